From an optimization exercise on the open Yosys and OpenROAD flow, aimed at small area, a short achievable clock period and few clock cycles per item; shortcuts taken in it are not production practice.
RTL that was checked went through simulation tests only; none was proved equivalent to the original.
The runs stand in the order in which they began. Some may have run side by side, so a run need not build on the results above it, and the first need not be the original design.
Some runs may be left out. An edit can pass the tests and still lose a function that they never use.
For runs 3 to 6, 10, 11 and 25, only the layout was checked, not whether the RTL still works.
Power is estimated from default activity; no workload was simulated.

==> flow/run.sh <==
#!/bin/bash
# synth_recipe.tcl (not shown) runs the flow's synth.tcl, then flattens the netlist and writes it again
# the make line also repeats each setting of config.mk as NAME=value (left out here)
make -C /OpenROAD-flow-scripts/flow DESIGN_CONFIG=/design/flow/config.mk WORK_HOME=/design/flow/orfs CLKGATE_MAP_FILE= SYNTH_SCRIPT=/design/flow/synth_recipe.tcl finish
==> flow/config.mk <==
export PLATFORM = sky130hd
export DESIGN_NAME = matvec3
export DESIGN_NICKNAME = matvec3
export VERILOG_FILES = /design/flow/design.v
export SDC_FILE = /design/flow/constraint.sdc
export NUM_CORES = 4
export LEC_CHECK = 0
export CAP_MARGIN = 20
export CORE_MARGIN = 2
export CORE_UTILIZATION = 40
export SLEW_MARGIN = 20
==> flow/constraint.sdc <==
create_clock -name core_clock -period 7.0 [get_ports {clk}]
set_input_delay 1.4000 -clock core_clock [delete_from_list [all_inputs] [get_ports {clk}]]
set_output_delay 1.4000 -clock core_clock [all_outputs]
set_load 0.01 [all_outputs]
==> flow/design.v <==
`default_nettype none
package matvec_pkg;
    localparam int vec_len = 3;
    localparam int mat_words = 9;
    localparam int sample_width = 14;
    localparam int result_width = 28;
    localparam int w_addr_width = 4;
    localparam int x_addr_width = 2;
    typedef logic signed [sample_width-1:0] sample_t;
    typedef logic signed [result_width-1:0] result_t;
    typedef logic [w_addr_width-1:0] w_addr_t;
    typedef logic [x_addr_width-1:0] x_addr_t;
    typedef struct packed {
        logic    en;
        w_addr_t addr;
        sample_t data;
    } coef_wr_t;
    typedef struct packed {
        logic en_product;
        logic en_acc;
        logic clear_acc;
    } mac_ctrl_t;
endpackage
`default_nettype wire
`timescale 1ns/1ps
`default_nettype none
module coef_memory
#(
    parameter int depth = 9
) (
    input  logic     clk,
    input  matvec_pkg::coef_wr_t wr,
    input  matvec_pkg::w_addr_t  rd_addr,
    output matvec_pkg::sample_t  rd_data
);
    matvec_pkg::sample_t mem [depth];
    always_ff @(posedge clk) begin
        if (wr.en) begin
            mem[wr.addr[$clog2(depth)-1:0]] <= wr.data;
        end
    end
    always_ff @(posedge clk) begin
        rd_data <= mem[rd_addr[$clog2(depth)-1:0]];
    end
endmodule
`default_nettype wire
`timescale 1ns/1ps
`default_nettype none
module load_sequencer
(
    input  logic     clk,
    input  logic     reset,
    input  logic     input_valid,
    input  matvec_pkg::sample_t  input_data,
    input  logic     rows_done,
    output logic     input_ready,
    output matvec_pkg::coef_wr_t w_wr,
    output matvec_pkg::coef_wr_t x_wr,
    output logic     load_done
);
    logic    loading;
    matvec_pkg::w_addr_t word_cnt;
    logic    accept;
    logic    last_word;
    logic    to_matrix;
    assign input_ready = loading;
    assign accept = input_valid && loading;
    assign last_word = (word_cnt == matvec_pkg::w_addr_t'(matvec_pkg::mat_words + matvec_pkg::vec_len - 1));
    assign to_matrix = (word_cnt < matvec_pkg::w_addr_t'(matvec_pkg::mat_words));
    always_comb begin
        w_wr.en   = accept && to_matrix;
        w_wr.addr = word_cnt;
        w_wr.data = input_data;
        x_wr.en   = accept && !to_matrix;
        x_wr.addr = word_cnt - matvec_pkg::w_addr_t'(matvec_pkg::mat_words);
        x_wr.data = input_data;
    end
    always_ff @(posedge clk) begin
        if (reset) begin
            loading   <= 1'b1;
            word_cnt  <= '0;
            load_done <= 1'b0;
        end else begin
            load_done <= 1'b0;
            if (accept) begin
                if (last_word) begin
                    loading   <= 1'b0;
                    word_cnt  <= '0;
                    load_done <= 1'b1;
                end else begin
                    word_cnt <= word_cnt + 1'b1;
                end
            end else if (rows_done) begin
                loading <= 1'b1;
            end
        end
    end
endmodule
`default_nettype wire
`timescale 1ns/1ps
`default_nettype none
module row_sequencer
(
    input  logic      clk,
    input  logic      reset,
    input  logic      load_done,
    input  logic      output_ready,
    output matvec_pkg::w_addr_t   w_rd_addr,
    output matvec_pkg::x_addr_t   x_rd_addr,
    output matvec_pkg::mac_ctrl_t mac_ctrl,
    output logic      output_valid,
    output logic      rows_done
);
    typedef struct packed {
        logic valid;
        logic first;
        logic last;
    } term_tag_t;
    logic [1:0] row;
    matvec_pkg::x_addr_t    col;
    logic       issuing;
    logic       last_col;
    logic       last_row;
    logic       transfer;
    term_tag_t  issue_tag;
    term_tag_t  rd_tag;
    term_tag_t  prod_tag;
    logic       acc_last;
    assign last_col = (col == matvec_pkg::x_addr_t'(matvec_pkg::vec_len - 1));
    assign last_row = (row == 2'(matvec_pkg::vec_len - 1));
    assign transfer = output_valid && output_ready;
    assign w_rd_addr = matvec_pkg::w_addr_t'(row) * matvec_pkg::w_addr_t'(matvec_pkg::vec_len) + matvec_pkg::w_addr_t'(col);
    assign x_rd_addr = col;
    always_comb begin
        issue_tag.valid = issuing;
        issue_tag.first = issuing && (col == '0);
        issue_tag.last  = issuing && last_col;
    end
    always_comb begin
        mac_ctrl.en_product = rd_tag.valid;
        mac_ctrl.en_acc     = prod_tag.valid;
        mac_ctrl.clear_acc  = prod_tag.valid && prod_tag.first;
    end
    always_ff @(posedge clk) begin
        if (reset) begin
            row          <= '0;
            col          <= '0;
            issuing      <= 1'b0;
            rd_tag       <= '0;
            prod_tag     <= '0;
            acc_last     <= 1'b0;
            output_valid <= 1'b0;
            rows_done    <= 1'b0;
        end else begin
            rd_tag    <= issue_tag;
            prod_tag  <= rd_tag;
            acc_last  <= prod_tag.valid && prod_tag.last;
            rows_done <= 1'b0;
            if (issuing) begin
                if (last_col) begin
                    issuing <= 1'b0;
                    col     <= '0;
                end else begin
                    col <= col + 1'b1;
                end
            end
            if (load_done) begin
                issuing <= 1'b1;
            end
            if (transfer) begin
                output_valid <= 1'b0;
                if (last_row) begin
                    row       <= '0;
                    rows_done <= 1'b1;
                end else begin
                    row     <= row + 1'b1;
                    issuing <= 1'b1;
                end
            end else if (acc_last) begin
                output_valid <= 1'b1;
            end
        end
    end
endmodule
`default_nettype wire
`timescale 1ns/1ps
`default_nettype none
module mac_unit
(
    input  logic      clk,
    input  logic      reset,
    input  matvec_pkg::mac_ctrl_t mac_ctrl,
    input  matvec_pkg::sample_t   w_data,
    input  matvec_pkg::sample_t   x_data,
    output matvec_pkg::result_t   acc_value
);
    matvec_pkg::result_t product;
    matvec_pkg::result_t acc;
    assign acc_value = acc;
    always_ff @(posedge clk) begin
        if (mac_ctrl.en_product) begin
            product <= w_data * x_data;
        end
    end
    always_ff @(posedge clk) begin
        if (reset) begin
            acc <= '0;
        end else begin
            case ({mac_ctrl.clear_acc, mac_ctrl.en_acc})
                2'b11: begin
                    acc <= product;
                end
                2'b10: begin
                    acc <= '0;
                end
                2'b01: begin
                    acc <= acc + product;
                end
                default: begin
                    acc <= acc;
                end
            endcase
        end
    end
endmodule
`default_nettype wire
`timescale 1ns/1ps
`default_nettype none
module matvec3
(
    input  logic    clk,
    input  logic    reset,
    input  logic    input_valid,
    output logic    input_ready,
    input  matvec_pkg::sample_t input_data,
    output logic    output_valid,
    input  logic    output_ready,
    output matvec_pkg::result_t output_data
);
    matvec_pkg::coef_wr_t  w_wr;
    matvec_pkg::coef_wr_t  x_wr;
    logic      load_done;
    logic      rows_done;
    matvec_pkg::w_addr_t   w_rd_addr;
    matvec_pkg::x_addr_t   x_rd_addr;
    matvec_pkg::sample_t   w_data;
    matvec_pkg::sample_t   x_data;
    matvec_pkg::mac_ctrl_t mac_ctrl;
    load_sequencer load_seq_i (
        .clk         (clk),
        .reset       (reset),
        .input_valid (input_valid),
        .input_data  (input_data),
        .rows_done   (rows_done),
        .input_ready (input_ready),
        .w_wr        (w_wr),
        .x_wr        (x_wr),
        .load_done   (load_done)
    );
    row_sequencer row_seq_i (
        .clk          (clk),
        .reset        (reset),
        .load_done    (load_done),
        .output_ready (output_ready),
        .w_rd_addr    (w_rd_addr),
        .x_rd_addr    (x_rd_addr),
        .mac_ctrl     (mac_ctrl),
        .output_valid (output_valid),
        .rows_done    (rows_done)
    );
    coef_memory #(.depth(matvec_pkg::mat_words)) matrix_mem (
        .clk     (clk),
        .wr      (w_wr),
        .rd_addr (w_rd_addr),
        .rd_data (w_data)
    );
    coef_memory #(.depth(matvec_pkg::vec_len)) vector_mem (
        .clk     (clk),
        .wr      (x_wr),
        .rd_addr (matvec_pkg::w_addr_t'(x_rd_addr)),
        .rd_data (x_data)
    );
    mac_unit mac_i (
        .clk       (clk),
        .reset     (reset),
        .mac_ctrl  (mac_ctrl),
        .w_data    (w_data),
        .x_data    (x_data),
        .acc_value (output_data)
    );
endmodule
`default_nettype wire
==> results of run 1 <==
-- final timing paths --
path	from	endpoint	slack [ns]	cells after the start
worst max-delay path	matrix_mem.rd_data[7]	mac_i.product[27]	0.57	24
worst min register to register	row_seq_i.rd_tag[0]	row_seq_i.prod_tag[0]	0.44	1
worst max register to register	matrix_mem.rd_data[7]	mac_i.product[27]	0.57	24
worst min-delay path	row_seq_i.rd_tag[0]	row_seq_i.prod_tag[0]	0.44	1
-- area by class of cell --
| cell class | count | share of cell area (%) |
|---|---|---|
| multi-input cells | 1061 | 49.13 |
| well taps | 607 | 3.620 |
| clock buffers | 32 | 3.614 |
| flip-flops and latches | 272 | 35.33 |
| clock inverters | 23 | 1.282 |
| inverters | 247 | 4.419 |
| repair buffers | 58 | 2.612 |
-- kinds of logic (layout without fill, tap and decap cells) --
group	count (synthesis)	in the layout	synth area share [%]
compound gates	223	223	7.700
xor+xnor	46	46	2.139
fa+ha+maj	304	304	28.09
buf+inv	316	360	6.305
flops	272	272	39.33
mux	70	70	5.587
simple gates	418	418	10.85
-- metrics by stage --
stage | cells | cell area [um2] | util (%)
4_1_cts | 2300 | 20970 | 45.04
6_report | 2300 | 20980 | 45.06
5_1_grt | 2300 | 20980 | 45.06
2_1_floorplan | 1649 | 18830 | -
3_3_place_gp | 2245 | 19940 | 42.83
3_5_place_dp | 2245 | 19940 | 42.83
-- layer usage --
layer | global-route usage (%) | vias up | share of wire, %
li1 | - | 5528 | -
met1 | 20.92 | 5496 | 48
met2 | 26.03 | 143 | 47
met3 | 2.045 | 55 | 2.9
met4 | 3.247 | 0 | 1.9
met5 | 0 | - | 0
-- sequential cells by signal, summed over array words and instances (netlist names), 4 cells and up --
signal,cells
matrix_mem.rd_data,14
load_seq_i.word_cnt,4
matrix_mem.mem,126
vector_mem.mem,42
mac_i.acc,28
mac_i.product,28
vector_mem.rd_data,14
-- power breakdown --
part	total (mW)	internal (mW)	leakage, nW	switching [mW]
combinational	3.47	1.59	5.50	1.88
sequential	1.97	1.95	2.40	0.0266
clock	1.61	0.943	0.499	0.667
-- Yosys cell counts, types with 16 or more instances --
cell type	count
nor2_1	73
a21oi_1	53
dfxtp_1	76
xnor2_1	34
inv_1	246
fa_1	198
ha_1	106
edfxtp_1	196
and2_1	111
mux2i_1	41
nand2_1	150
clkbuf_1	61
a211oi_1	16
o21ai_0	67
mux4_2	28
nand3_1	16
==> impl_metrics.ini, run 1 <==
[clocking]
clk_pin_slew_worst_paths_ns = 0.06
insertion_delay_ns = 0.59
cts_made_buffers = 30
post-cts-setup-buffer-count = 0
cts_resized = 0
root_buffer = clkbuf_16
cts.sinks = 272
ctsHoldBuffers = 0
tritoncts = built
cts_buffer_depth = 3
htreeDepth = 1

[final_layout]
area_growth_pct = 11.39
regArea_um2 = 7411
multiInputGateArea_um2 = 10310
num-fill-cells = 4239
nNetsFinal = 1992
final_cell_mix = 246 x inv_1, 198 x fa_1, 196 x edfxtp_1
diodes = 0
final_common_cell = inv_1
drive_gt1_share_pct = 7.029

[power]
powerDensity_nw_per_um2 = 336.3
p_leak_nw = 8.396
ir_drop_mv = 0.2158
finalPower_mw = 7.055

[critical_path]
slowest_delay_ns = 0.53
critPathBufInv = 7
cp.required_ns = 7.31
setup.worst_path.end_class = flop
critPathKind = flop to flop
slowest_stage = fa_1
start_kind = flop
cp_max_fo = 14
cp_cell_sequence = and2_1 -> fa_1 -> inv_1 -> fa_1 -> inv_1 -> fa_1 -> inv_1 -> fa_1 -> inv_1 -> fa_1 -> inv_1 -> fa_1 -> inv_1 -> ha_1 -> or3_4 -> a21oi_1 -> o21ai_1 -> a21oi_2 -> a2111oi_0 -> buf_4 -> o31ai_2 -> o21ai_0 -> a21oi_1 -> xnor2_1
critical-path-top-delay-family = adder cells
worstPathArrival_ns = 6.74

[min_path]
hp-class = flop to flop

[yosys]
ys.flop_type = edfxtp_1
syn_inst = 1649
async_reset_ff_share_pct = 0
avgSynthCellArea_um2 = 11.42
synth_area_um2 = 18830
synth-edff-count = 196
synth_top_area_share_pct = 31.25
synthDistinctLibCells = 65
synth_area_leaders = edfxtp_1 31%, fa_1 21%, dfxtp_1 8.1%
synth_fp_nets = 1971
ys_warn_count = 5
seq_area_frac_synth_pct = 39.33
synth_seq_cells = 272
synth.largest_area_cell = edfxtp_1

[sta]
finClkSkew_ns = 0.04257
min_period_ns = 6.430
setup_viol = 0
layout_worst_path_cycle_share_pct = 91.85
rsz0062_at_grt = false
setup_tns_ns = 0
whs_ns = 0.4351
final_max_slew_viol_count = 0
hold_viol_final = 0
fmax_ghz = 0.1555
setup_ws_ns = 0.5703
tightest_slew_ns = 1.066
relSlewSlack_pct = 28.85

[global_routing]
globalRouteTotalUtil_pct = 15.29
grt_max_degree = 54
grt-ovfl-total = 0
antenna_found_initial = 1
grt_pass1_wl_um = 61270
grt_pass1_vias = 11840

[drt]
dr.pass1.iters = 8
num_vias = 11220
postRouteAntennaNets = 0
route.detailed.drc = 0
wl_um = 36420
drt_first_iter_violations = 629
avgRoutedWirePerCell_um = 15.83
vias_per_cell = 4.879

[floorplanning]
initial_core_util_pct = 40.45
placementRows = 79
dieHeight_um = 221.0
boundaryPins = 48
dieArea_um2 = 48830
die_x_um = 221.0
core_area_um2 = 46560

[run_status]
outcome = no timing/DRC/antenna violations

[placement]
place_congestion = 0.8543
dp_hpwl_um = 27230
dp_slack_ns = 0.5085
io_buffers = 47

[job]
maxCapViolCount = 0
Testbench counts, summed over its fixed seeds: cycles 13,432, items 1,152.
==> run 2: changes to the inputs <==
==> flow/design.v (replaced) <==
`timescale 1ns/1ps
`default_nettype none
module matvec3
(
    input  logic               clk,
    input  logic               reset,
    input  logic               input_valid,
    output logic               input_ready,
    input  logic signed [13:0] input_data,
    output logic               output_valid,
    input  logic               output_ready,
    output logic signed [27:0] output_data
);
    logic [3:0]         ph;        
    logic signed [13:0] ring [12];
    logic [3:0]         wc;
    logic               active;    
    logic [3:0]         pi;        
    logic [1:0]         pr;        
    logic [1:0]         pc;        
    logic [1:0]         xl;        
    logic signed [27:0] acc;
    logic signed [13:0] x_op;
    logic [3:0]         pi_ph;     
    logic slot_free;
    logic accept;
    logic fire;
    logic stall_out;
    always_comb begin
        if (wc < 4'd9)       slot_free = !active || (pi > wc);
        else if (wc == 4'd9) slot_free = !active;
        else                 slot_free = 1'b1;
    end
    assign input_ready = (ph == wc) && slot_free;
    assign accept      = input_valid && input_ready;
    assign stall_out   = output_valid && !output_ready;
    assign pi_ph       = (pi < 4'd2) ? pi + 4'd10 : pi - 4'd2;
    assign fire        = active && (ph == pi_ph) && (xl > pc) && !stall_out;
    assign output_data = acc;
    always_comb begin
        case (pr)
            2'd0:    x_op = ring[0];
            2'd1:    x_op = ring[3];
            default: x_op = ring[6];
        endcase
    end
    always_ff @(posedge clk) begin
        ring[0] <= accept ? input_data : ring[11];
        for (int k = 1; k < 12; k++) ring[k] <= ring[k-1];
    end
    always_ff @(posedge clk) begin
        if (fire) begin
            acc <= ((pc == 2'd0) ? 28'sd0 : acc) + ring[9] * x_op;
        end
    end
    always_ff @(posedge clk) begin
        if (reset) begin
            ph           <= '0;
            wc           <= '0;
            active       <= 1'b0;
            pi           <= '0;
            pr           <= '0;
            pc           <= '0;
            xl           <= '0;
            output_valid <= 1'b0;
        end else begin
            ph <= (ph == 4'd11) ? 4'd0 : ph + 4'd1;
            if (accept) begin
                wc <= (wc == 4'd11) ? 4'd0 : wc + 4'd1;
                if (wc == 4'd9) begin
                    active <= 1'b1;
                    pi     <= '0;
                    pr     <= '0;
                    pc     <= '0;
                    xl     <= 2'd1;
                end else if (wc > 4'd9) begin
                    xl <= xl + 2'd1;
                end
            end
            if (fire) begin
                pi <= pi + 4'd1;
                if (pc == 2'd2) begin
                    pc <= '0;
                    pr <= pr + 2'd1;
                end else begin
                    pc <= pc + 2'd1;
                end
                if (pi == 4'd8) active <= 1'b0;
            end
            if (fire && pc == 2'd2) output_valid <= 1'b1;
            else if (output_ready)  output_valid <= 1'b0;
        end
    end
endmodule
`default_nettype wire
==> run 2 against run 1 <==
Still clean; final cell count shrank 15%; synthesized cell count decreased by 16%; worst setup slack got worse by 0.24 ns; register-to-register slack lost 0.24 ns.
==> impl_metrics.ini, run 2 <==
[yosys]
avgSynthCellArea_um2 = 10.62
synth_area_leaders = fa_1 31%, dfxtp_1 25%, ha_1 8.3%
async_reset_ff_share_pct = 0
synth.largest_area_cell = fa_1
synth_area_um2 = 14770
synth_seq_cells = 216
ys.flop_type = dfxtp_1
synth_top_area_share_pct = 31.18
seq_area_frac_synth_pct = 31.18
synthDistinctLibCells = 56
yosysMostFrequentCell = inv_1
syn_inst = 1391
synth_fp_nets = 1737
ys_warn_count = 2
synth-edff-count = 28
netlist_top_cells_count = 281 x inv_1, 230 x fa_1, 188 x dfxtp_1

[drt]
avgRoutedWirePerCell_um = 15.40
wl_um = 30140
route.detailed.drc = 0
dr.pass1.iters = 4
postRouteAntennaNets = 0
vias_per_cell = 4.727
num_vias = 9251
drt_first_iter_violations = 392

[job]
maxCapViolCount = 0

[final_layout]
largest_register_ffs = 168
drive_gt1_share_pct = 9.469
final_common_cell = inv_1
nNetsFinal = 1818
final_cell_mix = 280 x inv_1, 230 x fa_1, 188 x dfxtp_1
final_core_util_pct = 46.62
diodes = 0
area_growth_pct = 15.29
num-fill-cells = 3355

[clocking]
cts.sinks = 216
htreeDepth = 1
cts_made_buffers = 23
ctsHoldBuffers = 0
tritoncts = built
clk_pin_slew_worst_paths_ns = 0.07
insertion_delay_ns = 0.53
root_buffer = clkbuf_16
cts_buffer_depth = 3

[global_routing]
antenna_found_initial = 0
grt_pass1_vias = 10260
grt-ovfl-total = 0
grt_max_degree = 35
globalRouteTotalUtil_pct = 16.95
grt_pass1_wl_um = 52010

[critical_path]
critical-path-top-delay-family = adder cells
critPathKind = flop to flop
start_kind = flop
cp_max_fo = 14
slowest_stage = fa_1
worstPathArrival_ns = 6.96
critPathBufInv = 6
cp.required_ns = 7.29
setup.worst_path.end_class = flop
crit_top_cell = fa_1
slowest_delay_ns = 0.55
cp_cell_sequence = inv_1 -> ha_1 -> buf_6 -> a22oi_1 -> nand2_4 -> nand2_1 -> fa_1 -> fa_1 -> inv_1 -> fa_1 -> fa_1 -> fa_1 -> inv_1 -> fa_1 -> inv_1 -> ha_1 -> o21ai_0 -> nand2b_1 -> a41oi_2 -> o211ai_1 -> buf_4 -> a221oi_4 -> nor3_1 -> a211o_1

[floorplanning]
placementRows = 70
initial_core_util_pct = 40.44
core_area_um2 = 36520
dieArea_um2 = 38470
boundaryPins = 48
die_x_um = 196.1
dieHeight_um = 196.1

[sta]
final_max_slew_viol_count = 0
tightest_slew_ns = 0.9452
hold_viol_final = 0
fmax_ghz = 0.1500
relSlewSlack_pct = 36.79
layout_worst_path_cycle_share_pct = 95.26
finClkSkew_ns = 0.01732
setup_tns_ns = 0
min_period_ns = 6.668
setup_viol = 0

[placement]
dp_hpwl_um = 23530
io_buffers = 47
place_congestion = 0.7836

[run_status]
outcome = no timing/DRC/antenna violations

[min_path]
hp-class = flop to flop
==> run 2: cell count changes after synthesis, sizes merged, moves of 14 or more <==
cell / before / now
edfxtp: 196 / 28
dfxtp: 76 / 188
o21ai: 69 / 18
nor2: 73 / 31
mux2i: 41 / 4
inv: 246 / 282
fa: 198 / 230
mux4: 28 / 0
a21oi: 56 / 29
clkbuf: 61 / 37
mux2: 1 / 15
==> run 2: cell families (layout without fill, tap and decap cells) <==
| kind of cell | Yosys count | in the layout | synth area share (%) |
|---|---|---|---|
| compound gates | 117 | 117 | 5.541 |
| xor+xnor | 46 | 46 | 2.728 |
| fa+ha+maj | 328 | 328 | 39.48 |
| buf+inv | 326 | 424 | 8.481 |
| flops | 216 | 216 | 31.18 |
| mux | 19 | 19 | 1.415 |
| simple gates | 339 | 339 | 11.18 |
==> run 2: path summary, 6_finish.rpt <==
path / from / end / slack [ns] / depth (start not counted)
hold reg to reg: ring[8][8] / ring[9][8] / 0.32 / 0
setup / recovery: pr[0] / acc[24] / 0.33 / 24
hold / removal: ring[8][8] / ring[9][8] / 0.32 / 0
setup reg to reg: pr[0] / acc[24] / 0.33 / 24
==> run 2: layer usage <==
metal / GRT usage [%] / share of wire (%) / vias to the layer above
li1: - / - / 4400
met1: 22.01 / 45 / 4675
met2: 30.33 / 50 / 145
met3: 2.252 / 3.5 / 31
met4: 3.479 / 2.0 / 0
met5: 0 / 0 / -
==> run 2: area by class of cell <==
class	instances	area [um2]	area share, %
Clock inverter	13	206.4	1.213
Inverter	282	1062	6.239
Multi-Input combinational cell	849	9020	52.98
Tap cell	468	585.6	3.439
Timing Repair Buffer	100	909.6	5.342
Clock buffer	29	638.1	3.748
Sequential cell	216	4604	27.04
==> run 2: stage by stage <==
stage | area (um2) | setup slack [ns] | instances | hold WS, ns
floorplan | 14770 | 0.02478 | 1391 | 0.3096
global route | 17030 | -0.02077 | 1957 | 0.3239
detailed placement | 16010 | -0.04340 | 1906 | 0.3121
global placement | 16010 | 0.1222 | 1906 | 0.3097
CTS | 16860 | 0.01583 | 1948 | 0.3178
finish | 17030 | 0.3317 | 1957 | 0.3211
==> run 2: repair_timing <==
item                                    CTS  global route
pin swaps                                 0             6
endpoints found under the hold margin     0             0
endpoints found under the setup margin    3            10
setup buffers                             0             9
gates resized for setup                   3            20
Testbench counts for the RTL of run 2, summed over its fixed seeds: cycles 4,672, items 1,152.
Power of run 2 is left out: the tool's default activity adds up to more than one toggle a clock period on the data nets, which glitch-free logic cannot reach.
--- run 3: outline of the changes from run 2 ---
flow/design.v: 95 -> 469 lines; modules unchanged: 0
  mul_csa: new, 350 lines, shown in part
  matvec3: edited, 92 -> 116 lines
==> module mul_csa as of run 3, first 39 of 350 lines <==
module mul_csa (
    input  wire [13:0] w,
    input  wire [13:0] x,
    output wire [27:0] r0,
    output wire [27:0] r1
);
    wire t1 = w[0] ^ 1'b0;
    wire t2 = (w[1] & ~w[0] & ~1'b0) | (~w[1] & w[0] & 1'b0);
    wire t3 = (t1 & x[0]) ^ w[1];
    wire t4 = ((t1 & x[1]) | (t2 & x[0])) ^ w[1];
    wire t5 = ((t1 & x[2]) | (t2 & x[1])) ^ w[1];
    wire t6 = ((t1 & x[3]) | (t2 & x[2])) ^ w[1];
    wire t7 = ((t1 & x[4]) | (t2 & x[3])) ^ w[1];
    wire t8 = ((t1 & x[5]) | (t2 & x[4])) ^ w[1];
    wire t9 = ((t1 & x[6]) | (t2 & x[5])) ^ w[1];
    wire t10 = ((t1 & x[7]) | (t2 & x[6])) ^ w[1];
    wire t11 = ((t1 & x[8]) | (t2 & x[7])) ^ w[1];
    wire t12 = ((t1 & x[9]) | (t2 & x[8])) ^ w[1];
    wire t13 = ((t1 & x[10]) | (t2 & x[9])) ^ w[1];
    wire t14 = ((t1 & x[11]) | (t2 & x[10])) ^ w[1];
    wire t15 = ((t1 & x[12]) | (t2 & x[11])) ^ w[1];
    wire t16 = ((t1 & x[13]) | (t2 & x[12])) ^ w[1];
    wire t17 = ~(((t1 & x[13]) | (t2 & x[13])) ^ w[1]);
    wire t18 = w[2] ^ w[1];
    wire t19 = (w[3] & ~w[2] & ~w[1]) | (~w[3] & w[2] & w[1]);
    wire t20 = (t18 & x[0]) ^ w[3];
    wire t21 = ((t18 & x[1]) | (t19 & x[0])) ^ w[3];
    wire t22 = ((t18 & x[2]) | (t19 & x[1])) ^ w[3];
    wire t23 = ((t18 & x[3]) | (t19 & x[2])) ^ w[3];
    wire t24 = ((t18 & x[4]) | (t19 & x[3])) ^ w[3];
    wire t25 = ((t18 & x[5]) | (t19 & x[4])) ^ w[3];
    wire t26 = ((t18 & x[6]) | (t19 & x[5])) ^ w[3];
    wire t27 = ((t18 & x[7]) | (t19 & x[6])) ^ w[3];
    wire t28 = ((t18 & x[8]) | (t19 & x[7])) ^ w[3];
    wire t29 = ((t18 & x[9]) | (t19 & x[8])) ^ w[3];
    wire t30 = ((t18 & x[10]) | (t19 & x[9])) ^ w[3];
    wire t31 = ((t18 & x[11]) | (t19 & x[10])) ^ w[3];
    wire t32 = ((t18 & x[12]) | (t19 & x[11])) ^ w[3];
    wire t33 = ((t18 & x[13]) | (t19 & x[12])) ^ w[3];
==> module matvec3 as of run 3 <==
module matvec3
(
    input  logic               clk,
    input  logic               reset,
    input  logic               input_valid,
    output logic               input_ready,
    input  logic signed [13:0] input_data,
    output logic               output_valid,
    input  logic               output_ready,
    output logic signed [27:0] output_data
);
    logic [3:0]         ph;        
    logic signed [13:0] ring [12];
    logic [3:0]         wc;
    logic               active;    
    logic [3:0]         pi;        
    logic [1:0]         pr;        
    logic [1:0]         pc;        
    logic [1:0]         xl;        
    logic               fire_d;
    logic               first_d;
    logic               last_d;
    logic [27:0]        s_q;
    logic [27:0]        c_q;
    logic signed [27:0] acc;
    logic signed [13:0] x_op;
    logic [27:0]        s_d;
    logic [27:0]        c_d;
    logic [3:0]         pi_ph;     
    logic slot_free;
    logic accept;
    logic fire;
    logic cancel;
    logic retire;
    always_comb begin
        if (wc < 4'd9)       slot_free = !active || (pi > wc);
        else if (wc == 4'd9) slot_free = !active;
        else                 slot_free = 1'b1;
    end
    assign input_ready = (ph == wc) && slot_free;
    assign accept      = input_valid && input_ready;
    assign pi_ph       = (pi < 4'd2) ? pi + 4'd10 : pi - 4'd2;
    assign cancel      = fire_d && first_d && output_valid && !output_ready;
    assign retire      = fire_d && !cancel;
    assign fire        = active && (ph == pi_ph) && (xl > pc) && !cancel;
    assign output_data = acc;
    always_comb begin
        case (pr)
            2'd0:    x_op = ring[0];
            2'd1:    x_op = ring[3];
            default: x_op = ring[6];
        endcase
    end
    mul_csa mul_i (
        .w  (ring[9]),
        .x  (x_op),
        .r0 (s_d),
        .r1 (c_d)
    );
    always_ff @(posedge clk) begin
        ring[0] <= accept ? input_data : ring[11];
        for (int k = 1; k < 12; k++) ring[k] <= ring[k-1];
        s_q     <= s_d;
        c_q     <= c_d;
        first_d <= (pc == 2'd0);
        last_d  <= (pc == 2'd2);
    end
    always_ff @(posedge clk) begin
        if (retire) begin
            acc <= (first_d ? 28'sd0 : acc) + s_q + c_q;
        end
    end
    always_ff @(posedge clk) begin
        if (reset) begin
            ph           <= '0;
            wc           <= '0;
            active       <= 1'b0;
            pi           <= '0;
            pr           <= '0;
            pc           <= '0;
            xl           <= '0;
            fire_d       <= 1'b0;
            output_valid <= 1'b0;
        end else begin
            ph     <= (ph == 4'd11) ? 4'd0 : ph + 4'd1;
            fire_d <= fire;
            if (accept) begin
                wc <= (wc == 4'd11) ? 4'd0 : wc + 4'd1;
                if (wc == 4'd9) begin
                    active <= 1'b1;
                    pi     <= '0;
                    pr     <= '0;
                    pc     <= '0;
                    xl     <= 2'd1;
                end else if (wc > 4'd9) begin
                    xl <= xl + 2'd1;
                end
            end
            if (fire) begin
                pi <= pi + 4'd1;
                if (pc == 2'd2) begin
                    pc <= '0;
                    pr <= pr + 2'd1;
                end else begin
                    pc <= pc + 2'd1;
                end
                if (pi == 4'd8) active <= 1'b0;
            end else if (cancel) begin
                pi <= pi - 4'd1;
                pc <= '0;
            end
            if (retire && last_d)   output_valid <= 1'b1;
            else if (output_ready)  output_valid <= 1'b0;
        end
    end
endmodule
==> run 3 against run 2 <==
Critical endpoint is now c_q[14]; maximum frequency grew 36%; critical path depth shrank 9; count of clock-buffer cells in the layout grew 5.
==> impl_metrics.ini, run 3 <==
[sta]
rsz0062_at_grt = false
finClkSkew_ns = 0.01914
final_max_slew_viol_count = 0
min_period_ns = 4.885
setup_viol = 0
setup_tns_ns = 0
hold_viol_final = 0
setup_ws_ns = 2.115
whs_ns = 0.3052
layout_worst_path_cycle_share_pct = 69.79
relSlewSlack_pct = 19.47
fmax_ghz = 0.2047
tightest_slew_ns = 1.208

[yosys]
synth.largest_area_cell = dfxtp_1
synth_mux_area_share_pct = 1.502
synth_area_um2 = 15320
synthDistinctLibCells = 81
avgSynthCellArea_um2 = 9.243
synth-compound-area-share_pct = 21.76
seq_area_frac_synth_pct = 37.10
synth-xor-area-share_pct = 3.372
async_reset_ff_share_pct = 0
synth-simple-area-share_pct = 11.00
synth-edff-count = 28
synth_fa_ha_area_share_pct = 18.84
syn_inst = 1658
synth_seq_cells = 270
netlist_top_cells_count = 242 x dfxtp_1, 172 x a21oi_1, 112 x nand2_1
synth_top_area_share_pct = 31.61
ys.flop_type = dfxtp_1
synth_comb_area_leader = compound AO/OA/AOI/OAI gates
yosysMostFrequentCell = dfxtp_1
synth_fp_nets = 1826
ys_warn_count = 3
synth_area_leaders = dfxtp_1 32%, fa_1 11%, a21oi_1 5.6%

[floorplanning]
boundaryPins = 48
placementRows = 71
core_area_um2 = 37670
dieArea_um2 = 39890
die_x_um = 199.7
initial_core_util_pct = 40.69
dieHeight_um = 199.7

[final_layout]
nNetsFinal = 1772
drive_gt1_share_pct = 7.626
final_core_util_pct = 45.20
largest_register_ffs = 168
final_cell_mix = 235 x dfxtp_1, 172 x a21oi_1, 112 x nand2_1
diodes = 0
final_common_cell = dfxtp_1
num-fill-cells = 3613
area_growth_pct = 11.10

[clocking]
insertion_delay_ns = 0.57
cts_made_buffers = 28
post-cts-setup-buffer-count = 0
cts.sinks = 270
tritoncts = built
root_buffer = clkbuf_16
ctsHoldBuffers = 0
htreeDepth = 1
clk_pin_slew_worst_paths_ns = 0.08
cts_buffer_depth = 3
cts_resized = 0

[global_routing]
grt_busiest_layer = met2
grt-ovfl-total = 0
grtUsageMet1_pct = 29.02
antenna_found_initial = 0
met3_usage_pct = 2.487
grt_max_degree = 84
grt_pass1_wl_um = 61620
met2_usage_pct = 29.51
grt_pass1_vias = 11010
globalRouteTotalUtil_pct = 19.31

[drt]
avgRoutedWirePerCell_um = 17.66
dr.pass1.iters = 5
vias_per_cell = 5.539
drt_first_iter_violations = 1222
num_vias = 11840
route.detailed.drc = 0
wl_um = 37750
postRouteAntennaNets = 0

[placement]
place_congestion = 0.8548
io_buffers = 47
dp_hpwl_um = 26300
dp_slack_ns = 1.983

[min_path]
hp-class = flop to flop

[critical_path]
cp_max_fo = 27
start_kind = flop
worstPathArrival_ns = 5.32
cp.required_ns = 7.43
critPathKind = flop to flop
cp_cell_sequence = inv_1 -> ha_1 -> nor2_4 -> a21oi_1 -> nor2_1 -> a21oi_1 -> o22ai_1 -> a21o_1 -> fa_1 -> inv_1 -> fa_1 -> inv_1 -> fa_1 -> inv_1 -> fa_1
slowest_delay_ns = 1.01
setup.worst_path.end_class = flop
slowest_stage = a21oi_1

[job]
maxCapViolCount = 0

[run_status]
outcome = no timing/DRC/antenna violations
[run 3: cell types whose count changed after synthesis, moves of 67 or more]
| cell | delta |
|---|---|
| and2_1 | -96 |
| nor2_1 | +78 |
| a21oi_1 | +146 |
| fa_1 | -146 |
| o22ai_1 | +67 |
| inv_1 | -200 |
| clkbuf_1 | +71 |
[run 3: cells by family after synthesis]
kind of cell / Yosys count
AO/OA/AOI/OAI: 514
XOR/XNOR: 59
adder cells (fa/ha/maj): 188
buffers and inverters: 245
flip-flops: 270
multiplexers: 21
AND/OR/NAND/NOR: 361
[run 3: cell type report]
type	instances	area [um2]	share of cell area (%)
Tap cell	511	639.4	3.755
Timing Repair Buffer	76	688.2	4.042
Sequential cell	270	5697	33.46
Inverter	85	319.1	1.874
Multi-Input combinational cell	1143	8663	50.89
Clock inverter	18	244.0	1.433
Clock buffer	34	774.5	4.549
[run 3: final timing paths]
| check | start | endpoint | slack, ns | depth (start not counted) |
|---|---|---|---|---|
| max reg2reg | pr[0] | c_q[14] | 2.11 | 15 |
| min reg2reg | ring[8][12] | ring[9][12] | 0.31 | 0 |
| max | pr[0] | c_q[14] | 2.11 | 15 |
| min | ring[8][12] | ring[9][12] | 0.31 | 0 |
[run 3: through the flow]
step | cell area [um2] | instances
floorplan | 15320 | 1658
global placement | 15980 | 2083
detailed placement | 15990 | 2084
CTS | 17010 | 2136
global route | 17030 | 2137
finish | 17030 | 2137
[run 3: worst max-delay path: cells and delay by family, from the launching register on]
family                     cells  cell delay, ns
and+or+nand+nor                2            0.39
AOI/OAI and AO/OA              4            1.48
adders and majority gates      5            2.25
buffers and inverters          4            0.30
DFF                            1            0.31
[run 3: layer usage]
layer	vias up	routed length [um]
met5	-	0
met4	0	768
met3	57	2152
met2	388	16340
met1	5652	18480
li1	5740	-
Power of run 3 is not shown: the default activity estimate is doubtful for this run.
==> run 4: changes to the inputs <==
--- a/flow/design.v
+++ b/flow/design.v
@@ -367,5 +367,4 @@
     logic               active;    
     logic [3:0]         pi;        
-    logic [1:0]         pr;        
     logic [1:0]         pc;        
     logic [1:0]         xl;        
@@ -376,5 +375,6 @@
     logic [27:0]        c_q;
     logic signed [27:0] acc;
-    logic signed [13:0] x_op;
+    logic signed [13:0] x_q;       
+    logic signed [13:0] ring0_d;
     logic [27:0]        s_d;
     logic [27:0]        c_d;
@@ -397,19 +397,18 @@
     assign fire        = active && (ph == pi_ph) && (xl > pc) && !cancel;
     assign output_data = acc;
-    always_comb begin
-        case (pr)
-            2'd0:    x_op = ring[0];
-            2'd1:    x_op = ring[3];
-            default: x_op = ring[6];
-        endcase
+    assign ring0_d = accept ? input_data : ring[11];
+    always_ff @(posedge clk) begin
+        if (ph >= 4'd9)      x_q <= ring0_d;
+        else if (ph <= 4'd2) x_q <= ring[2];
+        else                 x_q <= ring[5];
     end
     mul_csa mul_i (
         .w  (ring[9]),
-        .x  (x_op),
+        .x  (x_q),
         .r0 (s_d),
         .r1 (c_d)
     );
     always_ff @(posedge clk) begin
-        ring[0] <= accept ? input_data : ring[11];
+        ring[0] <= ring0_d;
         for (int k = 1; k < 12; k++) ring[k] <= ring[k-1];
         s_q     <= s_d;
@@ -429,5 +428,4 @@
             active       <= 1'b0;
             pi           <= '0;
-            pr           <= '0;
             pc           <= '0;
             xl           <= '0;
@@ -442,5 +440,4 @@
                     active <= 1'b1;
                     pi     <= '0;
-                    pr     <= '0;
                     pc     <= '0;
                     xl     <= 2'd1;
@@ -451,10 +448,5 @@
             if (fire) begin
                 pi <= pi + 4'd1;
-                if (pc == 2'd2) begin
-                    pc <= '0;
-                    pr <= pr + 2'd1;
-                end else begin
-                    pc <= pc + 2'd1;
-                end
+                pc <= (pc == 2'd2) ? 2'd0 : pc + 2'd1;
                 if (pi == 4'd8) active <= 1'b0;
             end else if (cancel) begin
==> run 4 against run 3 <==
Hold slack improved by 0.016 ns; final cell count fell by 1.6%; wire length fell by 3.1%; via count fell by 3.2%; sequential cell count rose by 12; critical endpoint is now c_q[16]; largest cell class unchanged.
==> impl_metrics.ini, run 4 <==
[run_status]
outcome = no timing/DRC/antenna violations

[critical_path]
slowest_stage = dfxtp_1
rrSetupSlack_ns = 2.07
rr_endpoint = c_q[16]
critPathKind = flop to flop
worstPathArrival_ns = 5.37
start_kind = flop
cp_cell_sequence = inv_1 -> nor2_1 -> a21oi_1 -> o221ai_1 -> fa_1 -> fa_1 -> fa_1 -> inv_1 -> fa_1
cp_max_fo = 31
r2r_cells = 9
crit_top_cell = fa_1
slowest_delay_ns = 0.99
reg2reg_from = ring[9][2]
cp.required_ns = 7.44
setup.worst_path.end_class = flop

[global_routing]
globalRouteTotalUtil_pct = 18.88
met3_usage_pct = 2.578
grt_pass1_wl_um = 58820
grtUsageMet1_pct = 27.77
grt_busiest_layer = met2
met2_usage_pct = 28.72
grt_pass1_vias = 10740
grt_max_degree = 74
grt-ovfl-total = 0
antenna_found_initial = 0

[floorplanning]
die_x_um = 197.6
dieHeight_um = 197.6
dieArea_um2 = 39040
placementRows = 70
core_area_um2 = 36790
initial_core_util_pct = 40.76
boundaryPins = 48

[yosys]
async_reset_ff_share_pct = 0
synth.largest_area_cell = dfxtp_1
synth_fp_nets = 1802
synthDistinctLibCells = 70
synth-edff-count = 28
synth_area_um2 = 14990
yosysMostFrequentCell = dfxtp_1
avgSynthCellArea_um2 = 9.181
netlist_top_cells_count = 254 x dfxtp_1, 163 x a21oi_1, 131 x nand2_1
synth_top_area_share_pct = 33.92
synth_seq_cells = 282
ys_warn_count = 3
seq_area_frac_synth_pct = 39.53
ys.flop_type = dfxtp_1
syn_inst = 1633
synth_area_leaders = dfxtp_1 34%, fa_1 11%, edfxtp_1 5.6%

[placement]
dp_hpwl_um = 25490
place_congestion = 0.8693
io_buffers = 47

[drt]
avgRoutedWirePerCell_um = 17.41
num_vias = 11460
drt_first_iter_violations = 997
wl_um = 36590
vias_per_cell = 5.450
dr.pass1.iters = 5
route.detailed.drc = 0
postRouteAntennaNets = 0

[clocking]
insertion_delay_ns = 0.57
clk_pin_slew_worst_paths_ns = 0.06
tritoncts = built
cts.sinks = 282
htreeDepth = 1
ctsHoldBuffers = 0
root_buffer = clkbuf_16
post-cts-setup-buffer-count = 0
cts_buffer_depth = 3
cts_resized = 0
cts_made_buffers = 29

[sta]
min_period_ns = 4.928
layout_worst_path_cycle_share_pct = 70.39
finClkSkew_ns = 0.01714
final_max_slew_viol_count = 0
hold_viol_final = 0
relSlewSlack_pct = 25.48
fmax_ghz = 0.2029
setup_tns_ns = 0
setup_viol = 0
rsz0062_at_grt = false
tightest_slew_ns = 1.116

[min_path]
worstHoldEndpoint = ring[7][1]
hold_depth = 0
hp-class = flop to flop
min_from = ring[6][1]

[job]
maxCapViolCount = 0

[final_layout]
nNetsFinal = 1780
largest_register_ffs = 168
final_cell_mix = 251 x dfxtp_1, 163 x a21oi_1, 131 x nand2_1
drive_gt1_share_pct = 7.038
final_common_cell = dfxtp_1
area_growth_pct = 11.85
diodes = 0
==> run 4: critical path: cells and delay by family, from the launching register on <==
family | cells | cell delay (ns)
AND/OR/NAND/NOR | 1 | 0.84
AO/OA/AOI/OAI | 2 | 0.44
adder cells (fa/ha/maj) | 4 | 1.85
buffers and inverters | 2 | 0.68
flip-flops | 1 | 0.99
==> run 4: logic make-up after synthesis <==
family	Yosys count	synth area share, %
simple gates	402	12.10
buf+inv	231	5.934
compound gates	471	19.57
xor+xnor	58	3.388
flops	282	39.53
mux	21	1.536
fa+ha+maj	168	17.94
==> run 4: how the worst max path moves through the flow <==
stage                 start  slack (ns)      end
2_1_floorplan  output_ready        2.99   acc[0]
3_5_place_dp     ring[9][2]        2.13  c_q[16]
3_3_place_gp     ring[9][2]        2.29  c_q[16]
5_1_grt          ring[9][2]        1.78  c_q[16]
6_report         ring[9][2]        2.07  c_q[16]
4_1_cts          ring[9][2]        2.09  c_q[16]
==> run 4: layer usage <==
metal,up-vias,part of all wire (%),wire [um]
met1,5424,47,17370
met4,0,2.8,1034
met2,353,43,15820
li1,5620,-,-
met3,59,6.5,2368
met5,-,0,0
==> run 4: layout make-up <==
class                           count  area, um2
Timing Repair Buffer               73      665.6
Fill cell                        3508      20020
Clock inverter                     12      160.2
Multi-Input combinational cell   1120       8188
Clock buffer                       42      845.8
Tap cell                          468      585.6
Inverter                          105      394.1
Sequential cell                   282       5929
==> run 4: through the flow <==
step | util, % | cell area, um2 | hold slack [ns] | cells | worst slack, ns
3_3_place_gp | 42.85 | 15760 | 0.3096 | 2048 | 2.286
4_1_cts | 45.58 | 16770 | 0.3185 | 2102 | 2.093
5_1_grt | 45.59 | 16770 | 0.3187 | 2102 | 1.778
2_1_floorplan | - | 14990 | 0.3096 | 1633 | 2.991
6_report | 45.59 | 16770 | 0.3210 | 2102 | 2.072
3_5_place_dp | 42.85 | 15760 | 0.3121 | 2048 | 2.131
Power of run 4 is not shown: the default activity estimate is doubtful for this run.
==> run 5: changes to the inputs <==
--- a/flow/config.mk
+++ b/flow/config.mk
@@ -9,3 +9,4 @@
 export CORE_MARGIN = 2
 export CORE_UTILIZATION = 40
+export SETUP_SLACK_MARGIN = 4.0
 export SLEW_MARGIN = 20
==> run 5 against run 4 <==
Still clean; non-clock buffer count increased by 149; clock skew decreased by 0.0030 ns; core utilization increased by 9.1 points; worst setup slack improved by 1.5 ns; count of clock-buffer cells in the layout decreased by 4; wire length increased by 21%.
==> impl_metrics.ini, run 5 <==
[yosys]
synthDistinctLibCells = 70
synth_fa_ha_area_share_pct = 17.94
syn_inst = 1633
synth-simple-area-share_pct = 12.10
synth_fp_nets = 1802
synth_seq_cells = 282
avgSynthCellArea_um2 = 9.181
seq_area_frac_synth_pct = 39.53
synth.largest_area_cell = dfxtp_1
synth-xor-area-share_pct = 3.388
netlist_top_cells_count = 254 x dfxtp_1, 163 x a21oi_1, 131 x nand2_1
ys_warn_count = 3
synth_top_area_share_pct = 33.92
synth-compound-area-share_pct = 19.57
synth_mux_area_share_pct = 1.536
async_reset_ff_share_pct = 0
synth_comb_area_leader = compound AO/OA/AOI/OAI gates
synth_area_um2 = 14990
synth-edff-count = 28
synth_area_leaders = dfxtp_1 34%, fa_1 11%, edfxtp_1 5.6%
yosysMostFrequentCell = dfxtp_1
ys.flop_type = dfxtp_1

[critical_path]
critPathLaunch = wc[1]
setup.worst_path.end = input_ready
worstPathArrival_ns = 2.06
start_kind = flop
reg2reg_from = first_d
rr_endpoint = acc[25]
setup.worst_path.end_class = output port
cp_cell_sequence = inv_4 -> ha_4 -> nor2b_4 -> o211ai_1 -> a21o_2 -> and3_4 -> nor2b_1 -> buf_2
cp.required_ns = 5.60
cp_max_fo = 4
rrSetupSlack_ns = 3.69
slowest_delay_ns = 0.36
critPathKind = flop to output port
slowest_stage = dfxtp_4
r2r_cells = 12

[clocking]
clk_pin_slew_worst_paths_ns = 0.06
htreeDepth = 1
insertion_delay_ns = 0.57
cts.sinks = 282
cts_made_buffers = 29
cts_buffer_depth = 3
ctsHoldBuffers = 0
tritoncts = built
root_buffer = clkbuf_16

[global_routing]
grt_pass1_wl_um = 65290
grt-ovfl-total = 0
grt_pass1_vias = 11800
grt_max_degree = 55
globalRouteTotalUtil_pct = 21.19
antenna_found_initial = 0

[final_layout]
area_growth_pct = 34.23
largest_register_ffs = 168
diodes = 0
multiInputGateArea_um2 = 9454
nNetsFinal = 1932
final_cell_mix = 224 x dfxtp_1, 134 x a21oi_1, 126 x nand2_1
regArea_um2 = 6018
final_common_cell = dfxtp_1
fin_cells = 2254
drive_gt1_share_pct = 29.84
final_core_util_pct = 54.71
num-fill-cells = 3112

[sta]
whs_ns = 0.3207
final_max_slew_viol_count = 0
setup_tns_ns = 0
finClkSkew_ns = 0.01417
layout_worst_path_cycle_share_pct = 49.38
tightest_slew_ns = 1.075
setup_viol = 0
rsz0062_at_grt = true
hold_viol_final = 0
relSlewSlack_pct = 28.12
fmax_ghz = 0.2893
min_period_ns = 3.457

[floorplanning]
placementRows = 70
dieHeight_um = 197.6
core_area_um2 = 36790
dieArea_um2 = 39040
die_x_um = 197.6
initial_core_util_pct = 40.76
boundaryPins = 48

[drt]
drt_first_iter_violations = 1357
route.detailed.drc = 0
num_vias = 12770
vias_per_cell = 5.664
wl_um = 44220
dr.pass1.iters = 6
postRouteAntennaNets = 0
avgRoutedWirePerCell_um = 19.62

[placement]
dp_hpwl_um = 25680
io_buffers = 47
dpl.cell_count = 2046
place_congestion = 0.8866

[job]
maxCapViolCount = 0

[min_path]
hp-class = flop to flop

[run_status]
outcome = no timing/DRC/antenna violations
[run 5: cell counts after synthesis]
Identical to the previous run, type by type.
[run 5: routing by layer]
metal	track usage (%)	vias up	share of wire (%)
li1	-	5941	-
met1	28.86	6018	43
met2	33.78	638	44
met3	3.756	170	8.6
met4	7.630	0	4.7
met5	0	-	0
[run 5: kinds of logic (layout without fill, tap and decap cells)]
| family | count (synthesis) | count (layout) |
|---|---|---|
| flops | 282 | 282 |
| mux | 21 | 21 |
| simple gates | 402 | 402 |
| buf+inv | 231 | 384 |
| fa+ha+maj | 168 | 168 |
| compound gates | 471 | 471 |
| xor+xnor | 58 | 58 |
[run 5: final cells by class]
class	count	area share (%)
Multi-Input combinational cell	1120	46.98
Inverter	105	2.381
Clock buffer	38	4.234
Sequential cell	282	29.91
Timing Repair inverter	3	0.09948
Tap cell	468	2.910
Clock inverter	16	0.9948
Timing Repair Buffer	222	12.50
[run 5: worst max-delay path, delay by kind of cell (launching register included)]
kind | cells | cell delay (ns)
buffers and inverters | 2 | 0.20
AOI/OAI and AO/OA | 2 | 0.29
DFF | 1 | 0.36
and+or+nand+nor | 3 | 0.39
adders and majority gates | 1 | 0.26
[run 5: how the worst min path moves through the flow]
stage          depth (start not counted)   startpoint          end  slack [ns]
6_report                               0   ring[7][2]   ring[8][2]        0.32
4_1_cts                                0   ring[7][2]   ring[8][2]        0.32
5_1_grt                                0   ring[0][3]   ring[1][3]        0.33
2_1_floorplan                          0  ring[10][0]  ring[11][0]        0.31
3_5_place_dp                           0  ring[10][9]  ring[11][9]        0.31
3_3_place_gp                           0  ring[4][11]  ring[5][11]        0.31
[run 5: what timing repair did]
item	4_1_cts	5_1_grt
pin swaps	67	87
setup buffers	80	53
resized for setup	272	168
endpoints found under the setup margin	56	55
cloned	14	7
[run 5: metrics by stage]
stage          area (um2)  worst slack (ns)
3_3_place_gp        15830             2.605
5_1_grt             20120             3.433
4_1_cts             18910             3.527
6_report            20120             3.543
3_5_place_dp        15830             2.504
2_1_floorplan       15310             3.973
Power of run 5 is not shown: the default activity estimate is doubtful for this run.
==> run 6: changes to the inputs <==
--- a/flow/config.mk
+++ b/flow/config.mk
@@ -6,7 +6,7 @@
 export NUM_CORES = 4
 export LEC_CHECK = 0
+export ABC_AREA = 1
 export CAP_MARGIN = 20
 export CORE_MARGIN = 2
 export CORE_UTILIZATION = 40
-export SETUP_SLACK_MARGIN = 4.0
 export SLEW_MARGIN = 20
==> run 6 against run 5 <==
First-iteration DRC count fell by 59%; cell area fell by 24%; count of clock-buffer cells in the layout rose by 8; maximum frequency fell by 21%; sequential cell count did not move; non-clock buffer count fell by 171.
==> impl_metrics.ini, run 6 <==
[yosys]
yosysMostFrequentCell = dfxtp_1
synth_top_area_share_pct = 37.62
netlist_top_cells_count = 254 x dfxtp_1, 206 x inv_1, 202 x nand2_1
ys_warn_count = 3
seq_area_frac_synth_pct = 43.84
synth-compound-area-share_pct = 9.942
synth_area_leaders = dfxtp_1 38%, fa_1 12%, xor2_1 8.0%
synth.largest_area_cell = dfxtp_1
synth_fa_ha_area_share_pct = 18.64
synth_seq_cells = 282
synth_area_um2 = 13520
syn_inst = 1434
synth_mux_area_share_pct = 0.07405
synth_comb_area_leader = adder cells
avgSynthCellArea_um2 = 9.426
synthDistinctLibCells = 40
async_reset_ff_share_pct = 0
synth-xor-area-share_pct = 8.424
synth_fp_nets = 1603
synth-simple-area-share_pct = 11.29
synth-edff-count = 28
ys.flop_type = dfxtp_1

[critical_path]
worstPathArrival_ns = 4.78
start_kind = flop
setup.worst_path.end_class = flop
cp.required_ns = 7.41
reg2reg_from = ring[9][9]
critPathKind = flop to flop
cp_cell_sequence = inv_1 -> o21ai_1 -> o22ai_1 -> xor2_1 -> fa_1 -> fa_1 -> inv_1 -> fa_1 -> inv_1 -> fa_1
rrSetupSlack_ns = 2.63
cp_max_fo = 13
critPathLaunch = ring[9][9]
slowest_delay_ns = 0.83
crit_top_cell = fa_1
slowest_stage = o21ai_1

[sta]
setup_viol = 0
layout_worst_path_cycle_share_pct = 62.47
relSlewSlack_pct = 33.80
hold_viol_final = 0
rsz0062_at_grt = false
fmax_ghz = 0.2287
tightest_slew_ns = 0.9918
min_period_ns = 4.373
setup_tns_ns = 0
final_max_slew_viol_count = 0
finClkSkew_ns = 0.03714

[clocking]
htreeDepth = 1
root_buffer = clkbuf_16
cts.sinks = 282
clk_pin_slew_worst_paths_ns = 0.06
cts_made_buffers = 30
ctsHoldBuffers = 0
cts_resized = 0
tritoncts = built
cts_buffer_depth = 3
post-cts-setup-buffer-count = 0
insertion_delay_ns = 0.57

[final_layout]
diodes = 0
final_common_cell = dfxtp_1
final_cell_mix = 254 x dfxtp_1, 205 x inv_1, 202 x nand2_1
area_growth_pct = 13.42
largest_register_ffs = 168
fin_cells = 1938
nNetsFinal = 1635
drive_gt1_share_pct = 5.369

[min_path]
hp-class = flop to flop
min_from = ring[3][7]

[floorplanning]
initial_core_util_pct = 40.51
dieArea_um2 = 35280
die_x_um = 187.8
placementRows = 67
core_area_um2 = 33360
boundaryPins = 48
dieHeight_um = 187.8

[drt]
num_vias = 9252
drt_first_iter_violations = 554
wl_um = 28190
route.detailed.drc = 0
dr.pass1.iters = 5
postRouteAntennaNets = 0
avgRoutedWirePerCell_um = 14.55
vias_per_cell = 4.774

[placement]
dp_hpwl_um = 21070
place_congestion = 0.9015
io_buffers = 47
dpl.cell_count = 1882

[job]
maxCapViolCount = 0

[global_routing]
grt-ovfl-total = 0
grt_pass1_vias = 9082
grt_pass1_wl_um = 46370
grt_max_degree = 39
antenna_found_initial = 0
globalRouteTotalUtil_pct = 16.11

[run_status]
outcome = no timing/DRC/antenna violations
[run 6: cell types whose count changed in the layout (fill, tap and decap cells not counted), moves of 24 or more]
cell     previous run  this run
inv_1              76       205
buf_4             109         4
xor2_1             21       123
nand2_1           126       202
a21oi_1           134        60
o22ai_1            20        90
o21ai_0            73        28
dfxtp_1           224       254
ha_1               39        67
xnor2_1            35         7
fa_1               60        84
fa_2               24         0
[run 6: cell families (layout without fill, tap and decap cells)]
group | count (synthesis) | in the layout
AOI/OAI and AO/OA | 228 | 228
xor gates and xnor gates | 130 | 130
adders and majority gates | 151 | 151
buffers and inverters | 268 | 324
DFF | 282 | 282
muxes | 1 | 1
and+or+nand+nor | 374 | 374
[run 6: per-stage QoR]
stage / instance area, um2 / utilization (%) / hold WS, ns / setup slack (ns)
after floorplan: 13520 / - / 0.3096 / 3.629
after global placement: 14340 / 42.98 / 0.3098 / 2.483
after detailed placement: 14340 / 42.98 / 0.3121 / 2.683
after CTS: 15330 / 45.95 / 0.3261 / 2.651
after global routing: 15330 / 45.95 / 0.3267 / 2.410
final: 15330 / 45.95 / 0.3231 / 2.627
[run 6: worst paths after layout]
kind,endpoint,depth (start not counted)
setup / recovery,c_q[15],10
hold / removal,ring[4][7],0
setup reg to reg,c_q[15],10
hold reg to reg,ring[4][7],0
[run 6: area by class of cell]
type	instances	area [um2]
clock buffer	46	875.8
clock inverter	10	115.1
fill	3272	18030
inverter	217	814.5
multi-input combinational	884	6539
sequential	282	5926
tap	448	560.5
timing repair buffer	51	500.5
[run 6: layer usage]
layer	up-vias	share of wire, %	global-route usage [%]
met1	4305	49	22.86
li1	4648	-	-
met2	233	43	25.26
met5	-	0	0
met3	66	4.7	2.433
met4	0	3.2	5.209
[run 6: worst max-delay path: cells and delay by family, from the launching register on]
kind	cells	cell delay [ns]
buffers and inverters	3	0.58
adders and majority gates	4	1.73
AOI/OAI and AO/OA	2	1.01
xor gates and xnor gates	1	0.21
DFF	1	0.68
Power of run 6 is not shown: the default activity estimate is doubtful for this run.
## Run 7: large edit since run 6, in outline
flow/design.v: 461 -> 495 lines; modules unchanged: 0
  mul_csa: edited, 350 -> 338 lines, shown in part
  matvec3: edited, 108 -> 154 lines, not shown
==> module mul_csa as of run 7, first 35 of 338 lines <==
module mul_csa (
    input  wire [13:0] w,
    input  wire [6:0]  one,
    input  wire [6:0]  two,
    input  wire [6:0]  neg,
    output wire [27:0] r0,
    output wire [27:0] r1
);
    wire t1 = (one[0] & w[0]) ^ neg[0];
    wire t2 = ((one[0] & w[1]) | (two[0] & w[0])) ^ neg[0];
    wire t3 = ((one[0] & w[2]) | (two[0] & w[1])) ^ neg[0];
    wire t4 = ((one[0] & w[3]) | (two[0] & w[2])) ^ neg[0];
    wire t5 = ((one[0] & w[4]) | (two[0] & w[3])) ^ neg[0];
    wire t6 = ((one[0] & w[5]) | (two[0] & w[4])) ^ neg[0];
    wire t7 = ((one[0] & w[6]) | (two[0] & w[5])) ^ neg[0];
    wire t8 = ((one[0] & w[7]) | (two[0] & w[6])) ^ neg[0];
    wire t9 = ((one[0] & w[8]) | (two[0] & w[7])) ^ neg[0];
    wire t10 = ((one[0] & w[9]) | (two[0] & w[8])) ^ neg[0];
    wire t11 = ((one[0] & w[10]) | (two[0] & w[9])) ^ neg[0];
    wire t12 = ((one[0] & w[11]) | (two[0] & w[10])) ^ neg[0];
    wire t13 = ((one[0] & w[12]) | (two[0] & w[11])) ^ neg[0];
    wire t14 = ((one[0] & w[13]) | (two[0] & w[12])) ^ neg[0];
    wire t15 = ~(((one[0] & w[13]) | (two[0] & w[13])) ^ neg[0]);
    wire t16 = (one[1] & w[0]) ^ neg[1];
    wire t17 = ((one[1] & w[1]) | (two[1] & w[0])) ^ neg[1];
    wire t18 = ((one[1] & w[2]) | (two[1] & w[1])) ^ neg[1];
    wire t19 = ((one[1] & w[3]) | (two[1] & w[2])) ^ neg[1];
    wire t20 = ((one[1] & w[4]) | (two[1] & w[3])) ^ neg[1];
    wire t21 = ((one[1] & w[5]) | (two[1] & w[4])) ^ neg[1];
    wire t22 = ((one[1] & w[6]) | (two[1] & w[5])) ^ neg[1];
    wire t23 = ((one[1] & w[7]) | (two[1] & w[6])) ^ neg[1];
    wire t24 = ((one[1] & w[8]) | (two[1] & w[7])) ^ neg[1];
    wire t25 = ((one[1] & w[9]) | (two[1] & w[8])) ^ neg[1];
    wire t26 = ((one[1] & w[10]) | (two[1] & w[9])) ^ neg[1];
    wire t27 = ((one[1] & w[11]) | (two[1] & w[10])) ^ neg[1];
--- a/flow/config.mk
+++ b/flow/config.mk
@@ -10,3 +10,4 @@
 export CORE_MARGIN = 2
 export CORE_UTILIZATION = 40
+export SETUP_SLACK_MARGIN = 3.8
 export SLEW_MARGIN = 20
==> run 7 against run 6 <==
Count of clock-buffer cells in the layout shrank 7; area after synthesis is 3.1% higher; first-iteration DRC count rose by 50%; via count grew 7.1%; synthesized cell count is 4.3% higher; wire length up 12%; maximum frequency increased by 39%; sequential share of layout area is 1.0 points lower; non-clock buffer count increased by 49; critical endpoint is now c_q[16].
==> impl_metrics.ini, run 7 <==
[run_status]
outcome = no timing/DRC/antenna violations

[drt]
vias_per_cell = 4.814
postRouteAntennaNets = 0
drt_first_iter_violations = 833
dr.pass1.iters = 5
wl_um = 31680
avgRoutedWirePerCell_um = 15.39
route.detailed.drc = 0
num_vias = 9913

[yosys]
synth-compound-area-share_pct = 8.957
ys.flop_type = dfxtp_1
synth_seq_cells = 292
synth_fp_nets = 1664
synth_fa_ha_area_share_pct = 17.99
synthDistinctLibCells = 39
synth-edff-count = 28
netlist_top_cells_count = 264 x dfxtp_1, 217 x inv_1, 217 x nand2_1
yosysMostFrequentCell = dfxtp_1
avgSynthCellArea_um2 = 9.319
synth.largest_area_cell = dfxtp_1
synth_mux_area_share_pct = 0.07180
synth-xor-area-share_pct = 8.104
syn_inst = 1496
async_reset_ff_share_pct = 0
synth-simple-area-share_pct = 13.26
synth_area_um2 = 13940
ys_warn_count = 3
seq_area_frac_synth_pct = 43.94
synth_area_leaders = dfxtp_1 38%, fa_1 12%, xor2_1 7.5%
synth_top_area_share_pct = 37.91
synth_comb_area_leader = adder cells

[critical_path]
cp_max_fo = 9
start_kind = flop
setup.worst_path.end_class = flop
critPathKind = flop to flop
worstPathArrival_ns = 3.58
cp.required_ns = 7.44

[clocking]
root_buffer = clkbuf_16
cts_made_buffers = 29
cts.sinks = 292
tritoncts = built
insertion_delay_ns = 0.57
clk_pin_slew_worst_paths_ns = 0.06
cts_buffer_depth = 3
htreeDepth = 1

[sta]
rsz0062_at_grt = false
min_period_ns = 3.144
tightest_slew_ns = 0.9703
relSlewSlack_pct = 35.07
setup_tns_ns = 0
setup_viol = 0
fmax_ghz = 0.3181
finClkSkew_ns = 0.01806
final_max_slew_viol_count = 0
hold_viol_final = 0
layout_worst_path_cycle_share_pct = 44.91

[final_layout]
final_cell_mix = 254 x dfxtp_1, 216 x nand2_1, 198 x inv_1
area_growth_pct = 17.20
diodes = 0
nNetsFinal = 1749
drive_gt1_share_pct = 11.66
num-fill-cells = 3295
largest_register_ffs = 168
final_common_cell = dfxtp_1
final_core_util_pct = 47.41

[floorplanning]
boundaryPins = 48
initial_core_util_pct = 40.46
core_area_um2 = 34460
die_x_um = 190.7
dieArea_um2 = 36360
dieHeight_um = 190.7
placementRows = 68

[global_routing]
grt_max_degree = 29
antenna_found_initial = 0
globalRouteTotalUtil_pct = 17.39
grt_pass1_wl_um = 50340
grt-ovfl-total = 0
grt_pass1_vias = 9628

[min_path]
hp-class = flop to flop

[placement]
io_buffers = 47
dp_hpwl_um = 23540
place_congestion = 0.8935

[job]
maxCapViolCount = 0
## run 7: cell type report
class                      instances  area [um2]  share of cell area, %
tap                              455       569.3                  3.484
inverter                         226       924.6                  5.659
sequential                       292        6146                  37.62
clock inverter                    15       178.9                  1.095
clock buffer                      39       844.6                  5.169
timing repair buffer             100       878.3                  5.376
timing repair inverter             1       5.005                0.03063
multi-input combinational        931        6792                  41.57
## run 7: timing repair
item                                    CTS  global route
endpoints found under the setup margin   14            20
gates resized for setup                  15            31
pin swaps                                 0             2
hold buffers                              0             0
gates cloned                              0             1
setup buffers                            12            40
## run 7: worst max-delay path, cell delays in order (launching register included)
cell	delay, ns
dfxtp_4	0.43
clkinvlp_4	0.21
o22ai_1	0.24
xor2_1	0.24
fa_1	0.47
fa_1	0.46
fa_1	0.52
inv_1	0.05
fa_1	0.41
## run 7: path summary, 6_finish.rpt
kind	startpoint	end	slack [ns]	depth (start not counted)
setup / recovery	ring[9][13]	c_q[16]	3.86	8
hold / removal	ring[8][11]	ring[9][11]	0.32	0
setup reg to reg	ring[9][13]	c_q[16]	3.86	8
hold reg to reg	ring[8][11]	ring[9][11]	0.32	0
## run 7: kinds of logic after synthesis
family,Yosys count
AOI/OAI and AO/OA,205
adders and majority gates,150
xor gates and xnor gates,129
and+or+nand+nor,446
DFF,292
muxes,1
buffers and inverters,273
## run 7: routing by layer
metal	vias up	part of all wire, %	GRT usage (%)
met5	-	0	0
met4	0	3.1	4.919
met3	56	5.3	2.466
met2	294	45	28.97
met1	4636	47	23.57
li1	4927	-	-
## run 7: through the flow
stage | worst slack, ns | area, um2 | hold slack [ns] | cells
6_report | 3.856 | 16340 | 0.3181 | 2059
5_1_grt | 3.782 | 16340 | 0.3196 | 2059
4_1_cts | 3.801 | 15940 | 0.3189 | 2018
3_5_place_dp | 3.005 | 14770 | 0.3121 | 1952
3_3_place_gp | 3.099 | 14770 | 0.3096 | 1952
2_1_floorplan | 3.819 | 13940 | 0.3096 | 1496
Testbench counts for the RTL of run 7, summed over its fixed seeds: cycles 4,680, items 1,152.
Power of run 7 is not shown: the default activity estimate is doubtful for this run.
==> run 8: changes to the inputs <==
--- a/flow/config.mk
+++ b/flow/config.mk
@@ -10,4 +10,3 @@
 export CORE_MARGIN = 2
 export CORE_UTILIZATION = 40
-export SETUP_SLACK_MARGIN = 3.8
 export SLEW_MARGIN = 20
==> run 8 against run 7 <==
Still clean on timing, DRC and antenna; synthesized cell count stayed put; worst setup slack worse by 0.40 ns; cell area is 2.9% lower; via count is 2.7% lower; sequential cell count stayed put; maximum frequency is 11% lower; final cell count is 2.3% lower; wire length is 3.9% lower; clock skew is 0.010 ns lower; non-clock buffer count is 51 lower; critical endpoint unchanged; highest routed layer unchanged.
==> impl_metrics.ini, run 8 <==
[clocking]
clk_pin_slew_worst_paths_ns = 0.06
cts.sinks = 292
ctsHoldBuffers = 0
post-cts-setup-buffer-count = 0
root_buffer = clkbuf_16
cts_made_buffers = 31
tritoncts = built
cts_buffer_depth = 3
insertion_delay_ns = 0.57
htreeDepth = 1
cts_resized = 0

[yosys]
synthDistinctLibCells = 39
synth-edff-count = 28
netlist_top_cells_count = 264 x dfxtp_1, 217 x inv_1, 217 x nand2_1
synth.largest_area_cell = dfxtp_1
syn_inst = 1496
async_reset_ff_share_pct = 0
synth_area_leaders = dfxtp_1 38%, fa_1 12%, xor2_1 7.5%
yosysMostFrequentCell = dfxtp_1
synth_seq_cells = 292
seq_area_frac_synth_pct = 43.94
synth_area_um2 = 13940
avgSynthCellArea_um2 = 9.319
synth_fp_nets = 1664
synth_top_area_share_pct = 37.91
ys_warn_count = 3
ys.flop_type = dfxtp_1

[global_routing]
grt_max_degree = 29
grt_pass1_wl_um = 49490
globalRouteTotalUtil_pct = 17.08
grt-ovfl-total = 0
antenna_found_initial = 0
grt_pass1_vias = 9465

[sta]
min_period_ns = 3.546
final_max_slew_viol_count = 0
tightest_slew_ns = 0.9480
whs_ns = 0.3180
fmax_ghz = 0.2820
hold_viol_final = 0
rsz0062_at_grt = false
setup_tns_ns = 0
setup_viol = 0
layout_worst_path_cycle_share_pct = 50.65
finClkSkew_ns = 0.007927
relSlewSlack_pct = 36.56

[critical_path]
cp.required_ns = 7.45
crit_top_cell = fa_1
critPathKind = flop to flop
critical-path-top-delay-family = adder cells
slowest_stage = dfxtp_1
setup.worst_path.end_class = flop
worstPathArrival_ns = 3.99
start_kind = flop
slowest_delay_ns = 0.76
cp_max_fo = 12
critPathBufInv = 2
cp_cell_sequence = clkinv_1 -> xor2_1 -> fa_1 -> fa_1 -> fa_1 -> inv_1 -> fa_1

[placement]
dp_hpwl_um = 23220
io_buffers = 47
place_congestion = 0.9036
place_area_um2 = 14770

[final_layout]
nNetsFinal = 1699
largest_register_ffs = 168
final_core_util_pct = 46.04
final_common_cell = dfxtp_1
diodes = 0
fin_area_um2 = 15870
final_cell_mix = 264 x dfxtp_1, 217 x nand2_1, 216 x inv_1
drive_gt1_share_pct = 6.362
area_growth_pct = 13.80

[run_status]
outcome = no timing/DRC/antenna violations

[floorplanning]
initial_core_util_pct = 40.46
boundaryPins = 48
dieArea_um2 = 36360
dieHeight_um = 190.7
die_x_um = 190.7
core_area_um2 = 34460
placementRows = 68

[drt]
vias_per_cell = 4.797
postRouteAntennaNets = 0
drt_first_iter_violations = 640
num_vias = 9647
avgRoutedWirePerCell_um = 15.14
dr.pass1.iters = 5
route.detailed.drc = 0
wl_um = 30440

[job]
maxCapViolCount = 0

[min_path]
hp-class = flop to flop
## run 8: cell counts after synthesis
Identical to the previous run, type by type.
## run 8: kinds of logic (layout without fill, tap and decap cells)
kind of cell / Yosys count / in the layout / synth area share [%]
simple gates: 446 / 446 / 13.26
flops: 292 / 292 / 43.94
buf+inv: 273 / 333 / 7.683
compound gates: 205 / 205 / 8.957
fa+ha+maj: 150 / 150 / 17.99
xor+xnor: 129 / 129 / 8.105
mux: 1 / 1 / 0.07180
## run 8: metrics by stage
stage | setup slack (ns) | cells
2_1_floorplan | 3.768 | 1496
3_3_place_gp | 3.018 | 1952
3_5_place_dp | 2.970 | 1952
4_1_cts | 3.453 | 2010
5_1_grt | 3.319 | 2011
6_report | 3.455 | 2011
## run 8: worst paths after layout
kind	cells past startpoint	start	endpoint	slack, ns
max	7	neg_q[1]	c_q[16]	3.45
min	0	ring[1][1]	ring[2][1]	0.32
max reg2reg	7	neg_q[1]	c_q[16]	3.45
min reg2reg	0	ring[1][1]	ring[2][1]	0.32
## run 8: layout make-up
class,count,area [um2]
inverter,226,850.8
clock inverter,17,196.4
timing repair buffer,49,503.0
fill,3299,18590
clock buffer,41,875.8
tap,455,569.3
sequential,292,6126
multi-input combinational,931,6744
## run 8: layer usage
| layer | vias to the layer above | wire, um | GRT usage (%) | share of wire (%) |
|---|---|---|---|---|
| met5 | - | 0 | 0 | 0 |
| met1 | 4479 | 14770 | 23.95 | 49 |
| li1 | 4835 | - | - | - |
| met4 | 0 | 1039 | 5.516 | 3.4 |
| met3 | 64 | 1382 | 2.558 | 4.5 |
| met2 | 269 | 13250 | 27.03 | 44 |
Power of run 8 is not shown: the default activity estimate is doubtful for this run.
==> run 9: changes to the inputs <==
--- a/flow/config.mk
+++ b/flow/config.mk
@@ -9,4 +9,5 @@
 export CAP_MARGIN = 20
 export CORE_MARGIN = 2
-export CORE_UTILIZATION = 40
+export CORE_UTILIZATION = 65
+export SETUP_SLACK_MARGIN = 3.8
 export SLEW_MARGIN = 20
==> run 9 against run 8 <==
Hold slack gained 0.0053 ns; core utilization is 30 points higher; via count grew 6.2%; cell area grew 0.48%; non-clock buffer count increased by 45; first-iteration DRC count is 18% lower; register-to-register slack better by 0.37 ns; global-route usage is 12 points higher; largest cell class unchanged.
==> impl_metrics.ini, run 9 <==
[floorplanning]
core_area_um2 = 21020
dieHeight_um = 150.5
initial_core_util_pct = 66.32
die_x_um = 150.5
boundaryPins = 48
placementRows = 53
dieArea_um2 = 22640

[yosys]
synth-edff-count = 28
yosysMostFrequentCell = dfxtp_1
netlist_top_cells_count = 264 x dfxtp_1, 217 x inv_1, 217 x nand2_1
synth_fp_nets = 1664
synth_area_um2 = 13940
ys_warn_count = 3
synth_top_area_share_pct = 37.91
seq_area_frac_synth_pct = 43.94
synthDistinctLibCells = 39
synth_area_leaders = dfxtp_1 38%, fa_1 12%, xor2_1 7.5%
avgSynthCellArea_um2 = 9.319
synth_seq_cells = 292
async_reset_ff_share_pct = 0
syn_inst = 1496
ys.flop_type = dfxtp_1
synth.largest_area_cell = dfxtp_1

[placement]
io_buffers = 47
place_congestion = 0.9385
dp_hpwl_um = 23050
dp_slack_ns = 3.077
dpl.cell_count = 1773

[final_layout]
final_cell_mix = 253 x dfxtp_1, 216 x nand2_1, 196 x inv_1
final_common_cell = dfxtp_1
largest_register_ffs = 168
fin_cells = 1867
area_growth_pct = 14.35
num-fill-cells = 1456
drive_gt1_share_pct = 11.18
diodes = 0
nNetsFinal = 1742

[sta]
relSlewSlack_pct = 35.20
setup_ws_ns = 3.824
final_max_slew_viol_count = 0
setup_tns_ns = 0
whs_ns = 0.3233
fmax_ghz = 0.3148
finClkSkew_ns = 0.02202
rsz0062_at_grt = true
layout_worst_path_cycle_share_pct = 45.38
setup_viol = 0
hold_viol_final = 0
min_period_ns = 3.176
tightest_slew_ns = 0.9683

[run_status]
outcome = no timing/DRC/antenna violations

[global_routing]
grt_pass1_wl_um = 50770
grt_max_degree = 29
grt_pass1_vias = 10040
antenna_found_initial = 0
globalRouteTotalUtil_pct = 28.59
grt-ovfl-total = 0

[min_path]
hold_depth = 0
min_from = ring[8][9]
hp-class = flop to flop
worstHoldEndpoint = ring[9][9]

[drt]
num_vias = 10240
dr.pass1.iters = 6
route.detailed.drc = 0
avgRoutedWirePerCell_um = 17.39
wl_um = 32470
postRouteAntennaNets = 0
drt_first_iter_violations = 524
vias_per_cell = 5.485

[clocking]
tritoncts = built
cts_buffer_depth = 3
htreeDepth = 1
clk_pin_slew_worst_paths_ns = 0.06
root_buffer = clkbuf_16
cts.sinks = 292
ctsHoldBuffers = 0
insertion_delay_ns = 0.55
cts_made_buffers = 28

[critical_path]
cp_max_fo = 10
setup.worst_path.end_class = flop
rrSetupSlack_ns = 3.82
reg2reg_from = ring[9][10]
critPathKind = flop to flop
cp.required_ns = 7.41
worstPathArrival_ns = 3.59
r2r_cells = 8
rr_endpoint = c_q[13]
start_kind = flop

[job]
maxCapViolCount = 0
run 9: through the flow:
stage	area [um2]	util [%]
after floorplan	13940	-
after global placement	14550	69.23
after detailed placement	14550	69.23
after CTS	15520	73.81
after global routing	15940	75.83
final	15940	75.83
run 9: final cells by class:
class	instances	area, um2	share of cell area [%]
Inverter	226	932.1	5.847
Sequential cell	292	6145	38.54
Tap cell	275	344.1	2.158
Timing Repair inverter	1	5.005	0.03139
Multi-Input combinational cell	931	6799	42.65
Clock buffer	37	785.8	4.929
Timing Repair Buffer	94	838.3	5.259
Clock inverter	11	92.59	0.5808
run 9: how the worst max path moves through the flow:
| stage | from | to | cells after the start |
|---|---|---|---|
| floorplan | input_valid | input_ready | 17 |
| global placement | output_ready | input_ready | 17 |
| detailed placement | input_valid | input_ready | 17 |
| CTS | neg_q[1] | c_q[16] | 7 |
| global route | ring[9][10] | c_q[13] | 8 |
| finish | ring[9][10] | c_q[13] | 8 |
run 9: cells by family (layout without fill, tap and decap cells):
family | Yosys count | after routing | share of synthesized area [%]
AOI/OAI and AO/OA | 205 | 205 | 8.957
xor gates and xnor gates | 129 | 129 | 8.105
adders and majority gates | 150 | 150 | 17.99
buffers and inverters | 273 | 369 | 7.683
DFF | 292 | 292 | 43.94
muxes | 1 | 1 | 0.07180
and+or+nand+nor | 446 | 446 | 13.26
run 9: critical path, stage by stage (launching register included):
cell	delay (ns)
dfxtp_1	0.37
clkinvlp_4	0.23
o22ai_1	0.31
xor2_1	0.25
fa_1	0.48
fa_1	0.43
fa_1	0.51
inv_1	0.05
fa_1	0.42
run 9: layer usage:
metal / global-route usage [%] / share of wire [%] / wire length [um]
met1: 35.87 / 41 / 13420
met2: 49.41 / 49 / 15760
met3: 3.606 / 5.4 / 1746
met4: 12.92 / 4.7 / 1539
met5: 0 / 0 / 0
run 9: repair_timing:
action	in CTS	in global routing
setup endpoints to repair	17	17
resized for setup	11	41
setup buffers	7	38
hold endpoints to repair	0	0
cloned	0	1
pin swaps	0	2
Power of run 9 is not shown: the default activity estimate is doubtful for this run.
==> run 10: changes to the inputs <==
--- a/flow/design.v
+++ b/flow/design.v
@@ -337,4 +337,271 @@
     assign r1[27] = 1'b0;
 endmodule
+module add3 (
+    input  wire [27:0] a,
+    input  wire [27:0] b,
+    input  wire [27:0] c,
+    output wire [27:0] y
+);
+    wire u1 = a[0] ^ b[0] ^ c[0];
+    wire u2 = (a[0] & b[0]) | (a[0] & c[0]) | (b[0] & c[0]);
+    wire u3 = a[1] ^ b[1] ^ c[1];
+    wire u4 = (a[1] & b[1]) | (a[1] & c[1]) | (b[1] & c[1]);
+    wire u5 = a[2] ^ b[2] ^ c[2];
+    wire u6 = (a[2] & b[2]) | (a[2] & c[2]) | (b[2] & c[2]);
+    wire u7 = a[3] ^ b[3] ^ c[3];
+    wire u8 = (a[3] & b[3]) | (a[3] & c[3]) | (b[3] & c[3]);
+    wire u9 = a[4] ^ b[4] ^ c[4];
+    wire u10 = (a[4] & b[4]) | (a[4] & c[4]) | (b[4] & c[4]);
+    wire u11 = a[5] ^ b[5] ^ c[5];
+    wire u12 = (a[5] & b[5]) | (a[5] & c[5]) | (b[5] & c[5]);
+    wire u13 = a[6] ^ b[6] ^ c[6];
+    wire u14 = (a[6] & b[6]) | (a[6] & c[6]) | (b[6] & c[6]);
+    wire u15 = a[7] ^ b[7] ^ c[7];
+    wire u16 = (a[7] & b[7]) | (a[7] & c[7]) | (b[7] & c[7]);
+    wire u17 = a[8] ^ b[8] ^ c[8];
+    wire u18 = (a[8] & b[8]) | (a[8] & c[8]) | (b[8] & c[8]);
+    wire u19 = a[9] ^ b[9] ^ c[9];
+    wire u20 = (a[9] & b[9]) | (a[9] & c[9]) | (b[9] & c[9]);
+    wire u21 = a[10] ^ b[10] ^ c[10];
+    wire u22 = (a[10] & b[10]) | (a[10] & c[10]) | (b[10] & c[10]);
+    wire u23 = a[11] ^ b[11] ^ c[11];
+    wire u24 = (a[11] & b[11]) | (a[11] & c[11]) | (b[11] & c[11]);
+    wire u25 = a[12] ^ b[12] ^ c[12];
+    wire u26 = (a[12] & b[12]) | (a[12] & c[12]) | (b[12] & c[12]);
+    wire u27 = a[13] ^ b[13] ^ c[13];
+    wire u28 = (a[13] & b[13]) | (a[13] & c[13]) | (b[13] & c[13]);
+    wire u29 = a[14] ^ b[14] ^ c[14];
+    wire u30 = (a[14] & b[14]) | (a[14] & c[14]) | (b[14] & c[14]);
+    wire u31 = a[15] ^ b[15] ^ c[15];
+    wire u32 = (a[15] & b[15]) | (a[15] & c[15]) | (b[15] & c[15]);
+    wire u33 = a[16] ^ b[16] ^ c[16];
+    wire u34 = (a[16] & b[16]) | (a[16] & c[16]) | (b[16] & c[16]);
+    wire u35 = a[17] ^ b[17] ^ c[17];
+    wire u36 = (a[17] & b[17]) | (a[17] & c[17]) | (b[17] & c[17]);
+    wire u37 = a[18] ^ b[18] ^ c[18];
+    wire u38 = (a[18] & b[18]) | (a[18] & c[18]) | (b[18] & c[18]);
+    wire u39 = a[19] ^ b[19] ^ c[19];
+    wire u40 = (a[19] & b[19]) | (a[19] & c[19]) | (b[19] & c[19]);
+    wire u41 = a[20] ^ b[20] ^ c[20];
+    wire u42 = (a[20] & b[20]) | (a[20] & c[20]) | (b[20] & c[20]);
+    wire u43 = a[21] ^ b[21] ^ c[21];
+    wire u44 = (a[21] & b[21]) | (a[21] & c[21]) | (b[21] & c[21]);
+    wire u45 = a[22] ^ b[22] ^ c[22];
+    wire u46 = (a[22] & b[22]) | (a[22] & c[22]) | (b[22] & c[22]);
+    wire u47 = a[23] ^ b[23] ^ c[23];
+    wire u48 = (a[23] & b[23]) | (a[23] & c[23]) | (b[23] & c[23]);
+    wire u49 = a[24] ^ b[24] ^ c[24];
+    wire u50 = (a[24] & b[24]) | (a[24] & c[24]) | (b[24] & c[24]);
+    wire u51 = a[25] ^ b[25] ^ c[25];
+    wire u52 = (a[25] & b[25]) | (a[25] & c[25]) | (b[25] & c[25]);
+    wire u53 = a[26] ^ b[26] ^ c[26];
+    wire u54 = (a[26] & b[26]) | (a[26] & c[26]) | (b[26] & c[26]);
+    wire u55 = a[27] ^ b[27] ^ c[27];
+    wire u56 = u3 ^ u2;
+    wire u57 = u3 & u2;
+    wire u58 = u5 ^ u4;
+    wire u59 = u5 & u4;
+    wire u60 = u7 ^ u6;
+    wire u61 = u7 & u6;
+    wire u62 = u9 ^ u8;
+    wire u63 = u9 & u8;
+    wire u64 = u11 ^ u10;
+    wire u65 = u11 & u10;
+    wire u66 = u13 ^ u12;
+    wire u67 = u13 & u12;
+    wire u68 = u15 ^ u14;
+    wire u69 = u15 & u14;
+    wire u70 = u17 ^ u16;
+    wire u71 = u17 & u16;
+    wire u72 = u19 ^ u18;
+    wire u73 = u19 & u18;
+    wire u74 = u21 ^ u20;
+    wire u75 = u21 & u20;
+    wire u76 = u23 ^ u22;
+    wire u77 = u23 & u22;
+    wire u78 = u25 ^ u24;
+    wire u79 = u25 & u24;
+    wire u80 = u27 ^ u26;
+    wire u81 = u27 & u26;
+    wire u82 = u29 ^ u28;
+    wire u83 = u29 & u28;
+    wire u84 = u31 ^ u30;
+    wire u85 = u31 & u30;
+    wire u86 = u33 ^ u32;
+    wire u87 = u33 & u32;
+    wire u88 = u35 ^ u34;
+    wire u89 = u35 & u34;
+    wire u90 = u37 ^ u36;
+    wire u91 = u37 & u36;
+    wire u92 = u39 ^ u38;
+    wire u93 = u39 & u38;
+    wire u94 = u41 ^ u40;
+    wire u95 = u41 & u40;
+    wire u96 = u43 ^ u42;
+    wire u97 = u43 & u42;
+    wire u98 = u45 ^ u44;
+    wire u99 = u45 & u44;
+    wire u100 = u47 ^ u46;
+    wire u101 = u47 & u46;
+    wire u102 = u49 ^ u48;
+    wire u103 = u49 & u48;
+    wire u104 = u51 ^ u50;
+    wire u105 = u51 & u50;
+    wire u106 = u53 ^ u52;
+    wire u107 = u53 & u52;
+    wire u108 = u55 ^ u54;
+    wire u109 = u55 & u54;
+    wire u110 = u57 | (u56 & 1'b0);
+    wire u111 = u56 & u1;
+    wire u112 = u61 | (u60 & u59);
+    wire u113 = u60 & u58;
+    wire u114 = u65 | (u64 & u63);
+    wire u115 = u64 & u62;
+    wire u116 = u69 | (u68 & u67);
+    wire u117 = u68 & u66;
+    wire u118 = u73 | (u72 & u71);
+    wire u119 = u72 & u70;
+    wire u120 = u77 | (u76 & u75);
+    wire u121 = u76 & u74;
+    wire u122 = u81 | (u80 & u79);
+    wire u123 = u80 & u78;
+    wire u124 = u85 | (u84 & u83);
+    wire u125 = u84 & u82;
+    wire u126 = u89 | (u88 & u87);
+    wire u127 = u88 & u86;
+    wire u128 = u93 | (u92 & u91);
+    wire u129 = u92 & u90;
+    wire u130 = u97 | (u96 & u95);
+    wire u131 = u96 & u94;
+    wire u132 = u101 | (u100 & u99);
+    wire u133 = u100 & u98;
+    wire u134 = u105 | (u104 & u103);
+    wire u135 = u104 & u102;
+    wire u136 = u109 | (u108 & u107);
+    wire u137 = u108 & u106;
+    wire u138 = u112 | (u113 & u110);
+    wire u139 = u113 & u111;
+    wire u140 = u116 | (u117 & u114);
+    wire u141 = u117 & u115;
+    wire u142 = u120 | (u121 & u118);
+    wire u143 = u121 & u119;
+    wire u144 = u124 | (u125 & u122);
+    wire u145 = u125 & u123;
+    wire u146 = u128 | (u129 & u126);
+    wire u147 = u129 & u127;
+    wire u148 = u132 | (u133 & u130);
+    wire u149 = u133 & u131;
+    wire u150 = u136 | (u137 & u134);
+    wire u151 = u137 & u135;
+    wire u152 = u140 | (u141 & u138);
+    wire u153 = u141 & u139;
+    wire u154 = u144 | (u145 & u142);
+    wire u155 = u145 & u143;
+    wire u156 = u148 | (u149 & u146);
+    wire u157 = u149 & u147;
+    wire u158 = u154 | (u155 & u152);
+    wire u159 = u155 & u153;
+    wire u160 = u156 | (u157 & u158);
+    wire u161 = u157 & u159;
+    wire u162 = u142 | (u143 & u152);
+    wire u163 = u143 & u153;
+    wire u164 = u146 | (u147 & u158);
+    wire u165 = u147 & u159;
+    wire u166 = u150 | (u151 & u160);
+    wire u167 = u151 & u161;
+    wire u168 = u114 | (u115 & u138);
+    wire u169 = u115 & u139;
+    wire u170 = u118 | (u119 & u152);
+    wire u171 = u119 & u153;
+    wire u172 = u122 | (u123 & u162);
+    wire u173 = u123 & u163;
+    wire u174 = u126 | (u127 & u158);
+    wire u175 = u127 & u159;
+    wire u176 = u130 | (u131 & u164);
+    wire u177 = u131 & u165;
+    wire u178 = u134 | (u135 & u160);
+    wire u179 = u135 & u161;
+    wire u180 = u59 | (u58 & u110);
+    wire u181 = u58 & u111;
+    wire u182 = u63 | (u62 & u138);
+    wire u183 = u62 & u139;
+    wire u184 = u67 | (u66 & u168);
+    wire u185 = u66 & u169;
+    wire u186 = u71 | (u70 & u152);
+    wire u187 = u70 & u153;
+    wire u188 = u75 | (u74 & u170);
+    wire u189 = u74 & u171;
+    wire u190 = u79 | (u78 & u162);
+    wire u191 = u78 & u163;
+    wire u192 = u83 | (u82 & u172);
+    wire u193 = u82 & u173;
+    wire u194 = u87 | (u86 & u158);
+    wire u195 = u86 & u159;
+    wire u196 = u91 | (u90 & u174);
+    wire u197 = u90 & u175;
+    wire u198 = u95 | (u94 & u164);
+    wire u199 = u94 & u165;
+    wire u200 = u99 | (u98 & u176);
+    wire u201 = u98 & u177;
+    wire u202 = u103 | (u102 & u160);
+    wire u203 = u102 & u161;
+    wire u204 = u107 | (u106 & u178);
+    wire u205 = u106 & u179;
+    wire u206 = u56 ^ 1'b0;
+    wire u207 = u58 ^ u110;
+    wire u208 = u60 ^ u180;
+    wire u209 = u62 ^ u138;
+    wire u210 = u64 ^ u182;
+    wire u211 = u66 ^ u168;
+    wire u212 = u68 ^ u184;
+    wire u213 = u70 ^ u152;
+    wire u214 = u72 ^ u186;
+    wire u215 = u74 ^ u170;
+    wire u216 = u76 ^ u188;
+    wire u217 = u78 ^ u162;
+    wire u218 = u80 ^ u190;
+    wire u219 = u82 ^ u172;
+    wire u220 = u84 ^ u192;
+    wire u221 = u86 ^ u158;
+    wire u222 = u88 ^ u194;
+    wire u223 = u90 ^ u174;
+    wire u224 = u92 ^ u196;
+    wire u225 = u94 ^ u164;
+    wire u226 = u96 ^ u198;
+    wire u227 = u98 ^ u176;
+    wire u228 = u100 ^ u200;
+    wire u229 = u102 ^ u160;
+    wire u230 = u104 ^ u202;
+    wire u231 = u106 ^ u178;
+    wire u232 = u108 ^ u204;
+    assign y[0] = u1;
+    assign y[1] = u206;
+    assign y[2] = u207;
+    assign y[3] = u208;
+    assign y[4] = u209;
+    assign y[5] = u210;
+    assign y[6] = u211;
+    assign y[7] = u212;
+    assign y[8] = u213;
+    assign y[9] = u214;
+    assign y[10] = u215;
+    assign y[11] = u216;
+    assign y[12] = u217;
+    assign y[13] = u218;
+    assign y[14] = u219;
+    assign y[15] = u220;
+    assign y[16] = u221;
+    assign y[17] = u222;
+    assign y[18] = u223;
+    assign y[19] = u224;
+    assign y[20] = u225;
+    assign y[21] = u226;
+    assign y[22] = u227;
+    assign y[23] = u228;
+    assign y[24] = u229;
+    assign y[25] = u230;
+    assign y[26] = u231;
+    assign y[27] = u232;
+endmodule
 `timescale 1ns/1ps
 `default_nettype none
@@ -458,12 +725,15 @@
     end
     logic [27:0] a_m;
-    logic [27:0] t_s;
-    logic [27:0] t_c;
+    logic [27:0] sum;
     assign a_m = first_d ? 28'd0 : acc;
-    assign t_s = a_m ^ s_q ^ c_q;
-    assign t_c = (a_m & s_q) | (a_m & c_q) | (s_q & c_q);
+    add3 add_i (
+        .a (a_m),
+        .b (s_q),
+        .c (c_q),
+        .y (sum)
+    );
     always_ff @(posedge clk) begin
         if (retire) begin
-            acc <= t_s + {t_c[26:0], 1'b0};
+            acc <= sum;
         end
     end
--- a/flow/config.mk
+++ b/flow/config.mk
@@ -9,5 +9,7 @@
 export CAP_MARGIN = 20
 export CORE_MARGIN = 2
-export CORE_UTILIZATION = 65
+export CORE_UTILIZATION = 40
+export CTS_BUF_LIST = sky130_fd_sc_hd__clkbuf_4
+export CTS_CLUSTER_DIAMETER = 100
 export SETUP_SLACK_MARGIN = 3.8
 export SLEW_MARGIN = 20
==> run 10 against run 9 <==
Core utilization fell by 26 points; maximum frequency fell by 0.43%; register-to-register slack barely moved; count of clock-buffer cells in the layout rose by 65; critical path type unchanged; hold slack got worse by 0.035 ns; largest cell class unchanged; final cell count rose by 8.4%; still clean on timing, DRC and antenna; first-iteration DRC count rose by 15%; global-route usage fell by 12 points; area after synthesis fell by 2.5%.
==> impl_metrics.ini, run 10 <==
[run_status]
outcome = no timing/DRC/antenna violations

[sta]
setup_viol = 0
setup_tns_ns = 0
finClkSkew_ns = 0.06093
hold_viol_final = 0
layout_worst_path_cycle_share_pct = 45.57
rsz0062_at_grt = true
tightest_slew_ns = 0.7083
final_max_slew_viol_count = 0
min_period_ns = 3.190
fmax_ghz = 0.3135
relSlewSlack_pct = 52.61

[drt]
drt_first_iter_violations = 600
vias_per_cell = 4.712
postRouteAntennaNets = 0
route.detailed.drc = 0
wl_um = 29480
num_vias = 9537
avgRoutedWirePerCell_um = 14.56
dr.pass1.iters = 6

[global_routing]
grt_pass1_vias = 9358
globalRouteTotalUtil_pct = 16.12
grt_max_degree = 29
grt-ovfl-total = 0
grt_pass1_wl_um = 46130
antenna_found_initial = 2

[final_layout]
num-fill-cells = 3069
largest_register_ffs = 168
final_common_cell = dfxtp_1
fin_area_um2 = 16620
multiInputGateArea_um2 = 6779
nNetsFinal = 1708
area_growth_pct = 22.25
drive_gt1_share_pct = 23.25
final_cell_mix = 250 x dfxtp_1, 201 x inv_1, 167 x nand2_1
regArea_um2 = 6156

[min_path]
hold_depth = 0
hp-class = flop to flop

[yosys]
synth_area_leaders = dfxtp_1 39%, fa_1 14%, xor2_1 7.3%
synth_top_area_share_pct = 38.88
ys.flop_type = dfxtp_1
synth-edff-count = 28
synthDistinctLibCells = 46
ys_warn_count = 3
seq_area_frac_synth_pct = 45.07
synth_area_um2 = 13590
synth.largest_area_cell = dfxtp_1
synth_seq_cells = 292
syn_inst = 1356
async_reset_ff_share_pct = 0
yosysMostFrequentCell = dfxtp_1
avgSynthCellArea_um2 = 10.02
synth_fp_nets = 1535
netlist_top_cells_count = 264 x dfxtp_1, 228 x inv_1, 184 x nand2_1

[critical_path]
path_depth = 16
r2r_cells = 16
critPathKind = flop to flop
cp_cell_sequence = buf_12 -> inv_8 -> nand2_1 -> fa_1 -> inv_2 -> ha_4 -> nand4_1 -> nor3_2 -> nand2_4 -> nand2_4 -> buf_4 -> nand2_1 -> nand2_1 -> inv_1 -> fa_2 -> inv_1
start_kind = flop
slowest_stage = fa_1
worstPathArrival_ns = 3.66
critPathBufInv = 6
crit_top_cell = nand2_1
critical-path-top-delay-family = adder cells
cp.required_ns = 7.47
slowest_delay_ns = 0.58
setup.worst_path.end_class = flop
cp_max_fo = 4

[clocking]
cts_buffer_depth = 3
htreeDepth = 3
cts.sinks = 292
cts_made_buffers = 77
tritoncts = built
root_buffer = clkbuf_4
insertion_delay_ns = 0.71
clk_pin_slew_worst_paths_ns = 0.06

[placement]
io_buffers = 47
place_congestion = 0.8896
place_area_um2 = 14420
dp_hpwl_um = 19610

[floorplanning]
placementRows = 67
boundaryPins = 48
core_area_um2 = 33530
dieArea_um2 = 35470
dieHeight_um = 188.3
initial_core_util_pct = 40.53
die_x_um = 188.3

[job]
maxCapViolCount = 0
==> run 10: changes by cell type in the layout (fill, tap and decap cells not counted), sizes merged, moves of 6 or more <==
cell and change:
a21oi -7, buf +43, clkbuf +65, clkinv +8, fa +12, inv +13, nand2 -23, nand4 -12
nor2 -82, o21ai -21, or2 -13, xor2 -6
==> run 10: per-stage QoR <==
step,utilization (%),cells,hold WS (ns),setup slack (ns)
after floorplan,-,1356,0.3096,3.800
after global placement,43.01,1805,0.3097,2.947
after detailed placement,43.01,1805,0.3121,2.820
after CTS,46.35,1944,0.2695,3.665
after global routing,49.55,2024,0.2865,3.668
final,49.55,2024,0.2884,3.810
==> run 10: timing repair <==
| item | CTS | global route |
|---|---|---|
| setup buffers | 14 | 75 |
| cloned | 1 | 3 |
| setup endpoints to repair | 35 | 21 |
| hold buffers | 0 | 0 |
| gates resized for setup | 23 | 113 |
| pin swaps | 7 | 47 |
==> run 10: area by class of cell <==
type,count,area share [%]
timing repair buffer,137,7.056
clock buffer,102,4.608
tap,448,3.374
multi-input combinational,778,40.80
sequential,292,37.05
inverter,239,5.986
timing repair inverter,4,0.1581
clock inverter,22,0.9413
antenna,2,0.03012
==> run 10: worst paths after layout <==
path | startpoint | end | slack (ns)
setup reg to reg | first_d | acc[20] | 3.81
hold reg to reg | ring[6][12] | ring[7][12] | 0.29
hold / removal | ring[6][12] | ring[7][12] | 0.29
setup / recovery | first_d | acc[20] | 3.81
==> run 10: logic make-up after synthesis <==
kind of cell	after synthesis	synth area share, %
AOI/OAI and AO/OA	177	8.396
buffers and inverters	286	8.267
xor gates and xnor gates	126	8.119
adders and majority gates	161	20.12
and+or+nand+nor	314	10.02
DFF	292	45.07
==> run 10: worst register-to-register path: stages (launching register included) <==
cell and delay, ns:
dfxtp_4 0.36, buf_12 0.15, inv_8 0.08, nand2_1 0.07, fa_1 0.58, inv_2 0.07, ha_4 0.26, nand4_1 0.13
nor3_2 0.28, nand2_4 0.08, nand2_4 0.10, buf_4 0.12, nand2_1 0.04, nand2_1 0.08, inv_1 0.06, fa_2 0.51
inv_1 0.04
==> run 10: layer usage <==
| metal | vias up | wire length (um) | global-route usage, % |
|---|---|---|---|
| met5 | - | 0 | 0 |
| met2 | 324 | 13920 | 26.14 |
| met4 | 0 | 708 | 7.302 |
| met3 | 78 | 1706 | 3.651 |
| met1 | 4481 | 13140 | 20.60 |
| li1 | 4654 | - | - |
Power of run 10 is not shown: the default activity estimate is doubtful for this run.
==> run 11: changes to the inputs <==
--- a/flow/config.mk
+++ b/flow/config.mk
@@ -10,6 +10,4 @@
 export CORE_MARGIN = 2
 export CORE_UTILIZATION = 40
-export CTS_BUF_LIST = sky130_fd_sc_hd__clkbuf_4
-export CTS_CLUSTER_DIAMETER = 100
 export SETUP_SLACK_MARGIN = 3.8
 export SLEW_MARGIN = 20
==> run 11 against run 10 <==
First-iteration DRC count down 10%; critical path depth grew 1; global-route usage shrank 0.47 points; critical endpoint is now acc[27]; die area stayed put; sequential share of layout area grew 0.34 points; clock skew is 0.049 ns lower; non-clock buffer count decreased by 14; final cell count down 4.2%; still clean on timing, DRC and antenna; cell area fell by 0.97%.
==> impl_metrics.ini, run 11 <==
[yosys]
synth-simple-area-share_pct = 10.02
ys_warn_count = 3
ys.flop_type = dfxtp_1
yosysMostFrequentCell = dfxtp_1
synth_seq_cells = 292
synth-edff-count = 28
synth_mux_area_share_pct = 0
synthDistinctLibCells = 46
netlist_top_cells_count = 264 x dfxtp_1, 228 x inv_1, 184 x nand2_1
synth_area_leaders = dfxtp_1 39%, fa_1 14%, xor2_1 7.3%
async_reset_ff_share_pct = 0
avgSynthCellArea_um2 = 10.02
synth-compound-area-share_pct = 8.395
synth_area_um2 = 13590
synth-xor-area-share_pct = 8.119
synth_fa_ha_area_share_pct = 20.12
synth_fp_nets = 1535
synth.largest_area_cell = dfxtp_1
synth_top_area_share_pct = 38.88
synth_comb_area_leader = adder cells
seq_area_frac_synth_pct = 45.07
syn_inst = 1356

[min_path]
hold_depth = 0
hp-class = flop to flop

[floorplanning]
dieArea_um2 = 35470
placementRows = 67
boundaryPins = 48
dieHeight_um = 188.3
core_area_um2 = 33530
die_x_um = 188.3
initial_core_util_pct = 40.53

[clocking]
cts_buffer_depth = 3
htreeDepth = 1
ctsHoldBuffers = 0
cts_made_buffers = 30
tritoncts = built
clk_pin_slew_worst_paths_ns = 0.06
insertion_delay_ns = 0.54
root_buffer = clkbuf_16
cts.sinks = 292

[global_routing]
globalRouteTotalUtil_pct = 15.66
grt_max_degree = 29
grt_pass1_wl_um = 45460
antenna_found_initial = 0
grt-ovfl-total = 0
grt_pass1_vias = 9003

[drt]
dr.pass1.iters = 5
route.detailed.drc = 0
avgRoutedWirePerCell_um = 14.83
postRouteAntennaNets = 0
vias_per_cell = 4.742
wl_um = 28750
drt_first_iter_violations = 539
num_vias = 9194

[final_layout]
final_core_util_pct = 49.07
final_cell_mix = 251 x dfxtp_1, 208 x inv_1, 172 x nand2_1
largest_register_ffs = 168
drive_gt1_share_pct = 17.30
area_growth_pct = 21.06
nNetsFinal = 1646
diodes = 0
final_common_cell = dfxtp_1

[critical_path]
start_kind = flop
critPathKind = flop to flop
setup.worst_path.end = acc[27]
rr_endpoint = acc[27]
cp.required_ns = 7.30
r2r_cells = 17
setup.worst_path.end_class = flop
cp_max_fo = 7
rrSetupSlack_ns = 3.75
reg2reg_from = first_d
worstPathArrival_ns = 3.55
critPathLaunch = first_d

[sta]
relSlewSlack_pct = 53.11
fmax_ghz = 0.3080
rsz0062_at_grt = true
layout_worst_path_cycle_share_pct = 46.38
tightest_slew_ns = 0.7009
finClkSkew_ns = 0.01202
setup_viol = 0
min_period_ns = 3.247
final_max_slew_viol_count = 0
hold_viol_final = 0
setup_tns_ns = 0

[placement]
dp_hpwl_um = 19610
io_buffers = 47
place_congestion = 0.8896

[run_status]
outcome = no timing/DRC/antenna violations

[job]
maxCapViolCount = 0
-- run 11: changes by cell type in the layout (fill, tap and decap cells not counted), sizes merged --
cell	before	now
clkinvlp	27	23
buf	90	75
dlygate4sd2	0	1
clkinv	16	9
clkbuf	102	43
diode	2	0
inv	220	222
dlymetal6s2s	1	0
-- run 11: worst min path at each step --
stage	startpoint	end
after global routing	ring[8][8]	ring[9][8]
final	ring[7][12]	ring[8][12]
after CTS	ring[7][12]	ring[8][12]
after floorplan	ring[10][0]	ring[11][0]
after detailed placement	ring[10][2]	ring[11][2]
after global placement	ring[8][8]	ring[9][8]
-- run 11: cell type report --
| type | instances | area [um2] |
|---|---|---|
| multi-input combinational | 778 | 6674 |
| tap | 448 | 560.5 |
| clock buffer | 42 | 878.3 |
| timing repair inverter | 3 | 18.77 |
| timing repair buffer | 123 | 1042 |
| inverter | 239 | 980.9 |
| sequential | 292 | 6152 |
| clock inverter | 14 | 147.6 |
| fill | 3049 | 17080 |
-- run 11: metal layers --
layer / track usage (%) / vias to the layer above / wire length, um
met1: 21.03 / 4375 / 13080
met2: 26.34 / 255 / 13400
li1: - / 4491 / -
met4: 4.657 / 0 / 822
met3: 2.198 / 73 / 1452
met5: 0 / - / 0
-- run 11: kinds of logic (layout without fill, tap and decap cells) --
family	Yosys count	in the layout
XOR/XNOR	126	126
adder cells (fa/ha/maj)	161	161
AO/OA/AOI/OAI	177	177
AND/OR/NAND/NOR	314	314
flip-flops	292	292
buffers and inverters	286	421
-- run 11: critical path, stage by stage, from the launching register on --
cell and delay [ns]:
dfxtp_4 0.41, inv_8 0.10, nand2_1 0.08, fa_1 0.59, inv_1 0.06, ha_1 0.22, a21oi_4 0.17, o21ai_2 0.09
a21oi_2 0.17, nand2_4 0.09, nand2_4 0.07, nand2_4 0.06, nand2_2 0.06, nand2_2 0.05, fa_2 0.40, xnor2_2 0.15
xor2_1 0.16, inv_1 0.05
-- run 11: repair_timing --
item	4_1_cts	5_1_grt
resized for setup	42	57
pin swaps	18	28
setup buffers	11	64
cloned	1	2
endpoints found under the setup margin	34	18
-- run 11: metrics by stage --
stage	instance area (um2)	worst slack, ns	hold slack, ns	instances
finish	16450	3.753	0.3210	1939
global route	16450	3.612	0.3225	1939
CTS	15750	3.712	0.3234	1873
detailed placement	14420	2.820	0.3121	1805
global placement	14420	2.947	0.3097	1805
floorplan	13620	3.800	0.3096	1356
Power of run 11 is not shown: the default activity estimate is doubtful for this run.
==> run 12: changes to the inputs <==
==> flow/design.v: back to that of run 7 <==
--- a/flow/config.mk
+++ b/flow/config.mk
@@ -10,4 +10,6 @@
 export CORE_MARGIN = 2
 export CORE_UTILIZATION = 40
+export CTS_BUF_LIST = sky130_fd_sc_hd__clkbuf_8
+export CTS_CLUSTER_SIZE = 40
 export SETUP_SLACK_MARGIN = 3.8
 export SLEW_MARGIN = 20
==> run 12 against run 11 <==
Largest cell class unchanged; core utilization fell by 2.0 points; clock skew is 0.037 ns higher; via count increased by 7.8%; area after synthesis grew 2.6%; die area increased by 2.5%; first-iteration DRC count up 19%; sequential cell count unchanged; maximum frequency increased by 3.4%; count of clock-buffer cells in the layout grew 13; non-clock buffer count is 21 lower; global-route usage is 2.0 points higher.
==> impl_metrics.ini, run 12 <==
[yosys]
synthDistinctLibCells = 39
yosysMostFrequentCell = dfxtp_1
syn_inst = 1496
seq_area_frac_synth_pct = 43.94
synth_seq_cells = 292
synth.largest_area_cell = dfxtp_1
ys.flop_type = dfxtp_1
async_reset_ff_share_pct = 0
netlist_top_cells_count = 264 x dfxtp_1, 217 x inv_1, 217 x nand2_1
avgSynthCellArea_um2 = 9.319
synth-edff-count = 28
synth_fp_nets = 1664
synth_top_area_share_pct = 37.91
synth_area_um2 = 13940
ys_warn_count = 3
synth_area_leaders = dfxtp_1 38%, fa_1 12%, xor2_1 7.5%

[drt]
num_vias = 9909
dr.pass1.iters = 6
route.detailed.drc = 0
avgRoutedWirePerCell_um = 15.31
wl_um = 31920
postRouteAntennaNets = 0
wl_met1_um = 14860
vias_per_cell = 4.753
met2_wirelength_um = 14360
drt_first_iter_violations = 643
wl_met3_um = 1579
top_layer = met4

[final_layout]
diodes = 0
final_common_cell = dfxtp_1
final_cell_mix = 255 x dfxtp_1, 216 x nand2_1, 212 x inv_1
drive_gt1_share_pct = 12.15
area_growth_pct = 16.27
largest_register_ffs = 168
nNetsFinal = 1770

[critical_path]
start_kind = flop
crit_top_cell = fa_1
slowest_delay_ns = 0.54
cp_max_fo = 13
cp_cell_sequence = clkinvlp_4 -> o22ai_1 -> xor2_1 -> fa_1 -> inv_1 -> fa_1 -> fa_1 -> inv_1 -> fa_1
critPathBufInv = 3
setup.worst_path.end_class = flop
cp.required_ns = 7.47
slowest_stage = fa_1
critical-path-top-delay-family = adder cells
critPathKind = flop to flop
worstPathArrival_ns = 3.61

[clocking]
htreeDepth = 2
tritoncts = built
clk_pin_slew_worst_paths_ns = 0.06
cts.sinks = 292
cts_made_buffers = 48
insertion_delay_ns = 0.61
cts_buffer_depth = 3
root_buffer = clkbuf_8

[floorplanning]
placementRows = 68
core_area_um2 = 34460
initial_core_util_pct = 40.46
dieHeight_um = 190.7
die_x_um = 190.7
boundaryPins = 48
dieArea_um2 = 36360

[sta]
min_period_ns = 3.138
whs_ns = 0.2915
setup_viol = 0
layout_worst_path_cycle_share_pct = 44.83
relSlewSlack_pct = 36.97
setup_tns_ns = 0
fmax_ghz = 0.3186
rsz0062_at_grt = true
final_max_slew_viol_count = 0
tightest_slew_ns = 0.9419
hold_viol_final = 0
finClkSkew_ns = 0.04865

[global_routing]
globalRouteTotalUtil_pct = 17.70
antenna_found_initial = 0
grt-ovfl-total = 0
grt_max_degree = 29
grt_pass1_vias = 9817
grt_pass1_wl_um = 50720

[job]
maxCapViolCount = 0

[min_path]
hp-class = flop to flop

[placement]
dp_hpwl_um = 23540
io_buffers = 47
place_congestion = 0.8935

[run_status]
outcome = no timing/DRC/antenna violations
## run 12: cell count changes in the layout (fill, tap and decap cells not counted), sizes merged, moves of 6 or more
| cell | before | now |
|---|---|---|
| or2 | 3 | 16 |
| o21ai | 34 | 55 |
| buf | 75 | 55 |
| clkbuf | 43 | 55 |
| xor2 | 114 | 120 |
| a21oi | 37 | 44 |
| nand2 | 196 | 219 |
| fa | 96 | 84 |
| nand4 | 6 | 18 |
| nor2 | 60 | 142 |
## run 12: layout make-up
| type | count | area [um2] |
|---|---|---|
| multi-input combinational | 931 | 6777 |
| fill | 3338 | 18250 |
| tap | 455 | 569.3 |
| sequential | 292 | 6142 |
| inverter | 226 | 924.6 |
| timing repair buffer | 102 | 893.4 |
| clock buffer | 55 | 757.0 |
| clock inverter | 23 | 141.4 |
| timing repair inverter | 1 | 5.005 |
## run 12: logic make-up (layout without fill, tap and decap cells)
kind of cell | after synthesis | in the layout | synth area share (%)
buffers and inverters | 273 | 407 | 7.683
multiplexers | 1 | 1 | 0.07180
AND/OR/NAND/NOR | 446 | 446 | 13.26
flip-flops | 292 | 292 | 43.94
XOR/XNOR | 129 | 129 | 8.105
adder cells (fa/ha/maj) | 150 | 150 | 17.99
AO/OA/AOI/OAI | 205 | 205 | 8.957
## run 12: path summary, 6_finish.rpt
kind,start,endpoint,slack (ns),cells after the start
worst max register to register,two_q[2],c_q[15],3.86,9
worst min register to register,ring[8][11],ring[9][11],0.29,0
worst min-delay path,ring[8][11],ring[9][11],0.29,0
worst max-delay path,two_q[2],c_q[15],3.86,9
## run 12: what timing repair did
action                     in CTS  in global routing
gates resized for setup        10                 32
hold buffers                    0                  0
pin swaps                       0                  1
setup endpoints to repair      12                 16
cloned                          0                  1
setup buffers                   6                 48
## run 12: routing by layer
layer / up-vias / global-route usage, %
met5: - / 0
met4: 0 / 6.828
met3: 73 / 2.871
met2: 272 / 28.64
met1: 4593 / 23.74
li1: 4971 / -
## run 12: through the flow
stage | instances | instance area, um2 | setup slack, ns | util [%]
finish | 2085 | 16210 | 3.862 | 47.04
global route | 2085 | 16210 | 3.770 | 47.04
CTS | 2036 | 15750 | 3.800 | 45.70
detailed placement | 1952 | 14770 | 3.005 | 42.86
global placement | 1952 | 14770 | 3.099 | 42.86
floorplan | 1496 | 13940 | 3.819 | -
Testbench counts for the RTL of run 12, summed over its fixed seeds: cycles 4,680, items 1,152.
Power of run 12 is not shown: the default activity estimate is doubtful for this run.
==> run 13: changes to the inputs <==
--- a/flow/config.mk
+++ b/flow/config.mk
@@ -12,4 +12,4 @@
 export CTS_BUF_LIST = sky130_fd_sc_hd__clkbuf_8
 export CTS_CLUSTER_SIZE = 40
-export SETUP_SLACK_MARGIN = 3.8
+export SETUP_SLACK_MARGIN = 4.4
 export SLEW_MARGIN = 20
==> run 13 against run 12 <==
Register-to-register slack better by 0.23 ns; highest routed layer unchanged; non-clock buffer count is 81 higher; global-route usage is 2.1 points higher; sequential cell count stayed put.
==> impl_metrics.ini, run 13 <==
[critical_path]
cp.required_ns = 7.53
reg2reg_from = one_q[3]
setup.worst_path.end_class = flop
start_kind = flop
critPathKind = flop to flop
worstPathArrival_ns = 3.44
cp_max_fo = 5
critPathLaunch = one_q[3]

[yosys]
syn_inst = 1496
seq_area_frac_synth_pct = 43.94
ys.flop_type = dfxtp_1
synth_fa_ha_area_share_pct = 17.99
synthDistinctLibCells = 39
netlist_top_cells_count = 264 x dfxtp_1, 217 x inv_1, 217 x nand2_1
synth_area_leaders = dfxtp_1 38%, fa_1 12%, xor2_1 7.5%
synth-compound-area-share_pct = 8.957
synth_mux_area_share_pct = 0.07180
synth_fp_nets = 1664
synth_area_um2 = 13940
synth-simple-area-share_pct = 13.26
ys_warn_count = 3
async_reset_ff_share_pct = 0
avgSynthCellArea_um2 = 9.319
synth-xor-area-share_pct = 8.104
synth_top_area_share_pct = 37.91
synth-edff-count = 28
synth_seq_cells = 292
yosysMostFrequentCell = dfxtp_1
synth.largest_area_cell = dfxtp_1
synth_comb_area_leader = adder cells

[final_layout]
area_growth_pct = 33.25
regArea_um2 = 6211
num-fill-cells = 3013
final_core_util_pct = 53.91
nNetsFinal = 1853
final_common_cell = dfxtp_1
final_cell_mix = 230 x dfxtp_1, 165 x inv_1, 164 x nand2_1
multiInputGateArea_um2 = 8243
drive_gt1_share_pct = 35.86
largest_register_ffs = 168
diodes = 0

[global_routing]
grt_pass1_wl_um = 56410
globalRouteTotalUtil_pct = 19.80
grt_max_degree = 29
grt-ovfl-total = 0
antenna_found_initial = 0
grt_pass1_vias = 10690

[sta]
hold_viol_final = 0
rsz0062_at_grt = true
relSlewSlack_pct = 37.99
min_period_ns = 2.913
setup_tns_ns = 0
tightest_slew_ns = 0.9267
layout_worst_path_cycle_share_pct = 41.62
finClkSkew_ns = 0.02470
fmax_ghz = 0.3433
final_max_slew_viol_count = 0
setup_viol = 0

[clocking]
cts_buffer_depth = 3
clk_pin_slew_worst_paths_ns = 0.07
root_buffer = clkbuf_8
cts.sinks = 292
htreeDepth = 2
insertion_delay_ns = 0.60
cts_made_buffers = 48
ctsHoldBuffers = 0
tritoncts = built

[floorplanning]
dieArea_um2 = 36360
dieHeight_um = 190.7
placementRows = 68
boundaryPins = 48
core_area_um2 = 34460
initial_core_util_pct = 40.46
die_x_um = 190.7

[drt]
vias_per_cell = 4.889
drt_first_iter_violations = 775
num_vias = 10610
postRouteAntennaNets = 0
route.detailed.drc = 0
avgRoutedWirePerCell_um = 17.11
wl_um = 37130
dr.pass1.iters = 5

[run_status]
outcome = no timing/DRC/antenna violations

[placement]
place_congestion = 0.8825
dp_hpwl_um = 23900
io_buffers = 47

[job]
maxCapViolCount = 0

[min_path]
hp-class = flop to flop
min_from = ring[8][7]
## run 13: cell counts after synthesis
Identical to the previous run, type by type.
## run 13: layer usage
layer / wire [um] / up-vias / GRT usage [%]
met5: 0 / - / 0
met4: 1518 / 0 / 8.468
met3: 1934 / 107 / 3.607
met2: 17190 / 343 / 32.10
met1: 16490 / 5017 / 25.94
li1: - / 5143 / -
## run 13: cell families (layout without fill, tap and decap cells)
logic type,Yosys count,count (layout)
AO/OA/AOI/OAI,205,205
AND/OR/NAND/NOR,446,447
adder cells (fa/ha/maj),150,150
XOR/XNOR,129,129
flip-flops,292,292
multiplexers,1,1
buffers and inverters,273,491
## run 13: metrics by stage
stage | cells | cell area [um2] | setup WS (ns) | hold slack (ns)
after global routing | 2170 | 18580 | 4.010 | 0.3239
after detailed placement | 1952 | 14920 | 3.090 | 0.3121
after CTS | 2132 | 17760 | 4.122 | 0.3105
after floorplan | 1496 | 14290 | 3.958 | 0.3095
final | 2170 | 18580 | 4.087 | 0.3016
after global placement | 1952 | 14920 | 3.167 | 0.3098
## run 13: worst paths after layout
| path | to | slack (ns) | depth (start not counted) |
|---|---|---|---|
| hold / removal | ring[9][7] | 0.30 | 0 |
| setup / recovery | c_q[15] | 4.09 | 9 |
| setup reg to reg | c_q[15] | 4.09 | 9 |
| hold reg to reg | ring[9][7] | 0.30 | 0 |
## run 13: final cells by class
cell class | instances | area share, %
Clock inverter | 24 | 1.414
Multi-Input combinational cell | 932 | 44.37
Timing Repair inverter | 2 | 0.06735
Clock buffer | 56 | 4.149
Inverter | 226 | 5.429
Timing Repair Buffer | 183 | 8.069
Tap cell | 455 | 3.065
Sequential cell | 292 | 33.43
## run 13: critical path: stages (launching register included)
cell,delay [ns]
dfxtp_2,0.35
clkinvlp_4,0.16
o22ai_2,0.21
xor2_1,0.12
fa_1,0.56
inv_1,0.06
fa_2,0.34
fa_1,0.50
inv_1,0.05
fa_2,0.51
## run 13: timing repair
| action | 4_1_cts | 5_1_grt |
|---|---|---|
| endpoints found under the hold margin | 0 | 0 |
| pin swaps | 115 | 111 |
| cloned | 5 | 1 |
| resized for setup | 428 | 143 |
| setup endpoints to repair | 118 | 52 |
| setup buffers | 95 | 37 |
Power of run 13 is left out: the tool's default activity adds up to more than one toggle a clock period on the data nets, which glitch-free logic cannot reach.
==> run 14: changes to the inputs <==
--- a/flow/config.mk
+++ b/flow/config.mk
@@ -12,4 +12,4 @@
 export CTS_BUF_LIST = sky130_fd_sc_hd__clkbuf_8
 export CTS_CLUSTER_SIZE = 40
-export SETUP_SLACK_MARGIN = 4.4
+export SETUP_SLACK_MARGIN = 4.1
 export SLEW_MARGIN = 20
==> run 14 against run 13 <==
Synthesized cell count stayed put; final cell count is 2.7% lower; sequential cell count stayed put; clock skew is 0.016 ns higher; via count is 3.9% lower; count of clock-buffer cells in the layout is 3 higher; area after synthesis stayed put; global-route usage is 0.96 points lower; register-to-register slack worse by 0.14 ns; critical endpoint is now c_q[17]; largest cell class unchanged.
==> impl_metrics.ini, run 14 <==
[global_routing]
grt-ovfl-total = 0
grt_pass1_vias = 10290
grt_pass1_wl_um = 54080
grt_max_degree = 29
antenna_found_initial = 0
globalRouteTotalUtil_pct = 18.84

[placement]
io_buffers = 47
place_congestion = 0.8856
dp_hpwl_um = 24260

[final_layout]
area_growth_pct = 21.94
largest_register_ffs = 168
num-fill-cells = 3244
final_cell_mix = 242 x dfxtp_1, 210 x nand2_1, 196 x inv_1
drive_gt1_share_pct = 19.73
diodes = 0
multiInputGateArea_um2 = 7151
nNetsFinal = 1786
regArea_um2 = 6166
final_common_cell = dfxtp_1

[floorplanning]
core_area_um2 = 34460
dieHeight_um = 190.7
boundaryPins = 48
die_x_um = 190.7
dieArea_um2 = 36360
initial_core_util_pct = 40.46
placementRows = 68

[critical_path]
rr_endpoint = c_q[17]
rrSetupSlack_ns = 3.94
worstPathArrival_ns = 3.51
slowest_delay_ns = 0.50
critPathBufInv = 2
cp_cell_sequence = clkinvlp_4 -> o22ai_2 -> xor2_1 -> fa_1 -> fa_2 -> fa_1 -> inv_1 -> fa_1
critical-path-top-delay-family = adder cells
critPathKind = flop to flop
r2r_cells = 8
setup.worst_path.end_class = flop
slowest_stage = fa_1
start_kind = flop
cp.required_ns = 7.45
crit_top_cell = fa_1
reg2reg_from = one_q[2]
cp_max_fo = 8

[yosys]
yosysMostFrequentCell = dfxtp_1
ys.flop_type = dfxtp_1
ys_warn_count = 3
seq_area_frac_synth_pct = 43.94
synth_top_area_share_pct = 37.91
synth_area_leaders = dfxtp_1 38%, fa_1 12%, xor2_1 7.5%
synthDistinctLibCells = 39
synth_fp_nets = 1664
synth_area_um2 = 13940
async_reset_ff_share_pct = 0
synth_seq_cells = 292
netlist_top_cells_count = 264 x dfxtp_1, 217 x inv_1, 217 x nand2_1
synth.largest_area_cell = dfxtp_1
syn_inst = 1496
avgSynthCellArea_um2 = 9.319
synth-edff-count = 28

[sta]
final_max_slew_viol_count = 0
rsz0062_at_grt = true
min_period_ns = 3.056
tightest_slew_ns = 0.9102
finClkSkew_ns = 0.04034
setup_tns_ns = 0
relSlewSlack_pct = 39.09
hold_viol_final = 0
setup_viol = 0
fmax_ghz = 0.3272
whs_ns = 0.3206
layout_worst_path_cycle_share_pct = 43.66

[job]
maxCapViolCount = 0

[drt]
top_layer = met4
wl_um = 33800
vias_per_cell = 4.826
postRouteAntennaNets = 0
avgRoutedWirePerCell_um = 16.00
drt_first_iter_violations = 581
wl_met3_um = 1674
wl_met1_um = 15470
met2_wirelength_um = 15430
route.detailed.drc = 0
dr.pass1.iters = 5
num_vias = 10190

[clocking]
insertion_delay_ns = 0.59
cts.sinks = 292
cts_made_buffers = 48
clk_pin_slew_worst_paths_ns = 0.06
tritoncts = built
ctsHoldBuffers = 0
root_buffer = clkbuf_8
htreeDepth = 2
cts_buffer_depth = 3

[min_path]
hold_depth = 0
worstHoldEndpoint = ring[1][4]
min_from = ring[0][4]
hp-class = flop to flop

[run_status]
outcome = no timing/DRC/antenna violations
-- run 14: cell counts after synthesis --
Identical to the previous run, type by type.
-- run 14: logic make-up after synthesis --
family                     share of synthesized area (%)
adders and majority gates                          17.99
muxes                                            0.07180
xor gates and xnor gates                           8.105
DFF                                                43.94
and+or+nand+nor                                    13.26
buffers and inverters                              7.683
AOI/OAI and AO/OA                                  8.957
-- run 14: final cells by class --
cell class	instances	share of cell area [%]
well taps	455	3.349
repair buffers	119	6.345
clock buffers	59	4.777
flip-flops and latches	292	36.27
multi-input cells	931	42.07
inverters	226	5.513
clock inverters	30	1.678
-- run 14: repair_timing --
item | CTS | global route
cloned | 1 | 0
resized for setup | 105 | 73
setup buffers | 59 | 12
endpoints found under the setup margin | 63 | 43
pin swaps | 31 | 22
-- run 14: layer usage --
| layer | vias to the layer above | GRT usage (%) |
|---|---|---|
| met5 | - | 0 |
| met4 | 0 | 7.961 |
| met1 | 4822 | 25.32 |
| met2 | 284 | 30.11 |
| li1 | 5013 | - |
| met3 | 74 | 3.055 |
-- run 14: through the flow --
stage / util, % / setup slack (ns) / cells / instance area (um2)
after floorplan: - / 3.958 / 1496 / 14010
after global placement: 42.93 / 3.141 / 1951 / 14790
after detailed placement: 42.93 / 3.085 / 1951 / 14790
after CTS: 48.18 / 3.995 / 2100 / 16600
after global routing: 49.33 / 3.862 / 2112 / 17000
final: 49.33 / 3.944 / 2112 / 17000
-- run 14: worst max path at each step --
stage | endpoint | from | slack (ns) | cells past startpoint
2_1_floorplan | input_ready | input_valid | 3.96 | 17
3_3_place_gp | input_ready | output_ready | 3.14 | 17
3_5_place_dp | input_ready | output_ready | 3.09 | 17
4_1_cts | acc[18] | first_d | 3.99 | 10
5_1_grt | c_q[17] | one_q[2] | 3.86 | 8
6_report | c_q[17] | one_q[2] | 3.94 | 8
-- run 14: worst register-to-register path, cell delays in order, from the launching register on --
cell        delay (ns)
dfxtp_4           0.36
clkinvlp_4        0.20
o22ai_2           0.25
xor2_1            0.27
fa_1              0.50
fa_2              0.40
fa_1              0.49
inv_1             0.05
fa_1              0.42
Power of run 14 is not shown: the default activity estimate is doubtful for this run.
==> run 15: changes to the inputs <==
--- a/flow/config.mk
+++ b/flow/config.mk
@@ -12,4 +12,4 @@
 export CTS_BUF_LIST = sky130_fd_sc_hd__clkbuf_8
 export CTS_CLUSTER_SIZE = 40
-export SETUP_SLACK_MARGIN = 4.1
+export SETUP_SLACK_MARGIN = 3.65
 export SLEW_MARGIN = 20
==> run 15 against run 14 <==
Cell area shrank 6.5%; first-iteration DRC count grew 0.17%; register-to-register slack lost 0.17 ns; die area is the same; largest cell class unchanged.
==> impl_metrics.ini, run 15 <==
[sta]
setup_viol = 0
tightest_slew_ns = 0.9321
finClkSkew_ns = 0.03734
rsz0062_at_grt = true
layout_worst_path_cycle_share_pct = 46.03
fmax_ghz = 0.3104
hold_viol_final = 0
min_period_ns = 3.222
setup_tns_ns = 0
relSlewSlack_pct = 37.63
final_max_slew_viol_count = 0

[global_routing]
grtUsageMet1_pct = 23.80
antenna_found_initial = 0
met3_usage_pct = 3.128
grt_pass1_wl_um = 49930
met2_usage_pct = 27.17
grt_busiest_layer = met2
grt_max_degree = 29
globalRouteTotalUtil_pct = 17.31
grt_pass1_vias = 9649
grt-ovfl-total = 0

[yosys]
synth_top_area_share_pct = 37.91
avgSynthCellArea_um2 = 9.319
ys_warn_count = 3
synth-edff-count = 28
yosysMostFrequentCell = dfxtp_1
seq_area_frac_synth_pct = 43.94
ys.flop_type = dfxtp_1
synth_area_um2 = 13940
synth.largest_area_cell = dfxtp_1
synth_area_leaders = dfxtp_1 38%, fa_1 12%, xor2_1 7.5%
synth_fp_nets = 1664
netlist_top_cells_count = 264 x dfxtp_1, 217 x inv_1, 217 x nand2_1
synth_seq_cells = 292
async_reset_ff_share_pct = 0
syn_inst = 1496
synthDistinctLibCells = 39

[drt]
num_vias = 9745
avgRoutedWirePerCell_um = 15.09
route.detailed.drc = 0
postRouteAntennaNets = 0
dr.pass1.iters = 6
wl_um = 30880
drt_first_iter_violations = 582
vias_per_cell = 4.763

[critical_path]
crit_top_cell = fa_1
cp_cell_sequence = clkinvlp_4 -> o22ai_1 -> xor2_1 -> fa_1 -> inv_1 -> fa_1 -> fa_1 -> inv_1 -> fa_1
cp_max_fo = 14
slowest_stage = fa_1
setup.worst_path.end_class = flop
slowest_delay_ns = 0.56
cp.required_ns = 7.46
critPathBufInv = 3
critPathKind = flop to flop
start_kind = flop
rrSetupSlack_ns = 3.78
worstPathArrival_ns = 3.68
critical-path-top-delay-family = adder cells

[floorplanning]
initial_core_util_pct = 40.46
boundaryPins = 48
dieArea_um2 = 36360
die_x_um = 190.7
core_area_um2 = 34460
dieHeight_um = 190.7
placementRows = 68

[clocking]
cts.sinks = 292
insertion_delay_ns = 0.58
tritoncts = built
cts_made_buffers = 47
clk_pin_slew_worst_paths_ns = 0.06
cts_buffer_depth = 3
htreeDepth = 2
ctsHoldBuffers = 0
root_buffer = clkbuf_8

[final_layout]
final_common_cell = dfxtp_1
area_growth_pct = 14.03
largest_register_ffs = 168
nNetsFinal = 1721
diodes = 0
drive_gt1_share_pct = 8.799
final_cell_mix = 261 x dfxtp_1, 221 x inv_1, 217 x nand2_1

[placement]
io_buffers = 47
place_congestion = 0.9036
dp_hpwl_um = 23220

[min_path]
hp-class = flop to flop

[run_status]
outcome = no timing/DRC/antenna violations

[job]
maxCapViolCount = 0
## run 15: cell types whose count changed in the layout (fill, tap and decap cells not counted), sizes merged
cell	previous run	this run
clkinv	19	14
bufinv	5	3
dlygate4sd2	22	0
dlymetal6s2s	9	0
inv	210	231
clkbuf	60	57
clkinvlp	22	9
buf	71	7
clkdlybuf4s50	16	47
## run 15: path summary, 6_finish.rpt
kind              startpoint    endpoint  cells after the start
setup / recovery  ring[9][9]     c_q[15]                      9
hold / removal    ring[8][0]  ring[9][0]                      0
setup reg to reg  ring[9][9]     c_q[15]                      9
hold reg to reg   ring[8][0]  ring[9][0]                      0
## run 15: routing by layer
metal,share of wire (%),up-vias
met1,48,4517
li1,-,4880
met5,0,-
met4,3.1,0
met2,44,276
met3,5.3,72
## run 15: area by class of cell
type	instances	area (um2)
clock inverter	31	241.5
inverter	226	879.6
fill	3335	18560
multi-input combinational	931	6754
timing repair buffer	55	551.8
clock buffer	56	770.7
tap	455	569.3
sequential	292	6130
## run 15: repair_timing
item,in CTS,in global routing
endpoints found under the setup margin,11,4
resized for setup,4,12
setup buffers,0,6
hold endpoints to repair,0,0
## run 15: cell families (layout without fill, tap and decap cells)
group | after synthesis | in the layout | synth area share [%]
flip-flops | 292 | 292 | 43.94
adder cells (fa/ha/maj) | 150 | 150 | 17.99
buffers and inverters | 273 | 368 | 7.683
AO/OA/AOI/OAI | 205 | 205 | 8.957
multiplexers | 1 | 1 | 0.07180
XOR/XNOR | 129 | 129 | 8.105
AND/OR/NAND/NOR | 446 | 446 | 13.26
## run 15: metrics by stage
stage / area (um2) / utilization [%] / hold WS, ns / worst slack [ns] / cells
floorplan: 13940 / - / 0.3096 / 3.768 / 1496
global placement: 14770 / 42.86 / 0.3097 / 3.018 / 1952
detailed placement: 14770 / 42.86 / 0.3121 / 2.970 / 1952
CTS: 15790 / 45.81 / 0.3017 / 3.684 / 2039
global route: 15900 / 46.13 / 0.3060 / 3.632 / 2046
finish: 15900 / 46.13 / 0.2958 / 3.778 / 2046
Power of run 15 is not shown: the default activity estimate is doubtful for this run.
==> run 16: changes to the inputs <==
--- a/flow/config.mk
+++ b/flow/config.mk
@@ -12,4 +12,4 @@
 export CTS_BUF_LIST = sky130_fd_sc_hd__clkbuf_8
 export CTS_CLUSTER_SIZE = 40
-export SETUP_SLACK_MARGIN = 3.65
+export SETUP_SLACK_MARGIN = 3.5
 export SLEW_MARGIN = 20
==> run 16 against run 15 <==
Hold slack got worse by 0.0018 ns; die area unchanged; wire length decreased by 0.19%; worst setup slack worse by 0.13 ns; clock skew grew 0.0017 ns; count of clock-buffer cells in the layout unchanged; still clean; core utilization decreased by 0.21 points; first-iteration DRC count is 3.4% lower; cell area down 0.46%; via count barely moved; area after synthesis is the same.
==> impl_metrics.ini, run 16 <==
[run_status]
outcome = no timing/DRC/antenna violations

[final_layout]
final_common_cell = dfxtp_1
area_growth_pct = 13.51
final_cell_mix = 262 x dfxtp_1, 228 x inv_1, 217 x nand2_1
largest_register_ffs = 168
num-fill-cells = 3335
final_core_util_pct = 45.92
nNetsFinal = 1716
drive_gt1_share_pct = 7.945
fin_area_um2 = 15820
diodes = 0

[yosys]
async_reset_ff_share_pct = 0
synthDistinctLibCells = 39
synth-edff-count = 28
synth.largest_area_cell = dfxtp_1
synth_seq_cells = 292
netlist_top_cells_count = 264 x dfxtp_1, 217 x inv_1, 217 x nand2_1
synth_top_area_share_pct = 37.91
seq_area_frac_synth_pct = 43.94
ys.flop_type = dfxtp_1
syn_inst = 1496
avgSynthCellArea_um2 = 9.319
synth_area_um2 = 13940
yosysMostFrequentCell = dfxtp_1
synth_fp_nets = 1664
synth_area_leaders = dfxtp_1 38%, fa_1 12%, xor2_1 7.5%
ys_warn_count = 3

[sta]
min_period_ns = 3.350
final_max_slew_viol_count = 0
setup_tns_ns = 0
setup_viol = 0
setup_ws_ns = 3.650
rsz0062_at_grt = false
tightest_slew_ns = 0.9316
finClkSkew_ns = 0.03906
relSlewSlack_pct = 37.66
hold_viol_final = 0
layout_worst_path_cycle_share_pct = 47.86
fmax_ghz = 0.2985

[drt]
wl_um = 30820
vias_per_cell = 4.771
avgRoutedWirePerCell_um = 15.10
postRouteAntennaNets = 0
num_vias = 9738
route.detailed.drc = 0
drt_first_iter_violations = 562
dr.pass1.iters = 5

[critical_path]
r2r_cells = 8
slowest_delay_ns = 0.57
slowest_stage = dfxtp_1
start_kind = flop
rr_endpoint = c_q[16]
worstPathArrival_ns = 3.81
setup.worst_path.end_class = flop
crit_top_cell = fa_1
cp_max_fo = 9
cp.required_ns = 7.46
reg2reg_from = ring[9][13]
rrSetupSlack_ns = 3.65
cp_cell_sequence = inv_1 -> o22ai_1 -> xor2_1 -> fa_1 -> fa_1 -> fa_1 -> inv_1 -> fa_1
critPathKind = flop to flop

[clocking]
cts.sinks = 292
cts_made_buffers = 47
cts_buffer_depth = 3
tritoncts = built
htreeDepth = 2
clk_pin_slew_worst_paths_ns = 0.06
insertion_delay_ns = 0.58
root_buffer = clkbuf_8

[floorplanning]
dieArea_um2 = 36360
dieHeight_um = 190.7
boundaryPins = 48
placementRows = 68
core_area_um2 = 34460
die_x_um = 190.7
initial_core_util_pct = 40.46

[placement]
place_area_um2 = 14770
place_congestion = 0.9036
dp_slack_ns = 2.970
io_buffers = 47
dp_hpwl_um = 23220

[global_routing]
globalRouteTotalUtil_pct = 17.31
grt_pass1_vias = 9649
grt-ovfl-total = 0
grt_pass1_wl_um = 49930
grt_max_degree = 29
antenna_found_initial = 0

[job]
maxCapViolCount = 0

[min_path]
worstHoldEndpoint = ring[9][0]
hp-class = flop to flop
min_from = ring[8][0]
hold_depth = 0
-- run 16: cell counts after synthesis --
Identical to the previous run, type by type.
-- run 16: through the flow --
| stage | std cells | hold slack, ns |
|---|---|---|
| detailed placement | 1952 | 0.3121 |
| global placement | 1952 | 0.3097 |
| CTS | 2039 | 0.3017 |
| finish | 2041 | 0.2940 |
| global route | 2041 | 0.3060 |
| floorplan | 1496 | 0.3096 |
-- run 16: what timing repair did --
action / CTS / global route
setup buffers: 0 / 1
endpoints found under the hold margin: 0 / 0
setup endpoints to repair: 4 / 2
gates resized for setup: 1 / 4
hold buffers: 0 / 0
-- run 16: layout make-up --
class                           count  area, um2  area share, %
Inverter                          226      852.1          5.385
Multi-Input combinational cell    931       6751          42.67
Tap cell                          455      569.3          3.598
Sequential cell                   292       6128          38.73
Clock buffer                       56      770.7          4.871
Clock inverter                     31      241.5          1.526
Timing Repair Buffer               50      510.5          3.226
-- run 16: worst max-delay path: cells and delay by family, from the launching register on --
family                     cells  cell delay (ns)
adders and majority gates      4             1.85
DFF                            1             0.57
buffers and inverters          2             0.32
AOI/OAI and AO/OA              1             0.28
xor gates and xnor gates       1             0.25
-- run 16: worst max path at each step --
stage / depth (start not counted) / slack [ns] / to / start
detailed placement: 17 / 2.97 / input_ready / input_valid
floorplan: 17 / 3.77 / input_ready / input_valid
finish: 8 / 3.65 / c_q[16] / ring[9][13]
CTS: 17 / 3.58 / input_ready / input_valid
global route: 8 / 3.54 / c_q[16] / ring[9][13]
global placement: 17 / 3.02 / input_ready / input_valid
-- run 16: logic make-up (layout without fill, tap and decap cells) --
kind of cell    count (synthesis)  in the layout  share of synthesized area [%]
compound gates                205            205                          8.957
xor+xnor                      129            129                          8.105
fa+ha+maj                     150            150                          17.99
buf+inv                       273            363                          7.683
flops                         292            292                          43.94
mux                             1              1                        0.07180
simple gates                  446            446                          13.26
-- run 16: metal layers --
metal  global-route usage [%]  wire length (um)  part of all wire (%)  vias up
li1                         -                 -                     -     4869
met1                    23.80             14830                    48     4513
met2                    27.17             13460                    44      284
met3                    3.128              1554                   5.0       72
met4                    6.470               974                   3.2        0
met5                        0                 0                     0        -
Power of run 16 is not shown: the default activity estimate is doubtful for this run.
==> run 17: changes to the inputs <==
--- a/flow/design.v
+++ b/flow/design.v
@@ -5,5 +5,6 @@
     input  wire [6:0]  neg,
     output wire [27:0] r0,
-    output wire [27:0] r1
+    output wire [27:0] r1,
+    output wire [27:0] r2
 );
     wire t1 = (one[0] & w[0]) ^ neg[0];
@@ -232,108 +233,88 @@
     wire t224 = t89 ^ t102;
     wire t225 = t89 & t102;
-    wire t226 = t3 ^ t16;
-    wire t227 = t3 & t16;
-    wire t228 = t4 ^ t17;
-    wire t229 = t4 & t17;
-    wire t230 = t31 ^ neg[2] ^ t186;
-    wire t231 = (t31 & neg[2]) | (t31 & t186) | (neg[2] & t186);
-    wire t232 = t32 ^ t187 ^ t188;
-    wire t233 = (t32 & t187) | (t32 & t188) | (t187 & t188);
-    wire t234 = t130 ^ t189 ^ t190;
-    wire t235 = (t130 & t189) | (t130 & t190) | (t189 & t190);
-    wire t236 = t132 ^ t191 ^ t192;
-    wire t237 = (t132 & t191) | (t132 & t192) | (t191 & t192);
-    wire t238 = t136 ^ t193 ^ t194;
-    wire t239 = (t136 & t193) | (t136 & t194) | (t193 & t194);
-    wire t240 = t140 ^ t195 ^ t196;
-    wire t241 = (t140 & t195) | (t140 & t196) | (t195 & t196);
-    wire t242 = t144 ^ t197 ^ t198;
-    wire t243 = (t144 & t197) | (t144 & t198) | (t197 & t198);
-    wire t244 = t148 ^ t199 ^ t200;
-    wire t245 = (t148 & t199) | (t148 & t200) | (t199 & t200);
-    wire t246 = t152 ^ t201 ^ t202;
-    wire t247 = (t152 & t201) | (t152 & t202) | (t201 & t202);
-    wire t248 = t156 ^ t203 ^ t204;
-    wire t249 = (t156 & t203) | (t156 & t204) | (t203 & t204);
-    wire t250 = t160 ^ t205 ^ t206;
-    wire t251 = (t160 & t205) | (t160 & t206) | (t205 & t206);
-    wire t252 = t164 ^ t207 ^ t208;
-    wire t253 = (t164 & t207) | (t164 & t208) | (t207 & t208);
-    wire t254 = t168 ^ t209 ^ t210;
-    wire t255 = (t168 & t209) | (t168 & t210) | (t209 & t210);
-    wire t256 = t172 ^ t211 ^ t212;
-    wire t257 = (t172 & t211) | (t172 & t212) | (t211 & t212);
-    wire t258 = t176 ^ t213 ^ t214;
-    wire t259 = (t176 & t213) | (t176 & t214) | (t213 & t214);
-    wire t260 = t180 ^ t215 ^ t216;
-    wire t261 = (t180 & t215) | (t180 & t216) | (t215 & t216);
-    wire t262 = t182 ^ t217 ^ t218;
-    wire t263 = (t182 & t217) | (t182 & t218) | (t217 & t218);
-    wire t264 = t184 ^ t219 ^ t220;
-    wire t265 = (t184 & t219) | (t184 & t220) | (t219 & t220);
-    wire t266 = t185 ^ t221 ^ t222;
-    wire t267 = (t185 & t221) | (t185 & t222) | (t221 & t222);
-    wire t268 = 1'b1 ^ t223 ^ t224;
-    wire t269 = (1'b1 & t223) | (1'b1 & t224) | (t223 & t224);
-    wire t270 = t90 ^ t103 ^ t225;
-    wire t271 = (t90 & t103) | (t90 & t225) | (t103 & t225);
-    wire t272 = t104 ^ 1'b1;
-    wire t273 = t104 & 1'b1;
     assign r0[0] = t1;
     assign r0[1] = t2;
-    assign r0[2] = neg[1];
-    assign r0[3] = t227;
-    assign r0[4] = t229;
-    assign r0[5] = t231;
-    assign r0[6] = t233;
-    assign r0[7] = t235;
-    assign r0[8] = t237;
-    assign r0[9] = t239;
-    assign r0[10] = t241;
-    assign r0[11] = t243;
-    assign r0[12] = t245;
-    assign r0[13] = t247;
-    assign r0[14] = t249;
-    assign r0[15] = t251;
-    assign r0[16] = t253;
-    assign r0[17] = t255;
-    assign r0[18] = t257;
-    assign r0[19] = t259;
-    assign r0[20] = t261;
-    assign r0[21] = t263;
-    assign r0[22] = t265;
-    assign r0[23] = t267;
-    assign r0[24] = t269;
-    assign r0[25] = t271;
+    assign r0[2] = t3;
+    assign r0[3] = t4;
+    assign r0[4] = t31;
+    assign r0[5] = t32;
+    assign r0[6] = t130;
+    assign r0[7] = t132;
+    assign r0[8] = t136;
+    assign r0[9] = t140;
+    assign r0[10] = t144;
+    assign r0[11] = t148;
+    assign r0[12] = t152;
+    assign r0[13] = t156;
+    assign r0[14] = t160;
+    assign r0[15] = t164;
+    assign r0[16] = t168;
+    assign r0[17] = t172;
+    assign r0[18] = t176;
+    assign r0[19] = t180;
+    assign r0[20] = t182;
+    assign r0[21] = t184;
+    assign r0[22] = t185;
+    assign r0[23] = 1'b1;
+    assign r0[24] = t90;
+    assign r0[25] = t104;
     assign r0[26] = t105;
     assign r0[27] = 1'b1;
     assign r1[0] = neg[0];
     assign r1[1] = 1'b0;
-    assign r1[2] = t226;
-    assign r1[3] = t228;
-    assign r1[4] = t230;
-    assign r1[5] = t232;
-    assign r1[6] = t234;
-    assign r1[7] = t236;
-    assign r1[8] = t238;
-    assign r1[9] = t240;
-    assign r1[10] = t242;
-    assign r1[11] = t244;
-    assign r1[12] = t246;
-    assign r1[13] = t248;
-    assign r1[14] = t250;
-    assign r1[15] = t252;
-    assign r1[16] = t254;
-    assign r1[17] = t256;
-    assign r1[18] = t258;
-    assign r1[19] = t260;
-    assign r1[20] = t262;
-    assign r1[21] = t264;
-    assign r1[22] = t266;
-    assign r1[23] = t268;
-    assign r1[24] = t270;
-    assign r1[25] = t272;
-    assign r1[26] = t273;
+    assign r1[2] = t16;
+    assign r1[3] = t17;
+    assign r1[4] = neg[2];
+    assign r1[5] = t187;
+    assign r1[6] = t189;
+    assign r1[7] = t191;
+    assign r1[8] = t193;
+    assign r1[9] = t195;
+    assign r1[10] = t197;
+    assign r1[11] = t199;
+    assign r1[12] = t201;
+    assign r1[13] = t203;
+    assign r1[14] = t205;
+    assign r1[15] = t207;
+    assign r1[16] = t209;
+    assign r1[17] = t211;
+    assign r1[18] = t213;
+    assign r1[19] = t215;
+    assign r1[20] = t217;
+    assign r1[21] = t219;
+    assign r1[22] = t221;
+    assign r1[23] = t223;
+    assign r1[24] = t103;
+    assign r1[25] = 1'b1;
+    assign r1[26] = 1'b0;
     assign r1[27] = 1'b0;
+    assign r2[0] = 1'b0;
+    assign r2[1] = 1'b0;
+    assign r2[2] = neg[1];
+    assign r2[3] = 1'b0;
+    assign r2[4] = t186;
+    assign r2[5] = t188;
+    assign r2[6] = t190;
+    assign r2[7] = t192;
+    assign r2[8] = t194;
+    assign r2[9] = t196;
+    assign r2[10] = t198;
+    assign r2[11] = t200;
+    assign r2[12] = t202;
+    assign r2[13] = t204;
+    assign r2[14] = t206;
+    assign r2[15] = t208;
+    assign r2[16] = t210;
+    assign r2[17] = t212;
+    assign r2[18] = t214;
+    assign r2[19] = t216;
+    assign r2[20] = t218;
+    assign r2[21] = t220;
+    assign r2[22] = t222;
+    assign r2[23] = t224;
+    assign r2[24] = t225;
+    assign r2[25] = 1'b0;
+    assign r2[26] = 1'b0;
+    assign r2[27] = 1'b0;
 endmodule
 `timescale 1ns/1ps
@@ -367,7 +348,9 @@
     logic [27:0]        s_q;
     logic [27:0]        c_q;
+    logic [27:0]        e_q;
     logic [27:0]        acc;
     logic [27:0]        s_d;
     logic [27:0]        c_d;
+    logic [27:0]        e_d;
     logic [3:0]         pi_ph;     
     logic [3:0]         ph_n;
@@ -447,5 +430,6 @@
         .neg(neg_q),
         .r0 (s_d),
-        .r1 (c_d)
+        .r1 (c_d),
+        .r2 (e_d)
     );
     always_ff @(posedge clk) begin
@@ -454,13 +438,18 @@
         s_q     <= s_d;
         c_q     <= c_d;
+        e_q     <= e_d;
         first_d <= (pc == 2'd0);
         last_d  <= (pc == 2'd2);
     end
     logic [27:0] a_m;
+    logic [27:0] p_s;
+    logic [27:0] p_c;
     logic [27:0] t_s;
     logic [27:0] t_c;
     assign a_m = first_d ? 28'd0 : acc;
-    assign t_s = a_m ^ s_q ^ c_q;
-    assign t_c = (a_m & s_q) | (a_m & c_q) | (s_q & c_q);
+    assign p_s = s_q ^ c_q ^ e_q;
+    assign p_c = (s_q & c_q) | (s_q & e_q) | (c_q & e_q);
+    assign t_s = a_m ^ p_s ^ {p_c[26:0], 1'b0};
+    assign t_c = (a_m & p_s) | (a_m & {p_c[26:0], 1'b0}) | (p_s & {p_c[26:0], 1'b0});
     always_ff @(posedge clk) begin
         if (retire) begin
--- a/flow/config.mk
+++ b/flow/config.mk
@@ -12,4 +12,4 @@
 export CTS_BUF_LIST = sky130_fd_sc_hd__clkbuf_8
 export CTS_CLUSTER_SIZE = 40
-export SETUP_SLACK_MARGIN = 3.5
+export SETUP_SLACK_MARGIN = 3.8
 export SLEW_MARGIN = 20
==> run 17 against run 16 <==
Clock skew is 0.0041 ns lower; first-iteration DRC count is 19% higher; die area is 2.9% higher; register-to-register slack better by 0.19 ns; worst setup slack better by 0.19 ns; maximum frequency is 6.2% higher; area after synthesis is 3.0% higher; final cell count is 1.3% higher; core utilization is 0.62 points higher; global-route usage is 0.10 points higher; critical endpoint is now acc[22]; largest cell class unchanged; highest routed layer unchanged.
==> impl_metrics.ini, run 17 <==
[min_path]
hp-class = flop to flop

[drt]
drt_first_iter_violations = 669
postRouteAntennaNets = 0
num_vias = 10060
dr.pass1.iters = 5
avgRoutedWirePerCell_um = 15.74
wl_um = 32530
route.detailed.drc = 0
vias_per_cell = 4.868

[clocking]
htreeDepth = 2
cts_buffer_depth = 3
cts_made_buffers = 52
root_buffer = clkbuf_8
tritoncts = built
clk_pin_slew_worst_paths_ns = 0.06
cts.sinks = 311
insertion_delay_ns = 0.60
ctsHoldBuffers = 0

[global_routing]
globalRouteTotalUtil_pct = 17.41
grt_busiest_layer = met2
grt_pass1_vias = 10280
grt_pass1_wl_um = 53030
met3_usage_pct = 2.911
grt-ovfl-total = 0
grtUsageMet1_pct = 23.74
antenna_found_initial = 0
grt_max_degree = 29
met2_usage_pct = 27.29

[critical_path]
cp.required_ns = 7.33
critPathKind = flop to flop
setup.worst_path.end_class = flop
worstPathArrival_ns = 3.48
cp_max_fo = 4
start_kind = flop

[floorplanning]
dieHeight_um = 193.5
core_area_um2 = 35480
boundaryPins = 48
initial_core_util_pct = 40.46
placementRows = 69
dieArea_um2 = 37420
die_x_um = 193.5

[final_layout]
final_common_cell = dfxtp_1
drive_gt1_share_pct = 9.091
diodes = 0
final_cell_mix = 282 x dfxtp_1, 240 x nand2_1, 236 x inv_1
nNetsFinal = 1738
area_growth_pct = 15.01
largest_register_ffs = 168

[sta]
rsz0062_at_grt = true
final_max_slew_viol_count = 0
min_period_ns = 3.156
layout_worst_path_cycle_share_pct = 45.08
tightest_slew_ns = 0.8958
relSlewSlack_pct = 40.20
fmax_ghz = 0.3169
setup_viol = 0
finClkSkew_ns = 0.03493
setup_tns_ns = 0
hold_viol_final = 0

[job]
maxCapViolCount = 0

[yosys]
synth_top_area_share_pct = 39.46
netlist_top_cells_count = 283 x dfxtp_1, 244 x nand2_1, 225 x inv_1
synth_area_um2 = 14360
seq_area_frac_synth_pct = 45.32
synth_seq_cells = 311
yosysMostFrequentCell = dfxtp_1
synth.largest_area_cell = dfxtp_1
ys_warn_count = 3
ys.flop_type = dfxtp_1
syn_inst = 1509
synthDistinctLibCells = 37
avgSynthCellArea_um2 = 9.515
synth_area_leaders = dfxtp_1 39%, fa_1 12%, xor2_1 7.4%
async_reset_ff_share_pct = 0
synth_fp_nets = 1679
synth-edff-count = 28

[placement]
dp_hpwl_um = 24240
io_buffers = 47
place_congestion = 0.9756

[run_status]
outcome = no timing/DRC/antenna violations
[run 17: routing by layer]
layer	vias up	part of all wire (%)
met5	-	0
met4	0	3.7
met3	90	4.8
met2	309	45
met1	4728	47
li1	4936	-
[run 17: kinds of logic (layout without fill, tap and decap cells)]
family | after synthesis | after routing | synth area share, %
simple gates | 418 | 418 | 12.19
flops | 311 | 311 | 45.32
buf+inv | 284 | 381 | 7.678
compound gates | 211 | 211 | 9.011
fa+ha+maj | 152 | 152 | 17.69
xor+xnor | 133 | 133 | 8.113
[run 17: path summary, 6_finish.rpt]
kind | depth (start not counted) | end | slack [ns] | startpoint
setup / recovery | 13 | acc[22] | 3.84 | s_q[7]
hold / removal | 0 | ring[2][11] | 0.31 | ring[1][11]
setup reg to reg | 13 | acc[22] | 3.84 | s_q[7]
hold reg to reg | 0 | ring[2][11] | 0.31 | ring[1][11]
[run 17: critical path, stage by stage, from the launching register on]
cell,delay [ns]
dfxtp_1,0.31
fa_1,0.53
inv_1,0.05
fa_1,0.50
inv_1,0.04
ha_1,0.33
a21oi_2,0.20
nor2_1,0.06
nor2_1,0.24
nor2_1,0.09
o21ai_0,0.27
nand3_1,0.12
nand2_1,0.07
nand2_1,0.08
[run 17: area by class of cell]
class | instances | area (um2)
fillers | 3356 | 18970
well taps | 461 | 576.8
clock inverters | 24 | 200.2
repair buffers | 53 | 530.5
inverters | 235 | 890.9
repair inverters | 1 | 7.507
clock buffers | 68 | 935.9
multi-input cells | 914 | 6864
flip-flops and latches | 311 | 6507
[run 17: stage by stage]
stage	cell area [um2]	hold WS (ns)	setup slack, ns	instances	utilization, %
2_1_floorplan	14360	0.3096	3.954	1509	-
3_3_place_gp	15190	0.3098	2.980	1969	42.82
3_5_place_dp	15190	0.3121	2.920	1969	42.82
4_1_cts	16380	0.3104	3.804	2064	46.17
5_1_grt	16510	0.3115	3.753	2067	46.54
6_report	16510	0.3091	3.844	2067	46.54
[run 17: timing repair]
action / 4_1_cts / 5_1_grt
setup buffers: 3 / 2
pin swaps: 0 / 0
gates resized for setup: 10 / 30
endpoints found under the setup margin: 14 / 13
hold endpoints to repair: 0 / 0
cloned: 0 / 1
Testbench counts for the RTL of run 17, summed over its fixed seeds: cycles 4,680, items 1,152.
Power of run 17 is not shown: default switching activity piles up to over one toggle a cycle in this logic, so the estimate is an artifact.
==> run 18: changes to the inputs <==
--- a/flow/config.mk
+++ b/flow/config.mk
@@ -12,4 +12,4 @@
 export CTS_BUF_LIST = sky130_fd_sc_hd__clkbuf_8
 export CTS_CLUSTER_SIZE = 40
-export SETUP_SLACK_MARGIN = 3.8
+export SETUP_SLACK_MARGIN = 4.3
 export SLEW_MARGIN = 20
==> run 18 against run 17 <==
Still clean; global-route usage rose by 1.1 points; die area unchanged; final cell count increased by 4.1%; critical endpoint is now acc[27]; highest routed layer unchanged.
==> impl_metrics.ini, run 18 <==
[yosys]
synth_seq_cells = 311
synthDistinctLibCells = 37
synth_mux_area_share_pct = 0
avgSynthCellArea_um2 = 9.515
synth_area_um2 = 14360
synth.largest_area_cell = dfxtp_1
seq_area_frac_synth_pct = 45.32
synth_comb_area_leader = adder cells
netlist_top_cells_count = 283 x dfxtp_1, 244 x nand2_1, 225 x inv_1
ys.flop_type = dfxtp_1
synth-xor-area-share_pct = 8.113
synth_top_area_share_pct = 39.46
synth_fa_ha_area_share_pct = 17.69
synth-compound-area-share_pct = 9.011
synth-edff-count = 28
ys_warn_count = 3
synth_area_leaders = dfxtp_1 39%, fa_1 12%, xor2_1 7.4%
yosysMostFrequentCell = dfxtp_1
syn_inst = 1509
synth_fp_nets = 1679
synth-simple-area-share_pct = 12.19
async_reset_ff_share_pct = 0

[global_routing]
grt_max_degree = 24
globalRouteTotalUtil_pct = 18.47
antenna_found_initial = 0
grt_pass1_wl_um = 55990
grt-ovfl-total = 0
grt_pass1_vias = 10610

[floorplanning]
placementRows = 69
core_area_um2 = 35480
dieArea_um2 = 37420
die_x_um = 193.5
initial_core_util_pct = 40.46
dieHeight_um = 193.5
boundaryPins = 48

[clocking]
insertion_delay_ns = 0.61
tritoncts = built
root_buffer = clkbuf_8
clk_pin_slew_worst_paths_ns = 0.07
htreeDepth = 2
cts_buffer_depth = 3
cts.sinks = 311
cts_made_buffers = 50

[sta]
rsz0062_at_grt = true
relSlewSlack_pct = 50.57
setup_tns_ns = 0
setup_viol = 0
hold_viol_final = 0
min_period_ns = 2.865
tightest_slew_ns = 0.7392
fmax_ghz = 0.3490
layout_worst_path_cycle_share_pct = 40.93
final_max_slew_viol_count = 0
finClkSkew_ns = 0.02971

[final_layout]
final_common_cell = dfxtp_1
final_cell_mix = 262 x dfxtp_1, 206 x nand2_1, 199 x inv_1
regArea_um2 = 6543
drive_gt1_share_pct = 25.25
nNetsFinal = 1823
multiInputGateArea_um2 = 7739
diodes = 0
num-fill-cells = 3187
largest_register_ffs = 168
area_growth_pct = 25.87

[critical_path]
setup.worst_path.end_class = flop
crit_top_cell = nand2_2
rrSetupSlack_ns = 4.13
critPathKind = flop to flop
slowest_delay_ns = 0.54
r2r_cells = 15
start_kind = flop
cp.required_ns = 7.35
critPathLaunch = s_q[7]
rr_endpoint = acc[27]
cp_cell_sequence = fa_1 -> inv_1 -> fa_1 -> inv_2 -> ha_4 -> buf_12 -> nand2_8 -> nor2_4 -> nor2_4 -> nand2_4 -> nand2_2 -> nand2_2 -> nand2_2 -> nand3b_1 -> nand2_1
reg2reg_from = s_q[7]
slowest_stage = fa_1
cp_max_fo = 5
worstPathArrival_ns = 3.21
setup.worst_path.end = acc[27]

[run_status]
outcome = no timing/DRC/antenna violations

[drt]
drt_first_iter_violations = 653
avgRoutedWirePerCell_um = 16.43
route.detailed.drc = 0
vias_per_cell = 4.904
dr.pass1.iters = 5
postRouteAntennaNets = 0
num_vias = 10550
wl_um = 35350

[placement]
place_congestion = 0.9685
io_buffers = 47
dp_hpwl_um = 24340

[job]
maxCapViolCount = 0

[min_path]
hp-class = flop to flop
run 18: timing repair:
| item | in CTS | in global routing |
|---|---|---|
| pin swaps | 46 | 51 |
| hold buffers | 0 | 0 |
| gates resized for setup | 231 | 121 |
| cloned | 1 | 2 |
| setup buffers | 39 | 50 |
| setup endpoints to repair | 95 | 39 |
run 18: worst max-delay path, delay by kind of cell, from the launching register on:
kind          cells  cell delay [ns]
fa+ha+maj         3             1.37
buf+inv           3             0.21
flops             1             0.32
simple gates      9             0.72
run 18: logic make-up (layout without fill, tap and decap cells):
kind of cell / Yosys count / count (layout)
flops: 311 / 311
xor+xnor: 133 / 133
buf+inv: 284 / 466
fa+ha+maj: 152 / 152
simple gates: 418 / 418
compound gates: 211 / 211
run 18: how the worst min path moves through the flow:
stage / start / slack (ns) / endpoint / depth (start not counted)
3_3_place_gp: ring[7][2] / 0.31 / ring[8][2] / 0
5_1_grt: ring[6][6] / 0.32 / ring[7][6] / 0
4_1_cts: ring[6][6] / 0.32 / ring[7][6] / 0
2_1_floorplan: ring[10][0] / 0.31 / ring[11][0] / 0
6_report: ring[6][6] / 0.32 / ring[7][6] / 0
3_5_place_dp: ring[10][4] / 0.31 / ring[11][4] / 0
run 18: final cells by class:
cell class                 instances  area share (%)
clock buffer                      62           4.722
sequential                       311           36.20
multi-input combinational        914           42.82
timing repair buffer             139           6.556
inverter                         235           5.414
tap                              461           3.192
timing repair inverter             2         0.06923
clock inverter                    28           1.025
run 18: per-layer routing:
layer | up-vias | global-route usage, % | part of all wire, %
li1 | 5122 | - | -
met1 | 4998 | 24.56 | 45
met2 | 331 | 29.74 | 46
met3 | 102 | 3.208 | 5.0
met4 | 0 | 7.803 | 4.3
met5 | - | 0 | 0
run 18: stage by stage:
step | util [%] | setup slack, ns | hold WS, ns | area (um2) | std cells
2_1_floorplan | - | 4.029 | 0.3096 | 14400 | 1509
5_1_grt | 50.93 | 4.013 | 0.3247 | 18070 | 2152
4_1_cts | 48.67 | 4.125 | 0.3219 | 17270 | 2100
3_5_place_dp | 42.95 | 2.899 | 0.3121 | 15240 | 1970
6_report | 50.93 | 4.135 | 0.3163 | 18070 | 2152
3_3_place_gp | 42.90 | 2.929 | 0.3099 | 15220 | 1969
Power of run 18 is left out for the same reason.
==> run 19: changes to the inputs <==
--- a/flow/config.mk
+++ b/flow/config.mk
@@ -12,4 +12,4 @@
 export CTS_BUF_LIST = sky130_fd_sc_hd__clkbuf_8
 export CTS_CLUSTER_SIZE = 40
-export SETUP_SLACK_MARGIN = 4.3
+export SETUP_SLACK_MARGIN = 4.5
 export SLEW_MARGIN = 20
==> run 19 against run 18 <==
Cell area up 1.1%; critical path depth decreased by 5; synthesized cell count is the same; sequential cell count unchanged; worst setup slack gained 0.092 ns; largest cell class unchanged; area after synthesis unchanged; highest routed layer unchanged; first-iteration DRC count is 15% higher; still clean on timing, DRC and antenna; critical path type unchanged; count of clock-buffer cells in the layout rose by 1; clock skew grew 0.0067 ns; final cell count grew 0.84%; sequential share of layout area fell by 0.29 points; global-route usage fell by 0.17 points.
==> impl_metrics.ini, run 19 <==
[run_status]
outcome = no timing/DRC/antenna violations

[drt]
route.detailed.drc = 0
postRouteAntennaNets = 0
dr.pass1.iters = 5
drt_first_iter_violations = 754
avgRoutedWirePerCell_um = 16.27
vias_per_cell = 4.873
num_vias = 10580
wl_um = 35310

[final_layout]
multiInputGateArea_um2 = 7784
fin_cells = 2170
num-fill-cells = 3197
regArea_um2 = 6560
final_common_cell = dfxtp_1
largest_register_ffs = 168
nNetsFinal = 1842
diodes = 0
area_growth_pct = 27.23
final_cell_mix = 256 x dfxtp_1, 209 x nand2_1, 194 x inv_1
fin_area_um2 = 18270
drive_gt1_share_pct = 27.91

[yosys]
avgSynthCellArea_um2 = 9.515
async_reset_ff_share_pct = 0
syn_inst = 1509
synthDistinctLibCells = 37
synth-edff-count = 28
synth_fp_nets = 1679
synth.largest_area_cell = dfxtp_1
synth_seq_cells = 311
ys_warn_count = 3
yosysMostFrequentCell = dfxtp_1
synth_top_area_share_pct = 39.46
synth_area_um2 = 14360
netlist_top_cells_count = 283 x dfxtp_1, 244 x nand2_1, 225 x inv_1
synth_area_leaders = dfxtp_1 39%, fa_1 12%, xor2_1 7.4%
seq_area_frac_synth_pct = 45.32
ys.flop_type = dfxtp_1

[min_path]
hp-class = flop to flop

[sta]
rsz0062_at_grt = true
tightest_slew_ns = 0.7617
min_period_ns = 2.774
layout_worst_path_cycle_share_pct = 39.62
fmax_ghz = 0.3605
hold_viol_final = 0
setup_viol = 0
setup_tns_ns = 0
final_max_slew_viol_count = 0
relSlewSlack_pct = 49.06
finClkSkew_ns = 0.03641

[job]
maxCapViolCount = 0

[placement]
place_congestion = 0.8991
io_buffers = 47
dp_hpwl_um = 24190
dpl.cell_count = 1969
place_area_um2 = 15600

[critical_path]
cp_max_fo = 4
setup.worst_path.end_class = flop
start_kind = flop
rrSetupSlack_ns = 4.23
cp.required_ns = 7.34
critPathKind = flop to flop
worstPathArrival_ns = 3.12

[floorplanning]
dieHeight_um = 193.5
dieArea_um2 = 37420
die_x_um = 193.5
initial_core_util_pct = 40.46
boundaryPins = 48
placementRows = 69
core_area_um2 = 35480

[clocking]
root_buffer = clkbuf_8
tritoncts = built
cts_buffer_depth = 3
insertion_delay_ns = 0.60
ctsHoldBuffers = 0
cts.sinks = 311
htreeDepth = 2
cts_made_buffers = 49
clk_pin_slew_worst_paths_ns = 0.06

[global_routing]
grt_max_degree = 24
grt-ovfl-total = 0
antenna_found_initial = 0
grt_pass1_wl_um = 55360
globalRouteTotalUtil_pct = 18.31
grt_pass1_vias = 10550
-- run 19: final timing paths --
| kind | from | end | depth (start not counted) |
|---|---|---|---|
| worst min-delay path | ring[7][4] | ring[8][4] | 0 |
| worst min register to register | ring[7][4] | ring[8][4] | 0 |
| worst max-delay path | s_q[20] | acc[22] | 10 |
| worst max register to register | s_q[20] | acc[22] | 10 |
-- run 19: area by class of cell --
cell class / count / area share [%]
clock inverter: 25 / 1.562
clock buffer: 63 / 4.747
multi-input combinational: 915 / 42.61
timing repair inverter: 2 / 0.08219
inverter: 235 / 5.418
timing repair buffer: 158 / 6.514
sequential: 311 / 35.91
tap: 461 / 3.158
-- run 19: metal layers --
| metal | vias to the layer above | wire [um] | global-route usage [%] |
|---|---|---|---|
| met5 | - | 0 | 0 |
| met4 | 0 | 1360 | 8.001 |
| met3 | 86 | 1665 | 3.033 |
| met2 | 312 | 16350 | 29.21 |
| met1 | 5020 | 15930 | 24.56 |
| li1 | 5157 | - | - |
-- run 19: through the flow --
stage | setup WS [ns] | hold slack (ns) | utilization, %
3_5_place_dp | 2.903 | 0.3121 | 43.97
4_1_cts | 4.207 | 0.3165 | 50.13
2_1_floorplan | 4.029 | 0.3096 | -
5_1_grt | 4.092 | 0.3256 | 51.48
3_3_place_gp | 2.918 | 0.3099 | 43.97
6_report | 4.226 | 0.3036 | 51.48
-- run 19: kinds of logic after synthesis --
| family | Yosys count | share of synthesized area, % |
|---|---|---|
| AO/OA/AOI/OAI | 211 | 9.011 |
| XOR/XNOR | 133 | 8.113 |
| adder cells (fa/ha/maj) | 152 | 17.69 |
| buffers and inverters | 284 | 7.678 |
| flip-flops | 311 | 45.32 |
| AND/OR/NAND/NOR | 418 | 12.19 |
-- run 19: worst max-delay path, cell delays in order, from the launching register on --
cell and delay [ns]:
dfxtp_1 0.32, fa_1 0.56, fa_1 0.43, ha_2 0.41
nand2_1 0.14, nor2_4 0.13, nand2_1 0.06, inv_1 0.08
nand4_1 0.16, nand4_1 0.15, nand2_2 0.08
-- run 19: timing repair --
action	CTS	global route
gates cloned	2	1
setup buffers	82	28
gates resized for setup	269	65
endpoints found under the setup margin	131	71
pin swaps	55	40
Power of run 19 is left out for the same reason.
==> run 20: changes to the inputs <==
--- a/flow/config.mk
+++ b/flow/config.mk
@@ -12,4 +12,4 @@
 export CTS_BUF_LIST = sky130_fd_sc_hd__clkbuf_8
 export CTS_CLUSTER_SIZE = 40
-export SETUP_SLACK_MARGIN = 4.5
+export SETUP_SLACK_MARGIN = 4.1
 export SLEW_MARGIN = 20
==> run 20 against run 19 <==
Sequential cell count did not move; hold slack got worse by 0.0093 ns; non-clock buffer count fell by 91; cell area fell by 5.7%; final cell count fell by 4.1%; clock skew barely moved; worst setup slack got worse by 0.068 ns; sequential share of layout area rose by 2.0 points; register-to-register slack got worse by 0.07 ns; maximum frequency fell by 2.4%; area after synthesis did not move; wire length fell by 5.7%; highest routed layer unchanged.
==> impl_metrics.ini, run 20 <==
[yosys]
seq_area_frac_synth_pct = 45.32
synth_mux_area_share_pct = 0
synthDistinctLibCells = 37
synth_fa_ha_area_share_pct = 17.69
synth-xor-area-share_pct = 8.113
synth-compound-area-share_pct = 9.011
syn_inst = 1509
synth-edff-count = 28
synth_area_leaders = dfxtp_1 39%, fa_1 12%, xor2_1 7.4%
synth_seq_cells = 311
synth.largest_area_cell = dfxtp_1
yosysMostFrequentCell = dfxtp_1
synth-simple-area-share_pct = 12.19
ys_warn_count = 3
synth_area_um2 = 14360
ys.flop_type = dfxtp_1
netlist_top_cells_count = 283 x dfxtp_1, 244 x nand2_1, 225 x inv_1
synth_fp_nets = 1679
synth_top_area_share_pct = 39.46
async_reset_ff_share_pct = 0
avgSynthCellArea_um2 = 9.515
synth_comb_area_leader = adder cells

[clocking]
htreeDepth = 2
cts_made_buffers = 50
cts_buffer_depth = 3
tritoncts = built
insertion_delay_ns = 0.58
root_buffer = clkbuf_8
clk_pin_slew_worst_paths_ns = 0.07
cts.sinks = 311

[sta]
finClkSkew_ns = 0.03608
rsz0062_at_grt = true
hold_viol_final = 0
final_max_slew_viol_count = 0
setup_viol = 0
layout_worst_path_cycle_share_pct = 40.60
relSlewSlack_pct = 42.97
tightest_slew_ns = 0.8542
fmax_ghz = 0.3519
min_period_ns = 2.842
setup_tns_ns = 0
setup_ws_ns = 4.158

[global_routing]
grt_pass1_vias = 10130
antenna_found_initial = 0
grt_pass1_wl_um = 52880
grt-ovfl-total = 0
grt_max_degree = 29
globalRouteTotalUtil_pct = 17.51

[drt]
drt_first_iter_violations = 634
avgRoutedWirePerCell_um = 16.01
route.detailed.drc = 0
dr.pass1.iters = 5
vias_per_cell = 4.850
num_vias = 10090
postRouteAntennaNets = 0
wl_um = 33300

[final_layout]
area_growth_pct = 20.01
largest_register_ffs = 168
drive_gt1_share_pct = 15.87
final_common_cell = dfxtp_1
final_cell_mix = 273 x dfxtp_1, 232 x inv_1, 219 x nand2_1
fin_cells = 2080
diodes = 0
nNetsFinal = 1750
num-fill-cells = 3219

[min_path]
hp-class = flop to flop
min_from = ring[10][2]

[critical_path]
slowest_delay_ns = 0.52
critical-path-top-delay-family = adder cells
cp.required_ns = 7.34
slowest_stage = fa_1
critPathLaunch = first_d
critPathBufInv = 3
cp_cell_sequence = buf_12 -> nor2_1 -> fa_1 -> ha_4 -> inv_1 -> fa_2 -> inv_2 -> nand3_1 -> nand2_2 -> nand2_1 -> nand2_4 -> nand2_1 -> nand2_2 -> nand2_2 -> nand3b_1 -> nand2_1
critPathKind = flop to flop
cp_max_fo = 6
reg2reg_from = first_d
worstPathArrival_ns = 3.18
setup.worst_path.end_class = flop
start_kind = flop

[job]
maxCapViolCount = 0

[floorplanning]
initial_core_util_pct = 40.46
core_area_um2 = 35480
boundaryPins = 48
die_x_um = 193.5
dieArea_um2 = 37420
placementRows = 69
dieHeight_um = 193.5

[placement]
dp_slack_ns = 2.917
place_congestion = 0.9229
dp_hpwl_um = 24240
dpl.cell_count = 1969
io_buffers = 47

[run_status]
outcome = no timing/DRC/antenna violations
[run 20: cell counts after synthesis]
Identical to the previous run, type by type.
[run 20: worst paths after layout]
path,end,slack (ns),cells after the start
worst max-delay path,acc[27],4.16,16
worst min-delay path,ring[11][2],0.29,0
worst max register to register,acc[27],4.16,16
worst min register to register,ring[11][2],0.29,0
[run 20: metal layers]
layer  GRT usage, %  wire [um]  vias to the layer above
met2          27.94      14980                      270
met1          23.58      15490                     4771
li1               -          -                     4962
met4          7.464       1369                        0
met3          2.894       1470                       86
met5              0          0                        -
[run 20: layout make-up]
class / count / area (um2) / area share [%]
multi-input combinational: 914 / 7435 / 43.15
sequential: 311 / 6524 / 37.86
inverter: 235 / 902.1 / 5.236
clock buffer: 60 / 825.8 / 4.793
timing repair buffer: 67 / 623.1 / 3.616
tap: 461 / 576.8 / 3.348
clock inverter: 31 / 336.6 / 1.953
timing repair inverter: 1 / 7.507 / 0.04357
[run 20: through the flow]
stage	utilization [%]	instance area, um2	hold slack, ns
2_1_floorplan	-	14390	0.3096
3_3_place_gp	42.86	15210	0.3095
3_5_place_dp	42.86	15210	0.3121
4_1_cts	46.92	16650	0.2945
5_1_grt	48.56	17230	0.3162
6_report	48.56	17230	0.2943
[run 20: cell families (layout without fill, tap and decap cells)]
family                   count (synthesis)  after routing
adder cells (fa/ha/maj)                152            152
AO/OA/AOI/OAI                          211            211
XOR/XNOR                               133            133
buffers and inverters                  284            394
AND/OR/NAND/NOR                        418            418
flip-flops                             311            311
[run 20: repair_timing]
| action | CTS | global route |
|---|---|---|
| hold endpoints to repair | 0 | 0 |
| hold buffers | 0 | 0 |
| endpoints found under the setup margin | 73 | 33 |
| cloned | 0 | 2 |
| pin swaps | 4 | 32 |
| gates resized for setup | 86 | 125 |
| setup buffers | 7 | 11 |
Power of run 20 is left out for the same reason.
==> run 21: changes to the inputs <==
--- a/flow/config.mk
+++ b/flow/config.mk
@@ -6,5 +6,5 @@
 export NUM_CORES = 4
 export LEC_CHECK = 0
-export ABC_AREA = 1
+export ABC_AREA = 0
 export CAP_MARGIN = 20
 export CORE_MARGIN = 2
==> run 21 against run 20 <==
Maximum frequency is 16% lower; sequential share of layout area is 0.98 points higher; highest routed layer unchanged; still clean; wire length is 13% lower; sequential cell count stayed put.
==> impl_metrics.ini, run 21 <==
[sta]
min_period_ns = 3.374
finClkSkew_ns = 0.02162
final_max_slew_viol_count = 0
setup_viol = 0
rsz0062_at_grt = true
fmax_ghz = 0.2964
tightest_slew_ns = 0.9693
layout_worst_path_cycle_share_pct = 48.20
setup_tns_ns = 0
hold_viol_final = 0
relSlewSlack_pct = 35.29
setup_ws_ns = 3.626

[final_layout]
final_cell_mix = 277 x dfxtp_1, 129 x inv_1, 98 x xnor2_1
fin_area_um2 = 16790
diodes = 0
final_core_util_pct = 48.84
num-fill-cells = 3117
largest_register_ffs = 168
nNetsFinal = 1499
area_growth_pct = 20.65
drive_gt1_share_pct = 15.94
final_common_cell = dfxtp_1

[floorplanning]
placementRows = 68
initial_core_util_pct = 40.48
core_area_um2 = 34370
dieHeight_um = 190.5
boundaryPins = 48
dieArea_um2 = 36290
die_x_um = 190.5

[yosys]
syn_inst = 1249
ys.flop_type = dfxtp_1
synth_seq_cells = 311
netlist_top_cells_count = 283 x dfxtp_1, 118 x inv_1, 98 x xnor2_1
synth_fp_nets = 1419
seq_area_frac_synth_pct = 46.76
synth_area_leaders = dfxtp_1 41%, fa_1 12%, xnor2_1 6.2%
synth.largest_area_cell = dfxtp_1
ys_warn_count = 3
synth_area_um2 = 13910
yosysMostFrequentCell = dfxtp_1
synthDistinctLibCells = 63
avgSynthCellArea_um2 = 11.14
synth_top_area_share_pct = 40.72
async_reset_ff_share_pct = 0
synth-edff-count = 28

[min_path]
worstHoldEndpoint = ring[11][4]
min_from = ring[10][4]
hp-class = flop to flop
hold_depth = 0

[clocking]
tritoncts = built
insertion_delay_ns = 0.57
root_buffer = clkbuf_8
cts_made_buffers = 50
cts_buffer_depth = 3
htreeDepth = 2
clk_pin_slew_worst_paths_ns = 0.06
ctsHoldBuffers = 0
cts.sinks = 311

[critical_path]
worstPathArrival_ns = 3.67
critPathBufInv = 1
critPathKind = flop to flop
slowest_delay_ns = 0.55
slowest_stage = fa_1
crit_top_cell = fa_1
rr_endpoint = acc[24]
cp_cell_sequence = fa_1 -> fa_1 -> ha_4 -> a21o_1 -> o21bai_4 -> o311ai_4 -> nand3_2 -> a211oi_4 -> buf_6 -> a31o_1 -> xnor2_1
cp.required_ns = 7.30
start_kind = flop
critical-path-top-delay-family = adder cells
reg2reg_from = s_q[5]
rrSetupSlack_ns = 3.63
setup.worst_path.end_class = flop
r2r_cells = 11
cp_max_fo = 4

[placement]
io_buffers = 47
dp_hpwl_um = 20010
place_congestion = 0.8231
dp_slack_ns = 2.704
place_area_um2 = 14850

[global_routing]
grt_pass1_vias = 9079
globalRouteTotalUtil_pct = 16.35
grt_max_degree = 29
grt_pass1_wl_um = 47490
antenna_found_initial = 0
grt-ovfl-total = 0

[drt]
vias_per_cell = 4.934
num_vias = 8994
route.detailed.drc = 0
avgRoutedWirePerCell_um = 15.94
postRouteAntennaNets = 0
drt_first_iter_violations = 421
dr.pass1.iters = 5
wl_um = 29060

[run_status]
outcome = no timing/DRC/antenna violations

[job]
maxCapViolCount = 0
[run 21: logic make-up (layout without fill, tap and decap cells)]
family / after synthesis / in the layout / synth area share [%]
compound gates: 242 / 242 / 12.71
xor+xnor: 146 / 146 / 9.190
fa+ha+maj: 152 / 152 / 18.25
buf+inv: 181 / 300 / 5.107
flops: 311 / 311 / 46.76
mux: 12 / 12 / 0.8902
simple gates: 205 / 205 / 7.095
[run 21: final cells by class]
class / count / area, um2 / area share [%]
tap: 455 / 569.3 / 3.391
clock inverter: 28 / 200.2 / 1.193
sequential: 311 / 6521 / 38.85
timing repair buffer: 91 / 915.9 / 5.456
multi-input combinational: 757 / 7271 / 43.31
clock buffer: 63 / 867.1 / 5.165
inverter: 118 / 442.9 / 2.638
[run 21: what timing repair did]
item / 4_1_cts / 5_1_grt
endpoints found under the hold margin: 0 / 0
gates resized for setup: 61 / 66
setup buffers: 29 / 11
pin swaps: 34 / 29
endpoints found under the setup margin: 47 / 34
cloned: 1 / 0
[run 21: worst reg2reg max path, stage by stage, from the launching register on]
cell      delay (ns)
dfxtp_2         0.32
fa_1            0.55
fa_1            0.45
ha_4            0.24
a21o_1          0.19
o21bai_4        0.20
o311ai_4        0.33
nand3_2         0.16
a211oi_4        0.27
buf_6           0.16
a31o_1          0.16
xnor2_1         0.09
[run 21: routing by layer]
layer | global-route usage [%] | vias up | part of all wire (%)
li1 | - | 4360 | -
met1 | 23.29 | 4385 | 49
met2 | 25.09 | 196 | 44
met3 | 2.576 | 53 | 3.8
met4 | 5.993 | 0 | 2.9
met5 | 0 | - | 0
[run 21: per-stage QoR]
step	hold WS, ns	std cells
after floorplan	0.3096	1249
after global placement	0.3097	1691
after detailed placement	0.3121	1691
after CTS	0.3112	1812
after global routing	0.3253	1823
final	0.3184	1823
[run 21: worst max-delay path by stage]
stage | cells past startpoint | from | endpoint
floorplan | 13 | output_ready | input_ready
global placement | 11 | input_valid | input_ready
detailed placement | 11 | input_valid | input_ready
CTS | 14 | first_d | acc[27]
global route | 14 | first_d | acc[23]
finish | 11 | s_q[5] | acc[24]
Power of run 21 is left out for the same reason.
==> run 22: changes to the inputs <==
--- a/flow/config.mk
+++ b/flow/config.mk
@@ -6,8 +6,8 @@
 export NUM_CORES = 4
 export LEC_CHECK = 0
-export ABC_AREA = 0
+export ABC_AREA = 1
 export CAP_MARGIN = 20
 export CORE_MARGIN = 2
-export CORE_UTILIZATION = 40
+export CORE_UTILIZATION = 55
 export CTS_BUF_LIST = sky130_fd_sc_hd__clkbuf_8
 export CTS_CLUSTER_SIZE = 40
==> run 22 against run 21 <==
Still clean on timing, DRC and antenna; sequential cell count did not move; non-clock buffer count fell by 12; sequential share of layout area fell by 0.82 points.
==> impl_metrics.ini, run 22 <==
[global_routing]
grt_pass1_vias = 10050
grt-ovfl-total = 0
globalRouteTotalUtil_pct = 24.43
antenna_found_initial = 0
grt_max_degree = 29
grt_pass1_wl_um = 51840

[critical_path]
cp_max_fo = 5
cp.required_ns = 7.35
critPathKind = flop to flop
worstPathArrival_ns = 3.28
rrSetupSlack_ns = 4.06
start_kind = flop
setup.worst_path.end_class = flop

[floorplanning]
initial_core_util_pct = 55.57
boundaryPins = 48
dieHeight_um = 165.6
dieArea_um2 = 27410
core_area_um2 = 25840
die_x_um = 165.6
placementRows = 59

[yosys]
synthDistinctLibCells = 37
yosysMostFrequentCell = dfxtp_1
synth_top_area_share_pct = 39.46
syn_inst = 1509
synth.largest_area_cell = dfxtp_1
ys.flop_type = dfxtp_1
synth-edff-count = 28
avgSynthCellArea_um2 = 9.515
netlist_top_cells_count = 283 x dfxtp_1, 244 x nand2_1, 225 x inv_1
ys_warn_count = 3
seq_area_frac_synth_pct = 45.32
synth_area_um2 = 14360
synth_seq_cells = 311
synth_fp_nets = 1679
synth_area_leaders = dfxtp_1 39%, fa_1 12%, xor2_1 7.4%
async_reset_ff_share_pct = 0

[final_layout]
fin_cells = 1966
largest_register_ffs = 168
fin_area_um2 = 17150
drive_gt1_share_pct = 16.92
nNetsFinal = 1761
diodes = 0
area_growth_pct = 19.48
final_common_cell = dfxtp_1
final_cell_mix = 272 x dfxtp_1, 226 x inv_1, 219 x nand2_1

[drt]
wl_um = 33520
avgRoutedWirePerCell_um = 17.05
num_vias = 10200
vias_per_cell = 5.190
drt_first_iter_violations = 634
dr.pass1.iters = 5
postRouteAntennaNets = 0
route.detailed.drc = 0

[sta]
final_max_slew_viol_count = 0
setup_tns_ns = 0
tightest_slew_ns = 0.8605
setup_viol = 0
layout_worst_path_cycle_share_pct = 41.99
finClkSkew_ns = 0.01806
rsz0062_at_grt = true
fmax_ghz = 0.3402
hold_viol_final = 0
min_period_ns = 2.940
relSlewSlack_pct = 42.56

[clocking]
tritoncts = built
cts_buffer_depth = 3
cts_made_buffers = 50
cts.sinks = 311
root_buffer = clkbuf_8
ctsHoldBuffers = 0
insertion_delay_ns = 0.59
clk_pin_slew_worst_paths_ns = 0.06
htreeDepth = 2

[min_path]
hp-class = flop to flop

[run_status]
outcome = no timing/DRC/antenna violations

[placement]
place_congestion = 0.9143
dpl.cell_count = 1844
io_buffers = 47
dp_hpwl_um = 24650
place_area_um2 = 15060

[job]
maxCapViolCount = 0
[run 22: layer usage]
layer | share of wire [%] | GRT usage (%) | wire length, um
met1 | 43 | 31.23 | 14570
met2 | 48 | 41.53 | 16010
met3 | 4.7 | 3.422 | 1591
met4 | 4.0 | 10.42 | 1350
met5 | 0 | 0 | 0
[run 22: stage by stage]
step / utilization [%] / setup WS, ns / hold slack (ns)
2_1_floorplan: - / 4.029 / 0.3096
3_3_place_gp: 58.28 / 2.982 / 0.3098
3_5_place_dp: 58.28 / 2.923 / 0.3121
4_1_cts: 64.16 / 4.045 / 0.3222
5_1_grt: 66.39 / 3.981 / 0.3272
6_report: 66.39 / 4.061 / 0.3192
[run 22: layout make-up]
class	instances	area, um2
Fill cell	2156	8683
Inverter	235	902.1
Clock inverter	33	382.9
Timing Repair Buffer	79	704.4
Sequential cell	311	6523
Tap cell	335	419.2
Clock buffer	59	812.0
Multi-Input combinational cell	914	7411
[run 22: kinds of logic after synthesis]
family / after synthesis / synth area share (%)
fa+ha+maj: 152 / 17.69
buf+inv: 284 / 7.678
xor+xnor: 133 / 8.113
flops: 311 / 45.32
compound gates: 211 / 9.011
simple gates: 418 / 12.19
[run 22: path summary, 6_finish.rpt]
| kind | from | cells past startpoint | to |
|---|---|---|---|
| hold / removal | ring[8][8] | 0 | ring[9][8] |
| setup / recovery | s_q[14] | 11 | acc[23] |
| hold reg to reg | ring[8][8] | 0 | ring[9][8] |
| setup reg to reg | s_q[14] | 11 | acc[23] |
[run 22: what timing repair did]
action,in CTS,in global routing
setup endpoints to repair,80,25
setup buffers,11,19
gates resized for setup,92,122
pin swaps,9,41
[run 22: critical path: stages, from the launching register on]
cell and delay [ns]:
dfxtp_2 0.32, fa_1 0.52, inv_1 0.05, fa_1 0.51
inv_2 0.04, ha_4 0.31, nand4_1 0.20, buf_4 0.20
nor3_2 0.23, nand3_1 0.15, nand4_1 0.10, nand2_1 0.06
Power of run 22 is left out for the same reason.
==> run 23: changes to the inputs <==
--- a/flow/config.mk
+++ b/flow/config.mk
@@ -9,6 +9,6 @@
 export CAP_MARGIN = 20
 export CORE_MARGIN = 2
-export CORE_UTILIZATION = 55
-export CTS_BUF_LIST = sky130_fd_sc_hd__clkbuf_8
+export CORE_UTILIZATION = 40
+export CTS_BUF_LIST = sky130_fd_sc_hd__clkbuf_4
 export CTS_CLUSTER_SIZE = 40
 export SETUP_SLACK_MARGIN = 4.1
==> run 23 against run 22 <==
Core utilization down 18 points; critical path depth up 1; worst setup slack better by 0.062 ns; clock skew up 0.037 ns; via count up 0.83%; final cell count up 8.3%; synthesized cell count unchanged; critical endpoint is now acc[21]; largest cell class unchanged; sequential cell count unchanged.
==> impl_metrics.ini, run 23 <==
[run_status]
outcome = no timing/DRC/antenna violations

[sta]
min_period_ns = 2.878
finClkSkew_ns = 0.05534
layout_worst_path_cycle_share_pct = 41.11
setup_tns_ns = 0
setup_viol = 0
tightest_slew_ns = 0.8408
final_max_slew_viol_count = 0
fmax_ghz = 0.3475
rsz0062_at_grt = true
hold_viol_final = 0
relSlewSlack_pct = 43.87

[yosys]
synthDistinctLibCells = 37
seq_area_frac_synth_pct = 45.32
yosysMostFrequentCell = dfxtp_1
ys.flop_type = dfxtp_1
synth-edff-count = 28
synth_fp_nets = 1679
netlist_top_cells_count = 283 x dfxtp_1, 244 x nand2_1, 225 x inv_1
synth_area_um2 = 14360
synth_top_area_share_pct = 39.46
synth.largest_area_cell = dfxtp_1
syn_inst = 1509
synth_area_leaders = dfxtp_1 39%, fa_1 12%, xor2_1 7.4%
async_reset_ff_share_pct = 0
synth_seq_cells = 311
ys_warn_count = 3
avgSynthCellArea_um2 = 9.515

[final_layout]
drive_gt1_share_pct = 18.78
final_cell_mix = 271 x dfxtp_1, 215 x inv_1, 215 x nand2_1
final_common_cell = dfxtp_1
num-fill-cells = 3313
largest_register_ffs = 168
area_growth_pct = 19.04
nNetsFinal = 1782

[critical_path]
start_kind = flop
critPathKind = flop to flop
rr_endpoint = acc[21]
reg2reg_from = s_q[14]
r2r_cells = 12
cp.required_ns = 7.43
rrSetupSlack_ns = 4.12
worstPathArrival_ns = 3.31
setup.worst_path.end_class = flop
cp_max_fo = 5

[clocking]
cts_buffer_depth = 3
cts.sinks = 311
clk_pin_slew_worst_paths_ns = 0.07
ctsHoldBuffers = 0
root_buffer = clkbuf_4
cts_made_buffers = 78
insertion_delay_ns = 0.70
tritoncts = built
htreeDepth = 3

[global_routing]
grt_pass1_wl_um = 53780
grt_max_degree = 29
grt_pass1_vias = 10440
antenna_found_initial = 1
grt-ovfl-total = 0
globalRouteTotalUtil_pct = 17.86

[placement]
dp_hpwl_um = 24240
io_buffers = 47
place_congestion = 0.9229

[drt]
drt_first_iter_violations = 633
avgRoutedWirePerCell_um = 15.70
vias_per_cell = 4.832
wl_um = 33430
route.detailed.drc = 0
postRouteAntennaNets = 0
num_vias = 10290
dr.pass1.iters = 5

[floorplanning]
dieHeight_um = 193.5
die_x_um = 193.5
dieArea_um2 = 37420
placementRows = 69
initial_core_util_pct = 40.46
boundaryPins = 48
core_area_um2 = 35480

[min_path]
min_from = ring[7][4]
worstHoldEndpoint = ring[8][4]
hp-class = flop to flop
hold_depth = 0

[job]
maxCapViolCount = 0
## run 23: worst max-delay path by stage
stage	start	end	slack, ns	cells past startpoint
3_3_place_gp	input_valid	input_ready	2.95	14
3_5_place_dp	input_valid	input_ready	2.92	14
2_1_floorplan	output_ready	input_ready	4.03	18
5_1_grt	s_q[14]	acc[21]	4.01	12
4_1_cts	s_q[19]	acc[22]	4.01	12
6_report	s_q[14]	acc[21]	4.12	12
## run 23: through the flow
| stage | utilization [%] | hold WS [ns] | std cells | setup slack [ns] | area (um2) |
|---|---|---|---|---|---|
| 2_1_floorplan | - | 0.3096 | 1509 | 4.029 | 14390 |
| 3_3_place_gp | 42.86 | 0.3095 | 1969 | 2.945 | 15210 |
| 3_5_place_dp | 42.86 | 0.3121 | 1969 | 2.917 | 15210 |
| 4_1_cts | 46.77 | 0.2875 | 2117 | 4.014 | 16590 |
| 5_1_grt | 48.17 | 0.3213 | 2129 | 4.014 | 17090 |
| 6_report | 48.17 | 0.3015 | 2129 | 4.122 | 17090 |
## run 23: per-layer routing
layer	global-route usage [%]	up-vias	share of wire (%)
li1	-	5067	-
met5	0	-	0
met3	3.504	101	4.7
met2	28.32	314	45
met4	8.595	0	4.4
met1	23.44	4806	46
## run 23: worst max-delay path, stage by stage (launching register included)
cell and delay [ns]:
dfxtp_1 0.32, fa_1 0.52, inv_1 0.05, fa_1 0.50
inv_1 0.07, ha_4 0.31, nand2_2 0.10, nor4_4 0.34
nand2_1 0.12, nand2_2 0.10, nand2_1 0.08, nand3_1 0.08
nand2_1 0.06
## run 23: cell type report
cell class / count / area, um2 / area share (%)
antenna: 1 / 2.502 / 0.01464
clock buffer: 114 / 855.8 / 5.007
clock inverter: 21 / 150.1 / 0.8785
inverter: 235 / 905.9 / 5.300
multi-input combinational: 914 / 7427 / 43.46
sequential: 311 / 6526 / 38.18
tap: 461 / 576.8 / 3.375
timing repair buffer: 71 / 641.9 / 3.755
timing repair inverter: 1 / 5.005 / 0.02928
## run 23: kinds of logic after synthesis
| group | count (synthesis) | synth area share [%] |
|---|---|---|
| AND/OR/NAND/NOR | 418 | 12.19 |
| flip-flops | 311 | 45.32 |
| buffers and inverters | 284 | 7.678 |
| AO/OA/AOI/OAI | 211 | 9.011 |
| adder cells (fa/ha/maj) | 152 | 17.69 |
| XOR/XNOR | 133 | 8.113 |
## run 23: repair_timing
| item | in CTS | in global routing |
|---|---|---|
| setup buffers | 12 | 11 |
| setup endpoints to repair | 84 | 25 |
| pin swaps | 13 | 36 |
| resized for setup | 113 | 107 |
| gates cloned | 1 | 0 |
Power of run 23 is left out for the same reason.
==> run 24: changes to the inputs <==
==> flow/flow/run.sh (new file) <==
#!/bin/bash
# The standard layout, with clock tree synthesis told not to add dummy
# loads for balancing. Everything else is standard.sh.
set -o pipefail
export CTS_ARGS="-sink_clustering_enable -repair_clock_nets -sink_clustering_size 40 -buf_list sky130_fd_sc_hd__clkbuf_8 -dont_use_dummy_load"
bash standard.sh > standard.log 2>&1
==> flow/standard.sh (new file) <==
#!/bin/bash
# synth_recipe.tcl (not shown) runs the flow's synth.tcl, then flattens the netlist and writes it again
# the make line also repeats each setting of config.mk as NAME=value (left out here)
make -C /OpenROAD-flow-scripts/flow DESIGN_CONFIG=/design/flow/config.mk WORK_HOME=/design/flow/orfs CLKGATE_MAP_FILE= SYNTH_SCRIPT=/design/flow/synth_recipe.tcl "${@:-finish}"
--- a/flow/config.mk
+++ b/flow/config.mk
@@ -10,5 +10,5 @@
 export CORE_MARGIN = 2
 export CORE_UTILIZATION = 40
-export CTS_BUF_LIST = sky130_fd_sc_hd__clkbuf_4
+export CTS_BUF_LIST = sky130_fd_sc_hd__clkbuf_8
 export CTS_CLUSTER_SIZE = 40
 export SETUP_SLACK_MARGIN = 4.1
removed: flow/run.sh
==> run 24 against run 23 <==
Die area stayed put; area after synthesis unchanged; highest routed layer unchanged; still clean on timing, DRC and antenna; global-route usage down 0.44 points; clock skew is 0.013 ns higher.
==> impl_metrics.ini, run 24 <==
[critical_path]
cp_cell_sequence = fa_1 -> inv_1 -> fa_1 -> inv_1 -> ha_4 -> nand2_1 -> nand2_1 -> nor2_2 -> nand2_4 -> buf_4 -> nand3_1 -> nand3_1 -> nand2_1 -> nand2_1
start_kind = flop
rrSetupSlack_ns = 4.14
slowest_delay_ns = 0.52
r2r_cells = 14
cp_max_fo = 5
slowest_stage = fa_1
critPathBufInv = 3
rr_endpoint = acc[25]
crit_top_cell = nand2_1
reg2reg_from = s_q[8]
critPathKind = flop to flop
worstPathArrival_ns = 3.14
critical-path-top-delay-family = adder cells
setup.worst_path.end_class = flop
cp.required_ns = 7.28

[yosys]
ys.flop_type = dfxtp_1
synth_mux_area_share_pct = 0
synth_top_area_share_pct = 39.46
synth-edff-count = 28
synthDistinctLibCells = 37
avgSynthCellArea_um2 = 9.515
synth_area_um2 = 14360
synth_comb_area_leader = adder cells
syn_inst = 1509
ys_warn_count = 3
synth_fa_ha_area_share_pct = 17.69
async_reset_ff_share_pct = 0
yosysMostFrequentCell = dfxtp_1
synth_area_leaders = dfxtp_1 39%, fa_1 12%, xor2_1 7.4%
netlist_top_cells_count = 283 x dfxtp_1, 244 x nand2_1, 225 x inv_1
synth-xor-area-share_pct = 8.113
synth-compound-area-share_pct = 9.011
synth_fp_nets = 1679
synth_seq_cells = 311
synth-simple-area-share_pct = 12.19
synth.largest_area_cell = dfxtp_1
seq_area_frac_synth_pct = 45.32

[final_layout]
fin_area_um2 = 16730
nNetsFinal = 1751
drive_gt1_share_pct = 14.69
diodes = 0
final_cell_mix = 272 x dfxtp_1, 217 x inv_1, 217 x nand2_1
largest_register_ffs = 168
final_common_cell = dfxtp_1
area_growth_pct = 16.55

[clocking]
cts.sinks = 311
htreeDepth = 2
clk_pin_slew_worst_paths_ns = 0.06
tritoncts = built
ctsHoldBuffers = 0
cts_made_buffers = 50
cts_buffer_depth = 3
root_buffer = clkbuf_8
insertion_delay_ns = 0.56

[min_path]
worstHoldEndpoint = ring[11][2]
min_from = ring[10][2]
hp-class = flop to flop
hold_depth = 0

[floorplanning]
placementRows = 69
core_area_um2 = 35480
initial_core_util_pct = 40.46
die_x_um = 193.5
boundaryPins = 48
dieArea_um2 = 37420
dieHeight_um = 193.5

[sta]
min_period_ns = 2.858
finClkSkew_ns = 0.06813
tightest_slew_ns = 0.8509
rsz0062_at_grt = true
fmax_ghz = 0.3498
layout_worst_path_cycle_share_pct = 40.84
setup_tns_ns = 0
setup_viol = 0
hold_viol_final = 0
final_max_slew_viol_count = 0
relSlewSlack_pct = 43.19

[run_status]
outcome = no timing/DRC/antenna violations

[global_routing]
grt_pass1_vias = 10070
grt_pass1_wl_um = 52500
antenna_found_initial = 0
grt_max_degree = 29
grt-ovfl-total = 0
globalRouteTotalUtil_pct = 17.42

[drt]
dr.pass1.iters = 5
route.detailed.drc = 0
avgRoutedWirePerCell_um = 16.03
vias_per_cell = 4.892
num_vias = 9980
wl_um = 32710
drt_first_iter_violations = 738
postRouteAntennaNets = 0

[placement]
dp_hpwl_um = 24240
place_area_um2 = 15210
place_congestion = 0.9229
io_buffers = 47

[job]
maxCapViolCount = 0
## run 24: changes by cell type in the layout (fill, tap and decap cells not counted), moves of 3 or more
| cell | change |
|---|---|
| clkinv_1 | -12 |
| clkbuf_4 | -114 |
| dlygate4sd2_1 | -27 |
| clkinv_2 | -4 |
| clkdlybuf4s50_1 | +26 |
| nand2_2 | -3 |
| o21ai_1 | -3 |
| clkbuf_8 | +50 |
## run 24: worst max-delay path by stage
stage	depth (start not counted)	endpoint	from
final	14	acc[25]	s_q[8]
after global routing	10	acc[26]	s_q[4]
after CTS	18	input_ready	output_ready
after detailed placement	14	input_ready	input_valid
after global placement	14	input_ready	input_valid
after floorplan	18	input_ready	output_ready
## run 24: layout make-up
cell class | count | area, um2
sequential | 311 | 6525
inverter | 235 | 905.9
timing repair inverter | 1 | 5.005
timing repair buffer | 68 | 640.6
multi-input combinational | 914 | 7392
tap | 461 | 576.8
fill | 3295 | 18750
clock buffer | 50 | 688.2
## run 24: metal layers
layer | vias to the layer above | GRT usage (%) | wire [um]
met2 | 286 | 27.71 | 14730
li1 | 4927 | - | -
met4 | 0 | 7.181 | 1248
met3 | 81 | 2.981 | 1554
met1 | 4686 | 23.55 | 15180
met5 | - | 0 | 0
## run 24: logic make-up (layout without fill, tap and decap cells)
kind of cell | Yosys count | in the layout
AND/OR/NAND/NOR | 418 | 418
flip-flops | 311 | 311
buffers and inverters | 284 | 354
AO/OA/AOI/OAI | 211 | 211
adder cells (fa/ha/maj) | 152 | 152
XOR/XNOR | 133 | 133
## run 24: through the flow
step | std cells | worst slack, ns | util (%) | hold WS (ns)
6_report | 2040 | 4.142 | 47.16 | 0.2598
5_1_grt | 2040 | 4.025 | 47.16 | 0.2615
4_1_cts | 2031 | 3.993 | 45.75 | 0.2418
3_5_place_dp | 1969 | 2.917 | 42.86 | 0.3121
3_3_place_gp | 1969 | 2.945 | 42.86 | 0.3095
2_1_floorplan | 1509 | 4.029 | - | 0.3096
## run 24: repair_timing
action	in CTS	in global routing
setup buffers	11	9
endpoints found under the setup margin	57	54
gates cloned	1	0
pin swaps	7	33
resized for setup	71	112
Power of run 24 is left out for the same reason.
==> run 25: changes to the inputs <==
--- a/flow/design.v
+++ b/flow/design.v
@@ -113,205 +113,231 @@
     wire t104 = ((one[6] & w[13]) | (two[6] & w[12])) ^ neg[6];
     wire t105 = ~(((one[6] & w[13]) | (two[6] & w[13])) ^ neg[6]);
-    wire t106 = t11 ^ t24;
-    wire t107 = t11 & t24;
-    wire t108 = t12 ^ t25;
-    wire t109 = t12 & t25;
-    wire t110 = t13 ^ t26 ^ t39;
-    wire t111 = (t13 & t26) | (t13 & t39) | (t26 & t39);
-    wire t112 = t52 ^ t65;
-    wire t113 = t52 & t65;
-    wire t114 = t14 ^ t27 ^ t40;
-    wire t115 = (t14 & t27) | (t14 & t40) | (t27 & t40);
-    wire t116 = t53 ^ t66;
-    wire t117 = t53 & t66;
-    wire t118 = t15 ^ t28 ^ t41;
-    wire t119 = (t15 & t28) | (t15 & t41) | (t28 & t41);
-    wire t120 = t54 ^ t67 ^ t80;
-    wire t121 = (t54 & t67) | (t54 & t80) | (t67 & t80);
-    wire t122 = t29 ^ t42 ^ t55;
-    wire t123 = (t29 & t42) | (t29 & t55) | (t42 & t55);
-    wire t124 = t68 ^ t81;
-    wire t125 = t68 & t81;
-    wire t126 = t30 ^ t43 ^ t56;
-    wire t127 = (t30 & t43) | (t30 & t56) | (t43 & t56);
-    wire t128 = t44 ^ t57;
-    wire t129 = t44 & t57;
-    wire t130 = t7 ^ t20;
-    wire t131 = t7 & t20;
-    wire t132 = t8 ^ t21;
-    wire t133 = t8 & t21;
-    wire t134 = t9 ^ t22 ^ t35;
-    wire t135 = (t9 & t22) | (t9 & t35) | (t22 & t35);
-    wire t136 = t48 ^ t61;
-    wire t137 = t48 & t61;
+    wire t106 = t3 ^ t16 ^ neg[1];
+    wire t107 = (t3 & t16) | (t3 & neg[1]) | (t16 & neg[1]);
+    wire t108 = t4 ^ t17 ^ t107;
+    wire t109 = (t4 & t17) | (t4 & t107) | (t17 & t107);
+    wire t110 = t5 ^ t18 ^ t31;
+    wire t111 = (t5 & t18) | (t5 & t31) | (t18 & t31);
+    wire t112 = neg[2] ^ t110 ^ t109;
+    wire t113 = (neg[2] & t110) | (neg[2] & t109) | (t110 & t109);
+    wire t114 = t6 ^ t19 ^ t32;
+    wire t115 = (t6 & t19) | (t6 & t32) | (t19 & t32);
+    wire t116 = t111 ^ t114;
+    wire t117 = t111 & t114;
+    wire t118 = t7 ^ t20 ^ t33;
+    wire t119 = (t7 & t20) | (t7 & t33) | (t20 & t33);
+    wire t120 = t46 ^ neg[3] ^ t115;
+    wire t121 = (t46 & neg[3]) | (t46 & t115) | (neg[3] & t115);
+    wire t122 = t118 ^ t117 ^ t120;
+    wire t123 = (t118 & t117) | (t118 & t120) | (t117 & t120);
+    wire t124 = t8 ^ t21 ^ t34;
+    wire t125 = (t8 & t21) | (t8 & t34) | (t21 & t34);
+    wire t126 = t47 ^ t119 ^ t124;
+    wire t127 = (t47 & t119) | (t47 & t124) | (t119 & t124);
+    wire t128 = t121 ^ t126;
+    wire t129 = t121 & t126;
+    wire t130 = t9 ^ t22 ^ t35;
+    wire t131 = (t9 & t22) | (t9 & t35) | (t22 & t35);
+    wire t132 = t48 ^ t61 ^ neg[4];
+    wire t133 = (t48 & t61) | (t48 & neg[4]) | (t61 & neg[4]);
+    wire t134 = t125 ^ t130 ^ t132;
+    wire t135 = (t125 & t130) | (t125 & t132) | (t130 & t132);
+    wire t136 = t127 ^ t134;
+    wire t137 = t127 & t134;
     wire t138 = t10 ^ t23 ^ t36;
     wire t139 = (t10 & t23) | (t10 & t36) | (t23 & t36);
-    wire t140 = t49 ^ t62;
-    wire t141 = t49 & t62;
-    wire t142 = t37 ^ t50 ^ t63;
-    wire t143 = (t37 & t50) | (t37 & t63) | (t50 & t63);
-    wire t144 = t76 ^ neg[5] ^ t106;
-    wire t145 = (t76 & neg[5]) | (t76 & t106) | (neg[5] & t106);
-    wire t146 = t38 ^ t51 ^ t64;
-    wire t147 = (t38 & t51) | (t38 & t64) | (t51 & t64);
-    wire t148 = t77 ^ t107 ^ t108;
-    wire t149 = (t77 & t107) | (t77 & t108) | (t107 & t108);
-    wire t150 = t78 ^ t91 ^ neg[6];
-    wire t151 = (t78 & t91) | (t78 & neg[6]) | (t91 & neg[6]);
-    wire t152 = t109 ^ t110 ^ t112;
-    wire t153 = (t109 & t110) | (t109 & t112) | (t110 & t112);
-    wire t154 = t79 ^ t92 ^ t111;
-    wire t155 = (t79 & t92) | (t79 & t111) | (t92 & t111);
-    wire t156 = t113 ^ t114 ^ t116;
-    wire t157 = (t113 & t114) | (t113 & t116) | (t114 & t116);
-    wire t158 = t93 ^ 1'b1 ^ t115;
-    wire t159 = (t93 & 1'b1) | (t93 & t115) | (1'b1 & t115);
-    wire t160 = t117 ^ t118 ^ t120;
-    wire t161 = (t117 & t118) | (t117 & t120) | (t118 & t120);
-    wire t162 = t94 ^ 1'b1 ^ t119;
-    wire t163 = (t94 & 1'b1) | (t94 & t119) | (1'b1 & t119);
-    wire t164 = t121 ^ t122 ^ t124;
-    wire t165 = (t121 & t122) | (t121 & t124) | (t122 & t124);
-    wire t166 = t69 ^ t82 ^ t95;
-    wire t167 = (t69 & t82) | (t69 & t95) | (t82 & t95);
-    wire t168 = t123 ^ t125 ^ t126;
-    wire t169 = (t123 & t125) | (t123 & t126) | (t125 & t126);
-    wire t170 = t70 ^ t83 ^ t96;
-    wire t171 = (t70 & t83) | (t70 & t96) | (t83 & t96);
-    wire t172 = 1'b1 ^ t127 ^ t128;
-    wire t173 = (1'b1 & t127) | (1'b1 & t128) | (t127 & t128);
-    wire t174 = t45 ^ t58 ^ t71;
-    wire t175 = (t45 & t58) | (t45 & t71) | (t58 & t71);
-    wire t176 = t84 ^ t97 ^ t129;
-    wire t177 = (t84 & t97) | (t84 & t129) | (t97 & t129);
-    wire t178 = t59 ^ t72 ^ t85;
-    wire t179 = (t59 & t72) | (t59 & t85) | (t72 & t85);
-    wire t180 = t98 ^ 1'b1;
-    wire t181 = t98 & 1'b1;
-    wire t182 = t60 ^ t73 ^ t86;
-    wire t183 = (t60 & t73) | (t60 & t86) | (t73 & t86);
-    wire t184 = t74 ^ t87;
-    wire t185 = t74 & t87;
-    wire t186 = t5 ^ t18;
-    wire t187 = t5 & t18;
-    wire t188 = t6 ^ t19;
-    wire t189 = t6 & t19;
-    wire t190 = t33 ^ t46 ^ neg[3];
-    wire t191 = (t33 & t46) | (t33 & neg[3]) | (t46 & neg[3]);
-    wire t192 = t34 ^ t47 ^ t131;
-    wire t193 = (t34 & t47) | (t34 & t131) | (t47 & t131);
-    wire t194 = neg[4] ^ t133 ^ t134;
-    wire t195 = (neg[4] & t133) | (neg[4] & t134) | (t133 & t134);
-    wire t196 = t135 ^ t137 ^ t138;
-    wire t197 = (t135 & t137) | (t135 & t138) | (t137 & t138);
-    wire t198 = t139 ^ t141 ^ t142;
-    wire t199 = (t139 & t141) | (t139 & t142) | (t141 & t142);
-    wire t200 = t143 ^ t145 ^ t146;
-    wire t201 = (t143 & t145) | (t143 & t146) | (t145 & t146);
-    wire t202 = t147 ^ t149 ^ t150;
-    wire t203 = (t147 & t149) | (t147 & t150) | (t149 & t150);
-    wire t204 = t151 ^ t153 ^ t154;
-    wire t205 = (t151 & t153) | (t151 & t154) | (t153 & t154);
-    wire t206 = t155 ^ t157 ^ t158;
-    wire t207 = (t155 & t157) | (t155 & t158) | (t157 & t158);
-    wire t208 = t159 ^ t161 ^ t162;
-    wire t209 = (t159 & t161) | (t159 & t162) | (t161 & t162);
-    wire t210 = t163 ^ t165 ^ t166;
-    wire t211 = (t163 & t165) | (t163 & t166) | (t165 & t166);
-    wire t212 = t167 ^ t169 ^ t170;
-    wire t213 = (t167 & t169) | (t167 & t170) | (t169 & t170);
-    wire t214 = t171 ^ t173 ^ t174;
-    wire t215 = (t171 & t173) | (t171 & t174) | (t173 & t174);
-    wire t216 = t175 ^ t177 ^ t178;
-    wire t217 = (t175 & t177) | (t175 & t178) | (t177 & t178);
-    wire t218 = t99 ^ t179 ^ t181;
-    wire t219 = (t99 & t179) | (t99 & t181) | (t179 & t181);
-    wire t220 = t100 ^ 1'b1 ^ t183;
-    wire t221 = (t100 & 1'b1) | (t100 & t183) | (1'b1 & t183);
-    wire t222 = t75 ^ t88 ^ t101;
-    wire t223 = (t75 & t88) | (t75 & t101) | (t88 & t101);
-    wire t224 = t89 ^ t102;
-    wire t225 = t89 & t102;
+    wire t140 = t49 ^ t62 ^ t131;
+    wire t141 = (t49 & t62) | (t49 & t131) | (t62 & t131);
+    wire t142 = t133 ^ t138 ^ t135;
+    wire t143 = (t133 & t138) | (t133 & t135) | (t138 & t135);
+    wire t144 = t11 ^ t24 ^ t37;
+    wire t145 = (t11 & t24) | (t11 & t37) | (t24 & t37);
+    wire t146 = t50 ^ t63 ^ t76;
+    wire t147 = (t50 & t63) | (t50 & t76) | (t63 & t76);
+    wire t148 = neg[5] ^ t139 ^ t144;
+    wire t149 = (neg[5] & t139) | (neg[5] & t144) | (t139 & t144);
+    wire t150 = t146 ^ t141 ^ t148;
+    wire t151 = (t146 & t141) | (t146 & t148) | (t141 & t148);
+    wire t152 = t12 ^ t25 ^ t38;
+    wire t153 = (t12 & t25) | (t12 & t38) | (t25 & t38);
+    wire t154 = t51 ^ t64 ^ t77;
+    wire t155 = (t51 & t64) | (t51 & t77) | (t64 & t77);
+    wire t156 = t145 ^ t147 ^ t152;
+    wire t157 = (t145 & t147) | (t145 & t152) | (t147 & t152);
+    wire t158 = t154 ^ t149 ^ t156;
+    wire t159 = (t154 & t149) | (t154 & t156) | (t149 & t156);
+    wire t160 = t13 ^ t26 ^ t39;
+    wire t161 = (t13 & t26) | (t13 & t39) | (t26 & t39);
+    wire t162 = t52 ^ t65 ^ t78;
+    wire t163 = (t52 & t65) | (t52 & t78) | (t65 & t78);
+    wire t164 = t91 ^ neg[6] ^ t153;
+    wire t165 = (t91 & neg[6]) | (t91 & t153) | (neg[6] & t153);
+    wire t166 = t155 ^ t160 ^ t162;
+    wire t167 = (t155 & t160) | (t155 & t162) | (t160 & t162);
+    wire t168 = t157 ^ t164 ^ t166;
+    wire t169 = (t157 & t164) | (t157 & t166) | (t164 & t166);
+    wire t170 = t14 ^ t27 ^ t40;
+    wire t171 = (t14 & t27) | (t14 & t40) | (t27 & t40);
+    wire t172 = t53 ^ t66 ^ t79;
+    wire t173 = (t53 & t66) | (t53 & t79) | (t66 & t79);
+    wire t174 = t92 ^ t161 ^ t163;
+    wire t175 = (t92 & t161) | (t92 & t163) | (t161 & t163);
+    wire t176 = t170 ^ t172 ^ t165;
+    wire t177 = (t170 & t172) | (t170 & t165) | (t172 & t165);
+    wire t178 = t167 ^ t174;
+    wire t179 = t167 & t174;
+    wire t180 = t15 ^ t28 ^ t41;
+    wire t181 = (t15 & t28) | (t15 & t41) | (t28 & t41);
+    wire t182 = t54 ^ t67 ^ t80;
+    wire t183 = (t54 & t67) | (t54 & t80) | (t67 & t80);
+    wire t184 = t93 ^ 1'b1 ^ t171;
+    wire t185 = (t93 & 1'b1) | (t93 & t171) | (1'b1 & t171);
+    wire t186 = t173 ^ t180 ^ t182;
+    wire t187 = (t173 & t180) | (t173 & t182) | (t180 & t182);
+    wire t188 = t175 ^ t184 ^ t186;
+    wire t189 = (t175 & t184) | (t175 & t186) | (t184 & t186);
+    wire t190 = t29 ^ t42 ^ t55;
+    wire t191 = (t29 & t42) | (t29 & t55) | (t42 & t55);
+    wire t192 = t68 ^ t81 ^ t94;
+    wire t193 = (t68 & t81) | (t68 & t94) | (t81 & t94);
+    wire t194 = 1'b1 ^ t181 ^ t183;
+    wire t195 = (1'b1 & t181) | (1'b1 & t183) | (t181 & t183);
+    wire t196 = t190 ^ t192 ^ t185;
+    wire t197 = (t190 & t192) | (t190 & t185) | (t192 & t185);
+    wire t198 = t187 ^ t194;
+    wire t199 = t187 & t194;
+    wire t200 = t30 ^ t43 ^ t56;
+    wire t201 = (t30 & t43) | (t30 & t56) | (t43 & t56);
+    wire t202 = t69 ^ t82 ^ t95;
+    wire t203 = (t69 & t82) | (t69 & t95) | (t82 & t95);
+    wire t204 = t191 ^ t193 ^ t200;
+    wire t205 = (t191 & t193) | (t191 & t200) | (t193 & t200);
+    wire t206 = t202 ^ t195 ^ t204;
+    wire t207 = (t202 & t195) | (t202 & t204) | (t195 & t204);
+    wire t208 = t44 ^ t57 ^ t70;
+    wire t209 = (t44 & t57) | (t44 & t70) | (t57 & t70);
+    wire t210 = t83 ^ t96 ^ 1'b1;
+    wire t211 = (t83 & t96) | (t83 & 1'b1) | (t96 & 1'b1);
+    wire t212 = t201 ^ t203 ^ t208;
+    wire t213 = (t201 & t203) | (t201 & t208) | (t203 & t208);
+    wire t214 = t210 ^ t205 ^ t212;
+    wire t215 = (t210 & t205) | (t210 & t212) | (t205 & t212);
+    wire t216 = t45 ^ t58 ^ t71;
+    wire t217 = (t45 & t58) | (t45 & t71) | (t58 & t71);
+    wire t218 = t84 ^ t97 ^ t209;
+    wire t219 = (t84 & t97) | (t84 & t209) | (t97 & t209);
+    wire t220 = t211 ^ t216 ^ t213;
+    wire t221 = (t211 & t216) | (t211 & t213) | (t216 & t213);
+    wire t222 = t59 ^ t72 ^ t85;
+    wire t223 = (t59 & t72) | (t59 & t85) | (t72 & t85);
+    wire t224 = t98 ^ 1'b1 ^ t217;
+    wire t225 = (t98 & 1'b1) | (t98 & t217) | (1'b1 & t217);
+    wire t226 = t222 ^ t219 ^ t224;
+    wire t227 = (t222 & t219) | (t222 & t224) | (t219 & t224);
+    wire t228 = t60 ^ t73 ^ t86;
+    wire t229 = (t60 & t73) | (t60 & t86) | (t73 & t86);
+    wire t230 = t99 ^ t223 ^ t228;
+    wire t231 = (t99 & t223) | (t99 & t228) | (t223 & t228);
+    wire t232 = t225 ^ t230;
+    wire t233 = t225 & t230;
+    wire t234 = t74 ^ t87 ^ t100;
+    wire t235 = (t74 & t87) | (t74 & t100) | (t87 & t100);
+    wire t236 = 1'b1 ^ t229 ^ t234;
+    wire t237 = (1'b1 & t229) | (1'b1 & t234) | (t229 & t234);
+    wire t238 = t231 ^ t236;
+    wire t239 = t231 & t236;
+    wire t240 = t75 ^ t88 ^ t101;
+    wire t241 = (t75 & t88) | (t75 & t101) | (t88 & t101);
+    wire t242 = t235 ^ t240 ^ t237;
+    wire t243 = (t235 & t240) | (t235 & t237) | (t240 & t237);
+    wire t244 = t89 ^ t102 ^ 1'b1;
+    wire t245 = (t89 & t102) | (t89 & 1'b1) | (t102 & 1'b1);
+    wire t246 = t241 ^ t244;
+    wire t247 = t241 & t244;
+    wire t248 = t90 ^ t103 ^ t245;
+    wire t249 = (t90 & t103) | (t90 & t245) | (t103 & t245);
+    wire t250 = t104 ^ 1'b1 ^ t249;
+    wire t251 = (t104 & 1'b1) | (t104 & t249) | (1'b1 & t249);
     assign r0[0] = t1;
     assign r0[1] = t2;
-    assign r0[2] = t3;
-    assign r0[3] = t4;
-    assign r0[4] = t31;
-    assign r0[5] = t32;
-    assign r0[6] = t130;
-    assign r0[7] = t132;
-    assign r0[8] = t136;
+    assign r0[2] = t106;
+    assign r0[3] = t108;
+    assign r0[4] = t112;
+    assign r0[5] = t113;
+    assign r0[6] = t122;
+    assign r0[7] = t123;
+    assign r0[8] = t129;
     assign r0[9] = t140;
-    assign r0[10] = t144;
-    assign r0[11] = t148;
-    assign r0[12] = t152;
-    assign r0[13] = t156;
-    assign r0[14] = t160;
-    assign r0[15] = t164;
-    assign r0[16] = t168;
-    assign r0[17] = t172;
-    assign r0[18] = t176;
-    assign r0[19] = t180;
-    assign r0[20] = t182;
-    assign r0[21] = t184;
-    assign r0[22] = t185;
-    assign r0[23] = 1'b1;
-    assign r0[24] = t90;
-    assign r0[25] = t104;
+    assign r0[10] = t143;
+    assign r0[11] = t151;
+    assign r0[12] = t159;
+    assign r0[13] = t169;
+    assign r0[14] = t177;
+    assign r0[15] = t189;
+    assign r0[16] = t197;
+    assign r0[17] = t207;
+    assign r0[18] = t218;
+    assign r0[19] = t221;
+    assign r0[20] = t227;
+    assign r0[21] = t233;
+    assign r0[22] = t239;
+    assign r0[23] = t243;
+    assign r0[24] = t247;
+    assign r0[25] = t250;
     assign r0[26] = t105;
     assign r0[27] = 1'b1;
     assign r1[0] = neg[0];
     assign r1[1] = 1'b0;
-    assign r1[2] = t16;
-    assign r1[3] = t17;
-    assign r1[4] = neg[2];
-    assign r1[5] = t187;
-    assign r1[6] = t189;
-    assign r1[7] = t191;
-    assign r1[8] = t193;
-    assign r1[9] = t195;
-    assign r1[10] = t197;
-    assign r1[11] = t199;
-    assign r1[12] = t201;
-    assign r1[13] = t203;
-    assign r1[14] = t205;
-    assign r1[15] = t207;
-    assign r1[16] = t209;
-    assign r1[17] = t211;
-    assign r1[18] = t213;
-    assign r1[19] = t215;
-    assign r1[20] = t217;
-    assign r1[21] = t219;
-    assign r1[22] = t221;
-    assign r1[23] = t223;
-    assign r1[24] = t103;
-    assign r1[25] = 1'b1;
-    assign r1[26] = 1'b0;
+    assign r1[2] = 1'b0;
+    assign r1[3] = 1'b0;
+    assign r1[4] = 1'b0;
+    assign r1[5] = t116;
+    assign r1[6] = 1'b0;
+    assign r1[7] = t128;
+    assign r1[8] = t136;
+    assign r1[9] = t137;
+    assign r1[10] = t150;
+    assign r1[11] = t158;
+    assign r1[12] = t168;
+    assign r1[13] = t176;
+    assign r1[14] = t179;
+    assign r1[15] = t196;
+    assign r1[16] = t199;
+    assign r1[17] = t214;
+    assign r1[18] = t215;
+    assign r1[19] = t226;
+    assign r1[20] = t232;
+    assign r1[21] = t238;
+    assign r1[22] = t242;
+    assign r1[23] = t246;
+    assign r1[24] = t248;
+    assign r1[25] = 1'b0;
+    assign r1[26] = t251;
     assign r1[27] = 1'b0;
     assign r2[0] = 1'b0;
     assign r2[1] = 1'b0;
-    assign r2[2] = neg[1];
+    assign r2[2] = 1'b0;
     assign r2[3] = 1'b0;
-    assign r2[4] = t186;
-    assign r2[5] = t188;
-    assign r2[6] = t190;
-    assign r2[7] = t192;
-    assign r2[8] = t194;
-    assign r2[9] = t196;
-    assign r2[10] = t198;
-    assign r2[11] = t200;
-    assign r2[12] = t202;
-    assign r2[13] = t204;
-    assign r2[14] = t206;
-    assign r2[15] = t208;
-    assign r2[16] = t210;
-    assign r2[17] = t212;
-    assign r2[18] = t214;
-    assign r2[19] = t216;
-    assign r2[20] = t218;
-    assign r2[21] = t220;
-    assign r2[22] = t222;
-    assign r2[23] = t224;
-    assign r2[24] = t225;
+    assign r2[4] = 1'b0;
+    assign r2[5] = 1'b0;
+    assign r2[6] = 1'b0;
+    assign r2[7] = 1'b0;
+    assign r2[8] = 1'b0;
+    assign r2[9] = t142;
+    assign r2[10] = 1'b0;
+    assign r2[11] = 1'b0;
+    assign r2[12] = 1'b0;
+    assign r2[13] = t178;
+    assign r2[14] = t188;
+    assign r2[15] = t198;
+    assign r2[16] = t206;
+    assign r2[17] = 1'b0;
+    assign r2[18] = t220;
+    assign r2[19] = 1'b0;
+    assign r2[20] = 1'b0;
+    assign r2[21] = 1'b0;
+    assign r2[22] = 1'b0;
+    assign r2[23] = 1'b0;
+    assign r2[24] = 1'b0;
     assign r2[25] = 1'b0;
     assign r2[26] = 1'b0;
@@ -443,16 +469,8 @@
     end
     logic [27:0] a_m;
-    logic [27:0] p_s;
-    logic [27:0] p_c;
-    logic [27:0] t_s;
-    logic [27:0] t_c;
     assign a_m = first_d ? 28'd0 : acc;
-    assign p_s = s_q ^ c_q ^ e_q;
-    assign p_c = (s_q & c_q) | (s_q & e_q) | (c_q & e_q);
-    assign t_s = a_m ^ p_s ^ {p_c[26:0], 1'b0};
-    assign t_c = (a_m & p_s) | (a_m & {p_c[26:0], 1'b0}) | (p_s & {p_c[26:0], 1'b0});
     always_ff @(posedge clk) begin
         if (retire) begin
-            acc <= t_s + {t_c[26:0], 1'b0};
+            acc <= a_m + s_q + c_q + e_q;
         end
     end
==> flow/run.sh (new file) <==
#!/bin/bash
# synth_recipe.tcl (not shown) runs the flow's synth.tcl, then flattens the netlist and writes it again
# the make line also repeats each setting of config.mk as NAME=value (left out here)
make -C /OpenROAD-flow-scripts/flow DESIGN_CONFIG=/design/flow/config.mk WORK_HOME=/design/flow/orfs CLKGATE_MAP_FILE= SYNTH_SCRIPT=/design/flow/synth_recipe.tcl finish
--- a/flow/config.mk
+++ b/flow/config.mk
@@ -10,5 +10,5 @@
 export CORE_MARGIN = 2
 export CORE_UTILIZATION = 40
-export CTS_BUF_LIST = sky130_fd_sc_hd__clkbuf_8
+export CTS_BUF_LIST = sky130_fd_sc_hd__clkbuf_4
 export CTS_CLUSTER_SIZE = 40
 export SETUP_SLACK_MARGIN = 4.1
removed: flow/flow/run.sh
removed: flow/standard.sh
==> run 25 against run 24 <==
Still clean on timing, DRC and antenna; first-iteration DRC count down 27%; core utilization up 3.2 points; via count up 2.0%; wire length up 1.6%; sequential share of layout area down 3.5 points; sequential cell count down 18; hold slack better by 0.055 ns; register-to-register slack about the same; die area down 2.6%; count of clock-buffer cells in the layout up 46; critical endpoint is now acc[19]; largest cell class unchanged.
==> impl_metrics.ini, run 25 <==
[clocking]
clk_pin_slew_worst_paths_ns = 0.07
insertion_delay_ns = 0.69
cts_buffer_depth = 3
ctsHoldBuffers = 0
cts_made_buffers = 76
htreeDepth = 3
cts.sinks = 293
root_buffer = clkbuf_4
tritoncts = built

[critical_path]
worstPathArrival_ns = 3.39
setup.worst_path.end_class = flop
start_kind = flop
cp_max_fo = 6
critPathKind = flop to flop
cp.required_ns = 7.51

[global_routing]
globalRouteTotalUtil_pct = 18.31
grt_max_degree = 29
grt_pass1_wl_um = 52460
grt_pass1_vias = 10270
grt-ovfl-total = 0
antenna_found_initial = 1

[min_path]
hp-class = flop to flop

[sta]
setup_viol = 0
layout_worst_path_cycle_share_pct = 41.00
relSlewSlack_pct = 38.53
fmax_ghz = 0.3484
rsz0062_at_grt = true
min_period_ns = 2.870
tightest_slew_ns = 0.9186
hold_viol_final = 0
setup_tns_ns = 0
finClkSkew_ns = 0.03886
final_max_slew_viol_count = 0

[floorplanning]
initial_core_util_pct = 40.54
core_area_um2 = 34460
dieArea_um2 = 36440
dieHeight_um = 190.9
boundaryPins = 48
die_x_um = 190.9
placementRows = 68

[yosys]
synthDistinctLibCells = 39
syn_inst = 1471
avgSynthCellArea_um2 = 9.498
synth_seq_cells = 293
synth_area_leaders = dfxtp_1 38%, fa_1 12%, xor2_1 7.6%
yosysMostFrequentCell = dfxtp_1
synth.largest_area_cell = dfxtp_1
synth_fp_nets = 1655
ys_warn_count = 3
seq_area_frac_synth_pct = 43.99
ys.flop_type = dfxtp_1
synth_area_um2 = 13970
async_reset_ff_share_pct = 0
synth-edff-count = 28
synth_top_area_share_pct = 37.97
netlist_top_cells_count = 265 x dfxtp_1, 208 x inv_1, 185 x nand2_1

[final_layout]
final_common_cell = dfxtp_1
area_growth_pct = 24.26
final_cell_mix = 256 x dfxtp_1, 195 x inv_1, 152 x nand2_1
num-fill-cells = 3205
nNetsFinal = 1781
multiInputGateArea_um2 = 7961
regArea_um2 = 6162
largest_register_ffs = 168
drive_gt1_share_pct = 22.60

[drt]
drt_first_iter_violations = 537
dr.pass1.iters = 5
num_vias = 10180
route.detailed.drc = 0
avgRoutedWirePerCell_um = 15.80
wl_um = 33220
vias_per_cell = 4.841
postRouteAntennaNets = 0

[job]
maxCapViolCount = 0

[run_status]
outcome = no timing/DRC/antenna violations

[placement]
place_congestion = 0.8928
dp_hpwl_um = 22900
io_buffers = 47
==> run 25: cell count changes after synthesis, sizes merged, moves of 13 or more <==
cell	before	now
nand2	252	186
nor2	80	139
inv	233	214
dfxtp	283	265
ha	67	84
nand3	58	42
a21oi	60	45
or2	0	13
==> run 25: kinds of logic (layout without fill, tap and decap cells) <==
logic type | count (synthesis) | count (layout) | share of synthesized area, %
buf+inv | 266 | 440 | 7.442
other cells | 0 | 1 | 0
simple gates | 402 | 403 | 11.81
compound gates | 209 | 209 | 9.010
fa+ha+maj | 166 | 166 | 19.27
flops | 293 | 293 | 43.99
mux | 1 | 1 | 0.07165
xor+xnor | 134 | 134 | 8.400
==> run 25: routing by layer <==
| metal | wire length, um | global-route usage (%) | share of wire [%] | vias up |
|---|---|---|---|---|
| li1 | - | - | - | 5009 |
| met1 | 15030 | 23.52 | 45 | 4802 |
| met2 | 15480 | 30.14 | 47 | 285 |
| met3 | 1602 | 3.929 | 4.8 | 79 |
| met4 | 1114 | 7.036 | 3.4 | 0 |
| met5 | 0 | 0 | 0 | - |
==> run 25: final cells by class <==
type	count	area share [%]
antenna	1	0.01441
tap	455	3.279
multi-input combinational	913	45.86
timing repair buffer	96	5.218
clock inverter	31	1.088
clock buffer	96	4.151
inverter	217	4.894
sequential	293	35.50
==> run 25: path summary, 6_finish.rpt <==
check,start,end,slack (ns),depth (start not counted)
setup reg to reg,first_d,acc[19],4.13,13
setup / recovery,first_d,acc[19],4.13,13
hold / removal,ring[6][0],ring[7][0],0.31,0
hold reg to reg,ring[6][0],ring[7][0],0.31,0
==> run 25: through the flow <==
stage | utilization, % | setup slack (ns) | hold slack [ns] | cell area (um2) | instances
after global routing | 50.38 | 4.026 | 0.3139 | 17360 | 2102
after detailed placement | 43.07 | 2.740 | 0.3121 | 14840 | 1926
after floorplan | - | 4.018 | 0.3096 | 14030 | 1471
final | 50.38 | 4.130 | 0.3147 | 17360 | 2102
after CTS | 48.25 | 4.006 | 0.3142 | 16630 | 2075
after global placement | 43.07 | 2.843 | 0.3100 | 14840 | 1926
==> run 25: worst max-delay path, stage by stage, from the launching register on <==
cell and delay [ns]:
dfxtp_4 0.36, buf_12 0.15, buf_4 0.15, nor2_4 0.10, fa_2 0.46, ha_4 0.26, ha_4 0.32, nand2_4 0.09
nor2_4 0.14, nand2_2 0.11, inv_2 0.08, nand4_1 0.15, nand3_2 0.15, xor2_1 0.18
==> run 25: what timing repair did <==
action / CTS / global route
gates cloned: 3 / 0
gates resized for setup: 182 / 104
pin swaps: 39 / 67
setup buffers: 19 / 26
setup endpoints to repair: 63 / 21
Power of run 25 is left out for the same reason.
==> run 26: changes to the inputs <==
--- a/flow/design.v
+++ b/flow/design.v
@@ -344,4 +344,159 @@
     assign r2[27] = 1'b0;
 endmodule
+module acc_add (
+    input  wire [27:0] a,
+    input  wire [27:0] r0,
+    input  wire [27:0] r1,
+    input  wire [27:0] r2,
+    output wire [27:0] y
+);
+    wire [27:0] x0;
+    wire [27:0] x1;
+    wire v1 = r0[9] ^ r1[9];
+    wire v2 = r0[9] & r1[9];
+    wire v3 = r0[10] ^ r1[10];
+    wire v4 = r0[10] & r1[10];
+    wire v5 = r0[11] ^ r1[11];
+    wire v6 = r0[11] & r1[11];
+    wire v7 = r0[12] ^ r1[12];
+    wire v8 = r0[12] & r1[12];
+    wire v9 = r0[13] ^ r1[13] ^ r2[13];
+    wire v10 = (r0[13] & r1[13]) | (r0[13] & r2[13]) | (r1[13] & r2[13]);
+    wire v11 = r0[14] ^ r1[14] ^ r2[14];
+    wire v12 = (r0[14] & r1[14]) | (r0[14] & r2[14]) | (r1[14] & r2[14]);
+    wire v13 = r0[15] ^ r1[15] ^ r2[15];
+    wire v14 = (r0[15] & r1[15]) | (r0[15] & r2[15]) | (r1[15] & r2[15]);
+    wire v15 = r0[16] ^ r1[16] ^ r2[16];
+    wire v16 = (r0[16] & r1[16]) | (r0[16] & r2[16]) | (r1[16] & r2[16]);
+    wire v17 = r0[17] ^ r1[17];
+    wire v18 = r0[17] & r1[17];
+    wire v19 = r0[18] ^ r1[18] ^ r2[18];
+    wire v20 = (r0[18] & r1[18]) | (r0[18] & r2[18]) | (r1[18] & r2[18]);
+    wire v21 = r0[19] ^ r1[19];
+    wire v22 = r0[19] & r1[19];
+    wire v23 = r0[20] ^ r1[20];
+    wire v24 = r0[20] & r1[20];
+    wire v25 = r0[21] ^ r1[21];
+    wire v26 = r0[21] & r1[21];
+    wire v27 = r0[22] ^ r1[22];
+    wire v28 = r0[22] & r1[22];
+    wire v29 = r0[23] ^ r1[23];
+    wire v30 = r0[23] & r1[23];
+    wire v31 = r0[24] ^ r1[24];
+    wire v32 = r0[24] & r1[24];
+    wire v33 = r0[0] ^ r1[0];
+    wire v34 = r0[0] & r1[0];
+    wire v35 = r0[1] ^ a[1];
+    wire v36 = r0[1] & a[1];
+    wire v37 = r0[2] ^ a[2];
+    wire v38 = r0[2] & a[2];
+    wire v39 = r0[3] ^ a[3];
+    wire v40 = r0[3] & a[3];
+    wire v41 = r0[4] ^ a[4];
+    wire v42 = r0[4] & a[4];
+    wire v43 = r0[5] ^ r1[5] ^ a[5];
+    wire v44 = (r0[5] & r1[5]) | (r0[5] & a[5]) | (r1[5] & a[5]);
+    wire v45 = r0[6] ^ a[6];
+    wire v46 = r0[6] & a[6];
+    wire v47 = r0[7] ^ r1[7] ^ a[7];
+    wire v48 = (r0[7] & r1[7]) | (r0[7] & a[7]) | (r1[7] & a[7]);
+    wire v49 = r0[8] ^ r1[8] ^ a[8];
+    wire v50 = (r0[8] & r1[8]) | (r0[8] & a[8]) | (r1[8] & a[8]);
+    wire v51 = r2[9] ^ a[9] ^ v1;
+    wire v52 = (r2[9] & a[9]) | (r2[9] & v1) | (a[9] & v1);
+    wire v53 = a[10] ^ v2 ^ v3;
+    wire v54 = (a[10] & v2) | (a[10] & v3) | (v2 & v3);
+    wire v55 = a[11] ^ v4 ^ v5;
+    wire v56 = (a[11] & v4) | (a[11] & v5) | (v4 & v5);
+    wire v57 = a[12] ^ v6 ^ v7;
+    wire v58 = (a[12] & v6) | (a[12] & v7) | (v6 & v7);
+    wire v59 = a[13] ^ v8 ^ v9;
+    wire v60 = (a[13] & v8) | (a[13] & v9) | (v8 & v9);
+    wire v61 = a[14] ^ v10 ^ v11;
+    wire v62 = (a[14] & v10) | (a[14] & v11) | (v10 & v11);
+    wire v63 = a[15] ^ v12 ^ v13;
+    wire v64 = (a[15] & v12) | (a[15] & v13) | (v12 & v13);
+    wire v65 = a[16] ^ v14 ^ v15;
+    wire v66 = (a[16] & v14) | (a[16] & v15) | (v14 & v15);
+    wire v67 = a[17] ^ v16 ^ v17;
+    wire v68 = (a[17] & v16) | (a[17] & v17) | (v16 & v17);
+    wire v69 = a[18] ^ v18 ^ v19;
+    wire v70 = (a[18] & v18) | (a[18] & v19) | (v18 & v19);
+    wire v71 = a[19] ^ v20 ^ v21;
+    wire v72 = (a[19] & v20) | (a[19] & v21) | (v20 & v21);
+    wire v73 = a[20] ^ v22 ^ v23;
+    wire v74 = (a[20] & v22) | (a[20] & v23) | (v22 & v23);
+    wire v75 = a[21] ^ v24 ^ v25;
+    wire v76 = (a[21] & v24) | (a[21] & v25) | (v24 & v25);
+    wire v77 = a[22] ^ v26 ^ v27;
+    wire v78 = (a[22] & v26) | (a[22] & v27) | (v26 & v27);
+    wire v79 = a[23] ^ v28 ^ v29;
+    wire v80 = (a[23] & v28) | (a[23] & v29) | (v28 & v29);
+    wire v81 = a[24] ^ v30 ^ v31;
+    wire v82 = (a[24] & v30) | (a[24] & v31) | (v30 & v31);
+    wire v83 = r0[25] ^ a[25] ^ v32;
+    wire v84 = (r0[25] & a[25]) | (r0[25] & v32) | (a[25] & v32);
+    wire v85 = r0[26] ^ r1[26] ^ a[26];
+    wire v86 = (r0[26] & r1[26]) | (r0[26] & a[26]) | (r1[26] & a[26]);
+    wire v87 = 1'b1 ^ a[27];
+    wire v88 = 1'b1 & a[27];
+    assign x0[0] = a[0];
+    assign x1[0] = v33;
+    assign x0[1] = v34;
+    assign x1[1] = v35;
+    assign x0[2] = v36;
+    assign x1[2] = v37;
+    assign x0[3] = v38;
+    assign x1[3] = v39;
+    assign x0[4] = v40;
+    assign x1[4] = v41;
+    assign x0[5] = v42;
+    assign x1[5] = v43;
+    assign x0[6] = v44;
+    assign x1[6] = v45;
+    assign x0[7] = v46;
+    assign x1[7] = v47;
+    assign x0[8] = v48;
+    assign x1[8] = v49;
+    assign x0[9] = v50;
+    assign x1[9] = v51;
+    assign x0[10] = v52;
+    assign x1[10] = v53;
+    assign x0[11] = v54;
+    assign x1[11] = v55;
+    assign x0[12] = v56;
+    assign x1[12] = v57;
+    assign x0[13] = v58;
+    assign x1[13] = v59;
+    assign x0[14] = v60;
+    assign x1[14] = v61;
+    assign x0[15] = v62;
+    assign x1[15] = v63;
+    assign x0[16] = v64;
+    assign x1[16] = v65;
+    assign x0[17] = v66;
+    assign x1[17] = v67;
+    assign x0[18] = v68;
+    assign x1[18] = v69;
+    assign x0[19] = v70;
+    assign x1[19] = v71;
+    assign x0[20] = v72;
+    assign x1[20] = v73;
+    assign x0[21] = v74;
+    assign x1[21] = v75;
+    assign x0[22] = v76;
+    assign x1[22] = v77;
+    assign x0[23] = v78;
+    assign x1[23] = v79;
+    assign x0[24] = v80;
+    assign x1[24] = v81;
+    assign x0[25] = v82;
+    assign x1[25] = v83;
+    assign x0[26] = v84;
+    assign x1[26] = v85;
+    assign x0[27] = v86;
+    assign x1[27] = v87;
+    assign y = x0 + x1;
+endmodule
 `timescale 1ns/1ps
 `default_nettype none
@@ -470,7 +625,15 @@
     logic [27:0] a_m;
     assign a_m = first_d ? 28'd0 : acc;
+    logic [27:0] sum;
+    acc_add add_i (
+        .a  (a_m),
+        .r0 (s_q),
+        .r1 (c_q),
+        .r2 (e_q),
+        .y  (sum)
+    );
     always_ff @(posedge clk) begin
         if (retire) begin
-            acc <= a_m + s_q + c_q + e_q;
+            acc <= sum;
         end
     end
--- a/flow/config.mk
+++ b/flow/config.mk
@@ -10,5 +10,5 @@
 export CORE_MARGIN = 2
 export CORE_UTILIZATION = 40
-export CTS_BUF_LIST = sky130_fd_sc_hd__clkbuf_4
+export CTS_BUF_LIST = sky130_fd_sc_hd__clkbuf_8
 export CTS_CLUSTER_SIZE = 40
 export SETUP_SLACK_MARGIN = 4.1
==> run 26 against run 25 <==
Die area grew 2.1%; final cell count grew 0.48%; sequential cell count is the same; count of clock-buffer cells in the layout shrank 37; via count shrank 0.69%; clock skew shrank 0.0079 ns; non-clock buffer count shrank 35; critical path depth shrank 7; maximum frequency grew 2.3%; register-to-register slack gained 0.07 ns.
==> impl_metrics.ini, run 26 <==
[critical_path]
cp.required_ns = 7.43
r2r_cells = 6
critPathBufInv = 2
path_depth = 6
critPathKind = flop to flop
rrSetupSlack_ns = 4.20
critical-path-top-delay-family = adder cells
setup.worst_path.end_class = flop
crit_top_cell = fa_1
cp_cell_sequence = clkinv_1 -> xor2_1 -> fa_1 -> inv_1 -> fa_1 -> fa_1
slowest_delay_ns = 0.56
worstPathArrival_ns = 3.24
start_kind = flop
cp_max_fo = 11
slowest_stage = dfxtp_2

[min_path]
hp-class = flop to flop
hold_depth = 0

[final_layout]
final_common_cell = dfxtp_1
area_growth_pct = 16.98
final_cell_mix = 254 x dfxtp_1, 253 x inv_1, 230 x nand2_1
final_core_util_pct = 47.18
diodes = 0
largest_register_ffs = 168
drive_gt1_share_pct = 14.35
nNetsFinal = 1788

[drt]
route.detailed.drc = 0
postRouteAntennaNets = 0
dr.pass1.iters = 6
avgRoutedWirePerCell_um = 15.54
drt_first_iter_violations = 676
num_vias = 10110
vias_per_cell = 4.785
wl_um = 32820

[floorplanning]
dieArea_um2 = 37220
initial_core_util_pct = 40.33
die_x_um = 192.9
boundaryPins = 48
dieHeight_um = 192.9
placementRows = 69
core_area_um2 = 35400

[yosys]
synth_top_area_share_pct = 37.16
synthDistinctLibCells = 44
seq_area_frac_synth_pct = 43.05
yosysMostFrequentCell = dfxtp_1
ys_warn_count = 3
synth_seq_cells = 293
synth_area_leaders = dfxtp_1 37%, fa_1 11%, xor2_1 7.8%
syn_inst = 1549
async_reset_ff_share_pct = 0
avgSynthCellArea_um2 = 9.216
synth_area_um2 = 14280
ys.flop_type = dfxtp_1
netlist_top_cells_count = 265 x dfxtp_1, 249 x inv_1, 246 x nand2_1
synth_fp_nets = 1725
synth.largest_area_cell = dfxtp_1
synth-edff-count = 28

[sta]
setup_tns_ns = 0
hold_viol_final = 0
finClkSkew_ns = 0.03096
min_period_ns = 2.804
whs_ns = 0.3089
fmax_ghz = 0.3566
setup_viol = 0
rsz0062_at_grt = true
tightest_slew_ns = 0.7289
layout_worst_path_cycle_share_pct = 40.06
final_max_slew_viol_count = 0
relSlewSlack_pct = 51.25

[clocking]
cts.sinks = 293
tritoncts = built
root_buffer = clkbuf_8
cts_made_buffers = 47
clk_pin_slew_worst_paths_ns = 0.07
insertion_delay_ns = 0.58
cts_buffer_depth = 3
htreeDepth = 2

[global_routing]
grt-ovfl-total = 0
grt_busiest_layer = met2
antenna_found_initial = 0
globalRouteTotalUtil_pct = 18.16
grtUsageMet1_pct = 24.91
met3_usage_pct = 2.564
grt_pass1_wl_um = 53070
grt_pass1_vias = 10200
grt_max_degree = 29
met2_usage_pct = 29.25

[placement]
place_congestion = 0.8789
dp_hpwl_um = 24410
io_buffers = 47

[job]
maxCapViolCount = 0

[run_status]
outcome = no timing/DRC/antenna violations
## run 26: changes by cell type after synthesis, moves of 4 or more
cell      before  now
o21ai_0       46   29
nand3_1       42   65
inv_1        208  249
nor2_1       138   92
o211ai_1       0    4
xor2_1       122  127
nand2_1      185  246
xnor2_1       12    3
or2_2         12    3
o211ai_2       0    7
nand2_2        1    9
ha_1          84   77
inv_2          6   16
## run 26: metal layers
layer / vias up / part of all wire (%)
li1: 5049 / -
met1: 4711 / 48
met2: 275 / 45
met3: 70 / 4.6
met4: 0 / 2.9
met5: - / 0
## run 26: path summary, 6_finish.rpt
kind | start | endpoint
min | ring[10][13] | ring[11][13]
min reg2reg | ring[10][13] | ring[11][13]
max reg2reg | neg_q[3] | add_i.r1[12]
max | neg_q[3] | add_i.r1[12]
## run 26: cells by family (layout without fill, tap and decap cells)
| group | after synthesis | in the layout | synth area share (%) |
|---|---|---|---|
| simple gates | 451 | 452 | 13.49 |
| flops | 293 | 293 | 43.05 |
| fa+ha+maj | 158 | 158 | 18.11 |
| buf+inv | 319 | 420 | 8.677 |
| xor+xnor | 131 | 131 | 8.089 |
| compound gates | 197 | 197 | 8.589 |
## run 26: repair_timing
item | in CTS | in global routing
gates cloned | 1 | 1
setup buffers | 1 | 11
setup endpoints to repair | 53 | 30
pin swaps | 2 | 16
gates resized for setup | 61 | 88
hold buffers | 0 | 0
## run 26: metrics by stage
step / setup WS (ns) / instance area (um2) / instances
2_1_floorplan: 4.084 / 14320 / 1549
3_3_place_gp: 3.197 / 15140 / 2010
3_5_place_dp: 3.147 / 15140 / 2010
4_1_cts: 3.971 / 16310 / 2100
5_1_grt: 4.049 / 16700 / 2112
6_report: 4.196 / 16700 / 2112
## run 26: layout make-up
type                       count  area, um2
clock inverter                29      257.7
timing repair buffer          61      563.0
sequential                   293       6165
tap                          461      576.8
fill                        3419      18700
clock buffer                  59      812.0
inverter                     270       1036
timing repair inverter         1      7.507
multi-input combinational    938       7283
Testbench counts for the RTL of run 26, summed over its fixed seeds: cycles 4,680, items 1,152.
Power of run 26 is not shown: the default activity estimate is doubtful for this run.
==> run 27: changes to the inputs <==
--- a/flow/config.mk
+++ b/flow/config.mk
@@ -10,5 +10,5 @@
 export CORE_MARGIN = 2
 export CORE_UTILIZATION = 40
-export CTS_BUF_LIST = sky130_fd_sc_hd__clkbuf_8
+export CTS_BUF_LIST = sky130_fd_sc_hd__clkbuf_4
 export CTS_CLUSTER_SIZE = 40
 export SETUP_SLACK_MARGIN = 4.1
==> run 27 against run 26 <==
Largest cell class unchanged; non-clock buffer count is 3 higher; global-route usage increased by 0.41 points; cell area fell by 0.56%; area after synthesis unchanged; count of clock-buffer cells in the layout grew 43; core utilization fell by 0.27 points; via count up 2.3%; critical endpoint is now input_ready.
==> impl_metrics.ini, run 27 <==
[run_status]
outcome = no timing/DRC/antenna violations

[yosys]
synth.largest_area_cell = dfxtp_1
syn_inst = 1549
avgSynthCellArea_um2 = 9.216
ys_warn_count = 3
seq_area_frac_synth_pct = 43.05
yosysMostFrequentCell = dfxtp_1
synth_fp_nets = 1725
async_reset_ff_share_pct = 0
synth_area_um2 = 14280
synth_seq_cells = 293
synth_top_area_share_pct = 37.16
ys.flop_type = dfxtp_1
synthDistinctLibCells = 44
synth_area_leaders = dfxtp_1 37%, fa_1 11%, xor2_1 7.8%
netlist_top_cells_count = 265 x dfxtp_1, 249 x inv_1, 246 x nand2_1
synth-edff-count = 28

[final_layout]
fin_cells = 2154
nNetsFinal = 1818
drive_gt1_share_pct = 15.96
num-fill-cells = 3443
final_core_util_pct = 46.92
area_growth_pct = 16.33
final_common_cell = dfxtp_1
final_cell_mix = 256 x dfxtp_1, 241 x inv_1, 230 x nand2_1
largest_register_ffs = 168

[placement]
dp_hpwl_um = 24410
dpl.cell_count = 2010
place_congestion = 0.8789
io_buffers = 47

[sta]
finClkSkew_ns = 0.07919
final_max_slew_viol_count = 0
relSlewSlack_pct = 51.88
rsz0062_at_grt = true
setup_viol = 0
whs_ns = 0.2838
min_period_ns = 3.085
fmax_ghz = 0.3242
setup_tns_ns = 0
tightest_slew_ns = 0.7195
layout_worst_path_cycle_share_pct = 44.07
hold_viol_final = 0

[clocking]
cts.sinks = 293
root_buffer = clkbuf_4
cts_made_buffers = 75
clk_pin_slew_worst_paths_ns = 0.07
insertion_delay_ns = 0.72
cts_buffer_depth = 3
ctsHoldBuffers = 0
htreeDepth = 3
tritoncts = built

[critical_path]
r2r_cells = 6
critPathKind = primary input to flop
rr_endpoint = add_i.r1[12]
start_kind = primary input
reg2reg_from = neg_q[5]
worstPathArrival_ns = 3.68
rrSetupSlack_ns = 4.19
setup.worst_path.end_class = flop
cp.required_ns = 7.60
cp_max_fo = 26

[floorplanning]
dieHeight_um = 192.9
dieArea_um2 = 37220
core_area_um2 = 35400
initial_core_util_pct = 40.33
die_x_um = 192.9
boundaryPins = 48
placementRows = 69

[global_routing]
grt-ovfl-total = 0
globalRouteTotalUtil_pct = 18.57
antenna_found_initial = 1
grt_pass1_wl_um = 54130
grt_pass1_vias = 10550
grt_max_degree = 29

[min_path]
min_from = ring[6][4]
hold_depth = 0
worstHoldEndpoint = ring[7][4]
hp-class = flop to flop

[drt]
wl_um = 33150
dr.pass1.iters = 6
drt_first_iter_violations = 729
num_vias = 10330
route.detailed.drc = 0
avgRoutedWirePerCell_um = 15.39
vias_per_cell = 4.798
postRouteAntennaNets = 0

[job]
maxCapViolCount = 0
## run 27: changes by cell type in the layout (fill, tap and decap cells not counted), moves of 4 or more
cell / change
clkbuf_4: +102
clkbuf_8: -59
clkinv_1: +14
dlymetal6s2s_1: -4
ha_1: +5
ha_2: -9
ha_4: +4
inv_1: -12
## run 27: worst max-delay path by stage
stage | end | depth (start not counted) | slack, ns | from
6_report | input_ready | 17 | 3.92 | input_valid
5_1_grt | input_ready | 17 | 3.81 | input_valid
2_1_floorplan | input_ready | 17 | 4.08 | input_valid
4_1_cts | input_ready | 1 | 3.88 | input_ready
3_5_place_dp | input_ready | 15 | 3.15 | input_valid
3_3_place_gp | input_ready | 15 | 3.20 | input_valid
## run 27: routing by layer
metal | vias up | GRT usage, % | share of wire (%) | wire (um)
met2 | 293 | 29.60 | 45 | 15040
met1 | 4819 | 24.61 | 46 | 15390
met3 | 90 | 3.619 | 4.9 | 1625
met5 | - | 0 | 0 | 0
li1 | 5132 | - | - | -
met4 | 0 | 8.013 | 3.3 | 1098
## run 27: metrics by stage
step / cell area [um2] / setup WS [ns]
floorplan: 14320 / 4.084
finish: 16610 / 3.915
CTS: 16170 / 3.883
detailed placement: 15140 / 3.147
global placement: 15140 / 3.197
global route: 16610 / 3.814
## run 27: cells by family after synthesis
kind of cell | after synthesis | synth area share, %
flip-flops | 293 | 43.05
adder cells (fa/ha/maj) | 158 | 18.11
AO/OA/AOI/OAI | 197 | 8.589
buffers and inverters | 319 | 8.677
XOR/XNOR | 131 | 8.089
AND/OR/NAND/NOR | 451 | 13.49
## run 27: cell type report
type                            instances  area [um2]  share of cell area (%)
Clock buffer                          102       765.7                   4.611
Inverter                              270        1036                   6.238
Multi-Input combinational cell        937        7315                   44.04
Tap cell                              461       576.8                   3.473
Timing Repair inverter                  1       7.507                 0.04520
Antenna cell                            1       2.502                 0.01507
Sequential cell                       293        6162                   37.11
Timing Repair Buffer                   64       579.3                   3.488
Clock inverter                         25       162.7                  0.9794
## run 27: worst max-delay path, stage by stage
cell             delay, ns
clkdlybuf4s50_1       0.63
nand2_8               0.21
nor2_4                0.16
nand2_1               0.08
nand3_1               0.09
nand2_1               0.05
o21ai_1               0.09
inv_1                 0.07
ha_1                  0.32
a21oi_1               0.15
o21ai_1               0.08
o21ai_1               0.07
nand2_1               0.06
nand2_1               0.05
nand3_1               0.06
nand2_1               0.07
inv_1                 0.04
## run 27: what timing repair did
item	in CTS	in global routing
pin swaps	2	15
resized for setup	60	88
endpoints found under the setup margin	56	31
cloned	1	0
setup buffers	4	11
Power of run 27 is not shown: the default activity estimate is doubtful for this run.
==> run 28: changes to the inputs <==
==> flow/design.v: back to that of run 17 <==
==> flow/flow/run.sh (new file) <==
#!/bin/bash
# The standard layout (standard.sh) with two changes:
# - clock tree synthesis adds no dummy loads to balance the tree;
# - the port buffers are buf_1 cells.
set -o pipefail
export CTS_ARGS="-sink_clustering_enable -repair_clock_nets -sink_clustering_size 40 -buf_list sky130_fd_sc_hd__clkbuf_8 -dont_use_dummy_load"
export BUFFER_PORTS_ARGS="-buffer_cell sky130_fd_sc_hd__buf_1"
bash standard.sh > standard.log 2>&1
==> flow/standard.sh (new file) <==
#!/bin/bash
# synth_recipe.tcl (not shown) runs the flow's synth.tcl, then flattens the netlist and writes it again
# the make line also repeats each setting of config.mk as NAME=value (left out here)
make -C /OpenROAD-flow-scripts/flow DESIGN_CONFIG=/design/flow/config.mk WORK_HOME=/design/flow/orfs CLKGATE_MAP_FILE= SYNTH_SCRIPT=/design/flow/synth_recipe.tcl "${@:-finish}"
--- a/flow/config.mk
+++ b/flow/config.mk
@@ -10,5 +10,5 @@
 export CORE_MARGIN = 2
 export CORE_UTILIZATION = 40
-export CTS_BUF_LIST = sky130_fd_sc_hd__clkbuf_4
+export CTS_BUF_LIST = sky130_fd_sc_hd__clkbuf_8
 export CTS_CLUSTER_SIZE = 40
 export SETUP_SLACK_MARGIN = 4.1
removed: flow/run.sh
==> run 28 against run 27 <==
Sequential share of layout area grew 2.3 points; global-route usage shrank 1.4 points; non-clock buffer count grew 10; critical path type is now flop to flop; still clean on timing, DRC and antenna; count of clock-buffer cells in the layout shrank 53; critical path depth shrank 7; via count shrank 3.3%; core utilization shrank 0.31 points; synthesized cell count shrank 2.6%; final cell count shrank 5.1%; sequential cell count grew 18; register-to-register slack lost 0.06 ns; die area grew 0.56%.
==> impl_metrics.ini, run 28 <==
[run_status]
outcome = no timing/DRC/antenna violations

[clocking]
cts_buffer_depth = 3
insertion_delay_ns = 0.58
clk_pin_slew_worst_paths_ns = 0.06
cts_made_buffers = 49
tritoncts = built
cts.sinks = 311
root_buffer = clkbuf_8
ctsHoldBuffers = 0
htreeDepth = 2

[drt]
vias_per_cell = 4.887
wl_um = 32820
avgRoutedWirePerCell_um = 16.05
route.detailed.drc = 0
postRouteAntennaNets = 0
drt_first_iter_violations = 534
dr.pass1.iters = 5
num_vias = 9990

[yosys]
synth_top_area_share_pct = 39.46
yosysMostFrequentCell = dfxtp_1
synthDistinctLibCells = 37
netlist_top_cells_count = 283 x dfxtp_1, 244 x nand2_1, 225 x inv_1
synth.largest_area_cell = dfxtp_1
synth-edff-count = 28
avgSynthCellArea_um2 = 9.515
synth_area_leaders = dfxtp_1 39%, fa_1 12%, xor2_1 7.4%
ys.flop_type = dfxtp_1
synth_area_um2 = 14360
async_reset_ff_share_pct = 0
synth_seq_cells = 311
seq_area_frac_synth_pct = 45.32
syn_inst = 1509
synth_fp_nets = 1679
ys_warn_count = 3

[placement]
dp_hpwl_um = 24290
place_congestion = 0.9186
io_buffers = 47
dpl.cell_count = 1970

[floorplanning]
dieHeight_um = 193.5
core_area_um2 = 35480
die_x_um = 193.5
boundaryPins = 48
dieArea_um2 = 37420
placementRows = 69
initial_core_util_pct = 40.46

[global_routing]
grtUsageMet1_pct = 23.97
met2_usage_pct = 26.73
grt-ovfl-total = 0
grt_pass1_wl_um = 51800
grt_pass1_vias = 9825
antenna_found_initial = 0
grt_busiest_layer = met2
globalRouteTotalUtil_pct = 17.19
met3_usage_pct = 2.964
grt_max_degree = 24

[sta]
relSlewSlack_pct = 37.11
setup_viol = 0
finClkSkew_ns = 0.06380
rsz0062_at_grt = true
layout_worst_path_cycle_share_pct = 41.02
tightest_slew_ns = 0.9434
min_period_ns = 2.872
setup_tns_ns = 0
final_max_slew_viol_count = 0
hold_viol_final = 0
fmax_ghz = 0.3482

[critical_path]
start_kind = flop
critPathKind = flop to flop
worstPathArrival_ns = 3.14
cp.required_ns = 7.27
setup.worst_path.end_class = flop
cp_max_fo = 5

[final_layout]
multiInputGateArea_um2 = 7456
drive_gt1_share_pct = 15.73
largest_register_ffs = 168
final_cell_mix = 271 x dfxtp_1, 218 x nand2_1, 211 x inv_1
final_common_cell = dfxtp_1
diodes = 0
fin_cells = 2044
area_growth_pct = 15.18
regArea_um2 = 6524
nNetsFinal = 1755
num-fill-cells = 3338

[min_path]
hp-class = flop to flop

[job]
maxCapViolCount = 0
run 28: cell type report:
cell class / count / share of cell area (%)
timing repair buffer: 74 / 2.421
sequential: 311 / 39.45
multi-input combinational: 914 / 45.09
inverter: 235 / 5.478
clock buffer: 49 / 4.078
tap: 461 / 3.488
run 28: kinds of logic (layout without fill, tap and decap cells):
family,Yosys count,after routing,synth area share (%)
and+or+nand+nor,418,418,12.19
DFF,311,311,45.32
AOI/OAI and AO/OA,211,211,9.011
adders and majority gates,152,152,17.69
buffers and inverters,284,358,7.678
xor gates and xnor gates,133,133,8.113
run 28: metrics by stage:
step                      setup WS (ns)  utilization, %  hold slack, ns  cell area, um2
after floorplan                   4.029               -          0.3096           14390
after global placement            3.342           42.03          0.3096           14910
after detailed placement          3.320           42.07          0.3121           14930
after CTS                         4.001           44.86          0.3134           15920
after global routing              4.034           46.61          0.3160           16540
final                             4.128           46.61          0.3142           16540
run 28: timing repair:
item                       in CTS  in global routing
setup endpoints to repair      24                 22
setup buffers                   7                 18
pin swaps                      13                 46
hold endpoints to repair        0                  0
resized for setup              64                126
run 28: worst max-delay path, stage by stage (launching register included):
cell     delay (ns)
dfxtp_2        0.32
fa_1           0.55
inv_2          0.04
fa_1           0.49
inv_1          0.06
ha_4           0.30
nand4_1        0.23
nor3_2         0.26
nand3_1        0.16
nand4_1        0.11
nand2_1        0.07
run 28: worst paths after layout:
kind	start	end	slack, ns	depth (start not counted)
hold reg to reg	ring[6][12]	ring[7][12]	0.31	0
hold / removal	ring[6][12]	ring[7][12]	0.31	0
setup reg to reg	e_q[14]	acc[23]	4.13	10
setup / recovery	e_q[14]	acc[23]	4.13	10
run 28: routing by layer:
metal | vias to the layer above | wire length [um]
met5 | - | 0
met3 | 89 | 1598
li1 | 4928 | -
met1 | 4672 | 15500
met2 | 301 | 14590
met4 | 0 | 1129
Testbench counts for the RTL of run 28, summed over its fixed seeds: cycles 4,680, items 1,152.
Power of run 28 is left out: the tool's default activity adds up to more than one toggle a clock period on the data nets, which glitch-free logic cannot reach.
==> run 29: changes to the inputs <==
==> flow/design.v: back to that of run 26 <==
--- a/flow/config.mk
+++ b/flow/config.mk
@@ -12,4 +12,4 @@
 export CTS_BUF_LIST = sky130_fd_sc_hd__clkbuf_8
 export CTS_CLUSTER_SIZE = 40
-export SETUP_SLACK_MARGIN = 4.1
+export SETUP_SLACK_MARGIN = 4.3
 export SLEW_MARGIN = 20
==> run 29 against run 28 <==
Register-to-register slack better by 0.096 ns; still clean; sequential share of layout area is 4.0 points lower; non-clock buffer count is 87 higher; wire length is 6.8% higher; clock skew is 0.036 ns lower; via count is 7.3% higher; final cell count is 6.6% higher; critical path depth stayed put; highest routed layer unchanged; cell area is 6.2% higher.
==> impl_metrics.ini, run 29 <==
[run_status]
outcome = no timing/DRC/antenna violations

[clocking]
root_buffer = clkbuf_8
insertion_delay_ns = 0.56
clk_pin_slew_worst_paths_ns = 0.06
cts_made_buffers = 47
htreeDepth = 2
tritoncts = built
cts.sinks = 293
cts_buffer_depth = 3
ctsHoldBuffers = 0

[global_routing]
met2_usage_pct = 28.96
globalRouteTotalUtil_pct = 18.24
grt_busiest_layer = met2
grt_pass1_wl_um = 53560
grt_max_degree = 29
grt-ovfl-total = 0
met3_usage_pct = 3.455
antenna_found_initial = 0
grtUsageMet1_pct = 24.67
grt_pass1_vias = 10280

[floorplanning]
placementRows = 69
die_x_um = 192.9
boundaryPins = 48
core_area_um2 = 35400
dieArea_um2 = 37220
dieHeight_um = 192.9
initial_core_util_pct = 40.33

[sta]
tightest_slew_ns = 0.8552
final_max_slew_viol_count = 0
rsz0062_at_grt = true
setup_tns_ns = 0
finClkSkew_ns = 0.02798
setup_viol = 0
hold_viol_final = 0
relSlewSlack_pct = 42.99
layout_worst_path_cycle_share_pct = 39.66
fmax_ghz = 0.3602
min_period_ns = 2.776

[yosys]
seq_area_frac_synth_pct = 43.05
synth.largest_area_cell = dfxtp_1
ys.flop_type = dfxtp_1
synth_seq_cells = 293
synth_top_area_share_pct = 37.16
synth_area_leaders = dfxtp_1 37%, fa_1 11%, xor2_1 7.8%
async_reset_ff_share_pct = 0
synth_fp_nets = 1725
ys_warn_count = 3
yosysMostFrequentCell = dfxtp_1
synthDistinctLibCells = 44
netlist_top_cells_count = 265 x dfxtp_1, 249 x inv_1, 246 x nand2_1
synth-edff-count = 28
avgSynthCellArea_um2 = 9.216
synth_area_um2 = 14280
syn_inst = 1549

[drt]
vias_per_cell = 4.920
dr.pass1.iters = 5
postRouteAntennaNets = 0
route.detailed.drc = 0
avgRoutedWirePerCell_um = 16.08
wl_um = 35040
drt_first_iter_violations = 697
num_vias = 10720

[final_layout]
num-fill-cells = 3214
largest_register_ffs = 168
nNetsFinal = 1896
regArea_um2 = 6220
multiInputGateArea_um2 = 7787
area_growth_pct = 22.96
diodes = 0
final_cell_mix = 228 x dfxtp_1, 211 x nand2_1, 202 x inv_1
final_common_cell = dfxtp_1
drive_gt1_share_pct = 26.02

[placement]
place_congestion = 0.8975
io_buffers = 47
dp_hpwl_um = 23990

[critical_path]
start_kind = flop
critPathKind = flop to flop
critPathBufInv = 0
slowest_delay_ns = 0.55
cp.required_ns = 7.29
cp_max_fo = 4
critical-path-top-delay-family = adder cells
worstPathArrival_ns = 3.06
slowest_stage = fa_1
setup.worst_path.end_class = flop
critPathLaunch = s_q[14]
reg2reg_from = s_q[14]
cp_cell_sequence = fa_1 -> fa_1 -> ha_4 -> nand2_4 -> nor4_4 -> nand2_1 -> nand2_2 -> nand2_2 -> nand3_1 -> nand2_1

[min_path]
min_from = ring[4][9]
hp-class = flop to flop

[job]
maxCapViolCount = 0
==> run 29: cell count changes after synthesis, moves of 8 or more <==
cell / previous run / this run
inv_1: 225 / 249
o21ai_0: 37 / 29
a21oi_1: 49 / 39
nand3_1: 56 / 65
nor2_1: 77 / 92
ha_1: 67 / 77
dfxtp_1: 283 / 265
xnor2_1: 12 / 3
inv_2: 8 / 16
==> run 29: worst paths after layout <==
| path | end | slack [ns] | cells past startpoint |
|---|---|---|---|
| max | acc[20] | 4.22 | 10 |
| min | ring[5][9] | 0.31 | 0 |
| max reg2reg | acc[20] | 4.22 | 10 |
| min reg2reg | ring[5][9] | 0.31 | 0 |
==> run 29: per-stage QoR <==
stage | setup WS [ns] | std cells | area, um2 | hold WS [ns] | util (%)
after floorplan | 4.084 | 1549 | 14330 | 0.3096 | -
final | 4.224 | 2179 | 17550 | 0.3076 | 49.59
after global placement | 3.562 | 2010 | 14860 | 0.3096 | 41.98
after CTS | 4.240 | 2091 | 16310 | 0.3129 | 46.09
after detailed placement | 3.507 | 2010 | 14860 | 0.3121 | 41.98
after global routing | 4.122 | 2179 | 17550 | 0.3154 | 49.59
==> run 29: cells by family (layout without fill, tap and decap cells) <==
kind of cell | count (synthesis) | count (layout) | share of synthesized area (%)
adders and majority gates | 158 | 158 | 18.11
AOI/OAI and AO/OA | 197 | 197 | 8.589
and+or+nand+nor | 451 | 452 | 13.49
buffers and inverters | 319 | 487 | 8.677
DFF | 293 | 293 | 43.05
xor gates and xnor gates | 131 | 131 | 8.089
==> run 29: layout make-up <==
class                      count  share of cell area, %
clock buffer                  47                  3.685
inverter                     270                  6.436
multi-input combinational    938                  44.36
sequential                   293                  35.43
tap                          461                  3.286
timing repair buffer         161                  6.458
timing repair inverter         9                 0.3421
==> run 29: per-layer routing <==
metal	vias up	routed length (um)
met5	-	0
met4	0	1363
met3	113	2248
met2	392	15880
met1	4989	15550
li1	5226	-
==> run 29: what timing repair did <==
| item | 4_1_cts | 5_1_grt |
|---|---|---|
| gates cloned | 2 | 9 |
| resized for setup | 131 | 160 |
| pin swaps | 26 | 49 |
| endpoints found under the setup margin | 37 | 36 |
| setup buffers | 32 | 79 |
Testbench counts for the RTL of run 29, summed over its fixed seeds: cycles 4,680, items 1,152.
Power of run 29 is left out for the same reason.
==> run 30: changes to the inputs <==
--- a/flow/config.mk
+++ b/flow/config.mk
@@ -12,4 +12,4 @@
 export CTS_BUF_LIST = sky130_fd_sc_hd__clkbuf_8
 export CTS_CLUSTER_SIZE = 40
-export SETUP_SLACK_MARGIN = 4.3
+export SETUP_SLACK_MARGIN = 4.5
 export SLEW_MARGIN = 20
==> run 30 against run 29 <==
Synthesized cell count unchanged; first-iteration DRC count up 30%; maximum frequency down 2.3%; via count up 4.7%; highest routed layer unchanged; count of clock-buffer cells in the layout unchanged; worst setup slack worse by 0.065 ns; register-to-register slack worse by 0.07 ns; wire length up 11%; final cell count up 1.9%.
==> impl_metrics.ini, run 30 <==
[run_status]
outcome = no timing/DRC/antenna violations

[clocking]
insertion_delay_ns = 0.57
htreeDepth = 2
ctsHoldBuffers = 0
cts_made_buffers = 47
cts.sinks = 293
cts_buffer_depth = 3
clk_pin_slew_worst_paths_ns = 0.06
tritoncts = built
root_buffer = clkbuf_8

[final_layout]
diodes = 0
nNetsFinal = 1937
final_common_cell = dfxtp_1
num-fill-cells = 3116
area_growth_pct = 30.46
largest_register_ffs = 168
final_cell_mix = 226 x dfxtp_1, 202 x nand2_1, 185 x inv_1
drive_gt1_share_pct = 34.79

[placement]
dp_hpwl_um = 24080
place_congestion = 0.9766
io_buffers = 47

[yosys]
ys_warn_count = 3
synth-compound-area-share_pct = 8.589
synth_fp_nets = 1725
synth-edff-count = 28
avgSynthCellArea_um2 = 9.216
ys.flop_type = dfxtp_1
synth_mux_area_share_pct = 0
synth_area_leaders = dfxtp_1 37%, fa_1 11%, xor2_1 7.8%
synth.largest_area_cell = dfxtp_1
synth-xor-area-share_pct = 8.089
synth_fa_ha_area_share_pct = 18.11
yosysMostFrequentCell = dfxtp_1
synth-simple-area-share_pct = 13.49
netlist_top_cells_count = 265 x dfxtp_1, 249 x inv_1, 246 x nand2_1
seq_area_frac_synth_pct = 43.05
async_reset_ff_share_pct = 0
synth_top_area_share_pct = 37.16
synth_seq_cells = 293
synthDistinctLibCells = 44
synth_comb_area_leader = adder cells
synth_area_um2 = 14280
syn_inst = 1549

[global_routing]
antenna_found_initial = 0
grt-ovfl-total = 0
grt_max_degree = 29
globalRouteTotalUtil_pct = 20.13
grt_pass1_vias = 10890
grt_pass1_wl_um = 58100

[drt]
avgRoutedWirePerCell_um = 17.49
drt_first_iter_violations = 904
vias_per_cell = 5.055
num_vias = 11220
wl_um = 38820
route.detailed.drc = 0
dr.pass1.iters = 7
postRouteAntennaNets = 0

[critical_path]
setup.worst_path.end_class = flop
slowest_delay_ns = 0.53
critPathKind = flop to flop
cp_max_fo = 4
start_kind = flop
worstPathArrival_ns = 3.33
slowest_stage = fa_2
critPathBufInv = 4
cp.required_ns = 7.49
cp_cell_sequence = buf_6 -> buf_6 -> clkinvlp_4 -> o22ai_2 -> xor2_1 -> fa_2 -> inv_1 -> fa_1 -> fa_2
critical-path-top-delay-family = adder cells

[sta]
final_max_slew_viol_count = 0
finClkSkew_ns = 0.03719
tightest_slew_ns = 0.8917
layout_worst_path_cycle_share_pct = 40.59
hold_viol_final = 0
min_period_ns = 2.842
setup_viol = 0
rsz0062_at_grt = true
setup_tns_ns = 0
fmax_ghz = 0.3519
relSlewSlack_pct = 40.55

[floorplanning]
core_area_um2 = 35400
dieHeight_um = 192.9
placementRows = 69
die_x_um = 192.9
boundaryPins = 48
initial_core_util_pct = 40.33
dieArea_um2 = 37220

[job]
maxCapViolCount = 0

[min_path]
hp-class = flop to flop
-- run 30: cell counts after synthesis --
Identical to the previous run, type by type.
-- run 30: worst paths after layout --
path	start	end	slack (ns)	cells past startpoint
worst max-delay path	ring[9][10]	add_i.r1[11]	4.16	9
worst min-delay path	ring[3][0]	ring[4][0]	0.31	0
worst max register to register	ring[9][10]	add_i.r1[11]	4.16	9
worst min register to register	ring[3][0]	ring[4][0]	0.31	0
-- run 30: kinds of logic (layout without fill, tap and decap cells) --
kind of cell,count (synthesis),count (layout)
and+or+nand+nor,451,453
adders and majority gates,158,158
xor gates and xnor gates,131,131
AOI/OAI and AO/OA,197,197
DFF,293,293
buffers and inverters,319,527
-- run 30: per-layer routing --
layer	global-route usage [%]	wire length [um]	vias up
met5	0	0	-
met4	8.829	2028	0
li1	-	-	5309
met1	26.06	16490	5284
met2	32.60	17700	463
met3	4.092	2607	167
-- run 30: final cells by class --
class	instances	area, um2	share of cell area (%)
multi-input combinational	939	8294	44.53
sequential	293	6245	33.53
timing repair buffer	198	1603	8.605
inverter	270	1170	6.281
clock buffer	47	646.9	3.473
tap	461	576.8	3.097
timing repair inverter	12	90.09	0.4837
-- run 30: metrics by stage --
step / setup WS [ns] / utilization, % / area [um2] / std cells / hold WS, ns
after detailed placement: 3.525 / 42.69 / 15110 / 2009 / 0.3121
after global placement: 3.586 / 42.69 / 15110 / 2009 / 0.3100
after CTS: 4.233 / 48.74 / 17250 / 2168 / 0.3122
after floorplan: 4.084 / - / 14630 / 1549 / 0.3096
final: 4.158 / 52.62 / 18630 / 2220 / 0.3115
after global routing: 4.076 / 52.62 / 18630 / 2220 / 0.3211
-- run 30: timing repair --
item,4_1_cts,5_1_grt
cloned,11,3
setup buffers,101,49
gates resized for setup,196,240
setup endpoints to repair,95,109
pin swaps,47,86
Power of run 30 is not shown: the default activity estimate is doubtful for this run.
==> run 31: changes to the inputs <==
--- a/flow/config.mk
+++ b/flow/config.mk
@@ -12,4 +12,4 @@
 export CTS_BUF_LIST = sky130_fd_sc_hd__clkbuf_8
 export CTS_CLUSTER_SIZE = 40
-export SETUP_SLACK_MARGIN = 4.5
+export SETUP_SLACK_MARGIN = 4.1
 export SLEW_MARGIN = 20
==> run 31 against run 30 <==
Maximum frequency shrank 0.21%; area after synthesis stayed put; register-to-register slack barely moved; via count fell by 11%; clock skew grew 0.049 ns; die area unchanged; critical path depth is 3 lower; sequential cell count unchanged; final cell count is 6.4% lower; largest cell class unchanged.
==> impl_metrics.ini, run 31 <==
[global_routing]
grt_max_degree = 29
grt-ovfl-total = 0
grt_pass1_vias = 9931
globalRouteTotalUtil_pct = 17.69
grt_pass1_wl_um = 51560
antenna_found_initial = 0

[drt]
wl_um = 32420
num_vias = 9998
route.detailed.drc = 0
postRouteAntennaNets = 0
dr.pass1.iters = 7
vias_per_cell = 4.814
drt_first_iter_violations = 569
avgRoutedWirePerCell_um = 15.61

[yosys]
ys_warn_count = 3
synth-compound-area-share_pct = 8.589
ys.flop_type = dfxtp_1
synth_seq_cells = 293
syn_inst = 1549
synth_top_area_share_pct = 37.16
synth_area_um2 = 14280
synth_area_leaders = dfxtp_1 37%, fa_1 11%, xor2_1 7.8%
synth-simple-area-share_pct = 13.49
avgSynthCellArea_um2 = 9.216
synth.largest_area_cell = dfxtp_1
yosysMostFrequentCell = dfxtp_1
synth_fa_ha_area_share_pct = 18.11
async_reset_ff_share_pct = 0
synth-xor-area-share_pct = 8.089
synth_fp_nets = 1725
synth_mux_area_share_pct = 0
netlist_top_cells_count = 265 x dfxtp_1, 249 x inv_1, 246 x nand2_1
synth_comb_area_leader = adder cells
synth-edff-count = 28
synthDistinctLibCells = 44
seq_area_frac_synth_pct = 43.05

[sta]
finClkSkew_ns = 0.08587
setup_tns_ns = 0
relSlewSlack_pct = 44.44
final_max_slew_viol_count = 0
min_period_ns = 2.848
whs_ns = 0.3109
tightest_slew_ns = 0.8334
rsz0062_at_grt = true
hold_viol_final = 0
setup_viol = 0
fmax_ghz = 0.3512
layout_worst_path_cycle_share_pct = 40.68

[placement]
place_area_um2 = 14850
place_congestion = 0.9009
io_buffers = 47
dp_hpwl_um = 24300

[floorplanning]
dieArea_um2 = 37220
core_area_um2 = 35400
die_x_um = 192.9
dieHeight_um = 192.9
placementRows = 69
boundaryPins = 48
initial_core_util_pct = 40.33

[critical_path]
worstPathArrival_ns = 3.28
setup.worst_path.end_class = flop
start_kind = flop
cp.required_ns = 7.43
cp_max_fo = 11
critPathKind = flop to flop

[final_layout]
final_common_cell = dfxtp_1
drive_gt1_share_pct = 11.76
diodes = 0
fin_area_um2 = 15970
largest_register_ffs = 168
area_growth_pct = 11.86
nNetsFinal = 1794
final_cell_mix = 258 x dfxtp_1, 241 x inv_1, 238 x nand2_1

[clocking]
htreeDepth = 2
tritoncts = built
cts_made_buffers = 48
root_buffer = clkbuf_8
ctsHoldBuffers = 0
insertion_delay_ns = 0.58
clk_pin_slew_worst_paths_ns = 0.05
cts_buffer_depth = 3
cts.sinks = 293

[run_status]
outcome = no timing/DRC/antenna violations

[job]
maxCapViolCount = 0

[min_path]
hp-class = flop to flop
-- run 31: cell counts after synthesis --
Identical to the previous run, type by type.
-- run 31: area by class of cell --
| class | count | area, um2 |
|---|---|---|
| Timing Repair inverter | 1 | 7.507 |
| Clock buffer | 48 | 660.6 |
| Tap cell | 461 | 576.8 |
| Inverter | 270 | 1044 |
| Multi-Input combinational cell | 938 | 7168 |
| Fill cell | 3481 | 19430 |
| Timing Repair Buffer | 66 | 355.3 |
| Sequential cell | 293 | 6157 |
-- run 31: final timing paths --
path | start | end | slack, ns | cells past startpoint
hold reg to reg | ring[7][4] | ring[8][4] | 0.31 | 0
setup / recovery | neg_q[5] | add_i.r1[12] | 4.15 | 6
hold / removal | ring[7][4] | ring[8][4] | 0.31 | 0
setup reg to reg | neg_q[5] | add_i.r1[12] | 4.15 | 6
-- run 31: metrics by stage --
stage / setup WS, ns / std cells / utilization (%)
6_report: 4.152 / 2077 / 45.11
5_1_grt: 4.054 / 2077 / 45.11
4_1_cts: 4.015 / 2061 / 44.00
3_5_place_dp: 3.541 / 2010 / 41.95
3_3_place_gp: 3.574 / 2010 / 41.95
2_1_floorplan: 4.084 / 1549 / -
-- run 31: worst max-delay path: stages (launching register included) --
cell and delay, ns:
dfxtp_2 0.59, clkinv_1 0.41, xor2_1 0.28, fa_1 0.49
inv_1 0.05, fa_1 0.49, fa_1 0.40
-- run 31: cell families (layout without fill, tap and decap cells) --
kind of cell / after synthesis / in the layout
and+or+nand+nor: 451 / 452
buffers and inverters: 319 / 385
DFF: 293 / 293
AOI/OAI and AO/OA: 197 / 197
adders and majority gates: 158 / 158
xor gates and xnor gates: 131 / 131
-- run 31: what timing repair did --
item / in CTS / in global routing
pin swaps: 0 / 9
setup endpoints to repair: 28 / 23
setup buffers: 2 / 15
gates cloned: 1 / 1
resized for setup: 18 / 68
-- run 31: layer usage --
| metal | GRT usage, % | up-vias | share of wire, % |
|---|---|---|---|
| li1 | - | 5004 | - |
| met1 | 24.02 | 4653 | 47 |
| met4 | 6.614 | 0 | 3.2 |
| met5 | 0 | - | 0 |
| met3 | 2.891 | 81 | 4.6 |
| met2 | 28.40 | 260 | 45 |
Power of run 31 is not shown: the default activity estimate is doubtful for this run.
==> run 32: changes to the inputs <==
--- a/flow/config.mk
+++ b/flow/config.mk
@@ -12,4 +12,4 @@
 export CTS_BUF_LIST = sky130_fd_sc_hd__clkbuf_8
 export CTS_CLUSTER_SIZE = 40
-export SETUP_SLACK_MARGIN = 4.1
+export SETUP_SLACK_MARGIN = 3.9
 export SLEW_MARGIN = 20
==> run 32 against run 31 <==
Core utilization fell by 1.0 points; non-clock buffer count down 16; final cell count down 0.82%; critical path type unchanged; largest cell class unchanged; highest routed layer unchanged.
==> impl_metrics.ini, run 32 <==
[run_status]
outcome = no timing/DRC/antenna violations

[floorplanning]
core_area_um2 = 35400
dieHeight_um = 192.9
placementRows = 69
initial_core_util_pct = 40.33
boundaryPins = 48
dieArea_um2 = 37220
die_x_um = 192.9

[drt]
vias_per_cell = 4.774
avgRoutedWirePerCell_um = 15.19
wl_met3_um = 1679
postRouteAntennaNets = 0
top_layer = met4
wl_met1_um = 14700
drt_first_iter_violations = 531
route.detailed.drc = 0
wl_um = 31290
met2_wirelength_um = 13960
num_vias = 9835
dr.pass1.iters = 7

[critical_path]
critPathKind = flop to flop
r2r_cells = 8
cp.required_ns = 7.25
cp_max_fo = 4
setup.worst_path.end_class = flop
worstPathArrival_ns = 3.29
rrSetupSlack_ns = 3.97
start_kind = flop

[sta]
finClkSkew_ns = 0.06481
rsz0062_at_grt = true
setup_tns_ns = 0
relSlewSlack_pct = 42.32
hold_viol_final = 0
whs_ns = 0.3031
fmax_ghz = 0.3295
final_max_slew_viol_count = 0
setup_viol = 0
min_period_ns = 3.035
tightest_slew_ns = 0.8652
layout_worst_path_cycle_share_pct = 43.35

[clocking]
insertion_delay_ns = 0.57
cts.sinks = 293
cts_buffer_depth = 3
clk_pin_slew_worst_paths_ns = 0.06
htreeDepth = 2
tritoncts = built
ctsHoldBuffers = 0
cts_made_buffers = 49
root_buffer = clkbuf_8

[global_routing]
grt_pass1_wl_um = 51450
grt-ovfl-total = 0
grt_max_degree = 29
globalRouteTotalUtil_pct = 17.49
antenna_found_initial = 0
grt_pass1_vias = 9926

[final_layout]
num-fill-cells = 3520
diodes = 0
drive_gt1_share_pct = 8.068
final_cell_mix = 262 x dfxtp_1, 248 x inv_1, 244 x nand2_1
largest_register_ffs = 168
fin_cells = 2060
final_common_cell = dfxtp_1
area_growth_pct = 9.360
nNetsFinal = 1777

[placement]
dp_hpwl_um = 23770
dpl.cell_count = 2010
io_buffers = 47
place_congestion = 0.9460

[yosys]
synth_fp_nets = 1725
synth.largest_area_cell = dfxtp_1
async_reset_ff_share_pct = 0
synth_seq_cells = 293
ys.flop_type = dfxtp_1
synth_area_um2 = 14280
netlist_top_cells_count = 265 x dfxtp_1, 249 x inv_1, 246 x nand2_1
seq_area_frac_synth_pct = 43.05
syn_inst = 1549
synth_top_area_share_pct = 37.16
synthDistinctLibCells = 44
ys_warn_count = 3
avgSynthCellArea_um2 = 9.216
yosysMostFrequentCell = dfxtp_1
synth-edff-count = 28
synth_area_leaders = dfxtp_1 37%, fa_1 11%, xor2_1 7.8%

[min_path]
hp-class = flop to flop
hold_depth = 0

[job]
maxCapViolCount = 0
==> run 32: repair_timing <==
item	CTS	global route
setup endpoints to repair	19	19
setup buffers	1	0
pin swaps	0	1
resized for setup	6	28
==> run 32: layer usage <==
| layer | track usage (%) | up-vias |
|---|---|---|
| met5 | 0 | - |
| li1 | - | 4989 |
| met3 | 3.219 | 69 |
| met1 | 23.74 | 4497 |
| met2 | 27.86 | 280 |
| met4 | 6.469 | 0 |
==> run 32: cells by family after synthesis <==
family | count (synthesis) | synth area share, %
fa+ha+maj | 158 | 18.11
compound gates | 197 | 8.589
buf+inv | 319 | 8.677
flops | 293 | 43.05
simple gates | 451 | 13.49
xor+xnor | 131 | 8.089
==> run 32: final cells by class <==
cell class	count	area (um2)	area share (%)
clock buffers	49	674.4	4.320
well taps	461	576.8	3.694
inverters	270	1018	6.523
multi-input cells	937	6989	44.77
flip-flops and latches	293	6150	39.39
repair buffers	50	203.9	1.306
==> run 32: worst paths after layout <==
kind                startpoint          to
hold / removal      ring[4][0]  ring[5][0]
hold reg to reg     ring[4][0]  ring[5][0]
setup reg to reg  add_i.r2[16]     acc[17]
setup / recovery  add_i.r2[16]     acc[17]
==> run 32: metrics by stage <==
stage / worst slack (ns) / area [um2] / util [%]
floorplan: 3.924 / 14280 / -
global placement: 3.304 / 14820 / 41.87
detailed placement: 3.259 / 14820 / 41.87
CTS: 3.921 / 15520 / 43.85
global route: 3.809 / 15610 / 44.11
finish: 3.965 / 15610 / 44.11
==> run 32: worst max-delay path, stage by stage (launching register included) <==
cell and delay, ns:
dfxtp_1 0.31, fa_1 0.55, fa_1 0.43, ha_1 0.39
a21oi_1 0.24, o21ai_0 0.25, nor2_1 0.22, nand3_1 0.18
xor2_1 0.19
Power of run 32 is not shown: the default activity estimate is doubtful for this run.
==> run 33: changes to the inputs <==
==> flow/flow/run.sh (replaced) <==
#!/bin/bash
# The standard layout (standard.sh) with two changes:
# - clock tree synthesis adds no dummy loads to balance the tree;
# - the port buffers are buf_1 cells.
set -o pipefail
export CTS_ARGS="-sink_clustering_enable -repair_clock_nets -sink_clustering_size 40 -buf_list sky130_fd_sc_hd__clkbuf_4 -dont_use_dummy_load"
export BUFFER_PORTS_ARGS="-buffer_cell sky130_fd_sc_hd__buf_1"
bash standard.sh > standard.log 2>&1
--- a/flow/config.mk
+++ b/flow/config.mk
@@ -10,6 +10,6 @@
 export CORE_MARGIN = 2
 export CORE_UTILIZATION = 40
-export CTS_BUF_LIST = sky130_fd_sc_hd__clkbuf_8
+export CTS_BUF_LIST = sky130_fd_sc_hd__clkbuf_4
 export CTS_CLUSTER_SIZE = 40
-export SETUP_SLACK_MARGIN = 3.9
+export SETUP_SLACK_MARGIN = 4.1
 export SLEW_MARGIN = 20
==> run 33 against run 32 <==
Die area did not move; sequential share of layout area decreased by 1.2 points; core utilization up 1.5 points; clock skew is 0.0039 ns higher; via count grew 4.0%; first-iteration DRC count rose by 23%; sequential cell count unchanged; cell area up 3.5%; wire length grew 5.0%; area after synthesis stayed put.
==> impl_metrics.ini, run 33 <==
[final_layout]
largest_register_ffs = 168
final_common_cell = dfxtp_1
nNetsFinal = 1826
multiInputGateArea_um2 = 7423
fin_area_um2 = 16150
drive_gt1_share_pct = 15.66
final_core_util_pct = 45.63
num-fill-cells = 3446
regArea_um2 = 6161
area_growth_pct = 13.14
final_cell_mix = 257 x dfxtp_1, 242 x inv_1, 221 x nand2_1

[drt]
num_vias = 10230
postRouteAntennaNets = 0
wl_um = 32860
avgRoutedWirePerCell_um = 15.57
drt_first_iter_violations = 655
dr.pass1.iters = 5
route.detailed.drc = 0
vias_per_cell = 4.846

[critical_path]
setup.worst_path.end_class = flop
rrSetupSlack_ns = 4.18
critPathKind = flop to flop
cp.required_ns = 7.40
cp_max_fo = 19
r2r_cells = 13
rr_endpoint = acc[19]
worstPathArrival_ns = 3.22
slowest_delay_ns = 0.53
reg2reg_from = first_d
crit_top_cell = nand2_1
critPathBufInv = 3
cp_cell_sequence = buf_12 -> clkinvlp_4 -> nand2_1 -> fa_1 -> inv_1 -> ha_4 -> a21o_1 -> nand2_1 -> nand2_1 -> nand2_1 -> nand2_1 -> nand3b_1 -> xor2_1
critical-path-top-delay-family = adder cells
critPathLaunch = first_d
slowest_stage = fa_1
start_kind = flop

[floorplanning]
core_area_um2 = 35400
dieHeight_um = 192.9
initial_core_util_pct = 40.33
die_x_um = 192.9
dieArea_um2 = 37220
boundaryPins = 48
placementRows = 69

[yosys]
synth_area_um2 = 14280
async_reset_ff_share_pct = 0
synth_fp_nets = 1725
synth-edff-count = 28
seq_area_frac_synth_pct = 43.05
synthDistinctLibCells = 44
synth_top_area_share_pct = 37.16
synth_area_leaders = dfxtp_1 37%, fa_1 11%, xor2_1 7.8%
netlist_top_cells_count = 265 x dfxtp_1, 249 x inv_1, 246 x nand2_1
synth.largest_area_cell = dfxtp_1
yosysMostFrequentCell = dfxtp_1
ys.flop_type = dfxtp_1
syn_inst = 1549
avgSynthCellArea_um2 = 9.216
ys_warn_count = 3
synth_seq_cells = 293

[placement]
place_congestion = 0.9009
io_buffers = 47
dp_slack_ns = 3.541
dp_hpwl_um = 24300
place_area_um2 = 14850

[clocking]
tritoncts = built
clk_pin_slew_worst_paths_ns = 0.06
cts_made_buffers = 77
htreeDepth = 3
insertion_delay_ns = 0.69
cts.sinks = 293
cts_buffer_depth = 3
ctsHoldBuffers = 0
root_buffer = clkbuf_4

[sta]
relSlewSlack_pct = 44.01
layout_worst_path_cycle_share_pct = 40.27
rsz0062_at_grt = true
setup_ws_ns = 4.181
finClkSkew_ns = 0.06874
tightest_slew_ns = 0.8399
min_period_ns = 2.819
hold_viol_final = 0
fmax_ghz = 0.3548
setup_tns_ns = 0
setup_viol = 0
final_max_slew_viol_count = 0

[global_routing]
globalRouteTotalUtil_pct = 18.07
grt-ovfl-total = 0
grt_pass1_vias = 10250
antenna_found_initial = 1
grt_pass1_wl_um = 52470
grt_max_degree = 29

[min_path]
min_from = ring[8][11]
hp-class = flop to flop
worstHoldEndpoint = ring[9][11]
hold_depth = 0

[job]
maxCapViolCount = 0

[run_status]
outcome = no timing/DRC/antenna violations
run 33: changes by cell type in the layout (fill, tap and decap cells not counted), moves of 8 or more:
cell and change:
ha_4 +12, ha_1 -15, buf_4 +20, nor2_1 -9, nand2_1 -23, nand2_2 +21
nor2_4 +8, clkbuf_8 -49, a21oi_1 -10, clkbuf_4 +77
run 33: worst reg2reg max path, stage by stage, from the launching register on:
cell,delay (ns)
dfxtp_1,0.32
buf_12,0.15
clkinvlp_4,0.15
nand2_1,0.10
fa_1,0.53
inv_1,0.06
ha_4,0.26
a21o_1,0.23
nand2_1,0.08
nand2_1,0.08
nand2_1,0.08
nand2_1,0.07
nand3b_1,0.23
xor2_1,0.18
run 33: metrics by stage:
stage	hold slack [ns]	std cells
2_1_floorplan	0.3096	1549
3_3_place_gp	0.3101	2010
3_5_place_dp	0.3121	2010
4_1_cts	0.2586	2090
5_1_grt	0.2787	2111
6_report	0.2762	2111
run 33: per-layer routing:
layer / wire, um / vias to the layer above / track usage, %
li1: - / 5106 / -
met1: 15400 / 4752 / 24.05
met3: 1683 / 91 / 3.492
met5: 0 / - / 0
met4: 1125 / 0 / 7.780
met2: 14650 / 280 / 28.69
run 33: layout make-up:
type,count,area share (%)
diodes,2,0.03099
clock buffers,77,3.579
inverters,270,6.422
multi-input cells,937,45.96
flip-flops and latches,293,38.14
well taps,461,3.571
repair buffers,70,2.247
repair inverters,1,0.04648
run 33: how the worst max path moves through the flow:
stage                              to  slack, ns  cells past startpoint
after global routing          acc[20]       4.02                     13
after CTS                     acc[21]       4.07                     13
final                         acc[19]       4.18                     13
after floorplan           input_ready       4.08                     17
after global placement    input_ready       3.57                     15
after detailed placement  input_ready       3.54                     15
run 33: cells by family after synthesis:
kind of cell,after synthesis,share of synthesized area (%)
xor+xnor,131,8.089
compound gates,197,8.589
buf+inv,319,8.677
flops,293,43.05
fa+ha+maj,158,18.11
simple gates,451,13.49
run 33: repair_timing:
item / in CTS / in global routing
pin swaps: 3 / 20
endpoints found under the setup margin: 29 / 22
gates cloned: 1 / 0
setup buffers: 2 / 19
resized for setup: 38 / 101
Power of run 33 is not shown: default switching activity piles up to over one toggle a cycle in this logic, so the estimate is an artifact.
==> run 34: changes to the inputs <==
==> flow/flow/run.sh (replaced) <==
#!/bin/bash
# The standard layout (standard.sh) with two changes:
# - clock tree synthesis adds no dummy loads to balance the tree;
# - the port buffers are buf_1 cells.
set -o pipefail
export CTS_ARGS="-sink_clustering_enable -repair_clock_nets -sink_clustering_size 40 -buf_list sky130_fd_sc_hd__clkbuf_8 -dont_use_dummy_load"
export BUFFER_PORTS_ARGS="-buffer_cell sky130_fd_sc_hd__buf_1"
export RECOVER_POWER=100
bash standard.sh > standard.log 2>&1
--- a/flow/config.mk
+++ b/flow/config.mk
@@ -10,5 +10,5 @@
 export CORE_MARGIN = 2
 export CORE_UTILIZATION = 40
-export CTS_BUF_LIST = sky130_fd_sc_hd__clkbuf_4
+export CTS_BUF_LIST = sky130_fd_sc_hd__clkbuf_8
 export CTS_CLUSTER_SIZE = 40
 export SETUP_SLACK_MARGIN = 4.1
==> run 34 against run 33 <==
Now fails the layout checks on capacitance limit, slew limit; wire length shrank 1.4%; worst setup slack lost 1.2 ns; core utilization shrank 1.0 points; first-iteration DRC count shrank 18%; non-clock buffer count shrank 4; clock skew grew 0.019 ns; maximum frequency shrank 30%; sequential cell count is the same; synthesized cell count is the same; via count shrank 2.2%; largest cell class unchanged; critical path type unchanged.
==> impl_metrics.ini, run 34 <==
[run_status]
outcome = complete, but fails checks
so.violations = capacitance limit, slew limit

[final_layout]
largest_register_ffs = 168
num-fill-cells = 3505
final_cell_mix = 260 x dfxtp_1, 244 x nand2_1, 242 x inv_1
final_common_cell = dfxtp_1
nNetsFinal = 1794
area_growth_pct = 10.66
multiInputGateArea_um2 = 7029
diodes = 0
regArea_um2 = 6155
drive_gt1_share_pct = 9.530

[placement]
dp_slack_ns = 3.541
place_congestion = 0.9009
io_buffers = 47
dp_hpwl_um = 24300

[yosys]
avgSynthCellArea_um2 = 9.216
synth-simple-area-share_pct = 13.49
synth_comb_area_leader = adder cells
synth_seq_cells = 293
synth.largest_area_cell = dfxtp_1
synth_fp_nets = 1725
ys_warn_count = 3
synth-edff-count = 28
async_reset_ff_share_pct = 0
netlist_top_cells_count = 265 x dfxtp_1, 249 x inv_1, 246 x nand2_1
yosysMostFrequentCell = dfxtp_1
synth-xor-area-share_pct = 8.089
seq_area_frac_synth_pct = 43.05
syn_inst = 1549
synth_mux_area_share_pct = 0
synth_top_area_share_pct = 37.16
synth_area_um2 = 14280
synth_fa_ha_area_share_pct = 18.11
ys.flop_type = dfxtp_1
synth_area_leaders = dfxtp_1 37%, fa_1 11%, xor2_1 7.8%
synthDistinctLibCells = 44
synth-compound-area-share_pct = 8.589

[sta]
relSlewSlack_pct = -16.84
tightest_slew_ns = 1.753
final_max_slew_viol_count = 29
rsz0062_at_grt = true
setup_viol = 0
fmax_ghz = 0.2488
finClkSkew_ns = 0.08802
hold_viol_final = 0
layout_worst_path_cycle_share_pct = 57.42
setup_ws_ns = 2.981
setup_tns_ns = 0
min_period_ns = 4.019

[drt]
avgRoutedWirePerCell_um = 15.61
route.detailed.drc = 0
dr.pass1.iters = 5
wl_um = 32420
postRouteAntennaNets = 0
num_vias = 10010
vias_per_cell = 4.818
drt_first_iter_violations = 536

[floorplanning]
dieArea_um2 = 37220
initial_core_util_pct = 40.33
placementRows = 69
dieHeight_um = 192.9
boundaryPins = 48
core_area_um2 = 35400
die_x_um = 192.9

[min_path]
hp-class = flop to flop

[global_routing]
grt_busiest_layer = met2
grtUsageMet1_pct = 24.02
met2_usage_pct = 28.40
antenna_found_initial = 0
grt-ovfl-total = 0
met3_usage_pct = 2.891
grt_pass1_wl_um = 51560
globalRouteTotalUtil_pct = 17.69
grt_pass1_vias = 9931
grt_max_degree = 29

[clocking]
insertion_delay_ns = 0.58
htreeDepth = 2
ctsHoldBuffers = 0
clk_pin_slew_worst_paths_ns = 0.05
tritoncts = built
cts_made_buffers = 48
cts_buffer_depth = 3
cts.sinks = 293
root_buffer = clkbuf_8

[job]
maxCapViolCount = 1

[critical_path]
cp.required_ns = 7.30
critPathKind = flop to flop
setup.worst_path.end_class = flop
worstPathArrival_ns = 4.32
start_kind = flop
cp_max_fo = 19
[run 34: routing by layer]
layer,vias to the layer above,wire length [um]
li1,5004,-
met1,4647,15130
met2,280,14620
met3,77,1646
met4,0,1024
met5,-,0
[run 34: metrics by stage]
step / hold slack (ns) / cells / instance area, um2 / util (%)
floorplan: 0.3096 / 1549 / 14320 / -
global placement: 0.3101 / 2010 / 14850 / 41.95
detailed placement: 0.3121 / 2010 / 14850 / 41.95
CTS: 0.3053 / 2061 / 15570 / 44.00
global route: 0.3066 / 2077 / 15800 / 44.63
finish: 0.3109 / 2077 / 15800 / 44.63
[run 34: timing repair]
action	4_1_cts	5_1_grt
pin swaps	0	9
setup endpoints to repair	28	23
setup buffers	2	15
resized for setup	18	68
cloned	1	1
hold endpoints to repair	0	0
[run 34: path summary, 6_finish.rpt]
path                    from          to  slack [ns]  depth (start not counted)
setup / recovery     first_d     acc[24]        2.98                         13
hold / removal    ring[7][4]  ring[8][4]        0.31                          0
setup reg to reg     first_d     acc[24]        2.98                         13
hold reg to reg   ring[7][4]  ring[8][4]        0.31                          0
[run 34: cell families (layout without fill, tap and decap cells)]
family	after synthesis	count (layout)
AOI/OAI and AO/OA	197	197
xor gates and xnor gates	131	131
adders and majority gates	158	158
buffers and inverters	319	385
DFF	293	293
and+or+nand+nor	451	452
[run 34: cell type report]
type                            count  share of cell area (%)
Clock buffer                       48                   4.182
Timing Repair inverter              1                 0.04752
Tap cell                          461                   3.651
Sequential cell                   293                   38.96
Inverter                          270                   6.582
Multi-Input combinational cell    938                   44.50
Timing Repair Buffer               66                   2.083
[run 34: worst max-delay path: stages, from the launching register on]
cell	delay, ns
dfxtp_1	0.30
clkbuf_1	0.78
clkinvlp_2	0.62
nand2_1	0.22
fa_1	0.40
inv_1	0.06
ha_1	0.28
a21oi_1	0.22
o21ai_0	0.19
and2_1	0.18
o21ai_0	0.29
nand3_1	0.12
nand2_1	0.08
nand2_1	0.06
Power of run 34 is not shown: the default activity estimate is doubtful for this run.
==> run 35: changes to the inputs <==
==> flow/flow/run.sh (replaced) <==
#!/bin/bash
# The standard layout (standard.sh) with two changes:
# - clock tree synthesis adds no dummy loads to balance the tree, and
#   clusters up to 20 flip-flops within 110 um per leaf buffer;
# - the port buffers are buf_1 cells.
set -o pipefail
export CTS_ARGS="-sink_clustering_enable -repair_clock_nets -sink_clustering_size 20 -sink_clustering_max_diameter 110 -buf_list sky130_fd_sc_hd__clkbuf_16 -dont_use_dummy_load"
export BUFFER_PORTS_ARGS="-buffer_cell sky130_fd_sc_hd__buf_1"
bash standard.sh > standard.log 2>&1
--- a/flow/config.mk
+++ b/flow/config.mk
@@ -10,6 +10,4 @@
 export CORE_MARGIN = 2
 export CORE_UTILIZATION = 40
-export CTS_BUF_LIST = sky130_fd_sc_hd__clkbuf_8
-export CTS_CLUSTER_SIZE = 40
 export SETUP_SLACK_MARGIN = 4.1
 export SLEW_MARGIN = 20
==> run 35 against run 34 <==
The run now finishes clean; sequential share of layout area is 0.31 points lower; wire length grew 1.3%; critical path depth shrank 3; count of clock-buffer cells in the layout shrank 30; die area stayed put; hold slack got worse by 0.019 ns; maximum frequency rose by 41%; via count is 0.14% lower; area after synthesis unchanged; sequential cell count unchanged; first-iteration DRC count rose by 15%; non-clock buffer count increased by 7; highest routed layer unchanged.
==> impl_metrics.ini, run 35 <==
[placement]
dp_hpwl_um = 24300
io_buffers = 47
place_congestion = 0.9009
dpl.cell_count = 2010
dp_slack_ns = 3.541

[run_status]
outcome = no timing/DRC/antenna violations

[yosys]
avgSynthCellArea_um2 = 9.216
async_reset_ff_share_pct = 0
netlist_top_cells_count = 265 x dfxtp_1, 249 x inv_1, 246 x nand2_1
synth_comb_area_leader = adder cells
synth.largest_area_cell = dfxtp_1
synth-simple-area-share_pct = 13.49
synthDistinctLibCells = 44
synth-xor-area-share_pct = 8.089
synth_mux_area_share_pct = 0
synth_area_leaders = dfxtp_1 37%, fa_1 11%, xor2_1 7.8%
ys.flop_type = dfxtp_1
synth_area_um2 = 14280
yosysMostFrequentCell = dfxtp_1
synth_top_area_share_pct = 37.16
syn_inst = 1549
synth-compound-area-share_pct = 8.589
synth-edff-count = 28
seq_area_frac_synth_pct = 43.05
synth_fa_ha_area_share_pct = 18.11
synth_fp_nets = 1725
synth_seq_cells = 293
ys_warn_count = 3

[critical_path]
start_kind = flop
worstPathArrival_ns = 3.06
cp.required_ns = 7.22
setup.worst_path.end_class = flop
cp_max_fo = 5
critPathLaunch = add_i.r2[18]
reg2reg_from = add_i.r2[18]
critPathBufInv = 2
cp_cell_sequence = fa_1 -> inv_1 -> fa_1 -> inv_1 -> ha_4 -> a21oi_2 -> o21a_1 -> nand2_1 -> nand3b_1 -> xor2_1
r2r_cells = 10
critical-path-top-delay-family = adder cells
slowest_stage = fa_1
rrSetupSlack_ns = 4.16
slowest_delay_ns = 0.53
critPathKind = flop to flop
rr_endpoint = acc[19]

[global_routing]
antenna_found_initial = 0
grt_max_degree = 29
grt-ovfl-total = 0
grt_pass1_vias = 9678
grt_pass1_wl_um = 51220
globalRouteTotalUtil_pct = 17.45

[final_layout]
num-fill-cells = 3445
final_cell_mix = 255 x dfxtp_1, 241 x inv_1, 232 x nand2_1
area_growth_pct = 11.75
nNetsFinal = 1772
drive_gt1_share_pct = 11.61
largest_register_ffs = 168
fin_cells = 2055
diodes = 0
final_common_cell = dfxtp_1

[sta]
finClkSkew_ns = 0.05716
layout_worst_path_cycle_share_pct = 40.60
min_period_ns = 2.842
relSlewSlack_pct = 46.11
setup_tns_ns = 0
rsz0062_at_grt = true
fmax_ghz = 0.3518
hold_viol_final = 0
tightest_slew_ns = 0.8083
setup_viol = 0
whs_ns = 0.2917
setup_ws_ns = 4.158
final_max_slew_viol_count = 0

[drt]
postRouteAntennaNets = 0
route.detailed.drc = 0
vias_per_cell = 4.863
wl_um = 32830
drt_first_iter_violations = 618
avgRoutedWirePerCell_um = 15.97
dr.pass1.iters = 5
num_vias = 9994

[floorplanning]
placementRows = 69
die_x_um = 192.9
initial_core_util_pct = 40.33
core_area_um2 = 35400
dieArea_um2 = 37220
dieHeight_um = 192.9
boundaryPins = 48

[min_path]
hold_depth = 0
hp-class = flop to flop
worstHoldEndpoint = ring[11][0]
min_from = ring[10][0]

[clocking]
root_buffer = clkbuf_16
cts_buffer_depth = 3
htreeDepth = 1
clk_pin_slew_worst_paths_ns = 0.08
cts.sinks = 293
insertion_delay_ns = 0.53
cts_made_buffers = 18
ctsHoldBuffers = 0
tritoncts = built

[job]
maxCapViolCount = 0
==> run 35: how the worst max path moves through the flow <==
stage,endpoint,slack (ns),cells after the start
3_3_place_gp,input_ready,3.57,15
4_1_cts,acc[19],4.00,12
5_1_grt,acc[22],4.05,12
6_report,acc[19],4.16,10
2_1_floorplan,input_ready,4.08,17
3_5_place_dp,input_ready,3.54,15
==> run 35: worst reg2reg max path: stages (launching register included) <==
cell,delay (ns)
dfxtp_2,0.33
fa_1,0.53
inv_1,0.05
fa_1,0.47
inv_1,0.06
ha_4,0.25
a21oi_2,0.24
o21a_1,0.17
nand2_1,0.06
nand3b_1,0.23
xor2_1,0.20
==> run 35: logic make-up (layout without fill, tap and decap cells) <==
kind of cell	count (synthesis)	in the layout
AOI/OAI and AO/OA	197	197
and+or+nand+nor	451	453
adders and majority gates	158	158
DFF	293	293
buffers and inverters	319	362
xor gates and xnor gates	131	131
==> run 35: metal layers <==
layer	global-route usage (%)	wire length, um	vias up
met5	0	0	-
met4	4.837	852	0
met3	1.746	1376	59
met2	28.48	14920	269
met1	24.66	15680	4689
li1	-	-	4977
==> run 35: stage by stage <==
stage	cell area (um2)	utilization (%)
2_1_floorplan	14320	-
3_3_place_gp	14850	41.95
3_5_place_dp	14850	41.95
4_1_cts	15400	43.51
5_1_grt	15950	45.07
6_report	15950	45.07
==> run 35: layout make-up <==
cell class | count | area [um2] | share of cell area (%)
Clock buffer | 18 | 450.4 | 2.823
Inverter | 270 | 1045 | 6.548
Multi-Input combinational cell | 939 | 7303 | 45.78
Sequential cell | 293 | 6166 | 38.65
Tap cell | 461 | 576.8 | 3.615
Timing Repair Buffer | 73 | 405.4 | 2.541
Timing Repair inverter | 1 | 7.507 | 0.04705
==> run 35: repair_timing <==
item / in CTS / in global routing
gates cloned: 1 / 3
setup buffers: 2 / 21
setup endpoints to repair: 30 / 22
pin swaps: 0 / 19
resized for setup: 28 / 86
Power of run 35 is not shown: the default activity estimate is doubtful for this run.
==> run 36: changes to the inputs <==
==> flow/flow/run.sh (replaced) <==
#!/bin/bash
# The standard layout (standard.sh) with two changes:
# - clock tree synthesis adds no dummy loads to balance the tree, and
#   clusters up to 16 flip-flops within 90 um per leaf buffer;
# - the port buffers are buf_1 cells.
set -o pipefail
export CTS_ARGS="-sink_clustering_enable -repair_clock_nets -sink_clustering_size 16 -sink_clustering_max_diameter 90 -buf_list sky130_fd_sc_hd__clkbuf_8 -dont_use_dummy_load"
export BUFFER_PORTS_ARGS="-buffer_cell sky130_fd_sc_hd__buf_1"
bash standard.sh > standard.log 2>&1
==> run 36 against run 35 <==
Area after synthesis unchanged; non-clock buffer count rose by 4; wire length fell by 1.6%; via count decreased by 0.58%; core utilization decreased by 0.16 points; clock skew is 0.021 ns higher; sequential share of layout area grew 0.13 points; hold slack got worse by 0.026 ns; critical path type unchanged.
==> impl_metrics.ini, run 36 <==
[global_routing]
globalRouteTotalUtil_pct = 17.43
grt_pass1_wl_um = 51180
grt_pass1_vias = 9706
antenna_found_initial = 0
grt_max_degree = 29
grt-ovfl-total = 0

[yosys]
synth_fp_nets = 1725
synth_area_um2 = 14280
synth.largest_area_cell = dfxtp_1
synth_seq_cells = 293
synth_top_area_share_pct = 37.16
seq_area_frac_synth_pct = 43.05
synth_area_leaders = dfxtp_1 37%, fa_1 11%, xor2_1 7.8%
async_reset_ff_share_pct = 0
synth-edff-count = 28
yosysMostFrequentCell = dfxtp_1
ys_warn_count = 3
avgSynthCellArea_um2 = 9.216
syn_inst = 1549
synthDistinctLibCells = 44
ys.flop_type = dfxtp_1
netlist_top_cells_count = 265 x dfxtp_1, 249 x inv_1, 246 x nand2_1

[sta]
relSlewSlack_pct = 44.41
tightest_slew_ns = 0.8339
finClkSkew_ns = 0.07794
rsz0062_at_grt = true
hold_viol_final = 0
min_period_ns = 2.857
setup_tns_ns = 0
final_max_slew_viol_count = 0
setup_viol = 0
layout_worst_path_cycle_share_pct = 40.81
fmax_ghz = 0.3501

[floorplanning]
core_area_um2 = 35400
placementRows = 69
dieArea_um2 = 37220
boundaryPins = 48
die_x_um = 192.9
dieHeight_um = 192.9
initial_core_util_pct = 40.33

[run_status]
outcome = no timing/DRC/antenna violations

[final_layout]
multiInputGateArea_um2 = 7357
num-fill-cells = 3477
final_cell_mix = 255 x dfxtp_1, 237 x inv_1, 230 x nand2_1
area_growth_pct = 11.37
nNetsFinal = 1777
final_common_cell = dfxtp_1
largest_register_ffs = 168
regArea_um2 = 6166
diodes = 0
drive_gt1_share_pct = 12.51

[critical_path]
start_kind = flop
critPathKind = flop to flop
worstPathArrival_ns = 3.12
cp_max_fo = 4
setup.worst_path.end_class = flop
cp.required_ns = 7.26

[drt]
dr.pass1.iters = 5
drt_first_iter_violations = 698
num_vias = 9936
postRouteAntennaNets = 0
route.detailed.drc = 0
vias_per_cell = 4.823
avgRoutedWirePerCell_um = 15.68
wl_um = 32300

[placement]
place_congestion = 0.9009
dp_hpwl_um = 24300
io_buffers = 47

[clocking]
root_buffer = clkbuf_8
htreeDepth = 1
cts_made_buffers = 22
cts_buffer_depth = 3
clk_pin_slew_worst_paths_ns = 0.09
ctsHoldBuffers = 0
insertion_delay_ns = 0.60
tritoncts = built
cts.sinks = 293

[job]
maxCapViolCount = 0

[min_path]
hp-class = flop to flop
## run 36: cell counts after synthesis
No cell type changed its count.
## run 36: worst max-delay path, stage by stage, from the launching register on
cell	delay, ns
dfxtp_1	0.33
fa_1	0.55
fa_1	0.42
ha_2	0.39
nand2_1	0.15
nor2_4	0.16
inv_2	0.06
nor2_4	0.13
nand4_1	0.13
nand3b_1	0.19
xor2_1	0.09
## run 36: layout make-up
class	instances	area share, %
Clock buffer	22	1.904
Inverter	270	6.642
Multi-Input combinational cell	937	46.27
Sequential cell	293	38.78
Tap cell	461	3.628
Timing Repair Buffer	77	2.770
## run 36: cells by family after synthesis
group | count (synthesis) | synth area share, %
fa+ha+maj | 158 | 18.11
flops | 293 | 43.05
buf+inv | 319 | 8.677
simple gates | 451 | 13.49
xor+xnor | 131 | 8.089
compound gates | 197 | 8.589
## run 36: stage by stage
step | cells | cell area (um2) | util [%] | setup slack (ns) | hold slack (ns)
floorplan | 1549 | 14320 | - | 4.084 | 0.3096
global route | 2060 | 15900 | 44.92 | 4.040 | 0.2803
global placement | 2010 | 14850 | 41.95 | 3.574 | 0.3101
detailed placement | 2010 | 14850 | 41.95 | 3.541 | 0.3121
CTS | 2035 | 15310 | 43.24 | 4.000 | 0.2681
finish | 2060 | 15900 | 44.92 | 4.143 | 0.2661
## run 36: timing repair
item / 4_1_cts / 5_1_grt
endpoints found under the setup margin: 29 / 23
gates resized for setup: 36 / 94
endpoints found under the hold margin: 0 / 0
pin swaps: 2 / 22
setup buffers: 3 / 25
## run 36: per-layer routing
layer | wire (um) | up-vias | track usage [%]
met5 | 0 | - | 0
met4 | 1004 | 0 | 5.041
met3 | 1338 | 71 | 2.182
met2 | 14420 | 228 | 28.25
met1 | 15540 | 4665 | 24.43
li1 | - | 4972 | -
## run 36: final timing paths
| check | start | to | slack, ns | cells after the start |
|---|---|---|---|---|
| max | add_i.r2[16] | acc[19] | 4.14 | 10 |
| min | ring[7][4] | ring[8][4] | 0.27 | 0 |
| max reg2reg | add_i.r2[16] | acc[19] | 4.14 | 10 |
| min reg2reg | ring[7][4] | ring[8][4] | 0.27 | 0 |
Power of run 36 is not shown: default switching activity piles up to over one toggle a cycle in this logic, so the estimate is an artifact.
==> run 37: changes to the inputs <==
==> flow/flow/run.sh (replaced) <==
#!/bin/bash
# The standard layout (standard.sh) with three changes:
# - synthesis skips the quick abc pass inside yosys's synth command
#   (SYNTH_ARGS=-noabc), so the adder cells are extracted from the design's
#   own full-adder logic; the registers are the standard synthesis's;
# - clock tree synthesis adds no dummy loads to balance the tree;
# - the port buffers are buf_1 cells.
set -o pipefail
export SYNTH_ARGS="-noabc"
export CTS_ARGS="-sink_clustering_enable -repair_clock_nets -sink_clustering_size 40 -buf_list sky130_fd_sc_hd__clkbuf_8 -dont_use_dummy_load"
export BUFFER_PORTS_ARGS="-buffer_cell sky130_fd_sc_hd__buf_1"
bash standard.sh > standard.log 2>&1
--- a/flow/config.mk
+++ b/flow/config.mk
@@ -10,4 +10,6 @@
 export CORE_MARGIN = 2
 export CORE_UTILIZATION = 40
+export CTS_BUF_LIST = sky130_fd_sc_hd__clkbuf_8
+export CTS_CLUSTER_SIZE = 40
 export SETUP_SLACK_MARGIN = 4.1
 export SLEW_MARGIN = 20
==> run 37 against run 36 <==
Critical path depth is 8 higher; sequential share of layout area shrank 1.0 points; die area down 0.82%; highest routed layer unchanged; area after synthesis down 0.83%; core utilization up 2.2 points; maximum frequency shrank 1.6%; hold slack improved by 0.023 ns.
==> impl_metrics.ini, run 37 <==
[run_status]
outcome = no timing/DRC/antenna violations

[global_routing]
grt_pass1_wl_um = 52840
grt_pass1_vias = 10060
grt-ovfl-total = 0
grt_max_degree = 29
globalRouteTotalUtil_pct = 18.06
antenna_found_initial = 0

[drt]
wl_um = 33510
route.detailed.drc = 0
avgRoutedWirePerCell_um = 16.58
num_vias = 10080
drt_first_iter_violations = 788
postRouteAntennaNets = 0
dr.pass1.iters = 5
vias_per_cell = 4.989

[final_layout]
final_cell_mix = 249 x dfxtp_1, 229 x nand2_1, 171 x inv_1
diodes = 0
area_growth_pct = 15.50
largest_register_ffs = 168
drive_gt1_share_pct = 15.64
nNetsFinal = 1760
final_common_cell = dfxtp_1

[floorplanning]
placementRows = 68
dieArea_um2 = 36910
initial_core_util_pct = 40.78
core_area_um2 = 34710
die_x_um = 192.1
boundaryPins = 48
dieHeight_um = 192.1

[yosys]
avgSynthCellArea_um2 = 9.710
ys.flop_type = dfxtp_1
synthDistinctLibCells = 43
seq_area_frac_synth_pct = 43.41
synth_area_leaders = dfxtp_1 37%, fa_1 12%, ha_1 7.9%
synth-edff-count = 28
synth_top_area_share_pct = 37.47
async_reset_ff_share_pct = 0
netlist_top_cells_count = 265 x dfxtp_1, 237 x nand2_1, 188 x inv_1
ys_warn_count = 3
synth_seq_cells = 293
synth_area_um2 = 14160
yosysMostFrequentCell = dfxtp_1
synth_fp_nets = 1650
synth.largest_area_cell = dfxtp_1
syn_inst = 1458

[critical_path]
cp.required_ns = 7.48
critPathLaunch = output_ready
critPathKind = primary input to flop
start_kind = primary input
setup.worst_path.end_class = flop
rrSetupSlack_ns = 4.16
cp_max_fo = 8
worstPathArrival_ns = 3.39
reg2reg_from = one_q[4]
rr_endpoint = add_i.r1[17]
r2r_cells = 8

[min_path]
hp-class = flop to flop
hold_depth = 0
min_from = ring[0][11]
worstHoldEndpoint = ring[1][11]

[sta]
setup_tns_ns = 0
fmax_ghz = 0.3444
final_max_slew_viol_count = 0
layout_worst_path_cycle_share_pct = 41.48
whs_ns = 0.2887
finClkSkew_ns = 0.06627
relSlewSlack_pct = 42.58
tightest_slew_ns = 0.8613
min_period_ns = 2.904
hold_viol_final = 0
rsz0062_at_grt = true
setup_viol = 0

[placement]
io_buffers = 47
dp_hpwl_um = 23560
place_congestion = 0.8626

[clocking]
clk_pin_slew_worst_paths_ns = 0.06
htreeDepth = 2
cts_buffer_depth = 3
insertion_delay_ns = 0.58
cts.sinks = 293
root_buffer = clkbuf_8
ctsHoldBuffers = 0
tritoncts = built
cts_made_buffers = 46

[job]
maxCapViolCount = 0
run 37: cell type report:
type                    count  area [um2]
inverters                 195       805.8
repair buffers            110       745.7
repair inverters            3       15.01
flip-flops and latches    293        6171
well taps                 455       569.3
clock buffers              46       633.1
fillers                  3283       18360
multi-input cells         919        7412
run 37: worst max-delay path by stage:
stage	endpoint	slack [ns]	cells past startpoint
2_1_floorplan	input_ready	3.94	17
6_report	input_ready	4.10	18
3_3_place_gp	input_ready	3.19	18
4_1_cts	input_ready	4.05	17
5_1_grt	input_ready	3.89	18
3_5_place_dp	input_ready	3.13	18
run 37: cells by family after synthesis:
logic type | after synthesis | synth area share [%]
AOI/OAI and AO/OA | 191 | 9.103
xor gates and xnor gates | 130 | 8.042
adders and majority gates | 174 | 19.89
buffers and inverters | 246 | 6.920
DFF | 293 | 43.41
and+or+nand+nor | 424 | 12.64
run 37: stage by stage:
stage	std cells	utilization (%)	instance area (um2)	worst slack, ns
6_report	2021	47.11	16350	4.097
5_1_grt	2021	47.11	16350	3.889
4_1_cts	1975	44.90	15590	4.051
3_5_place_dp	1913	42.40	14720	3.128
3_3_place_gp	1913	42.40	14720	3.190
2_1_floorplan	1458	-	14210	3.940
run 37: timing repair:
action / in CTS / in global routing
endpoints found under the setup margin: 25 / 28
resized for setup: 33 / 87
pin swaps: 0 / 22
setup buffers: 15 / 43
gates cloned: 1 / 3
run 37: critical path, cell delays in order:
cell and delay [ns]:
buf_8 0.10, clkinv_8 0.03, nand4_1 0.20, buf_6 0.24
nor2_4 0.10, xor2_1 0.14, nand3b_1 0.16, nand2_2 0.10
ha_4 0.27, nand2_2 0.05, o21bai_1 0.14, a21oi_1 0.12
nand2_1 0.06, inv_1 0.06, nor2_2 0.04, nand3_1 0.06
nand2_1 0.05, inv_1 0.04
run 37: per-layer routing:
metal	up-vias	wire, um	part of all wire, %	track usage, %
met5	-	0	0	0
met4	0	1116	3.3	7.369
met3	95	1926	5.7	3.362
met2	356	14970	45	28.15
met1	4749	15500	46	24.68
li1	4882	-	-	-
Power of run 37 is not shown: the default activity estimate is doubtful for this run.
==> run 38: changes to the inputs <==
--- a/flow/config.mk
+++ b/flow/config.mk
@@ -12,4 +12,4 @@
 export CTS_BUF_LIST = sky130_fd_sc_hd__clkbuf_8
 export CTS_CLUSTER_SIZE = 40
-export SETUP_SLACK_MARGIN = 4.1
+export SETUP_SLACK_MARGIN = 4.3
 export SLEW_MARGIN = 20
==> run 38 against run 37 <==
Still clean; cell area increased by 9.1%; area after synthesis did not move; global-route usage up 1.0 points; largest cell class unchanged.
==> impl_metrics.ini, run 38 <==
[yosys]
ys_warn_count = 3
netlist_top_cells_count = 265 x dfxtp_1, 237 x nand2_1, 188 x inv_1
synth_seq_cells = 293
synth.largest_area_cell = dfxtp_1
synth_top_area_share_pct = 37.47
synth-edff-count = 28
synth_area_um2 = 14160
synth_area_leaders = dfxtp_1 37%, fa_1 12%, ha_1 7.9%
avgSynthCellArea_um2 = 9.710
ys.flop_type = dfxtp_1
async_reset_ff_share_pct = 0
syn_inst = 1458
yosysMostFrequentCell = dfxtp_1
synth_fp_nets = 1650
seq_area_frac_synth_pct = 43.41
synthDistinctLibCells = 43

[global_routing]
grt_pass1_wl_um = 55390
grt-ovfl-total = 0
grt_max_degree = 29
grt_pass1_vias = 10550
globalRouteTotalUtil_pct = 19.11
antenna_found_initial = 0

[floorplanning]
placementRows = 68
initial_core_util_pct = 40.78
boundaryPins = 48
die_x_um = 192.1
dieHeight_um = 192.1
core_area_um2 = 34710
dieArea_um2 = 36910

[drt]
top_layer = met5
wl_met3_um = 2367
avgRoutedWirePerCell_um = 17.72
wl_met1_um = 16130
route.detailed.drc = 0
postRouteAntennaNets = 0
drt_first_iter_violations = 981
wl_um = 37330
num_vias = 10730
dr.pass1.iters = 5
vias_per_cell = 5.096
met2_wirelength_um = 17280

[clocking]
insertion_delay_ns = 0.58
cts_made_buffers = 48
root_buffer = clkbuf_8
tritoncts = built
clk_pin_slew_worst_paths_ns = 0.07
htreeDepth = 2
cts.sinks = 293
cts_buffer_depth = 3
ctsHoldBuffers = 0

[critical_path]
critPathKind = flop to flop
slowest_delay_ns = 0.60
critical-path-top-delay-family = adder cells
crit_top_cell = fa_2
cp_max_fo = 7
setup.worst_path.end_class = flop
start_kind = flop
reg2reg_from = ring[9][8]
critPathBufInv = 3
critPathLaunch = ring[9][8]
cp_cell_sequence = clkinvlp_4 -> buf_6 -> buf_6 -> o22ai_4 -> xor2_2 -> fa_2 -> fa_2 -> fa_2
worstPathArrival_ns = 3.42
cp.required_ns = 7.44
slowest_stage = fa_2

[placement]
dp_hpwl_um = 23780
place_congestion = 0.8728
io_buffers = 47

[sta]
setup_viol = 0
hold_viol_final = 0
fmax_ghz = 0.3359
rsz0062_at_grt = true
setup_tns_ns = 0
relSlewSlack_pct = 45.17
layout_worst_path_cycle_share_pct = 42.53
final_max_slew_viol_count = 0
min_period_ns = 2.977
finClkSkew_ns = 0.04927
tightest_slew_ns = 0.8224

[final_layout]
area_growth_pct = 25.97
nNetsFinal = 1845
num-fill-cells = 3094
diodes = 0
largest_register_ffs = 168
drive_gt1_share_pct = 28.71
final_cell_mix = 230 x dfxtp_1, 213 x nand2_1, 151 x inv_1
final_common_cell = dfxtp_1

[job]
maxCapViolCount = 0

[run_status]
outcome = no timing/DRC/antenna violations

[min_path]
hp-class = flop to flop
min_from = ring[8][3]
## run 38: cell count changes in the layout (fill, tap and decap cells not counted), sizes merged
cell	change
clkinvlp	+16
inv	-13
buf	+81
nand2	+1
## run 38: worst register-to-register path: stages, from the launching register on
cell        delay (ns)
dfxtp_4           0.37
clkinvlp_4        0.24
buf_6             0.21
buf_6             0.11
o22ai_4           0.19
xor2_2            0.21
fa_2              0.48
fa_2              0.60
fa_2              0.42
## run 38: logic make-up after synthesis
kind of cell / after synthesis / synth area share (%)
adders and majority gates: 174 / 19.89
xor gates and xnor gates: 130 / 8.042
and+or+nand+nor: 424 / 12.64
DFF: 293 / 43.41
AOI/OAI and AO/OA: 191 / 9.103
buffers and inverters: 246 / 6.920
## run 38: final timing paths
kind                   to  slack, ns  depth (start not counted)
min reg2reg    ring[9][3]       0.30                          0
max          add_i.r1[11]       4.02                          8
max reg2reg  add_i.r1[11]       4.02                          8
min            ring[9][3]       0.30                          0
## run 38: routing by layer
| layer | vias to the layer above | track usage (%) |
|---|---|---|
| met1 | 5064 | 24.63 |
| li1 | 5068 | - |
| met5 | - | 1.099 |
| met2 | 450 | 30.96 |
| met4 | 2 | 8.426 |
| met3 | 148 | 3.782 |
## run 38: cell type report
| class | instances | area, um2 | share of cell area (%) |
|---|---|---|---|
| repair inverters | 6 | 42.54 | 0.2385 |
| multi-input cells | 920 | 8046 | 45.12 |
| repair buffers | 189 | 1433 | 8.033 |
| well taps | 455 | 569.3 | 3.192 |
| clock buffers | 48 | 660.6 | 3.704 |
| inverters | 195 | 857.1 | 4.806 |
| flip-flops and latches | 293 | 6225 | 34.90 |
## run 38: repair_timing
action / CTS / global route
setup buffers: 73 / 64
cloned: 6 / 2
endpoints found under the hold margin: 0 / 0
gates resized for setup: 134 / 194
pin swaps: 29 / 80
endpoints found under the setup margin: 48 / 39
## run 38: metrics by stage
step	instances	util [%]	hold slack, ns	setup WS [ns]	instance area, um2
after floorplan	1458	-	0.3096	3.940	14210
after global placement	1913	42.40	0.3095	3.176	14720
after detailed placement	1913	42.40	0.3121	3.088	14720
after CTS	2040	47.74	0.3116	4.198	16570
after global routing	2106	51.37	0.3162	4.012	17830
final	2106	51.37	0.3009	4.023	17830
Power of run 38 is not shown: the default activity estimate is doubtful for this run.
==> run 39: changes to the inputs <==
==> flow/flow/run.sh (replaced) <==
#!/bin/bash
# The standard layout (standard.sh) with two changes:
# - clock tree synthesis adds no dummy loads to balance the tree, and
#   clusters up to 26 flip-flops within 140 um per leaf buffer;
# - the port buffers are buf_1 cells.
set -o pipefail
export CTS_ARGS="-sink_clustering_enable -repair_clock_nets -sink_clustering_size 26 -sink_clustering_max_diameter 140 -buf_list sky130_fd_sc_hd__clkbuf_16 -dont_use_dummy_load"
export BUFFER_PORTS_ARGS="-buffer_cell sky130_fd_sc_hd__buf_1"
bash standard.sh > standard.log 2>&1
--- a/flow/config.mk
+++ b/flow/config.mk
@@ -10,6 +10,4 @@
 export CORE_MARGIN = 2
 export CORE_UTILIZATION = 40
-export CTS_BUF_LIST = sky130_fd_sc_hd__clkbuf_8
-export CTS_CLUSTER_SIZE = 40
-export SETUP_SLACK_MARGIN = 4.3
+export SETUP_SLACK_MARGIN = 4.1
 export SLEW_MARGIN = 20
==> run 39 against run 38 <==
Register-to-register slack gained 0.10 ns; wire length shrank 14%; cell area shrank 11%; hold slack lost 0.027 ns; core utilization shrank 6.8 points; maximum frequency grew 3.6%; worst setup slack gained 0.10 ns; sequential cell count is the same; non-clock buffer count shrank 124; critical endpoint is now acc[19]; highest routed layer is now met4.
==> impl_metrics.ini, run 39 <==
[final_layout]
largest_register_ffs = 168
diodes = 0
drive_gt1_share_pct = 11.01
nNetsFinal = 1759
final_common_cell = dfxtp_1
fin_area_um2 = 15790
area_growth_pct = 10.59
final_cell_mix = 256 x dfxtp_1, 240 x inv_1, 230 x nand2_1

[drt]
num_vias = 9906
vias_per_cell = 4.851
wl_um = 32250
drt_first_iter_violations = 579
dr.pass1.iters = 5
route.detailed.drc = 0
postRouteAntennaNets = 0
avgRoutedWirePerCell_um = 15.79

[yosys]
synth_area_um2 = 14280
avgSynthCellArea_um2 = 9.216
synth.largest_area_cell = dfxtp_1
synth_top_area_share_pct = 37.16
ys_warn_count = 3
synth-edff-count = 28
netlist_top_cells_count = 265 x dfxtp_1, 249 x inv_1, 246 x nand2_1
syn_inst = 1549
synth_fp_nets = 1725
async_reset_ff_share_pct = 0
synth_seq_cells = 293
seq_area_frac_synth_pct = 43.05
yosysMostFrequentCell = dfxtp_1
synth_area_leaders = dfxtp_1 37%, fa_1 11%, xor2_1 7.8%
synthDistinctLibCells = 44
ys.flop_type = dfxtp_1

[critical_path]
setup.worst_path.end_class = flop
path_depth = 14
critical-path-top-delay-family = adder cells
critPathLaunch = first_d
start_kind = flop
cp_max_fo = 15
rrSetupSlack_ns = 4.13
r2r_cells = 14
slowest_stage = fa_1
worstPathArrival_ns = 3.12
slowest_delay_ns = 0.53
reg2reg_from = first_d
cp_cell_sequence = buf_12 -> clkinvlp_4 -> buf_4 -> nand2_2 -> fa_1 -> inv_1 -> ha_4 -> a21o_1 -> nand2_1 -> nand2_2 -> nand2_1 -> nand2_1 -> nand3b_1 -> xor2_1
critPathBufInv = 4
rr_endpoint = acc[19]
crit_top_cell = nand2_1
critPathKind = flop to flop
cp.required_ns = 7.24

[placement]
place_congestion = 0.9009
place_area_um2 = 14850
dp_hpwl_um = 24300
io_buffers = 47

[sta]
rsz0062_at_grt = true
min_period_ns = 2.874
hold_viol_final = 0
whs_ns = 0.2740
setup_tns_ns = 0
finClkSkew_ns = 0.04452
final_max_slew_viol_count = 0
layout_worst_path_cycle_share_pct = 41.06
relSlewSlack_pct = 45.54
tightest_slew_ns = 0.8169
fmax_ghz = 0.3479
setup_viol = 0

[floorplanning]
placementRows = 69
dieArea_um2 = 37220
die_x_um = 192.9
boundaryPins = 48
dieHeight_um = 192.9
core_area_um2 = 35400
initial_core_util_pct = 40.33

[clocking]
tritoncts = built
cts_made_buffers = 15
root_buffer = clkbuf_16
clk_pin_slew_worst_paths_ns = 0.11
cts_buffer_depth = 3
cts.sinks = 293
insertion_delay_ns = 0.51
htreeDepth = 1

[global_routing]
grt_pass1_wl_um = 51120
grt-ovfl-total = 0
globalRouteTotalUtil_pct = 17.37
antenna_found_initial = 0
grt_pass1_vias = 9728
grt_max_degree = 29

[min_path]
min_from = ring[3][0]
worstHoldEndpoint = ring[4][0]
hold_depth = 0
hp-class = flop to flop

[job]
maxCapViolCount = 0

[run_status]
outcome = no timing/DRC/antenna violations
## run 39: cell count changes after synthesis, moves of 9 or more
cell / before / now
o221ai_2: 10 / 0
inv_1: 188 / 249
inv_2: 6 / 16
ha_1: 89 / 77
nand2_1: 237 / 246
nand3_1: 56 / 65
## run 39: metal layers
metal  track usage (%)  routed length [um]  vias up
li1                  -                   -     4939
met1             24.38               15530     4653
met2             28.66               14550      252
met3             1.819                1263       62
met4             4.487                 903        0
met5                 0                   0        -
## run 39: logic make-up (layout without fill, tap and decap cells)
family,count (synthesis),after routing,share of synthesized area [%]
AND/OR/NAND/NOR,451,452,13.49
buffers and inverters,319,350,8.677
flip-flops,293,293,43.05
AO/OA/AOI/OAI,197,197,8.589
adder cells (fa/ha/maj),158,158,18.11
XOR/XNOR,131,131,8.089
## run 39: how the worst max path moves through the flow
stage | to | slack, ns
3_5_place_dp | input_ready | 3.54
3_3_place_gp | input_ready | 3.57
4_1_cts | acc[19] | 4.02
6_report | acc[19] | 4.13
2_1_floorplan | input_ready | 4.08
5_1_grt | acc[22] | 4.00
## run 39: timing repair
item	4_1_cts	5_1_grt
setup buffers	1	15
setup endpoints to repair	29	20
gates resized for setup	31	79
pin swaps	2	24
cloned	0	1
hold buffers	0	0
## run 39: cell type report
type	instances	area (um2)
Clock buffer	15	375.4
Fill cell	3477	19610
Sequential cell	293	6157
Multi-Input combinational cell	938	7302
Timing Repair Buffer	65	344.1
Tap cell	461	576.8
Inverter	270	1032
## run 39: stage by stage
stage	util [%]	setup slack [ns]	instances
floorplan	-	4.084	1549
global placement	41.95	3.574	2010
detailed placement	41.95	3.541	2010
CTS	43.40	4.018	2026
global route	44.60	4.005	2042
finish	44.60	4.126	2042
Power of run 39 is not shown: the default activity estimate is doubtful for this run.
==> run 40: changes to the inputs <==
--- a/flow/design.v
+++ b/flow/design.v
@@ -497,5 +497,216 @@
     assign x0[27] = v86;
     assign x1[27] = v87;
-    assign y = x0 + x1;
+    wire p0 = x0[0] ^ x1[0];
+    wire g0 = x0[0] & x1[0];
+    wire p1 = x0[1] ^ x1[1];
+    wire g1 = x0[1] & x1[1];
+    wire p2 = x0[2] ^ x1[2];
+    wire g2 = x0[2] & x1[2];
+    wire p3 = x0[3] ^ x1[3];
+    wire g3 = x0[3] & x1[3];
+    wire p4 = x0[4] ^ x1[4];
+    wire g4 = x0[4] & x1[4];
+    wire p5 = x0[5] ^ x1[5];
+    wire g5 = x0[5] & x1[5];
+    wire p6 = x0[6] ^ x1[6];
+    wire g6 = x0[6] & x1[6];
+    wire p7 = x0[7] ^ x1[7];
+    wire g7 = x0[7] & x1[7];
+    wire p8 = x0[8] ^ x1[8];
+    wire g8 = x0[8] & x1[8];
+    wire p9 = x0[9] ^ x1[9];
+    wire g9 = x0[9] & x1[9];
+    wire p10 = x0[10] ^ x1[10];
+    wire g10 = x0[10] & x1[10];
+    wire p11 = x0[11] ^ x1[11];
+    wire g11 = x0[11] & x1[11];
+    wire p12 = x0[12] ^ x1[12];
+    wire g12 = x0[12] & x1[12];
+    wire p13 = x0[13] ^ x1[13];
+    wire g13 = x0[13] & x1[13];
+    wire p14 = x0[14] ^ x1[14];
+    wire g14 = x0[14] & x1[14];
+    wire p15 = x0[15] ^ x1[15];
+    wire g15 = x0[15] & x1[15];
+    wire p16 = x0[16] ^ x1[16];
+    wire g16 = x0[16] & x1[16];
+    wire p17 = x0[17] ^ x1[17];
+    wire g17 = x0[17] & x1[17];
+    wire p18 = x0[18] ^ x1[18];
+    wire g18 = x0[18] & x1[18];
+    wire p19 = x0[19] ^ x1[19];
+    wire g19 = x0[19] & x1[19];
+    wire p20 = x0[20] ^ x1[20];
+    wire g20 = x0[20] & x1[20];
+    wire p21 = x0[21] ^ x1[21];
+    wire g21 = x0[21] & x1[21];
+    wire p22 = x0[22] ^ x1[22];
+    wire g22 = x0[22] & x1[22];
+    wire p23 = x0[23] ^ x1[23];
+    wire g23 = x0[23] & x1[23];
+    wire p24 = x0[24] ^ x1[24];
+    wire g24 = x0[24] & x1[24];
+    wire p25 = x0[25] ^ x1[25];
+    wire g25 = x0[25] & x1[25];
+    wire p26 = x0[26] ^ x1[26];
+    wire g26 = x0[26] & x1[26];
+    wire p27 = x0[27] ^ x1[27];
+    wire g27 = x0[27] & x1[27];
+    wire G0_1 = g1 | (p1 & g0);
+    wire P0_1 = p1 & p0;
+    wire G0_3 = g3 | (p3 & g2);
+    wire P0_3 = p3 & p2;
+    wire G0_5 = g5 | (p5 & g4);
+    wire P0_5 = p5 & p4;
+    wire G0_7 = g7 | (p7 & g6);
+    wire P0_7 = p7 & p6;
+    wire G0_9 = g9 | (p9 & g8);
+    wire P0_9 = p9 & p8;
+    wire G0_11 = g11 | (p11 & g10);
+    wire P0_11 = p11 & p10;
+    wire G0_13 = g13 | (p13 & g12);
+    wire P0_13 = p13 & p12;
+    wire G0_15 = g15 | (p15 & g14);
+    wire P0_15 = p15 & p14;
+    wire G0_17 = g17 | (p17 & g16);
+    wire P0_17 = p17 & p16;
+    wire G0_19 = g19 | (p19 & g18);
+    wire P0_19 = p19 & p18;
+    wire G0_21 = g21 | (p21 & g20);
+    wire P0_21 = p21 & p20;
+    wire G0_23 = g23 | (p23 & g22);
+    wire P0_23 = p23 & p22;
+    wire G0_25 = g25 | (p25 & g24);
+    wire P0_25 = p25 & p24;
+    wire G0_27 = g27 | (p27 & g26);
+    wire P0_27 = p27 & p26;
+    wire G1_2 = g2 | (p2 & G0_1);
+    wire P1_2 = p2 & P0_1;
+    wire G1_3 = G0_3 | (P0_3 & G0_1);
+    wire P1_3 = P0_3 & P0_1;
+    wire G1_6 = g6 | (p6 & G0_5);
+    wire P1_6 = p6 & P0_5;
+    wire G1_7 = G0_7 | (P0_7 & G0_5);
+    wire P1_7 = P0_7 & P0_5;
+    wire G1_10 = g10 | (p10 & G0_9);
+    wire P1_10 = p10 & P0_9;
+    wire G1_11 = G0_11 | (P0_11 & G0_9);
+    wire P1_11 = P0_11 & P0_9;
+    wire G1_14 = g14 | (p14 & G0_13);
+    wire P1_14 = p14 & P0_13;
+    wire G1_15 = G0_15 | (P0_15 & G0_13);
+    wire P1_15 = P0_15 & P0_13;
+    wire G1_18 = g18 | (p18 & G0_17);
+    wire P1_18 = p18 & P0_17;
+    wire G1_19 = G0_19 | (P0_19 & G0_17);
+    wire P1_19 = P0_19 & P0_17;
+    wire G1_22 = g22 | (p22 & G0_21);
+    wire P1_22 = p22 & P0_21;
+    wire G1_23 = G0_23 | (P0_23 & G0_21);
+    wire P1_23 = P0_23 & P0_21;
+    wire G1_26 = g26 | (p26 & G0_25);
+    wire P1_26 = p26 & P0_25;
+    wire G1_27 = G0_27 | (P0_27 & G0_25);
+    wire P1_27 = P0_27 & P0_25;
+    wire G2_4 = g4 | (p4 & G1_3);
+    wire P2_4 = p4 & P1_3;
+    wire G2_5 = G0_5 | (P0_5 & G1_3);
+    wire P2_5 = P0_5 & P1_3;
+    wire G2_6 = G1_6 | (P1_6 & G1_3);
+    wire P2_6 = P1_6 & P1_3;
+    wire G2_7 = G1_7 | (P1_7 & G1_3);
+    wire P2_7 = P1_7 & P1_3;
+    wire G2_12 = g12 | (p12 & G1_11);
+    wire P2_12 = p12 & P1_11;
+    wire G2_13 = G0_13 | (P0_13 & G1_11);
+    wire P2_13 = P0_13 & P1_11;
+    wire G2_14 = G1_14 | (P1_14 & G1_11);
+    wire P2_14 = P1_14 & P1_11;
+    wire G2_15 = G1_15 | (P1_15 & G1_11);
+    wire P2_15 = P1_15 & P1_11;
+    wire G2_20 = g20 | (p20 & G1_19);
+    wire P2_20 = p20 & P1_19;
+    wire G2_21 = G0_21 | (P0_21 & G1_19);
+    wire P2_21 = P0_21 & P1_19;
+    wire G2_22 = G1_22 | (P1_22 & G1_19);
+    wire P2_22 = P1_22 & P1_19;
+    wire G2_23 = G1_23 | (P1_23 & G1_19);
+    wire P2_23 = P1_23 & P1_19;
+    wire G3_8 = g8 | (p8 & G2_7);
+    wire P3_8 = p8 & P2_7;
+    wire G3_9 = G0_9 | (P0_9 & G2_7);
+    wire P3_9 = P0_9 & P2_7;
+    wire G3_10 = G1_10 | (P1_10 & G2_7);
+    wire P3_10 = P1_10 & P2_7;
+    wire G3_11 = G1_11 | (P1_11 & G2_7);
+    wire P3_11 = P1_11 & P2_7;
+    wire G3_12 = G2_12 | (P2_12 & G2_7);
+    wire P3_12 = P2_12 & P2_7;
+    wire G3_13 = G2_13 | (P2_13 & G2_7);
+    wire P3_13 = P2_13 & P2_7;
+    wire G3_14 = G2_14 | (P2_14 & G2_7);
+    wire P3_14 = P2_14 & P2_7;
+    wire G3_15 = G2_15 | (P2_15 & G2_7);
+    wire P3_15 = P2_15 & P2_7;
+    wire G3_24 = g24 | (p24 & G2_23);
+    wire P3_24 = p24 & P2_23;
+    wire G3_25 = G0_25 | (P0_25 & G2_23);
+    wire P3_25 = P0_25 & P2_23;
+    wire G3_26 = G1_26 | (P1_26 & G2_23);
+    wire P3_26 = P1_26 & P2_23;
+    wire G3_27 = G1_27 | (P1_27 & G2_23);
+    wire P3_27 = P1_27 & P2_23;
+    wire G4_16 = g16 | (p16 & G3_15);
+    wire P4_16 = p16 & P3_15;
+    wire G4_17 = G0_17 | (P0_17 & G3_15);
+    wire P4_17 = P0_17 & P3_15;
+    wire G4_18 = G1_18 | (P1_18 & G3_15);
+    wire P4_18 = P1_18 & P3_15;
+    wire G4_19 = G1_19 | (P1_19 & G3_15);
+    wire P4_19 = P1_19 & P3_15;
+    wire G4_20 = G2_20 | (P2_20 & G3_15);
+    wire P4_20 = P2_20 & P3_15;
+    wire G4_21 = G2_21 | (P2_21 & G3_15);
+    wire P4_21 = P2_21 & P3_15;
+    wire G4_22 = G2_22 | (P2_22 & G3_15);
+    wire P4_22 = P2_22 & P3_15;
+    wire G4_23 = G2_23 | (P2_23 & G3_15);
+    wire P4_23 = P2_23 & P3_15;
+    wire G4_24 = G3_24 | (P3_24 & G3_15);
+    wire P4_24 = P3_24 & P3_15;
+    wire G4_25 = G3_25 | (P3_25 & G3_15);
+    wire P4_25 = P3_25 & P3_15;
+    wire G4_26 = G3_26 | (P3_26 & G3_15);
+    wire P4_26 = P3_26 & P3_15;
+    wire G4_27 = G3_27 | (P3_27 & G3_15);
+    wire P4_27 = P3_27 & P3_15;
+    assign y[0] = p0;
+    assign y[1] = p1 ^ g0;
+    assign y[2] = p2 ^ G0_1;
+    assign y[3] = p3 ^ G1_2;
+    assign y[4] = p4 ^ G1_3;
+    assign y[5] = p5 ^ G2_4;
+    assign y[6] = p6 ^ G2_5;
+    assign y[7] = p7 ^ G2_6;
+    assign y[8] = p8 ^ G2_7;
+    assign y[9] = p9 ^ G3_8;
+    assign y[10] = p10 ^ G3_9;
+    assign y[11] = p11 ^ G3_10;
+    assign y[12] = p12 ^ G3_11;
+    assign y[13] = p13 ^ G3_12;
+    assign y[14] = p14 ^ G3_13;
+    assign y[15] = p15 ^ G3_14;
+    assign y[16] = p16 ^ G3_15;
+    assign y[17] = p17 ^ G4_16;
+    assign y[18] = p18 ^ G4_17;
+    assign y[19] = p19 ^ G4_18;
+    assign y[20] = p20 ^ G4_19;
+    assign y[21] = p21 ^ G4_20;
+    assign y[22] = p22 ^ G4_21;
+    assign y[23] = p23 ^ G4_22;
+    assign y[24] = p24 ^ G4_23;
+    assign y[25] = p25 ^ G4_24;
+    assign y[26] = p26 ^ G4_25;
+    assign y[27] = p27 ^ G4_26;
 endmodule
 `timescale 1ns/1ps
==> flow/flow/run.sh (replaced) <==
#!/bin/bash
# The standard layout (standard.sh) with two changes:
# - clock tree synthesis adds no dummy loads to balance the tree;
# - the port buffers are buf_1 cells.
set -o pipefail
export CTS_ARGS="-sink_clustering_enable -repair_clock_nets -sink_clustering_size 40 -buf_list sky130_fd_sc_hd__clkbuf_8 -dont_use_dummy_load"
export BUFFER_PORTS_ARGS="-buffer_cell sky130_fd_sc_hd__buf_1"
bash standard.sh > standard.log 2>&1
--- a/flow/config.mk
+++ b/flow/config.mk
@@ -10,4 +10,6 @@
 export CORE_MARGIN = 2
 export CORE_UTILIZATION = 40
+export CTS_BUF_LIST = sky130_fd_sc_hd__clkbuf_8
+export CTS_CLUSTER_SIZE = 40
 export SETUP_SLACK_MARGIN = 4.1
 export SLEW_MARGIN = 20
==> run 40 against run 39 <==
Via count shrank 6.4%; non-clock buffer count rose by 1; maximum frequency is 1.8% lower; critical endpoint is now acc[17].
==> impl_metrics.ini, run 40 <==
[floorplanning]
core_area_um2 = 34370
die_x_um = 190.3
boundaryPins = 48
placementRows = 68
dieArea_um2 = 36210
initial_core_util_pct = 40.38
dieHeight_um = 190.3

[yosys]
seq_area_frac_synth_pct = 44.28
yosysMostFrequentCell = dfxtp_1
synth_seq_cells = 293
syn_inst = 1460
synth-xor-area-share_pct = 7.761
synthDistinctLibCells = 42
synth_top_area_share_pct = 38.22
synth-edff-count = 28
synth_comb_area_leader = adder cells
synth-compound-area-share_pct = 8.671
synth.largest_area_cell = dfxtp_1
async_reset_ff_share_pct = 0
ys.flop_type = dfxtp_1
synth_fa_ha_area_share_pct = 19.11
synth_area_leaders = dfxtp_1 38%, fa_1 12%, inv_1 7.0%
ys_warn_count = 3
avgSynthCellArea_um2 = 9.507
synth_area_um2 = 13880
synth_fp_nets = 1639
netlist_top_cells_count = 265 x dfxtp_1, 258 x inv_1, 243 x nand2_1
synth_mux_area_share_pct = 0
synth-simple-area-share_pct = 11.23

[run_status]
outcome = no timing/DRC/antenna violations

[critical_path]
cp_max_fo = 4
critical-path-top-delay-family = adder cells
cp.required_ns = 7.27
critPathKind = flop to flop
setup.worst_path.end_class = flop
critPathBufInv = 0
crit_top_cell = fa_1
cp_cell_sequence = fa_1 -> fa_1 -> ha_1 -> a21oi_1 -> o21ai_2 -> a21oi_2 -> nand2_2 -> fa_2 -> xor2_1
slowest_stage = fa_1
start_kind = flop
worstPathArrival_ns = 3.20
slowest_delay_ns = 0.55

[clocking]
insertion_delay_ns = 0.56
tritoncts = built
cts_made_buffers = 46
root_buffer = clkbuf_8
cts_buffer_depth = 3
htreeDepth = 2
clk_pin_slew_worst_paths_ns = 0.06
cts.sinks = 293
ctsHoldBuffers = 0

[final_layout]
drive_gt1_share_pct = 8.607
nNetsFinal = 1703
multiInputGateArea_um2 = 6586
final_cell_mix = 257 x dfxtp_1, 250 x inv_1, 240 x nand2_1
area_growth_pct = 10.44
largest_register_ffs = 168
regArea_um2 = 6161
final_common_cell = dfxtp_1
diodes = 0
num-fill-cells = 3363

[drt]
postRouteAntennaNets = 0
met2_wirelength_um = 12880
route.detailed.drc = 0
drt_first_iter_violations = 501
top_layer = met4
dr.pass1.iters = 7
wl_um = 28150
avgRoutedWirePerCell_um = 14.24
wl_met3_um = 1439
vias_per_cell = 4.692
num_vias = 9276
wl_met1_um = 13160

[sta]
setup_viol = 0
final_max_slew_viol_count = 0
layout_worst_path_cycle_share_pct = 41.83
finClkSkew_ns = 0.04523
tightest_slew_ns = 0.8467
min_period_ns = 2.928
setup_ws_ns = 4.072
hold_viol_final = 0
fmax_ghz = 0.3415
setup_tns_ns = 0
relSlewSlack_pct = 43.55
rsz0062_at_grt = true

[global_routing]
grt_pass1_vias = 9293
globalRouteTotalUtil_pct = 15.82
grt-ovfl-total = 0
grt_pass1_wl_um = 46330
antenna_found_initial = 0
grt_max_degree = 23

[placement]
dp_slack_ns = 3.357
io_buffers = 47
dp_hpwl_um = 20580
place_congestion = 0.8646

[job]
maxCapViolCount = 0

[min_path]
hp-class = flop to flop
## run 40: cells by family (layout without fill, tap and decap cells)
logic type                 after synthesis  after routing
buffers and inverters                  318            380
and+or+nand+nor                        377            377
AOI/OAI and AO/OA                      188            188
DFF                                    293            293
xor gates and xnor gates               123            123
adders and majority gates              161            161
## run 40: area by class of cell
| type | count | share of cell area (%) |
|---|---|---|
| Timing Repair Buffer | 66 | 2.196 |
| Clock buffer | 46 | 4.130 |
| Tap cell | 455 | 3.714 |
| Inverter | 268 | 6.807 |
| Sequential cell | 293 | 40.19 |
| Multi-Input combinational cell | 849 | 42.96 |
## run 40: repair_timing
item                                    CTS  global route
gates resized for setup                   9            25
pin swaps                                 1             6
setup buffers                             1            17
endpoints found under the setup margin   29            16
## run 40: worst register-to-register path: cells and delay by family, from the launching register on
| family | cells | cell delay, ns |
|---|---|---|
| AND/OR/NAND/NOR | 1 | 0.10 |
| XOR/XNOR | 1 | 0.17 |
| AO/OA/AOI/OAI | 3 | 0.44 |
| flip-flops | 1 | 0.31 |
| adder cells (fa/ha/maj) | 4 | 1.68 |
## run 40: path summary, 6_finish.rpt
check                             startpoint          to  slack, ns  depth (start not counted)
worst min register to register    ring[8][2]  ring[9][2]       0.29                          0
worst min-delay path              ring[8][2]  ring[9][2]       0.29                          0
worst max register to register  add_i.r2[15]     acc[17]       4.07                          9
worst max-delay path            add_i.r2[15]     acc[17]       4.07                          9
## run 40: stage by stage
step	utilization [%]	std cells	instance area (um2)	hold WS [ns]
detailed placement	42.02	1913	14450	0.3121
CTS	43.94	1960	15100	0.2829
global route	44.60	1977	15330	0.3054
global placement	41.98	1912	14430	0.3097
finish	44.60	1977	15330	0.2920
floorplan	-	1460	13950	0.3096
## run 40: per-layer routing
| metal | vias up | GRT usage [%] |
|---|---|---|
| met4 | 0 | 5.456 |
| met3 | 53 | 2.944 |
| met1 | 4321 | 21.31 |
| met2 | 222 | 25.54 |
| li1 | 4680 | - |
| met5 | - | 0 |
Testbench counts for the RTL of run 40, summed over its fixed seeds: cycles 4,680, items 1,152.
Power of run 40 is not shown: the default activity estimate is doubtful for this run.
==> run 41: changes to the inputs <==
==> flow/run.sh (new file) <==
#!/bin/bash
# synth_recipe.tcl (not shown) runs the flow's synth.tcl, then flattens the netlist and writes it again
# the make line also repeats each setting of config.mk as NAME=value (left out here)
make -C /OpenROAD-flow-scripts/flow DESIGN_CONFIG=/design/flow/config.mk WORK_HOME=/design/flow/orfs CLKGATE_MAP_FILE= SYNTH_SCRIPT=/design/flow/synth_recipe.tcl finish
removed: flow/flow/run.sh
removed: flow/standard.sh
==> run 41 against run 40 <==
Synthesized cell count is the same; die area is the same; global-route usage grew 0.34 points; critical path type unchanged; maximum frequency grew 2.0%.
==> impl_metrics.ini, run 41 <==
[final_layout]
final_common_cell = inv_1
area_growth_pct = 16.17
drive_gt1_share_pct = 10.66
largest_register_ffs = 168
final_cell_mix = 264 x inv_1, 256 x dfxtp_1, 237 x nand2_1
nNetsFinal = 1699
diodes = 0
num-fill-cells = 3239

[min_path]
worstHoldEndpoint = ring[9][2]
min_from = ring[8][2]
hp-class = flop to flop
hold_depth = 0

[drt]
postRouteAntennaNets = 0
vias_per_cell = 4.658
drt_first_iter_violations = 561
avgRoutedWirePerCell_um = 14.27
num_vias = 9372
dr.pass1.iters = 5
wl_um = 28710
route.detailed.drc = 0

[sta]
min_period_ns = 2.870
tightest_slew_ns = 0.7520
finClkSkew_ns = 0.03746
hold_viol_final = 0
fmax_ghz = 0.3484
final_max_slew_viol_count = 0
rsz0062_at_grt = true
whs_ns = 0.3092
setup_tns_ns = 0
setup_viol = 0
relSlewSlack_pct = 49.71
layout_worst_path_cycle_share_pct = 41.00

[floorplanning]
die_x_um = 190.3
dieArea_um2 = 36210
boundaryPins = 48
initial_core_util_pct = 40.38
placementRows = 68
dieHeight_um = 190.3
core_area_um2 = 34370

[clocking]
ctsHoldBuffers = 0
cts_buffer_depth = 3
root_buffer = clkbuf_8
insertion_delay_ns = 0.58
clk_pin_slew_worst_paths_ns = 0.06
htreeDepth = 2
tritoncts = built
cts_made_buffers = 48
cts.sinks = 293

[global_routing]
grt_pass1_vias = 9565
antenna_found_initial = 0
grt_pass1_wl_um = 47340
grt-ovfl-total = 0
globalRouteTotalUtil_pct = 16.16
grt_max_degree = 29

[yosys]
synth-edff-count = 28
async_reset_ff_share_pct = 0
avgSynthCellArea_um2 = 9.507
synth.largest_area_cell = dfxtp_1
synth_fp_nets = 1639
synth_area_um2 = 13880
seq_area_frac_synth_pct = 44.28
yosysMostFrequentCell = dfxtp_1
ys_warn_count = 3
netlist_top_cells_count = 265 x dfxtp_1, 258 x inv_1, 243 x nand2_1
syn_inst = 1460
synth_top_area_share_pct = 38.22
ys.flop_type = dfxtp_1
synth_area_leaders = dfxtp_1 38%, fa_1 12%, inv_1 7.0%
synthDistinctLibCells = 42
synth_seq_cells = 293

[placement]
dp_hpwl_um = 20450
io_buffers = 47
place_congestion = 0.8680

[critical_path]
critPathKind = flop to flop
start_kind = flop
cp_max_fo = 4
worstPathArrival_ns = 3.19
rr_endpoint = acc[17]
reg2reg_from = add_i.r2[13]
setup.worst_path.end_class = flop
rrSetupSlack_ns = 4.13
r2r_cells = 11
cp.required_ns = 7.32

[run_status]
outcome = no timing/DRC/antenna violations

[job]
maxCapViolCount = 0
run 41: how the worst max path moves through the flow:
stage                       startpoint          end  slack [ns]  cells after the start
final                     add_i.r2[13]      acc[17]        4.13                     11
after detailed placement   input_valid  input_ready        3.11                     16
after global placement    output_ready  input_ready        3.12                     17
after global routing           first_d      acc[17]        4.04                     12
after CTS                 add_i.r2[15]      acc[17]        4.03                      9
after floorplan           output_ready  input_ready        4.03                     17
run 41: per-layer routing:
metal / global-route usage (%) / up-vias / part of all wire [%]
li1: - / 4699 / -
met1: 21.19 / 4380 / 46
met2: 26.53 / 226 / 46
met3: 3.000 / 67 / 5.1
met4: 6.112 / 0 / 3.1
met5: 0 / - / 0
run 41: through the flow:
stage | instance area, um2 | cells | util (%) | setup WS (ns)
global placement | 14730 | 1913 | 42.86 | 3.124
global route | 16130 | 2012 | 46.91 | 4.037
detailed placement | 14730 | 1913 | 42.86 | 3.114
floorplan | 13950 | 1460 | - | 4.026
finish | 16130 | 2012 | 46.91 | 4.130
CTS | 15860 | 2004 | 46.13 | 4.027
run 41: what timing repair did:
| item | in CTS | in global routing |
|---|---|---|
| pin swaps | 2 | 3 |
| setup buffers | 3 | 7 |
| resized for setup | 28 | 54 |
| setup endpoints to repair | 45 | 34 |
| cloned | 1 | 1 |
run 41: final cells by class:
type	instances	area, um2	area share (%)
inverters	268	1035	6.417
flip-flops and latches	293	6162	38.21
multi-input cells	850	6688	41.47
well taps	455	569.3	3.530
repair buffers	59	588.1	3.647
clock inverters	29	285.3	1.769
clock buffers	58	798.3	4.950
run 41: worst max-delay path, stage by stage (launching register included):
cell	delay (ns)
dfxtp_2	0.32
fa_1	0.52
inv_1	0.05
fa_1	0.48
inv_2	0.04
ha_4	0.23
a21oi_4	0.16
o21ai_2	0.08
a21oi_2	0.12
nand2_2	0.10
fa_2	0.34
xor2_1	0.16
run 41: kinds of logic (layout without fill, tap and decap cells):
logic type | Yosys count | in the layout | share of synthesized area, %
and+or+nand+nor | 377 | 378 | 11.23
buffers and inverters | 318 | 414 | 8.951
DFF | 293 | 293 | 44.28
AOI/OAI and AO/OA | 188 | 188 | 8.671
adders and majority gates | 161 | 161 | 19.11
xor gates and xnor gates | 123 | 123 | 7.761
Power of run 41 is not shown: the default activity estimate is doubtful for this run.
==> run 42: changes to the inputs <==
==> flow/flow/run.sh (new file) <==
#!/bin/bash
# The standard layout (standard.sh) with two changes:
# - clock tree synthesis adds no dummy loads to balance the tree;
# - the port buffers are buf_1 cells.
set -o pipefail
export CTS_ARGS="-sink_clustering_enable -repair_clock_nets -sink_clustering_size 40 -buf_list sky130_fd_sc_hd__clkbuf_8 -dont_use_dummy_load"
export BUFFER_PORTS_ARGS="-buffer_cell sky130_fd_sc_hd__buf_1"
bash standard.sh > standard.log 2>&1
==> flow/standard.sh (new file) <==
#!/bin/bash
# synth_recipe.tcl (not shown) runs the flow's synth.tcl, then flattens the netlist and writes it again
# the make line also repeats each setting of config.mk as NAME=value (left out here)
make -C /OpenROAD-flow-scripts/flow DESIGN_CONFIG=/design/flow/config.mk WORK_HOME=/design/flow/orfs CLKGATE_MAP_FILE= SYNTH_SCRIPT=/design/flow/synth_recipe.tcl "${@:-finish}"
--- a/flow/config.mk
+++ b/flow/config.mk
@@ -12,4 +12,4 @@
 export CTS_BUF_LIST = sky130_fd_sc_hd__clkbuf_8
 export CTS_CLUSTER_SIZE = 40
-export SETUP_SLACK_MARGIN = 4.1
+export SETUP_SLACK_MARGIN = 4.2
 export SLEW_MARGIN = 20
removed: flow/run.sh
==> run 42 against run 41 <==
Non-clock buffer count is 41 higher; synthesized cell count unchanged; cell area down 0.62%; final cell count up 0.40%; sequential cell count unchanged; via count up 1.4%; maximum frequency decreased by 1.1%; worst setup slack got worse by 0.032 ns; critical path depth did not move; critical path type unchanged; sequential share of layout area up 0.39 points; largest cell class unchanged.
==> impl_metrics.ini, run 42 <==
[drt]
vias_per_cell = 4.704
dr.pass1.iters = 5
avgRoutedWirePerCell_um = 14.77
postRouteAntennaNets = 0
drt_first_iter_violations = 576
num_vias = 9503
route.detailed.drc = 0
wl_um = 29830

[critical_path]
rrSetupSlack_ns = 4.10
critPathKind = flop to flop
cp_max_fo = 3
cp.required_ns = 7.27
worstPathArrival_ns = 3.18
slowest_delay_ns = 0.52
path_depth = 11
critPathBufInv = 2
start_kind = flop
critical-path-top-delay-family = adder cells
reg2reg_from = add_i.r2[13]
slowest_stage = fa_1
rr_endpoint = acc[17]
r2r_cells = 11
setup.worst_path.end_class = flop
cp_cell_sequence = fa_1 -> inv_1 -> fa_1 -> inv_2 -> ha_4 -> a21oi_2 -> o21ai_1 -> a21oi_2 -> nand2_4 -> fa_2 -> xor2_1

[placement]
dp_hpwl_um = 20390
place_congestion = 0.8789
io_buffers = 47

[sta]
finClkSkew_ns = 0.06072
tightest_slew_ns = 0.8700
final_max_slew_viol_count = 0
hold_viol_final = 0
fmax_ghz = 0.3447
setup_tns_ns = 0
setup_viol = 0
relSlewSlack_pct = 42.00
layout_worst_path_cycle_share_pct = 41.45
rsz0062_at_grt = true
min_period_ns = 2.902

[floorplanning]
core_area_um2 = 34370
dieHeight_um = 190.3
boundaryPins = 48
initial_core_util_pct = 40.38
placementRows = 68
die_x_um = 190.3
dieArea_um2 = 36210

[min_path]
hp-class = flop to flop
hold_depth = 0
worstHoldEndpoint = ring[11][13]
min_from = ring[10][13]

[yosys]
netlist_top_cells_count = 265 x dfxtp_1, 258 x inv_1, 243 x nand2_1
syn_inst = 1460
synth_top_area_share_pct = 38.22
ys.flop_type = dfxtp_1
synthDistinctLibCells = 42
ys_warn_count = 3
synth-edff-count = 28
seq_area_frac_synth_pct = 44.28
synth.largest_area_cell = dfxtp_1
synth_area_leaders = dfxtp_1 38%, fa_1 12%, inv_1 7.0%
avgSynthCellArea_um2 = 9.507
synth_fp_nets = 1639
async_reset_ff_share_pct = 0
synth_seq_cells = 293
synth_area_um2 = 13880
yosysMostFrequentCell = dfxtp_1

[final_layout]
num-fill-cells = 3235
largest_register_ffs = 168
diodes = 0
final_cell_mix = 244 x dfxtp_1, 237 x inv_1, 220 x nand2_1
nNetsFinal = 1746
final_common_cell = dfxtp_1
area_growth_pct = 15.45
drive_gt1_share_pct = 15.53

[job]
maxCapViolCount = 0

[global_routing]
grt_max_degree = 29
grt_pass1_wl_um = 46950
grt-ovfl-total = 0
antenna_found_initial = 0
globalRouteTotalUtil_pct = 16.02
grt_pass1_vias = 9414

[clocking]
htreeDepth = 2
ctsHoldBuffers = 0
cts_made_buffers = 47
root_buffer = clkbuf_8
cts.sinks = 293
insertion_delay_ns = 0.57
tritoncts = built
cts_buffer_depth = 3
clk_pin_slew_worst_paths_ns = 0.06

[run_status]
outcome = no timing/DRC/antenna violations
-- run 42: stage by stage --
| stage | hold slack (ns) | util, % | setup slack [ns] | area (um2) | cells |
|---|---|---|---|---|---|
| finish | 0.3117 | 46.62 | 4.099 | 16030 | 2020 |
| global route | 0.3100 | 46.62 | 4.024 | 16030 | 2020 |
| global placement | 0.3098 | 42.13 | 3.430 | 14480 | 1913 |
| CTS | 0.3019 | 44.26 | 4.074 | 15210 | 1965 |
| detailed placement | 0.3121 | 42.13 | 3.322 | 14480 | 1913 |
| floorplan | 0.3096 | - | 4.026 | 14010 | 1460 |
-- run 42: per-layer routing --
metal	wire length (um)	track usage (%)
met1	13620	21.43
met2	13840	26.11
met3	1458	2.834
met4	910	5.605
met5	0	0
-- run 42: cells by family after synthesis --
logic type	after synthesis	synth area share (%)
buf+inv	318	8.951
flops	293	44.28
simple gates	377	11.23
compound gates	188	8.671
xor+xnor	123	7.761
fa+ha+maj	161	19.11
-- run 42: worst max-delay path by stage --
stage	startpoint	end	slack [ns]
after global placement	first_d	acc[17]	3.43
after global routing	add_i.r2[13]	acc[17]	4.02
after detailed placement	first_d	acc[17]	3.32
final	add_i.r2[13]	acc[17]	4.10
after CTS	add_i.r2[13]	acc[17]	4.07
after floorplan	output_ready	input_ready	4.03
-- run 42: cell type report --
type | count | area (um2) | share of cell area [%]
inverter | 268 | 1101 | 6.871
clock buffer | 47 | 646.9 | 4.037
timing repair inverter | 7 | 40.04 | 0.2498
sequential | 293 | 6187 | 38.61
timing repair buffer | 100 | 628.1 | 3.919
tap | 455 | 569.3 | 3.552
multi-input combinational | 850 | 6853 | 42.76
-- run 42: timing repair --
action / in CTS / in global routing
cloned: 0 / 9
pin swaps: 3 / 21
setup buffers: 5 / 46
gates resized for setup: 17 / 112
endpoints found under the setup margin: 34 / 29
Power of run 42 is not shown: the default activity estimate is doubtful for this run.
==> run 43: changes to the inputs <==
--- a/flow/config.mk
+++ b/flow/config.mk
@@ -12,4 +12,4 @@
 export CTS_BUF_LIST = sky130_fd_sc_hd__clkbuf_8
 export CTS_CLUSTER_SIZE = 40
-export SETUP_SLACK_MARGIN = 4.2
+export SETUP_SLACK_MARGIN = 4.0
 export SLEW_MARGIN = 20
==> run 43 against run 42 <==
Critical path depth fell by 3; first-iteration DRC count fell by 20%; sequential cell count did not move; hold slack improved by 0.00077 ns; highest routed layer unchanged.
==> impl_metrics.ini, run 43 <==
[run_status]
outcome = no timing/DRC/antenna violations

[global_routing]
globalRouteTotalUtil_pct = 15.72
grt_max_degree = 29
antenna_found_initial = 0
met2_usage_pct = 25.34
grtUsageMet1_pct = 20.98
met3_usage_pct = 3.055
grt_pass1_vias = 9371
grt_pass1_wl_um = 45990
grt_busiest_layer = met2
grt-ovfl-total = 0

[clocking]
cts_buffer_depth = 3
clk_pin_slew_worst_paths_ns = 0.06
cts.sinks = 293
ctsHoldBuffers = 0
root_buffer = clkbuf_8
insertion_delay_ns = 0.57
htreeDepth = 2
cts_made_buffers = 50
tritoncts = built

[sta]
setup_tns_ns = 0
layout_worst_path_cycle_share_pct = 41.42
tightest_slew_ns = 0.8527
fmax_ghz = 0.3449
rsz0062_at_grt = true
setup_viol = 0
relSlewSlack_pct = 43.15
hold_viol_final = 0
final_max_slew_viol_count = 0
finClkSkew_ns = 0.06200
min_period_ns = 2.900

[yosys]
synth_area_um2 = 13880
synth-compound-area-share_pct = 8.671
synth-simple-area-share_pct = 11.23
avgSynthCellArea_um2 = 9.507
synth_area_leaders = dfxtp_1 38%, fa_1 12%, inv_1 7.0%
synth_mux_area_share_pct = 0
synth_top_area_share_pct = 38.22
synth_fa_ha_area_share_pct = 19.11
yosysMostFrequentCell = dfxtp_1
synth_comb_area_leader = adder cells
synthDistinctLibCells = 42
synth.largest_area_cell = dfxtp_1
async_reset_ff_share_pct = 0
synth_seq_cells = 293
netlist_top_cells_count = 265 x dfxtp_1, 258 x inv_1, 243 x nand2_1
ys.flop_type = dfxtp_1
ys_warn_count = 3
syn_inst = 1460
seq_area_frac_synth_pct = 44.28
synth-xor-area-share_pct = 7.761
synth-edff-count = 28
synth_fp_nets = 1639

[drt]
dr.pass1.iters = 5
num_vias = 9205
drt_first_iter_violations = 460
vias_per_cell = 4.680
route.detailed.drc = 0
wl_um = 27520
avgRoutedWirePerCell_um = 13.99
postRouteAntennaNets = 0

[placement]
io_buffers = 47
place_congestion = 0.8610
dp_hpwl_um = 20250

[final_layout]
num-fill-cells = 3329
largest_register_ffs = 168
drive_gt1_share_pct = 7.474
final_cell_mix = 258 x dfxtp_1, 256 x inv_1, 239 x nand2_1
multiInputGateArea_um2 = 6569
final_common_cell = dfxtp_1
area_growth_pct = 9.599
regArea_um2 = 6157
nNetsFinal = 1693
diodes = 0

[job]
maxCapViolCount = 0

[critical_path]
critPathLaunch = add_i.r2[14]
start_kind = flop
cp_max_fo = 4
setup.worst_path.end = acc[16]
critPathKind = flop to flop
reg2reg_from = add_i.r2[14]
rr_endpoint = acc[16]
worstPathArrival_ns = 3.17
r2r_cells = 8
rrSetupSlack_ns = 4.10
setup.worst_path.end_class = flop
cp.required_ns = 7.27

[floorplanning]
boundaryPins = 48
initial_core_util_pct = 40.38
core_area_um2 = 34370
dieHeight_um = 190.3
placementRows = 68
die_x_um = 190.3
dieArea_um2 = 36210

[min_path]
hp-class = flop to flop
==> run 43: cell types whose count changed in the layout (fill, tap and decap cells not counted), sizes merged <==
cell      change
nand2         -1
clkinv        +1
clkinvlp     -25
inv          +17
buf          -45
==> run 43: worst min path at each step <==
stage,startpoint,endpoint,slack [ns],depth (start not counted)
floorplan,ring[10][0],ring[11][0],0.31,0
global placement,ring[8][10],ring[9][10],0.31,0
detailed placement,ring[10][7],ring[11][7],0.31,0
CTS,ring[7][1],ring[8][1],0.31,0
global route,ring[0][7],ring[1][7],0.32,0
finish,ring[7][1],ring[8][1],0.31,0
==> run 43: worst max-delay path, cell delays in order (launching register included) <==
cell and delay [ns]:
dfxtp_1 0.31, fa_1 0.55, fa_1 0.41, ha_1 0.36
nand2_1 0.11, nor4_1 0.23, nand2_1 0.13, nand2_4 0.10
fa_2 0.43
==> run 43: per-layer routing <==
layer	wire length (um)	share of wire (%)	up-vias
li1	-	-	4649
met1	12950	47	4267
met2	12350	45	225
met3	1448	5.3	64
met4	777	2.8	0
met5	0	0	-
==> run 43: area by class of cell <==
| type | count | area share (%) |
|---|---|---|
| Timing Repair Buffer | 52 | 1.431 |
| Tap cell | 455 | 3.742 |
| Inverter | 268 | 6.654 |
| Sequential cell | 293 | 40.47 |
| Multi-Input combinational cell | 849 | 43.18 |
| Clock buffer | 50 | 4.523 |
==> run 43: what timing repair did <==
action / 4_1_cts / 5_1_grt
endpoints found under the setup margin: 25 / 15
pin swaps: 1 / 2
setup buffers: 2 / 2
gates resized for setup: 10 / 17
endpoints found under the hold margin: 0 / 0
==> run 43: per-stage QoR <==
stage / worst slack [ns] / hold WS, ns / std cells / cell area (um2) / util [%]
after floorplan: 4.002 / 0.3096 / 1460 / 13940 / -
after global placement: 3.275 / 0.3101 / 1913 / 14430 / 41.97
after detailed placement: 3.158 / 0.3121 / 1913 / 14430 / 41.97
after CTS: 4.004 / 0.3148 / 1965 / 15150 / 44.08
after global routing: 3.910 / 0.3235 / 1967 / 15210 / 44.26
final: 4.100 / 0.3125 / 1967 / 15210 / 44.26
==> run 43: kinds of logic after synthesis <==
kind of cell             Yosys count
AND/OR/NAND/NOR                  377
buffers and inverters            318
flip-flops                       293
AO/OA/AOI/OAI                    188
adder cells (fa/ha/maj)          161
XOR/XNOR                         123
Power of run 43 is not shown: the default activity estimate is doubtful for this run.
==> run 44: changes to the inputs <==
==> flow/flow/run.sh (replaced) <==
#!/bin/bash
# The standard layout (standard.sh) with three changes:
# - synthesis skips the quick abc pass inside yosys's synth command
#   (SYNTH_ARGS=-noabc), so the adder cells are extracted from the design's
#   own full-adder logic; the registers are the standard synthesis's;
# - clock tree synthesis adds no dummy loads to balance the tree;
# - the port buffers are buf_1 cells.
set -o pipefail
export SYNTH_ARGS="-noabc"
export CTS_ARGS="-sink_clustering_enable -repair_clock_nets -sink_clustering_size 40 -buf_list sky130_fd_sc_hd__clkbuf_8 -dont_use_dummy_load"
export BUFFER_PORTS_ARGS="-buffer_cell sky130_fd_sc_hd__buf_1"
bash standard.sh > standard.log 2>&1
--- a/flow/config.mk
+++ b/flow/config.mk
@@ -12,4 +12,4 @@
 export CTS_BUF_LIST = sky130_fd_sc_hd__clkbuf_8
 export CTS_CLUSTER_SIZE = 40
-export SETUP_SLACK_MARGIN = 4.0
+export SETUP_SLACK_MARGIN = 4.1
 export SLEW_MARGIN = 20
==> run 44 against run 43 <==
Synthesized cell count down 5.5%; global-route usage down 0.12 points; worst setup slack better by 0.044 ns; non-clock buffer count up 34; still clean; sequential share of layout area down 1.0 points; critical path depth unchanged; sequential cell count unchanged; via count down 0.95%; count of clock-buffer cells in the layout down 1.
==> impl_metrics.ini, run 44 <==
[run_status]
outcome = no timing/DRC/antenna violations

[sta]
tightest_slew_ns = 1.029
fmax_ghz = 0.3502
finClkSkew_ns = 0.04637
setup_viol = 0
whs_ns = 0.3145
relSlewSlack_pct = 31.40
layout_worst_path_cycle_share_pct = 40.79
rsz0062_at_grt = true
min_period_ns = 2.856
hold_viol_final = 0
final_max_slew_viol_count = 0
setup_tns_ns = 0

[critical_path]
cp_cell_sequence = fa_1 -> fa_1 -> ha_4 -> nand2_4 -> nor4_4 -> nand2_2 -> nand2_4 -> fa_2
cp.required_ns = 7.28
worstPathArrival_ns = 3.14
rrSetupSlack_ns = 4.14
setup.worst_path.end_class = flop
critPathKind = flop to flop
cp_max_fo = 4
start_kind = flop
slowest_delay_ns = 0.55
slowest_stage = fa_1

[drt]
postRouteAntennaNets = 0
route.detailed.drc = 0
wl_um = 27880
num_vias = 9118
avgRoutedWirePerCell_um = 14.58
drt_first_iter_violations = 408
dr.pass1.iters = 7
vias_per_cell = 4.769

[placement]
place_area_um2 = 14360
dp_hpwl_um = 19530
place_congestion = 0.8376
dpl.cell_count = 1825
io_buffers = 47

[floorplanning]
die_x_um = 189.4
dieArea_um2 = 35860
boundaryPins = 48
core_area_um2 = 33700
dieHeight_um = 189.4
placementRows = 67
initial_core_util_pct = 40.78

[yosys]
synthDistinctLibCells = 41
synth_area_um2 = 13740
avgSynthCellArea_um2 = 9.967
async_reset_ff_share_pct = 0
synth_top_area_share_pct = 38.60
synth-edff-count = 28
synth_seq_cells = 293
yosysMostFrequentCell = dfxtp_1
netlist_top_cells_count = 265 x dfxtp_1, 196 x inv_1, 169 x nand2_1
ys_warn_count = 3
syn_inst = 1379
synth.largest_area_cell = dfxtp_1
synth_fp_nets = 1573
seq_area_frac_synth_pct = 44.72
synth_area_leaders = dfxtp_1 39%, fa_1 13%, ha_1 7.9%
ys.flop_type = dfxtp_1

[clocking]
cts.sinks = 293
cts_made_buffers = 49
ctsHoldBuffers = 0
tritoncts = built
cts_buffer_depth = 3
clk_pin_slew_worst_paths_ns = 0.06
root_buffer = clkbuf_8
insertion_delay_ns = 0.56
htreeDepth = 2

[global_routing]
grt-ovfl-total = 0
globalRouteTotalUtil_pct = 15.59
grt_max_degree = 32
grt_pass1_wl_um = 45280
antenna_found_initial = 0
grt_pass1_vias = 9203

[job]
maxCapViolCount = 0

[final_layout]
largest_register_ffs = 168
final_cell_mix = 249 x dfxtp_1, 185 x inv_1, 158 x nand2_1
nNetsFinal = 1660
final_common_cell = dfxtp_1
fin_area_um2 = 15660
diodes = 0
drive_gt1_share_pct = 14.62
fin_cells = 1912
area_growth_pct = 13.92

[min_path]
hp-class = flop to flop
run 44: metrics by stage:
step | setup slack (ns) | util, %
2_1_floorplan | 4.081 | -
3_3_place_gp | 2.952 | 42.60
3_5_place_dp | 2.863 | 42.60
4_1_cts | 3.912 | 45.03
5_1_grt | 3.951 | 46.46
6_report | 4.144 | 46.46
run 44: logic make-up (layout without fill, tap and decap cells):
family                     count (synthesis)  after routing  share of synthesized area [%]
adders and majority gates                176            176                          20.88
AOI/OAI and AO/OA                        177            177                          7.965
buffers and inverters                    258            343                          7.374
DFF                                      293            293                          44.72
xor gates and xnor gates                 121            121                          7.711
and+or+nand+nor                          354            354                          11.35
run 44: path summary, 6_finish.rpt:
check	from	end	depth (start not counted)
hold reg to reg	ring[4][0]	ring[5][0]	0
setup reg to reg	s_q[15]	acc[16]	8
hold / removal	ring[4][0]	ring[5][0]	0
setup / recovery	s_q[15]	acc[16]	8
run 44: area by class of cell:
type                       count  area, um2
fill                        3179      18040
multi-input combinational    828       6878
sequential                   293       6173
inverter                     207      804.5
clock buffer                  49      674.4
timing repair buffer          86      561.8
tap                          448      560.5
timing repair inverter         1      5.005
run 44: timing repair:
item                                    CTS  global route
gates resized for setup                  22            62
setup buffers                             3            32
pin swaps                                 2            24
gates cloned                              1             2
hold endpoints to repair                  0             0
endpoints found under the setup margin   25            22
run 44: layer usage:
| metal | up-vias | global-route usage (%) | wire length, um |
|---|---|---|---|
| met1 | 4286 | 21.29 | 13000 |
| met5 | - | 0 | 0 |
| li1 | 4549 | - | - |
| met4 | 0 | 6.142 | 782 |
| met2 | 219 | 24.43 | 12760 |
| met3 | 64 | 3.003 | 1338 |
run 44: worst max-delay path: cells and delay by family, from the launching register on:
kind / cells / cell delay (ns)
fa+ha+maj: 4 / 1.76
simple gates: 4 / 0.53
flops: 1 / 0.32
Power of run 44 is not shown: the default activity estimate is doubtful for this run.
==> run 45: changes to the inputs <==
--- a/flow/config.mk
+++ b/flow/config.mk
@@ -12,4 +12,4 @@
 export CTS_BUF_LIST = sky130_fd_sc_hd__clkbuf_8
 export CTS_CLUSTER_SIZE = 40
-export SETUP_SLACK_MARGIN = 4.1
+export SETUP_SLACK_MARGIN = 4.0
 export SLEW_MARGIN = 20
==> run 45 against run 44 <==
Highest routed layer unchanged; largest cell class unchanged; count of clock-buffer cells in the layout is 1 lower; final cell count is 1.5% lower; worst setup slack worse by 0.047 ns; maximum frequency is 1.6% lower; die area stayed put; hold slack worse by 0.030 ns.
==> impl_metrics.ini, run 45 <==
[run_status]
outcome = no timing/DRC/antenna violations

[global_routing]
grt_max_degree = 32
grt_pass1_vias = 9214
antenna_found_initial = 0
grt_pass1_wl_um = 45410
globalRouteTotalUtil_pct = 15.51
grt-ovfl-total = 0

[critical_path]
critPathKind = flop to flop
cp_max_fo = 7
worstPathArrival_ns = 3.18
rr_endpoint = acc[17]
critPathLaunch = first_d
reg2reg_from = first_d
cp.required_ns = 7.28
setup.worst_path.end = acc[17]
r2r_cells = 10
rrSetupSlack_ns = 4.10
setup.worst_path.end_class = flop
start_kind = flop

[yosys]
netlist_top_cells_count = 265 x dfxtp_1, 196 x inv_1, 169 x nand2_1
synth_fp_nets = 1573
ys_warn_count = 3
synth-edff-count = 28
ys.flop_type = dfxtp_1
synth_top_area_share_pct = 38.60
async_reset_ff_share_pct = 0
synthDistinctLibCells = 41
yosysMostFrequentCell = dfxtp_1
seq_area_frac_synth_pct = 44.72
synth_area_um2 = 13740
synth.largest_area_cell = dfxtp_1
synth_area_leaders = dfxtp_1 39%, fa_1 13%, ha_1 7.9%
synth_seq_cells = 293
avgSynthCellArea_um2 = 9.967
syn_inst = 1379

[sta]
setup_tns_ns = 0
fmax_ghz = 0.3445
final_max_slew_viol_count = 0
rsz0062_at_grt = true
layout_worst_path_cycle_share_pct = 41.47
setup_viol = 0
min_period_ns = 2.903
hold_viol_final = 0
relSlewSlack_pct = 27.66
tightest_slew_ns = 1.085
finClkSkew_ns = 0.05872
setup_ws_ns = 4.097

[floorplanning]
boundaryPins = 48
die_x_um = 189.4
core_area_um2 = 33700
dieArea_um2 = 35860
initial_core_util_pct = 40.78
placementRows = 67
dieHeight_um = 189.4

[placement]
dp_hpwl_um = 19390
dp_slack_ns = 2.721
io_buffers = 47
place_congestion = 0.8722

[clocking]
insertion_delay_ns = 0.57
root_buffer = clkbuf_8
tritoncts = built
cts.sinks = 293
htreeDepth = 2
cts_made_buffers = 48
cts_buffer_depth = 3
ctsHoldBuffers = 0
clk_pin_slew_worst_paths_ns = 0.06

[drt]
route.detailed.drc = 0
avgRoutedWirePerCell_um = 14.53
drt_first_iter_violations = 492
vias_per_cell = 4.814
postRouteAntennaNets = 0
dr.pass1.iters = 5
wl_um = 27370
num_vias = 9069

[final_layout]
drive_gt1_share_pct = 10.79
largest_register_ffs = 168
final_cell_mix = 255 x dfxtp_1, 194 x inv_1, 161 x nand2_1
area_growth_pct = 11.26
num-fill-cells = 3214
nNetsFinal = 1632
diodes = 0
final_common_cell = dfxtp_1

[min_path]
hp-class = flop to flop
hold_depth = 0

[job]
maxCapViolCount = 0
## run 45: changes by cell type in the layout (fill, tap and decap cells not counted), moves of 3 or more
| cell | before | now |
|---|---|---|
| dfxtp_2 | 13 | 9 |
| inv_2 | 14 | 10 |
| nand2_1 | 158 | 161 |
| dfxtp_1 | 249 | 255 |
| nor2_2 | 16 | 13 |
| nor2_1 | 73 | 76 |
| buf_4 | 32 | 9 |
| inv_1 | 185 | 194 |
| clkinvlp_4 | 6 | 2 |
## run 45: what timing repair did
item	4_1_cts	5_1_grt
gates cloned	1	1
pin swaps	4	12
gates resized for setup	23	35
setup endpoints to repair	17	18
setup buffers	1	8
## run 45: area by class of cell
cell class              instances  area [um2]  area share [%]
well taps                     448       560.5           3.666
flip-flops and latches        293        6161           40.29
clock buffers                  48       660.6           4.320
repair buffers                 60       337.8           2.209
inverters                     207       784.5           5.130
multi-input cells             828        6788           44.39
## run 45: cell families (layout without fill, tap and decap cells)
logic type | count (synthesis) | in the layout | share of synthesized area (%)
and+or+nand+nor | 354 | 354 | 11.35
buffers and inverters | 258 | 315 | 7.374
DFF | 293 | 293 | 44.72
xor gates and xnor gates | 121 | 121 | 7.711
AOI/OAI and AO/OA | 177 | 177 | 7.965
adders and majority gates | 176 | 176 | 20.88
## run 45: per-stage QoR
step	utilization [%]	hold WS (ns)	cell area (um2)	std cells
floorplan	-	0.3096	13770	1379
global placement	42.35	0.3097	14270	1825
detailed placement	42.35	0.3121	14270	1825
CTS	44.71	0.2713	15070	1875
global route	45.38	0.2883	15290	1884
finish	45.38	0.2848	15290	1884
## run 45: critical path: stages (launching register included)
cell and delay [ns]:
dfxtp_4 0.44, buf_12 0.17, nor2_2 0.06, fa_1 0.58
ha_4 0.23, a21oi_1 0.18, o21ai_2 0.11, a21oi_2 0.18
nand2_4 0.08, fa_1 0.43, xor2_1 0.14
## run 45: metal layers
| metal | wire length, um | vias up | part of all wire (%) | global-route usage (%) |
|---|---|---|---|---|
| li1 | - | 4490 | - | - |
| met1 | 12900 | 4311 | 47 | 20.56 |
| met2 | 12350 | 214 | 45 | 24.94 |
| met3 | 1302 | 54 | 4.8 | 2.892 |
| met4 | 821 | 0 | 3.0 | 6.440 |
| met5 | 0 | - | 0 | 0 |
## run 45: how the worst min path moves through the flow
| stage | startpoint | end |
|---|---|---|
| floorplan | ring[10][0] | ring[11][0] |
| global route | ring[10][5] | ring[11][5] |
| CTS | ring[10][5] | ring[11][5] |
| detailed placement | ring[10][7] | ring[11][7] |
| finish | ring[10][5] | ring[11][5] |
| global placement | ring[1][13] | ring[2][13] |
Power of run 45 is not shown: the default activity estimate is doubtful for this run.
==> run 46: changes to the inputs <==
==> flow/flow/run.sh (replaced) <==
#!/bin/bash
# The standard layout (standard.sh) with two changes:
# - clock tree synthesis adds no dummy loads to balance the tree;
# - the port buffers are buf_1 cells.
set -o pipefail
export CTS_ARGS="-sink_clustering_enable -repair_clock_nets -sink_clustering_size 40 -buf_list sky130_fd_sc_hd__clkbuf_8 -dont_use_dummy_load"
export BUFFER_PORTS_ARGS="-buffer_cell sky130_fd_sc_hd__buf_1"
bash standard.sh > standard.log 2>&1
--- a/flow/config.mk
+++ b/flow/config.mk
@@ -12,4 +12,4 @@
 export CTS_BUF_LIST = sky130_fd_sc_hd__clkbuf_8
 export CTS_CLUSTER_SIZE = 40
-export SETUP_SLACK_MARGIN = 4.0
+export SETUP_SLACK_MARGIN = 3.9
 export SLEW_MARGIN = 20
==> run 46 against run 45 <==
Still clean; clock skew is 0.012 ns higher; non-clock buffer count is 5 lower; area after synthesis is 0.99% higher; register-to-register slack worse by 0.19 ns; hold slack worse by 0.024 ns.
==> impl_metrics.ini, run 46 <==
[sta]
relSlewSlack_pct = 39.85
finClkSkew_ns = 0.07057
rsz0062_at_grt = true
setup_tns_ns = 0
hold_viol_final = 0
fmax_ghz = 0.3233
setup_viol = 0
min_period_ns = 3.093
tightest_slew_ns = 0.9022
layout_worst_path_cycle_share_pct = 44.18
setup_ws_ns = 3.907
final_max_slew_viol_count = 0

[min_path]
worstHoldEndpoint = ring[11][3]
hp-class = flop to flop
hold_depth = 0
min_from = ring[10][3]

[placement]
place_congestion = 0.8654
dp_hpwl_um = 19960
dp_slack_ns = 3.156
place_area_um2 = 14420
io_buffers = 47

[final_layout]
num-fill-cells = 3357
final_core_util_pct = 44.42
area_growth_pct = 9.987
fin_area_um2 = 15270
drive_gt1_share_pct = 7.738
final_cell_mix = 260 x dfxtp_1, 257 x inv_1, 237 x nand2_1
nNetsFinal = 1693
largest_register_ffs = 168
diodes = 0
final_common_cell = dfxtp_1

[global_routing]
antenna_found_initial = 0
grt_pass1_wl_um = 45940
grt_max_degree = 29
grt-ovfl-total = 0
grt_pass1_vias = 9203
globalRouteTotalUtil_pct = 15.65

[drt]
dr.pass1.iters = 7
vias_per_cell = 4.689
avgRoutedWirePerCell_um = 14.02
wl_um = 27580
num_vias = 9223
postRouteAntennaNets = 0
drt_first_iter_violations = 460
route.detailed.drc = 0

[critical_path]
critical-path-top-delay-family = adder cells
r2r_cells = 13
cp.required_ns = 7.27
start_kind = flop
rr_endpoint = acc[17]
slowest_delay_ns = 0.53
cp_cell_sequence = buf_12 -> clkinvlp_4 -> buf_12 -> nand2_1 -> fa_1 -> inv_1 -> ha_1 -> a21oi_2 -> o21ai_1 -> a21oi_2 -> nand2_4 -> fa_1 -> xor2_1
cp_max_fo = 16
setup.worst_path.end_class = flop
critPathBufInv = 4
rrSetupSlack_ns = 3.91
worstPathArrival_ns = 3.36
slowest_stage = fa_1
reg2reg_from = first_d
critPathKind = flop to flop

[floorplanning]
initial_core_util_pct = 40.38
dieArea_um2 = 36210
placementRows = 68
core_area_um2 = 34370
boundaryPins = 48
die_x_um = 190.3
dieHeight_um = 190.3

[yosys]
seq_area_frac_synth_pct = 44.28
synth_fp_nets = 1639
synth_seq_cells = 293
netlist_top_cells_count = 265 x dfxtp_1, 258 x inv_1, 243 x nand2_1
synth_area_um2 = 13880
syn_inst = 1460
async_reset_ff_share_pct = 0
synth_area_leaders = dfxtp_1 38%, fa_1 12%, inv_1 7.0%
ys.flop_type = dfxtp_1
avgSynthCellArea_um2 = 9.507
synth-edff-count = 28
ys_warn_count = 3
yosysMostFrequentCell = dfxtp_1
synth_top_area_share_pct = 38.22
synth.largest_area_cell = dfxtp_1
synthDistinctLibCells = 42

[clocking]
cts_made_buffers = 47
clk_pin_slew_worst_paths_ns = 0.06
htreeDepth = 2
cts.sinks = 293
tritoncts = built
cts_buffer_depth = 3
insertion_delay_ns = 0.57
root_buffer = clkbuf_8

[job]
maxCapViolCount = 0

[run_status]
outcome = no timing/DRC/antenna violations
## run 46: changes by cell type after synthesis, sizes merged, moves of 3 or more
cell	change
nor2	-21
xor2	-5
o21ai	+3
a21oi	+11
xnor2	+7
nand3	-21
inv	+59
nand2	+65
ha	-11
fa	-4
## run 46: repair_timing
action	in CTS	in global routing
hold buffers	0	0
pin swaps	2	7
endpoints found under the setup margin	17	17
setup buffers	3	3
gates resized for setup	15	23
## run 46: per-layer routing
layer	up-vias	routed length [um]	GRT usage, %
met5	-	0	0
li1	4642	-	-
met4	0	621	5.069
met2	246	12530	25.36
met1	4291	12960	21.29
met3	44	1469	2.705
## run 46: cells by family (layout without fill, tap and decap cells)
group	after synthesis	count (layout)	share of synthesized area, %
flops	293	293	44.28
simple gates	377	377	11.23
buf+inv	318	370	8.951
xor+xnor	123	123	7.761
compound gates	188	188	8.671
fa+ha+maj	161	161	19.11
## run 46: final cells by class
type                            count  area, um2  area share, %
Inverter                          268       1012          6.630
Clock buffer                       47      646.9          4.237
Timing Repair Buffer               55      277.8          1.819
Sequential cell                   293       6152          40.30
Tap cell                          455      569.3          3.729
Multi-Input combinational cell    849       6609          43.29
## run 46: worst max-delay path by stage
stage	startpoint	endpoint	slack (ns)	cells after the start
3_5_place_dp	input_valid	input_ready	3.16	17
3_3_place_gp	input_valid	input_ready	3.21	16
6_report	first_d	acc[17]	3.91	13
2_1_floorplan	output_ready	input_ready	3.90	16
4_1_cts	first_d	acc[17]	3.78	12
5_1_grt	first_d	acc[17]	3.78	13
## run 46: stage by stage
step	hold slack, ns	cells
4_1_cts	0.2565	1964
3_3_place_gp	0.3100	1914
5_1_grt	0.2711	1967
2_1_floorplan	0.3096	1460
6_report	0.2606	1967
3_5_place_dp	0.3121	1914
Power of run 46 is not shown: the default activity estimate is doubtful for this run.
==> run 47: changes to the inputs <==
--- a/flow/config.mk
+++ b/flow/config.mk
@@ -12,4 +12,4 @@
 export CTS_BUF_LIST = sky130_fd_sc_hd__clkbuf_8
 export CTS_CLUSTER_SIZE = 40
-export SETUP_SLACK_MARGIN = 3.9
+export SETUP_SLACK_MARGIN = 4.05
 export SLEW_MARGIN = 20
==> run 47 against run 46 <==
Area after synthesis stayed put; largest cell class unchanged; die area stayed put; core utilization is 0.10 points higher; still clean on timing, DRC and antenna; non-clock buffer count is 3 higher; first-iteration DRC count is 19% higher; highest routed layer unchanged; final cell count is 0.20% higher; critical path depth is 2 lower; register-to-register slack better by 0.23 ns.
==> impl_metrics.ini, run 47 <==
[run_status]
outcome = no timing/DRC/antenna violations

[clocking]
clk_pin_slew_worst_paths_ns = 0.06
cts_made_buffers = 48
ctsHoldBuffers = 0
htreeDepth = 2
cts_buffer_depth = 3
insertion_delay_ns = 0.57
root_buffer = clkbuf_8
cts.sinks = 293
tritoncts = built

[yosys]
synthDistinctLibCells = 42
synth-edff-count = 28
synth_comb_area_leader = adder cells
ys.flop_type = dfxtp_1
syn_inst = 1460
seq_area_frac_synth_pct = 44.28
async_reset_ff_share_pct = 0
yosysMostFrequentCell = dfxtp_1
synth.largest_area_cell = dfxtp_1
synth_top_area_share_pct = 38.22
synth_area_leaders = dfxtp_1 38%, fa_1 12%, inv_1 7.0%
synth-compound-area-share_pct = 8.671
synth_mux_area_share_pct = 0
synth_fa_ha_area_share_pct = 19.11
synth_seq_cells = 293
avgSynthCellArea_um2 = 9.507
synth_fp_nets = 1639
synth_area_um2 = 13880
netlist_top_cells_count = 265 x dfxtp_1, 258 x inv_1, 243 x nand2_1
synth-xor-area-share_pct = 7.761
synth-simple-area-share_pct = 11.23
ys_warn_count = 3

[sta]
relSlewSlack_pct = 45.82
layout_worst_path_cycle_share_pct = 40.89
hold_viol_final = 0
setup_tns_ns = 0
finClkSkew_ns = 0.04905
tightest_slew_ns = 0.8127
setup_viol = 0
min_period_ns = 2.862
rsz0062_at_grt = true
final_max_slew_viol_count = 0
whs_ns = 0.2907
fmax_ghz = 0.3494

[floorplanning]
boundaryPins = 48
dieArea_um2 = 36210
core_area_um2 = 34370
initial_core_util_pct = 40.38
placementRows = 68
dieHeight_um = 190.3
die_x_um = 190.3

[drt]
avgRoutedWirePerCell_um = 14.09
dr.pass1.iters = 5
vias_per_cell = 4.667
postRouteAntennaNets = 0
drt_first_iter_violations = 549
wl_um = 27770
num_vias = 9198
route.detailed.drc = 0

[placement]
place_area_um2 = 14450
dp_hpwl_um = 20310
io_buffers = 47
place_congestion = 0.8643
dpl.cell_count = 1913

[min_path]
hp-class = flop to flop
hold_depth = 0
min_from = ring[4][2]

[critical_path]
cp.required_ns = 7.28
critPathLaunch = add_i.r2[13]
start_kind = flop
reg2reg_from = add_i.r2[13]
rr_endpoint = acc[17]
slowest_delay_ns = 0.54
cp_cell_sequence = fa_1 -> inv_1 -> fa_1 -> inv_1 -> ha_4 -> a21oi_4 -> o21ai_1 -> a21oi_2 -> nand2_4 -> fa_2 -> xor2_1
setup.worst_path.end = acc[17]
critical-path-top-delay-family = adder cells
cp_max_fo = 4
r2r_cells = 11
path_depth = 11
worstPathArrival_ns = 3.14
critPathKind = flop to flop
rrSetupSlack_ns = 4.14
setup.worst_path.end_class = flop
slowest_stage = fa_1
critPathBufInv = 2

[global_routing]
grt_pass1_vias = 9437
grt_max_degree = 23
grt_pass1_wl_um = 46750
grt-ovfl-total = 0
globalRouteTotalUtil_pct = 15.82
antenna_found_initial = 0

[final_layout]
nNetsFinal = 1697
largest_register_ffs = 168
final_common_cell = dfxtp_1
fin_cells = 1971
final_cell_mix = 258 x dfxtp_1, 256 x inv_1, 239 x nand2_1
diodes = 0
area_growth_pct = 10.24
fin_area_um2 = 15300
drive_gt1_share_pct = 7.982

[job]
maxCapViolCount = 0
==> run 47: cell counts after synthesis <==
No cell type changed its count.
==> run 47: per-stage QoR <==
step                      worst slack [ns]  util, %
final                                4.138    44.52
after global routing                 3.983    44.52
after CTS                            3.998    44.08
after detailed placement             3.390    42.02
after global placement               3.461    41.98
after floorplan                      4.026        -
==> run 47: cell families (layout without fill, tap and decap cells) <==
family                   Yosys count  in the layout
adder cells (fa/ha/maj)          161            161
flip-flops                       293            293
AO/OA/AOI/OAI                    188            188
XOR/XNOR                         123            123
buffers and inverters            318            374
AND/OR/NAND/NOR                  377            377
==> run 47: worst reg2reg max path, stage by stage (launching register included) <==
cell	delay [ns]
dfxtp_1	0.31
fa_1	0.54
inv_1	0.05
fa_1	0.47
inv_1	0.06
ha_4	0.24
a21oi_4	0.12
o21ai_1	0.08
a21oi_2	0.16
nand2_4	0.08
fa_2	0.34
xor2_1	0.17
==> run 47: layout make-up <==
cell class,count,area [um2]
Fill cell,3325,19070
Multi-Input combinational cell,849,6623
Sequential cell,293,6160
Inverter,268,1023
Clock buffer,48,660.6
Tap cell,455,569.3
Timing Repair Buffer,58,266.5
==> run 47: repair_timing <==
item | CTS | global route
pin swaps | 3 | 4
setup buffers | 4 | 6
endpoints found under the setup margin | 25 | 15
gates resized for setup | 9 | 24
==> run 47: how the worst min path moves through the flow <==
stage | endpoint | slack (ns)
after detailed placement | ring[1][0] | 0.31
after global placement | ring[9][2] | 0.31
after global routing | ring[5][2] | 0.31
after floorplan | ring[11][0] | 0.31
after CTS | ring[5][2] | 0.29
final | ring[5][2] | 0.29
==> run 47: metal layers <==
metal / track usage, % / vias up / routed length [um]
met5: 0 / - / 0
met1: 21.26 / 4271 / 13150
met4: 5.039 / 0 / 694
li1: - / 4655 / -
met3: 3.055 / 59 / 1378
met2: 25.71 / 213 / 12540
Power of run 47 is not shown: the default activity estimate is doubtful for this run.

what the ideal ports hide:
The results above use ideal ports. As a check the final layouts listed here were re-extracted and re-timed, cells and wires unchanged.
Step 1 assumes that a clkbuf_16 drives the clock port and a buf_2 every other input.
Step 2 also shifts input and output timing later by t, the mid clock arrival at the registers, as if the neighbouring blocks saw the same clock.
Three values: no drivers, after step 1, after step 2; two values: the first two.
| run | t, ns | slack for setup (ns) | worst setup path at the end |
|---|---|---|---|
| run 1 | 0.626 | 0.570 / 0.570 / 0.570 | register to register |
| run 2 | 0.575 | 0.332 / 0.332 / 0.332 | register to register |
| run 3 | 0.613 | 2.115 / 2.115 / 2.115 | register to register |
| run 4 | 0.613 | 2.072 / 2.072 / 2.072 | register to register |
| run 5 | 0.615 | 3.543 / 3.495 / 3.429 | input to register |
| run 6 | 0.600 | 2.627 / 2.627 / 2.627 | register to register |
| run 7 | 0.608 | 3.856 / 3.856 / 3.356 | input to register |
| run 8 | 0.613 | 3.455 / 3.455 / 3.002 | input to register |
| run 9 | 0.590 | 3.824 / 3.824 / 3.350 | input to register |
| run 10 | 0.722 | 3.810 / 3.779 / 3.334 | input to register |
| run 11 | 0.589 | 3.753 / 3.753 / 3.337 | input to register |
| run 12 | 0.629 | 3.862 / 3.862 / 3.361 | input to register |
| run 13 | 0.631 | 4.087 / 4.087 / 3.774 | input to register |
| run 14 | 0.616 | 3.944 / 3.944 / 3.553 | input to register |
| run 15 | 0.612 | 3.778 / 3.778 / 3.211 | input to register |
| run 16 | 0.612 | 3.650 / 3.650 / 3.213 | input to register |
| run 17 | 0.631 | 3.844 / 3.834 / 3.373 | input to register |
| run 18 | 0.638 | 4.135 / 4.135 / 3.606 | input to register |
| run 19 | 0.631 | 4.226 / 4.226 / 3.701 | input to register |
| run 20 | 0.614 | 4.158 / 4.130 / 3.739 | input to register |
| run 21 | 0.604 | 3.626 / 3.626 / 3.399 | input to register |
| run 22 | 0.625 | 4.061 / 4.061 / 3.566 | input to register |
| run 23 | 0.716 | 4.122 / 4.122 / 3.545 | input to register |
| run 24 | 0.579 | 4.142 / 4.125 / 3.710 | input to register |
| run 25 | 0.716 | 4.130 / 4.109 / 3.480 | input to register |
| run 26 | 0.613 | 4.196 / 4.196 / 3.689 | input to register |
| run 27 | 0.728 | 3.915 / 3.939 / 3.211 | input to register |
| run 28 | 0.592 | 4.128 / 4.128 / 3.718 | input to register |
| run 29 | 0.597 | 4.224 / 4.224 / 3.778 | input to register |
| run 30 | 0.601 | 4.158 / 4.158 / 3.913 | input to register |
| run 31 | 0.582 | 4.152 / 4.152 / 3.733 | input to register |
| run 32 | 0.584 | 3.965 / 3.965 / 3.610 | input to register |
| run 33 | 0.700 | 4.181 / 4.181 / 3.693 | input to register |
| run 34 | 0.582 | 2.981 / 2.981 / 2.834 | input to register |
| run 35 | 0.541 | 4.158 / 4.158 / 3.787 | input to register |
| run 36 | 0.603 | 4.143 / 4.143 / 3.739 | input to register |
| run 37 | 0.599 | 4.096 / 4.105 / 3.506 | input to register |
| run 38 | 0.599 | 4.023 / 4.023 / 3.564 | input to register |
| run 39 | 0.536 | 4.126 / 4.126 / 3.751 | input to register |
| run 40 | 0.587 | 4.072 / 4.072 / 3.670 | input to register |
| run 41 | 0.609 | 4.130 / 4.110 / 3.708 | input to register |
| run 42 | 0.585 | 4.099 / 4.099 / 3.795 | input to register |
| run 43 | 0.596 | 4.100 / 4.100 / 3.594 | input to register |
| run 44 | 0.581 | 4.144 / 4.144 / 3.653 | input to register |
| run 45 | 0.585 | 4.097 / 4.097 / 3.657 | input to register |
| run 46 | 0.586 | 3.907 / 3.907 / 3.610 | input to register |
| run 47 | 0.589 | 4.138 / 4.138 / 3.646 | input to register |
For run 27, which loses most, drivers alone change the setup slack by +0.024 ns; drivers and shift together by -0.704 ns.
